This is an optimization exercise on Yosys and OpenROAD, whose aim is small area, a short achievable clock period and few clock cycles, not a production implementation.
RTL that was checked went through simulation tests only; none was proved equivalent to the original.
Runs are listed by start time; runs that overlapped did not see each other's results, and the first one shown may already differ from the original design.
Some runs may be left out. An edit can pass the tests and still lose a function that they never use.
The RTL of runs 8, 9, 35, 36 and 39 to 42 was laid out without a check of its function.
Power figures rest on the tool's default switching activity, not on a simulated workload.

File: run.sh
#!/bin/bash
# synth_recipe.tcl (not shown) runs the flow's synth.tcl, then flattens the netlist and writes it again
# the make line also repeats each setting of config.mk as NAME=value (left out here)
make -C /OpenROAD-flow-scripts/flow DESIGN_CONFIG=/design/flow/config.mk WORK_HOME=/design/flow/orfs CLKGATE_MAP_FILE= SYNTH_SCRIPT=/design/flow/synth_recipe.tcl finish
File: config.mk
export PLATFORM = sky130hd
export DESIGN_NAME = hart_mem_sys
export DESIGN_NICKNAME = hart_mem_sys
export VERILOG_FILES = /design/flow/design.v
export SDC_FILE = /design/flow/constraint.sdc
export NUM_CORES = 4
export LEC_CHECK = 0
export CAP_MARGIN = 20
export CORE_MARGIN = 2
export CORE_UTILIZATION = 40
export PLACE_DENSITY = 0.6
export SLEW_MARGIN = 20
File: constraint.sdc
create_clock -name core_clock -period 6.0 [get_ports {i_clk}]
set_input_delay 1.2000 -clock core_clock [delete_from_list [all_inputs] [get_ports {i_clk}]]
set_output_delay 1.2000 -clock core_clock [all_outputs]
set_load 0.01 [all_outputs]
File: design.v
package hart_mem_pkg;
    typedef logic [32-1:0] word_t;
    typedef logic [4-1:0] byte_mask_t;
    typedef enum logic [1:0] {
        LS_BYTE = 2'd0,
        LS_HALF = 2'd1,
        LS_WORD = 2'd2
    } ls_size_e;
    typedef enum logic [1:0] {
        OWN_NONE   = 2'd0,
        OWN_ICACHE = 2'd1,
        OWN_DCACHE = 2'd2
    } bus_owner_e;
endpackage
`timescale 1ns/1ps
module icache #(
    parameter int INDEX_BITS = 4
) (
    input  logic                i_clk,
    input  logic                i_rst_n,
    input  hart_mem_pkg::word_t i_addr,
    output hart_mem_pkg::word_t o_inst,
    output logic                o_busy,
    output logic                o_mem_ren,
    output hart_mem_pkg::word_t o_mem_addr,
    input  hart_mem_pkg::word_t i_mem_rdata,
    input  logic                i_mem_ready,
    input  logic                i_mem_valid
);
    localparam int TAG_BITS = 30 - INDEX_BITS;
    localparam int LINES    = 1 << INDEX_BITS;
    typedef enum logic [1:0] {
        S_IDLE,
        S_REQ,
        S_WAIT
    } state_e;
    state_e                state_q;
    logic [LINES-1:0]      valid_q;
    logic [TAG_BITS-1:0]   tag_q [LINES];
    hart_mem_pkg::word_t   data_q [LINES];
    logic [INDEX_BITS-1:0] index;
    logic [TAG_BITS-1:0]   tag;
    logic                  hit;
    assign index = i_addr[2 +: INDEX_BITS];
    assign tag   = i_addr[INDEX_BITS+2 +: TAG_BITS];
    assign hit   = valid_q[index] && (tag_q[index] == tag);
    assign o_inst = data_q[index];
    assign o_busy = !hit;
    assign o_mem_ren  = (state_q == S_REQ);
    assign o_mem_addr = {i_addr[32-1:2], 2'b00};
    always_ff @(posedge i_clk) begin
        if (!i_rst_n) begin
            state_q <= S_IDLE;
            valid_q <= '0;
        end else begin
            case (state_q)
                S_IDLE: begin
                    if (!hit) begin
                        state_q <= S_REQ;
                    end
                end
                S_REQ: begin
                    if (i_mem_ready) begin
                        state_q <= S_WAIT;
                    end
                end
                S_WAIT: begin
                    if (i_mem_valid) begin
                        valid_q[index] <= 1'b1;
                        state_q        <= S_IDLE;
                    end
                end
                default: state_q <= S_IDLE;
            endcase
        end
    end
    always_ff @(posedge i_clk) begin
        if ((state_q == S_WAIT) && i_mem_valid) begin
            tag_q[index]  <= tag;
            data_q[index] <= i_mem_rdata;
        end
    end
endmodule
`timescale 1ns/1ps
module dcache #(
    parameter int INDEX_BITS = 4
) (
    input  logic                     i_clk,
    input  logic                     i_rst_n,
    input  logic                     i_req_ren,
    input  logic                     i_req_wen,
    input  hart_mem_pkg::word_t      i_req_addr,
    input  hart_mem_pkg::word_t      i_req_wdata,
    input  hart_mem_pkg::byte_mask_t i_req_mask,
    output hart_mem_pkg::word_t      o_res_rdata,
    output logic                     o_busy,
    output logic                     o_mem_ren,
    output logic                     o_mem_wen,
    output hart_mem_pkg::word_t      o_mem_addr,
    output hart_mem_pkg::word_t      o_mem_wdata,
    input  hart_mem_pkg::word_t      i_mem_rdata,
    input  logic                     i_mem_ready,
    input  logic                     i_mem_valid
);
    localparam int TAG_BITS = 30 - INDEX_BITS;
    localparam int LINES    = 1 << INDEX_BITS;
    typedef enum logic [2:0] {
        S_IDLE,
        S_FILL_REQ,
        S_FILL_WAIT,
        S_WRITE,
        S_DONE
    } state_e;
    state_e                state_q;
    logic [LINES-1:0]      valid_q;
    logic [TAG_BITS-1:0]   tag_q [LINES];
    hart_mem_pkg::word_t   data_q [LINES];
    logic [INDEX_BITS-1:0] index;
    logic [TAG_BITS-1:0]   tag;
    logic                  hit;
    hart_mem_pkg::word_t   line;
    hart_mem_pkg::word_t   merged;
    assign index = i_req_addr[2 +: INDEX_BITS];
    assign tag   = i_req_addr[INDEX_BITS+2 +: TAG_BITS];
    assign hit   = valid_q[index] && (tag_q[index] == tag);
    assign line  = data_q[index];
    always_comb begin
        for (int b = 0; b < 4; b++) begin
            merged[8*b +: 8] = i_req_mask[b] ? i_req_wdata[8*b +: 8] : line[8*b +: 8];
        end
    end
    assign o_res_rdata = line;
    always_comb begin
        case (state_q)
            S_IDLE:  o_busy = i_req_wen || (i_req_ren && !hit);
            S_DONE:  o_busy = 1'b0;
            default: o_busy = 1'b1;
        endcase
    end
    assign o_mem_ren   = (state_q == S_FILL_REQ);
    assign o_mem_wen   = (state_q == S_WRITE);
    assign o_mem_addr  = {i_req_addr[32-1:2], 2'b00};
    assign o_mem_wdata = merged;
    always_ff @(posedge i_clk) begin
        if (!i_rst_n) begin
            state_q <= S_IDLE;
            valid_q <= '0;
        end else begin
            case (state_q)
                S_IDLE: begin
                    if (i_req_wen) begin
                        state_q <= hit ? S_WRITE : S_FILL_REQ;
                    end else if (i_req_ren && !hit) begin
                        state_q <= S_FILL_REQ;
                    end
                end
                S_FILL_REQ: begin
                    if (i_mem_ready) begin
                        state_q <= S_FILL_WAIT;
                    end
                end
                S_FILL_WAIT: begin
                    if (i_mem_valid) begin
                        valid_q[index] <= 1'b1;
                        state_q        <= S_IDLE;
                    end
                end
                S_WRITE: begin
                    if (i_mem_ready) begin
                        state_q <= S_DONE;
                    end
                end
                S_DONE:  state_q <= S_IDLE;
                default: state_q <= S_IDLE;
            endcase
        end
    end
    always_ff @(posedge i_clk) begin
        if ((state_q == S_FILL_WAIT) && i_mem_valid) begin
            tag_q[index]  <= tag;
            data_q[index] <= i_mem_rdata;
        end else if ((state_q == S_WRITE) && i_mem_ready) begin
            data_q[index] <= merged;
        end
    end
endmodule
`timescale 1ns/1ps
module mem_arbiter (
    input  logic                i_clk,
    input  logic                i_rst_n,
    input  logic                i_ic_ren,
    input  hart_mem_pkg::word_t i_ic_addr,
    output logic                o_ic_ready,
    output logic                o_ic_valid,
    input  logic                i_dc_ren,
    input  logic                i_dc_wen,
    input  hart_mem_pkg::word_t i_dc_addr,
    input  hart_mem_pkg::word_t i_dc_wdata,
    output logic                o_dc_ready,
    output logic                o_dc_valid,
    output logic                o_mem_ren,
    output logic                o_mem_wen,
    output hart_mem_pkg::word_t o_mem_addr,
    output hart_mem_pkg::word_t o_mem_wdata,
    input  hart_mem_pkg::word_t i_mem_rdata,
    input  logic                i_mem_valid,
    input  logic                i_mem_ready
);
    hart_mem_pkg::bus_owner_e owner_q;
    hart_mem_pkg::bus_owner_e owner;
    logic                     ic_sel;
    logic                     dc_sel;
    always_comb begin
        owner = owner_q;
        if (owner_q == hart_mem_pkg::OWN_NONE) begin
            if (i_ic_ren) begin
                owner = hart_mem_pkg::OWN_ICACHE;
            end else if (i_dc_ren || i_dc_wen) begin
                owner = hart_mem_pkg::OWN_DCACHE;
            end
        end
    end
    assign ic_sel = (owner == hart_mem_pkg::OWN_ICACHE);
    assign dc_sel = (owner == hart_mem_pkg::OWN_DCACHE);
    assign o_mem_ren   = (ic_sel && i_ic_ren) || (dc_sel && i_dc_ren);
    assign o_mem_wen   = dc_sel && i_dc_wen;
    assign o_mem_addr  = dc_sel ? i_dc_addr : i_ic_addr;
    assign o_mem_wdata = dc_sel ? i_dc_wdata : '0;
    assign o_ic_ready = ic_sel && i_mem_ready;
    assign o_ic_valid = ic_sel && i_mem_valid;
    assign o_dc_ready = dc_sel && i_mem_ready;
    assign o_dc_valid = dc_sel && i_mem_valid;
    always_ff @(posedge i_clk) begin
        if (!i_rst_n) begin
            owner_q <= hart_mem_pkg::OWN_NONE;
        end else if (o_mem_wen && i_mem_ready) begin
            owner_q <= hart_mem_pkg::OWN_NONE;
        end else if (i_mem_valid) begin
            owner_q <= hart_mem_pkg::OWN_NONE;
        end else begin
            owner_q <= owner;
        end
    end
endmodule
`timescale 1ns/1ps
module lsu (
    input  logic                     i_ls_read,
    input  logic                     i_ls_write,
    input  hart_mem_pkg::word_t      i_ls_addr,
    input  hart_mem_pkg::word_t      i_ls_wdata,
    input  hart_mem_pkg::ls_size_e   i_ls_size,
    input  logic                     i_ls_unsigned,
    input  hart_mem_pkg::word_t      i_dc_rdata,
    output logic                     o_dc_ren,
    output logic                     o_dc_wen,
    output hart_mem_pkg::word_t      o_dc_addr,
    output hart_mem_pkg::word_t      o_dc_wdata,
    output hart_mem_pkg::byte_mask_t o_dc_mask,
    output hart_mem_pkg::word_t      o_ls_rdata,
    output logic                     o_ls_trap
);
    logic [1:0]          offset;
    logic [4:0]          lane_shift;
    logic                misaligned;
    logic                sign_bit;
    hart_mem_pkg::word_t shifted;
    assign offset     = i_ls_addr[1:0];
    assign lane_shift = {offset, 3'b000};
    assign misaligned = ((i_ls_size == hart_mem_pkg::LS_HALF) && offset[0]) ||
                        ((i_ls_size == hart_mem_pkg::LS_WORD) && (offset != 2'b00));
    assign o_ls_trap = (i_ls_read || i_ls_write) && misaligned;
    assign o_dc_ren  = i_ls_read && !misaligned;
    assign o_dc_wen  = i_ls_write && !misaligned;
    assign o_dc_addr = {i_ls_addr[31:2], 2'b00};
    assign o_dc_wdata = i_ls_wdata << lane_shift;
    always_comb begin
        case (i_ls_size)
            hart_mem_pkg::LS_BYTE: o_dc_mask = 4'b0001 << offset;
            hart_mem_pkg::LS_HALF: o_dc_mask = 4'b0011 << offset;
            default:               o_dc_mask = 4'b1111;
        endcase
    end
    assign shifted = i_dc_rdata >> lane_shift;
    always_comb begin
        sign_bit = 1'b0;
        case (i_ls_size)
            hart_mem_pkg::LS_BYTE: begin
                sign_bit   = !i_ls_unsigned && shifted[7];
                o_ls_rdata = {{24{sign_bit}}, shifted[7:0]};
            end
            hart_mem_pkg::LS_HALF: begin
                sign_bit   = !i_ls_unsigned && shifted[15];
                o_ls_rdata = {{16{sign_bit}}, shifted[15:0]};
            end
            default: o_ls_rdata = shifted;
        endcase
    end
endmodule
`timescale 1ns/1ps
module hart_mem_sys (
    input  logic                   i_clk,
    input  logic                   i_rst_n,
    input  logic [31:0]            i_fetch_addr,
    output logic [31:0]            o_fetch_inst,
    output logic                   o_fetch_busy,
    input  logic                   i_ls_read,
    input  logic                   i_ls_write,
    input  logic [31:0]            i_ls_addr,
    input  logic [31:0]            i_ls_wdata,
    input  logic [1:0]             i_ls_size,
    input  logic                   i_ls_unsigned,
    output logic [31:0]            o_ls_rdata,
    output logic                   o_ls_trap,
    output logic                   o_ls_busy,
    output logic                   o_mem_ren,
    output logic                   o_mem_wen,
    output logic [31:0]            o_mem_addr,
    output logic [31:0]            o_mem_wdata,
    input  logic [31:0]            i_mem_rdata,
    input  logic                   i_mem_valid,
    input  logic                   i_mem_ready
);
    logic ic_mem_ren, ic_mem_ready, ic_mem_valid;
    hart_mem_pkg::word_t ic_mem_addr;
    logic dc_mem_ren, dc_mem_wen, dc_mem_ready, dc_mem_valid;
    hart_mem_pkg::word_t dc_mem_addr, dc_mem_wdata;
    logic dc_ren, dc_wen;
    hart_mem_pkg::word_t dc_addr, dc_wdata, dc_rdata;
    hart_mem_pkg::byte_mask_t dc_mask;
    icache #(.INDEX_BITS(4)) u_icache (
        .i_clk(i_clk), .i_rst_n(i_rst_n), .i_addr(i_fetch_addr),
        .o_inst(o_fetch_inst), .o_busy(o_fetch_busy),
        .o_mem_ren(ic_mem_ren), .o_mem_addr(ic_mem_addr), .i_mem_rdata(i_mem_rdata),
        .i_mem_ready(ic_mem_ready), .i_mem_valid(ic_mem_valid)
    );
    dcache #(.INDEX_BITS(4)) u_dcache (
        .i_clk(i_clk), .i_rst_n(i_rst_n),
        .i_req_ren(dc_ren), .i_req_wen(dc_wen), .i_req_addr(dc_addr),
        .i_req_wdata(dc_wdata), .i_req_mask(dc_mask),
        .o_res_rdata(dc_rdata), .o_busy(o_ls_busy),
        .o_mem_ren(dc_mem_ren), .o_mem_wen(dc_mem_wen), .o_mem_addr(dc_mem_addr),
        .o_mem_wdata(dc_mem_wdata), .i_mem_rdata(i_mem_rdata),
        .i_mem_ready(dc_mem_ready), .i_mem_valid(dc_mem_valid)
    );
    lsu u_lsu (
        .i_ls_read(i_ls_read), .i_ls_write(i_ls_write), .i_ls_addr(i_ls_addr),
        .i_ls_wdata(i_ls_wdata), .i_ls_size(hart_mem_pkg::ls_size_e'(i_ls_size)), .i_ls_unsigned(i_ls_unsigned),
        .i_dc_rdata(dc_rdata), .o_dc_ren(dc_ren), .o_dc_wen(dc_wen), .o_dc_addr(dc_addr),
        .o_dc_wdata(dc_wdata), .o_dc_mask(dc_mask),
        .o_ls_rdata(o_ls_rdata), .o_ls_trap(o_ls_trap)
    );
    mem_arbiter u_arbiter (
        .i_clk(i_clk), .i_rst_n(i_rst_n),
        .i_ic_ren(ic_mem_ren), .i_ic_addr(ic_mem_addr),
        .o_ic_ready(ic_mem_ready), .o_ic_valid(ic_mem_valid),
        .i_dc_ren(dc_mem_ren), .i_dc_wen(dc_mem_wen), .i_dc_addr(dc_mem_addr),
        .i_dc_wdata(dc_mem_wdata), .o_dc_ready(dc_mem_ready), .o_dc_valid(dc_mem_valid),
        .o_mem_ren(o_mem_ren), .o_mem_wen(o_mem_wen), .o_mem_addr(o_mem_addr),
        .o_mem_wdata(o_mem_wdata), .i_mem_rdata(i_mem_rdata),
        .i_mem_valid(i_mem_valid), .i_mem_ready(i_mem_ready)
    );
endmodule
==> notes.md, run 1 <==
status=no timing/DRC/antenna violations; Worst Tran Pin Value=1100 ps; CTS tree=done; skew final=24.3 ps; initial antenna violation count=8; GRT Residual Overflow=0; Layout area overhead=17.9%; commonest non-fill, non-tap cell in the layout=edfxtp_1; combinational share of power=0.075; Initial Util=0.401; crit-path max cell delay=600 ps; I/O pin count=270; largest net degree at the start of global routing=85; syn_area_per_cell=21.1 um2; sequential cell fraction of total power=0.526; DR WL/cell=28.6 um; endpoint class of the critical path=primary output; clock share of power=0.399; RSZ-0062 raised after global routing=false; Mapped Cells=3553; crit path time final=5780 ps; cell mode on critical path=buf_12; crit path max fanout=32; r2r setup slk=2040 ps; Sum Neg Setup Slack=0 ps; Post-synth EDFFs=1856; first-pass GRT wire length=274000 um; Starting DRT DRC Count=3729; FP Rows=159; max_cap viols=0; crit path DAT=4580 ps; FF+latch count, synth=1895; Netlist Area Pre-Place=0.0751 mm2; Switching Fraction=0.219; top cells by area, synth=edfxtp_1, mux4_2, mux2i_1; Die X=437 um; vias per cell=5.56; Most used DFF post-synth=edfxtp_1; Rel. slew slack=0.265; CP Cell Sequence=buf_8 > buf_12 > buf_12 > buf_12 > buf_12 > mux4_2 > mux4_2 > a211oi_1 > buf_4 > a21oi_1 > clkdlybuf4s50_1; gpl congestion=0.852; CTS Root Cell=clkbuf_16; Synth top area share=0.742; clock slew at the register clock pins of the worst setup and hold paths=60 ps; worst skew pair latency=810 ps; NumNets Final=4212; DRC=0; vias in the first global route=38300; fill count=15300; Final ANT Viol Nets=0; routed vias=37300; final setup violation count=0; Slew Viols, Final=0; power density cells=312 mW/mm2; fin crit share=0.964; gr usage total=0.199; clk sink count=1895; register area=0.0565 mm2; footprint of the multi-input gates=0.0180 mm2; crit path kind=in2out; maximum vdd drop=0.224 mV; Post-synth ARST share=0; leakage=28.1 nW; Internal=21.6 mW; share of cells above drive strength 1=0.260; die area=0.191 mm2; worst min-delay path class=reg2reg; CTS Buf Count=186; register area share after synthesis=0.752; total power=27.6 mW; Synth cell types=65; Critical Path Slowest Stage Cell=mux4_2; CTS Hold Bufs=0; commonest non-fill, non-tap cells in the layout=edfxtp_1, mux4_2, clkdlybuf4s50_1, buf_4, clkbuf_16; placed wire-length estimate=117000 um; final hold vios=0; Max Freq=173 MHz; port buffer count=265; total number of H-tree levels=4; # Post-CTS Setup Buffers=0; Die Height=437 um; crit path launch type=input port; core area=0.187 mm2; drt total wl=192000 um; CTS max path bufs=3; Psw=6.05 mW; cell taking the most area after synthesis=edfxtp_1; final core utilization=0.473; CP required=4800 ps; router iterations before antenna repair=5; Syn. warnings=4
power groups by stage:
| stage | Sequential, mW | Combinational, mW | Clock [mW] |
|---|---|---|---|
| finish | 14.5 | 2.06 | 11.0 |
| global placement | 14.8 | 2.06 | 0 |
| floorplan | 14.8 | 1.03 | 0 |
| CTS | 14.5 | 2.08 | 11.2 |
| detailed placement | 14.8 | 2.07 | 0 |
| global route | 14.5 | 2.18 | 11.7 |
per-stage QoR:
stage	cell area, um2	worst slack, ps	std cells	hold slack (ps)
6_report	88500	216	6716	466
3_5_place_dp	82800	49.6	6372	455
3_3_place_gp	82800	65.7	6372	440
5_1_grt	88500	46.5	6709	495
4_1_cts	88500	37.5	6706	469
2_1_floorplan	75100	335	3554	424
critical path: cells and delay by family:
kind                   cells  cell delay, ps
AO/OA/AOI/OAI              2             390
buffers and inverters      7            1810
multiplexers               2            1130
final cells by class:
type	count	area share
Multi-Input combinational cell	1443	0.203
Antenna cell	10	0.000283
Timing Repair Buffer	520	0.0577
Sequential cell	1895	0.638
Inverter	19	0.000805
Tap cell	2495	0.0353
Clock inverter	90	0.00848
Clock buffer	244	0.0558
what timing repair did:
item / in CTS / in global routing
setup endpoints to repair: 0 / 1
gates resized for setup: 0 / 6
hold endpoints to repair: 0 / 0
cells by family (layout without fill, tap and decap cells):
family                   Yosys count  count (layout)  share of synthesized area
other                              1              12                  0.0000499
AO/OA/AOI/OAI                    266             266                     0.0219
flip-flops                      1895            1895                      0.752
buffers and inverters            216             873                     0.0134
XOR/XNOR                          66              66                    0.00770
multiplexers                     673             673                      0.178
adder cells (fa/ha/maj)           10              10                    0.00167
AND/OR/NAND/NOR                  426             426                     0.0254
worst paths after layout:
path	start	endpoint	cells past startpoint
setup / recovery	i_ls_addr[2]	o_ls_rdata[3]	11
hold / removal	u_icache.valid_q[14]$_SDFFE_PN0P_	u_icache.valid_q[14]$_SDFFE_PN0P_	1
setup reg to reg	u_dcache.state_q[0]$_SDFFE_PN0P_	u_dcache.tag_q[4][16]$_DFFE_PP_	8
hold reg to reg	u_icache.valid_q[14]$_SDFFE_PN0P_	u_icache.valid_q[14]$_SDFFE_PN0P_	1
routing by layer:
metal,global-route usage,up-vias,wire [um]
li1,-,15800,-
met3,0.0283,303,9990
met2,0.340,1149,98100
met5,0,-,19
met4,0.0700,2,6230
met1,0.260,20100,77400
cell usage after synthesis, types with 3 or more instances:
library cell	instances
mux4_1	3
a22o_1	5
a22oi_1	37
nor2b_1	46
edfxtp_1	1856
buf_1	36
and3_1	8
nand2_1	182
nand2b_1	8
nand4_1	8
o21ai_0	80
dfxtp_1	39
or2_2	3
mux2i_1	141
o22ai_1	5
o21a_1	5
inv_1	18
a221oi_1	6
nor2_1	116
a21oi_1	73
xnor2_1	45
mux2_2	6
buf_6	7
mux4_2	523
xor2_1	21
a31oi_1	7
nor3b_1	5
or4_1	3
nor3_1	19
and2_1	4
buf_2	43
clkbuf_1	94
a211oi_1	25
nand3b_1	6
buf_4	14
nand3_1	11
ha_1	10
state kept, by name, summed over array words and instances, names as in the netlist:
register / flops
u_icache.valid_q: 16
u_icache.data_q: 512
u_dcache.tag_q: 416
u_icache.tag_q: 416
u_arbiter.owner_q: 2
u_dcache.data_q: 512
u_dcache.valid_q: 16
u_dcache.state_q: 3
u_icache.state_q: 2
Testbench counts, summed over its fixed seeds: cycles 147,554.
==> run 2: changes to the inputs <==
==> design.v (replaced) <==
package hart_mem_pkg;
    typedef logic [32-1:0] word_t;
    typedef logic [4-1:0] byte_mask_t;
    typedef enum logic [1:0] {
        LS_BYTE = 2'd0,
        LS_HALF = 2'd1,
        LS_WORD = 2'd2
    } ls_size_e;
    typedef enum logic [1:0] {
        OWN_NONE   = 2'd0,
        OWN_ICACHE = 2'd1,
        OWN_DCACHE = 2'd2
    } bus_owner_e;
endpackage
`timescale 1ns/1ps
module hart_mem_sys (
    input  logic                   i_clk,
    input  logic                   i_rst_n,
    input  logic [31:0]            i_fetch_addr,
    output logic [31:0]            o_fetch_inst,
    output logic                   o_fetch_busy,
    input  logic                   i_ls_read,
    input  logic                   i_ls_write,
    input  logic [31:0]            i_ls_addr,
    input  logic [31:0]            i_ls_wdata,
    input  logic [1:0]             i_ls_size,
    input  logic                   i_ls_unsigned,
    output logic [31:0]            o_ls_rdata,
    output logic                   o_ls_trap,
    output logic                   o_ls_busy,
    output logic                   o_mem_ren,
    output logic                   o_mem_wen,
    output logic [31:0]            o_mem_addr,
    output logic [31:0]            o_mem_wdata,
    input  logic [31:0]            i_mem_rdata,
    input  logic                   i_mem_valid,
    input  logic                   i_mem_ready
);
    typedef enum logic [1:0] {
        RD_NONE  = 2'd0,
        RD_FETCH = 2'd1,
        RD_LOAD  = 2'd2,
        RD_STORE = 2'd3
    } rd_e;
    rd_e        rd_q, rd_d;
    logic [1:0] off_q;
    logic [1:0] size_q;
    logic       uns_q;
    always_ff @(posedge i_clk) begin
        if (!i_rst_n) rd_q <= RD_NONE;
        else          rd_q <= rd_d;
        off_q  <= i_ls_addr[1:0];
        size_q <= i_ls_size;
        uns_q  <= i_ls_unsigned;
    end
    logic rd_none, rd_f, rd_l, rd_s;
    logic is_byte, is_half, is_word, mis_q;
    assign rd_none = (rd_q == RD_NONE);
    assign rd_f    = (rd_q == RD_FETCH);
    assign rd_l    = (rd_q == RD_LOAD);
    assign rd_s    = (rd_q == RD_STORE);
    assign is_byte = (size_q == 2'd0);
    assign is_half = (size_q == 2'd1);
    assign is_word = size_q[1];
    assign mis_q   = (is_half && off_q[0]) || (is_word && (off_q != 2'b00));
    logic ls_sel, word_store, bus_free;
    assign bus_free   = rd_none || i_mem_valid;
    assign word_store = i_ls_write && i_ls_size[1] && (i_ls_addr[1:0] == 2'b00);
    assign ls_sel     = (i_ls_read || i_ls_write) && !rd_l;
    assign o_mem_wen  = i_mem_ready && ((word_store && bus_free) ||
                                        (rd_s && i_mem_valid && !mis_q));
    assign o_mem_ren  = i_mem_ready && bus_free &&
                        (ls_sel ? (!word_store && !rd_s) : !rd_f);
    assign o_mem_addr = ls_sel ? {i_ls_addr[31:2], 2'b00} : {i_fetch_addr[31:2], 2'b00};
    always_comb begin
        rd_d = rd_q;
        if (i_mem_valid) rd_d = RD_NONE;
        if (o_mem_ren) begin
            if (!ls_sel)         rd_d = RD_FETCH;
            else if (i_ls_write) rd_d = RD_STORE;
            else                 rd_d = RD_LOAD;
        end
    end
    assign o_fetch_inst = i_mem_rdata;
    assign o_fetch_busy = !(rd_f && i_mem_valid);
    assign o_ls_busy = !(o_mem_wen || ((rd_l || (rd_s && mis_q)) && i_mem_valid));
    assign o_ls_trap = mis_q && rd_q[1];
    logic [3:0] mask, sel_old, sel_own, sel_lo, sel_hi;
    always_comb begin
        if (is_byte)      mask = 4'b0001 << off_q;
        else if (is_half) mask = off_q[1] ? 4'b1100 : 4'b0011;
        else              mask = 4'b1111;
    end
    always_comb begin
        sel_old = 4'b0000;
        sel_own = 4'b1111;
        sel_lo  = 4'b0000;
        sel_hi  = 4'b0000;
        if (rd_s) begin
            sel_old = ~mask;
            sel_own = mask & (is_half ? 4'b0011 : 4'b0001);
            sel_lo  = mask & (is_half ? 4'b0100 : 4'b1110);
            sel_hi  = mask & (is_half ? 4'b1000 : 4'b0000);
        end
    end
    always_comb begin
        for (int k = 0; k < 4; k++) begin
            o_mem_wdata[8*k +: 8] = ({8{sel_old[k]}} & i_mem_rdata[8*k +: 8]) |
                                    ({8{sel_own[k]}} & i_ls_wdata[8*k +: 8]) |
                                    ({8{sel_lo[k]}}  & i_ls_wdata[7:0]) |
                                    ({8{sel_hi[k]}}  & i_ls_wdata[15:8]);
        end
    end
    logic [3:0] lo_sel, sign_sel;
    logic       sign;
    assign lo_sel   = 4'b0001 << off_q;
    assign sign_sel = uns_q   ? 4'b0000 :
                      is_byte ? lo_sel :
                      is_half ? (off_q[1] ? 4'b1000 : 4'b0010) : 4'b0000;
    assign sign     = |(sign_sel & {i_mem_rdata[31], i_mem_rdata[23],
                                    i_mem_rdata[15], i_mem_rdata[7]});
    always_comb begin
        o_ls_rdata[7:0]   = ({8{lo_sel[0]}} & i_mem_rdata[7:0]) |
                            ({8{lo_sel[1]}} & i_mem_rdata[15:8]) |
                            ({8{lo_sel[2]}} & i_mem_rdata[23:16]) |
                            ({8{lo_sel[3]}} & i_mem_rdata[31:24]);
        o_ls_rdata[15:8]  = ({8{!is_byte && !off_q[1]}} & i_mem_rdata[15:8]) |
                            ({8{!is_byte &&  off_q[1]}} & i_mem_rdata[31:24]) |
                            ({8{is_byte}} & {8{sign}});
        o_ls_rdata[31:16] = is_word ? i_mem_rdata[31:16] : {16{sign}};
    end
endmodule
==> flow/run.sh (new file) <==
#!/bin/bash
set -euo pipefail
export BUFFER_PORTS_ARGS="-buffer_cell sky130_fd_sc_hd__buf_1"
bash standard.sh MATCH_CELL_FOOTPRINT=0 finish > standard_flow.log 2>&1
==> standard.sh (new file) <==
#!/bin/bash
# synth_recipe.tcl (not shown) runs the flow's synth.tcl, then flattens the netlist and writes it again
# the make line also repeats each setting of config.mk as NAME=value (left out here)
make -C /OpenROAD-flow-scripts/flow DESIGN_CONFIG=/design/flow/config.mk WORK_HOME=/design/flow/orfs CLKGATE_MAP_FILE= SYNTH_SCRIPT=/design/flow/synth_recipe.tcl "${@:-finish}"
--- a/config.mk
+++ b/config.mk
@@ -7,6 +7,7 @@
 export LEC_CHECK = 0
 export CAP_MARGIN = 20
 export CORE_MARGIN = 2
-export CORE_UTILIZATION = 40
+export CORE_UTILIZATION = 25
 export PLACE_DENSITY = 0.6
+export SETUP_SLACK_MARGIN = 2
 export SLEW_MARGIN = 20
removed: run.sh
==> notes.md, run 2 <==
placed wire-length estimate=7710 um (-93%); Synth top area share=0.205 (-0.537); register area share after synthesis=0.0672 (-0.685); Die X=95.3 um (-78%); vias in the first global route=2538 (-93%); Starting DRT DRC Count=123 (-97%); Slew Viols, Final=0 (unchanged); status=no timing/DRC/antenna violations; top cells by area, synth=mux2_2, buf_4, a221o_1; Initial Util=0.256 (-0.145); pre-CTS WS=2220 ps (+2170 ps); commonest non-fill, non-tap cell in the layout=buf_1; Post-synth EDFFs=0 (-100%); NumNets Final=632 (-85%); slack of the critical path=2200 ps (+1980 ps); largest net degree at the start of global routing=32 (-62%); Mapped Cells=272 (-92%); Area after DPL=0.00290 mm2 (-97%); Final ANT Viol Nets=0 (unchanged); skew final=0.00630 ps (-24.2 ps); Synth top cells by count=mux2_2, nand2_1, buf_4, a21oi_1, a22o_1; cts repair resizes=0 (unchanged); worst skew pair latency=230 ps (-580 ps); syn_area_per_cell=7.67 um2 (-64%); port buffer count=265 (unchanged); first-pass GRT wire length=13200 um (-95%); Die Height=95.3 um (-78%); clock share of power=0.172 (-0.227); final setup violation count=0 (unchanged); FF+latch count, synth=7 (-99.6%); final core utilization=0.363 (-0.110); top flop regs=off_q: 2 flops, rd_q: 2 flops, size_q: 2 flops; crit path DAT=2600 ps (-1980 ps); final hold vios=0 (unchanged); commonest non-fill, non-tap cells in the layout=buf_1, mux2_2, nand2_1, a21oi_1, a22o_1; count leader, synth=mux2_2; CTS Hold Bufs=0 (unchanged); Psw=176 uW (-97%); Synth cell types=42 (-35%); routed vias=2983 (-92%); fin crit share=0.633 (-0.331); combinational share of power=0.668 (+0.593); max_cap viols=0 (unchanged); DR WL/cell=16.6 um (-42%); CTS Root Cell=clkbuf_8; final std cell area, no fill=0.00295 mm2 (-97%); die area=0.00909 mm2 (-95%); GRT Residual Overflow=0 (unchanged); # Post-CTS Setup Buffers=0 (unchanged); Max Freq=263 MHz (+52%); clock slew at the register clock pins of the worst setup and hold paths=40 ps (-20 ps); crit path launch type=input port; crit path time final=3800 ps (-1980 ps); Post-synth ARST share=0 (unchanged); Rel. slew slack=0.352 (+0.0874); sequential cell fraction of total power=0.160 (-0.366); leakage=1.12 nW (-96%); gpl congestion=0.776 (-8.9%); vias per cell=4.98 (-10%); total number of H-tree levels=1 (-3); CTS Buf Count=3 (-98%); Internal=202 uW (-99%); FP Rows=33 (-79%); drt total wl=9930 um (-95%); CTS tree=done; share of cells above drive strength 1=0.113 (-0.147); RSZ-0062 raised after global routing=false; crit path kind=in2out; gr usage total=0.193 (-0.00578); crit path max fanout=8 (-75%); DRC=0 (unchanged); Sum Neg Setup Slack=0 ps (unchanged); Layout area overhead=41.4%; core area=0.00813 mm2 (-96%); initial antenna violation count=0 (-8); maximum vdd drop=0.0910 mV (-59%); clk sink count=7 (-99.6%); CTS max path bufs=2 (-1); router iterations before antenna repair=4 (-1); worst min-delay path class=reg2reg; Most used DFF post-synth=dfxtp_1; Worst Tran Pin Value=968 ps (-132 ps); Syn. warnings=1 (-3); Switching Fraction=0.465 (+0.246); power density cells=128 mW/mm2 (-59%); Diodes inserted=0 (-10); fill count=919 (-94%); reg2reg path depth=3 (-5); Hold Crit Depth=3 (+2); cell taking the most area after synthesis=mux2_2; endpoint class of the critical path=primary output; CP required=4800 ps (about the same); I/O pin count=270 (unchanged); total power=378 uW (-99%); Netlist Area Pre-Place=0.00209 mm2 (-97%)
==> run 2: kinds of logic after synthesis <==
| kind of cell | share of synthesized area |
|---|---|
| AO/OA/AOI/OAI | 0.313 |
| buffers and inverters | 0.172 |
| AND/OR/NAND/NOR | 0.193 |
| multiplexers | 0.253 |
| flip-flops | 0.0672 |
| other | 0.00180 |
==> run 2: final timing paths <==
path,slack [ps],start,end
hold / removal,700,rd_q[0]$_SDFFE_PN0P_,rd_q[1]$_SDFFE_PN0P_
setup reg to reg,4700,rd_q[1]$_SDFFE_PN0P_,rd_q[0]$_SDFFE_PN0P_
hold reg to reg,700,rd_q[0]$_SDFFE_PN0P_,rd_q[1]$_SDFFE_PN0P_
setup / recovery,2200,i_mem_rdata[31],o_ls_rdata[14]
==> run 2: power groups by stage <==
stage                     registers (mW)  clock network (mW)  logic (mW)
after detailed placement          0.0606                   0       0.252
final                             0.0603              0.0652       0.253
after global placement            0.0604                   0       0.251
after global routing              0.0606              0.0707       0.276
after floorplan                   0.0532                   0       0.166
after CTS                         0.0600              0.0659       0.254
==> run 2: through the flow <==
| step | hold slack [ps] | std cells |
|---|---|---|
| 2_1_floorplan | 618 | 273 |
| 3_3_place_gp | 678 | 595 |
| 3_5_place_dp | 678 | 595 |
| 4_1_cts | 692 | 599 |
| 5_1_grt | 725 | 599 |
| 6_report | 696 | 599 |
==> run 2: layer usage <==
layer  vias to the layer above  track usage  wire [um]
met5                         -            0          0
met4                         0       0.0314         57
met3                         7       0.0261        820
met2                       201        0.376       5260
met1                      1354        0.224       3790
li1                       1421            -          -
==> run 2: area by class of cell <==
class / instances / area [um2] / area share
clock buffers: 4 / 45.0 / 0.0153
repair buffers: 267 / 1010 / 0.342
well taps: 105 / 131 / 0.0445
multi-input cells: 211 / 1600 / 0.543
flip-flops and latches: 7 / 141 / 0.0479
inverters: 5 / 18.8 / 0.00636
==> run 2: critical path, stage by stage <==
cell     delay, ps
buf_1          110
mux2i_1        230
o21ai_1        150
a31oi_2        650
a21oi_1        100
buf_1          160
Testbench counts for the RTL of run 2, summed over its fixed seeds: cycles 137,032.
==> run 3: changes to the inputs <==
--- a/config.mk
+++ b/config.mk
@@ -9,5 +9,5 @@
 export CORE_MARGIN = 2
 export CORE_UTILIZATION = 25
 export PLACE_DENSITY = 0.6
-export SETUP_SLACK_MARGIN = 2
+export SETUP_SLACK_MARGIN = 2.6
 export SLEW_MARGIN = 20
==> notes.md, run 3 <==
status=no timing/DRC/antenna violations; top flop regs=off_q: 2 flops, rd_q: 2 flops, size_q: 2 flops; CTS Buf Count=3 (unchanged); crit path launch type=input port; vias per cell=5.10 (+2.3%); CTS tree=done; Die X=95.3 um (unchanged); worst min-delay path class=reg2reg; Synth cell types=42 (unchanged); Die Height=95.3 um (unchanged); leakage=1.53 nW (+36%); Synth top area share=0.205 (unchanged); endpoint class of the critical path=primary output; maximum vdd drop=0.0940 mV (+3.4%); Simple-Gate Fraction of Synth Area=0.193 (unchanged); placed wire-length estimate=7710 um (unchanged); Layout area overhead=72.9%; Post-synth ARST share=0 (unchanged); crit-path max cell delay=480 ps (-170 ps); first-pass GRT wire length=14000 um (+6.2%); die area=0.00909 mm2 (unchanged); core area=0.00813 mm2 (unchanged); port buffer count=265 (unchanged); Rel. slew slack=0.573 (+0.221); CP delay by family, top=simple AND/OR/NAND/NOR gates; reg2reg path depth=5 (+2); commonest non-fill, non-tap cell in the layout=buf_1; total number of H-tree levels=1 (unchanged); Starting DRT DRC Count=153 (+24%); router iterations before antenna repair=4 (unchanged); fin crit share=0.588 (-0.0453); clock slew at the register clock pins of the worst setup and hold paths=40 ps (about the same); NumNets Final=650 (+2.8%); Syn. warnings=1 (unchanged); CP required=4800 ps (about the same); largest net degree at the start of global routing=32 (unchanged); r2r setup slk=4540 ps (-160 ps); cell taking the most area after synthesis=mux2_2; mux cell area share after synthesis=0.253 (unchanged); count leader, synth=mux2_2; Psw=199 uW (+13%); CP Cell Sequence=buf_8 > and4bb_2 > or4b_4 > nand3_2 > and2_4 > buf_6; vias in the first global route=2649 (+4.4%); sequential cell fraction of total power=0.133 (-0.027); Worst path depth=6 (unchanged); end of the worst hold path=rd_q[1]$_SDFFE_PN0P_; routed vias=3144 (+5.4%); final std cell area, no fill=0.00361 mm2 (+22%); initial antenna violation count=0 (unchanged); Slew Viols, Final=0 (unchanged); clk sink count=7 (unchanged); RSZ-0062 raised after global routing=true; Sum Neg Setup Slack=0 ps (unchanged); xor and xnor fraction of the mapped netlist area=0 (unchanged); DR WL/cell=17.8 um (+7.5%); crit path time final=3530 ps (-272 ps); skew final=0.0185 ps (+0.0122 ps); clock share of power=0.143 (-0.029); hold path start=rd_q[1]$_SDFFE_PN0P_; crit path kind=in2out; syn_area_per_cell=7.67 um2 (unchanged); Synth top cells by count=mux2_2, nand2_1, buf_4, a21oi_1, a22o_1; R2R Path End=rd_q[0]$_SDFFE_PN0P_; worst skew pair latency=220 ps (about the same); share of cells above drive strength 1=0.264 (+0.150); Diodes inserted=0 (unchanged); CTS Root Cell=clkbuf_8; register area share after synthesis=0.0672 (unchanged); FP Rows=33 (unchanged); Initial Util=0.256 (unchanged); crit path max fanout=3 (-5); post-synthesis adder-cell area fraction=0 (unchanged); final hold vios=0 (unchanged); top cells by area, synth=mux2_2, buf_4, a221o_1; Most used DFF post-synth=dfxtp_1; drt total wl=11000 um (+11%); largest family of logic cells by synthesized area=compound AO/OA/AOI/OAI gates; combinational share of power=0.724 (+0.056); DRC=0 (unchanged); max_cap viols=0 (unchanged); CTS Hold Bufs=0 (unchanged); final setup violation count=0 (unchanged); Mapped Cells=272 (unchanged); Post-synth EDFFs=0 (unchanged); CTS max path bufs=2 (unchanged); post-synthesis compound-gate area fraction=0.313 (unchanged); Internal=264 uW (+30%); Critical Path Slowest Stage Cell=or4b_4; Switching Fraction=0.429 (-0.0355); fill count=843 (-8.3%); Hold Crit Depth=2 (-1); GRT Residual Overflow=0 (unchanged); gr usage total=0.206 (+0.0126); Netlist Area Pre-Place=0.00209 mm2 (unchanged); Final ANT Viol Nets=0 (unchanged); gpl congestion=0.776 (unchanged); crit path DAT=2330 ps (-270 ps); Max Freq=283 MHz (+7.7%); Area after DPL=0.00290 mm2 (unchanged); FF+latch count, synth=7 (unchanged); power density cells=128 mW/mm2 (about the same); CP bufs+invs=2 (unchanged); commonest non-fill, non-tap cells in the layout=buf_1, nand2_1, buf_6, mux2_2, a22o_1; Worst R2R Start=rd_q[0]$_SDFFE_PN0P_; I/O pin count=270 (unchanged); Worst Tran Pin Value=640 ps (-328 ps)
run 3: cell counts after synthesis:
No cell type changed its count.
run 3: cell type report:
class | count | area, um2 | area share
clock buffer | 4 | 45.0 | 0.0125
inverter | 5 | 18.8 | 0.00520
multi-input combinational | 211 | 1780 | 0.494
sequential | 7 | 149 | 0.0413
tap | 105 | 131 | 0.0364
timing repair buffer | 285 | 1480 | 0.411
run 3: stage by stage:
step	setup WS [ps]	util	total power, mW	hold slack (ps)	instances
global placement	2240	0.356	0.312	678	595
detailed placement	2220	0.356	0.313	678	595
finish	2470	0.443	0.463	645	617
global route	2450	0.443	0.494	671	617
floorplan	2650	-	0.219	618	273
CTS	2460	0.402	0.420	714	612
run 3: layer usage:
layer	wire length (um)	GRT usage	vias up
li1	-	-	1458
met1	3960	0.228	1488
met2	6070	0.415	186
met3	788	0.0253	12
met4	176	0.0338	0
met5	0	0	-
run 3: worst register-to-register path: stages, from the launching register on:
cell      delay (ps)
dfxtp_1          490
inv_1            170
o211ai_1         230
nand3_2          110
buf_4            140
a41o_1           210
run 3: worst max-delay path by stage:
stage / startpoint / to / slack, ps
floorplan: i_ls_addr[0] / o_mem_ren / 2650
global placement: i_mem_rdata[31] / o_ls_rdata[14] / 2240
detailed placement: i_mem_rdata[31] / o_ls_rdata[14] / 2220
CTS: i_ls_addr[1] / o_mem_ren / 2460
global route: i_ls_write / o_mem_ren / 2450
finish: i_ls_write / o_mem_ren / 2470
run 3: logic make-up after synthesis:
family	count (synthesis)
AO/OA/AOI/OAI	83
AND/OR/NAND/NOR	78
buffers and inverters	55
multiplexers	48
flip-flops	7
other	1
run 3: power by group through the flow:
stage               clock, mW  combinational [mW]  sequential [mW]
finish                 0.0662               0.335           0.0615
global route           0.0726               0.359           0.0618
CTS                    0.0659               0.293           0.0609
detailed placement          0               0.252           0.0606
global placement            0               0.251           0.0604
floorplan                   0               0.166           0.0532
run 3: repair_timing:
action | 4_1_cts | 5_1_grt
setup endpoints to repair | 90 | 88
pin swaps | 5 | 5
setup buffers | 11 | 4
resized for setup | 69 | 114
cloned | 2 | 1
==> run 4: changes to the inputs <==
--- a/config.mk
+++ b/config.mk
@@ -7,7 +7,7 @@
 export LEC_CHECK = 0
 export CAP_MARGIN = 20
 export CORE_MARGIN = 2
-export CORE_UTILIZATION = 25
+export CORE_UTILIZATION = 50
 export PLACE_DENSITY = 0.6
-export SETUP_SLACK_MARGIN = 2.6
+export SETUP_SLACK_MARGIN = 2.3
 export SLEW_MARGIN = 20
==> notes.md, run 4 <==
register area share after synthesis=0.0672 (unchanged); Failed at=I/O pin placement (3_2_place_iop); FP Rows=23 (-30%); Synth top area share=0.205 (unchanged); Mapped Cells=272 (unchanged); Synth top cells by count=mux2_2, nand2_1, buf_4, a21oi_1, a22o_1; FF+latch count, synth=7 (unchanged); syn_area_per_cell=7.67 um2 (unchanged); Initial Util=0.521 (+0.265); top cells by area, synth=mux2_2, buf_4, a221o_1; Syn. warnings=1 (unchanged); Error=[ERROR PPL-0024] Number of IO pins (270) exceeds maximum number of available positions (240). Increase the die perimeter from 274.34um to 367.20um.; Die Height=68.6 um (-28%); Netlist Area Pre-Place=0.00209 mm2 (unchanged); Die X=68.6 um (-28%); cell taking the most area after synthesis=mux2_2; Most used DFF post-synth=dfxtp_1; Post-synth ARST share=0 (unchanged); status=did not finish; Synth cell types=42 (unchanged); Post-synth EDFFs=0 (unchanged); count leader, synth=mux2_2
==> run 4: logic make-up after synthesis <==
logic type / Yosys count / share of synthesized area
AOI/OAI and AO/OA: 83 / 0.313
DFF: 7 / 0.0672
and+or+nand+nor: 78 / 0.193
other: 1 / 0.00180
muxes: 48 / 0.253
buffers and inverters: 55 / 0.172
==> run 5: changes to the inputs <==
--- a/config.mk
+++ b/config.mk
@@ -7,7 +7,8 @@
 export LEC_CHECK = 0
 export CAP_MARGIN = 20
 export CORE_MARGIN = 2
-export CORE_UTILIZATION = 50
+export CORE_UTILIZATION = 25
 export PLACE_DENSITY = 0.6
-export SETUP_SLACK_MARGIN = 2.3
+export SETUP_SLACK_MARGIN = 2.6
 export SLEW_MARGIN = 20
+export TNS_END_PERCENT = 0
==> notes.md, run 5 <==
status=no timing/DRC/antenna violations; DR WL/cell=17.0 um; clock slew at the register clock pins of the worst setup and hold paths=40 ps; Layout area overhead=48.5%; clock share of power=0.166; crit path DAT=2380 ps; cell taking the most area after synthesis=mux2_2; maximum vdd drop=0.0916 mV; gpl congestion=0.776; CTS tree=done; Die Height=95.3 um (+39%); pre-CTS WS=2220 ps; Rel. slew slack=0.571; Cells after DPL=595; Netlist Area Pre-Place=0.00209 mm2 (unchanged); gr usage total=0.198; power density cells=127 mW/mm2; first-pass GRT wire length=13500 um; syn_area_per_cell=7.67 um2 (unchanged); crit path launch type=input port; GRT Residual Overflow=0; commonest non-fill, non-tap cell in the layout=buf_1; met2 usage=0.389; crit-path max cell delay=510 ps; vias in the first global route=2591; worst skew pair latency=230 ps; Initial Util=0.256 (-0.265); Sum Neg Setup Slack=0 ps; register area share after synthesis=0.0672 (unchanged); met1 usage=0.225; sequential cell fraction of total power=0.156; Post-synth EDFFs=0 (unchanged); commonest non-fill, non-tap cells in the layout=buf_1, mux2_2, nand2_1, a21oi_1, a22o_1; footprint of the multi-input gates=0.00166 mm2; initial antenna violation count=0; Internal=212 uW; CTS Root Cell=clkbuf_8; CP required=4800 ps; GRT Max-Usage Layer=met2; CTS max path bufs=2; worst min-delay path class=reg2reg; CTS Hold Bufs=0; crit path max fanout=2; FF+latch count, synth=7 (unchanged); Psw=182 uW; Mapped Cells=272 (unchanged); Synth top area share=0.205 (unchanged); FP Rows=33 (+43%); Post-synth ARST share=0 (unchanged); Worst Tran Pin Value=644 ps; fin crit share=0.596; fill count=904; crit path time final=3580 ps; Synth cell types=42 (unchanged); share of cells above drive strength 1=0.156; core area=0.00813 mm2; Most used DFF post-synth=dfxtp_1; Max Freq=280 MHz; total power=394 uW; drt total wl=10300 um; endpoint class of the critical path=primary output; total number of H-tree levels=1; leakage=1.19 nW; slack of the critical path=2420 ps; crit path kind=in2out; Diodes inserted=0; max_cap viols=0; routed vias=3059; top cells by area, synth=mux2_2, buf_4, a221o_1; Die X=95.3 um (+39%); count leader, synth=mux2_2; vias per cell=5.06; port buffer count=265; skew final=0.0129 ps; clk sink count=7; Final ANT Viol Nets=0; Syn. warnings=1 (unchanged); RSZ-0062 raised after global routing=true; CP Cell Sequence=clkbuf_2 > and4bb_2 > or4b_4 > nand3_2 > and2_4 > buf_6; Slew Viols, Final=0; met3 usage=0.0261; Synth top cells by count=mux2_2, nand2_1, buf_4, a21oi_1, a22o_1; final setup violation count=0; top flop regs=off_q: 2 flops, rd_q: 2 flops, size_q: 2 flops; Starting DRT DRC Count=166; DRC=0; final hold vios=0; die area=0.00909 mm2; NumNets Final=638; Finished Layout Cells=605; Critical Path Slowest Stage Cell=or4b_4; final core utilization=0.381; placed wire-length estimate=7710 um; largest net degree at the start of global routing=32; router iterations before antenna repair=4; Switching Fraction=0.461; I/O pin count=270; combinational share of power=0.678; CTS Buf Count=3; register area=143 um2
run 5: cell counts after synthesis:
No cell type changed its count.
run 5: per-stage QoR:
stage,instance area [um2],hold WS (ps)
6_report,3100,724
5_1_grt,3100,751
4_1_cts,3030,714
3_5_place_dp,2900,678
3_3_place_gp,2900,678
2_1_floorplan,2090,618
run 5: final cells by class:
cell class	instances	area share
inverter	5	0.00606
tap	105	0.0424
multi-input combinational	211	0.536
sequential	7	0.0460
clock buffer	4	0.0145
timing repair buffer	273	0.355
run 5: logic make-up after synthesis:
group | share of synthesized area
AOI/OAI and AO/OA | 0.313
muxes | 0.253
and+or+nand+nor | 0.193
DFF | 0.0672
buffers and inverters | 0.172
other | 0.00180
run 5: critical path: cells and delay by family:
kind	cells	cell delay, ps
AND/OR/NAND/NOR	4	980
buffers and inverters	2	190
run 5: metal layers:
metal | share of wire | routed length [um] | vias to the layer above
met4 | 0.013 | 135 | 0
met5 | 0 | 0 | -
met1 | 0.36 | 3720 | 1406
met2 | 0.54 | 5520 | 208
met3 | 0.090 | 929 | 12
li1 | - | - | 1433
run 5: power groups by stage:
stage	registers [mW]	clock network [mW]	logic (mW)
6_report	0.0614	0.0654	0.267
5_1_grt	0.0618	0.0706	0.291
4_1_cts	0.0608	0.0659	0.259
3_5_place_dp	0.0606	0	0.252
3_3_place_gp	0.0604	0	0.251
2_1_floorplan	0.0532	0	0.166
run 5: repair_timing:
item,in CTS,in global routing
pin swaps,4,2
endpoints found under the hold margin,0,0
endpoints found under the setup margin,90,82
gates cloned,0,0
setup buffers,5,1
resized for setup,12,20
run 5: path summary, 6_finish.rpt:
kind	start	endpoint	slack, ps	cells after the start
worst max register to register	rd_q[0]$_SDFFE_PN0P_	rd_q[0]$_SDFFE_PN0P_	4570	5
worst max-delay path	i_ls_size[1]	o_mem_ren	2420	6
worst min-delay path	rd_q[0]$_SDFFE_PN0P_	rd_q[1]$_SDFFE_PN0P_	720	3
worst min register to register	rd_q[0]$_SDFFE_PN0P_	rd_q[1]$_SDFFE_PN0P_	720	3
==> run 6: changes to the inputs <==
--- a/config.mk
+++ b/config.mk
@@ -7,8 +7,7 @@
 export LEC_CHECK = 0
 export CAP_MARGIN = 20
 export CORE_MARGIN = 2
-export CORE_UTILIZATION = 25
+export CORE_UTILIZATION = 35
 export PLACE_DENSITY = 0.6
-export SETUP_SLACK_MARGIN = 2.6
+export SETUP_SLACK_MARGIN = 2.3
 export SLEW_MARGIN = 20
-export TNS_END_PERCENT = 0
==> notes.md, run 6 <==
status=no timing/DRC/antenna violations; final std cell area, no fill=0.00293 mm2 (-5.5%); top cells by area, synth=mux2_2, buf_4, a221o_1; final setup violation count=0 (unchanged); Psw=185 uW (+1.9%); DR WL/cell=18.5 um (+8.4%); final core utilization=0.500 (+0.119); crit path max fanout=8 (+6); CP required=4800 ps (about the same); worst skew pair latency=230 ps (about the same); syn_area_per_cell=7.67 um2 (unchanged); register area share after synthesis=0.0672 (unchanged); initial antenna violation count=0 (unchanged); Max Freq=270 MHz (-3.5%); Die Height=81.2 um (-15%); final hold vios=0 (unchanged); Starting DRT DRC Count=140 (-16%); sequential cell fraction of total power=0.154 (-0.002); total number of H-tree levels=1 (unchanged); skew final=0.0564 ps (+0.0435 ps); commonest non-fill, non-tap cell in the layout=buf_1; crit path time final=3700 ps (+129 ps); leakage=1.13 nW (-5.5%); FP Rows=28 (-15%); clk sink count=7 (unchanged); Synth cell types=42 (unchanged); Switching Fraction=0.477 (+0.0155); die area=0.00659 mm2 (-27%); worst min-delay path class=reg2reg; Post-synth ARST share=0 (unchanged); fin crit share=0.617 (+0.0215); CTS tree=done; first-pass GRT wire length=14200 um (+5.0%); NumNets Final=633 (-0.78%); Most used DFF post-synth=dfxtp_1; Initial Util=0.357 (+0.100); cell taking the most area after synthesis=mux2_2; Slew Viols, Final=0 (unchanged); port buffer count=265 (unchanged); Synth top area share=0.205 (unchanged); Synth top cells by count=mux2_2, nand2_1, buf_4, a21oi_1, a22o_1; Diodes inserted=0 (unchanged); Area after DPL=0.00286 mm2 (-1.3%); slack of the critical path=2300 ps (-129 ps); count leader, synth=mux2_2; DRC=0 (unchanged); router iterations before antenna repair=4 (unchanged); Post-synth EDFFs=0 (unchanged); clock slew at the register clock pins of the worst setup and hold paths=40 ps (about the same); I/O pin count=270 (unchanged); Layout area overhead=40.3%; RSZ-0062 raised after global routing=true; crit path kind=in2out; Cells after DPL=565 (-5.0%); Syn. warnings=1 (unchanged); routed vias=2968 (-3.0%); max_cap viols=0 (unchanged); drt total wl=10500 um (+2.1%); maximum vdd drop=0.0786 mV (-14%); placed wire-length estimate=8560 um (+11%); combinational share of power=0.674 (-0.004); Die X=81.2 um (-15%); vias in the first global route=2556 (-1.4%); total power=389 uW (-1.4%); top flop regs=off_q: 2 flops, rd_q: 2 flops, size_q: 2 flops; CTS Buf Count=3 (unchanged); share of cells above drive strength 1=0.121 (-0.0348); core area=0.00585 mm2 (-28%); pre-CTS WS=2320 ps (+96.0 ps); Sum Neg Setup Slack=0 ps (unchanged); commonest non-fill, non-tap cells in the layout=buf_1, mux2_2, nand2_1, a21oi_1, a22o_1; Internal=203 uW (-4.2%); gr usage total=0.288 (+0.0901); Netlist Area Pre-Place=0.00209 mm2 (unchanged); GRT Residual Overflow=0 (unchanged); power density cells=133 mW/mm2 (+4.4%); Mapped Cells=272 (unchanged); Hold WS=700 ps (-23.4 ps); CTS max path bufs=2 (unchanged); FF+latch count, synth=7 (unchanged); endpoint class of the critical path=primary output; CTS Hold Bufs=0 (unchanged); Finished Layout Cells=570 (-5.8%); crit path DAT=2500 ps (+120 ps); clock share of power=0.171 (+0.005); gpl congestion=0.937 (+21%); CTS Root Cell=clkbuf_8; Rel. slew slack=0.473 (-0.0978); crit path launch type=input port; Worst Tran Pin Value=789 ps (+146 ps); Final ANT Viol Nets=0 (unchanged); vias per cell=5.21 (+3.0%); largest net degree at the start of global routing=32 (unchanged)
## run 6: changes by cell type in the layout (fill, tap and decap cells not counted), moves of 2 or more
cell     previous run  this run
buf_4               7         2
buf_1             260       264
buf_6               4         1
a31oi_2             0         2
a31oi_4             2         0
mux2i_1             8        10
mux2i_2             2         0
## run 6: final timing paths
check / start / depth (start not counted) / to / slack [ps]
setup / recovery: i_mem_rdata[31] / 6 / o_ls_rdata[8] / 2300
hold / removal: rd_q[0]$_SDFFE_PN0P_ / 3 / rd_q[1]$_SDFFE_PN0P_ / 700
setup reg to reg: rd_q[1]$_SDFFE_PN0P_ / 3 / rd_q[0]$_SDFFE_PN0P_ / 4660
hold reg to reg: rd_q[0]$_SDFFE_PN0P_ / 3 / rd_q[1]$_SDFFE_PN0P_ / 700
## run 6: worst max-delay path: stages
cell,delay (ps)
buf_1,120
mux2i_1,280
o21ai_1,170
a31oi_2,470
a21oi_1,90
buf_1,160
## run 6: cell type report
type,instances,area (um2)
Fill cell,667,2920
Multi-Input combinational cell,211,1610
Timing Repair Buffer,268,1020
Sequential cell,7,141
Tap cell,75,93.8
Clock buffer,4,45.0
Inverter,5,18.8
## run 6: repair_timing
| action | 4_1_cts | 5_1_grt |
|---|---|---|
| setup buffers | 0 | 1 |
| pin swaps | 0 | 2 |
| setup endpoints to repair | 8 | 53 |
| resized for setup | 1 | 4 |
## run 6: power by group through the flow
stage	combinational, mW	sequential, mW	clock [mW]
after floorplan	0.166	0.0532	0
after global placement	0.258	0.0600	0
after detailed placement	0.260	0.0603	0
after CTS	0.262	0.0596	0.0677
after global routing	0.283	0.0609	0.0711
final	0.262	0.0599	0.0666
## run 6: cell families (layout without fill, tap and decap cells)
logic type / after synthesis / after routing / share of synthesized area
simple gates: 78 / 78 / 0.193
buf+inv: 55 / 277 / 0.172
other cells: 1 / 2 / 0.00180
compound gates: 83 / 83 / 0.313
flops: 7 / 7 / 0.0672
mux: 48 / 48 / 0.253
## run 6: per-layer routing
layer,vias up,track usage,share of wire
met4,0,0.0525,0.013
met1,1391,0.349,0.40
li1,1418,-,-
met5,-,0,0
met3,8,0.0422,0.065
met2,151,0.539,0.52
==> run 7: changes to the inputs <==
--- a/config.mk
+++ b/config.mk
@@ -7,7 +7,7 @@
 export LEC_CHECK = 0
 export CAP_MARGIN = 20
 export CORE_MARGIN = 2
-export CORE_UTILIZATION = 35
+export CORE_UTILIZATION = 25
 export PLACE_DENSITY = 0.6
 export SETUP_SLACK_MARGIN = 2.3
 export SLEW_MARGIN = 20
==> notes.md, run 7 <==
Sum Neg Setup Slack=0 ps (unchanged); placed wire-length estimate=7710 um (-10%); Post-synth EDFFs=0 (unchanged); CTS tree=done; Finished Layout Cells=604 (+6.0%); CTS Buf Count=3 (unchanged); core area=0.00813 mm2 (+39%); maximum vdd drop=0.0899 mV (+14%); Hold WS=718 ps (+17.5 ps); cell taking the most area after synthesis=mux2_2; Max Freq=276 MHz (+2.3%); crit path launch type=input port; total power=382 uW (-1.8%); FF+latch count, synth=7 (unchanged); syn_area_per_cell=7.67 um2 (unchanged); I/O pin count=270 (unchanged); end of the worst hold path=rd_q[1]$_SDFFE_PN0P_; max_cap viols=0 (unchanged); Synth top cells by count=mux2_2, nand2_1, buf_4, a21oi_1, a22o_1; port buffer count=265 (unchanged); clock slew at the register clock pins of the worst setup and hold paths=40 ps (about the same); initial antenna violation count=0 (unchanged); drt total wl=10000 um (-5.0%); hold path start=rd_q[0]$_SDFFE_PN0P_; Hold Crit Depth=3 (unchanged); r2r setup slk=4680 ps (+20 ps); NumNets Final=637 (+0.63%); skew final=0.00322 ps (-0.0532 ps); commonest non-fill, non-tap cell in the layout=buf_1; vias per cell=4.97 (-4.6%); crit path DAT=2420 ps (-80 ps); Die X=95.3 um (+17%); DR WL/cell=16.6 um (-10%); DRC=0 (unchanged); reg2reg path depth=3 (unchanged); Die Height=95.3 um (+17%); gr usage total=0.194 (-0.0937); R2R Path End=rd_q[0]$_SDFFE_PN0P_; vias in the first global route=2547 (-0.35%); Rel. slew slack=0.558 (+0.0851); count leader, synth=mux2_2; die area=0.00909 mm2 (+38%); fill count=916 (+37%); Netlist Area Pre-Place=0.00209 mm2 (unchanged); router iterations before antenna repair=4 (unchanged); crit path max fanout=6 (-2); Worst Tran Pin Value=663 ps (-127 ps); Most used DFF post-synth=dfxtp_1; CP required=4800 ps (about the same); leakage=1.16 nW (+3.1%); Layout area overhead=45.0%; commonest non-fill, non-tap cells in the layout=buf_1, mux2_2, nand2_1, a21oi_1, a22o_1; Initial Util=0.256 (-0.100); total number of H-tree levels=1 (unchanged); first-pass GRT wire length=13300 um (-6.4%); Synth top area share=0.205 (unchanged); CTS Root Cell=clkbuf_8; share of cells above drive strength 1=0.126 (+0.00504); Slew Viols, Final=0 (unchanged); Mapped Cells=272 (unchanged); status=no timing/DRC/antenna violations; fin crit share=0.603 (-0.0139); endpoint class of the critical path=primary output; final hold vios=0 (unchanged); top cells by area, synth=mux2_2, buf_4, a221o_1; crit path time final=3620 ps (-83.4 ps); Syn. warnings=1 (unchanged); register area share after synthesis=0.0672 (unchanged); GRT Residual Overflow=0 (unchanged); largest net degree at the start of global routing=32 (unchanged); worst min-delay path class=reg2reg; worst skew pair latency=220 ps (about the same); crit path kind=in2out; Synth cell types=42 (unchanged); Post-synth ARST share=0 (unchanged); CTS max path bufs=2 (unchanged); RSZ-0062 raised after global routing=false; top flop regs=off_q: 2 flops, rd_q: 2 flops, size_q: 2 flops; Diodes inserted=0 (unchanged); power density cells=126 mW/mm2 (-5.0%); clk sink count=7 (unchanged); routed vias=3000 (+1.1%); FP Rows=33 (+18%); Final ANT Viol Nets=0 (unchanged); Starting DRT DRC Count=129 (-7.9%); Worst R2R Start=rd_q[1]$_SDFFE_PN0P_; Cells after DPL=595 (+5.3%); gpl congestion=0.776 (-17%); final setup violation count=0 (unchanged)
==> run 7: logic make-up (layout without fill, tap and decap cells) <==
kind of cell,after synthesis,count (layout),share of synthesized area
other,1,2,0.00180
AO/OA/AOI/OAI,83,83,0.313
multiplexers,48,48,0.253
buffers and inverters,55,281,0.172
AND/OR/NAND/NOR,78,78,0.193
flip-flops,7,7,0.0672
==> run 7: area by class of cell <==
| type | instances | area [um2] | share of cell area |
|---|---|---|---|
| Timing Repair Buffer | 272 | 1060 | 0.350 |
| Multi-Input combinational cell | 211 | 1630 | 0.538 |
| Sequential cell | 7 | 143 | 0.0472 |
| Clock buffer | 4 | 45.0 | 0.0149 |
| Tap cell | 105 | 131 | 0.0434 |
| Inverter | 5 | 18.8 | 0.00621 |
==> run 7: per-stage QoR <==
stage | utilization | setup WS [ps] | cell area, um2
final | 0.372 | 2380 | 3020
after global routing | 0.372 | 2310 | 3020
after CTS | 0.366 | 2310 | 2980
after detailed placement | 0.356 | 2220 | 2900
after global placement | 0.356 | 2240 | 2900
after floorplan | - | 2650 | 2090
==> run 7: report_power, final <==
part / switching, mW / internal, mW
clock network: 0.0186 / 0.0458
logic: 0.148 / 0.109
registers: 0.0107 / 0.0501
total: 0.177 / 0.205
==> run 7: worst max-delay path, stage by stage <==
cell and delay [ps]:
buf_1 90, and4bb_1 280, or4b_1 480, nand3_1 100, and2_1 130, buf_1 140
==> run 7: metal layers <==
| layer | up-vias | part of all wire | global-route usage |
|---|---|---|---|
| li1 | 1429 | - | - |
| met1 | 1370 | 0.38 | 0.224 |
| met2 | 189 | 0.53 | 0.382 |
| met3 | 12 | 0.083 | 0.0253 |
| met4 | 0 | 0.0085 | 0.0302 |
| met5 | - | 0 | 0 |
==> run 7: worst max path at each step <==
stage	startpoint	to
2_1_floorplan	i_ls_addr[0]	o_mem_ren
3_3_place_gp	i_mem_rdata[31]	o_ls_rdata[14]
3_5_place_dp	i_mem_rdata[31]	o_ls_rdata[14]
4_1_cts	i_mem_rdata[31]	o_ls_rdata[22]
5_1_grt	i_ls_addr[0]	o_mem_ren
6_report	i_ls_addr[0]	o_mem_ren
==> run 7: what timing repair did <==
action                     in CTS  in global routing
pin swaps                       1                  2
hold endpoints to repair        0                  0
setup buffers                   2                  3
hold buffers                    0                  0
setup endpoints to repair      25                 42
cloned                          0                  0
resized for setup               4                  3
==> run 8: changes to the inputs <==
--- a/design.v
+++ b/design.v
@@ -63,14 +63,12 @@
     assign is_half = (size_q == 2'd1);
     assign is_word = size_q[1];
     assign mis_q   = (is_half && off_q[0]) || (is_word && (off_q != 2'b00));
-    logic ls_sel, word_store, bus_free;
-    assign bus_free   = rd_none || i_mem_valid;
+    logic ls_sel, word_store;
     assign word_store = i_ls_write && i_ls_size[1] && (i_ls_addr[1:0] == 2'b00);
     assign ls_sel     = (i_ls_read || i_ls_write) && !rd_l;
-    assign o_mem_wen  = i_mem_ready && ((word_store && bus_free) ||
+    assign o_mem_wen  = i_mem_ready && ((rd_none && word_store) ||
                                         (rd_s && i_mem_valid && !mis_q));
-    assign o_mem_ren  = i_mem_ready && bus_free &&
-                        (ls_sel ? (!word_store && !rd_s) : !rd_f);
+    assign o_mem_ren  = i_mem_ready && ((rd_none && !word_store) || (rd_l && i_mem_valid));
     assign o_mem_addr = ls_sel ? {i_ls_addr[31:2], 2'b00} : {i_fetch_addr[31:2], 2'b00};
     always_comb begin
         rd_d = rd_q;
@@ -111,14 +109,15 @@
                                     ({8{sel_hi[k]}}  & i_ls_wdata[15:8]);
         end
     end
-    logic [3:0] lo_sel, sign_sel;
-    logic       sign;
-    assign lo_sel   = 4'b0001 << off_q;
-    assign sign_sel = uns_q   ? 4'b0000 :
-                      is_byte ? lo_sel :
-                      is_half ? (off_q[1] ? 4'b1000 : 4'b0010) : 4'b0000;
-    assign sign     = |(sign_sel & {i_mem_rdata[31], i_mem_rdata[23],
-                                    i_mem_rdata[15], i_mem_rdata[7]});
+    logic [3:0] lo_sel, sign_b_sel, sign_h_sel;
+    logic       sign_b, sign_bh;
+    assign lo_sel     = 4'b0001 << off_q;
+    assign sign_b_sel = (uns_q || !is_byte) ? 4'b0000 : lo_sel;
+    assign sign_h_sel = (uns_q || !is_half) ? 4'b0000 : (off_q[1] ? 4'b1000 : 4'b0010);
+    assign sign_b     = |(sign_b_sel & {i_mem_rdata[31], i_mem_rdata[23],
+                                        i_mem_rdata[15], i_mem_rdata[7]});
+    assign sign_bh    = |((sign_b_sel | sign_h_sel) & {i_mem_rdata[31], i_mem_rdata[23],
+                                                       i_mem_rdata[15], i_mem_rdata[7]});
     always_comb begin
         o_ls_rdata[7:0]   = ({8{lo_sel[0]}} & i_mem_rdata[7:0]) |
                             ({8{lo_sel[1]}} & i_mem_rdata[15:8]) |
@@ -126,7 +125,7 @@
                             ({8{lo_sel[3]}} & i_mem_rdata[31:24]);
         o_ls_rdata[15:8]  = ({8{!is_byte && !off_q[1]}} & i_mem_rdata[15:8]) |
                             ({8{!is_byte &&  off_q[1]}} & i_mem_rdata[31:24]) |
-                            ({8{is_byte}} & {8{sign}});
-        o_ls_rdata[31:16] = is_word ? i_mem_rdata[31:16] : {16{sign}};
+                            {8{sign_b}};
+        o_ls_rdata[31:16] = ({16{is_word}} & i_mem_rdata[31:16]) | {16{sign_bh}};
     end
 endmodule
==> notes.md, run 8 <==
crit path time final=3560 ps (-59.9 ps); port buffer count=265 (unchanged); fin crit share=0.593 (-0.00999); Die Height=97.7 um (+2.4%); Synth top cells by count=nand2_1, buf_4, mux2_2, a221o_1, o21ai_0; Initial Util=0.255 (-0.00118); CP required=4800 ps (about the same); DRC=0 (unchanged); router iterations before antenna repair=5 (+1); CTS Buf Count=3 (unchanged); Most used DFF post-synth=dfxtp_1; gpl congestion=0.817 (+5.3%); final std cell area, no fill=0.00308 mm2 (+1.9%); register area share after synthesis=0.0639 (-0.00330); Sum Neg Setup Slack=0 ps (unchanged); Slew Viols, Final=0 (unchanged); NumNets Final=635 (-0.31%); Rel. slew slack=0.484 (-0.0741); cell taking the most area after synthesis=mux2_2; CTS Root Cell=clkbuf_8; Worst Tran Pin Value=771 ps (+108 ps); commonest non-fill, non-tap cells in the layout=buf_1, nand2_1, mux2_2, o21ai_0, a221o_1; max_cap viols=0 (unchanged); Layout area overhead=40.4%; Max Freq=281 MHz (+1.7%); power density cells=123 mW/mm2 (-2.8%); CTS max path bufs=2 (unchanged); Final ANT Viol Nets=0 (unchanged); clock slew at the register clock pins of the worst setup and hold paths=40 ps (about the same); Syn. warnings=1 (unchanged); crit path DAT=2360 ps (-60 ps); FP Rows=34 (+3.0%); clock share of power=0.168 (about the same); final hold vios=0 (unchanged); sequential cell fraction of total power=0.153 (-0.006); routed vias=3018 (+0.60%); endpoint class of the critical path=primary output; Starting DRT DRC Count=106 (-18%); footprint of the multi-input gates=0.00169 mm2 (+3.9%); crit path kind=in2out; initial antenna violation count=1 (+1); worst min-delay path class=reg2reg; CTS Hold Bufs=0 (unchanged); Post-synth ARST share=0 (unchanged); Die X=97.7 um (+2.4%); Mapped Cells=272 (unchanged); leakage=1.16 nW (+0.17%); maximum vdd drop=0.109 mV (+21%); core area=0.00859 mm2 (+5.6%); placed wire-length estimate=8170 um (+6.0%); Internal=205 uW (+0.22%); Switching Fraction=0.457 (-0.00653); gr usage total=0.202 (+0.00784); crit path max fanout=9 (+3); drt total wl=10500 um (+4.7%); FF+latch count, synth=7 (unchanged); total number of H-tree levels=1 (unchanged); Area after DPL=0.00298 mm2 (+2.8%); RSZ-0062 raised after global routing=false; share of cells above drive strength 1=0.131 (+0.00453); die area=0.00954 mm2 (+4.9%); worst skew pair latency=220 ps (about the same); Synth cell types=44 (+4.8%); top cells by area, synth=mux2_2, buf_4, nand2_1; status=no timing/DRC/antenna violations; Netlist Area Pre-Place=0.00219 mm2 (+5.2%); register area=141 um2 (-0.88%); vias per cell=4.98 (+0.27%); GRT Residual Overflow=0 (unchanged); vias in the first global route=2794 (+9.7%); skew final=0.0851 ps (+0.0819 ps); DR WL/cell=17.3 um (+4.4%); I/O pin count=270 (unchanged); Post-synth EDFFs=0 (unchanged); CTS tree=done; commonest non-fill, non-tap cell in the layout=buf_1; count leader, synth=nand2_1; final setup violation count=0 (unchanged); crit path launch type=input port; clk sink count=7 (unchanged); Synth top area share=0.164 (-0.0409); largest net degree at the start of global routing=31 (-3.1%); Psw=173 uW (-2.4%); combinational share of power=0.679 (+0.007); first-pass GRT wire length=15200 um (+15%); syn_area_per_cell=8.06 um2 (+5.2%); top flop regs=off_q: 2 flops, rd_q: 2 flops, size_q: 2 flops; fill count=960 (+4.8%)
==> run 8: what timing repair did <==
| item | CTS | global route |
|---|---|---|
| setup endpoints to repair | 48 | 51 |
| setup buffers | 4 | 0 |
| gates resized for setup | 3 | 4 |
| pin swaps | 1 | 0 |
==> run 8: logic make-up after synthesis <==
group / Yosys count / share of synthesized area
and+or+nand+nor: 85 / 0.187
AOI/OAI and AO/OA: 67 / 0.248
muxes: 56 / 0.323
buffers and inverters: 56 / 0.177
DFF: 7 / 0.0639
other: 1 / 0.00171
==> run 8: per-stage QoR <==
step,utilization,std cells,hold slack (ps),worst slack (ps),power [mW]
2_1_floorplan,-,273,713,2770,0.220
6_report,0.358,606,829,2440,0.378
4_1_cts,0.356,605,785,2300,0.379
5_1_grt,0.358,606,867,2340,0.405
3_3_place_gp,0.346,597,758,2110,0.310
3_5_place_dp,0.346,597,776,2100,0.312
==> run 8: layout make-up <==
cell class	count	share of cell area
multi-input combinational	210	0.549
timing repair buffer	272	0.341
sequential	7	0.0459
tap	108	0.0439
clock buffer	4	0.0146
inverter	4	0.00487
antenna	1	0.000812
==> run 8: final timing paths <==
kind	start	end	slack, ps	cells after the start
max	i_mem_rdata[31]	o_ls_rdata[23]	2440	7
min	rd_q[1]$_SDFFE_PN0P_	rd_q[1]$_SDFFE_PN0P_	830	2
max reg2reg	rd_q[1]$_SDFFE_PN0P_	rd_q[1]$_SDFFE_PN0P_	4580	3
min reg2reg	rd_q[1]$_SDFFE_PN0P_	rd_q[1]$_SDFFE_PN0P_	830	2
==> run 8: per-layer routing <==
layer | part of all wire | track usage
met1 | 0.36 | 0.224
met2 | 0.55 | 0.396
met3 | 0.070 | 0.0173
met4 | 0.028 | 0.0726
met5 | 0 | 0
==> run 8: critical path, cell delays in order <==
cell and delay (ps):
buf_1 230, mux2i_4 120, o31ai_2 270, o31ai_4 110, buf_4 200, nand2_1 70
buf_1 160
==> run 8: power by group through the flow <==
stage                     Combinational, mW  Clock, mW  Sequential [mW]
after detailed placement              0.254          0           0.0581
after global routing                  0.279     0.0668           0.0587
after floorplan                       0.168          0           0.0518
final                                 0.257     0.0633           0.0580
after CTS                             0.257     0.0645           0.0574
after global placement                0.252          0           0.0580
==> run 9: changes to the inputs <==
--- a/config.mk
+++ b/config.mk
@@ -9,5 +9,6 @@
 export CORE_MARGIN = 2
 export CORE_UTILIZATION = 25
 export PLACE_DENSITY = 0.6
-export SETUP_SLACK_MARGIN = 2.3
+export SETUP_SLACK_MARGIN = 2.7
 export SLEW_MARGIN = 20
+export TNS_END_PERCENT = 0
==> notes.md, run 9 <==
FF+latch count, synth=7 (unchanged); first-pass GRT wire length=15300 um (+0.27%); syn_area_per_cell=8.06 um2 (unchanged); RSZ-0062 raised after global routing=true; Worst Tran Pin Value=772 ps (+1.35 ps); router iterations before antenna repair=5 (unchanged); power density cells=123 mW/mm2 (+0.25%); vias per cell=5.00 (+0.36%); count leader, synth=nand2_1; DR WL/cell=17.5 um (+1.1%); hold path start=rd_q[0]$_SDFFE_PN0P_; final setup violation count=0 (unchanged); combinational share of power=0.687 (+0.008); crit path launch type=input port; Rel. slew slack=0.483 (-0.000903); Area after DPL=0.00298 mm2 (unchanged); CTS Buf Count=3 (unchanged); max_cap viols=0 (unchanged); Initial Util=0.255 (unchanged); crit-path max cell delay=290 ps (+20 ps); gr usage total=0.202 (about the same); Max Freq=285 MHz (+1.3%); endpoint class of the critical path=primary output; placed wire-length estimate=8170 um (unchanged); register area share after synthesis=0.0639 (unchanged); total number of H-tree levels=1 (unchanged); routed vias=3049 (+1.0%); Internal=212 uW (+3.5%); largest net degree at the start of global routing=31 (unchanged); maximum vdd drop=0.109 mV (+0.33%); clock slew at the register clock pins of the worst setup and hold paths=40 ps (about the same); gpl congestion=0.817 (unchanged); final core utilization=0.368 (+0.00932); Worst R2R Start=rd_q[1]$_SDFFE_PN0P_; worst skew pair latency=220 ps (about the same); die area=0.00954 mm2 (unchanged); Netlist Area Pre-Place=0.00219 mm2 (unchanged); Finished Layout Cells=610 (+0.66%); commonest non-fill, non-tap cells in the layout=buf_1, nand2_1, mux2_2, o21ai_0, a221o_1; CTS tree=done; CP delay by family, top=buffers and inverters; Die X=97.7 um (unchanged); leakage=1.21 nW (+4.4%); drt total wl=10700 um (+1.8%); FP Rows=34 (unchanged); clock share of power=0.163 (-0.005); crit path max fanout=9 (unchanged); skew final=0.0854 ps (+0.000264 ps); sequential cell fraction of total power=0.150 (-0.003); Cells after DPL=597 (unchanged); crit path DAT=2310 ps (-50 ps); Starting DRT DRC Count=105 (-0.94%); CTS Hold Bufs=0 (unchanged); commonest non-fill, non-tap cell in the layout=buf_1; Final ANT Viol Nets=0 (unchanged); Sum Neg Setup Slack=0 ps (unchanged); Post-synth ARST share=0 (unchanged); CP required=4800 ps (about the same); core area=0.00859 mm2 (unchanged); Post-synth EDFFs=0 (unchanged); critical path launch point=i_mem_rdata[31]; Syn. warnings=1 (unchanged); status=no timing/DRC/antenna violations; top flop regs=off_q: 2 flops, rd_q: 2 flops, size_q: 2 flops; fin crit share=0.586 (-0.00772); NumNets Final=639 (+0.63%); I/O pin count=270 (unchanged); DRC=0 (unchanged); crit path kind=in2out; Most used DFF post-synth=dfxtp_1; GRT Residual Overflow=0 (unchanged); Slew Viols, Final=0 (unchanged); Critical Path Slowest Stage Cell=o31ai_4; Synth top area share=0.164 (unchanged); Layout area overhead=44.1%; CP bufs+invs=3 (unchanged); port buffer count=265 (unchanged); CTS max path bufs=2 (unchanged); worst min-delay path class=reg2reg; CP Cell Sequence=clkbuf_2 > mux2i_1 > nor2b_1 > o31ai_4 > buf_6 > nand2_1 > buf_1; Mapped Cells=272 (unchanged); clk sink count=7 (unchanged); Switching Fraction=0.454 (-0.00359); initial antenna violation count=1 (unchanged); top cells by area, synth=mux2_2, buf_4, nand2_1; cell taking the most area after synthesis=mux2_2; final std cell area, no fill=0.00316 mm2 (+2.6%); crit path time final=3510 ps (-46.3 ps); Synth cell types=44 (unchanged); final hold vios=0 (unchanged); Synth top cells by count=nand2_1, buf_4, mux2_2, a221o_1, o21ai_0; Psw=176 uW (+2.0%); CTS Root Cell=clkbuf_8; vias in the first global route=2805 (+0.39%); share of cells above drive strength 1=0.146 (+0.0149); Die Height=97.7 um (unchanged)
==> run 9: cell counts after synthesis <==
Identical to the previous run, type by type.
==> run 9: cells by family (layout without fill, tap and decap cells) <==
| kind of cell | count (synthesis) | in the layout | synth area share |
|---|---|---|---|
| flops | 7 | 7 | 0.0639 |
| simple gates | 85 | 85 | 0.187 |
| other cells | 1 | 3 | 0.00171 |
| mux | 56 | 56 | 0.323 |
| compound gates | 67 | 67 | 0.248 |
| buf+inv | 56 | 284 | 0.177 |
==> run 9: tightest hold or removal path: cells and delay by family (launching register included) <==
kind               cells  cell delay (ps)
AOI/OAI and AO/OA      1              240
DFF                    1              460
and+or+nand+nor        1              120
==> run 9: final timing paths <==
| path | end | slack, ps | depth (start not counted) |
|---|---|---|---|
| hold reg to reg | rd_q[1]$_SDFFE_PN0P_ | 870 | 2 |
| hold / removal | rd_q[1]$_SDFFE_PN0P_ | 870 | 2 |
| setup reg to reg | rd_q[1]$_SDFFE_PN0P_ | 4560 | 3 |
| setup / recovery | o_ls_rdata[23] | 2490 | 7 |
==> run 9: routing by layer <==
| metal | vias up | share of wire | global-route usage |
|---|---|---|---|
| met5 | - | 0 | 0 |
| met4 | 0 | 0.036 | 0.0769 |
| met3 | 28 | 0.074 | 0.0180 |
| met2 | 202 | 0.54 | 0.396 |
| met1 | 1389 | 0.35 | 0.222 |
| li1 | 1430 | - | - |
==> run 9: power by group through the flow <==
stage / Clock, mW / Sequential [mW] / Combinational [mW]
floorplan: 0 / 0.0518 / 0.168
global placement: 0 / 0.0580 / 0.252
detailed placement: 0 / 0.0581 / 0.254
CTS: 0.0645 / 0.0580 / 0.261
global route: 0.0668 / 0.0590 / 0.289
finish: 0.0633 / 0.0582 / 0.267
==> run 9: area by class of cell <==
cell class | instances | area [um2]
sequential | 7 | 141
multi-input combinational | 210 | 1700
antenna | 1 | 2.50
fill | 962 | 5430
timing repair buffer | 276 | 1120
inverter | 4 | 15.0
tap | 108 | 135
clock buffer | 4 | 45.0
==> run 9: through the flow <==
stage / setup WS, ps / hold slack [ps] / power (mW)
after global routing: 2410 / 902 / 0.415
after global placement: 2110 / 758 / 0.310
after detailed placement: 2100 / 776 / 0.312
after CTS: 2500 / 841 / 0.383
after floorplan: 2770 / 713 / 0.220
final: 2490 / 871 / 0.389
==> run 9: what timing repair did <==
action | 4_1_cts | 5_1_grt
cloned | 0 | 2
pin swaps | 2 | 0
endpoints found under the setup margin | 89 | 89
gates resized for setup | 12 | 4
setup buffers | 6 | 0
==> run 10: changes to the inputs <==
--- a/design.v
+++ b/design.v
@@ -63,13 +63,20 @@
     assign is_half = (size_q == 2'd1);
     assign is_word = size_q[1];
     assign mis_q   = (is_half && off_q[0]) || (is_word && (off_q != 2'b00));
-    logic ls_sel, word_store;
+    logic ls_turn_q, ls_turn_d;
+    logic ls_sel, word_store, ls_done;
+    always_ff @(posedge i_clk) begin
+        if (!i_rst_n) ls_turn_q <= 1'b1;
+        else          ls_turn_q <= ls_turn_d;
+    end
     assign word_store = i_ls_write && i_ls_size[1] && (i_ls_addr[1:0] == 2'b00);
-    assign ls_sel     = (i_ls_read || i_ls_write) && !rd_l;
-    assign o_mem_wen  = i_mem_ready && ((rd_none && word_store) ||
+    assign ls_sel     = (i_ls_read || i_ls_write) && ls_turn_q;
+    assign o_mem_wen  = i_mem_ready && ((rd_none && ls_turn_q && word_store) ||
                                         (rd_s && i_mem_valid && !mis_q));
-    assign o_mem_ren  = i_mem_ready && ((rd_none && !word_store) || (rd_l && i_mem_valid));
+    assign o_mem_ren  = i_mem_ready && ((rd_none && !(ls_turn_q && word_store)) ||
+                                        (rd_l && i_mem_valid));
     assign o_mem_addr = ls_sel ? {i_ls_addr[31:2], 2'b00} : {i_fetch_addr[31:2], 2'b00};
+    assign ls_done = (i_ls_read || i_ls_write) && !o_ls_busy;
     always_comb begin
         rd_d = rd_q;
         if (i_mem_valid) rd_d = RD_NONE;
@@ -78,6 +85,9 @@
             else if (i_ls_write) rd_d = RD_STORE;
             else                 rd_d = RD_LOAD;
         end
+        ls_turn_d = ls_turn_q;
+        if (ls_done || (o_mem_ren && ls_sel && i_ls_read)) ls_turn_d = 1'b0;
+        if (!o_fetch_busy) ls_turn_d = 1'b1;
     end
     assign o_fetch_inst = i_mem_rdata;
     assign o_fetch_busy = !(rd_f && i_mem_valid);
--- a/config.mk
+++ b/config.mk
@@ -9,6 +9,5 @@
 export CORE_MARGIN = 2
 export CORE_UTILIZATION = 25
 export PLACE_DENSITY = 0.6
-export SETUP_SLACK_MARGIN = 2.7
+export SETUP_SLACK_MARGIN = 2.3
 export SLEW_MARGIN = 20
-export TNS_END_PERCENT = 0
==> notes.md, run 10 <==
cell taking the most area after synthesis=mux2_2; top flop regs=off_q: 2 flops, rd_q: 2 flops, size_q: 2 flops; final core utilization=0.370 (+0.00181); Synth top cells by count=mux2_2, buf_4, a21oi_1, nand2_1; fin crit share=0.611 (+0.0254); power density cells=129 mW/mm2 (+4.7%); RSZ-0062 raised after global routing=true; hold path start=rd_q[0]$_SDFFE_PN0P_; DR WL/cell=18.7 um (+7.1%); Worst R2R Start=size_q[1]$_DFF_P_; CP Cell Sequence=buf_4 > mux2_4 > a221o_2 > nand2_4 > nand2_1 > buf_1; FF+latch count, synth=8 (+1); Post-synth EDFFs=0 (unchanged); first-pass GRT wire length=15900 um (+4.3%); Sum Neg Setup Slack=0 ps (unchanged); count leader, synth=mux2_2; crit-path max cell delay=490 ps (+200 ps); clock slew at the register clock pins of the worst setup and hold paths=40 ps (about the same); Mapped Cells=258 (-5.1%); reg2reg path depth=4 (+1); CTS Root Cell=clkbuf_8; Starting DRT DRC Count=147 (+40%); FP Rows=34 (unchanged); final setup violation count=0 (unchanged); Most used DFF post-synth=dfxtp_1; crit path max fanout=8 (-1); GRT Residual Overflow=0 (unchanged); crit path time final=3670 ps (+152 ps); commonest non-fill, non-tap cell in the layout=buf_1; die area=0.00963 mm2 (+0.93%); Synth cell types=42 (-4.5%); drt total wl=11100 um (+4.3%); clk sink count=8 (+1); placed wire-length estimate=8600 um (+5.3%); Die Height=98.1 um (+0.47%); status=no timing/DRC/antenna violations; I/O pin count=270 (unchanged); Critical Path Slowest Stage Cell=a221o_2; top cells by area, synth=mux2_2, buf_4, mux4_2; largest net degree at the start of global routing=31 (unchanged); Initial Util=0.256 (+0.00121); routed vias=3024 (-0.82%); Netlist Area Pre-Place=0.00221 mm2 (+0.97%); register area share after synthesis=0.0723 (+0.00843); total power=411 uW (+5.7%); worst min-delay path class=reg2reg; commonest non-fill, non-tap cells in the layout=buf_1, mux2_2, a21oi_1, a22o_1; port buffer count=265 (unchanged); vias per cell=5.09 (+1.9%); CTS max path bufs=2 (unchanged); maximum vdd drop=0.0994 mV (-9.2%); Cells after DPL=584 (-2.2%); Rel. slew slack=0.432 (-0.0515); Syn. warnings=1 (unchanged); Max Freq=273 MHz (-4.2%); CP required=4800 ps (about the same); Hold Crit Depth=2 (unchanged); final hold vios=0 (unchanged); max_cap viols=0 (unchanged); CTS Buf Count=3 (unchanged); Diodes inserted=0 (-1); fill count=941 (-2.2%); end of the worst hold path=rd_q[0]$_SDFFE_PN0P_; syn_area_per_cell=8.58 um2 (+6.4%); crit path launch type=input port; Post-synth ARST share=0 (unchanged); initial antenna violation count=0 (-1); skew final=3.46 ps (+3.38 ps); CTS tree=done; r2r setup slk=4060 ps (-500 ps); crit path kind=in2out; total number of H-tree levels=1 (unchanged); Layout area overhead=44.1% (about the same); Die X=98.1 um (+0.47%); Synth top area share=0.193 (+0.0289); worst skew pair latency=220 ps (about the same); Slew Viols, Final=0 (unchanged); R2R Path End=ls_turn_q$_SDFFE_PP1P_; vias in the first global route=2826 (+0.75%); router iterations before antenna repair=4 (-1); DRC=0 (unchanged); leakage=1.18 nW (-3.2%); Hold WS=592 ps (-279 ps); Final ANT Viol Nets=0 (unchanged); Worst Tran Pin Value=849 ps (+76.9 ps); share of cells above drive strength 1=0.173 (+0.0271); core area=0.00864 mm2 (+0.50%); NumNets Final=625 (-2.2%); gr usage total=0.212 (+0.00946); endpoint class of the critical path=primary output; gpl congestion=0.844 (+3.3%); Finished Layout Cells=594 (-2.6%); crit path DAT=2470 ps (+160 ps)
[run 10: cell count changes after synthesis, moves of 3 or more]
cell     previous run  this run
mux2_2             32        38
a21oi_1             4        20
and2_1              3         0
nand2_1            49        19
o21ai_0            16         9
a22o_1              8        17
mux2_1              6         0
[run 10: cell type report]
type | count | area (um2) | area share
inverter | 3 | 11.3 | 0.00353
clock buffer | 3 | 41.3 | 0.0129
multi-input combinational | 199 | 1750 | 0.547
timing repair buffer | 273 | 1090 | 0.343
tap | 108 | 135 | 0.0423
sequential | 8 | 163 | 0.0510
[run 10: cell families (layout without fill, tap and decap cells)]
logic type / after synthesis / after routing / share of synthesized area
other: 1 / 2 / 0.00169
DFF: 8 / 8 / 0.0723
muxes: 55 / 55 / 0.318
AOI/OAI and AO/OA: 86 / 86 / 0.296
buffers and inverters: 53 / 279 / 0.170
and+or+nand+nor: 55 / 56 / 0.142
[run 10: worst max-delay path by stage]
stage | end | start | depth (start not counted) | slack, ps
2_1_floorplan | o_ls_rdata[21] | i_mem_rdata[23] | 5 | 2670
3_3_place_gp | o_ls_rdata[8] | i_mem_rdata[23] | 5 | 2100
3_5_place_dp | o_ls_rdata[30] | i_mem_rdata[15] | 6 | 2050
4_1_cts | o_ls_rdata[30] | i_mem_rdata[15] | 6 | 2290
5_1_grt | o_ls_rdata[26] | i_mem_rdata[31] | 6 | 2290
6_report | o_ls_rdata[18] | i_mem_rdata[31] | 6 | 2330
[run 10: metal layers]
metal | part of all wire | wire (um) | track usage
met3 | 0.071 | 789 | 0.0243
met4 | 0.025 | 280 | 0.0598
met1 | 0.38 | 4200 | 0.238
met5 | 0 | 0 | 0
met2 | 0.53 | 5840 | 0.415
[run 10: through the flow]
step / worst slack (ps) / area (um2)
3_3_place_gp: 2100 / 3000
2_1_floorplan: 2670 / 2220
6_report: 2330 / 3190
5_1_grt: 2290 / 3190
4_1_cts: 2290 / 3110
3_5_place_dp: 2050 / 3000
[run 10: critical path: cells and delay by family]
kind | cells | cell delay (ps)
compound gates | 1 | 490
buf+inv | 2 | 280
mux | 1 | 260
simple gates | 2 | 240
[run 10: timing repair]
action                     in CTS  in global routing
cloned                          1                  0
pin swaps                       3                  5
setup endpoints to repair      48                 35
resized for setup               7                 23
hold buffers                    0                  0
setup buffers                   4                  2
[run 10: power breakdown]
group | switching, mW | internal, mW
Clock | 0.0193 | 0.0433
Sequential | 0.0117 | 0.0576
Combinational | 0.157 | 0.122
Total | 0.188 | 0.223
Testbench counts for the RTL of run 10, summed over its fixed seeds: cycles 137,032.
==> run 11: changes to the inputs <==
--- a/config.mk
+++ b/config.mk
@@ -5,6 +5,7 @@
 export SDC_FILE = /design/flow/constraint.sdc
 export NUM_CORES = 4
 export LEC_CHECK = 0
+export ABC_AREA = 1
 export CAP_MARGIN = 20
 export CORE_MARGIN = 2
 export CORE_UTILIZATION = 25
==> notes.md, run 11 <==
status=no timing/DRC/antenna violations; max_cap viols=0 (unchanged); Netlist Area Pre-Place=0.00222 mm2 (about the same); initial antenna violation count=0 (unchanged); crit path time final=3570 ps (-98.3 ps); placed wire-length estimate=9630 um (+12%); first-pass GRT wire length=17300 um (+8.8%); xor and xnor fraction of the mapped netlist area=0 (unchanged); Diodes inserted=0 (unchanged); CTS Buf Count=3 (unchanged); gpl congestion=0.845 (+0.14%); Simple-Gate Fraction of Synth Area=0.638 (+0.496); worst skew pair latency=220 ps (about the same); Slew Viols, Final=0 (unchanged); Cells after DPL=781 (+34%); core area=0.00868 mm2 (+0.49%); crit-path max cell delay=330 ps (-160 ps); largest net degree at the start of global routing=34 (+9.7%); hold path start=rd_q[1]$_SDFFE_PN0P_; crit path DAT=2370 ps (-100 ps); Synth top cells by count=nand2_1, nand3_1, buf_4, inv_1, nor2_1; Initial Util=0.255 (-0.00111); share of cells above drive strength 1=0.0599 (-0.113); CTS tree=done; Syn. warnings=1 (unchanged); top flop regs=off_q: 2 flops, rd_q: 2 flops, size_q: 2 flops; CTS max path bufs=2 (unchanged); Finished Layout Cells=793 (+34%); cell taking the most area after synthesis=nand2_1; vias per cell=4.69 (-7.9%); CTS Root Cell=clkbuf_8; vias in the first global route=3377 (+19%); Die Height=98.1 um (about the same); FF+latch count, synth=8 (unchanged); largest family of logic cells by synthesized area=simple AND/OR/NAND/NOR gates; Synth top area share=0.457 (+0.264); total power=423 uW (+3.0%); count leader, synth=nand2_1; RSZ-0062 raised after global routing=false; Die X=98.1 um (about the same); final hold vios=0 (unchanged); reg2reg path depth=9 (+5); port buffer count=265 (unchanged); total number of H-tree levels=1 (unchanged); R2R Path End=ls_turn_q$_SDFFE_PP1P_; Synth cell types=30 (-29%); Worst Tran Pin Value=588 ps (-262 ps); DR WL/cell=14.7 um (-21%); commonest non-fill, non-tap cells in the layout=nand2_1, buf_1, nand3_1, inv_1, nor2_1; I/O pin count=270 (unchanged); routed vias=3720 (+23%); gr usage total=0.225 (+0.0136); syn_area_per_cell=4.91 um2 (-43%); register area share after synthesis=0.0723 (about the same); endpoint class of the critical path=primary output; final setup violation count=0 (unchanged); Rel. slew slack=0.607 (+0.175); Hold Crit Depth=2 (unchanged); FP Rows=34 (unchanged); mux cell area share after synthesis=0 (-0.318); r2r setup slk=4460 ps (+400 ps); crit path max fanout=16 (+8); CP required=4800 ps (about the same); Critical Path Slowest Stage Cell=or2_2; Post-synth ARST share=0 (unchanged); power density cells=132 mW/mm2 (+2.7%); Sum Neg Setup Slack=0 ps (unchanged); maximum vdd drop=0.0756 mV (-24%); top cells by area, synth=nand2_1, buf_4, nand3_1; final core utilization=0.369 (-0.000947); router iterations before antenna repair=4 (unchanged); post-synthesis compound-gate area fraction=0.0982 (-0.198); DRC=0 (unchanged); drt total wl=11700 um (+5.0%); clk sink count=8 (unchanged); Worst R2R Start=size_q[1]$_DFF_P_; fin crit share=0.595 (-0.0164); crit path kind=in2out; commonest non-fill, non-tap cell in the layout=nand2_1; Post-synth EDFFs=0 (unchanged); NumNets Final=824 (+32%); Most used DFF post-synth=dfxtp_1; GRT Residual Overflow=0 (unchanged); Max Freq=280 MHz (+2.8%); Layout area overhead=44.4%; Mapped Cells=451 (+75%); die area=0.00963 mm2 (about the same); worst min-delay path class=reg2reg; end of the worst hold path=rd_q[1]$_SDFFE_PN0P_; post-synthesis adder-cell area fraction=0 (unchanged); Starting DRT DRC Count=154 (+4.8%); skew final=1.41 ps (-2.06 ps); clock slew at the register clock pins of the worst setup and hold paths=40 ps (about the same); crit path launch type=input port; Final ANT Viol Nets=0 (unchanged); CP Cell Sequence=buf_1 > or2_2 > nand2_4 > buf_12 > clkinvlp_4 > buf_4 > nand2_1 > nand2_1 > buf_1; leakage=1.49 nW (+27%)
run 11: changes by cell type in the layout (fill, tap and decap cells not counted), sizes merged, moves of 16 or more:
cell	previous run	this run
mux2	39	0
a21oi	20	4
inv	3	26
nand3	2	38
nand2	23	274
a221o	17	0
a22o	17	0
run 11: timing repair:
action,4_1_cts,5_1_grt
gates cloned,1,1
setup buffers,4,3
hold buffers,0,0
endpoints found under the setup margin,30,33
resized for setup,4,6
run 11: how the worst max path moves through the flow:
stage | startpoint | end | slack [ps] | cells past startpoint
5_1_grt | i_mem_rdata[23] | o_ls_rdata[26] | 2320 | 7
3_5_place_dp | i_ls_write | o_mem_addr[21] | 1980 | 8
3_3_place_gp | i_ls_write | o_mem_addr[21] | 1980 | 8
4_1_cts | i_ls_read | o_mem_addr[19] | 2310 | 9
6_report | i_ls_read | o_mem_addr[21] | 2430 | 9
2_1_floorplan | i_ls_read | o_mem_addr[10] | 2740 | 5
run 11: cell families after synthesis:
group / count (synthesis)
DFF: 8
other: 1
AOI/OAI and AO/OA: 29
and+or+nand+nor: 340
buffers and inverters: 73
run 11: cell type report:
class,instances,area (um2)
fillers,1047,5480
multi-input cells,371,1650
repair buffers,275,1100
flip-flops and latches,8,161
well taps,108,135
inverters,27,105
clock buffers,3,41.3
repair inverters,1,7.51
run 11: report_power, final:
part	total [mW]	switching [mW]	leakage [nW]	internal (mW)
clock	0.0633	0.0199	0.0216	0.0433
combinational	0.295	0.191	1.41	0.104
sequential	0.0646	0.00721	0.0670	0.0574
run 11: critical path: cells and delay by family:
| family | cells | cell delay [ps] |
|---|---|---|
| buffers and inverters | 5 | 610 |
| and+or+nand+nor | 4 | 540 |
run 11: metal layers:
metal	vias to the layer above	share of wire	GRT usage
met1	1665	0.35	0.236
li1	1858	-	-
met3	14	0.065	0.0236
met2	183	0.56	0.467
met5	-	0	0
met4	0	0.020	0.0611
run 11: through the flow:
step / setup slack (ps) / cell area [um2] / hold WS [ps]
after detailed placement: 1980 / 3050 / 532
final: 2430 / 3200 / 535
after floorplan: 2740 / 2220 / 493
after global routing: 2320 / 3200 / 561
after CTS: 2310 / 3140 / 538
after global placement: 1980 / 3050 / 533
==> run 12: changes to the inputs <==
--- a/config.mk
+++ b/config.mk
@@ -6,9 +6,9 @@
 export NUM_CORES = 4
 export LEC_CHECK = 0
 export ABC_AREA = 1
-export CAP_MARGIN = 20
+export CAP_MARGIN = 0
 export CORE_MARGIN = 2
 export CORE_UTILIZATION = 25
 export PLACE_DENSITY = 0.6
 export SETUP_SLACK_MARGIN = 2.3
-export SLEW_MARGIN = 20
+export SLEW_MARGIN = 0
==> notes.md, run 12 <==
status=no timing/DRC/antenna violations; fin crit share=0.595 (unchanged); power density cells=132 mW/mm2 (unchanged); register area share after synthesis=0.0723 (unchanged); GRT Residual Overflow=0 (unchanged); Switching Fraction=0.515 (unchanged); max layer used=met4; Post-synth ARST share=0 (unchanged); CTS tree=done; Starting DRT DRC Count=154 (unchanged); final setup violation count=0 (unchanged); crit path DAT=2370 ps (about the same); Diodes inserted=0 (unchanged); Worst Tran Pin Value=588 ps (unchanged); Area after DPL=0.00305 mm2 (unchanged); CTS Root Cell=clkbuf_8; vias per cell=4.69 (unchanged); combinational share of power=0.698 (about the same); Final ANT Viol Nets=0 (unchanged); first-pass GRT wire length=17300 um (unchanged); drt total wl=11700 um (unchanged); core area=0.00868 mm2 (unchanged); clk sink count=8 (unchanged); DR WL/cell=14.7 um (unchanged); gr usage total=0.225 (unchanged); count leader, synth=nand2_1; Die X=98.1 um (unchanged); reg2reg path depth=9 (unchanged); FF+latch count, synth=8 (unchanged); I/O pin count=270 (unchanged); CTS Hold Bufs=0 (unchanged); commonest non-fill, non-tap cell in the layout=nand2_1; largest net degree at the start of global routing=34 (unchanged); CTS Buf Count=3 (unchanged); FP Rows=34 (unchanged); top flop regs=off_q: 2 flops, rd_q: 2 flops, size_q: 2 flops; Met2 Wirelength=6540 um (unchanged); Hold Crit Depth=2 (unchanged); router iterations before antenna repair=4 (unchanged); Die Height=98.1 um (unchanged); Most used DFF post-synth=dfxtp_1; CTS max path bufs=2 (unchanged); max_cap viols=0 (unchanged); final std cell area, no fill=0.00320 mm2 (unchanged); leakage=1.49 nW (unchanged); initial antenna violation count=0 (unchanged); final hold vios=0 (unchanged); final core utilization=0.369 (unchanged); clock share of power=0.150 (about the same); r2r setup slk=4460 ps (about the same); Slew Viols, Final=0 (unchanged); Sum Neg Setup Slack=0 ps (unchanged); Max Freq=280 MHz (unchanged); worst min-delay path class=reg2reg; Synth cell types=30 (unchanged); maximum vdd drop=0.0756 mV (unchanged); Rel. slew slack=0.607 (unchanged); die area=0.00963 mm2 (unchanged); worst skew pair latency=220 ps (about the same); cell taking the most area after synthesis=nand2_1; Netlist Area Pre-Place=0.00222 mm2 (unchanged); total number of H-tree levels=1 (unchanged); gpl congestion=0.845 (unchanged); Synth top area share=0.457 (unchanged); Syn. warnings=1 (unchanged); share of cells above drive strength 1=0.0599 (unchanged); commonest non-fill, non-tap cells in the layout=nand2_1, buf_1, nand3_1, inv_1, nor2_1; top cells by area, synth=nand2_1, buf_4, nand3_1; DRC=0 (unchanged); sequential cell fraction of total power=0.153 (about the same); crit path kind=in2out; endpoint class of the critical path=primary output; crit path max fanout=16 (unchanged); syn_area_per_cell=4.91 um2 (unchanged); Internal=205 uW (unchanged); Psw=218 uW (unchanged); clock slew at the register clock pins of the worst setup and hold paths=40 ps (about the same); met1 WL=4130 um (unchanged); crit path launch type=input port; fill count=1047 (unchanged); port buffer count=265 (unchanged); Layout area overhead=44.4% (unchanged); Synth top cells by count=nand2_1, nand3_1, buf_4, inv_1, nor2_1; routed vias=3720 (unchanged); Mapped Cells=451 (unchanged); Initial Util=0.255 (unchanged); NumNets Final=824 (unchanged); RSZ-0062 raised after global routing=false; crit path time final=3570 ps (unchanged); placed wire-length estimate=9630 um (unchanged); Post-synth EDFFs=0 (unchanged); skew final=1.41 ps (unchanged); CP required=4800 ps (about the same); DR WL met3=759 um (unchanged); vias in the first global route=3377 (unchanged)
run 12: layout make-up:
class                   instances  area, um2  share of cell area
clock buffers                   3       41.3              0.0129
flip-flops and latches          8        161              0.0504
inverters                      27        105              0.0329
repair inverters                1       7.51             0.00235
well taps                     108        135              0.0422
multi-input cells             371       1650               0.515
repair buffers                275       1100               0.345
run 12: what timing repair did:
item                                   CTS  global route
endpoints found under the hold margin    0             0
resized for setup                        4             6
setup buffers                            4             3
cloned                                   1             1
setup endpoints to repair               30            33
run 12: power groups by stage:
| stage | logic, mW | registers, mW | clock network [mW] |
|---|---|---|---|
| 3_5_place_dp | 0.277 | 0.0648 | 0 |
| 5_1_grt | 0.328 | 0.0653 | 0.0678 |
| 4_1_cts | 0.287 | 0.0638 | 0.0654 |
| 3_3_place_gp | 0.276 | 0.0648 | 0 |
| 2_1_floorplan | 0.166 | 0.0615 | 0 |
| 6_report | 0.295 | 0.0646 | 0.0633 |
run 12: routing by layer:
metal / vias to the layer above / track usage
met2: 183 / 0.467
li1: 1858 / -
met5: - / 0
met4: 0 / 0.0611
met1: 1665 / 0.236
met3: 14 / 0.0236
run 12: path summary, 6_finish.rpt:
path | start | end
worst max-delay path | i_ls_read | o_mem_addr[21]
worst min-delay path | rd_q[1]$_SDFFE_PN0P_ | rd_q[1]$_SDFFE_PN0P_
worst max register to register | size_q[1]$_DFF_P_ | ls_turn_q$_SDFFE_PP1P_
worst min register to register | rd_q[1]$_SDFFE_PN0P_ | rd_q[1]$_SDFFE_PN0P_
run 12: cell families (layout without fill, tap and decap cells):
kind of cell	after synthesis	after routing	share of synthesized area
simple gates	340	340	0.638
buf+inv	73	306	0.190
flops	8	8	0.0723
compound gates	29	29	0.0983
other cells	1	2	0.00169
run 12: critical path: stages:
cell        delay [ps]
buf_1               80
or2_2              330
nand2_4            100
buf_12             130
clkinvlp_4          60
buf_4              180
nand2_1             70
nand2_1             40
buf_1              160
run 12: per-stage QoR:
stage                     worst slack [ps]  power [mW]  hold WS [ps]  instances
after floorplan                       2740       0.228           493        452
after global placement                1980       0.341           533        781
after detailed placement              1980       0.342           532        781
after CTS                             2310       0.416           538        789
after global routing                  2320       0.461           561        793
final                                 2430       0.423           535        793
==> run 13: changes to the inputs <==
--- a/config.mk
+++ b/config.mk
@@ -6,9 +6,9 @@
 export NUM_CORES = 4
 export LEC_CHECK = 0
 export ABC_AREA = 1
-export CAP_MARGIN = 0
+export CAP_MARGIN = 20
 export CORE_MARGIN = 2
 export CORE_UTILIZATION = 25
 export PLACE_DENSITY = 0.6
-export SETUP_SLACK_MARGIN = 2.3
-export SLEW_MARGIN = 0
+export SETUP_SLACK_MARGIN = 2.5
+export SLEW_MARGIN = 20
==> notes.md, run 13 <==
cell taking the most area after synthesis=nand2_1; crit path time final=3410 ps (-157 ps); largest net degree at the start of global routing=24 (-29%); GRT Residual Overflow=0 (unchanged); critical path launch point=i_ls_read; final core utilization=0.375 (+0.00649); endpoint class of the critical path=primary output; Mapped Cells=451 (unchanged); CTS max path bufs=2 (unchanged); pre-CTS WS=1980 ps (unchanged); Most used DFF post-synth=dfxtp_1; I/O pin count=270 (unchanged); FF+latch count, synth=8 (unchanged); crit path DAT=2210 ps (-160 ps); worst min-delay path class=reg2reg; gr usage total=0.228 (+0.00266); top flop regs=off_q: 2 flops, rd_q: 2 flops, size_q: 2 flops; combinational share of power=0.703 (+0.005); Hold WS=537 ps (+2.39 ps); commonest non-fill, non-tap cell in the layout=nand2_1; met1 WL=4090 um (-1.1%); skew final=1.43 ps (+0.0241 ps); cell mode on critical path=nand2_1; clock slew at the register clock pins of the worst setup and hold paths=40 ps (about the same); Starting DRT DRC Count=152 (-1.3%); crit path kind=in2out; fin crit share=0.569 (-0.0261); Switching Fraction=0.509 (-0.00585); initial antenna violation count=0 (unchanged); Slew Viols, Final=0 (unchanged); clk sink count=8 (unchanged); commonest non-fill, non-tap cells in the layout=nand2_1, buf_1, nand3_1, inv_1; vias in the first global route=3421 (+1.3%); gpl congestion=0.845 (unchanged); slack of the critical path=2590 ps (+157 ps); Layout area overhead=46.9%; status=no timing/DRC/antenna violations; Sum Neg Setup Slack=0 ps (unchanged); DR WL met3=879 um (+16%); crit-path max cell delay=260 ps (-70 ps); final setup violation count=0 (unchanged); Initial Util=0.255 (unchanged); count leader, synth=nand2_1; Die X=98.1 um (unchanged); share of cells above drive strength 1=0.0757 (+0.0158); Critical Path Slowest Stage Cell=or2_4; Worst R2R Start=size_q[1]$_DFF_P_; vias per cell=4.72 (+0.66%); maximum vdd drop=0.0754 mV (-0.20%); Synth top area share=0.457 (unchanged); reg2reg path depth=9 (unchanged); clock share of power=0.147 (-0.003); R2R Path End=ls_turn_q$_SDFFE_PP1P_; placed wire-length estimate=9630 um (unchanged); Final ANT Viol Nets=0 (unchanged); drt total wl=11700 um (+0.15%); Psw=219 uW (+0.68%); CTS Hold Bufs=0 (unchanged); sequential cell fraction of total power=0.150 (-0.003); port buffer count=265 (unchanged); final hold vios=0 (unchanged); Diodes inserted=0 (unchanged); Internal=212 uW (+3.1%); worst skew pair latency=220 ps (about the same); top cells by area, synth=nand2_1, buf_4, nand3_1; routed vias=3754 (+0.91%); Synth top cells by count=nand2_1, nand3_1, buf_4, inv_1, nor2_1; FP Rows=34 (unchanged); total number of H-tree levels=1 (unchanged); router iterations before antenna repair=7 (+3); Syn. warnings=1 (unchanged); DRC=0 (unchanged); Met2 Wirelength=6520 um (-0.29%); CTS tree=done; Max Freq=293 MHz (+4.6%); Die Height=98.1 um (unchanged); r2r setup slk=4460 ps (about the same); Post-synth ARST share=0 (unchanged); core area=0.00868 mm2 (unchanged); max_cap viols=0 (unchanged); CTS Buf Count=3 (unchanged); crit path to=o_mem_addr[19]; power density cells=132 mW/mm2 (about the same); crit path launch type=input port; CP required=4800 ps (about the same); RSZ-0062 raised after global routing=true; DR WL/cell=14.7 um (-0.11%); Rel. slew slack=0.582 (-0.0242); register area share after synthesis=0.0723 (unchanged); max layer used=met4; CP Cell Sequence=buf_1 > or2_4 > nand2_4 > buf_12 > clkinvlp_4 > buf_8 > nand2_1 > nand2_1 > clkbuf_2; CTS Root Cell=clkbuf_8; die area=0.00963 mm2 (unchanged); Netlist Area Pre-Place=0.00222 mm2 (unchanged); Worst Tran Pin Value=624 ps (+36.2 ps); syn_area_per_cell=4.91 um2 (unchanged); NumNets Final=826 (+0.24%); leakage=1.54 nW (+3.2%); Synth cell types=30 (unchanged); first-pass GRT wire length=17500 um (+1.2%); crit path max fanout=16 (unchanged); Post-synth EDFFs=0 (unchanged)
## run 13: cells by family after synthesis
group                  count (synthesis)  share of synthesized area
AO/OA/AOI/OAI                         29                     0.0983
buffers and inverters                 73                      0.190
flip-flops                             8                     0.0723
other                                  1                    0.00169
AND/OR/NAND/NOR                      340                      0.638
## run 13: final cells by class
class | instances | area (um2)
repair inverters | 1 | 7.51
fillers | 1035 | 5420
inverters | 27 | 105
flip-flops and latches | 8 | 161
multi-input cells | 371 | 1660
clock buffers | 3 | 41.3
repair buffers | 277 | 1150
well taps | 108 | 135
## run 13: timing repair
item,in CTS,in global routing
setup buffers,8,1
pin swaps,1,1
gates cloned,2,0
endpoints found under the setup margin,49,57
resized for setup,14,11
## run 13: worst min path at each step
stage	startpoint	end	slack, ps	cells after the start
after floorplan	rd_q[1]$_SDFFE_PN0P_	rd_q[1]$_SDFFE_PN0P_	490	2
after global placement	rd_q[1]$_SDFFE_PN0P_	rd_q[1]$_SDFFE_PN0P_	530	2
after detailed placement	rd_q[1]$_SDFFE_PN0P_	rd_q[1]$_SDFFE_PN0P_	530	2
after CTS	rd_q[1]$_SDFFE_PN0P_	rd_q[1]$_SDFFE_PN0P_	540	2
after global routing	rd_q[1]$_SDFFE_PN0P_	rd_q[1]$_SDFFE_PN0P_	560	2
final	rd_q[1]$_SDFFE_PN0P_	rd_q[1]$_SDFFE_PN0P_	540	2
## run 13: power by group through the flow
stage | combinational, mW | sequential (mW) | clock, mW
finish | 0.303 | 0.0645 | 0.0633
CTS | 0.302 | 0.0643 | 0.0654
detailed placement | 0.277 | 0.0648 | 0
global route | 0.336 | 0.0653 | 0.0678
global placement | 0.276 | 0.0648 | 0
floorplan | 0.166 | 0.0615 | 0
## run 13: per-layer routing
| metal | vias to the layer above | track usage |
|---|---|---|
| met5 | - | 0 |
| met1 | 1672 | 0.237 |
| met3 | 14 | 0.0236 |
| met2 | 202 | 0.479 |
| li1 | 1866 | - |
| met4 | 0 | 0.0527 |
## run 13: per-stage QoR
stage	power, mW	instance area [um2]	instances
after floorplan	0.228	2220	452
after global placement	0.341	3050	781
after detailed placement	0.342	3050	781
after CTS	0.432	3230	794
after global routing	0.469	3260	795
final	0.431	3260	795
## run 13: worst max-delay path, delay by kind of cell
kind | cells | cell delay, ps
buffers and inverters | 5 | 560
AND/OR/NAND/NOR | 4 | 450
==> run 14: changes to the inputs <==
--- a/config.mk
+++ b/config.mk
@@ -10,5 +10,5 @@
 export CORE_MARGIN = 2
 export CORE_UTILIZATION = 25
 export PLACE_DENSITY = 0.6
-export SETUP_SLACK_MARGIN = 2.5
+export SETUP_SLACK_MARGIN = 2.65
 export SLEW_MARGIN = 20
==> notes.md, run 14 <==
Layout area overhead=65.6%; Max Freq=291 MHz (-0.62%); gpl congestion=0.845 (unchanged); cell taking the most area after synthesis=nand2_1; NumNets Final=830 (+0.48%); status=no timing/DRC/antenna violations; Synth cell types=30 (unchanged); Simple-Gate Fraction of Synth Area=0.638 (unchanged); sequential cell fraction of total power=0.134 (-0.016); Switching Fraction=0.489 (-0.0197); core area=0.00868 mm2 (unchanged); Slew Viols, Final=0 (unchanged); DR WL/cell=15.1 um (+2.8%); CTS tree=done; CP bufs+invs=5 (unchanged); CTS max path bufs=2 (unchanged); cell mode on critical path=buf_6; GRT Residual Overflow=0 (unchanged); Final ANT Viol Nets=0 (unchanged); vias per cell=4.73 (+0.24%); crit-path max cell delay=250 ps (about the same); Initial Util=0.255 (unchanged); Internal=245 uW (+16%); Netlist Area Pre-Place=0.00222 mm2 (unchanged); hold path start=rd_q[1]$_SDFFE_PN0P_; router iterations before antenna repair=4 (-3); skew final=1.38 ps (-0.0554 ps); worst min-delay path class=reg2reg; syn_area_per_cell=4.91 um2 (unchanged); commonest non-fill, non-tap cells in the layout=nand2_1, buf_1, nand3_1, buf_6, inv_1; crit path time final=3430 ps (+21.3 ps); post-synthesis compound-gate area fraction=0.0982 (unchanged); combinational share of power=0.734 (+0.031); footprint of the multi-input gates=0.00182 mm2 (+10%); Diodes inserted=0 (unchanged); CTS Hold Bufs=0 (unchanged); worst skew pair latency=220 ps (about the same); power density cells=131 mW/mm2 (-1.3%); CP Cell Sequence=buf_6 > or2_4 > nand2_4 > buf_12 > clkinvlp_4 > buf_6 > nand2_2 > nand2_1 > buf_2; placed wire-length estimate=9630 um (unchanged); Most used DFF post-synth=dfxtp_1; largest family of logic cells by synthesized area=simple AND/OR/NAND/NOR gates; Post-synth EDFFs=0 (unchanged); clk sink count=8 (unchanged); drt total wl=12100 um (+3.4%); Worst Tran Pin Value=602 ps (-21.8 ps); fin crit share=0.572 (+0.00356); clock slew at the register clock pins of the worst setup and hold paths=40 ps (about the same); reg2reg path depth=9 (unchanged); top cells by area, synth=nand2_1, buf_4, nand3_1; clock share of power=0.132 (-0.015); crit path max fanout=7 (-9); mux cell area share after synthesis=0 (unchanged); end of the worst hold path=rd_q[1]$_SDFFE_PN0P_; final hold vios=0 (unchanged); Post-synth ARST share=0 (unchanged); Rel. slew slack=0.597 (+0.0146); maximum vdd drop=0.0794 mV (+5.3%); commonest non-fill, non-tap cell in the layout=nand2_1; max_cap viols=0 (unchanged); Psw=235 uW (+7.0%); share of cells above drive strength 1=0.190 (+0.114); crit path launch type=input port; CTS Root Cell=clkbuf_8; vias in the first global route=3422 (+0.029%); DRC=0 (unchanged); crit path DAT=2230 ps (+20 ps); port buffer count=265 (unchanged); Die Height=98.1 um (unchanged); leakage=1.77 nW (+15%); I/O pin count=270 (unchanged); Cells after DPL=781 (unchanged); routed vias=3782 (+0.75%); register area=161 um2 (unchanged); endpoint class of the critical path=primary output; total power=479 uW (+11%); top flop regs=off_q: 2 flops, rd_q: 2 flops, size_q: 2 flops; Critical Path Slowest Stage Cell=or2_4; crit path kind=in2out; Area after DPL=0.00305 mm2 (unchanged); Mapped Cells=451 (unchanged); Hold Crit Depth=2 (unchanged); CP required=4800 ps (about the same); gr usage total=0.228 (unchanged); Starting DRT DRC Count=131 (-14%); Die X=98.1 um (unchanged); Finished Layout Cells=799 (+0.50%); final std cell area, no fill=0.00367 mm2 (+13%); FF+latch count, synth=8 (unchanged); Worst R2R Start=size_q[1]$_DFF_P_; FP Rows=34 (unchanged); initial antenna violation count=0 (unchanged); register area share after synthesis=0.0723 (unchanged); R2R Path End=ls_turn_q$_SDFFE_PP1P_; RSZ-0062 raised after global routing=true; post-synthesis adder-cell area fraction=0 (unchanged); total number of H-tree levels=1 (unchanged); CP delay by family, top=buffers and inverters; largest net degree at the start of global routing=24 (unchanged); die area=0.00963 mm2 (unchanged); first-pass GRT wire length=17500 um (-0.12%); fill count=972 (-6.1%); xor and xnor fraction of the mapped netlist area=0 (unchanged); Synth top cells by count=nand2_1, nand3_1, buf_4, inv_1, nor2_1; final setup violation count=0 (unchanged); Synth top area share=0.457 (unchanged); r2r setup slk=4480 ps (+20 ps); Sum Neg Setup Slack=0 ps (unchanged); Syn. warnings=1 (unchanged); count leader, synth=nand2_1; CTS Buf Count=3 (unchanged)
==> run 14: changes by cell type in the layout (fill, tap and decap cells not counted), moves of 12 or more <==
cell,change
buf_1,-42
nand2_1,-30
buf_6,+24
nand2_2,+16
nand2_4,+14
buf_2,+12
==> run 14: cell families after synthesis <==
kind of cell    after synthesis
compound gates               29
buf+inv                      73
flops                         8
other cells                   1
simple gates                340
==> run 14: stage by stage <==
| step | setup slack (ps) | hold WS, ps | util |
|---|---|---|---|
| after CTS | 2560 | 538 | 0.381 |
| after global routing | 2490 | 561 | 0.423 |
| final | 2570 | 534 | 0.423 |
| after global placement | 1980 | 533 | 0.351 |
| after floorplan | 2740 | 493 | - |
| after detailed placement | 1980 | 532 | 0.351 |
==> run 14: per-layer routing <==
metal	wire (um)	global-route usage
met1	4030	0.236
met2	6850	0.481
met3	912	0.0236
met4	284	0.0527
met5	0	0
==> run 14: timing repair <==
| item | in CTS | in global routing |
|---|---|---|
| pin swaps | 1 | 4 |
| resized for setup | 51 | 124 |
| setup endpoints to repair | 71 | 62 |
| gates cloned | 2 | 1 |
| endpoints found under the hold margin | 0 | 0 |
| setup buffers | 10 | 2 |
==> run 14: how the worst max path moves through the flow <==
stage / from / to / slack [ps] / cells after the start
final: i_ls_read / o_mem_addr[11] / 2570 / 9
after global routing: i_ls_read / o_mem_addr[19] / 2490 / 9
after CTS: i_ls_read / o_mem_addr[19] / 2560 / 9
after detailed placement: i_ls_write / o_mem_addr[21] / 1980 / 8
after global placement: i_ls_write / o_mem_addr[21] / 1980 / 8
after floorplan: i_ls_read / o_mem_addr[10] / 2740 / 5
==> run 14: power groups by stage <==
| stage | logic [mW] | registers, mW | clock network, mW |
|---|---|---|---|
| floorplan | 0.166 | 0.0615 | 0 |
| global placement | 0.276 | 0.0648 | 0 |
| detailed placement | 0.277 | 0.0648 | 0 |
| CTS | 0.314 | 0.0644 | 0.0654 |
| global route | 0.384 | 0.0655 | 0.0678 |
| finish | 0.352 | 0.0645 | 0.0633 |
==> run 14: worst reg2reg max path: stages, from the launching register on <==
cell and delay, ps:
dfxtp_2 600, nor2_4 100, inv_2 140, nand2_1 120, o21ai_0 170, inv_1 50, nand2_1 70, nand2_1 50
nand2_1 60, nand2_1 40
==> run 14: area by class of cell <==
type	instances	share of cell area
clock buffer	3	0.0113
inverter	27	0.0286
multi-input combinational	371	0.497
sequential	8	0.0440
tap	108	0.0368
timing repair buffer	281	0.380
timing repair inverter	1	0.00205
==> run 15: changes to the inputs <==
--- a/config.mk
+++ b/config.mk
@@ -10,5 +10,5 @@
 export CORE_MARGIN = 2
 export CORE_UTILIZATION = 25
 export PLACE_DENSITY = 0.6
-export SETUP_SLACK_MARGIN = 2.65
+export SETUP_SLACK_MARGIN = 2.8
 export SLEW_MARGIN = 20
==> notes.md, run 15 <==
register area share after synthesis=0.0723 (unchanged); Final ANT Viol Nets=0 (unchanged); CTS Hold Bufs=0 (unchanged); power density cells=129 mW/mm2 (-1.3%); commonest non-fill, non-tap cells in the layout=nand2_1, buf_1, nand3_1, inv_1, nand2_2; Worst Tran Pin Value=643 ps (+40.4 ps); Synth top cells by count=nand2_1, nand3_1, buf_4, inv_1, nor2_1; total power=472 uW (-1.6%); CTS max path bufs=2 (unchanged); Diodes inserted=0 (unchanged); vias in the first global route=3331 (-2.7%); CP delay by family, top=buffers and inverters; routed vias=3836 (+1.4%); CTS Buf Count=3 (unchanged); max_cap viols=0 (unchanged); FF+latch count, synth=8 (unchanged); Critical Path Slowest Stage Cell=or2_4; Area after DPL=0.00304 mm2 (-0.25%); Post-synth ARST share=0 (unchanged); placed wire-length estimate=9400 um (-2.4%); fin crit share=0.577 (+0.00462); Starting DRT DRC Count=178 (+36%); CTS Root Cell=clkbuf_8; vias per cell=4.77 (+0.67%); Slew Viols, Final=0 (unchanged); commonest non-fill, non-tap cell in the layout=nand2_1; total number of H-tree levels=1 (unchanged); gr usage total=0.228 (about the same); Netlist Area Pre-Place=0.00222 mm2 (unchanged); router iterations before antenna repair=5 (+1); Syn. warnings=1 (unchanged); Mapped Cells=451 (unchanged); largest net degree at the start of global routing=24 (unchanged); count leader, synth=nand2_1; Layout area overhead=65.1%; register area=166 um2 (+3.1%); drt total wl=12200 um (+0.89%); Die X=98.1 um (unchanged); worst skew pair latency=220 ps (about the same); crit-path max cell delay=260 ps (about the same); worst min-delay path class=reg2reg; die area=0.00963 mm2 (unchanged); Most used DFF post-synth=dfxtp_1; DR WL/cell=15.1 um (+0.14%); leakage=1.80 nW (+1.8%); crit path DAT=2260 ps (+30 ps); footprint of the multi-input gates=0.00181 mm2 (-0.82%); clk sink count=8 (unchanged); first-pass GRT wire length=17400 um (-0.55%); CP Cell Sequence=buf_6 > or2_4 > nand2_4 > buf_12 > clkinvlp_4 > buf_6 > nand2_2 > nand2_1 > buf_2; GRT Residual Overflow=0 (unchanged); final std cell area, no fill=0.00366 mm2 (-0.31%); Synth cell types=30 (unchanged); NumNets Final=836 (+0.72%); maximum vdd drop=0.0871 mV (+9.7%); top cells by area, synth=nand2_1, buf_4, nand3_1; clock slew at the register clock pins of the worst setup and hold paths=40 ps (about the same); Post-synth EDFFs=0 (unchanged); top flop regs=off_q: 2 flops, rd_q: 2 flops, size_q: 2 flops; Synth top area share=0.457 (unchanged); skew final=1.70 ps (+0.322 ps); FP Rows=34 (unchanged); endpoint class of the critical path=primary output; fill count=999 (+2.8%); CP required=4800 ps (about the same); Sum Neg Setup Slack=0 ps (unchanged); initial antenna violation count=0 (unchanged); CP bufs+invs=5 (unchanged); crit path max fanout=6 (-1); DRC=0 (unchanged); I/O pin count=270 (unchanged); Initial Util=0.255 (unchanged); port buffer count=265 (unchanged); Rel. slew slack=0.570 (-0.0271); crit path launch type=input port; share of cells above drive strength 1=0.188 (-0.00163); cell mode on critical path=buf_6; CTS tree=done; cell taking the most area after synthesis=nand2_1; Max Freq=289 MHz (-0.80%); Die Height=98.1 um (unchanged); final hold vios=0 (unchanged); RSZ-0062 raised after global routing=true; status=no timing/DRC/antenna violations; crit path kind=in2out; syn_area_per_cell=4.91 um2 (unchanged); core area=0.00868 mm2 (unchanged); gpl congestion=0.892 (+5.6%); final setup violation count=0 (unchanged); crit path time final=3460 ps (+27.7 ps)
-- run 15: cell counts after synthesis --
No cell type changed its count.
-- run 15: layer usage --
metal | vias to the layer above | global-route usage | share of wire
met5 | - | 0 | 0
met4 | 0 | 0.0327 | 0.018
met3 | 16 | 0.0286 | 0.080
met2 | 219 | 0.483 | 0.56
met1 | 1721 | 0.240 | 0.35
li1 | 1880 | - | -
-- run 15: layout make-up --
class | instances | area share
inverters | 27 | 0.0287
well taps | 108 | 0.0369
repair buffers | 287 | 0.381
clock buffers | 3 | 0.0113
flip-flops and latches | 8 | 0.0455
multi-input cells | 371 | 0.494
repair inverters | 1 | 0.00205
-- run 15: where the power goes --
group	total, mW	internal, mW	switching [mW]
clock	0.0628	0.0433	0.0194
sequential	0.0660	0.0575	0.00857
combinational	0.343	0.137	0.205
-- run 15: kinds of logic after synthesis --
| logic type | count (synthesis) | share of synthesized area |
|---|---|---|
| AND/OR/NAND/NOR | 340 | 0.638 |
| buffers and inverters | 73 | 0.190 |
| AO/OA/AOI/OAI | 29 | 0.0983 |
| flip-flops | 8 | 0.0723 |
| other | 1 | 0.00169 |
-- run 15: path summary, 6_finish.rpt --
| path | end | slack [ps] | cells past startpoint | start |
|---|---|---|---|---|
| max | o_mem_addr[22] | 2540 | 9 | i_ls_read |
| min | rd_q[0]$_SDFFE_PN0P_ | 560 | 2 | rd_q[0]$_SDFFE_PN0P_ |
| max reg2reg | ls_turn_q$_SDFFE_PP1P_ | 4520 | 11 | size_q[1]$_DFF_P_ |
| min reg2reg | rd_q[0]$_SDFFE_PN0P_ | 560 | 2 | rd_q[0]$_SDFFE_PN0P_ |
-- run 15: worst register-to-register path, stage by stage, from the launching register on --
cell     delay, ps
dfxtp_4        410
nor2_4         190
inv_2          100
nand2_1        150
nand2_1         60
nand2_1         70
nand2_2         70
nand2_1         80
buf_4          100
nand2_1         40
nand2_1         50
nand2_1         40
-- run 15: what timing repair did --
action | in CTS | in global routing
resized for setup | 84 | 75
setup endpoints to repair | 89 | 82
pin swaps | 7 | 11
cloned | 2 | 1
setup buffers | 11 | 8
-- run 15: stage by stage --
stage / std cells / util / hold slack [ps] / setup slack, ps
final: 805 / 0.422 / 557 / 2540
after global routing: 805 / 0.422 / 584 / 2480
after CTS: 796 / 0.391 / 566 / 2550
after detailed placement: 780 / 0.350 / 525 / 1920
after global placement: 780 / 0.350 / 530 / 1910
after floorplan: 452 / - / 493 / 2770
==> run 16: changes to the inputs <==
--- a/config.mk
+++ b/config.mk
@@ -8,7 +8,7 @@
 export ABC_AREA = 1
 export CAP_MARGIN = 20
 export CORE_MARGIN = 2
-export CORE_UTILIZATION = 25
+export CORE_UTILIZATION = 35
 export PLACE_DENSITY = 0.6
-export SETUP_SLACK_MARGIN = 2.8
+export SETUP_SLACK_MARGIN = 2.5
 export SLEW_MARGIN = 20
==> notes.md, run 16 <==
status=no timing/DRC/antenna violations; clock slew at the register clock pins of the worst setup and hold paths=40 ps (about the same); gr usage total=0.287 (+0.0586); total power=451 uW (-4.3%); Starting DRT DRC Count=181 (+1.7%); end of the worst hold path=rd_q[1]$_SDFFE_PN0P_; Slew Viols, Final=0 (unchanged); worst skew pair latency=230 ps (about the same); crit-path max cell delay=250 ps (about the same); Hold WS=577 ps (+19.9 ps); gpl congestion=0.910 (+2.0%); RSZ-0062 raised after global routing=true; hold path start=rd_q[1]$_SDFFE_PN0P_; leakage=1.61 nW (-11%); CP required=4800 ps (about the same); crit path DAT=2290 ps (+30 ps); final hold vios=0 (unchanged); register area=161 um2 (-3.0%); Sum Neg Setup Slack=0 ps (unchanged); maximum vdd drop=0.112 mV (+29%); syn_area_per_cell=4.91 um2 (unchanged); CP delay by family, top=buffers and inverters; Rel. slew slack=0.506 (-0.0638); CP Cell Sequence=buf_6 > or2_4 > nand2_4 > buf_12 > clkinvlp_4 > clkbuf_16 > nand2_2 > nand2_2 > buf_6; Worst Tran Pin Value=738 ps (+95.3 ps); CTS max path bufs=2 (unchanged); Synth top cells by count=nand2_1, nand3_1, buf_4, inv_1, nor2_1; top flop regs=off_q: 2 flops, rd_q: 2 flops, size_q: 2 flops; fin crit share=0.582 (+0.00502); Die Height=83.6 um (-15%); Layout area overhead=51.6%; placed wire-length estimate=8550 um (-9.0%); clk sink count=8 (unchanged); I/O pin count=270 (unchanged); final setup violation count=0 (unchanged); vias in the first global route=3571 (+7.2%); crit path max fanout=7 (+1); CTS Hold Bufs=0 (unchanged); Mapped Cells=451 (unchanged); CP bufs+invs=5 (unchanged); R2R Path End=ls_turn_q$_SDFFE_PP1P_; skew final=2.34 ps (+0.641 ps); Post-synth EDFFs=0 (unchanged); worst min-delay path class=reg2reg; total number of H-tree levels=1 (unchanged); CTS tree=done; endpoint class of the critical path=primary output; power density cells=134 mW/mm2 (+4.2%); GRT Residual Overflow=0 (unchanged); fill count=665 (-33%); Synth top area share=0.457 (unchanged); Most used DFF post-synth=dfxtp_1; Netlist Area Pre-Place=0.00222 mm2 (unchanged); drt total wl=11000 um (-9.4%); commonest non-fill, non-tap cells in the layout=nand2_1, buf_1, nand3_1, inv_1, nand2_2; port buffer count=265 (unchanged); Diodes inserted=0 (unchanged); CTS Buf Count=3 (unchanged); share of cells above drive strength 1=0.116 (-0.0717); crit path launch type=input port; Syn. warnings=1 (unchanged); Max Freq=286 MHz (-0.86%); vias per cell=4.92 (+3.3%); core area=0.00603 mm2 (-31%); Synth cell types=30 (unchanged); footprint of the multi-input gates=0.00172 mm2 (-4.8%); crit path kind=in2out; Worst R2R Start=size_q[1]$_DFF_P_; DRC=0 (unchanged); routed vias=3755 (-2.1%); Final ANT Viol Nets=0 (unchanged); largest net degree at the start of global routing=24 (unchanged); cell taking the most area after synthesis=nand2_1; Hold Crit Depth=2 (unchanged); max_cap viols=0 (unchanged); reg2reg path depth=9 (-2); first-pass GRT wire length=16600 um (-4.8%); crit path time final=3490 ps (+30.1 ps); NumNets Final=827 (-1.1%); FP Rows=28 (-18%); count leader, synth=nand2_1; initial antenna violation count=0 (unchanged); Initial Util=0.368 (+0.112); FF+latch count, synth=8 (unchanged); Critical Path Slowest Stage Cell=or2_4; Post-synth ARST share=0 (unchanged); top cells by area, synth=nand2_1, buf_4, nand3_1; DR WL/cell=14.5 um (-4.4%); r2r setup slk=4380 ps (-140 ps); register area share after synthesis=0.0723 (unchanged); die area=0.00698 mm2 (-27%); CTS Root Cell=clkbuf_8; Die X=83.6 um (-15%); router iterations before antenna repair=5 (unchanged)
[run 16: cell count changes in the layout (fill, tap and decap cells not counted), sizes merged]
cell,previous run,this run
buf,268,273
clkbuf,22,8
[run 16: logic make-up (layout without fill, tap and decap cells)]
family          Yosys count  after routing  share of synthesized area
simple gates            340            340                      0.638
buf+inv                  73            309                      0.190
compound gates           29             29                     0.0983
flops                     8              8                     0.0723
other cells               1              2                    0.00169
[run 16: cell type report]
cell class                 instances  share of cell area
clock buffer                       3              0.0123
timing repair buffer             278               0.366
sequential                         8              0.0480
tap                               75              0.0279
multi-input combinational        371               0.512
timing repair inverter             1             0.00223
inverter                          27              0.0313
[run 16: metal layers]
layer	global-route usage	wire, um	vias up
met2	0.575	5880	212
li1	-	-	1866
met3	0.0346	815	35
met1	0.288	3880	1642
met5	0	0	-
met4	0.135	459	0
[run 16: power by group]
group / internal (mW) / total [mW] / leakage, nW / switching (mW)
clock network: 0.0433 / 0.0625 / 0.0216 / 0.0192
logic: 0.127 / 0.324 / 1.52 / 0.196
registers: 0.0574 / 0.0650 / 0.0670 / 0.00754
[run 16: worst reg2reg max path: stages, from the launching register on]
cell	delay, ps
dfxtp_2	600
nor2_4	100
inv_2	150
nand2_1	120
o21ai_0	220
inv_1	60
nand2_1	90
nand2_1	60
nand2_1	60
nand2_1	50
[run 16: through the flow]
stage / instances / util / instance area [um2] / setup slack [ps]
detailed placement: 747 / 0.497 / 3000 / 2040
global route: 763 / 0.558 / 3360 / 2470
CTS: 758 / 0.522 / 3150 / 2490
global placement: 747 / 0.497 / 3000 / 2040
floorplan: 452 / - / 2220 / 2740
finish: 763 / 0.558 / 3360 / 2510
[run 16: repair_timing]
item | 4_1_cts | 5_1_grt
cloned | 2 | 1
setup buffers | 6 | 4
pin swaps | 0 | 7
endpoints found under the setup margin | 50 | 71
resized for setup | 11 | 68
[run 16: worst max path at each step]
stage	from	endpoint	slack, ps	cells after the start
after detailed placement	i_ls_write	o_mem_addr[31]	2040	8
final	i_ls_write	o_mem_addr[4]	2510	9
after global placement	i_ls_read	o_mem_addr[31]	2040	8
after floorplan	i_ls_read	o_mem_addr[10]	2740	5
after global routing	i_ls_write	o_mem_addr[4]	2470	9
after CTS	i_ls_write	o_mem_addr[31]	2490	8
==> run 17: changes to the inputs <==
--- a/config.mk
+++ b/config.mk
@@ -5,10 +5,9 @@
 export SDC_FILE = /design/flow/constraint.sdc
 export NUM_CORES = 4
 export LEC_CHECK = 0
-export ABC_AREA = 1
 export CAP_MARGIN = 20
 export CORE_MARGIN = 2
-export CORE_UTILIZATION = 35
+export CORE_UTILIZATION = 25
 export PLACE_DENSITY = 0.6
 export SETUP_SLACK_MARGIN = 2.5
 export SLEW_MARGIN = 20
==> notes.md, run 17 <==
status=no timing/DRC/antenna violations; RSZ-0062 raised after global routing=true; crit path time final=3570 ps (+81.5 ps); CTS tree=done; CTS max path bufs=2 (unchanged); Slew Viols, Final=0 (unchanged); total power=475 uW (+5.2%); CP Cell Sequence=buf_12 > mux2_4 > a221o_2 > nand2_4 > nand2_1 > clkbuf_2; drt total wl=11600 um (+4.8%); Max Freq=280 MHz (-2.3%); power density cells=131 mW/mm2 (-2.2%); Critical Path Slowest Stage Cell=a221o_2; router iterations before antenna repair=4 (-1); Rel. slew slack=0.529 (+0.0227); Sum Neg Setup Slack=0 ps (unchanged); die area=0.00963 mm2 (+38%); Initial Util=0.256 (-0.111); leakage=1.48 nW (-7.9%); worst skew pair latency=220 ps (about the same); gpl congestion=0.844 (-7.3%); sequential cell fraction of total power=0.148 (+0.004); placed wire-length estimate=8600 um (+0.60%); core area=0.00864 mm2 (+43%); final hold vios=0 (unchanged); Switching Fraction=0.425 (-0.0696); skew final=4.52 ps (+2.18 ps); I/O pin count=270 (unchanged); Die Height=98.1 um (+17%); endpoint class of the critical path=primary output; Worst R2R Start=off_q[1]$_DFF_P_; top flop regs=off_q: 2 flops, rd_q: 2 flops, size_q: 2 flops; Diodes inserted=0 (unchanged); maximum vdd drop=0.0941 mV (-16%); register area share after synthesis=0.0723 (about the same); Synth cell types=42 (+40%); DR WL/cell=19.2 um (+32%); vias per cell=5.24 (+6.4%); cell taking the most area after synthesis=mux2_2; syn_area_per_cell=8.58 um2 (+75%); commonest non-fill, non-tap cells in the layout=buf_1, mux2_2, buf_6, a21oi_1, a22o_1; Most used DFF post-synth=dfxtp_1; crit path DAT=2370 ps (+80 ps); FP Rows=34 (+21%); clock share of power=0.132 (-0.007); FF+latch count, synth=8 (unchanged); Syn. warnings=1 (unchanged); Internal=273 uW (+20%); port buffer count=265 (unchanged); crit path kind=in2out; top cells by area, synth=mux2_2, buf_4, mux4_2; Mapped Cells=258 (-43%); CP required=4800 ps (about the same); routed vias=3164 (-16%); CTS Buf Count=3 (unchanged); worst min-delay path class=reg2reg; final setup violation count=0 (unchanged); fin crit share=0.595 (+0.0136); Synth top cells by count=mux2_2, buf_4, a21oi_1, nand2_1; max_cap viols=0 (unchanged); crit-path max cell delay=430 ps (+180 ps); Layout area overhead=63.2%; NumNets Final=635 (-23%); r2r setup slk=4240 ps (-140 ps); crit path launch type=input port; GRT Residual Overflow=0 (unchanged); Netlist Area Pre-Place=0.00221 mm2 (about the same); gr usage total=0.222 (-0.0646); Starting DRT DRC Count=128 (-29%); total number of H-tree levels=1 (unchanged); clock slew at the register clock pins of the worst setup and hold paths=40 ps (about the same); Synth top area share=0.193 (-0.264); Final ANT Viol Nets=0 (unchanged); Worst Tran Pin Value=706 ps (-32.1 ps); Psw=202 uW (-9.6%); CTS Root Cell=clkbuf_8; largest net degree at the start of global routing=28 (+17%); Post-synth ARST share=0 (unchanged); combinational share of power=0.720 (+0.003); CTS Hold Bufs=0 (unchanged); share of cells above drive strength 1=0.288 (+0.172); Die X=98.1 um (+17%); crit path to=o_ls_rdata[31]; vias in the first global route=3003 (-16%); initial antenna violation count=0 (unchanged); first-pass GRT wire length=16700 um (+1.1%); DRC=0 (unchanged); reg2reg path depth=5 (-4); critical path launch point=i_mem_rdata[23]; R2R Path End=ls_turn_q$_SDFFE_PP1P_; clk sink count=8 (unchanged); crit path max fanout=8 (+1); commonest non-fill, non-tap cell in the layout=buf_1; Post-synth EDFFs=0 (unchanged); count leader, synth=mux2_2
==> run 17: kinds of logic (layout without fill, tap and decap cells) <==
kind of cell	after synthesis	in the layout	synth area share
AO/OA/AOI/OAI	86	86	0.296
multiplexers	55	55	0.318
AND/OR/NAND/NOR	55	56	0.142
buffers and inverters	53	289	0.170
flip-flops	8	8	0.0723
other	1	2	0.00169
==> run 17: worst max-delay path: cells and delay by family <==
kind	cells	cell delay, ps
AOI/OAI and AO/OA	1	430
and+or+nand+nor	2	240
buffers and inverters	2	240
muxes	1	260
==> run 17: worst min path at each step <==
stage,end,slack [ps],from,depth (start not counted)
floorplan,rd_q[0]$_SDFFE_PN0P_,530,rd_q[0]$_SDFFE_PN0P_,2
global placement,rd_q[0]$_SDFFE_PN0P_,570,rd_q[0]$_SDFFE_PN0P_,2
detailed placement,rd_q[0]$_SDFFE_PN0P_,580,rd_q[0]$_SDFFE_PN0P_,2
CTS,rd_q[0]$_SDFFE_PN0P_,590,rd_q[0]$_SDFFE_PN0P_,2
global route,rd_q[0]$_SDFFE_PN0P_,650,rd_q[0]$_SDFFE_PN0P_,2
finish,rd_q[0]$_SDFFE_PN0P_,630,rd_q[0]$_SDFFE_PN0P_,2
==> run 17: layout make-up <==
cell class	instances	area (um2)
fill	892	5020
multi-input combinational	199	1840
timing repair buffer	283	1420
sequential	8	168
tap	108	135
clock buffer	3	41.3
inverter	3	11.3
==> run 17: metrics by stage <==
step                      area, um2  std cells  hold slack (ps)  worst slack [ps]   util
after detailed placement       3000        584              580              2050  0.348
after floorplan                2220        259              525              2670      -
final                          3610        604              627              2430  0.418
after CTS                      3470        601              588              2410  0.402
after global placement         3000        584              574              2100  0.348
after global routing           3610        604              653              2400  0.418
==> run 17: power groups by stage <==
| stage | clock, mW | combinational, mW | sequential, mW |
|---|---|---|---|
| floorplan | 0 | 0.177 | 0.0611 |
| global placement | 0 | 0.266 | 0.0691 |
| detailed placement | 0 | 0.269 | 0.0692 |
| CTS | 0.0645 | 0.323 | 0.0698 |
| global route | 0.0673 | 0.365 | 0.0712 |
| finish | 0.0626 | 0.342 | 0.0700 |
==> run 17: repair_timing <==
item,4_1_cts,5_1_grt
setup buffers,11,3
gates cloned,3,0
setup endpoints to repair,86,61
gates resized for setup,128,50
pin swaps,7,4
==> run 17: per-layer routing <==
metal / share of wire / wire, um / track usage / vias to the layer above
met5: 0 / 0 / 0 / -
met4: 0.040 / 461 / 0.0887 / 0
met3: 0.073 / 849 / 0.0293 / 23
met2: 0.54 / 6190 / 0.429 / 206
met1: 0.35 / 4070 / 0.242 / 1502
li1: - / - / - / 1433
==> run 18: changes to the inputs <==
==> flow/run.sh (replaced) <==
#!/bin/bash
# The standard layout (standard.sh, unchanged synthesis) with:
# - ports buffered with plain buf_1 cells (upsized by the resizer where
#   timing needs it) instead of delay cells;
# - the resizer free to swap a cell for one of another footprint;
# - a PRE_FLOORPLAN hook (flow/restructure.tcl) that re-maps the
#   synthesized combinational logic for area with OpenROAD's restructure.
# standard.sh's output goes to standard_flow.log; ORFS keeps each step's
# log under orfs/logs.
set -euo pipefail
here=$(pwd)
export BUFFER_PORTS_ARGS="-buffer_cell sky130_fd_sc_hd__buf_1"
bash standard.sh MATCH_CELL_FOOTPRINT=0 PRE_FLOORPLAN_TCL=$here/flow/restructure.tcl finish > standard_flow.log 2>&1
==> flow/restructure.tcl (new file) <==
# PRE_FLOORPLAN hook: re-map the synthesized combinational logic for area
# with OpenROAD's restructure (ABC). Registers are not touched.
set rmp_dir $::env(OBJECTS_DIR)/rmp
file mkdir $rmp_dir
puts "restructure: area before"
report_design_area
remove_buffers
restructure -target area -liberty_file $::env(LIB_FILES) \
  -tielo_port sky130_fd_sc_hd__conb_1/LO -tiehi_port sky130_fd_sc_hd__conb_1/HI \
  -work_dir $rmp_dir -abc_logfile $rmp_dir/abc.log
puts "restructure: area after"
report_design_area
--- a/config.mk
+++ b/config.mk
@@ -5,6 +5,7 @@
 export SDC_FILE = /design/flow/constraint.sdc
 export NUM_CORES = 4
 export LEC_CHECK = 0
+export ABC_AREA = 1
 export CAP_MARGIN = 20
 export CORE_MARGIN = 2
 export CORE_UTILIZATION = 25
==> notes.md, run 18 <==
Failed at=floorplan (2_1_floorplan); Mapped Cells=207 (-20%); Die Height=73.6 um (-25%); FP Rows=25 (-26%); Error=[ERROR EST-0104] inconsistent parasitics state; Die X=73.6 um (-25%); Netlist Area Pre-Place=0.00121 mm2 (-45%); status=did not finish; Syn. warnings=1 (unchanged); Initial Util=0.258 (+0.00195); syn_area_per_cell=5.86 um2 (-32%)
==> run 19: changes to the inputs <==
==> flow/run.sh (replaced) <==
#!/bin/bash
# Layout flow. It runs standard.sh (the standard synthesis, then the
# standard ORFS layout) with these changes:
# - after the standard synthesis, the combinational gates are mapped again
#   for area by Yosys/ABC (flow/remap.ys.tmpl); the flip-flops and tie cells
#   are kept as they are, and the new netlist is proven equivalent to the
#   standard one (flow/eq.ys.tmpl) before the layout goes on;
# - the ports get plain buf_1 buffers (upsized by the resizer where timing
#   needs it) instead of delay cells;
# - the resizer may swap a cell for one of another footprint.
# Each tool writes its full output to a log in this folder (*.log); ORFS keeps
# its own step logs under orfs/logs.
set -euo pipefail
here=$(pwd)
export BUFFER_PORTS_ARGS="-buffer_cell sky130_fd_sc_hd__buf_1"
YOSYS=$(command -v yosys || echo "$FLOW_HOME/../tools/install/yosys/bin/yosys")
RES=$here/orfs/results/$FLOW_PLATFORM/hart_mem_sys/base
LIB=$FLOW_HOME/platforms/$FLOW_PLATFORM/lib/sky130_fd_sc_hd__tt_025C_1v80.lib
KNOBS="MATCH_CELL_FOOTPRINT=0"

bash standard.sh $KNOBS synth > standard_synth.log 2>&1
cp "$RES/1_2_yosys.v" "$here/std_1_2_yosys.v"

python3 flow/libmap.py "$LIB" "$here/cellmap.v" "$here/dont_use.txt" > libmap.log 2>&1
sed -e "s|@LIB@|$LIB|g" -e "s|@IN@|$here/std_1_2_yosys.v|" -e "s|@TOP@|$FLOW_TOP|g" \
    -e "s|@DONTUSE@|$(cat "$here/dont_use.txt")|" -e "s|@STAT@|$here/remap_stat.txt|" \
    -e "s|@OUT@|$here/remap_1_2_yosys.v|" -e "s|@CELLMAP@|$here/cellmap.v|" \
    -e "s|@SCRIPT@|+strash;dch;amap;|" flow/remap.ys.tmpl > remap.ys
"$YOSYS" -s remap.ys > remap.log 2>&1
sed -e "s|@LIB@|$LIB|g" -e "s|@STD@|$here/std_1_2_yosys.v|" -e "s|@NEW@|$here/remap_1_2_yosys.v|" \
    -e "s|@TOP@|$FLOW_TOP|g" flow/eq.ys.tmpl > eq.ys
"$YOSYS" -s eq.ys > eq.log 2>&1

cp "$here/remap_1_2_yosys.v" "$RES/1_2_yosys.v"
rm -f "$RES/1_synth.odb" "$RES/1_synth.sdc"
bash standard.sh $KNOBS finish > standard_flow.log 2>&1
==> flow/eq.ys.tmpl (new file) <==
# Prove the re-mapped netlist equivalent to the standard synthesis.
read_liberty -ignore_miss_func @LIB@
read_verilog @STD@
rename @TOP@ gold
read_verilog @NEW@
rename @TOP@ gate
flatten -noscopeinfo gold gate
equiv_make gold gate eq
hierarchy -top eq
equiv_simple -seq 3
equiv_induct
equiv_status -assert
==> flow/libmap.py (new file) <==
#!/usr/bin/env python3
"""Write a Yosys techmap file (and the list of don't-use cells) that turns each single-output combinational
cell of a Liberty file into its logic function, so that ABC can map the
gates of a netlist again. Flip-flops, latches, tie cells and cells with more
than one output are left out (they stay as they are)."""
import re, sys
lib, out, dont = sys.argv[1], sys.argv[2], sys.argv[3]
text = open(lib).read()
cells = re.split(r'\n\s*cell\s*\(\s*"?', text)[1:]
mods = []
for c in cells:
    name = re.match(r'([\w]+)', c).group(1)
    if re.search(r'\b(ff|latch|statetable)\s*\(', c):
        continue
    pins = re.findall(r'\bpin\s*\(\s*"?(\w+)"?\s*\)\s*\{(.*?)\n\s{8}\}', c, re.S)
    ins, outs = [], []
    for p, body in pins:
        d = re.search(r'direction\s*:\s*"?(\w+)"?', body)
        if not d:
            continue
        if d.group(1) == 'input':
            ins.append(p)
        elif d.group(1) == 'output':
            f = re.search(r'\bfunction\s*:\s*"([^"]*)"', body)
            outs.append((p, f.group(1) if f else None))
    if len(outs) != 1 or outs[0][1] is None or not ins:
        continue
    o, f = outs[0]
    expr = f.replace('!', '~').replace('*', '&').replace('+', '|')
    if re.search(r'[^\w\s~&|^()]', expr):
        continue
    mods.append(f"module \\{name} ({', '.join(ins + [o])});\n"
                + "".join(f"  input {i};\n" for i in ins)
                + f"  output {o};\n  assign {o} = {expr};\nendmodule\n")
open(out, 'w').write("\n".join(mods))
# the platform's don't-use cells (probe and lpflow cells), as abc arguments
names = [re.match(r'([\w]+)', c).group(1) for c in cells]
open(dont, 'w').write(" ".join("-dont_use " + n for n in names
                               if re.search(r'__(probe|lpflow)', n)))
print(len(mods), "cells")
==> flow/remap.ys.tmpl (new file) <==
# Re-map the combinational gates of the standard synthesis for area. The
# flip-flops and tie cells keep their instances, names and cell types; the
# other cells are turned back into logic (cellmap.v) and mapped again by ABC.
read_liberty -lib @LIB@
read_verilog @IN@
hierarchy -top @TOP@
techmap -map @CELLMAP@
techmap
opt_clean
opt -fast
opt_clean
abc -liberty @LIB@ @DONTUSE@ -script "@SCRIPT@"
splitnets
opt_clean -purge
hilomap -singleton -hicell sky130_fd_sc_hd__conb_1 HI -locell sky130_fd_sc_hd__conb_1 LO
insbuf -buf sky130_fd_sc_hd__buf_4 A X
opt_clean -purge
tee -o @STAT@ stat -liberty @LIB@
check -assert -mapped
write_verilog -noattr -nohex -nodec @OUT@
removed: flow/restructure.tcl
==> notes.md, run 19 <==
crit path to=o_ls_rdata[16]; met3 usage=0.0442; router iterations before antenna repair=6; DRC=0; combinational share of power=0.715; DR WL/cell=16.7 um; status=no timing/DRC/antenna violations; Max Freq=279 MHz; Switching Fraction=0.477; Slew Viols, Final=0; Die Height=90.6 um (+23%); final hold vios=0; core area=0.00725 mm2; drt total wl=11100 um; die area=0.00822 mm2; Worst R2R Start=off_q[1]$_DFF_P_; vias per cell=5.18; FP Rows=31 (+24%); Internal=228 uW; CP bufs+invs=4; Cells after DPL=640; crit path max fanout=16; Finished Layout Cells=667; met1 usage=0.248; Worst Tran Pin Value=784 ps; initial antenna violation count=0; worst min-delay path class=reg2reg; CP required=4800 ps; crit-path max cell delay=240 ps; gr usage total=0.243; max_cap viols=0; top flop regs=off_q: 2 flops, rd_q: 2 flops, size_q: 2 flops; footprint of the multi-input gates=0.00140 mm2; gpl congestion=0.971; Worst path depth=10; Final ANT Viol Nets=0; r2r setup slk=4070 ps; CP delay by family, top=buffers and inverters; NumNets Final=707; met2 usage=0.476; leakage=1.17 nW; Mapped Cells=307 (+48%); Netlist Area Pre-Place=0.00188 mm2 (+55%); commonest non-fill, non-tap cells in the layout=buf_1, clkinv_1, o21ai_0, a22o_1, nor2_1; CTS max path bufs=2; fill count=801; CTS tree=done; final core utilization=0.452; largest net degree at the start of global routing=19; vias in the first global route=3171; endpoint class of the critical path=primary output; Initial Util=0.259 (+0.000354); CTS Hold Bufs=0; CTS Root Cell=clkbuf_8; power density cells=133 mW/mm2; fin crit share=0.597; Syn. warnings=1 (unchanged); commonest non-fill, non-tap cell in the layout=buf_1; clk sink count=8; register area=160 um2; share of cells above drive strength 1=0.160; RSZ-0062 raised after global routing=true; GRT Residual Overflow=0; total power=436 uW; critical path launch point=i_mem_rdata[7]; I/O pin count=270; Layout area overhead=74.8%; Diodes inserted=0; clock slew at the register clock pins of the worst setup and hold paths=40 ps; Starting DRT DRC Count=136; final setup violation count=0; crit path launch type=input port; Rel. slew slack=0.475; crit path time final=3580 ps; maximum vdd drop=0.117 mV; GRT Max-Usage Layer=met2; Critical Path Slowest Stage Cell=a221oi_2; syn_area_per_cell=6.11 um2 (+4.4%); port buffer count=265; clock share of power=0.146; placed wire-length estimate=8630 um; total number of H-tree levels=1; sequential cell fraction of total power=0.139; routed vias=3453; first-pass GRT wire length=15900 um; worst skew pair latency=230 ps; Area after DPL=0.00278 mm2; skew final=0.804 ps; final std cell area, no fill=0.00328 mm2; R2R Path End=ls_turn_q$_SDFFE_PP1P_; CP Cell Sequence=buf_8 > nand3_2 > o21ai_2 > a221oi_2 > nor3_2 > buf_4 > nor2_4 > buf_12 > o21ai_0 > buf_2; Die X=90.6 um (+23%); crit path DAT=2380 ps; CTS Buf Count=3; crit path kind=in2out; reg2reg path depth=9; Psw=208 uW; Sum Neg Setup Slack=0 ps
run 19: power groups by stage:
| stage | sequential, mW | combinational, mW | clock (mW) |
|---|---|---|---|
| floorplan | 0.0603 | 0.161 | 0 |
| global placement | 0.0607 | 0.263 | 0 |
| detailed placement | 0.0608 | 0.265 | 0 |
| CTS | 0.0602 | 0.295 | 0.0665 |
| global route | 0.0610 | 0.337 | 0.0683 |
| finish | 0.0607 | 0.311 | 0.0637 |
run 19: how the worst min path moves through the flow:
stage	end	cells after the start	from
floorplan	ls_turn_q$_SDFFE_PP1P_	2	rd_q[0]$_SDFFE_PN0P_
global placement	ls_turn_q$_SDFFE_PP1P_	2	rd_q[0]$_SDFFE_PN0P_
detailed placement	ls_turn_q$_SDFFE_PP1P_	2	rd_q[0]$_SDFFE_PN0P_
CTS	ls_turn_q$_SDFFE_PP1P_	2	rd_q[0]$_SDFFE_PN0P_
global route	ls_turn_q$_SDFFE_PP1P_	2	rd_q[0]$_SDFFE_PN0P_
finish	ls_turn_q$_SDFFE_PP1P_	2	rd_q[0]$_SDFFE_PN0P_
run 19: metal layers:
metal / vias up / part of all wire
met4: 0 / 0.045
met1: 1559 / 0.33
met3: 39 / 0.092
met5: - / 0
met2: 243 / 0.54
li1: 1612 / -
run 19: worst reg2reg max path: stages, from the launching register on:
cell,delay (ps)
dfxtp_1,410
clkinv_1,270
nor2_1,160
o21ai_0,160
a32oi_1,240
nor2_1,70
a31oi_1,230
nor2_1,70
a211oi_1,140
nand3b_1,120
run 19: final cells by class:
type / count / area share
Clock buffer: 3 / 0.0126
Inverter: 63 / 0.0812
Tap cell: 99 / 0.0378
Timing Repair inverter: 1 / 0.00229
Timing Repair Buffer: 289 / 0.391
Multi-Input combinational cell: 204 / 0.427
Sequential cell: 8 / 0.0488
run 19: through the flow:
step | worst slack [ps] | hold slack [ps]
after floorplan | 2320 | 588
after global placement | 1700 | 566
after CTS | 2380 | 580
after global routing | 2330 | 620
final | 2420 | 580
after detailed placement | 1650 | 573
run 19: timing repair:
| action | 4_1_cts | 5_1_grt |
|---|---|---|
| gates resized for setup | 78 | 32 |
| pin swaps | 4 | 3 |
| endpoints found under the setup margin | 87 | 72 |
| setup buffers | 14 | 8 |
| cloned | 2 | 0 |
==> run 20: changes to the inputs <==
==> flow/run.sh (replaced) <==
#!/bin/bash
set -euo pipefail
export BUFFER_PORTS_ARGS="-buffer_cell sky130_fd_sc_hd__buf_1"
bash standard.sh MATCH_CELL_FOOTPRINT=0 finish > standard_flow.log 2>&1
--- a/config.mk
+++ b/config.mk
@@ -10,5 +10,5 @@
 export CORE_MARGIN = 2
 export CORE_UTILIZATION = 25
 export PLACE_DENSITY = 0.6
-export SETUP_SLACK_MARGIN = 2.5
+export SETUP_SLACK_MARGIN = 2.4
 export SLEW_MARGIN = 20
removed: flow/eq.ys.tmpl
removed: flow/libmap.py
removed: flow/remap.ys.tmpl
==> notes.md, run 20 <==
DR WL/cell=14.7 um (-12%); commonest non-fill, non-tap cells in the layout=nand2_1, buf_1, nand3_1, inv_1, nor2_1; leakage=1.51 nW (+29%); clock share of power=0.149 (+0.003); crit path max fanout=4 (-12); vias in the first global route=3417 (+7.8%); syn_area_per_cell=4.91 um2 (-20%); Rel. slew slack=0.614 (+0.139); endpoint class of the critical path=primary output; Layout area overhead=45.6%; GRT Residual Overflow=0 (unchanged); gpl congestion=0.845 (-13%); cell mode on critical path=buf_1; clk sink count=8 (unchanged); final std cell area, no fill=0.00323 mm2 (-1.7%); Most used DFF post-synth=dfxtp_1; gr usage total=0.228 (-0.0152); combinational share of power=0.700 (-0.015); NumNets Final=825 (+17%); count leader, synth=nand2_1; Slew Viols, Final=0 (unchanged); RSZ-0062 raised after global routing=false; CP required=4800 ps (about the same); final hold vios=0 (unchanged); register area share after synthesis=0.0723; skew final=1.41 ps (+0.601 ps); crit path kind=in2out; placed wire-length estimate=9630 um (+12%); Psw=218 uW (+4.9%); crit path DAT=2290 ps (-90 ps); Diodes inserted=0 (unchanged); power density cells=132 mW/mm2 (-0.68%); FF+latch count, synth=8; final setup violation count=0 (unchanged); top cells by area, synth=nand2_1, buf_4, nand3_1; crit path time final=3490 ps (-94.7 ps); crit path launch type=input port; first-pass GRT wire length=17500 um (+10%); Die Height=98.1 um (+8.3%); clock slew at the register clock pins of the worst setup and hold paths=40 ps (about the same); die area=0.00963 mm2 (+17%); Die X=98.1 um (+8.3%); I/O pin count=270 (unchanged); DRC=0 (unchanged); router iterations before antenna repair=6 (unchanged); Sum Neg Setup Slack=0 ps (unchanged); total number of H-tree levels=1 (unchanged); FP Rows=34 (+9.7%); Area after DPL=0.00305 mm2 (+9.5%); CTS tree=done; core area=0.00868 mm2 (+20%); worst min-delay path class=reg2reg; Max Freq=287 MHz (+2.7%); Synth cell types=30; largest net degree at the start of global routing=24 (+5); worst skew pair latency=220 ps (about the same); fin crit share=0.581 (-0.0158); crit-path max cell delay=370 ps (+130 ps); CP Cell Sequence=buf_1 > nand2_1 > or2_2 > a21boi_0 > buf_1; share of cells above drive strength 1=0.0612 (-0.0990); Synth top cells by count=nand2_1, nand3_1, buf_4, inv_1, nor2_1; vias per cell=4.68 (-9.5%); Internal=207 uW (-9.0%); CTS max path bufs=2 (unchanged); Critical Path Slowest Stage Cell=a21boi_0; drt total wl=11700 um (+5.0%); max_cap viols=0 (unchanged); Mapped Cells=451 (+47%); Synth top area share=0.457; Post-synth ARST share=0; CTS Root Cell=clkbuf_8; routed vias=3718 (+7.7%); port buffer count=265 (unchanged); Syn. warnings=1 (unchanged); commonest non-fill, non-tap cell in the layout=nand2_1; Starting DRT DRC Count=149 (+9.6%); maximum vdd drop=0.0745 mV (-36%); initial antenna violation count=0 (unchanged); Initial Util=0.255 (-0.00342); top flop regs=off_q: 2 flops, rd_q: 2 flops, size_q: 2 flops; Final ANT Viol Nets=0 (unchanged); Worst Tran Pin Value=577 ps (-207 ps); CTS Buf Count=3 (unchanged); sequential cell fraction of total power=0.152 (+0.013); Switching Fraction=0.513 (+0.0355); status=no timing/DRC/antenna violations; cell taking the most area after synthesis=nand2_1; Post-synth EDFFs=0; Netlist Area Pre-Place=0.00222 mm2 (+18%)
-- run 20: worst paths after layout --
kind                                           start                endpoint  slack (ps)  cells past startpoint
worst max-delay path                     i_mem_valid               o_mem_ren        2510                      5
worst min-delay path            rd_q[1]$_SDFFE_PN0P_    rd_q[1]$_SDFFE_PN0P_         540                      2
worst max register to register     size_q[1]$_DFF_P_  ls_turn_q$_SDFFE_PP1P_        4490                      9
worst min register to register  rd_q[1]$_SDFFE_PN0P_    rd_q[1]$_SDFFE_PN0P_         540                      2
-- run 20: power groups by stage --
stage / sequential (mW) / combinational (mW) / clock (mW)
floorplan: 0.0615 / 0.166 / 0
global placement: 0.0648 / 0.276 / 0
detailed placement: 0.0648 / 0.277 / 0
CTS: 0.0643 / 0.299 / 0.0654
global route: 0.0653 / 0.331 / 0.0678
finish: 0.0645 / 0.298 / 0.0633
-- run 20: cells by family after synthesis --
kind of cell,synth area share
AOI/OAI and AO/OA,0.0983
buffers and inverters,0.190
DFF,0.0723
other,0.00169
and+or+nand+nor,0.638
-- run 20: what timing repair did --
| action | CTS | global route |
|---|---|---|
| setup endpoints to repair | 30 | 45 |
| cloned | 2 | 0 |
| gates resized for setup | 7 | 5 |
| setup buffers | 7 | 1 |
| pin swaps | 0 | 0 |
| hold buffers | 0 | 0 |
-- run 20: layer usage --
layer	up-vias	part of all wire	global-route usage
met5	-	0	0
met4	0	0.016	0.0527
met3	12	0.070	0.0236
met2	193	0.56	0.479
met1	1654	0.35	0.238
li1	1859	-	-
-- run 20: area by class of cell --
class                      instances  area, um2
fill                            1041       5450
timing repair inverter             1       7.51
sequential                         8        161
timing repair buffer             276       1130
tap                              108        135
multi-input combinational        371       1650
clock buffer                       3       41.3
inverter                          27        105
-- run 20: per-stage QoR --
step	worst slack (ps)	hold slack, ps	utilization	cells	power [mW]
after floorplan	2740	493	-	452	0.228
after global placement	1980	533	0.351	781	0.341
after detailed placement	1980	532	0.351	781	0.342
after CTS	2430	538	0.368	793	0.428
after global routing	2410	561	0.372	794	0.464
final	2510	536	0.372	794	0.426
-- run 20: critical path, delay by kind of cell --
family,cells,cell delay (ps)
AOI/OAI and AO/OA,1,370
and+or+nand+nor,2,370
buffers and inverters,2,350
==> run 21: changes to the inputs <==
--- a/config.mk
+++ b/config.mk
@@ -9,6 +9,7 @@
 export CAP_MARGIN = 20
 export CORE_MARGIN = 2
 export CORE_UTILIZATION = 25
+export CTS_BUF_LIST = sky130_fd_sc_hd__clkbuf_2
 export PLACE_DENSITY = 0.6
-export SETUP_SLACK_MARGIN = 2.4
+export SETUP_SLACK_MARGIN = 2.5
 export SLEW_MARGIN = 20
==> notes.md, run 21 <==
status=no timing/DRC/antenna violations; Synth top area share=0.457 (unchanged); DRC=0 (unchanged); CTS tree=done; CP required=4800 ps (about the same); pre-CTS WS=1980 ps (unchanged); Diodes inserted=0 (unchanged); power density cells=123 mW/mm2 (-6.7%); final setup violation count=0 (unchanged); Sum Neg Setup Slack=0 ps (unchanged); first-pass GRT wire length=17600 um (+0.31%); Die Height=98.1 um (unchanged); Hold Crit Depth=2 (unchanged); Area after DPL=0.00305 mm2 (unchanged); fin crit share=0.570 (-0.0111); Netlist Area Pre-Place=0.00222 mm2 (unchanged); Critical Path Slowest Stage Cell=or2_4; Hold WS=544 ps (+7.63 ps); Syn. warnings=1 (unchanged); reg2reg path depth=9 (unchanged); met3 usage=0.0236 (unchanged); clock slew at the register clock pins of the worst setup and hold paths=70 ps (+30 ps); Final ANT Viol Nets=0 (unchanged); Slew Viols, Final=0 (unchanged); Worst Tran Pin Value=593 ps (+15.6 ps); hold path start=rd_q[1]$_SDFFE_PN0P_; worst min-delay path class=reg2reg; CTS Buf Count=3 (unchanged); CTS max path bufs=2 (unchanged); Initial Util=0.255 (unchanged); I/O pin count=270 (unchanged); Post-synth ARST share=0 (unchanged); commonest non-fill, non-tap cells in the layout=nand2_1, buf_1, nand3_1, inv_1, clkbuf_2; initial antenna violation count=0 (unchanged); skew final=4.80 ps (+3.39 ps); largest net degree at the start of global routing=24 (unchanged); syn_area_per_cell=4.91 um2 (unchanged); met1 usage=0.238 (+0.000431); crit path max fanout=16 (+12); router iterations before antenna repair=4 (-2); final hold vios=0 (unchanged); Post-synth EDFFs=0 (unchanged); RSZ-0062 raised after global routing=true; core area=0.00868 mm2 (unchanged); GRT Residual Overflow=0 (unchanged); worst skew pair latency=230 ps (about the same); FP Rows=34 (unchanged); CP Cell Sequence=buf_1 > or2_4 > nand2_4 > buf_12 > clkinvlp_4 > buf_8 > nand2_1 > nand2_1 > buf_2; CTS Root Cell=clkbuf_2; Synth top cells by count=nand2_1, nand3_1, buf_4, inv_1, nor2_1; crit path time final=3420 ps (-66.8 ps); clk sink count=8 (unchanged); crit-path max cell delay=250 ps (-120 ps); cell mode on critical path=nand2_1; final std cell area, no fill=0.00324 mm2 (+0.35%); GRT Max-Usage Layer=met2; placed wire-length estimate=9630 um (unchanged); Rel. slew slack=0.603 (-0.0105); count leader, synth=nand2_1; critical path launch point=i_ls_write; endpoint class of the critical path=primary output; top cells by area, synth=nand2_1, buf_4, nand3_1; routed vias=3755 (+1.0%); Most used DFF post-synth=dfxtp_1; FF+latch count, synth=8 (unchanged); DR WL/cell=14.7 um (+0.11%); gr usage total=0.229 (+0.000444); Die X=98.1 um (unchanged); crit path kind=in2out; total power=399 uW (-6.3%); Starting DRT DRC Count=167 (+12%); Worst R2R Start=size_q[1]$_DFF_P_; slack of the critical path=2580 ps (+66.8 ps); vias per cell=4.72 (+0.87%); drt total wl=11700 um (+0.23%); total number of H-tree levels=1 (unchanged); met2 usage=0.480 (+0.00105); Synth cell types=30 (unchanged); port buffer count=265 (unchanged); max_cap viols=0 (unchanged); fill count=1043 (+0.19%); leakage=1.53 nW (+1.7%); register area share after synthesis=0.0723 (unchanged); crit path DAT=2220 ps (-70 ps); cell taking the most area after synthesis=nand2_1; gpl congestion=0.845 (unchanged); die area=0.00963 mm2 (unchanged); crit path launch type=input port; maximum vdd drop=0.0565 mV (-24%); vias in the first global route=3432 (+0.44%); NumNets Final=826 (+0.12%); Max Freq=292 MHz (+2.0%); Layout area overhead=46.1%; top flop regs=off_q: 2 flops, rd_q: 2 flops, size_q: 2 flops; share of cells above drive strength 1=0.0757 (+0.0145); commonest non-fill, non-tap cell in the layout=nand2_1; Mapped Cells=451 (unchanged)
==> run 21: metrics by stage <==
stage / utilization / cells
2_1_floorplan: - / 452
3_3_place_gp: 0.351 / 781
3_5_place_dp: 0.351 / 781
4_1_cts: 0.369 / 794
5_1_grt: 0.373 / 795
6_report: 0.373 / 795
==> run 21: path summary, 6_finish.rpt <==
| path | slack, ps | to |
|---|---|---|
| worst min register to register | 540 | rd_q[1]$_SDFFE_PN0P_ |
| worst min-delay path | 540 | rd_q[1]$_SDFFE_PN0P_ |
| worst max register to register | 4470 | ls_turn_q$_SDFFE_PP1P_ |
| worst max-delay path | 2580 | o_mem_addr[19] |
==> run 21: worst max-delay path, delay by kind of cell <==
| kind | cells | cell delay, ps |
|---|---|---|
| and+or+nand+nor | 4 | 440 |
| buffers and inverters | 5 | 590 |
==> run 21: final cells by class <==
cell class              count  area, um2  area share
clock buffers               3       15.0     0.00464
repair buffers            277       1150       0.355
inverters                  27        105      0.0325
multi-input cells         371       1660       0.514
flip-flops and latches      8        161      0.0499
repair inverters            1       7.51     0.00232
well taps                 108        135      0.0417
==> run 21: cells by family (layout without fill, tap and decap cells) <==
family | after synthesis | in the layout | synth area share
and+or+nand+nor | 340 | 340 | 0.638
buffers and inverters | 73 | 308 | 0.190
other | 1 | 2 | 0.00169
AOI/OAI and AO/OA | 29 | 29 | 0.0983
DFF | 8 | 8 | 0.0723
==> run 21: routing by layer <==
layer  vias up  routed length, um  share of wire
li1       1867                  -              -
met1      1687               4070           0.35
met2       189               6550           0.56
met3        12                883          0.075
met4         0                188          0.016
met5         -                  0              0
==> run 21: repair_timing <==
action                     4_1_cts  5_1_grt
pin swaps                        1        1
setup buffers                    8        1
hold buffers                     0        0
setup endpoints to repair       50       44
resized for setup               15       11
cloned                           2        0
==> run 21: where the power goes <==
group	switching, mW	total, mW	leakage [nW]	internal [mW]
combinational	0.193	0.303	1.45	0.111
sequential	0.00711	0.0641	0.0670	0.0570
clock	0.0175	0.0312	0.0125	0.0136
total	0.217	0.399	1.53	0.182
==> run 22: changes to the inputs <==
--- a/config.mk
+++ b/config.mk
@@ -10,6 +10,6 @@
 export CORE_MARGIN = 2
 export CORE_UTILIZATION = 25
 export CTS_BUF_LIST = sky130_fd_sc_hd__clkbuf_2
-export PLACE_DENSITY = 0.6
+export PLACE_DENSITY = 0.8
 export SETUP_SLACK_MARGIN = 2.5
 export SLEW_MARGIN = 20
==> notes.md, run 22 <==
footprint of the multi-input gates=0.00167 mm2 (+0.45%); pre-CTS WS=1960 ps (-13.2 ps); FF+latch count, synth=8 (unchanged); NumNets Final=823 (-0.36%); Die X=98.1 um (unchanged); critical path launch point=i_ls_read; cell taking the most area after synthesis=nand2_1; CTS Buf Count=3 (unchanged); router iterations before antenna repair=5 (+1); Worst Tran Pin Value=745 ps (+153 ps); register area share after synthesis=0.0723 (unchanged); GRT Residual Overflow=0 (unchanged); Max Freq=292 MHz (about the same); syn_area_per_cell=4.91 um2 (unchanged); DR WL/cell=15.4 um (+4.9%); crit path kind=in2out; placed wire-length estimate=9960 um (+3.4%); final hold vios=0 (unchanged); count leader, synth=nand2_1; endpoint class of the critical path=primary output; die area=0.00963 mm2 (unchanged); commonest non-fill, non-tap cells in the layout=nand2_1, buf_1, nand3_1, inv_1, clkbuf_2; crit path to=o_mem_addr[31]; Die Height=98.1 um (unchanged); CP required=4800 ps (about the same); register area=161 um2 (unchanged); vias per cell=4.73 (+0.25%); Initial Util=0.255 (unchanged); Worst R2R Start=size_q[1]$_DFF_P_; top cells by area, synth=nand2_1, buf_4, nand3_1; Synth top cells by count=nand2_1, nand3_1, buf_4, inv_1, nor2_1; Synth cell types=30 (unchanged); GRT Max-Usage Layer=met2; Post-synth EDFFs=0 (unchanged); crit path time final=3420 ps (-1.69 ps); share of cells above drive strength 1=0.0789 (+0.00326); core area=0.00868 mm2 (unchanged); Starting DRT DRC Count=136 (-19%); Hold WS=581 ps (+37.7 ps); crit path launch type=input port; largest net degree at the start of global routing=24 (unchanged); fill count=1019 (-2.3%); CTS tree=done; leakage=1.54 nW (+0.72%); crit path max fanout=16 (unchanged); fin crit share=0.570 (about the same); Synth top area share=0.457 (unchanged); Layout area overhead=45.6%; Syn. warnings=1 (unchanged); first-pass GRT wire length=17700 um (+0.86%); final setup violation count=0 (unchanged); FP Rows=34 (unchanged); Diodes inserted=0 (unchanged); met2 usage=0.489 (+0.00948); max_cap viols=0 (unchanged); skew final=2.10 ps (-2.70 ps); Mapped Cells=451 (unchanged); CTS max path bufs=2 (unchanged); total number of H-tree levels=1 (unchanged); clock slew at the register clock pins of the worst setup and hold paths=70 ps (about the same); r2r setup slk=4460 ps (about the same); DRC=0 (unchanged); met3 usage=0.0279 (+0.00429); RSZ-0062 raised after global routing=true; I/O pin count=270 (unchanged); Rel. slew slack=0.501 (-0.102); CTS Root Cell=clkbuf_2; CTS Hold Bufs=0 (unchanged); routed vias=3750 (-0.13%); Netlist Area Pre-Place=0.00222 mm2 (unchanged); worst skew pair latency=230 ps (about the same); clk sink count=8 (unchanged); met1 usage=0.243 (+0.00538); gr usage total=0.238 (+0.00880); Sum Neg Setup Slack=0 ps (unchanged); R2R Path End=ls_turn_q$_SDFFE_PP1P_; slack of the critical path=2580 ps (+1.69 ps); drt total wl=12200 um (+4.5%); Slew Viols, Final=0 (unchanged); top flop regs=off_q: 2 flops, rd_q: 2 flops, size_q: 2 flops; commonest non-fill, non-tap cell in the layout=nand2_1; Final ANT Viol Nets=0 (unchanged); worst min-delay path class=reg2reg; crit path DAT=2220 ps (about the same); port buffer count=265 (unchanged); power density cells=124 mW/mm2 (+0.67%); reg2reg path depth=9 (unchanged); status=no timing/DRC/antenna violations; total power=400 uW (+0.36%); Most used DFF post-synth=dfxtp_1; gpl congestion=0.906 (+7.2%); initial antenna violation count=0 (unchanged); vias in the first global route=3363 (-2.0%); Post-synth ARST share=0 (unchanged); maximum vdd drop=0.136 mV (+140%)
run 22: cell counts after synthesis:
Identical to the previous run, type by type.
run 22: repair_timing:
item | CTS | global route
endpoints found under the setup margin | 69 | 49
gates cloned | 2 | 0
setup buffers | 6 | 1
pin swaps | 1 | 0
resized for setup | 22 | 11
run 22: cells by family after synthesis:
| kind of cell | synth area share |
|---|---|
| flops | 0.0723 |
| compound gates | 0.0983 |
| simple gates | 0.638 |
| buf+inv | 0.190 |
| other cells | 0.00169 |
run 22: worst max-delay path, stage by stage:
cell and delay (ps):
buf_1 90, or2_4 260, nand2_4 80, buf_12 110, clkinvlp_4 70, buf_6 150, nand2_1 60, nand2_1 50
buf_2 140
run 22: report_power, final:
part | internal, mW | switching, mW | leakage [nW]
combinational | 0.109 | 0.195 | 1.46
clock | 0.0136 | 0.0176 | 0.0125
sequential | 0.0570 | 0.00772 | 0.0670
total | 0.180 | 0.220 | 1.54
run 22: metal layers:
layer  share of wire  up-vias  wire, um
li1                -     1857         -
met1            0.32     1645      3880
met2            0.56      226      6810
met3           0.086       22      1050
met4           0.040        0       489
met5               0        -         0
run 22: how the worst min path moves through the flow:
stage | endpoint | depth (start not counted) | from | slack (ps)
final | ls_turn_q$_SDFFE_PP1P_ | 4 | ls_turn_q$_SDFFE_PP1P_ | 580
after global routing | rd_q[1]$_SDFFE_PN0P_ | 2 | rd_q[1]$_SDFFE_PN0P_ | 590
after CTS | rd_q[1]$_SDFFE_PN0P_ | 2 | rd_q[1]$_SDFFE_PN0P_ | 570
after detailed placement | rd_q[1]$_SDFFE_PN0P_ | 2 | rd_q[1]$_SDFFE_PN0P_ | 520
after global placement | rd_q[1]$_SDFFE_PN0P_ | 2 | rd_q[1]$_SDFFE_PN0P_ | 510
after floorplan | rd_q[1]$_SDFFE_PN0P_ | 2 | rd_q[1]$_SDFFE_PN0P_ | 490
run 22: per-stage QoR:
stage                     area (um2)  utilization  cells
after CTS                       3180        0.366    791
after detailed placement        3040        0.350    780
after floorplan                 2220            -    452
after global placement          3040        0.350    780
final                           3230        0.372    792
after global routing            3230        0.372    792
run 22: area by class of cell:
class / instances / share of cell area
Inverter: 27 / 0.0326
Clock buffer: 3 / 0.00465
Multi-Input combinational cell: 371 / 0.518
Sequential cell: 8 / 0.0500
Timing Repair inverter: 1 / 0.00233
Timing Repair Buffer: 274 / 0.351
Tap cell: 108 / 0.0419
==> run 23: changes to the inputs <==
--- a/config.mk
+++ b/config.mk
@@ -11,5 +11,5 @@
 export CORE_UTILIZATION = 25
 export CTS_BUF_LIST = sky130_fd_sc_hd__clkbuf_2
 export PLACE_DENSITY = 0.8
-export SETUP_SLACK_MARGIN = 2.5
+export SETUP_SLACK_MARGIN = 2.6
 export SLEW_MARGIN = 20
==> notes.md, run 23 <==
clock share of power=0.067 (-0.011); top flop regs=off_q: 2 flops, rd_q: 2 flops, size_q: 2 flops; NumNets Final=828 (+0.61%); core area=0.00868 mm2 (unchanged); crit path kind=in2out; total number of H-tree levels=1 (unchanged); Layout area overhead=62.4%; Cells after DPL=780 (unchanged); drt total wl=13200 um (+8.4%); Die X=98.1 um (unchanged); status=no timing/DRC/antenna violations; routed vias=3930 (+4.8%); final core utilization=0.415 (+0.0428); vias in the first global route=3543 (+5.4%); Final ANT Viol Nets=0 (unchanged); CTS tree=done; Slew Viols, Final=0 (unchanged); CTS Buf Count=3 (unchanged); DRC=0 (unchanged); Psw=248 uW (+13%); FF+latch count, synth=8 (unchanged); Initial Util=0.255 (unchanged); Finished Layout Cells=798 (+0.76%); initial antenna violation count=1 (+1); GRT Residual Overflow=0 (unchanged); Rel. slew slack=0.488 (-0.0130); port buffer count=265 (unchanged); RSZ-0062 raised after global routing=true; crit path time final=3520 ps (+102 ps); crit path max fanout=8 (-8); clock slew at the register clock pins of the worst setup and hold paths=70 ps (about the same); FP Rows=34 (unchanged); I/O pin count=270 (unchanged); Most used DFF post-synth=dfxtp_1; syn_area_per_cell=4.91 um2 (unchanged); CTS Root Cell=clkbuf_2; clk sink count=8 (unchanged); total power=469 uW (+17%); largest net degree at the start of global routing=24 (unchanged); worst skew pair latency=230 ps (about the same); vias per cell=4.92 (+4.0%); Switching Fraction=0.530 (-0.0203); Sum Neg Setup Slack=0 ps (unchanged); crit-path max cell delay=250 ps (about the same); Netlist Area Pre-Place=0.00222 mm2 (unchanged); fin crit share=0.587 (+0.0170); Post-synth EDFFs=0 (unchanged); CP Cell Sequence=buf_6 > or2_4 > nand2_4 > buf_12 > clkinvlp_4 > clkbuf_16 > nand2_4 > nand2_2 > buf_6; final hold vios=0 (unchanged); Synth cell types=30 (unchanged); max_cap viols=0 (unchanged); router iterations before antenna repair=4 (-1); power density cells=130 mW/mm2 (+5.0%); commonest non-fill, non-tap cell in the layout=buf_1; Internal=220 uW (+22%); Max Freq=284 MHz (-2.9%); gr usage total=0.252 (+0.0149); first-pass GRT wire length=18900 um (+6.4%); cell taking the most area after synthesis=nand2_1; Critical Path Slowest Stage Cell=or2_4; leakage=1.71 nW (+11%); endpoint class of the critical path=primary output; CTS max path bufs=2 (unchanged); Mapped Cells=451 (unchanged); DR WL/cell=16.6 um (+7.6%); commonest non-fill, non-tap cells in the layout=buf_1, nand2_1, nand2_2, nand3_1, buf_6; Post-synth ARST share=0 (unchanged); count leader, synth=nand2_1; top cells by area, synth=nand2_1, buf_4, nand3_1; crit path DAT=2320 ps (+100 ps); Synth top area share=0.457 (unchanged); Worst Tran Pin Value=765 ps (+19.5 ps); skew final=4.16 ps (+2.06 ps); pre-CTS WS=1960 ps (unchanged); crit path launch type=input port; Synth top cells by count=nand2_1, nand3_1, buf_4, inv_1, nor2_1; gpl congestion=0.906 (unchanged); slack of the critical path=2480 ps (-102 ps); final setup violation count=0 (unchanged); Starting DRT DRC Count=142 (+4.4%); Syn. warnings=1 (unchanged); combinational share of power=0.795 (+0.035); share of cells above drive strength 1=0.183 (+0.104); sequential cell fraction of total power=0.138 (-0.024); register area share after synthesis=0.0723 (unchanged); maximum vdd drop=0.108 mV (-21%); worst min-delay path class=reg2reg; Die Height=98.1 um (unchanged); CP required=4800 ps (about the same); die area=0.00963 mm2 (unchanged); CTS Hold Bufs=0 (unchanged); placed wire-length estimate=9960 um (unchanged)
run 23: stage by stage:
step,cell area [um2],hold WS (ps)
6_report,3600,579
3_5_place_dp,3040,524
5_1_grt,3600,593
4_1_cts,3420,572
3_3_place_gp,3040,512
2_1_floorplan,2220,493
run 23: timing repair:
item,4_1_cts,5_1_grt
pin swaps,13,10
cloned,3,1
endpoints found under the hold margin,0,0
endpoints found under the setup margin,87,61
resized for setup,103,64
setup buffers,9,1
run 23: per-layer routing:
layer / global-route usage / wire length, um
met2: 0.514 / 7320
met1: 0.255 / 4250
met4: 0.109 / 647
met5: 0 / 0
met3: 0.0258 / 1020
run 23: worst max-delay path: cells and delay by family:
family / cells / cell delay, ps
buffers and inverters: 5 / 640
and+or+nand+nor: 4 / 460
run 23: area by class of cell:
class	count	area (um2)
diodes	1	2.50
well taps	108	135
inverters	27	105
repair inverters	1	7.51
clock buffers	3	15.0
fillers	955	5080
flip-flops and latches	8	164
multi-input cells	371	1840
repair buffers	279	1330
run 23: worst paths after layout:
kind | startpoint | endpoint | slack, ps | cells after the start
worst max-delay path | i_ls_write | o_mem_addr[26] | 2480 | 9
worst min-delay path | rd_q[1]$_SDFFE_PN0P_ | rd_q[1]$_SDFFE_PN0P_ | 580 | 2
worst max register to register | rd_q[0]$_SDFFE_PN0P_ | ls_turn_q$_SDFFE_PP1P_ | 4570 | 9
worst min register to register | rd_q[1]$_SDFFE_PN0P_ | rd_q[1]$_SDFFE_PN0P_ | 580 | 2
run 23: cell families (layout without fill, tap and decap cells):
group	after synthesis	in the layout	synth area share
DFF	8	8	0.0723
and+or+nand+nor	340	340	0.638
other	1	3	0.00169
AOI/OAI and AO/OA	29	29	0.0983
buffers and inverters	73	310	0.190
run 23: power groups by stage:
stage / registers (mW) / logic [mW] / clock network, mW
floorplan: 0.0615 / 0.166 / 0
global placement: 0.0648 / 0.278 / 0
detailed placement: 0.0649 / 0.279 / 0
CTS: 0.0648 / 0.341 / 0.0330
global route: 0.0654 / 0.399 / 0.0359
finish: 0.0645 / 0.373 / 0.0314
==> run 24: changes to the inputs <==
--- a/config.mk
+++ b/config.mk
@@ -5,11 +5,11 @@
 export SDC_FILE = /design/flow/constraint.sdc
 export NUM_CORES = 4
 export LEC_CHECK = 0
-export ABC_AREA = 1
+export ABC_AREA = 0
 export CAP_MARGIN = 20
 export CORE_MARGIN = 2
 export CORE_UTILIZATION = 25
 export CTS_BUF_LIST = sky130_fd_sc_hd__clkbuf_2
 export PLACE_DENSITY = 0.8
-export SETUP_SLACK_MARGIN = 2.6
+export SETUP_SLACK_MARGIN = 2.5
 export SLEW_MARGIN = 20
==> notes.md, run 24 <==
total number of H-tree levels=1 (unchanged); final setup violation count=0 (unchanged); FF+latch count, synth=8 (unchanged); syn_area_per_cell=8.58 um2 (+75%); worst min-delay path class=reg2reg; top cells by area, synth=mux2_2, buf_4, mux4_2; Internal=237 uW (+7.6%); FP Rows=34 (unchanged); crit path kind=in2out; drt total wl=12200 um (-7.9%); CTS Hold Bufs=0 (unchanged); CTS max path bufs=2 (unchanged); Post-synth ARST share=0 (unchanged); commonest non-fill, non-tap cells in the layout=buf_1, mux2_2, a21oi_1, clkbuf_2, buf_6; Hold Crit Depth=2 (unchanged); CTS tree=done; core area=0.00864 mm2 (-0.49%); first-pass GRT wire length=16900 um (-10%); DRC=0 (unchanged); R2R Path End=ls_turn_q$_SDFFE_PP1P_; Max Freq=280 MHz (-1.5%); Synth top area share=0.193 (-0.264); cell taking the most area after synthesis=mux2_2; clock share of power=0.078 (+0.011); commonest non-fill, non-tap cell in the layout=buf_1; Worst R2R Start=size_q[1]$_DFF_P_; die area=0.00963 mm2 (about the same); crit path DAT=2380 ps (+60 ps); Syn. warnings=1 (unchanged); hold path start=rd_q[0]$_SDFFE_PN0P_; Switching Fraction=0.467 (-0.0635); GRT Residual Overflow=0 (unchanged); crit path launch type=input port; Die Height=98.1 um (about the same); Finished Layout Cells=602 (-25%); Psw=207 uW (-17%); Starting DRT DRC Count=198 (+39%); port buffer count=265 (unchanged); combinational share of power=0.771 (-0.024); vias in the first global route=2870 (-19%); fin crit share=0.596 (+0.00914); CTS Buf Count=3 (unchanged); largest net degree at the start of global routing=33 (+38%); Most used DFF post-synth=dfxtp_1; crit path time final=3580 ps (+54.8 ps); Critical Path Slowest Stage Cell=a221o_1; clock slew at the register clock pins of the worst setup and hold paths=90 ps (+20 ps); power density cells=125 mW/mm2 (-3.7%); register area share after synthesis=0.0723 (about the same); final core utilization=0.410 (-0.00462); clk sink count=8 (unchanged); Netlist Area Pre-Place=0.00221 mm2 (about the same); status=no timing/DRC/antenna violations; top flop regs=off_q: 2 flops, rd_q: 2 flops, size_q: 2 flops; sequential cell fraction of total power=0.152 (+0.014); NumNets Final=633 (-24%); Worst Tran Pin Value=766 ps (+0.669 ps); leakage=1.46 nW (-15%); final hold vios=0 (unchanged); Post-synth EDFFs=0 (unchanged); Diodes inserted=0 (-1); initial antenna violation count=0 (-1); crit path max fanout=8 (unchanged); max_cap viols=0 (unchanged); RSZ-0062 raised after global routing=true; crit-path max cell delay=410 ps (+160 ps); end of the worst hold path=rd_q[0]$_SDFFE_PN0P_; I/O pin count=270 (unchanged); Initial Util=0.256 (+0.00111); Layout area overhead=59.9%; endpoint class of the critical path=primary output; CP Cell Sequence=buf_8 > mux2_4 > a221o_1 > nand2_4 > nand2_1 > buf_2; skew final=5.62 ps (+1.47 ps); Synth top cells by count=mux2_2, buf_4, a21oi_1, nand2_1; share of cells above drive strength 1=0.289 (+0.107); router iterations before antenna repair=5 (+1); r2r setup slk=4280 ps (-290 ps); gpl congestion=0.857 (-5.5%); CP required=4800 ps (about the same); Cells after DPL=585 (-25%); vias per cell=5.42 (+10%); slack of the critical path=2420 ps (-54.8 ps); placed wire-length estimate=9250 um (-7.1%); routed vias=3261 (-17%); Sum Neg Setup Slack=0 ps (unchanged); CTS Root Cell=clkbuf_2; Rel. slew slack=0.489 (+0.000888); gr usage total=0.228 (-0.0244); Synth cell types=42 (+40%); critical path launch point=i_mem_rdata[23]; worst skew pair latency=240 ps (about the same); pre-CTS WS=2180 ps (+218 ps); maximum vdd drop=0.0776 mV (-28%); count leader, synth=mux2_2; reg2reg path depth=5 (-4); Slew Viols, Final=0 (unchanged); Final ANT Viol Nets=0 (unchanged); Die X=98.1 um (about the same); Mapped Cells=258 (-43%); DR WL/cell=20.3 um (+22%)
-- run 24: changes by cell type after synthesis, sizes merged, moves of 16 or more --
cell,change
a21oi,+16
a221o,+17
a22o,+17
inv,-24
mux2,+39
nand2,-252
nand3,-36
-- run 24: how the worst max path moves through the flow --
stage / endpoint / slack, ps / cells after the start
after floorplan: o_ls_rdata[21] / 2670 / 5
after global placement: o_ls_rdata[17] / 2170 / 6
after detailed placement: o_ls_rdata[17] / 2180 / 6
after CTS: o_ls_rdata[17] / 2440 / 6
after global routing: o_ls_rdata[29] / 2400 / 6
final: o_ls_rdata[25] / 2420 / 6
-- run 24: stage by stage --
stage	hold slack [ps]	power, mW	cell area, um2
final	621	0.444	3540
after CTS	599	0.399	3260
after detailed placement	583	0.342	3010
after floorplan	525	0.238	2220
after global routing	662	0.471	3540
after global placement	580	0.340	3010
-- run 24: timing repair --
action / in CTS / in global routing
endpoints found under the hold margin: 0 / 0
setup endpoints to repair: 86 / 75
pin swaps: 6 / 5
cloned: 1 / 3
setup buffers: 8 / 2
resized for setup: 73 / 87
-- run 24: cell type report --
type	instances	area, um2
clock buffers	3	15.0
fillers	876	5090
inverters	3	11.3
multi-input cells	199	1830
flip-flops and latches	8	168
well taps	108	135
repair buffers	281	1380
-- run 24: critical path: cells and delay by family --
family / cells / cell delay (ps)
compound gates: 1 / 410
mux: 1 / 250
buf+inv: 2 / 240
simple gates: 2 / 260
-- run 24: layer usage --
metal  track usage  share of wire
met5             0              0
met2         0.450           0.55
met1         0.257           0.35
met3        0.0293          0.082
met4        0.0491          0.024
-- run 24: kinds of logic after synthesis --
kind of cell           share of synthesized area
AOI/OAI and AO/OA                          0.296
buffers and inverters                      0.170
DFF                                       0.0723
muxes                                      0.318
other                                    0.00169
and+or+nand+nor                            0.142
-- run 24: power by group through the flow --
| stage | registers (mW) | clock network, mW | logic, mW |
|---|---|---|---|
| 6_report | 0.0673 | 0.0345 | 0.342 |
| 5_1_grt | 0.0686 | 0.0417 | 0.361 |
| 4_1_cts | 0.0671 | 0.0365 | 0.295 |
| 3_5_place_dp | 0.0678 | 0 | 0.274 |
| 3_3_place_gp | 0.0677 | 0 | 0.272 |
| 2_1_floorplan | 0.0611 | 0 | 0.177 |
==> run 25: changes to the inputs <==
--- a/design.v
+++ b/design.v
@@ -12,6 +12,32 @@
         OWN_DCACHE = 2'd2
     } bus_owner_e;
 endpackage
+`timescale 1ns/1ps
+module addr_sel_ls (
+    input  logic i_read,
+    input  logic i_write,
+    input  logic i_turn,
+    output logic o_sel
+);
+    assign o_sel = (i_read || i_write) && i_turn;
+endmodule
+module addr_sel_fetch (
+    input  logic i_read,
+    input  logic i_write,
+    input  logic i_turn,
+    output logic o_sel
+);
+    assign o_sel = !((i_read || i_write) && i_turn);
+endmodule
+module addr_mux (
+    input  logic [29:0] i_ls,
+    input  logic [29:0] i_fetch,
+    input  logic        i_sel_ls,
+    input  logic        i_sel_fetch,
+    output logic [29:0] o_addr
+);
+    assign o_addr = (i_ls & {30{i_sel_ls}}) | (i_fetch & {30{i_sel_fetch}});
+endmodule
 `timescale 1ns/1ps
 module hart_mem_sys (
     input  logic                   i_clk,
@@ -70,12 +96,22 @@
         else          ls_turn_q <= ls_turn_d;
     end
     assign word_store = i_ls_write && i_ls_size[1] && (i_ls_addr[1:0] == 2'b00);
-    assign ls_sel     = (i_ls_read || i_ls_write) && ls_turn_q;
+    logic sel_fetch;
+    addr_sel_ls u_sel_ls (
+        .i_read(i_ls_read), .i_write(i_ls_write), .i_turn(ls_turn_q), .o_sel(ls_sel)
+    );
+    addr_sel_fetch u_sel_fetch (
+        .i_read(i_ls_read), .i_write(i_ls_write), .i_turn(ls_turn_q), .o_sel(sel_fetch)
+    );
     assign o_mem_wen  = i_mem_ready && ((rd_none && ls_turn_q && word_store) ||
                                         (rd_s && i_mem_valid && !mis_q));
     assign o_mem_ren  = i_mem_ready && ((rd_none && !(ls_turn_q && word_store)) ||
                                         (rd_l && i_mem_valid));
-    assign o_mem_addr = ls_sel ? {i_ls_addr[31:2], 2'b00} : {i_fetch_addr[31:2], 2'b00};
+    addr_mux u_addr_mux (
+        .i_ls(i_ls_addr[31:2]), .i_fetch(i_fetch_addr[31:2]),
+        .i_sel_ls(ls_sel), .i_sel_fetch(sel_fetch), .o_addr(o_mem_addr[31:2])
+    );
+    assign o_mem_addr[1:0] = 2'b00;
     assign ls_done = (i_ls_read || i_ls_write) && !o_ls_busy;
     always_comb begin
         rd_d = rd_q;
--- a/config.mk
+++ b/config.mk
@@ -13,3 +13,5 @@
 export PLACE_DENSITY = 0.8
 export SETUP_SLACK_MARGIN = 2.5
 export SLEW_MARGIN = 20
+export SYNTH_HIERARCHICAL = 1
+export SYNTH_MINIMUM_KEEP_SIZE = 0
==> notes.md, run 25 <==
port buffer count=265 (unchanged); Die X=97.0 um (-1.2%); combinational share of power=0.739 (-0.032); critical path launch point=i_mem_rdata[23]; top flop regs=off_q: 2 flops, rd_q: 2 flops, size_q: 2 flops; crit path max fanout=15 (+7); final setup violation count=0 (unchanged); post-synthesis adder-cell area fraction=0 (unchanged); worst min-delay path class=reg2reg; gr usage total=0.224 (-0.00415); CTS Hold Bufs=0 (unchanged); share of cells above drive strength 1=0.122 (-0.168); Die Height=97.0 um (-1.2%); Netlist Area Pre-Place=0.00216 mm2 (-2.4%); Psw=194 uW (-6.2%); count leader, synth=a22o_1; DRC=0 (unchanged); crit path launch type=input port; Rel. slew slack=0.297 (-0.192); r2r setup slk=4360 ps (+80 ps); Worst R2R Start=ls_turn_q$_SDFFE_PP1P_; largest net degree at the start of global routing=27 (-18%); xor and xnor fraction of the mapped netlist area=0 (unchanged); final hold vios=0 (unchanged); CTS Root Cell=clkbuf_2; Mapped Cells=268 (+3.9%); Post-synth EDFFs=0 (unchanged); drt total wl=11600 um (-5.1%); routed vias=3266 (+0.15%); total number of H-tree levels=1 (unchanged); Simple-Gate Fraction of Synth Area=0.137 (-0.00514); vias in the first global route=3122 (+8.8%); Switching Fraction=0.503 (+0.0361); fill count=892 (+1.8%); CTS max path bufs=2 (unchanged); Max Freq=268 MHz (-4.3%); die area=0.00940 mm2 (-2.3%); skew final=7.42 ps (+1.79 ps); Syn. warnings=7 (+6); mux cell area share after synthesis=0.169 (-0.148); max_cap viols=0 (unchanged); clock share of power=0.081 (+0.003); vias per cell=5.47 (+0.99%); FF+latch count, synth=8 (unchanged); maximum vdd drop=0.102 mV (+31%); syn_area_per_cell=8.06 um2 (-6.1%); final std cell area, no fill=0.00319 mm2 (-10%); CTS tree=done; cell taking the most area after synthesis=a22o_1; Post-synth ARST share=0 (unchanged); crit path time final=3740 ps (+161 ps); R2R Path End=ls_turn_q$_SDFFE_PP1P_; crit path DAT=2540 ps (+160 ps); Initial Util=0.260 (+0.00392); placed wire-length estimate=8830 um (-4.5%); reg2reg path depth=4 (-1); hold path start=rd_q[0]$_SDFFE_PN0P_; Worst Tran Pin Value=1050 ps (+285 ps); Finished Layout Cells=597 (-0.83%); top cells by area, synth=a22o_1, buf_4, mux4_2; sequential cell fraction of total power=0.179 (+0.027); end of the worst hold path=rd_q[0]$_SDFFE_PN0P_; GRT Residual Overflow=0 (unchanged); endpoint class of the critical path=primary output; CP required=4800 ps (about the same); commonest non-fill, non-tap cells in the layout=buf_1, a22o_1, nand2_1, a221o_1, o21ai_1; Layout area overhead=47.5%; Starting DRT DRC Count=189 (-4.5%); register area share after synthesis=0.0741 (+0.00180); initial antenna violation count=0 (unchanged); fin crit share=0.623 (+0.0268); largest family of logic cells by synthesized area=compound AO/OA/AOI/OAI gates; Slew Viols, Final=0 (unchanged); Diodes inserted=0 (unchanged); router iterations before antenna repair=4 (-1); Area after DPL=0.00292 mm2 (-3.0%); clk sink count=8 (unchanged); Most used DFF post-synth=dfxtp_1; power density cells=121 mW/mm2 (-3.3%); Final ANT Viol Nets=0 (unchanged); post-synthesis compound-gate area fraction=0.431 (+0.135); Synth top cells by count=a22o_1, buf_4, nand2_1, a221o_1, o21ai_0; Cells after DPL=586 (+0.17%); Hold WS=642 ps (+21.3 ps); worst skew pair latency=230 ps (about the same); Synth top area share=0.186 (-0.00677); Synth cell types=44 (+4.8%); DR WL/cell=19.4 um (-4.3%); commonest non-fill, non-tap cell in the layout=buf_1; Internal=192 uW (-19%); gpl congestion=0.987 (+15%); CTS Buf Count=3 (unchanged); crit path kind=in2out; clock slew at the register clock pins of the worst setup and hold paths=80 ps (about the same); I/O pin count=270 (unchanged); leakage=1.18 nW (-19%); Sum Neg Setup Slack=0 ps (unchanged); core area=0.00830 mm2 (-3.9%); RSZ-0062 raised after global routing=true; NumNets Final=631 (-0.32%); Hold Crit Depth=2 (unchanged); status=no timing/DRC/antenna violations; FP Rows=33 (-2.9%); first-pass GRT wire length=16900 um (-0.33%)
## run 25: cell types whose count changed in the layout (fill, tap and decap cells not counted), sizes merged, moves of 8 or more
| cell | before | now |
|---|---|---|
| mux2 | 39 | 9 |
| clkbuf | 22 | 5 |
| buf | 262 | 270 |
| a22o | 17 | 46 |
| o21ai | 12 | 28 |
| a21oi | 20 | 4 |
## run 25: worst max path at each step
stage	endpoint	cells past startpoint
2_1_floorplan	o_ls_rdata[21]	5
3_3_place_gp	o_ls_rdata[20]	6
3_5_place_dp	o_ls_rdata[16]	6
4_1_cts	o_ls_rdata[16]	7
5_1_grt	o_ls_rdata[16]	7
6_report	o_ls_rdata[16]	7
## run 25: metal layers
| metal | vias to the layer above | GRT usage | wire length, um |
|---|---|---|---|
| li1 | 1470 | - | - |
| met1 | 1519 | 0.251 | 4180 |
| met2 | 255 | 0.434 | 6170 |
| met3 | 22 | 0.0361 | 1050 |
| met4 | 0 | 0.0563 | 170 |
| met5 | - | 0 | 0 |
## run 25: cell families after synthesis
logic type / after synthesis
AO/OA/AOI/OAI: 118
buffers and inverters: 59
flip-flops: 8
multiplexers: 25
other: 1
AND/OR/NAND/NOR: 57
## run 25: per-module statistics from Yosys, one instance, submodules excluded
module          cells inside  cell area, um2  times used
addr_sel_ls                1            7.51           1
addr_mux                  36             312           1
addr_sel_fetch             1            5.00           1
hart_mem_sys             230            1840           1
## run 25: per-stage QoR
step	total power [mW]	utilization	worst slack, ps
6_report	0.386	0.384	2260
3_5_place_dp	0.329	0.352	1780
4_1_cts	0.383	0.380	2290
2_1_floorplan	0.232	-	2510
3_3_place_gp	0.327	0.352	1780
5_1_grt	0.413	0.384	2190
## run 25: final cells by class
| cell class | count | area [um2] | share of cell area |
|---|---|---|---|
| Clock buffer | 3 | 15.0 | 0.00471 |
| Inverter | 5 | 18.8 | 0.00589 |
| Sequential cell | 8 | 165 | 0.0518 |
| Multi-Input combinational cell | 204 | 1720 | 0.540 |
| Timing Repair Buffer | 272 | 1130 | 0.356 |
| Tap cell | 105 | 131 | 0.0412 |
## run 25: power groups by stage
stage / clock network [mW] / registers, mW / logic [mW]
detailed placement: 0 / 0.0681 / 0.261
global route: 0.0364 / 0.0703 / 0.306
CTS: 0.0324 / 0.0692 / 0.281
finish: 0.0315 / 0.0692 / 0.286
global placement: 0 / 0.0680 / 0.259
floorplan: 0 / 0.0600 / 0.172
## run 25: repair_timing
action                     CTS  global route
pin swaps                    4             1
setup endpoints to repair   86            62
gates resized for setup     61             6
gates cloned                 2             0
setup buffers                5             1
## run 25: critical path, cell delays in order
cell and delay, ps:
buf_6 110, mux2_4 260, a221o_1 340, a32oi_4 220
buf_12 180, o21ai_0 90, buf_1 140
Testbench counts for the RTL of run 25, summed over its fixed seeds: cycles 137,032.
==> run 26: changes to the inputs <==
--- a/config.mk
+++ b/config.mk
@@ -5,7 +5,7 @@
 export SDC_FILE = /design/flow/constraint.sdc
 export NUM_CORES = 4
 export LEC_CHECK = 0
-export ABC_AREA = 0
+export ABC_AREA = 1
 export CAP_MARGIN = 20
 export CORE_MARGIN = 2
 export CORE_UTILIZATION = 25
==> notes.md, run 26 <==
status=no timing/DRC/antenna violations; clock slew at the register clock pins of the worst setup and hold paths=70 ps (about the same); Final ANT Viol Nets=0 (unchanged); Post-synth ARST share=0 (unchanged); Worst R2R Start=size_q[1]$_DFF_P_; syn_area_per_cell=5.04 um2 (-37%); Most used DFF post-synth=dfxtp_1; Max Freq=296 MHz (+11%); Initial Util=0.258 (-0.00194); Die X=99.2 um (+2.3%); Starting DRT DRC Count=106 (-44%); FF+latch count, synth=8 (unchanged); max layer used=met4; endpoint class of the critical path=primary output; initial antenna violation count=0 (unchanged); vias in the first global route=3412 (+9.3%); crit path time final=3380 ps (-356 ps); total number of H-tree levels=1 (unchanged); core area=0.00876 mm2 (+5.6%); router iterations before antenna repair=5 (+1); count leader, synth=nand2_1; port buffer count=265 (unchanged); first-pass GRT wire length=17800 um (+5.6%); CTS Hold Bufs=0 (unchanged); skew final=0.785 ps (-6.63 ps); Layout area overhead=40.0%; crit path launch type=input port; die area=0.00984 mm2 (+4.6%); share of cells above drive strength 1=0.0590 (-0.0630); cell taking the most area after synthesis=nand2_1; Diodes inserted=0 (unchanged); gr usage total=0.234 (+0.0100); Area after DPL=0.00303 mm2 (+3.9%); register area share after synthesis=0.0707 (-0.00340); Slew Viols, Final=0 (unchanged); worst skew pair latency=230 ps (about the same); commonest non-fill, non-tap cell in the layout=buf_1; NumNets Final=817 (+29%); power density cells=122 mW/mm2 (+0.92%); crit-path max cell delay=310 ps (-30 ps); CP required=4800 ps (about the same); vias per cell=4.74 (-13%); Worst Tran Pin Value=558 ps (-492 ps); Critical Path Slowest Stage Cell=nor2_2; CTS tree=done; Die Height=99.2 um (+2.3%); CP bufs+invs=3 (unchanged); commonest non-fill, non-tap cells in the layout=buf_1, nand2_1, inv_1, nand3_1, o21ai_0; largest net degree at the start of global routing=24 (-11%); CP Cell Sequence=clkbuf_2 > nor2_2 > nor2_4 > buf_12 > nand2_1 > nand2_1 > buf_1; Synth top cells by count=nand2_1, buf_4, inv_1, nand3_1, o21ai_0; Synth top area share=0.403 (+0.216); CTS Root Cell=clkbuf_2; total power=388 uW (+0.41%); Synth cell types=28 (-36%); drt total wl=12200 um (+5.0%); clk sink count=8 (unchanged); worst min-delay path class=reg2reg; DR WL/cell=15.5 um (-20%); crit path DAT=2180 ps (-360 ps); final setup violation count=0 (unchanged); Met2 Wirelength=6650 um (+7.9%); met1 WL=3940 um (-5.7%); crit path max fanout=17 (+2); crit path kind=in2out; Sum Neg Setup Slack=0 ps (unchanged); CP delay by family, top=simple AND/OR/NAND/NOR gates; cell mode on critical path=nand2_1; max_cap viols=0 (unchanged); Netlist Area Pre-Place=0.00226 mm2 (+4.8%); maximum vdd drop=0.0845 mV (-17%); routed vias=3728 (+14%); FP Rows=34 (+3.0%); CTS max path bufs=2 (unchanged); fin crit share=0.564 (-0.0593); Mapped Cells=449 (+68%); leakage=1.52 nW (+29%); final hold vios=0 (unchanged); placed wire-length estimate=9970 um (+13%); top cells by area, synth=nand2_1, buf_4, nand3_1; CTS Buf Count=3 (unchanged); final std cell area, no fill=0.00317 mm2 (-0.51%); GRT Residual Overflow=0 (unchanged); gpl congestion=0.943 (-4.5%); Rel. slew slack=0.626 (+0.329); RSZ-0062 raised after global routing=false; Post-synth EDFFs=0 (unchanged); fill count=1020 (+14%); DR WL met3=926 um (-12%); Syn. warnings=7 (unchanged); critical path launch point=i_ls_write; I/O pin count=270 (unchanged); DRC=0 (unchanged); top flop regs=off_q: 2 flops, rd_q: 2 flops, size_q: 2 flops; hold path start=rd_q[1]$_SDFFE_PN0P_
[run 26: logic make-up (layout without fill, tap and decap cells)]
group	count (synthesis)	count (layout)	share of synthesized area
other	1	2	0.00166
and+or+nand+nor	312	313	0.569
AOI/OAI and AO/OA	44	45	0.131
buffers and inverters	84	310	0.228
DFF	8	8	0.0707
[run 26: per-stage QoR]
stage / util / setup WS, ps / std cells / hold slack [ps]
after floorplan: - / 2940 / 450 / 468
after global placement: 0.346 / 2030 / 777 / 502
after detailed placement: 0.346 / 2040 / 777 / 513
after CTS: 0.358 / 2560 / 784 / 556
after global routing: 0.362 / 2530 / 786 / 606
final: 0.362 / 2620 / 786 / 576
[run 26: cell type report]
class	instances	area, um2	share of cell area
clock buffer	3	15.0	0.00474
inverter	38	143	0.0450
multi-input combinational	360	1650	0.519
sequential	8	161	0.0509
tap	108	135	0.0426
timing repair buffer	269	1070	0.337
[run 26: layer usage]
layer,up-vias,global-route usage
li1,1846,-
met1,1625,0.233
met2,224,0.479
met3,33,0.0190
met4,0,0.109
met5,-,0
[run 26: timing repair]
| item | 4_1_cts | 5_1_grt |
|---|---|---|
| resized for setup | 8 | 5 |
| setup buffers | 2 | 2 |
| setup endpoints to repair | 49 | 19 |
| pin swaps | 3 | 1 |
| gates cloned | 2 | 0 |
[run 26: worst paths after layout]
path,end,slack (ps),cells past startpoint
worst max-delay path,o_mem_addr[24],2620,7
worst max register to register,ls_turn_q$_SDFFE_PP1P_,4450,10
worst min-delay path,rd_q[1]$_SDFFE_PN0P_,580,2
worst min register to register,rd_q[1]$_SDFFE_PN0P_,580,2
[run 26: per-module statistics from Yosys, one instance, submodules excluded]
module          times used  cells
addr_sel_fetch           1      1
addr_mux                 1     96
addr_sel_ls              1      3
hart_mem_sys             1    349
[run 26: tightest hold or removal path, cell delays in order, from the launching register on]
cell and delay, ps:
dfxtp_1 370, nand3_1 110, a21oi_1 50
[run 26: report_power, final]
part	leakage [nW]	switching (mW)	internal [mW]	total (mW)
Sequential	0.0669	0.00872	0.0570	0.0657
Clock	0.0125	0.0171	0.0136	0.0307
Combinational	1.44	0.191	0.100	0.292
Total	1.52	0.217	0.171	0.388
==> run 27: changes to the inputs <==
--- a/config.mk
+++ b/config.mk
@@ -11,7 +11,8 @@
 export CORE_UTILIZATION = 25
 export CTS_BUF_LIST = sky130_fd_sc_hd__clkbuf_2
 export PLACE_DENSITY = 0.8
-export SETUP_SLACK_MARGIN = 2.5
+export SETUP_SLACK_MARGIN = 2.65
 export SLEW_MARGIN = 20
 export SYNTH_HIERARCHICAL = 1
 export SYNTH_MINIMUM_KEEP_SIZE = 0
+export TNS_END_PERCENT = 0
==> notes.md, run 27 <==
status=no timing/DRC/antenna violations; die area=0.00984 mm2 (unchanged); Final ANT Viol Nets=0 (unchanged); power density cells=123 mW/mm2 (+0.40%); share of cells above drive strength 1=0.0691 (+0.0101); syn_area_per_cell=5.04 um2 (unchanged); Synth top area share=0.403 (unchanged); router iterations before antenna repair=5 (unchanged); commonest non-fill, non-tap cells in the layout=buf_1, nand2_1, inv_1, nand3_1, o21ai_0; Slew Viols, Final=0 (unchanged); GRT Residual Overflow=0 (unchanged); crit path launch type=input port; crit-path max cell delay=180 ps (-130 ps); Post-synth ARST share=0 (unchanged); Die X=99.2 um (unchanged); CTS Buf Count=3 (unchanged); clock slew at the register clock pins of the worst setup and hold paths=70 ps (about the same); port buffer count=265 (unchanged); leakage=1.54 nW (+1.4%); core area=0.00876 mm2 (unchanged); first-pass GRT wire length=18000 um (+0.93%); DR WL/cell=15.5 um (+0.54%); top cells by area, synth=nand2_1, buf_4, nand3_1; FP Rows=34 (unchanged); I/O pin count=270 (unchanged); Post-synth EDFFs=0 (unchanged); Synth top cells by count=nand2_1, buf_4, inv_1, nand3_1, o21ai_0; Mapped Cells=449 (unchanged); combinational share of power=0.756 (+0.005); DRC=0 (unchanged); Synth cell types=28 (unchanged); Diodes inserted=0 (unchanged); vias in the first global route=3442 (+0.88%); Layout area overhead=42.0%; Starting DRT DRC Count=102 (-3.8%); final core utilization=0.367 (+0.00514); Psw=219 uW (+0.92%); final hold vios=0 (unchanged); routed vias=3747 (+0.51%); gpl congestion=0.943 (unchanged); cell mode on critical path=nand2_1; register area share after synthesis=0.0707 (unchanged); Switching Fraction=0.555 (-0.00501); CP Cell Sequence=buf_2 > nand2_1 > nand2_1 > inv_1 > a21boi_2 > nor2_4 > buf_12 > o21ai_0 > buf_1; Syn. warnings=7 (unchanged); clock share of power=0.077 (-0.002); Internal=176 uW (+3.0%); maximum vdd drop=0.108 mV (+28%); gr usage total=0.236 (+0.00234); CP required=4800 ps (about the same); crit path max fanout=15 (-2); CTS Hold Bufs=0 (unchanged); final setup violation count=0 (unchanged); Most used DFF post-synth=dfxtp_1; clk sink count=8 (unchanged); crit path time final=3360 ps (-24.8 ps); Initial Util=0.258 (unchanged); Max Freq=298 MHz (+0.74%); Die Height=99.2 um (unchanged); max_cap viols=0 (unchanged); crit path kind=in2out; worst min-delay path class=reg2reg; Sum Neg Setup Slack=0 ps (unchanged); Netlist Area Pre-Place=0.00226 mm2 (unchanged); NumNets Final=819 (+0.24%); Critical Path Slowest Stage Cell=a21boi_2; RSZ-0062 raised after global routing=true; drt total wl=12300 um (+0.80%); FF+latch count, synth=8 (unchanged); crit path DAT=2160 ps (-20 ps); worst skew pair latency=230 ps (about the same); CTS tree=done; sequential cell fraction of total power=0.166 (-0.003); initial antenna violation count=0 (unchanged); skew final=1.19 ps (+0.404 ps); cell taking the most area after synthesis=nand2_1; top flop regs=off_q: 2 flops, rd_q: 2 flops, size_q: 2 flops; CTS Root Cell=clkbuf_2; commonest non-fill, non-tap cell in the layout=buf_1; vias per cell=4.76 (+0.25%); count leader, synth=nand2_1; CTS max path bufs=2 (unchanged); endpoint class of the critical path=primary output; fin crit share=0.559 (-0.00413); total number of H-tree levels=1 (unchanged); largest net degree at the start of global routing=24 (unchanged); placed wire-length estimate=9970 um (unchanged)
-- run 27: metrics by stage --
| step | setup slack, ps | hold slack, ps | instance area [um2] | total power [mW] | std cells |
|---|---|---|---|---|---|
| floorplan | 2940 | 468 | 2270 | 0.235 | 450 |
| global placement | 2030 | 502 | 3030 | 0.339 | 777 |
| detailed placement | 2040 | 513 | 3030 | 0.340 | 777 |
| CTS | 2640 | 579 | 3180 | 0.393 | 787 |
| global route | 2550 | 606 | 3220 | 0.431 | 788 |
| finish | 2640 | 579 | 3220 | 0.395 | 788 |
-- run 27: area by class of cell --
| cell class | instances | area (um2) |
|---|---|---|
| fill | 1012 | 5550 |
| multi-input combinational | 360 | 1660 |
| timing repair buffer | 271 | 1100 |
| sequential | 8 | 161 |
| inverter | 38 | 143 |
| tap | 108 | 135 |
| clock buffer | 3 | 15.0 |
-- run 27: kinds of logic (layout without fill, tap and decap cells) --
kind of cell           after synthesis  after routing  synth area share
other                                1              2           0.00166
AOI/OAI and AO/OA                   44             45             0.131
buffers and inverters               84            312             0.228
DFF                                  8              8            0.0707
and+or+nand+nor                    312            313             0.569
-- run 27: modules after synthesis (local to each module, per instance) --
module / cell area (um2) / flip-flops and latches / copies in the design / cells inside
addr_mux: 405 / 0 / 1 / 96
addr_sel_fetch: 5.00 / 0 / 1 / 1
addr_sel_ls: 11.3 / 0 / 1 / 3
hart_mem_sys: 1840 / 8 / 1 / 349
-- run 27: power groups by stage --
| stage | clock network [mW] | registers, mW | logic (mW) |
|---|---|---|---|
| 2_1_floorplan | 0 | 0.0617 | 0.174 |
| 3_3_place_gp | 0 | 0.0652 | 0.274 |
| 3_5_place_dp | 0 | 0.0654 | 0.275 |
| 4_1_cts | 0.0320 | 0.0658 | 0.295 |
| 5_1_grt | 0.0353 | 0.0669 | 0.329 |
| 6_report | 0.0306 | 0.0657 | 0.299 |
-- run 27: worst paths after layout --
| path | start | to | slack (ps) | cells after the start |
|---|---|---|---|---|
| setup / recovery | i_mem_rdata[23] | o_ls_rdata[22] | 2640 | 9 |
| setup reg to reg | size_q[1]$_DFF_P_ | ls_turn_q$_SDFFE_PP1P_ | 4430 | 10 |
| hold reg to reg | rd_q[1]$_SDFFE_PN0P_ | rd_q[1]$_SDFFE_PN0P_ | 580 | 2 |
| hold / removal | rd_q[1]$_SDFFE_PN0P_ | rd_q[1]$_SDFFE_PN0P_ | 580 | 2 |
-- run 27: timing repair --
action                                  in CTS  in global routing
pin swaps                                    4                  2
setup buffers                                5                  1
gates resized for setup                     14                 10
cloned                                       2                  0
endpoints found under the setup margin      63                 62
-- run 27: layer usage --
layer,track usage,share of wire,vias to the layer above
li1,-,-,1845
met1,0.234,0.33,1651
met2,0.483,0.55,220
met3,0.0197,0.070,31
met4,0.115,0.051,0
met5,0,0,-
-- run 27: worst max-delay path, delay by kind of cell --
kind,cells,cell delay (ps)
AND/OR/NAND/NOR,3,180
AO/OA/AOI/OAI,2,260
buffers and inverters,4,510
==> run 28: changes to the inputs <==
==> flow/run.sh (replaced) <==
#!/bin/bash
set -euo pipefail
export BUFFER_PORTS_ARGS="-buffer_cell sky130_fd_sc_hd__buf_1"
bash standard.sh MATCH_CELL_FOOTPRINT=0 REMOVE_ABC_BUFFERS=1 finish > standard_flow.log 2>&1
--- a/config.mk
+++ b/config.mk
@@ -11,8 +11,7 @@
 export CORE_UTILIZATION = 25
 export CTS_BUF_LIST = sky130_fd_sc_hd__clkbuf_2
 export PLACE_DENSITY = 0.8
-export SETUP_SLACK_MARGIN = 2.65
+export SETUP_SLACK_MARGIN = 2.5
 export SLEW_MARGIN = 20
 export SYNTH_HIERARCHICAL = 1
 export SYNTH_MINIMUM_KEEP_SIZE = 0
-export TNS_END_PERCENT = 0
==> notes.md, run 28 <==
crit path launch type=input port; RSZ-0062 raised after global routing=false; port buffer count=265 (unchanged); syn_area_per_cell=5.04 um2 (unchanged); worst min-delay path class=reg2reg; Worst Tran Pin Value=520 ps; drt total wl=11200 um (-8.5%); DR WL/cell=14.2 um (-8.7%); crit path kind=in2out; CTS Root Cell=clkbuf_2; leakage=1.53 nW (-1.0%); vias in the first global route=3127 (-9.2%); post-synthesis compound-gate area fraction=0.131 (unchanged); Simple-Gate Fraction of Synth Area=0.569 (unchanged); first-pass GRT wire length=16000 um (-11%); max_cap viols=0 (unchanged); combinational share of power=0.750 (-0.006); share of cells above drive strength 1=0.0601 (-0.00900); count leader, synth=nand2_1; Slew Viols, Final=0 (unchanged); FP Rows=34 (unchanged); Post-synth ARST share=0 (unchanged); Psw=215 uW (-2.0%); router iterations before antenna repair=5 (unchanged); Initial Util=0.258 (unchanged); largest net degree at the start of global routing=24 (unchanged); crit path max fanout=16 (+1); cell taking the most area after synthesis=nand2_1; maximum vdd drop=0.0488 mV (-55%); Rel. slew slack=0.652; post-synthesis adder-cell area fraction=0 (unchanged); met3 usage=0.0323 (+0.0126); final setup violation count=0 (unchanged); clock slew at the register clock pins of the worst setup and hold paths=70 ps (about the same); Starting DRT DRC Count=187 (+83%); gr usage total=0.204 (-0.0322); crit path DAT=2230 ps (+70 ps); Mapped Cells=449 (unchanged); core area=0.00876 mm2 (unchanged); Die X=99.2 um (unchanged); Final ANT Viol Nets=0 (unchanged); die area=0.00984 mm2 (unchanged); final hold vios=0 (unchanged); Most used DFF post-synth=dfxtp_1; final std cell area, no fill=0.00320 mm2 (-0.62%); CP required=4800 ps (about the same); top flop regs=off_q: 2 flops, rd_q: 2 flops, size_q: 2 flops; skew final=4.05 ps (+2.86 ps); met2 usage=0.388 (-0.0951); register area share after synthesis=0.0707 (unchanged); met1 usage=0.231 (-0.00318); top cells by area, synth=nand2_1, buf_4, nand3_1; clock share of power=0.081 (+0.004); DRC=0 (unchanged); Netlist Area Pre-Place=0.00226 mm2 (unchanged); final core utilization=0.365 (-0.00228); status=no timing/DRC/antenna violations; routed vias=3788 (+1.1%); vias per cell=4.79 (+0.84%); fin crit share=0.571 (+0.0116); initial antenna violation count=0 (unchanged); CTS Hold Bufs=0 (unchanged); gpl congestion=0.982 (+4.2%); Synth cell types=28 (unchanged); worst skew pair latency=240 ps (about the same); Layout area overhead=41.1%; FF+latch count, synth=8 (unchanged); I/O pin count=270 (unchanged); mux cell area share after synthesis=0 (unchanged); endpoint class of the critical path=primary output; Max Freq=292 MHz (-2.0%); Internal=173 uW (-1.6%); total number of H-tree levels=1 (unchanged); Hold WS=580 ps (+1.28 ps); CTS Buf Count=3 (unchanged); Area after DPL=0.00303 mm2 (unchanged); crit path time final=3430 ps (+69.4 ps); Diodes inserted=0 (unchanged); commonest non-fill, non-tap cells in the layout=buf_1, nand2_1, inv_1, nand3_1, o21ai_0; CTS tree=done; commonest non-fill, non-tap cell in the layout=buf_1; Switching Fraction=0.554 (-0.000904); CTS max path bufs=2 (unchanged); largest family of logic cells by synthesized area=simple AND/OR/NAND/NOR gates; Post-synth EDFFs=0 (unchanged); GRT Max-Usage Layer=met2; power density cells=121 mW/mm2 (-1.2%); xor and xnor fraction of the mapped netlist area=0 (unchanged); fill count=1005 (-0.69%); sequential cell fraction of total power=0.170 (+0.004); NumNets Final=821 (+0.24%); Synth top area share=0.403 (unchanged); Synth top cells by count=nand2_1, buf_4, inv_1, nand3_1, o21ai_0; placed wire-length estimate=9030 um (-9.4%); GRT Residual Overflow=0 (unchanged); Sum Neg Setup Slack=0 ps (unchanged); Syn. warnings=7 (unchanged); Die Height=99.2 um (unchanged); clk sink count=8 (unchanged)
[run 28: worst paths after layout]
path / start / to / slack (ps) / cells past startpoint
worst min-delay path: rd_q[1]$_SDFFE_PN0P_ / rd_q[1]$_SDFFE_PN0P_ / 580 / 2
worst max-delay path: i_ls_write / o_mem_addr[9] / 2570 / 7
worst min register to register: rd_q[1]$_SDFFE_PN0P_ / rd_q[1]$_SDFFE_PN0P_ / 580 / 2
worst max register to register: ls_turn_q$_SDFFE_PP1P_ / ls_turn_q$_SDFFE_PP1P_ / 4320 / 6
[run 28: timing repair]
action | 4_1_cts | 5_1_grt
gates cloned | 2 | 1
resized for setup | 6 | 4
setup buffers | 2 | 5
pin swaps | 2 | 3
endpoints found under the setup margin | 38 | 45
[run 28: per-stage QoR]
| step | setup WS (ps) | instances | total power [mW] |
|---|---|---|---|
| after floorplan | 2320 | 404 | 0.200 |
| after global placement | 2080 | 777 | 0.329 |
| after detailed placement | 2050 | 777 | 0.331 |
| after CTS | 2510 | 784 | 0.375 |
| after global routing | 2500 | 790 | 0.422 |
| final | 2570 | 790 | 0.388 |
[run 28: power by group through the flow]
stage / Sequential (mW) / Combinational (mW) / Clock (mW)
detailed placement: 0.0656 / 0.266 / 0
finish: 0.0658 / 0.291 / 0.0313
CTS: 0.0652 / 0.278 / 0.0318
floorplan: 0.0628 / 0.137 / 0
global route: 0.0665 / 0.320 / 0.0359
global placement: 0.0655 / 0.264 / 0
[run 28: layout make-up]
| class | count | area (um2) | share of cell area |
|---|---|---|---|
| Clock buffer | 3 | 15.0 | 0.00470 |
| Inverter | 38 | 143 | 0.0446 |
| Multi-Input combinational cell | 361 | 1650 | 0.517 |
| Sequential cell | 8 | 161 | 0.0505 |
| Tap cell | 108 | 135 | 0.0423 |
| Timing Repair Buffer | 272 | 1090 | 0.341 |
[run 28: routing by layer]
layer,vias up,wire length (um)
met5,-,0
met4,0,384
met3,31,1050
met2,272,5570
met1,1623,4210
li1,1862,-
[run 28: critical path, cell delays in order]
cell      delay (ps)
clkbuf_2         170
nor2_2           340
nor2_4            90
buf_12           160
nand2_1           60
nand2_1           70
buf_1            130
[run 28: Yosys stat by module, one instance, submodules excluded]
module          cells  flops+latches
addr_sel_fetch      1              0
hart_mem_sys      349              8
addr_mux           96              0
addr_sel_ls         3              0
[run 28: kinds of logic (layout without fill, tap and decap cells)]
kind of cell | count (synthesis) | count (layout)
other | 1 | 2
AOI/OAI and AO/OA | 44 | 45
buffers and inverters | 84 | 313
DFF | 8 | 8
and+or+nand+nor | 312 | 314
==> run 29: changes to the inputs <==
==> flow/run.sh (replaced) <==
#!/bin/bash
set -euo pipefail
export BUFFER_PORTS_ARGS="-buffer_cell sky130_fd_sc_hd__buf_1"
bash standard.sh MATCH_CELL_FOOTPRINT=0 finish > standard_flow.log 2>&1
--- a/config.mk
+++ b/config.mk
@@ -8,7 +8,7 @@
 export ABC_AREA = 1
 export CAP_MARGIN = 20
 export CORE_MARGIN = 2
-export CORE_UTILIZATION = 25
+export CORE_UTILIZATION = 30
 export CTS_BUF_LIST = sky130_fd_sc_hd__clkbuf_2
 export PLACE_DENSITY = 0.8
 export SETUP_SLACK_MARGIN = 2.5
==> notes.md, run 29 <==
status=no timing/DRC/antenna violations; total number of H-tree levels=1 (unchanged); crit path kind=in2out; die area=0.00826 mm2 (-16%); Die Height=90.9 um (-8.4%); I/O pin count=270 (unchanged); initial antenna violation count=0 (unchanged); skew final=9.39 ps (+5.33 ps); worst skew pair latency=240 ps (about the same); cell mode on critical path=nand2_1; clock slew at the register clock pins of the worst setup and hold paths=70 ps (about the same); top cells by area, synth=nand2_1, buf_4, nand3_1; final hold vios=0 (unchanged); Final ANT Viol Nets=0 (unchanged); top flop regs=off_q: 2 flops, rd_q: 2 flops, size_q: 2 flops; GRT Residual Overflow=0 (unchanged); max_cap viols=0 (unchanged); xor and xnor fraction of the mapped netlist area=0 (unchanged); Synth top cells by count=nand2_1, buf_4, inv_1, nand3_1, o21ai_0; Max Freq=289 MHz (-0.95%); register area share after synthesis=0.0707 (unchanged); Most used DFF post-synth=dfxtp_1; vias per cell=4.88 (+1.8%); final setup violation count=0 (unchanged); crit-path max cell delay=330 ps (about the same); post-synthesis compound-gate area fraction=0.131 (unchanged); largest net degree at the start of global routing=24 (unchanged); DR WL/cell=14.7 um (+3.4%); post-synthesis adder-cell area fraction=0 (unchanged); Synth top area share=0.403 (unchanged); Die X=90.9 um (-8.4%); Syn. warnings=7 (unchanged); vias in the first global route=3322 (+6.2%); CTS Hold Bufs=0 (unchanged); Synth cell types=28 (unchanged); gpl congestion=0.915 (-6.8%); footprint of the multi-input gates=0.00167 mm2 (+0.91%); port buffer count=265 (unchanged); Initial Util=0.311 (+0.0521); crit path launch type=input port; crit path DAT=2260 ps (+30 ps); CTS max path bufs=2 (unchanged); Sum Neg Setup Slack=0 ps (unchanged); NumNets Final=817 (-0.49%); CP required=4800 ps (about the same); routed vias=3791 (+0.079%); power density cells=122 mW/mm2 (+0.27%); largest family of logic cells by synthesized area=simple AND/OR/NAND/NOR gates; Post-synth EDFFs=0 (unchanged); count leader, synth=nand2_1; Post-synth ARST share=0 (unchanged); CTS Root Cell=clkbuf_2; endpoint class of the critical path=primary output; Slew Viols, Final=0 (unchanged); crit path time final=3460 ps (+32.8 ps); gr usage total=0.254 (+0.0497); Mapped Cells=449 (unchanged); core area=0.00729 mm2 (-17%); fin crit share=0.576 (+0.00546); mux cell area share after synthesis=0 (unchanged); final std cell area, no fill=0.00316 mm2 (-1.2%); first-pass GRT wire length=16500 um (+3.5%); placed wire-length estimate=9090 um (+0.68%); Layout area overhead=39.4%; DRC=0 (unchanged); commonest non-fill, non-tap cells in the layout=buf_1, nand2_1, inv_1, nand3_1, o21ai_0; cell taking the most area after synthesis=nand2_1; commonest non-fill, non-tap cell in the layout=buf_1; CTS tree=done; CP Cell Sequence=buf_1 > nand2_1 > nand2_1 > inv_1 > a21boi_4 > nor2_2 > nand2_1 > buf_1; register area=161 um2 (unchanged); crit path max fanout=8 (-8); fill count=839 (-17%); Simple-Gate Fraction of Synth Area=0.569 (unchanged); FP Rows=31 (-8.8%); Diodes inserted=0 (unchanged); router iterations before antenna repair=5 (unchanged); syn_area_per_cell=5.04 um2 (unchanged); CTS Buf Count=3 (unchanged); worst min-delay path class=reg2reg; Starting DRT DRC Count=209 (+12%); Netlist Area Pre-Place=0.00226 mm2 (unchanged); share of cells above drive strength 1=0.0590 (-0.00112); FF+latch count, synth=8 (unchanged); RSZ-0062 raised after global routing=true; maximum vdd drop=0.0874 mV (+79%); Area after DPL=0.00302 mm2 (-0.37%); clk sink count=8 (unchanged); drt total wl=11400 um (+1.7%); Critical Path Slowest Stage Cell=nor2_2; leakage=1.50 nW (-1.4%)
[run 29: per-module statistics from Yosys, one instance, submodules excluded]
module	flops+latches	cells	copies in the design	cell area (um2)
addr_sel_fetch	0	1	1	5.00
hart_mem_sys	8	349	1	1840
addr_mux	0	96	1	405
addr_sel_ls	0	3	1	11.3
[run 29: worst max-delay path: cells and delay by family]
family,cells,cell delay (ps)
and+or+nand+nor,4,570
buffers and inverters,3,390
AOI/OAI and AO/OA,1,90
[run 29: layer usage]
layer,share of wire,track usage,vias to the layer above
met3,0.079,0.0284,40
met2,0.53,0.502,252
li1,-,-,1848
met1,0.32,0.250,1651
met4,0.069,0.149,0
met5,0,0,-
[run 29: worst paths after layout]
| path | start | to | slack, ps | cells past startpoint |
|---|---|---|---|---|
| max | i_mem_rdata[23] | o_ls_rdata[19] | 2540 | 8 |
| min | rd_q[1]$_SDFFE_PN0P_ | rd_q[1]$_SDFFE_PN0P_ | 570 | 2 |
| min reg2reg | rd_q[1]$_SDFFE_PN0P_ | rd_q[1]$_SDFFE_PN0P_ | 570 | 2 |
| max reg2reg | ls_turn_q$_SDFFE_PP1P_ | ls_turn_q$_SDFFE_PP1P_ | 4540 | 7 |
[run 29: report_power, final]
group          switching (mW)  total [mW]  internal [mW]  leakage (nW)
logic                   0.189       0.287         0.0987          1.42
clock network          0.0180      0.0317         0.0136        0.0125
registers             0.00831      0.0653         0.0570        0.0669
[run 29: timing repair]
action                                  4_1_cts  5_1_grt
gates resized for setup                       5        9
gates cloned                                  2        1
pin swaps                                     2        2
setup buffers                                 1        2
endpoints found under the setup margin       30       47
[run 29: logic make-up (layout without fill, tap and decap cells)]
group | after synthesis | count (layout)
AO/OA/AOI/OAI | 44 | 45
buffers and inverters | 84 | 309
flip-flops | 8 | 8
other | 1 | 2
AND/OR/NAND/NOR | 312 | 314
[run 29: per-stage QoR]
stage	utilization	worst slack, ps	hold slack, ps	instances	total power, mW
after global placement	0.414	2070	509	768	0.334
after detailed placement	0.414	2060	504	768	0.336
after CTS	0.424	2510	556	774	0.378
after global routing	0.433	2470	595	777	0.420
after floorplan	-	2940	468	450	0.235
final	0.433	2540	575	777	0.384
[run 29: layout make-up]
type | instances | share of cell area
Multi-Input combinational cell | 361 | 0.528
Sequential cell | 8 | 0.0511
Inverter | 38 | 0.0452
Clock buffer | 3 | 0.00476
Timing Repair Buffer | 268 | 0.331
Tap cell | 99 | 0.0392
==> run 30: changes to the inputs <==
--- a/config.mk
+++ b/config.mk
@@ -8,7 +8,7 @@
 export ABC_AREA = 1
 export CAP_MARGIN = 20
 export CORE_MARGIN = 2
-export CORE_UTILIZATION = 30
+export CORE_UTILIZATION = 20
 export CTS_BUF_LIST = sky130_fd_sc_hd__clkbuf_2
 export PLACE_DENSITY = 0.8
 export SETUP_SLACK_MARGIN = 2.5
==> notes.md, run 30 <==
status=no timing/DRC/antenna violations; hold path start=rd_q[1]$_SDFFE_PN0P_; Worst Tran Pin Value=602 ps; crit path kind=in2out; crit path DAT=2230 ps (-30 ps); worst skew pair latency=250 ps (about the same); Hold Crit Depth=2 (unchanged); Netlist Area Pre-Place=0.00226 mm2 (unchanged); Syn. warnings=7 (unchanged); CTS Buf Count=3 (unchanged); clock share of power=0.083 (about the same); RSZ-0062 raised after global routing=true; max_cap viols=0 (unchanged); Worst R2R Start=ls_turn_q$_SDFFE_PP1P_; crit path time final=3430 ps (-33.3 ps); sequential cell fraction of total power=0.169 (about the same); Psw=223 uW (+3.9%); Initial Util=0.207 (-0.103); Met2 Wirelength=7120 um (+17%); share of cells above drive strength 1=0.0663 (+0.00728); Rel. slew slack=0.597; vias in the first global route=3597 (+8.3%); r2r setup slk=4430 ps (-110 ps); combinational share of power=0.748 (about the same); commonest non-fill, non-tap cells in the layout=buf_1, nand2_1, inv_1, nand3_1, o21ai_0; largest net degree at the start of global routing=24 (unchanged); Hold WS=582 ps (+7.37 ps); DR WL met3=1000 um (+12%); cell taking the most area after synthesis=nand2_1; Internal=168 uW (-0.57%); crit path max fanout=17 (+9); commonest non-fill, non-tap cell in the layout=buf_1; final setup violation count=0 (unchanged); Starting DRT DRC Count=254 (+22%); gpl congestion=0.862 (-5.8%); CTS tree=done; Slew Viols, Final=0 (unchanged); skew final=10.3 ps (+0.911 ps); clock slew at the register clock pins of the worst setup and hold paths=80 ps (about the same); maximum vdd drop=0.0859 mV (-1.7%); leakage=1.53 nW (+1.6%); Post-synth EDFFs=0 (unchanged); Final ANT Viol Nets=0 (unchanged); total number of H-tree levels=1 (unchanged); placed wire-length estimate=10900 um (+20%); vias per cell=4.58 (-6.2%); Die Height=110 um (+21%); Sum Neg Setup Slack=0 ps (unchanged); routed vias=3750 (-1.1%); worst min-delay path class=reg2reg; gr usage total=0.203 (-0.0509); Die X=110 um (+21%); top flop regs=off_q: 2 flops, rd_q: 2 flops, size_q: 2 flops; syn_area_per_cell=5.04 um2 (unchanged); FP Rows=38 (+23%); Most used DFF post-synth=dfxtp_1; CTS max path bufs=2 (unchanged); NumNets Final=818 (+0.12%); count leader, synth=nand2_1; I/O pin count=270 (unchanged); core area=0.0109 mm2 (+50%); port buffer count=265 (unchanged); top cells by area, synth=nand2_1, buf_4, nand3_1; initial antenna violation count=0 (unchanged); GRT Residual Overflow=0 (unchanged); CTS Root Cell=clkbuf_2; DR WL/cell=16.2 um (+10%); Switching Fraction=0.570 (+0.0107); register area share after synthesis=0.0707 (unchanged); Synth top area share=0.403 (unchanged); R2R Path End=ls_turn_q$_SDFFE_PP1P_; drt total wl=13300 um (+16%); critical path launch point=i_ls_write; Synth top cells by count=nand2_1, buf_4, inv_1, nand3_1, o21ai_0; Post-synth ARST share=0 (unchanged); crit path launch type=input port; Mapped Cells=449 (unchanged); DRC=0 (unchanged); endpoint class of the critical path=primary output; final hold vios=0 (unchanged); Synth cell types=28 (unchanged); first-pass GRT wire length=19700 um (+19%); end of the worst hold path=rd_q[1]$_SDFFE_PN0P_; CP required=4800 ps (about the same); Max Freq=292 MHz (+0.97%); die area=0.0122 mm2 (+48%); router iterations before antenna repair=5 (unchanged); reg2reg path depth=5 (-2); Layout area overhead=41.9%; met1 WL=4490 um (+23%); FF+latch count, synth=8 (unchanged); max layer used=met4; Diodes inserted=0 (unchanged); fin crit share=0.571 (-0.00556); power density cells=122 mW/mm2 (about the same); total power=392 uW (+1.9%); clk sink count=8 (unchanged)
## run 30: cell counts after synthesis
No cell type changed its count.
## run 30: power groups by stage
stage / combinational [mW] / clock (mW) / sequential [mW]
floorplan: 0.174 / 0 / 0.0617
global placement: 0.277 / 0 / 0.0652
detailed placement: 0.279 / 0 / 0.0653
CTS: 0.292 / 0.0333 / 0.0652
global route: 0.325 / 0.0350 / 0.0670
finish: 0.293 / 0.0327 / 0.0660
## run 30: critical path, stage by stage
cell	delay (ps)
clkbuf_2	170
nor2_2	350
nor2_4	80
buf_12	160
nand2_1	50
nand2_1	60
buf_1	150
## run 30: cell type report
class | instances | area [um2]
clock buffer | 3 | 15.0
fill | 1267 | 7720
inverter | 38 | 143
sequential | 8 | 161
timing repair buffer | 269 | 1060
tap | 140 | 175
multi-input combinational | 361 | 1660
## run 30: logic make-up after synthesis
group           share of synthesized area
simple gates                        0.569
buf+inv                             0.228
compound gates                      0.131
flops                              0.0707
other cells                       0.00166
## run 30: repair_timing
item | 4_1_cts | 5_1_grt
hold buffers | 0 | 0
setup buffers | 4 | 0
gates resized for setup | 7 | 13
cloned | 2 | 1
pin swaps | 3 | 1
endpoints found under the setup margin | 48 | 50
## run 30: worst max path at each step
stage                      to  depth (start not counted)  slack, ps
3_3_place_gp   o_mem_addr[23]                          6       2060
5_1_grt        o_ls_rdata[31]                          9       2490
6_report       o_mem_addr[20]                          7       2570
3_5_place_dp   o_mem_addr[20]                          6       2010
4_1_cts        o_mem_addr[20]                          7       2510
2_1_floorplan  o_mem_addr[10]                          5       2940
## run 30: stage by stage
step                std cells  area (um2)  setup slack, ps  utilization
floorplan                 450        2270             2940            -
global placement          809        3070             2060        0.281
detailed placement        809        3070             2010        0.281
CTS                       818        3180             2510        0.291
global route              819        3210             2490        0.294
finish                    819        3210             2570        0.294
## run 30: routing by layer
layer / GRT usage / up-vias
li1: - / 1847
met4: 0.0975 / 0
met1: 0.205 / 1610
met2: 0.405 / 256
met3: 0.0231 / 37
met5: 0 / -
## run 30: per-module statistics from Yosys, one instance, submodules excluded
module / cells inside / area, um2
hart_mem_sys: 349 / 1840
addr_mux: 96 / 405
addr_sel_ls: 3 / 11.3
addr_sel_fetch: 1 / 5.00
==> run 31: changes to the inputs <==
--- a/config.mk
+++ b/config.mk
@@ -8,8 +8,9 @@
 export ABC_AREA = 1
 export CAP_MARGIN = 20
 export CORE_MARGIN = 2
-export CORE_UTILIZATION = 20
+export CORE_UTILIZATION = 25
 export CTS_BUF_LIST = sky130_fd_sc_hd__clkbuf_2
+export GPL_TIMING_DRIVEN = 0
 export PLACE_DENSITY = 0.8
 export SETUP_SLACK_MARGIN = 2.5
 export SLEW_MARGIN = 20
==> notes.md, run 31 <==
status=no timing/DRC/antenna violations; top cells by area, synth=nand2_1, buf_4, nand3_1; NumNets Final=857 (+4.8%); commonest non-fill, non-tap cell in the layout=buf_1; initial antenna violation count=0 (unchanged); worst min-delay path class=reg2reg; commonest non-fill, non-tap cells in the layout=buf_1, nand2_1, inv_1, nand3_1, buf_4; DRC=0 (unchanged); clk sink count=8 (unchanged); # Post-CTS Setup Buffers=0 (-4); GRT Residual Overflow=0 (unchanged); share of cells above drive strength 1=0.0989 (+0.0326); first-pass GRT wire length=17900 um (-9.1%); worst skew pair latency=240 ps (about the same); Slew Viols, Final=0 (unchanged); Most used DFF post-synth=dfxtp_1; placed wire-length estimate=10500 um (-3.8%); Netlist Area Pre-Place=0.00226 mm2 (unchanged); Starting DRT DRC Count=100 (-61%); Sum Neg Setup Slack=0 ps (unchanged); CTS Root Cell=clkbuf_2; skew final=10.9 ps (+0.625 ps); RSZ-0062 raised after global routing=true; CTS Buf Count=3 (unchanged); vias in the first global route=3525 (-2.0%); Die Height=99.2 um (-10%); CTS Hold Bufs=0 (unchanged); Final ANT Viol Nets=0 (unchanged); port buffer count=265 (unchanged); fill count=1037 (-18%); final hold vios=0 (unchanged); FF+latch count, synth=8 (unchanged); router iterations before antenna repair=4 (-1); cell taking the most area after synthesis=nand2_1; core area=0.00876 mm2 (-20%); drt total wl=12000 um (-9.3%); CP required=4800 ps (about the same); Synth cell types=28 (unchanged); syn_area_per_cell=5.04 um2 (unchanged); max_cap viols=0 (unchanged); FP Rows=34 (-11%); footprint of the multi-input gates=0.00160 mm2 (-3.2%); Mapped Cells=449 (unchanged); register area share after synthesis=0.0707 (unchanged); die area=0.00984 mm2 (-19%); crit path kind=in2out; Hold WS=500 ps (-82.0 ps); register area=160 um2 (-0.78%); crit path DAT=2220 ps (about the same); total number of H-tree levels=1 (unchanged); crit path max fanout=10 (-7); Rel. slew slack=0.603 (+0.00605); routed vias=3883 (+3.5%); final setup violation count=0 (unchanged); CTS max path bufs=2 (unchanged); I/O pin count=270 (unchanged); final core utilization=0.391 (+0.0967); Die X=99.2 um (-10%); clock slew at the register clock pins of the worst setup and hold paths=60 ps (-20 ps); r2r setup slk=4570 ps (+140 ps); Max Freq=293 MHz (+0.19%); gpl congestion=0.948 (+10%); gr usage total=0.230 (+0.0269); Synth top cells by count=nand2_1, buf_4, inv_1, nand3_1, o21ai_0; fin crit share=0.570 (-0.00109); power density cells=117 mW/mm2 (-3.9%); leakage=1.67 nW (+9.5%); Layout area overhead=51.2%; DR WL/cell=14.6 um (-10%); vias per cell=4.70 (+2.7%); endpoint class of the critical path=primary output; crit path time final=3420 ps (-6.52 ps); Diodes inserted=0 (unchanged); total power=401 uW (+2.3%); largest net degree at the start of global routing=11 (-54%); Worst Tran Pin Value=593 ps (-9.04 ps); crit path launch type=input port; Initial Util=0.258 (+0.0513); CTS tree=done; Synth top area share=0.403 (unchanged); Syn. warnings=7 (unchanged); Post-synth EDFFs=0 (unchanged); Post-synth ARST share=0 (unchanged); top flop regs=off_q: 2 flops, rd_q: 2 flops, size_q: 2 flops; count leader, synth=nand2_1; maximum vdd drop=0.0640 mV (-25%)
==> run 31: kinds of logic (layout without fill, tap and decap cells) <==
family	count (synthesis)	after routing	synth area share
AND/OR/NAND/NOR	312	312	0.569
buffers and inverters	84	352	0.228
AO/OA/AOI/OAI	44	44	0.131
flip-flops	8	8	0.0707
other	1	2	0.00166
==> run 31: path summary, 6_finish.rpt <==
path         depth (start not counted)              startpoint                endpoint
max reg2reg                         11       size_q[1]$_DFF_P_  ls_turn_q$_SDFFE_PP1P_
max                                  9         i_mem_rdata[23]          o_ls_rdata[30]
min                                  2  ls_turn_q$_SDFFE_PP1P_  ls_turn_q$_SDFFE_PP1P_
min reg2reg                          2  ls_turn_q$_SDFFE_PP1P_  ls_turn_q$_SDFFE_PP1P_
==> run 31: cell type report <==
cell class              instances  area share
clock buffers                   3     0.00439
inverters                      38      0.0417
flip-flops and latches          8      0.0468
multi-input cells             358       0.468
repair buffers                265       0.291
plain buffers                  46       0.109
well taps                     108      0.0395
==> run 31: per-module statistics from Yosys (local to each module, per instance) <==
module / copies in the design / flops+latches / cell area, um2
hart_mem_sys: 1 / 8 / 1840
addr_mux: 1 / 0 / 405
addr_sel_fetch: 1 / 0 / 5.00
addr_sel_ls: 1 / 0 / 11.3
==> run 31: stage by stage <==
| step | instances | area, um2 | setup WS [ps] |
|---|---|---|---|
| detailed placement | 823 | 3400 | 2420 |
| global route | 826 | 3420 | 2490 |
| global placement | 823 | 3400 | 2410 |
| floorplan | 450 | 2270 | 2940 |
| CTS | 826 | 3420 | 2560 |
| finish | 826 | 3420 | 2580 |
==> run 31: metal layers <==
metal | vias up | global-route usage | share of wire
met1 | 1665 | 0.234 | 0.33
met5 | - | 0 | 0
met3 | 46 | 0.0253 | 0.083
met4 | 0 | 0.120 | 0.060
li1 | 1927 | - | -
met2 | 245 | 0.453 | 0.53
==> run 31: worst max-delay path, cell delays in order <==
cell	delay [ps]
buf_1	190
nand2_1	80
nand2_1	60
inv_1	60
a21boi_2	170
nor2_4	80
buf_6	150
o21ai_2	60
buf_1	160
==> run 31: power breakdown <==
group          leakage, nW  switching [mW]  internal, mW
clock               0.0125          0.0180        0.0136
sequential          0.0669         0.00493        0.0569
combinational         1.59           0.194         0.113
==> run 31: what timing repair did <==
item,4_1_cts,5_1_grt
setup endpoints to repair,30,24
gates resized for setup,1,2
pin swaps,0,1
==> run 32: changes to the inputs <==
--- a/config.mk
+++ b/config.mk
@@ -10,7 +10,7 @@
 export CORE_MARGIN = 2
 export CORE_UTILIZATION = 25
 export CTS_BUF_LIST = sky130_fd_sc_hd__clkbuf_2
-export GPL_TIMING_DRIVEN = 0
+export GPL_ROUTABILITY_DRIVEN = 0
 export PLACE_DENSITY = 0.8
 export SETUP_SLACK_MARGIN = 2.5
 export SLEW_MARGIN = 20
==> notes.md, run 32 <==
max_cap viols=0 (unchanged); count leader, synth=nand2_1; RSZ-0062 raised after global routing=false; worst skew pair latency=230 ps (about the same); clk sink count=8 (unchanged); r2r setup slk=4440 ps (-130 ps); CTS Hold Bufs=0 (unchanged); worst min-delay path class=reg2reg; commonest non-fill, non-tap cell in the layout=buf_1; FF+latch count, synth=8 (unchanged); clock slew at the register clock pins of the worst setup and hold paths=70 ps (about the same); Netlist Area Pre-Place=0.00226 mm2 (unchanged); Most used DFF post-synth=dfxtp_1; router iterations before antenna repair=5 (+1); final setup violation count=0 (unchanged); Syn. warnings=7 (unchanged); Starting DRT DRC Count=151 (+51%); Layout area overhead=40.1%; die area=0.00984 mm2 (unchanged); total number of H-tree levels=1 (unchanged); CP delay by family, top=buffers and inverters; fin crit share=0.568 (-0.00145); NumNets Final=817 (-4.7%); syn_area_per_cell=5.04 um2 (unchanged); final hold vios=0 (unchanged); cell taking the most area after synthesis=nand2_1; Final ANT Viol Nets=0 (unchanged); initial antenna violation count=1 (+1); DR WL/cell=15.6 um (+6.9%); commonest non-fill, non-tap cells in the layout=buf_1, nand2_1, inv_1, nand3_1, o21ai_0; Slew Viols, Final=0 (unchanged); crit path max fanout=5 (-5); maximum vdd drop=0.0887 mV (+39%); Rel. slew slack=0.635 (+0.0314); status=no timing/DRC/antenna violations; core area=0.00876 mm2 (unchanged); CTS tree=done; skew final=0.627 ps (-10.3 ps); routed vias=3800 (-2.1%); Post-synth ARST share=0 (unchanged); Initial Util=0.258 (unchanged); port buffer count=265 (unchanged); top cells by area, synth=nand2_1, buf_4, nand3_1; Synth top area share=0.403 (unchanged); vias in the first global route=3432 (-2.6%); Die X=99.2 um (unchanged); leakage=1.51 nW (-9.5%); Die Height=99.2 um (unchanged); register area share after synthesis=0.0707 (unchanged); vias per cell=4.83 (+2.7%); CTS Buf Count=3 (unchanged); CP Cell Sequence=buf_1 > nand2_1 > a21boi_2 > nor2_4 > buf_4 > o21ai_0 > buf_1; CTS max path bufs=2 (unchanged); FP Rows=34 (unchanged); placed wire-length estimate=10000 um (-4.5%); crit path time final=3410 ps (-8.70 ps); power density cells=122 mW/mm2 (+4.5%); Post-synth EDFFs=0 (unchanged); crit path launch type=input port; crit path DAT=2210 ps (about the same); crit-path max cell delay=200 ps (about the same); Synth top cells by count=nand2_1, buf_4, inv_1, nand3_1, o21ai_0; cell mode on critical path=buf_1; Mapped Cells=449 (unchanged); CP required=4800 ps (about the same); share of cells above drive strength 1=0.0575 (-0.0414); CTS Root Cell=clkbuf_2; I/O pin count=270 (unchanged); endpoint class of the critical path=primary output; drt total wl=12300 um (+1.8%); DRC=0 (unchanged); final core utilization=0.362 (-0.0286); Synth cell types=28 (unchanged); CP bufs+invs=3 (-1); Sum Neg Setup Slack=0 ps (unchanged); total power=388 uW (-3.2%); Critical Path Slowest Stage Cell=buf_1; Worst Tran Pin Value=546 ps (-46.9 ps); largest net degree at the start of global routing=24 (+13); Max Freq=293 MHz (+0.26%); GRT Residual Overflow=0 (unchanged); gr usage total=0.233 (+0.00345); crit path kind=in2out; top flop regs=off_q: 2 flops, rd_q: 2 flops, size_q: 2 flops; first-pass GRT wire length=17800 um (-0.50%)
## run 32: per-module statistics from Yosys (local to each module, per instance)
module,times used,area [um2],cells,flops+latches
hart_mem_sys,1,1840,349,8
addr_sel_fetch,1,5.00,1,0
addr_sel_ls,1,11.3,3,0
addr_mux,1,405,96,0
## run 32: metal layers
| layer | GRT usage | routed length (um) | vias up | share of wire |
|---|---|---|---|---|
| met5 | 0 | 0 | - | 0 |
| met4 | 0.129 | 725 | 0 | 0.059 |
| met3 | 0.0295 | 1050 | 34 | 0.086 |
| met2 | 0.465 | 6510 | 253 | 0.53 |
| met1 | 0.228 | 3970 | 1667 | 0.32 |
| li1 | - | - | 1846 | - |
## run 32: final timing paths
| path | start | end | cells past startpoint |
|---|---|---|---|
| hold reg to reg | rd_q[1]$_SDFFE_PN0P_ | rd_q[1]$_SDFFE_PN0P_ | 2 |
| setup reg to reg | size_q[1]$_DFF_P_ | ls_turn_q$_SDFFE_PP1P_ | 10 |
| hold / removal | rd_q[1]$_SDFFE_PN0P_ | rd_q[1]$_SDFFE_PN0P_ | 2 |
| setup / recovery | i_mem_rdata[31] | o_ls_rdata[27] | 7 |
## run 32: layout make-up
class,count,area (um2)
well taps,108,135
inverters,38,143
clock buffers,3,15.0
fillers,1049,5590
repair buffers,269,1070
flip-flops and latches,8,161
multi-input cells,360,1650
diodes,1,2.50
## run 32: worst register-to-register path: cells and delay by family (launching register included)
kind	cells	cell delay, ps
DFF	1	550
buffers and inverters	1	200
and+or+nand+nor	9	760
## run 32: report_power, final
part	leakage (nW)	internal (mW)	switching, mW
clock	0.0125	0.0136	0.0171
sequential	0.0669	0.0570	0.00903
combinational	1.43	0.0993	0.192
total	1.51	0.170	0.218
## run 32: per-stage QoR
step                area, um2  setup slack [ps]  hold slack, ps  instances
floorplan                2270              2940             468        450
global placement         3030              2040             501        777
detailed placement       3030              2030             506        777
CTS                      3130              2510             554        785
global route             3170              2500             612        787
finish                   3170              2590             573        787
## run 32: kinds of logic (layout without fill, tap and decap cells)
group | Yosys count | count (layout) | synth area share
compound gates | 44 | 45 | 0.131
other cells | 1 | 3 | 0.00166
simple gates | 312 | 313 | 0.569
buf+inv | 84 | 310 | 0.228
flops | 8 | 8 | 0.0707
## run 32: timing repair
| item | in CTS | in global routing |
|---|---|---|
| pin swaps | 3 | 1 |
| resized for setup | 7 | 5 |
| setup buffers | 3 | 1 |
| setup endpoints to repair | 54 | 40 |
| cloned | 2 | 0 |
==> run 33: changes to the inputs <==
--- a/config.mk
+++ b/config.mk
@@ -10,9 +10,9 @@
 export CORE_MARGIN = 2
 export CORE_UTILIZATION = 25
 export CTS_BUF_LIST = sky130_fd_sc_hd__clkbuf_2
-export GPL_ROUTABILITY_DRIVEN = 0
 export PLACE_DENSITY = 0.8
-export SETUP_SLACK_MARGIN = 2.5
+export SETUP_SLACK_MARGIN = 2.6
 export SLEW_MARGIN = 20
 export SYNTH_HIERARCHICAL = 1
 export SYNTH_MINIMUM_KEEP_SIZE = 0
+export TNS_END_PERCENT = 0
==> notes.md, run 33 <==
maximum vdd drop=0.0890 mV (+0.37%); post-synthesis adder-cell area fraction=0 (unchanged); placed wire-length estimate=9970 um (-0.34%); Synth top cells by count=nand2_1, buf_4, inv_1, nand3_1, o21ai_0; top flop regs=off_q: 2 flops, rd_q: 2 flops, size_q: 2 flops; die area=0.00984 mm2 (unchanged); router iterations before antenna repair=4 (-1); commonest non-fill, non-tap cells in the layout=buf_1, nand2_1, inv_1, nand3_1, o21ai_0; Mapped Cells=449 (unchanged); Synth top area share=0.403 (unchanged); Initial Util=0.258 (unchanged); Die Height=99.2 um (unchanged); Sum Neg Setup Slack=0 ps (unchanged); end of the worst hold path=rd_q[1]$_SDFFE_PN0P_; DR WL/cell=15.4 um (-0.86%); CTS Buf Count=3 (unchanged); mux cell area share after synthesis=0 (unchanged); Netlist Area Pre-Place=0.00226 mm2 (unchanged); crit path time final=3360 ps (-54.7 ps); critical path launch point=i_mem_rdata[23]; crit path kind=in2out; Synth cell types=28 (unchanged); CTS Root Cell=clkbuf_2; power density cells=122 mW/mm2 (about the same); xor and xnor fraction of the mapped netlist area=0 (unchanged); final setup violation count=0 (unchanged); I/O pin count=270 (unchanged); worst min-delay path class=reg2reg; largest net degree at the start of global routing=24 (unchanged); final hold vios=0 (unchanged); status=no timing/DRC/antenna violations; endpoint class of the critical path=primary output; clk sink count=8 (unchanged); Post-synth ARST share=0 (unchanged); Layout area overhead=41.0%; total number of H-tree levels=1 (unchanged); register area share after synthesis=0.0707 (unchanged); hold path start=rd_q[1]$_SDFFE_PN0P_; vias in the first global route=3420 (-0.35%); count leader, synth=nand2_1; FP Rows=34 (unchanged); routed vias=3751 (-1.3%); Diodes inserted=0 (-1); leakage=1.53 nW (+0.98%); r2r setup slk=4450 ps (about the same); Syn. warnings=7 (unchanged); post-synthesis compound-gate area fraction=0.131 (unchanged); Most used DFF post-synth=dfxtp_1; gpl congestion=0.943; commonest non-fill, non-tap cell in the layout=buf_1; RSZ-0062 raised after global routing=true; Hold Crit Depth=2 (unchanged); NumNets Final=818 (+0.12%); crit path DAT=2160 ps (-50 ps); gr usage total=0.235 (+0.00142); port buffer count=265 (unchanged); max_cap viols=0 (unchanged); FF+latch count, synth=8 (unchanged); crit path max fanout=15 (+10); Starting DRT DRC Count=84 (-44%); largest family of logic cells by synthesized area=simple AND/OR/NAND/NOR gates; drt total wl=12100 um (-0.86%); slack of the critical path=2640 ps (+54.7 ps); DRC=0 (unchanged); cell taking the most area after synthesis=nand2_1; core area=0.00876 mm2 (unchanged); share of cells above drive strength 1=0.0663 (+0.00875); first-pass GRT wire length=17800 um (unchanged); vias per cell=4.77 (-1.3%); GRT Residual Overflow=0 (unchanged); Worst R2R Start=size_q[1]$_DFF_P_; Post-synth EDFFs=0 (unchanged); pre-CTS WS=2040 ps (+13.4 ps); clock slew at the register clock pins of the worst setup and hold paths=70 ps (about the same); Simple-Gate Fraction of Synth Area=0.569 (unchanged); CTS max path bufs=2 (unchanged); fin crit share=0.559 (-0.00911); CP required=4800 ps (about the same); final core utilization=0.365 (+0.00243); initial antenna violation count=0 (-1); reg2reg path depth=10 (unchanged); R2R Path End=ls_turn_q$_SDFFE_PP1P_; Die X=99.2 um (unchanged); crit path launch type=input port; top cells by area, synth=nand2_1, buf_4, nand3_1; CTS tree=done; Max Freq=298 MHz (+1.6%); worst skew pair latency=230 ps (about the same); syn_area_per_cell=5.04 um2 (unchanged); skew final=0.599 ps (-0.0284 ps); Final ANT Viol Nets=0 (unchanged); Slew Viols, Final=0 (unchanged)
[run 33: cell counts after synthesis]
No cell type changed its count.
[run 33: layer usage]
| layer | global-route usage | up-vias | wire length [um] |
|---|---|---|---|
| met5 | 0 | - | 0 |
| met4 | 0.105 | 0 | 559 |
| met3 | 0.0204 | 29 | 896 |
| met2 | 0.483 | 220 | 6740 |
| met1 | 0.233 | 1655 | 3960 |
| li1 | - | 1847 | - |
[run 33: worst max-delay path by stage]
stage                      to  cells past startpoint
2_1_floorplan  o_mem_addr[10]                      5
3_3_place_gp   o_mem_addr[20]                      6
3_5_place_dp   o_mem_addr[20]                      6
4_1_cts         o_mem_addr[9]                      7
5_1_grt        o_ls_rdata[20]                      9
6_report       o_ls_rdata[28]                      9
[run 33: area by class of cell]
type,count,area (um2)
clock buffer,3,15.0
fill,1014,5570
inverter,38,143
multi-input combinational,360,1660
sequential,8,161
tap,108,135
timing repair buffer,270,1080
[run 33: timing repair]
action / in CTS / in global routing
cloned: 2 / 0
pin swaps: 4 / 3
endpoints found under the setup margin: 62 / 70
hold buffers: 0 / 0
setup buffers: 4 / 1
gates resized for setup: 6 / 17
[run 33: worst max-delay path, cell delays in order]
cell	delay, ps
buf_2	130
nand2_1	60
nand2_1	60
inv_1	60
a21boi_2	180
nor2_4	60
buf_12	150
o21ai_0	70
buf_1	180
[run 33: kinds of logic after synthesis]
family          Yosys count
compound gates           44
buf+inv                  84
flops                     8
other cells               1
simple gates            312
[run 33: modules after synthesis (local to each module, per instance)]
module / area (um2) / cells / copies in the design / flops+latches
hart_mem_sys: 1840 / 349 / 1 / 8
addr_mux: 405 / 96 / 1 / 0
addr_sel_fetch: 5.00 / 1 / 1 / 0
addr_sel_ls: 11.3 / 3 / 1 / 0
[run 33: power by group]
| group | internal, mW | leakage [nW] | total, mW | switching (mW) |
|---|---|---|---|---|
| Sequential | 0.0570 | 0.0669 | 0.0658 | 0.00876 |
| Clock | 0.0136 | 0.0125 | 0.0306 | 0.0170 |
| Combinational | 0.102 | 1.45 | 0.294 | 0.192 |
[run 33: through the flow]
step                      area [um2]  hold slack [ps]  cells  total power [mW]
final                           3190              573    787             0.391
after global routing            3190              606    787             0.426
after CTS                       3140              556    786             0.387
after detailed placement        3030              513    777             0.340
after global placement          3030              502    777             0.339
after floorplan                 2270              468    450             0.235
==> run 34: changes to the inputs <==
--- a/config.mk
+++ b/config.mk
@@ -11,8 +11,7 @@
 export CORE_UTILIZATION = 25
 export CTS_BUF_LIST = sky130_fd_sc_hd__clkbuf_2
 export PLACE_DENSITY = 0.8
-export SETUP_SLACK_MARGIN = 2.6
+export SETUP_SLACK_MARGIN = 2.55
 export SLEW_MARGIN = 20
 export SYNTH_HIERARCHICAL = 1
 export SYNTH_MINIMUM_KEEP_SIZE = 0
-export TNS_END_PERCENT = 0
==> notes.md, run 34 <==
r2r setup slk=4450 ps (about the same); largest net degree at the start of global routing=24 (unchanged); Worst Tran Pin Value=566 ps; clk sink count=8 (unchanged); reg2reg path depth=10 (unchanged); Die Height=99.2 um (unchanged); FF+latch count, synth=8 (unchanged); fin crit share=0.560 (about the same); Synth top cells by count=nand2_1, buf_4, inv_1, nand3_1, o21ai_0; CP bufs+invs=3 (-1); Netlist Area Pre-Place=0.00226 mm2 (unchanged); Critical Path Slowest Stage Cell=nor2_2; top flop regs=off_q: 2 flops, rd_q: 2 flops, size_q: 2 flops; status=no timing/DRC/antenna violations; DR WL/cell=15.4 um (-0.15%); fill count=1017 (+0.30%); crit path DAT=2160 ps (about the same); Sum Neg Setup Slack=0 ps (unchanged); crit path max fanout=17 (+2); pre-CTS WS=2040 ps (unchanged); crit path kind=in2out; vias in the first global route=3445 (+0.73%); die area=0.00984 mm2 (unchanged); Rel. slew slack=0.621; Post-synth ARST share=0 (unchanged); router iterations before antenna repair=5 (+1); crit path launch type=input port; Die X=99.2 um (unchanged); clock slew at the register clock pins of the worst setup and hold paths=70 ps (about the same); Post-synth EDFFs=0 (unchanged); Layout area overhead=40.5%; GRT Residual Overflow=0 (unchanged); Area after DPL=0.00303 mm2 (unchanged); Cells after DPL=777 (unchanged); Diodes inserted=0 (unchanged); syn_area_per_cell=5.04 um2 (unchanged); DRC=0 (unchanged); CP delay by family, top=buffers and inverters; routed vias=3732 (-0.51%); cell taking the most area after synthesis=nand2_1; maximum vdd drop=0.0843 mV (-5.3%); Finished Layout Cells=787 (unchanged); CP required=4800 ps (about the same); Max Freq=298 MHz (about the same); Slew Viols, Final=0 (unchanged); CTS Hold Bufs=0 (unchanged); final std cell area, no fill=0.00318 mm2 (-0.39%); vias per cell=4.74 (-0.51%); CTS Buf Count=3 (unchanged); placed wire-length estimate=9970 um (unchanged); Hold WS=582 ps (+8.83 ps); slack of the critical path=2640 ps (-1.71 ps); gpl congestion=0.943 (unchanged); Synth top area share=0.403 (unchanged); power density cells=122 mW/mm2 (about the same); CTS Root Cell=clkbuf_2; crit-path max cell delay=280 ps (+100 ps); CP Cell Sequence=clkbuf_2 > nor2_2 > nor2_4 > buf_12 > nand2_1 > nand2_1 > buf_1; worst skew pair latency=230 ps (about the same); endpoint class of the critical path=primary output; leakage=1.53 nW (-0.11%); first-pass GRT wire length=17900 um (+0.12%); Syn. warnings=7 (unchanged); core area=0.00876 mm2 (unchanged); drt total wl=12100 um (-0.15%); port buffer count=265 (unchanged); skew final=1.61 ps (+1.01 ps); commonest non-fill, non-tap cell in the layout=buf_1; Worst path depth=7 (-2); Starting DRT DRC Count=92 (+9.5%); I/O pin count=270 (unchanged); NumNets Final=818 (unchanged); Initial Util=0.258 (unchanged); share of cells above drive strength 1=0.0633 (-0.00295); worst min-delay path class=reg2reg; Mapped Cells=449 (unchanged); total number of H-tree levels=1 (unchanged); top cells by area, synth=nand2_1, buf_4, nand3_1; cell mode on critical path=nand2_1; count leader, synth=nand2_1; Synth cell types=28 (unchanged); CTS tree=done; crit path time final=3360 ps (+1.71 ps); initial antenna violation count=0 (unchanged); RSZ-0062 raised after global routing=false; final setup violation count=0 (unchanged); commonest non-fill, non-tap cells in the layout=buf_1, nand2_1, inv_1, nand3_1, o21ai_0; final hold vios=0 (unchanged); Final ANT Viol Nets=0 (unchanged); FP Rows=34 (unchanged); register area share after synthesis=0.0707 (unchanged); max_cap viols=0 (unchanged); CTS max path bufs=2 (unchanged); Most used DFF post-synth=dfxtp_1; Hold Crit Depth=2 (unchanged); gr usage total=0.235 (about the same)
[run 34: final cells by class]
type,instances,area [um2],share of cell area
clock buffer,3,15.0,0.00472
multi-input combinational,360,1650,0.518
sequential,8,161,0.0507
timing repair buffer,270,1080,0.339
tap,108,135,0.0425
inverter,38,143,0.0448
[run 34: worst paths after layout]
| path | to | start |
|---|---|---|
| worst min-delay path | rd_q[1]$_SDFFE_PN0P_ | rd_q[1]$_SDFFE_PN0P_ |
| worst max-delay path | o_mem_addr[24] | i_ls_read |
| worst min register to register | rd_q[1]$_SDFFE_PN0P_ | rd_q[1]$_SDFFE_PN0P_ |
| worst max register to register | ls_turn_q$_SDFFE_PP1P_ | size_q[1]$_DFF_P_ |
[run 34: tightest hold or removal path, stage by stage, from the launching register on]
cell and delay (ps):
dfxtp_1 370, nand3_1 110, a21oi_1 60
[run 34: where the power goes]
group	switching (mW)	internal, mW
Combinational	0.192	0.101
Clock	0.0167	0.0136
Sequential	0.00876	0.0570
[run 34: timing repair]
action / 4_1_cts / 5_1_grt
setup buffers: 4 / 1
setup endpoints to repair: 62 / 40
pin swaps: 4 / 2
gates cloned: 2 / 0
resized for setup: 8 / 11
[run 34: kinds of logic (layout without fill, tap and decap cells)]
family / Yosys count / in the layout / share of synthesized area
AND/OR/NAND/NOR: 312 / 313 / 0.569
buffers and inverters: 84 / 311 / 0.228
AO/OA/AOI/OAI: 44 / 45 / 0.131
flip-flops: 8 / 8 / 0.0707
other: 1 / 2 / 0.00166
[run 34: Yosys stat by module, one instance, submodules excluded]
module | area [um2] | cells inside
hart_mem_sys | 1840 | 349
addr_mux | 405 | 96
addr_sel_ls | 11.3 | 3
addr_sel_fetch | 5.00 | 1
[run 34: per-layer routing]
| layer | track usage | wire, um |
|---|---|---|
| met4 | 0.117 | 658 |
| met2 | 0.478 | 6610 |
| met1 | 0.233 | 3930 |
| met5 | 0 | 0 |
| met3 | 0.0204 | 936 |
[run 34: stage by stage]
step                total power, mW   util
floorplan                     0.235      -
finish                        0.389  0.363
global placement              0.339  0.346
global route                  0.425  0.363
CTS                           0.388  0.359
detailed placement            0.340  0.346
==> run 35: changes to the inputs <==
--- a/design.v
+++ b/design.v
@@ -37,6 +37,14 @@
     output logic [29:0] o_addr
 );
     assign o_addr = (i_ls & {30{i_sel_ls}}) | (i_fetch & {30{i_sel_fetch}});
+endmodule
+`timescale 1ns/1ps
+module ld_sign (
+    input  logic [3:0] i_sel,     
+    input  logic [3:0] i_tops,    
+    output logic       o_sign
+);
+    assign o_sign = |(i_sel & i_tops);
 endmodule
 `timescale 1ns/1ps
 module hart_mem_sys (
@@ -160,10 +168,10 @@
     assign lo_sel     = 4'b0001 << off_q;
     assign sign_b_sel = (uns_q || !is_byte) ? 4'b0000 : lo_sel;
     assign sign_h_sel = (uns_q || !is_half) ? 4'b0000 : (off_q[1] ? 4'b1000 : 4'b0010);
-    assign sign_b     = |(sign_b_sel & {i_mem_rdata[31], i_mem_rdata[23],
-                                        i_mem_rdata[15], i_mem_rdata[7]});
-    assign sign_bh    = |((sign_b_sel | sign_h_sel) & {i_mem_rdata[31], i_mem_rdata[23],
-                                                       i_mem_rdata[15], i_mem_rdata[7]});
+    logic [3:0] tops;
+    assign tops = {i_mem_rdata[31], i_mem_rdata[23], i_mem_rdata[15], i_mem_rdata[7]};
+    ld_sign u_sign_b  (.i_sel(sign_b_sel), .i_tops(tops), .o_sign(sign_b));
+    ld_sign u_sign_bh (.i_sel(sign_b_sel | sign_h_sel), .i_tops(tops), .o_sign(sign_bh));
     always_comb begin
         o_ls_rdata[7:0]   = ({8{lo_sel[0]}} & i_mem_rdata[7:0]) |
                             ({8{lo_sel[1]}} & i_mem_rdata[15:8]) |
--- a/config.mk
+++ b/config.mk
@@ -11,7 +11,7 @@
 export CORE_UTILIZATION = 25
 export CTS_BUF_LIST = sky130_fd_sc_hd__clkbuf_2
 export PLACE_DENSITY = 0.8
-export SETUP_SLACK_MARGIN = 2.55
+export SETUP_SLACK_MARGIN = 2.5
 export SLEW_MARGIN = 20
 export SYNTH_HIERARCHICAL = 1
 export SYNTH_MINIMUM_KEEP_SIZE = 0
==> notes.md, run 35 <==
share of cells above drive strength 1=0.0535 (-0.00978); crit path DAT=2190 ps (+30 ps); router iterations before antenna repair=4 (-1); worst min-delay path class=reg2reg; clock share of power=0.082 (+0.004); NumNets Final=830 (+1.5%); top cells by area, synth=nand2_1, buf_4, inv_1; Initial Util=0.255 (-0.00320); Psw=220 uW (+1.1%); maximum vdd drop=0.0609 mV (-28%); crit path max fanout=16 (-1); Synth top area share=0.394 (-0.00879); first-pass GRT wire length=17200 um (-3.6%); skew final=3.30 ps (+1.69 ps); clk sink count=8 (unchanged); crit path kind=in2out; Final ANT Viol Nets=0 (unchanged); total power=385 uW (-0.99%); vias per cell=4.82 (+1.7%); commonest non-fill, non-tap cell in the layout=buf_1; Layout area overhead=37.9%; Mapped Cells=464 (+3.3%); CTS Buf Count=3 (unchanged); Internal=166 uW (-3.6%); count leader, synth=nand2_1; r2r setup slk=4480 ps (+30 ps); register area share after synthesis=0.0689 (-0.00183); initial antenna violation count=0 (unchanged); final hold vios=0 (unchanged); Hold WS=570 ps (-11.8 ps); drt total wl=12300 um (+1.2%); Rel. slew slack=0.603 (-0.0184); gr usage total=0.225 (-0.00989); CTS tree=done; sequential cell fraction of total power=0.169 (about the same); worst skew pair latency=230 ps (about the same); DR WL/cell=15.3 um (-0.72%); critical path launch point=i_ls_write; total number of H-tree levels=1 (unchanged); Starting DRT DRC Count=171 (+86%); endpoint class of the critical path=primary output; placed wire-length estimate=10000 um (+0.75%); vias in the first global route=3279 (-4.8%); leakage=1.52 nW (-0.19%); Diodes inserted=0 (unchanged); crit path launch type=input port; commonest non-fill, non-tap cells in the layout=buf_1, nand2_1, inv_1, nand3_1, o21ai_0; Post-synth ARST share=0 (unchanged); Slew Viols, Final=0 (unchanged); status=no timing/DRC/antenna violations; Worst Tran Pin Value=593 ps (+27.5 ps); Sum Neg Setup Slack=0 ps (unchanged); core area=0.00911 mm2 (+3.9%); Netlist Area Pre-Place=0.00232 mm2 (+2.7%); Synth top cells by count=nand2_1, inv_1, buf_4, nand3_1, nor2_1; Die X=100 um (+1.3%); port buffer count=265 (unchanged); routed vias=3867 (+3.6%); RSZ-0062 raised after global routing=false; FF+latch count, synth=8 (unchanged); CP required=4800 ps (about the same); fin crit share=0.565 (+0.00592); Max Freq=295 MHz (-1.0%); gpl congestion=0.953 (+1.1%); reg2reg path depth=9 (-1); largest net degree at the start of global routing=24 (unchanged); DRC=0 (unchanged); CTS Hold Bufs=0 (unchanged); Synth cell types=30 (+7.1%); crit path to=o_mem_addr[22]; Switching Fraction=0.570 (+0.0118); Post-synth EDFFs=0 (unchanged); FP Rows=35 (+2.9%); CTS Root Cell=clkbuf_2; crit path time final=3390 ps (+35.5 ps); Die Height=100 um (+1.3%); max_cap viols=0 (unchanged); slack of the critical path=2610 ps (-35.5 ps); final setup violation count=0 (unchanged); power density cells=120 mW/mm2 (-1.8%); R2R Path End=ls_turn_q$_SDFFE_PP1P_; combinational share of power=0.749 (-0.004); CTS max path bufs=2 (unchanged); final core utilization=0.352 (-0.0110); cell taking the most area after synthesis=nand2_1; die area=0.0101 mm2 (+2.5%); top flop regs=off_q: 2 flops, rd_q: 2 flops, size_q: 2 flops; Worst R2R Start=size_q[1]$_DFF_P_; syn_area_per_cell=5.01 um2 (-0.67%); pre-CTS WS=2050 ps (+7.57 ps); Most used DFF post-synth=dfxtp_1; Syn. warnings=7 (unchanged); clock slew at the register clock pins of the worst setup and hold paths=80 ps (about the same); GRT Residual Overflow=0 (unchanged); I/O pin count=270 (unchanged)
==> run 35: changes by cell type after synthesis, sizes merged <==
cell     previous run  this run
a2111oi             0         2
a21boi              2         1
a21oi               6         7
clkbuf              1         2
inv                38        47
nand2             247       248
nand3              35        31
nand4               6         5
o21ai              21        25
o22ai               2         4
or2                 1         2
==> run 35: cell families after synthesis <==
logic type             Yosys count  synth area share
AND/OR/NAND/NOR                309             0.554
buffers and inverters           94             0.236
AO/OA/AOI/OAI                   52             0.139
flip-flops                       8            0.0689
other                            1           0.00161
==> run 35: Yosys stat by module (local to each module, per instance) <==
module | flip-flops and latches | cells | cell area, um2
addr_mux | 0 | 96 | 405
addr_sel_fetch | 0 | 1 | 5.00
addr_sel_ls | 0 | 3 | 11.3
hart_mem_sys | 8 | 346 | 1840
ld_sign | 0 | 9 | 33.8
==> run 35: worst min-delay path by stage <==
stage / startpoint / to / depth (start not counted)
after floorplan: ls_turn_q$_SDFFE_PP1P_ / ls_turn_q$_SDFFE_PP1P_ / 2
after detailed placement: ls_turn_q$_SDFFE_PP1P_ / ls_turn_q$_SDFFE_PP1P_ / 2
after global routing: rd_q[1]$_SDFFE_PN0P_ / rd_q[1]$_SDFFE_PN0P_ / 2
after global placement: ls_turn_q$_SDFFE_PP1P_ / ls_turn_q$_SDFFE_PP1P_ / 2
final: rd_q[1]$_SDFFE_PN0P_ / rd_q[1]$_SDFFE_PN0P_ / 2
after CTS: rd_q[1]$_SDFFE_PN0P_ / rd_q[1]$_SDFFE_PN0P_ / 2
==> run 35: what timing repair did <==
action                     in CTS  in global routing
pin swaps                       1                  0
gates cloned                    2                  1
setup endpoints to repair      54                 45
setup buffers                   1                  1
resized for setup               6                 10
==> run 35: critical path, stage by stage <==
cell      delay (ps)
clkbuf_2         210
nor2_2           120
nor2_4           320
nand2_1           90
nand2_1          100
buf_1            150
==> run 35: power by group through the flow <==
stage                     sequential [mW]  combinational [mW]  clock, mW
after floorplan                    0.0619               0.174          0
after global placement             0.0646               0.275          0
after detailed placement           0.0649               0.276          0
after CTS                          0.0646               0.287     0.0349
after global routing               0.0662               0.319     0.0360
final                              0.0651               0.288     0.0317
==> run 35: layout make-up <==
type | count | area, um2
Clock buffer | 3 | 15.0
Timing Repair Buffer | 267 | 1030
Timing Repair inverter | 1 | 7.51
Fill cell | 1108 | 5900
Multi-Input combinational cell | 365 | 1670
Tap cell | 111 | 139
Inverter | 47 | 184
Sequential cell | 8 | 163
==> run 35: per-layer routing <==
metal | global-route usage | wire (um) | up-vias
met1 | 0.223 | 4080 | 1715
met2 | 0.453 | 6660 | 230
met3 | 0.0216 | 909 | 36
li1 | - | - | 1886
met5 | 0 | 0 | -
met4 | 0.117 | 621 | 0
==> run 35: metrics by stage <==
stage	cell area, um2	cells
CTS	3170	800
global placement	3100	794
detailed placement	3100	794
floorplan	2330	465
finish	3210	802
global route	3210	802
==> run 36: changes to the inputs <==
--- a/config.mk
+++ b/config.mk
@@ -11,7 +11,7 @@
 export CORE_UTILIZATION = 25
 export CTS_BUF_LIST = sky130_fd_sc_hd__clkbuf_2
 export PLACE_DENSITY = 0.8
-export SETUP_SLACK_MARGIN = 2.5
+export SETUP_SLACK_MARGIN = 2.6
 export SLEW_MARGIN = 20
 export SYNTH_HIERARCHICAL = 1
 export SYNTH_MINIMUM_KEEP_SIZE = 0
==> notes.md, run 36 <==
skew final=1.20 ps (-2.10 ps); Initial Util=0.255 (unchanged); DR WL/cell=15.3 um (+0.24%); Diodes inserted=0 (unchanged); CTS Hold Bufs=0 (unchanged); r2r setup slk=4490 ps (about the same); drt total wl=12400 um (+0.99%); total number of H-tree levels=1 (unchanged); Layout area overhead=43.2%; leakage=1.62 nW (+6.5%); routed vias=3964 (+2.5%); register area=165 um2 (+1.5%); Final ANT Viol Nets=0 (unchanged); FF+latch count, synth=8 (unchanged); total power=402 uW (+4.4%); CTS Root Cell=clkbuf_2; die area=0.0101 mm2 (unchanged); first-pass GRT wire length=17300 um (+0.65%); largest net degree at the start of global routing=24 (unchanged); commonest non-fill, non-tap cells in the layout=nand2_1, buf_1, inv_1, nand3_1, clkbuf_2; vias in the first global route=3327 (+1.5%); Post-synth ARST share=0 (unchanged); DRC=0 (unchanged); port buffer count=265 (unchanged); worst min-delay path class=reg2reg; Area after DPL=0.00310 mm2 (unchanged); core area=0.00911 mm2 (unchanged); register area share after synthesis=0.0689 (unchanged); Cells after DPL=794 (unchanged); CP required=4800 ps (about the same); vias per cell=4.91 (+1.7%); final setup violation count=0 (unchanged); fin crit share=0.562 (-0.00321); Synth top area share=0.394 (unchanged); syn_area_per_cell=5.01 um2 (unchanged); CTS max path bufs=2 (unchanged); max_cap viols=0 (unchanged); top flop regs=off_q: 2 flops, rd_q: 2 flops, size_q: 2 flops; initial antenna violation count=0 (unchanged); maximum vdd drop=0.0627 mV (+2.9%); Max Freq=296 MHz (+0.57%); Starting DRT DRC Count=131 (-23%); Post-synth EDFFs=0 (unchanged); crit path kind=in2out; placed wire-length estimate=10000 um (unchanged); clk sink count=8 (unchanged); gr usage total=0.227 (+0.00188); FP Rows=35 (unchanged); Die X=100 um (unchanged); gpl congestion=0.953 (unchanged); worst skew pair latency=230 ps (about the same); NumNets Final=836 (+0.72%); crit path DAT=2170 ps (-20 ps); crit path launch type=input port; Netlist Area Pre-Place=0.00232 mm2 (unchanged); Worst Tran Pin Value=620 ps (+26.5 ps); cell taking the most area after synthesis=nand2_1; Rel. slew slack=0.585 (-0.0177); Most used DFF post-synth=dfxtp_1; Sum Neg Setup Slack=0 ps (unchanged); crit path max fanout=8 (-8); endpoint class of the critical path=primary output; RSZ-0062 raised after global routing=true; Synth cell types=30 (unchanged); CTS tree=done; Slew Viols, Final=0 (unchanged); power density cells=121 mW/mm2 (+0.57%); final hold vios=0 (unchanged); I/O pin count=270 (unchanged); status=no timing/DRC/antenna violations; clock slew at the register clock pins of the worst setup and hold paths=80 ps (about the same); Finished Layout Cells=808 (+0.75%); crit path time final=3370 ps (-19.3 ps); final std cell area, no fill=0.00333 mm2 (+3.8%); Syn. warnings=7 (unchanged); share of cells above drive strength 1=0.0947 (+0.0411); Mapped Cells=464 (unchanged); CTS Buf Count=3 (unchanged); count leader, synth=nand2_1; router iterations before antenna repair=5 (+1); GRT Residual Overflow=0 (unchanged); footprint of the multi-input gates=0.00171 mm2 (+2.1%); Die Height=100 um (unchanged); top cells by area, synth=nand2_1, buf_4, inv_1; Synth top cells by count=nand2_1, inv_1, buf_4, nand3_1, nor2_1; fill count=1088 (-1.8%)
run 36: cell counts after synthesis:
No cell type changed its count.
run 36: path summary, 6_finish.rpt:
| path | start | to | cells past startpoint |
|---|---|---|---|
| worst max-delay path | i_mem_rdata[15] | o_ls_rdata[31] | 8 |
| worst min-delay path | rd_q[1]$_SDFFE_PN0P_ | rd_q[1]$_SDFFE_PN0P_ | 2 |
| worst max register to register | ls_turn_q$_SDFFE_PP1P_ | ls_turn_q$_SDFFE_PP1P_ | 7 |
| worst min register to register | rd_q[1]$_SDFFE_PN0P_ | rd_q[1]$_SDFFE_PN0P_ | 2 |
run 36: area by class of cell:
| class | instances | share of cell area |
|---|---|---|
| inverter | 47 | 0.0553 |
| sequential | 8 | 0.0496 |
| timing repair inverter | 1 | 0.00226 |
| timing repair buffer | 273 | 0.334 |
| multi-input combinational | 365 | 0.512 |
| tap | 111 | 0.0417 |
| clock buffer | 3 | 0.00451 |
run 36: per-stage QoR:
| step | worst slack [ps] | hold WS (ps) | utilization |
|---|---|---|---|
| global route | 2580 | 619 | 0.365 |
| finish | 2630 | 576 | 0.365 |
| CTS | 2630 | 572 | 0.354 |
| detailed placement | 2050 | 542 | 0.340 |
| global placement | 2080 | 532 | 0.340 |
| floorplan | 2890 | 468 | - |
run 36: logic make-up (layout without fill, tap and decap cells):
| logic type | count (synthesis) | count (layout) | share of synthesized area |
|---|---|---|---|
| other | 1 | 2 | 0.00161 |
| AND/OR/NAND/NOR | 309 | 310 | 0.554 |
| flip-flops | 8 | 8 | 0.0689 |
| buffers and inverters | 94 | 324 | 0.236 |
| AO/OA/AOI/OAI | 52 | 53 | 0.139 |
run 36: what timing repair did:
action                                  4_1_cts  5_1_grt
gates resized for setup                      15       43
endpoints found under the setup margin       65       44
setup buffers                                 5        3
pin swaps                                     3        3
cloned                                        3        0
run 36: per-module statistics from Yosys (local to each module, per instance):
module	cells	times used
addr_mux	96	1
addr_sel_fetch	1	1
addr_sel_ls	3	1
hart_mem_sys	346	1
ld_sign	9	2
run 36: worst max-delay path: stages:
cell and delay, ps:
clkbuf_2 160, nand2_1 70, nand2_1 70, inv_1 60
nand2_4 100, clkinvlp_4 190, o21ai_1 160, clkbuf_2 160
run 36: where the power goes:
part	switching, mW	internal [mW]
Sequential	0.00812	0.0568
Clock	0.0177	0.0137
Combinational	0.198	0.108
Total	0.224	0.178
run 36: metal layers:
| layer | track usage | up-vias | wire [um] |
|---|---|---|---|
| li1 | - | 1900 | - |
| met1 | 0.227 | 1775 | 4100 |
| met2 | 0.448 | 250 | 6660 |
| met3 | 0.0195 | 39 | 917 |
| met4 | 0.133 | 0 | 718 |
| met5 | 0 | - | 0 |
==> run 37: changes to the inputs <==
--- a/design.v
+++ b/design.v
@@ -37,14 +37,6 @@
     output logic [29:0] o_addr
 );
     assign o_addr = (i_ls & {30{i_sel_ls}}) | (i_fetch & {30{i_sel_fetch}});
-endmodule
-`timescale 1ns/1ps
-module ld_sign (
-    input  logic [3:0] i_sel,     
-    input  logic [3:0] i_tops,    
-    output logic       o_sign
-);
-    assign o_sign = |(i_sel & i_tops);
 endmodule
 `timescale 1ns/1ps
 module hart_mem_sys (
@@ -168,10 +160,10 @@
     assign lo_sel     = 4'b0001 << off_q;
     assign sign_b_sel = (uns_q || !is_byte) ? 4'b0000 : lo_sel;
     assign sign_h_sel = (uns_q || !is_half) ? 4'b0000 : (off_q[1] ? 4'b1000 : 4'b0010);
-    logic [3:0] tops;
-    assign tops = {i_mem_rdata[31], i_mem_rdata[23], i_mem_rdata[15], i_mem_rdata[7]};
-    ld_sign u_sign_b  (.i_sel(sign_b_sel), .i_tops(tops), .o_sign(sign_b));
-    ld_sign u_sign_bh (.i_sel(sign_b_sel | sign_h_sel), .i_tops(tops), .o_sign(sign_bh));
+    assign sign_b     = |(sign_b_sel & {i_mem_rdata[31], i_mem_rdata[23],
+                                        i_mem_rdata[15], i_mem_rdata[7]});
+    assign sign_bh    = |((sign_b_sel | sign_h_sel) & {i_mem_rdata[31], i_mem_rdata[23],
+                                                       i_mem_rdata[15], i_mem_rdata[7]});
     always_comb begin
         o_ls_rdata[7:0]   = ({8{lo_sel[0]}} & i_mem_rdata[7:0]) |
                             ({8{lo_sel[1]}} & i_mem_rdata[15:8]) |
--- a/config.mk
+++ b/config.mk
@@ -5,13 +5,13 @@
 export SDC_FILE = /design/flow/constraint.sdc
 export NUM_CORES = 4
 export LEC_CHECK = 0
-export ABC_AREA = 1
+export ABC_AREA = 0
 export CAP_MARGIN = 20
 export CORE_MARGIN = 2
 export CORE_UTILIZATION = 25
 export CTS_BUF_LIST = sky130_fd_sc_hd__clkbuf_2
 export PLACE_DENSITY = 0.8
-export SETUP_SLACK_MARGIN = 2.6
+export SETUP_SLACK_MARGIN = 2.3
 export SLEW_MARGIN = 20
 export SYNTH_HIERARCHICAL = 1
 export SYNTH_MINIMUM_KEEP_SIZE = 0
==> notes.md, run 37 <==
Starting DRT DRC Count=193 (+47%); Worst Tran Pin Value=928 ps (+308 ps); skew final=6.94 ps (+5.74 ps); Synth cell types=44 (+47%); Syn. warnings=7 (unchanged); clk sink count=8 (unchanged); final core utilization=0.380 (+0.0150); CP required=4800 ps (about the same); gpl congestion=0.987 (+3.6%); Synth top area share=0.186 (-0.208); crit path kind=in2out; first-pass GRT wire length=16300 um (-5.6%); Die X=97.0 um (-3.4%); share of cells above drive strength 1=0.122 (+0.0270); Initial Util=0.260 (+0.00514); Max Freq=261 MHz (-12%); gr usage total=0.217 (-0.00955); fill count=894 (-18%); Rel. slew slack=0.379 (-0.206); status=no timing/DRC/antenna violations; maximum vdd drop=0.0932 mV (+49%); Netlist Area Pre-Place=0.00216 mm2 (-7.1%); RSZ-0062 raised after global routing=true; fin crit share=0.639 (+0.0765); CTS max path bufs=2 (unchanged); Simple-Gate Fraction of Synth Area=0.137 (-0.417); I/O pin count=270 (unchanged); Synth top cells by count=a22o_1, buf_4, nand2_1, a221o_1, o21ai_0; GRT Residual Overflow=0 (unchanged); Sum Neg Setup Slack=0 ps (unchanged); CP bufs+invs=3 (-1); crit path launch type=input port; FF+latch count, synth=8 (unchanged); Worst R2R Start=off_q[1]$_DFF_P_; hold path start=rd_q[0]$_SDFFE_PN0P_; post-synthesis adder-cell area fraction=0 (unchanged); CP Cell Sequence=buf_8 > mux2_4 > a221o_1 > a32oi_4 > clkbuf_16 > o21ai_1 > clkbuf_2; crit path DAT=2630 ps (+460 ps); core area=0.00830 mm2 (-8.9%); reg2reg path depth=5 (-2); top flop regs=off_q: 2 flops, rd_q: 2 flops, size_q: 2 flops; CTS Hold Bufs=0 (unchanged); xor and xnor fraction of the mapped netlist area=0 (unchanged); crit-path max cell delay=330 ps (+140 ps); Layout area overhead=46.1%; total number of H-tree levels=1 (unchanged); endpoint class of the critical path=primary output; Cells after DPL=586 (-26%); post-synthesis compound-gate area fraction=0.431 (+0.292); Critical Path Slowest Stage Cell=a221o_1; largest family of logic cells by synthesized area=compound AO/OA/AOI/OAI gates; end of the worst hold path=rd_q[0]$_SDFFE_PN0P_; Mapped Cells=268 (-42%); Diodes inserted=0 (unchanged); clock slew at the register clock pins of the worst setup and hold paths=80 ps (about the same); Finished Layout Cells=598 (-26%); CTS Root Cell=clkbuf_2; Post-synth ARST share=0 (unchanged); initial antenna violation count=0 (unchanged); Internal=191 uW (+6.8%); sequential cell fraction of total power=0.178 (+0.017); r2r setup slk=4300 ps (-190 ps); Area after DPL=0.00292 mm2 (-5.7%); routed vias=3274 (-17%); router iterations before antenna repair=4 (-1); R2R Path End=ls_turn_q$_SDFFE_PP1P_; vias per cell=5.47 (+12%); clock share of power=0.083 (+0.005); largest net degree at the start of global routing=33 (+38%); die area=0.00940 mm2 (-6.8%); slack of the critical path=2170 ps (-459 ps); final hold vios=0 (unchanged); cell taking the most area after synthesis=a22o_1; critical path launch point=i_mem_rdata[23]; max_cap viols=0 (unchanged); Switching Fraction=0.504 (-0.0523); commonest non-fill, non-tap cells in the layout=buf_1, a22o_1, nand2_1, a221o_1, clkbuf_2; Final ANT Viol Nets=0 (unchanged); FP Rows=33 (-5.7%); top cells by area, synth=a22o_1, buf_4, mux4_2; combinational share of power=0.739 (-0.022); pre-CTS WS=1780 ps (-267 ps); Psw=194 uW (-13%); CP delay by family, top=compound AO/OA/AOI/OAI gates; crit path time final=3830 ps (+459 ps); Most used DFF post-synth=dfxtp_1; drt total wl=11700 um (-5.6%); Post-synth EDFFs=0 (unchanged); Slew Viols, Final=0 (unchanged); worst skew pair latency=240 ps (about the same); worst min-delay path class=reg2reg; count leader, synth=a22o_1; commonest non-fill, non-tap cell in the layout=buf_1; register area share after synthesis=0.0741 (+0.00523); placed wire-length estimate=8830 um (-12%); port buffer count=265 (unchanged); vias in the first global route=3023 (-9.1%); leakage=1.17 nW (-28%); CTS Buf Count=3 (unchanged); CTS tree=done; final std cell area, no fill=0.00316 mm2 (-5.2%); syn_area_per_cell=8.06 um2 (+61%); NumNets Final=632 (-24%); DRC=0 (unchanged); mux cell area share after synthesis=0.169 (+0.169); DR WL/cell=19.6 um (+28%); crit path max fanout=7 (-1); power density cells=122 mW/mm2 (+0.76%); final setup violation count=0 (unchanged); Hold Crit Depth=2 (unchanged); Die Height=97.0 um (-3.4%)
==> run 37: how the worst max path moves through the flow <==
| stage | to | slack, ps | cells after the start |
|---|---|---|---|
| 2_1_floorplan | o_ls_rdata[21] | 2510 | 5 |
| 3_3_place_gp | o_ls_rdata[20] | 1780 | 6 |
| 3_5_place_dp | o_ls_rdata[16] | 1780 | 6 |
| 4_1_cts | o_ls_rdata[16] | 2230 | 7 |
| 5_1_grt | o_ls_rdata[16] | 2120 | 7 |
| 6_report | o_ls_rdata[28] | 2170 | 7 |
==> run 37: metal layers <==
| metal | wire (um) | GRT usage |
|---|---|---|
| met4 | 301 | 0.0758 |
| met1 | 4090 | 0.243 |
| met3 | 1140 | 0.0426 |
| met5 | 0 | 0 |
| met2 | 6180 | 0.406 |
==> run 37: timing repair <==
item / CTS / global route
cloned: 0 / 2
resized for setup: 12 / 28
setup buffers: 3 / 4
pin swaps: 1 / 4
setup endpoints to repair: 78 / 53
==> run 37: power by group through the flow <==
stage,registers (mW),clock network [mW],logic [mW]
5_1_grt,0.0698,0.0364,0.304
6_report,0.0684,0.0318,0.284
4_1_cts,0.0679,0.0324,0.271
2_1_floorplan,0.0600,0,0.172
3_3_place_gp,0.0680,0,0.259
3_5_place_dp,0.0681,0,0.261
==> run 37: cell type report <==
cell class,instances,area (um2),share of cell area
clock buffer,3,15.0,0.00476
multi-input combinational,203,1690,0.534
tap,105,131,0.0416
timing repair buffer,274,1140,0.362
sequential,8,163,0.0515
inverter,5,18.8,0.00595
==> run 37: tightest hold or removal path, stage by stage, from the launching register on <==
cell and delay (ps):
dfxtp_1 410, nand2b_1 110, a21boi_0 60
==> run 37: per-module statistics from Yosys, one instance, submodules excluded <==
module          copies in the design  flip-flops and latches  cell area (um2)  cells
addr_mux                           1                       0              312     36
addr_sel_ls                        1                       0             7.51      1
addr_sel_fetch                     1                       0             5.00      1
hart_mem_sys                       1                       8             1840    230
==> run 37: kinds of logic after synthesis <==
kind of cell | after synthesis
AOI/OAI and AO/OA | 118
buffers and inverters | 59
DFF | 8
muxes | 25
other | 1
and+or+nand+nor | 57
==> run 37: per-stage QoR <==
step	power [mW]	hold slack, ps
global route	0.410	651
floorplan	0.232	503
CTS	0.371	608
global placement	0.327	562
finish	0.384	627
detailed placement	0.329	555
Testbench counts for the RTL of run 37, summed over its fixed seeds: cycles 137,032.
==> run 38: changes to the inputs <==
--- a/config.mk
+++ b/config.mk
@@ -11,7 +11,7 @@
 export CORE_UTILIZATION = 25
 export CTS_BUF_LIST = sky130_fd_sc_hd__clkbuf_2
 export PLACE_DENSITY = 0.8
-export SETUP_SLACK_MARGIN = 2.3
+export SETUP_SLACK_MARGIN = 2.4
 export SLEW_MARGIN = 20
 export SYNTH_HIERARCHICAL = 1
 export SYNTH_MINIMUM_KEEP_SIZE = 0
==> notes.md, run 38 <==
top flop regs=off_q: 2 flops, rd_q: 2 flops, size_q: 2 flops; drt total wl=11700 um (-0.27%); Hold WS=647 ps (+19.7 ps); Diodes inserted=0 (unchanged); Die Height=97.0 um (unchanged); CTS Hold Bufs=0 (unchanged); Worst Tran Pin Value=707 ps (-221 ps); Post-synth ARST share=0 (unchanged); gpl congestion=0.987 (unchanged); worst skew pair latency=240 ps (about the same); vias per cell=5.48 (about the same); Post-synth EDFFs=0 (unchanged); register area share after synthesis=0.0741 (unchanged); DRC=0 (unchanged); FF+latch count, synth=8 (unchanged); Starting DRT DRC Count=163 (-16%); leakage=1.23 nW (+5.1%); fin crit share=0.638 (-0.000788); clk sink count=8 (unchanged); Syn. warnings=7 (unchanged); crit path kind=in2out; Die X=97.0 um (unchanged); CTS tree=done; crit path launch type=input port; Slew Viols, Final=0 (unchanged); Most used DFF post-synth=dfxtp_1; commonest non-fill, non-tap cells in the layout=buf_1, a22o_1, nand2_1, a221o_1, clkbuf_2; clock slew at the register clock pins of the worst setup and hold paths=80 ps (about the same); total number of H-tree levels=1 (unchanged); router iterations before antenna repair=4 (unchanged); total power=390 uW (+1.4%); cell taking the most area after synthesis=a22o_1; CTS max path bufs=2 (unchanged); largest net degree at the start of global routing=33 (unchanged); footprint of the multi-input gates=0.00172 mm2 (+1.8%); status=no timing/DRC/antenna violations; Worst R2R Start=off_q[0]$_DFF_P_; power density cells=121 mW/mm2 (-0.87%); hold path start=rd_q[0]$_SDFFE_PN0P_; gr usage total=0.221 (+0.00407); core area=0.00830 mm2 (unchanged); Sum Neg Setup Slack=0 ps (unchanged); share of cells above drive strength 1=0.156 (+0.0339); Synth cell types=44 (unchanged); I/O pin count=270 (unchanged); endpoint class of the critical path=primary output; max_cap viols=0 (unchanged); maximum vdd drop=0.101 mV (+8.8%); Synth top cells by count=a22o_1, buf_4, nand2_1, a221o_1, o21ai_0; critical path launch point=i_mem_rdata[23]; Initial Util=0.260 (unchanged); slack of the critical path=2170 ps (+4.73 ps); placed wire-length estimate=8830 um (unchanged); syn_area_per_cell=8.06 um2 (unchanged); NumNets Final=634 (+0.32%); FP Rows=33 (unchanged); mux cell area share after synthesis=0.169 (unchanged); crit path DAT=2630 ps (about the same); RSZ-0062 raised after global routing=true; Synth top area share=0.186 (unchanged); DR WL/cell=19.5 um (-0.61%); GRT Residual Overflow=0 (unchanged); skew final=6.74 ps (-0.208 ps); count leader, synth=a22o_1; port buffer count=265 (unchanged); CP required=4800 ps (about the same); crit path max fanout=7 (unchanged); worst min-delay path class=reg2reg; crit path time final=3830 ps (-4.73 ps); Mapped Cells=268 (unchanged); final hold vios=0 (unchanged); routed vias=3285 (+0.34%); top cells by area, synth=a22o_1, buf_4, mux4_2; Rel. slew slack=0.528 (+0.149); register area=163 um2 (unchanged); fill count=892 (-0.22%); die area=0.00940 mm2 (unchanged); first-pass GRT wire length=16600 um (+1.8%); pre-CTS WS=1780 ps (unchanged); CTS Buf Count=3 (unchanged); final setup violation count=0 (unchanged); commonest non-fill, non-tap cell in the layout=buf_1; post-synthesis adder-cell area fraction=0 (unchanged); Simple-Gate Fraction of Synth Area=0.137 (unchanged); xor and xnor fraction of the mapped netlist area=0 (unchanged); Layout area overhead=49.4%; initial antenna violation count=0 (unchanged); Final ANT Viol Nets=0 (unchanged); largest family of logic cells by synthesized area=compound AO/OA/AOI/OAI gates; Max Freq=261 MHz (+0.12%); vias in the first global route=3019 (-0.13%); Netlist Area Pre-Place=0.00216 mm2 (unchanged); CTS Root Cell=clkbuf_2; post-synthesis compound-gate area fraction=0.431 (unchanged)
[run 38: changes by cell type in the layout (fill, tap and decap cells not counted), sizes merged]
cell / before / now
buf: 261 / 263
[run 38: cells by family after synthesis]
| family | after synthesis |
|---|---|
| compound gates | 118 |
| other cells | 1 |
| buf+inv | 59 |
| simple gates | 57 |
| flops | 8 |
| mux | 25 |
[run 38: routing by layer]
layer  vias up  share of wire  GRT usage
met5         -              0          0
met4         0         0.0076     0.0520
met3        14           0.11     0.0397
met2       274           0.55      0.426
li1       1469              -          -
met1      1528           0.34      0.250
[run 38: final timing paths]
kind         slack (ps)  depth (start not counted)                     end
max                2170                          7          o_ls_rdata[25]
min                 650                          2    rd_q[0]$_SDFFE_PN0P_
max reg2reg        4340                          4  ls_turn_q$_SDFFE_PP1P_
min reg2reg         650                          2    rd_q[0]$_SDFFE_PN0P_
[run 38: through the flow]
stage | instance area (um2) | instances | util
after floorplan | 2160 | 269 | -
after global placement | 2920 | 586 | 0.352
after detailed placement | 2920 | 586 | 0.352
after CTS | 3070 | 595 | 0.370
after global routing | 3230 | 600 | 0.389
final | 3230 | 600 | 0.389
[run 38: worst max-delay path, stage by stage]
cell	delay, ps
buf_8	100
mux2_4	260
a221o_1	340
a32oi_4	300
clkbuf_16	220
o21ai_1	70
clkbuf_2	140
[run 38: per-module statistics from Yosys, one instance, submodules excluded]
module          flops+latches  cell area, um2  times used
hart_mem_sys                8            1840           1
addr_mux                    0             312           1
addr_sel_ls                 0            7.51           1
addr_sel_fetch              0            5.00           1
[run 38: final cells by class]
type,count,area share
repair buffers,276,0.367
inverters,5,0.00581
well taps,105,0.0407
clock buffers,3,0.00465
flip-flops and latches,8,0.0504
multi-input cells,203,0.531
[run 38: repair_timing]
action | CTS | global route
gates resized for setup | 14 | 59
gates cloned | 1 | 1
setup buffers | 5 | 4
setup endpoints to repair | 86 | 50
hold endpoints to repair | 0 | 0
pin swaps | 4 | 3
[run 38: power by group]
group | total, mW | switching (mW) | internal [mW]
clock network | 0.0318 | 0.0182 | 0.0136
registers | 0.0691 | 0.0124 | 0.0567
logic | 0.289 | 0.165 | 0.124
==> run 39: changes to the inputs <==
--- a/design.v
+++ b/design.v
@@ -37,6 +37,15 @@
     output logic [29:0] o_addr
 );
     assign o_addr = (i_ls & {30{i_sel_ls}}) | (i_fetch & {30{i_sel_fetch}});
+endmodule
+`timescale 1ns/1ps
+module word_store_det (
+    input  logic       i_write,
+    input  logic [1:0] i_size,
+    input  logic [1:0] i_offset,
+    output logic       o_word_store
+);
+    assign o_word_store = i_write && i_size[1] && (i_offset == 2'b00);
 endmodule
 `timescale 1ns/1ps
 module hart_mem_sys (
@@ -95,7 +104,10 @@
         if (!i_rst_n) ls_turn_q <= 1'b1;
         else          ls_turn_q <= ls_turn_d;
     end
-    assign word_store = i_ls_write && i_ls_size[1] && (i_ls_addr[1:0] == 2'b00);
+    word_store_det u_word_store (
+        .i_write(i_ls_write), .i_size(i_ls_size), .i_offset(i_ls_addr[1:0]),
+        .o_word_store(word_store)
+    );
     logic sel_fetch;
     addr_sel_ls u_sel_ls (
         .i_read(i_ls_read), .i_write(i_ls_write), .i_turn(ls_turn_q), .o_sel(ls_sel)
--- a/config.mk
+++ b/config.mk
@@ -5,13 +5,13 @@
 export SDC_FILE = /design/flow/constraint.sdc
 export NUM_CORES = 4
 export LEC_CHECK = 0
-export ABC_AREA = 0
+export ABC_AREA = 1
 export CAP_MARGIN = 20
 export CORE_MARGIN = 2
 export CORE_UTILIZATION = 25
 export CTS_BUF_LIST = sky130_fd_sc_hd__clkbuf_2
 export PLACE_DENSITY = 0.8
-export SETUP_SLACK_MARGIN = 2.4
+export SETUP_SLACK_MARGIN = 2.5
 export SLEW_MARGIN = 20
 export SYNTH_HIERARCHICAL = 1
 export SYNTH_MINIMUM_KEEP_SIZE = 0
==> notes.md, run 39 <==
RSZ-0062 raised after global routing=false; GRT Residual Overflow=0 (unchanged); CTS Buf Count=3 (unchanged); Critical Path Slowest Stage Cell=nor2_1; drt total wl=12500 um (+7.1%); gr usage total=0.220 (-0.00110); FF+latch count, synth=8 (unchanged); Area after DPL=0.00319 mm2 (+9.2%); routed vias=3879 (+18%); I/O pin count=270 (unchanged); CTS Root Cell=clkbuf_2; max_cap viols=0 (unchanged); largest family of logic cells by synthesized area=simple AND/OR/NAND/NOR gates; Diodes inserted=0 (unchanged); leakage=1.53 nW (+24%); crit-path max cell delay=370 ps (+30 ps); DRC=0 (unchanged); syn_area_per_cell=5.24 um2 (-35%); clock share of power=0.081 (about the same); final hold vios=0 (unchanged); Starting DRT DRC Count=117 (-28%); maximum vdd drop=0.0818 mV (-19%); Slew Viols, Final=0 (unchanged); post-synthesis compound-gate area fraction=0.0952 (-0.336); CP bufs+invs=3 (unchanged); post-synthesis adder-cell area fraction=0 (unchanged); worst skew pair latency=230 ps (about the same); commonest non-fill, non-tap cell in the layout=buf_1; placed wire-length estimate=10400 um (+18%); FP Rows=35 (+6.1%); Simple-Gate Fraction of Synth Area=0.619 (+0.481); Max Freq=290 MHz (+11%); Switching Fraction=0.568 (+0.0664); Synth cell types=30 (-32%); xor and xnor fraction of the mapped netlist area=0 (unchanged); footprint of the multi-input gates=0.00180 mm2 (+4.8%); Die Height=102 um (+5.6%); cell mode on critical path=nand2_1; Post-synth ARST share=0 (unchanged); first-pass GRT wire length=17400 um (+4.6%); port buffer count=265 (unchanged); CP required=4800 ps (about the same); crit path kind=in2out; gpl congestion=0.900 (-8.8%); endpoint class of the critical path=primary output; die area=0.0105 mm2 (+11%); vias per cell=4.75 (-13%); core area=0.00933 mm2 (+12%); share of cells above drive strength 1=0.0742 (-0.0813); Final ANT Viol Nets=0 (unchanged); skew final=8.99 ps (+2.26 ps); router iterations before antenna repair=4 (unchanged); clock slew at the register clock pins of the worst setup and hold paths=90 ps (about the same); vias in the first global route=3369 (+12%); Layout area overhead=36.4%; Initial Util=0.259 (-0.00108); NumNets Final=826 (+30%); top cells by area, synth=nand2_1, buf_4, nand3_1; DR WL/cell=15.3 um (-21%); Internal=172 uW (-11%); count leader, synth=nand2_1; Die X=102 um (+5.6%); CP delay by family, top=simple AND/OR/NAND/NOR gates; Syn. warnings=7 (unchanged); CTS max path bufs=2 (unchanged); Mapped Cells=462 (+72%); largest net degree at the start of global routing=25 (-24%); Finished Layout Cells=816 (+36%); Synth top area share=0.390 (+0.203); total number of H-tree levels=1 (unchanged); register area share after synthesis=0.0662 (-0.00790); cell taking the most area after synthesis=nand2_1; register area=161 um2 (-0.77%); sequential cell fraction of total power=0.166 (-0.011); mux cell area share after synthesis=0 (-0.169); Worst Tran Pin Value=587 ps (-119 ps); commonest non-fill, non-tap cells in the layout=buf_1, nand2_1, nand3_1, inv_1, nand4_1; final core utilization=0.354 (-0.0352); status=no timing/DRC/antenna violations; crit path time final=3450 ps (-381 ps); top flop regs=off_q: 2 flops, rd_q: 2 flops, size_q: 2 flops; clk sink count=8 (unchanged); Sum Neg Setup Slack=0 ps (unchanged); worst min-delay path class=reg2reg; CTS tree=done; Synth top cells by count=nand2_1, buf_4, nand3_1, inv_1, nand4_1; Netlist Area Pre-Place=0.00242 mm2 (+12%); fin crit share=0.574 (-0.0635); crit path DAT=2250 ps (-380 ps); fill count=1088 (+22%); Cells after DPL=808 (+38%); Rel. slew slack=0.607 (+0.0785); CTS Hold Bufs=0 (unchanged); final std cell area, no fill=0.00330 mm2 (+2.2%); power density cells=121 mW/mm2 (+0.19%); combinational share of power=0.754 (+0.013); Most used DFF post-synth=dfxtp_1; crit path max fanout=17 (+10); Psw=227 uW (+16%); initial antenna violation count=0 (unchanged); crit path launch type=input port; Post-synth EDFFs=0 (unchanged); CP Cell Sequence=clkbuf_2 > nor2_1 > nor2_4 > buf_12 > nand2_1 > nand2_1 > buf_1; final setup violation count=0 (unchanged)
==> run 39: cell types whose count changed in the layout (fill, tap and decap cells not counted), sizes merged, moves of 8 or more <==
cell / change
o2111ai: +8
inv: +29
clkbuf: -10
nand4: +25
mux2: -9
nand3: +37
a22o: -46
mux2i: -8
nor2b: -11
a21o: -8
nand2: +241
mux4: -8
o21ai: -14
a221o: -17
==> run 39: layout make-up <==
type                    instances  area share
well taps                     129      0.0489
repair buffers                268       0.313
inverters                      34      0.0394
flip-flops and latches          8      0.0489
multi-input cells             374       0.545
clock buffers                   3     0.00455
==> run 39: metrics by stage <==
stage / setup WS (ps) / power [mW] / hold slack, ps
floorplan: 2940 / 0.247 / 492
global placement: 2040 / 0.353 / 510
detailed placement: 2000 / 0.353 / 520
CTS: 2510 / 0.401 / 532
global route: 2500 / 0.439 / 615
finish: 2550 / 0.399 / 554
==> run 39: cells by family after synthesis <==
kind of cell | after synthesis
and+or+nand+nor | 342
buffers and inverters | 83
AOI/OAI and AO/OA | 28
DFF | 8
other | 1
==> run 39: path summary, 6_finish.rpt <==
| check | from | end | slack (ps) | cells past startpoint |
|---|---|---|---|---|
| min | rd_q[1]$_SDFFE_PN0P_ | rd_q[1]$_SDFFE_PN0P_ | 550 | 2 |
| min reg2reg | rd_q[1]$_SDFFE_PN0P_ | rd_q[1]$_SDFFE_PN0P_ | 550 | 2 |
| max | i_ls_write | o_mem_addr[21] | 2550 | 7 |
| max reg2reg | size_q[1]$_DFF_P_ | ls_turn_q$_SDFFE_PP1P_ | 4580 | 10 |
==> run 39: modules after synthesis (local to each module, per instance) <==
| module | times used | cells inside | flops+latches | cell area (um2) |
|---|---|---|---|---|
| addr_mux | 1 | 96 | 0 | 405 |
| word_store_det | 1 | 5 | 0 | 21.3 |
| addr_sel_ls | 1 | 3 | 0 | 11.3 |
| hart_mem_sys | 1 | 357 | 8 | 1980 |
| addr_sel_fetch | 1 | 1 | 0 | 5.00 |
==> run 39: layer usage <==
metal  part of all wire  global-route usage  up-vias
li1                   -                   -     1907
met1               0.33               0.210     1709
met2               0.57               0.463      237
met3              0.069              0.0308       26
met4              0.033              0.0841        0
met5                  0                   0        -
==> run 39: worst reg2reg max path, cell delays in order (launching register included) <==
cell and delay, ps:
dfxtp_2 660, inv_4 90, nand2_8 120, nand2_1 80, nand2_1 60, nand2_1 40, nand2_1 70, nand2_1 80
nand2_1 60, nand2_1 50, nand2_1 50
==> run 39: repair_timing <==
action,in CTS,in global routing
resized for setup,6,5
gates cloned,2,0
pin swaps,3,0
setup endpoints to repair,46,40
setup buffers,3,0
hold endpoints to repair,0,0
==> run 39: power groups by stage <==
stage	logic, mW	clock network, mW	registers, mW
2_1_floorplan	0.184	0	0.0624
3_3_place_gp	0.287	0	0.0658
3_5_place_dp	0.288	0	0.0658
4_1_cts	0.301	0.0347	0.0653
5_1_grt	0.334	0.0382	0.0669
6_report	0.301	0.0321	0.0661
==> run 40: changes to the inputs <==
--- a/design.v
+++ b/design.v
@@ -39,13 +39,12 @@
     assign o_addr = (i_ls & {30{i_sel_ls}}) | (i_fetch & {30{i_sel_fetch}});
 endmodule
 `timescale 1ns/1ps
-module word_store_det (
-    input  logic       i_write,
-    input  logic [1:0] i_size,
-    input  logic [1:0] i_offset,
-    output logic       o_word_store
+module ld_sign (
+    input  logic [3:0] i_sel,     
+    input  logic [3:0] i_tops,    
+    output logic       o_sign
 );
-    assign o_word_store = i_write && i_size[1] && (i_offset == 2'b00);
+    assign o_sign = |(i_sel & i_tops);
 endmodule
 `timescale 1ns/1ps
 module hart_mem_sys (
@@ -71,29 +70,28 @@
     input  logic                   i_mem_valid,
     input  logic                   i_mem_ready
 );
-    typedef enum logic [1:0] {
-        RD_NONE  = 2'd0,
-        RD_FETCH = 2'd1,
-        RD_LOAD  = 2'd2,
-        RD_STORE = 2'd3
-    } rd_e;
-    rd_e        rd_q, rd_d;
+    logic       rd_none, rd_f, rd_l, rd_s;
+    logic       rd_none_d, rd_f_d, rd_l_d, rd_s_d;
     logic [1:0] off_q;
     logic [1:0] size_q;
     logic       uns_q;
     always_ff @(posedge i_clk) begin
-        if (!i_rst_n) rd_q <= RD_NONE;
-        else          rd_q <= rd_d;
+        if (!i_rst_n) begin
+            rd_none <= 1'b1;
+            rd_f    <= 1'b0;
+            rd_l    <= 1'b0;
+            rd_s    <= 1'b0;
+        end else begin
+            rd_none <= rd_none_d;
+            rd_f    <= rd_f_d;
+            rd_l    <= rd_l_d;
+            rd_s    <= rd_s_d;
+        end
         off_q  <= i_ls_addr[1:0];
         size_q <= i_ls_size;
         uns_q  <= i_ls_unsigned;
     end
-    logic rd_none, rd_f, rd_l, rd_s;
     logic is_byte, is_half, is_word, mis_q;
-    assign rd_none = (rd_q == RD_NONE);
-    assign rd_f    = (rd_q == RD_FETCH);
-    assign rd_l    = (rd_q == RD_LOAD);
-    assign rd_s    = (rd_q == RD_STORE);
     assign is_byte = (size_q == 2'd0);
     assign is_half = (size_q == 2'd1);
     assign is_word = size_q[1];
@@ -104,10 +102,7 @@
         if (!i_rst_n) ls_turn_q <= 1'b1;
         else          ls_turn_q <= ls_turn_d;
     end
-    word_store_det u_word_store (
-        .i_write(i_ls_write), .i_size(i_ls_size), .i_offset(i_ls_addr[1:0]),
-        .o_word_store(word_store)
-    );
+    assign word_store = i_ls_write && i_ls_size[1] && (i_ls_addr[1:0] == 2'b00);
     logic sel_fetch;
     addr_sel_ls u_sel_ls (
         .i_read(i_ls_read), .i_write(i_ls_write), .i_turn(ls_turn_q), .o_sel(ls_sel)
@@ -126,12 +121,21 @@
     assign o_mem_addr[1:0] = 2'b00;
     assign ls_done = (i_ls_read || i_ls_write) && !o_ls_busy;
     always_comb begin
-        rd_d = rd_q;
-        if (i_mem_valid) rd_d = RD_NONE;
+        rd_none_d = rd_none;
+        rd_f_d    = rd_f;
+        rd_l_d    = rd_l;
+        rd_s_d    = rd_s;
+        if (i_mem_valid) begin
+            rd_none_d = 1'b1;
+            rd_f_d    = 1'b0;
+            rd_l_d    = 1'b0;
+            rd_s_d    = 1'b0;
+        end
         if (o_mem_ren) begin
-            if (!ls_sel)         rd_d = RD_FETCH;
-            else if (i_ls_write) rd_d = RD_STORE;
-            else                 rd_d = RD_LOAD;
+            rd_none_d = 1'b0;
+            rd_f_d    = !ls_sel;
+            rd_l_d    = ls_sel && !i_ls_write;
+            rd_s_d    = ls_sel && i_ls_write;
         end
         ls_turn_d = ls_turn_q;
         if (ls_done || (o_mem_ren && ls_sel && i_ls_read)) ls_turn_d = 1'b0;
@@ -140,7 +144,7 @@
     assign o_fetch_inst = i_mem_rdata;
     assign o_fetch_busy = !(rd_f && i_mem_valid);
     assign o_ls_busy = !(o_mem_wen || ((rd_l || (rd_s && mis_q)) && i_mem_valid));
-    assign o_ls_trap = mis_q && rd_q[1];
+    assign o_ls_trap = mis_q && (rd_l || rd_s);
     logic [3:0] mask, sel_old, sel_own, sel_lo, sel_hi;
     always_comb begin
         if (is_byte)      mask = 4'b0001 << off_q;
@@ -172,10 +176,10 @@
     assign lo_sel     = 4'b0001 << off_q;
     assign sign_b_sel = (uns_q || !is_byte) ? 4'b0000 : lo_sel;
     assign sign_h_sel = (uns_q || !is_half) ? 4'b0000 : (off_q[1] ? 4'b1000 : 4'b0010);
-    assign sign_b     = |(sign_b_sel & {i_mem_rdata[31], i_mem_rdata[23],
-                                        i_mem_rdata[15], i_mem_rdata[7]});
-    assign sign_bh    = |((sign_b_sel | sign_h_sel) & {i_mem_rdata[31], i_mem_rdata[23],
-                                                       i_mem_rdata[15], i_mem_rdata[7]});
+    logic [3:0] tops;
+    assign tops = {i_mem_rdata[31], i_mem_rdata[23], i_mem_rdata[15], i_mem_rdata[7]};
+    ld_sign u_sign_b  (.i_sel(sign_b_sel), .i_tops(tops), .o_sign(sign_b));
+    ld_sign u_sign_bh (.i_sel(sign_b_sel | sign_h_sel), .i_tops(tops), .o_sign(sign_bh));
     always_comb begin
         o_ls_rdata[7:0]   = ({8{lo_sel[0]}} & i_mem_rdata[7:0]) |
                             ({8{lo_sel[1]}} & i_mem_rdata[15:8]) |
==> notes.md, run 40 <==
NumNets Final=837 (+1.3%); Finished Layout Cells=809 (-0.86%); combinational share of power=0.725 (-0.029); routed vias=3882 (+0.077%); Initial Util=0.256 (-0.00351); Most used DFF post-synth=dfxtp_1; CTS tree=done; Mapped Cells=468 (+1.3%); Worst R2R Start=ls_turn_q$_SDFFE_PP1P_; CTS max path bufs=2 (unchanged); worst skew pair latency=260 ps (+30 ps); Hold Crit Depth=2 (unchanged); Synth top area share=0.399 (+0.00970); pre-CTS WS=1970 ps (-33.6 ps); crit path kind=in2out; gpl congestion=0.941 (+4.5%); CTS Buf Count=3 (unchanged); max_cap viols=0 (unchanged); Die Height=101 um (-1.6%); hold path start=rd_l$_SDFFE_PN0P_; final std cell area, no fill=0.00328 mm2 (-0.57%); maximum vdd drop=0.0960 mV (+17%); r2r setup slk=4480 ps (-100 ps); total number of H-tree levels=1 (unchanged); Area after DPL=0.00313 mm2 (-1.7%); cell taking the most area after synthesis=nand2_1; FF+latch count, synth=10 (+2); Internal=187 uW (+8.8%); port buffer count=265 (unchanged); Synth top cells by count=nand2_1, inv_1, nand3_1, buf_4, nor2_1; worst min-delay path class=reg2reg; initial antenna violation count=0 (unchanged); end of the worst hold path=rd_l$_SDFFE_PN0P_; crit path max fanout=7 (-10); gr usage total=0.228 (+0.00765); top flop regs=off_q: 2 flops, size_q: 2 flops; DRC=0 (unchanged); first-pass GRT wire length=17500 um (+0.60%); Post-synth ARST share=0 (unchanged); placed wire-length estimate=10000 um (-4.0%); largest net degree at the start of global routing=24 (-4.0%); top cells by area, synth=nand2_1, buf_4, dfxtp_1; leakage=1.57 nW (+2.3%); core area=0.00915 mm2 (-1.9%); Starting DRT DRC Count=114 (-2.6%); Netlist Area Pre-Place=0.00234 mm2 (-3.2%); final hold vios=0 (unchanged); reg2reg path depth=7 (-3); Die X=101 um (-1.6%); Rel. slew slack=0.585 (-0.0223); Synth cell types=29 (-3.3%); Hold WS=521 ps (-33.3 ps); fin crit share=0.570 (-0.00452); fill count=1052 (-3.3%); register area share after synthesis=0.0855 (+0.0193); vias in the first global route=3397 (+0.83%); drt total wl=12400 um (-0.82%); clk sink count=10 (+2); CP required=4800 ps (about the same); endpoint class of the critical path=primary output; skew final=12.0 ps (+2.96 ps); R2R Path End=ls_turn_q$_SDFFE_PP1P_; FP Rows=35 (unchanged); RSZ-0062 raised after global routing=true; commonest non-fill, non-tap cell in the layout=buf_1; Post-synth EDFFs=0 (unchanged); status=no timing/DRC/antenna violations; Final ANT Viol Nets=0 (unchanged); Syn. warnings=7 (unchanged); share of cells above drive strength 1=0.0530 (-0.0212); Sum Neg Setup Slack=0 ps (unchanged); die area=0.0102 mm2 (-3.1%); I/O pin count=270 (unchanged); slack of the critical path=2580 ps (+27.1 ps); total power=413 uW (+3.6%); Psw=226 uW (-0.43%); count leader, synth=nand2_1; power density cells=126 mW/mm2 (+4.2%); clock share of power=0.086 (+0.005); crit path DAT=2220 ps (-30 ps); final setup violation count=0 (unchanged); router iterations before antenna repair=5 (+1); DR WL/cell=15.3 um (about the same); commonest non-fill, non-tap cells in the layout=buf_1, nand2_1, inv_1, nand3_1; vias per cell=4.80 (+0.94%); syn_area_per_cell=5.00 um2 (-4.4%); GRT Residual Overflow=0 (unchanged); Diodes inserted=0 (unchanged); Cells after DPL=799 (-1.1%); Layout area overhead=40.1%; sequential cell fraction of total power=0.189 (+0.023); Max Freq=292 MHz (+0.79%); crit path launch type=input port; CTS Hold Bufs=0 (unchanged); Slew Viols, Final=0 (unchanged); clock slew at the register clock pins of the worst setup and hold paths=100 ps (about the same); final core utilization=0.358 (+0.00472); Worst Tran Pin Value=621 ps (+33.4 ps); CTS Root Cell=clkbuf_2; crit path time final=3420 ps (-27.1 ps); Switching Fraction=0.546 (-0.0220)
==> run 40: modules after synthesis (local to each module, per instance) <==
module / cells inside / area (um2) / times used / flops+latches
addr_sel_fetch: 1 / 5.00 / 1 / 0
addr_sel_ls: 3 / 11.3 / 1 / 0
addr_mux: 96 / 405 / 1 / 0
hart_mem_sys: 350 / 1850 / 1 / 10
ld_sign: 9 / 33.8 / 2 / 0
==> run 40: cells by family (layout without fill, tap and decap cells) <==
group	Yosys count	after routing	share of synthesized area
compound gates	50	51	0.130
buf+inv	89	316	0.220
flops	10	10	0.0855
other cells	1	2	0.00160
simple gates	318	319	0.563
==> run 40: worst max-delay path by stage <==
stage | end | depth (start not counted) | slack [ps] | start
finish | o_mem_ren | 9 | 2580 | i_ls_write
global route | o_mem_ren | 9 | 2480 | i_ls_write
CTS | o_mem_addr[7] | 7 | 2510 | i_ls_write
detailed placement | o_mem_addr[7] | 6 | 1970 | i_ls_write
global placement | o_mem_addr[7] | 6 | 1960 | i_ls_write
floorplan | o_ls_rdata[25] | 7 | 2880 | i_mem_rdata[7]
==> run 40: power by group through the flow <==
| stage | logic, mW | clock network, mW | registers, mW |
|---|---|---|---|
| floorplan | 0.176 | 0 | 0.0751 |
| global placement | 0.280 | 0 | 0.0783 |
| detailed placement | 0.282 | 0 | 0.0783 |
| CTS | 0.299 | 0.0365 | 0.0776 |
| global route | 0.330 | 0.0393 | 0.0789 |
| finish | 0.300 | 0.0357 | 0.0780 |
==> run 40: final cells by class <==
class	instances	area [um2]	share of cell area
timing repair buffer	270	1080	0.328
sequential	10	201	0.0614
inverter	43	168	0.0511
multi-input combinational	372	1680	0.512
tap	111	139	0.0423
clock buffer	3	15.0	0.00458
==> run 40: metal layers <==
metal | vias to the layer above | routed length [um] | GRT usage
li1 | 1908 | - | -
met1 | 1675 | 4130 | 0.228
met2 | 258 | 6590 | 0.453
met3 | 41 | 990 | 0.0222
met4 | 0 | 688 | 0.124
met5 | - | 0 | 0
==> run 40: critical path: stages <==
cell      delay, ps
clkbuf_2        230
inv_1           100
nor2_1           90
nand2_1          60
nand2_1          60
nand2_1          90
nand2_1         160
inv_1           100
buf_1           130
==> run 40: what timing repair did <==
item                                    in CTS  in global routing
gates resized for setup                      8                  7
gates cloned                                 2                  0
pin swaps                                    3                  0
setup buffers                                5                  0
endpoints found under the setup margin      46                 42
==> run 41: changes to the inputs <==
--- a/config.mk
+++ b/config.mk
@@ -5,7 +5,7 @@
 export SDC_FILE = /design/flow/constraint.sdc
 export NUM_CORES = 4
 export LEC_CHECK = 0
-export ABC_AREA = 1
+export ABC_AREA = 0
 export CAP_MARGIN = 20
 export CORE_MARGIN = 2
 export CORE_UTILIZATION = 25
==> notes.md, run 41 <==
largest net degree at the start of global routing=35 (+46%); Mapped Cells=269 (-43%); cell mode on critical path=buf_1; CTS Hold Bufs=0 (unchanged); CTS tree=done; clock share of power=0.087 (about the same); placed wire-length estimate=9170 um (-8.2%); Critical Path Slowest Stage Cell=o21a_4; DRC=0 (unchanged); crit path max fanout=34 (+27); clk sink count=10 (unchanged); Syn. warnings=7 (unchanged); top cells by area, synth=a22o_1, buf_4, dfxtp_1; CP required=4800 ps (about the same); Slew Viols, Final=0 (unchanged); final core utilization=0.367 (+0.00877); sequential cell fraction of total power=0.203 (+0.014); pre-CTS WS=1990 ps (+22.0 ps); FP Rows=34 (-2.9%); gr usage total=0.219 (-0.00874); gpl congestion=0.912 (-3.1%); first-pass GRT wire length=16200 um (-7.3%); Hold WS=543 ps (+22.3 ps); count leader, synth=buf_4; crit path DAT=2400 ps (+180 ps); top flop regs=off_q: 2 flops, size_q: 2 flops; vias in the first global route=2909 (-14%); initial antenna violation count=0 (unchanged); skew final=15.8 ps (+3.88 ps); final hold vios=0 (unchanged); max_cap viols=0 (unchanged); Post-synth ARST share=0 (unchanged); CTS Root Cell=clkbuf_2; Starting DRT DRC Count=208 (+82%); crit path kind=in2out; leakage=1.22 nW (-22%); Met2 Wirelength=6350 um (-3.7%); Max Freq=278 MHz (-5.1%); syn_area_per_cell=8.14 um2 (+63%); Synth cell types=43 (+48%); CP Cell Sequence=buf_1 > o21a_4 > a22o_1 > buf_1; Most used DFF post-synth=dfxtp_1; core area=0.00859 mm2 (-6.1%); Internal=202 uW (+7.9%); combinational share of power=0.709 (-0.016); Switching Fraction=0.498 (-0.0483); met1 WL=4150 um (+0.51%); worst min-delay path class=reg2reg; total number of H-tree levels=1 (unchanged); router iterations before antenna repair=5 (unchanged); Diodes inserted=0 (unchanged); max layer used=met4; CTS Buf Count=3 (unchanged); Synth top cells by count=buf_4, a22o_1, nand2_1, a21o_1, a222oi_1; drt total wl=11600 um (-6.2%); share of cells above drive strength 1=0.109 (+0.0563); CTS max path bufs=2 (unchanged); maximum vdd drop=0.0990 mV (+3.2%); total power=403 uW (-2.5%); Worst Tran Pin Value=836 ps (+215 ps); commonest non-fill, non-tap cells in the layout=buf_1, a22o_1, a21o_1, nand2_1, a222oi_1; commonest non-fill, non-tap cell in the layout=buf_1; Netlist Area Pre-Place=0.00219 mm2 (-6.5%); routed vias=3198 (-18%); Layout area overhead=44.2%; crit path launch type=input port; DR WL met3=878 um (-11%); Die X=97.6 um (-3.2%); GRT Residual Overflow=0 (unchanged); Initial Util=0.255 (-0.00112); endpoint class of the critical path=primary output; Psw=201 uW (-11%); I/O pin count=270 (unchanged); cell taking the most area after synthesis=a22o_1; die area=0.00952 mm2 (-6.3%); Sum Neg Setup Slack=0 ps (unchanged); Final ANT Viol Nets=0 (unchanged); Synth top area share=0.120 (-0.279); slack of the critical path=2400 ps (-182 ps); crit-path max cell delay=420 ps (+190 ps); status=no timing/DRC/antenna violations; FF+latch count, synth=10 (unchanged); Post-synth EDFFs=0 (unchanged); NumNets Final=633 (-24%); Die Height=97.6 um (-3.2%); RSZ-0062 raised after global routing=true; register area share after synthesis=0.0915 (+0.00597); Rel. slew slack=0.440 (-0.144); fin crit share=0.600 (+0.0304); port buffer count=265 (unchanged); worst skew pair latency=250 ps (about the same); r2r setup slk=4330 ps (-150 ps); DR WL/cell=19.3 um (+26%); vias per cell=5.31 (+11%); final setup violation count=0 (unchanged); clock slew at the register clock pins of the worst setup and hold paths=100 ps (about the same); power density cells=128 mW/mm2 (+1.4%); crit path time final=3600 ps (+182 ps)
## run 41: worst paths after layout
path / endpoint / start / depth (start not counted)
worst max-delay path: o_mem_addr[10] / i_ls_read / 4
worst min-delay path: rd_none$_SDFFE_PN1P_ / rd_none$_SDFFE_PN1P_ / 2
worst max register to register: rd_s$_SDFFE_PN0P_ / ls_turn_q$_SDFFE_PP1P_ / 6
worst min register to register: rd_none$_SDFFE_PN1P_ / rd_none$_SDFFE_PN1P_ / 2
## run 41: timing repair
item | in CTS | in global routing
pin swaps | 3 | 4
cloned | 0 | 1
setup buffers | 3 | 3
endpoints found under the setup margin | 89 | 71
gates resized for setup | 22 | 12
## run 41: through the flow
stage | std cells | area [um2]
2_1_floorplan | 270 | 2190
3_3_place_gp | 592 | 2980
3_5_place_dp | 592 | 2980
4_1_cts | 598 | 3070
5_1_grt | 602 | 3160
6_report | 602 | 3160
## run 41: cells by family (layout without fill, tap and decap cells)
logic type      after synthesis  after routing  share of synthesized area
mux                          24             24                      0.160
compound gates              107            108                      0.415
flops                        10             10                     0.0915
other cells                   1              2                    0.00171
buf+inv                      70            293                      0.195
simple gates                 57             57                      0.137
## run 41: final cells by class
class / instances / area [um2]
Clock buffer: 3 / 15.0
Fill cell: 934 / 5440
Inverter: 16 / 60.1
Multi-Input combinational cell: 191 / 1640
Sequential cell: 10 / 209
Tap cell: 108 / 135
Timing Repair Buffer: 274 / 1090
## run 41: critical path: cells and delay by family
| kind | cells | cell delay, ps |
|---|---|---|
| compound gates | 2 | 630 |
| buf+inv | 2 | 570 |
## run 41: power by group through the flow
stage / clock network [mW] / logic, mW / registers [mW]
after global routing: 0.0384 / 0.307 / 0.0831
after global placement: 0 / 0.274 / 0.0827
final: 0.0351 / 0.286 / 0.0820
after floorplan: 0 / 0.178 / 0.0741
after detailed placement: 0 / 0.275 / 0.0830
after CTS: 0.0357 / 0.281 / 0.0816
## run 41: modules after synthesis, one instance, submodules excluded
module / area, um2 / flip-flops and latches
hart_mem_sys: 1830 / 10
addr_mux: 312 / 0
ld_sign: 18.8 / 0
addr_sel_ls: 7.51 / 0
addr_sel_fetch: 5.00 / 0
## run 41: per-layer routing
metal,vias up,GRT usage
li1,1466,-
met1,1504,0.237
met2,215,0.443
met3,13,0.0209
met4,0,0.0598
met5,-,0
==> run 42: changes to the inputs <==
--- a/design.v
+++ b/design.v
@@ -37,6 +37,28 @@
     output logic [29:0] o_addr
 );
     assign o_addr = (i_ls & {30{i_sel_ls}}) | (i_fetch & {30{i_sel_fetch}});
+endmodule
+module bus_ctl (
+    input  logic i_ready,
+    input  logic i_valid,
+    input  logic i_write,
+    input  logic i_size1,
+    input  logic [1:0] i_offset,
+    input  logic i_fetch_turn,    
+    input  logic i_ls_turn,       
+    input  logic i_load,          
+    input  logic i_store_ok,      
+    input  logic i_store_mis,     
+    output logic o_ren,
+    output logic o_wen,
+    output logic o_ls_busy
+);
+    logic word_store;
+    assign word_store = i_write && i_size1 && (i_offset == 2'b00);
+    assign o_wen     = i_ready && ((i_ls_turn && word_store) || (i_store_ok && i_valid));
+    assign o_ren     = i_ready && (i_fetch_turn || (i_ls_turn && !word_store) ||
+                                   (i_load && i_valid));
+    assign o_ls_busy = !(o_wen || (i_valid && (i_load || i_store_mis)));
 endmodule
 `timescale 1ns/1ps
 module ld_sign (
@@ -97,12 +119,11 @@
     assign is_word = size_q[1];
     assign mis_q   = (is_half && off_q[0]) || (is_word && (off_q != 2'b00));
     logic ls_turn_q, ls_turn_d;
-    logic ls_sel, word_store, ls_done;
+    logic ls_sel, ls_done;
     always_ff @(posedge i_clk) begin
         if (!i_rst_n) ls_turn_q <= 1'b1;
         else          ls_turn_q <= ls_turn_d;
     end
-    assign word_store = i_ls_write && i_ls_size[1] && (i_ls_addr[1:0] == 2'b00);
     logic sel_fetch;
     addr_sel_ls u_sel_ls (
         .i_read(i_ls_read), .i_write(i_ls_write), .i_turn(ls_turn_q), .o_sel(ls_sel)
@@ -110,10 +131,13 @@
     addr_sel_fetch u_sel_fetch (
         .i_read(i_ls_read), .i_write(i_ls_write), .i_turn(ls_turn_q), .o_sel(sel_fetch)
     );
-    assign o_mem_wen  = i_mem_ready && ((rd_none && ls_turn_q && word_store) ||
-                                        (rd_s && i_mem_valid && !mis_q));
-    assign o_mem_ren  = i_mem_ready && ((rd_none && !(ls_turn_q && word_store)) ||
-                                        (rd_l && i_mem_valid));
+    bus_ctl u_bus_ctl (
+        .i_ready(i_mem_ready), .i_valid(i_mem_valid), .i_write(i_ls_write),
+        .i_size1(i_ls_size[1]), .i_offset(i_ls_addr[1:0]),
+        .i_fetch_turn(rd_none && !ls_turn_q), .i_ls_turn(rd_none && ls_turn_q),
+        .i_load(rd_l), .i_store_ok(rd_s && !mis_q), .i_store_mis(rd_s && mis_q),
+        .o_ren(o_mem_ren), .o_wen(o_mem_wen), .o_ls_busy(o_ls_busy)
+    );
     addr_mux u_addr_mux (
         .i_ls(i_ls_addr[31:2]), .i_fetch(i_fetch_addr[31:2]),
         .i_sel_ls(ls_sel), .i_sel_fetch(sel_fetch), .o_addr(o_mem_addr[31:2])
@@ -143,7 +167,6 @@
     end
     assign o_fetch_inst = i_mem_rdata;
     assign o_fetch_busy = !(rd_f && i_mem_valid);
-    assign o_ls_busy = !(o_mem_wen || ((rd_l || (rd_s && mis_q)) && i_mem_valid));
     assign o_ls_trap = mis_q && (rd_l || rd_s);
     logic [3:0] mask, sel_old, sel_own, sel_lo, sel_hi;
     always_comb begin
==> notes.md, run 42 <==
router iterations before antenna repair=5 (unchanged); placed wire-length estimate=9890 um (+7.8%); Synth cell types=53 (+23%); Synth top area share=0.114 (-0.00632); RSZ-0062 raised after global routing=false; max_cap viols=0 (unchanged); slack of the critical path=2550 ps (+151 ps); R2R Path End=ls_turn_q$_SDFFE_PP1P_; CTS Root Cell=clkbuf_2; leakage=1.22 nW (+0.34%); Post-synth EDFFs=0 (unchanged); Layout area overhead=38.5%; power density cells=138 mW/mm2 (+7.8%); DR WL met3=1050 um (+20%); register area=201 um2 (-3.6%); Hold Crit Depth=2 (unchanged); Mapped Cells=285 (+5.9%); end of the worst hold path=rd_none$_SDFFE_PN1P_; status=no timing/DRC/antenna violations; combinational share of power=0.742 (+0.033); clock slew at the register clock pins of the worst setup and hold paths=90 ps (about the same); initial antenna violation count=3 (+3); crit path time final=3450 ps (-151 ps); endpoint class of the critical path=primary output; commonest non-fill, non-tap cell in the layout=buf_1; FF+latch count, synth=10 (unchanged); met1 WL=4570 um (+10%); clock share of power=0.082 (-0.005); Met2 Wirelength=6790 um (+7.0%); crit path launch type=input port; Switching Fraction=0.514 (+0.0162); CTS Buf Count=3 (unchanged); pre-CTS WS=1990 ps (-2.15 ps); crit path max fanout=8 (-76%); DR WL/cell=20.2 um (+4.6%); DRC=0 (unchanged); worst min-delay path class=reg2reg; footprint of the multi-input gates=0.00181 mm2 (+10%); Starting DRT DRC Count=224 (+7.7%); gr usage total=0.224 (+0.00537); fin crit share=0.575 (-0.0251); Internal=220 uW (+8.9%); final hold vios=0 (unchanged); gpl congestion=0.909 (-0.35%); first-pass GRT wire length=17100 um (+5.1%); GRT Residual Overflow=0 (unchanged); clk sink count=10 (unchanged); max layer used=met4; FP Rows=35 (+2.9%); CP required=4800 ps (about the same); Synth top cells by count=buf_4, a22o_1, nand2_1, a21o_1, inv_1; Max Freq=290 MHz (+4.4%); CTS tree=done; register area share after synthesis=0.0843 (-0.00723); I/O pin count=270 (unchanged); port buffer count=265 (unchanged); crit path DAT=2250 ps (-150 ps); CTS Hold Bufs=0 (unchanged); reg2reg path depth=7 (+1); hold path start=rd_none$_SDFFE_PN1P_; r2r setup slk=3970 ps (-360 ps); maximum vdd drop=0.0987 mV (-0.33%); Worst R2R Start=size_q[1]$_DFF_P_; Syn. warnings=7 (unchanged); CTS max path bufs=2 (unchanged); Hold WS=520 ps (-22.7 ps); core area=0.00924 mm2 (+7.5%); skew final=10.8 ps (-5.06 ps); top flop regs=off_q: 2 flops, size_q: 2 flops; die area=0.0103 mm2 (+8.2%); Finished Layout Cells=636 (+5.6%); Netlist Area Pre-Place=0.00238 mm2 (+8.6%); syn_area_per_cell=8.34 um2 (+2.5%); routed vias=3389 (+6.0%); count leader, synth=buf_4; Psw=233 uW (+16%); Slew Viols, Final=0 (unchanged); NumNets Final=642 (+1.4%); largest net degree at the start of global routing=29 (-17%); Cells after DPL=625 (+5.6%); final setup violation count=0 (unchanged); share of cells above drive strength 1=0.111 (+0.00180); Most used DFF post-synth=dfxtp_1; total number of H-tree levels=1 (unchanged); Final ANT Viol Nets=0 (unchanged); Initial Util=0.257 (+0.00248); top cells by area, synth=buf_4, a22o_1, dfxtp_1; Worst Tran Pin Value=645 ps (-191 ps); vias in the first global route=2959 (+1.7%); cell taking the most area after synthesis=buf_4; Die X=101 um (+4.0%); fill count=994 (+6.4%); commonest non-fill, non-tap cells in the layout=buf_1, a22o_1, nand2_1, a21o_1, inv_1; Rel. slew slack=0.569 (+0.129); drt total wl=12900 um (+10%); worst skew pair latency=250 ps (about the same); vias per cell=5.33 (+0.31%); sequential cell fraction of total power=0.176 (-0.027); Sum Neg Setup Slack=0 ps (unchanged); crit path kind=in2out; Post-synth ARST share=0 (unchanged); Die Height=101 um (+4.0%)
[run 42: changes by cell type in the layout (fill, tap and decap cells not counted), moves of 6 or more]
| cell | before | now |
|---|---|---|
| a222oi_1 | 16 | 0 |
| o211ai_1 | 0 | 9 |
| o2bb2ai_1 | 0 | 8 |
| a221o_2 | 0 | 7 |
| a21boi_1 | 0 | 7 |
| o311ai_0 | 1 | 7 |
[run 42: power groups by stage]
| stage | Clock [mW] | Combinational, mW | Sequential, mW |
|---|---|---|---|
| 2_1_floorplan | 0 | 0.210 | 0.0758 |
| 3_5_place_dp | 0 | 0.323 | 0.0794 |
| 3_3_place_gp | 0 | 0.320 | 0.0792 |
| 5_1_grt | 0.0422 | 0.360 | 0.0806 |
| 4_1_cts | 0.0397 | 0.336 | 0.0797 |
| 6_report | 0.0373 | 0.336 | 0.0797 |
[run 42: metal layers]
layer  vias up  global-route usage
met5         -                   0
met4         0              0.0904
met3        26              0.0366
met2       229               0.437
li1       1533                   -
met1      1601               0.237
[run 42: cell families (layout without fill, tap and decap cells)]
| family | Yosys count | after routing | share of synthesized area |
|---|---|---|---|
| AOI/OAI and AO/OA | 127 | 129 | 0.456 |
| buffers and inverters | 70 | 286 | 0.192 |
| and+or+nand+nor | 53 | 53 | 0.116 |
| muxes | 24 | 24 | 0.151 |
| DFF | 10 | 10 | 0.0843 |
| other | 1 | 5 | 0.00158 |
[run 42: layout make-up]
class                   instances  share of cell area
well taps                     129              0.0490
clock buffers                   3             0.00456
flip-flops and latches         10              0.0612
clock inverters                 1             0.00114
diodes                          3             0.00228
repair buffers                270               0.316
multi-input cells             208               0.551
inverters                      12              0.0148
[run 42: what timing repair did]
item	in CTS	in global routing
endpoints found under the setup margin	89	38
setup buffers	2	0
pin swaps	2	0
gates resized for setup	16	5
gates cloned	2	0
[run 42: worst max path at each step]
stage | from | to | cells past startpoint | slack [ps]
2_1_floorplan | i_mem_rdata[7] | o_ls_rdata[20] | 5 | 2820
3_3_place_gp | i_ls_write | o_mem_addr[12] | 4 | 2010
3_5_place_dp | i_ls_write | o_mem_addr[12] | 4 | 1990
4_1_cts | i_ls_read | o_mem_addr[12] | 4 | 2470
5_1_grt | i_ls_write | o_ls_busy | 4 | 2510
6_report | i_ls_write | o_ls_busy | 4 | 2550
[run 42: through the flow]
stage               area, um2  power, mW   util
finish                   3290      0.453  0.356
global route             3290      0.483  0.356
CTS                      3270      0.455  0.354
detailed placement       3150      0.403  0.341
global placement         3150      0.400  0.341
floorplan                2380      0.286      -
[run 42: worst max-delay path: stages]
cell and delay, ps:
clkbuf_2 200, and4bb_2 330, a32oi_1 290, buf_1 230
[run 42: Yosys stat by module, one instance, submodules excluded]
module / area, um2 / times used / flops+latches / cells
bus_ctl: 65.1 / 1 / 0 / 9
addr_mux: 312 / 1 / 0 / 36
ld_sign: 18.8 / 2 / 0 / 3
hart_mem_sys: 1950 / 1 / 10 / 232
addr_sel_ls: 7.51 / 1 / 0 / 1
addr_sel_fetch: 5.00 / 1 / 0 / 1

## port drivers added, routing unchanged
The results above use ideal ports. As a check the final layouts listed here were re-extracted and re-timed, cells and wires unchanged.
Step 1: set_driving_cell puts a clkbuf_16 on i_clk and a buf_2 on each other input, an assumption about the parent block.
Step 2, shift: input delay + t, output delay - t, t = (earliest + latest rising clock arrival at the registers) / 2. This alone moves slack from input paths to output paths.
a / b / c = no drivers / after step 1 / after step 2; a / b = the first two.
run	t, ns	slack for setup (ns)	worst data-port slew with drivers (ns)
run 1	0.886	0.216 / 0.127 / 0.127	0.17
run 2	0.245	2.200 / 2.178 / 2.178	0.05
run 3	0.245	2.472 / 2.426 / 2.426	0.06
run 5	0.245	2.425 / 2.396 / 2.396	0.05
run 6	0.249	2.296 / 2.276 / 2.276	0.05
run 7	0.243	2.379 / 2.353 / 2.353	0.05
run 8	0.237	2.439 / 2.418 / 2.418	0.08
run 9	0.237	2.486 / 2.460 / 2.460	0.08
run 10	0.244	2.333 / 2.307 / 2.307	0.05
run 11	0.247	2.432 / 2.409 / 2.409	0.06
run 12	0.247	2.432 / 2.409 / 2.409	0.06
run 13	0.247	2.588 / 2.565 / 2.565	0.06
run 14	0.247	2.567 / 2.534 / 2.534	0.07
run 15	0.246	2.539 / 2.507 / 2.507	0.07
run 16	0.247	2.509 / 2.456 / 2.456	0.07
run 17	0.244	2.428 / 2.379 / 2.379	0.07
run 19	0.253	2.417 / 2.362 / 2.362	0.07
run 20	0.247	2.512 / 2.467 / 2.467	0.06
run 21	0.253	2.579 / 2.555 / 2.555	0.06
run 22	0.250	2.581 / 2.557 / 2.557	0.08
run 23	0.247	2.479 / 2.444 / 2.444	0.09
run 24	0.265	2.424 / 2.372 / 2.372	0.07
run 25	0.249	2.263 / 2.231 / 2.231	0.06
run 26	0.249	2.619 / 2.581 / 2.581	0.06
run 27	0.247	2.644 / 2.621 / 2.621	0.06
run 28	0.251	2.574 / 2.552 / 2.552	0.07
run 29	0.253	2.541 / 2.519 / 2.519	0.05
run 30	0.269	2.575 / 2.549 / 2.549	0.05
run 31	0.258	2.581 / 2.560 / 2.560	0.07
run 32	0.246	2.590 / 2.568 / 2.568	0.08
run 33	0.248	2.645 / 2.622 / 2.622	0.06
run 34	0.246	2.643 / 2.614 / 2.614	0.06
run 35	0.254	2.608 / 2.578 / 2.578	0.07
run 36	0.253	2.627 / 2.586 / 2.586	0.07
run 37	0.252	2.168 / 2.129 / 2.129	0.06
run 38	0.251	2.172 / 2.134 / 2.134	0.06
run 39	0.248	2.554 / 2.501 / 2.501	0.08
run 40	0.270	2.581 / 2.555 / 2.555	0.07
run 41	0.264	2.399 / 2.354 / 2.354	0.07
run 42	0.261	2.549 / 2.526 / 2.526	0.11
After both steps setup and hold are still met in every run listed. For run 1, which loses most, drivers alone change the setup slack by -0.089 ns; drivers and shift together by -0.089 ns.
